What follows belongs to an exercise in optimizing a design on an open flow for small area, a short achievable clock period and few clock cycles per item; a production flow would make more cautious choices.
Where RTL was checked, it was by simulation tests only, not by an equivalence proof against the original.
The runs stand in the order in which they began. Some may have run side by side, so a run need not build on the results above it, and the first need not be the original design.
Some runs may be left out. An edit can pass the tests and still lose a function that they never use.
The RTL of runs 2 and 5 was laid out without a check of its function.

--- design.v ---
package rsob_pkg;
  localparam int CB    = 8;
  localparam int FULL  = (1 << CB) - 1;
  localparam int PW    = 2 * CB;       
  localparam int TW    = 3 * CB;       
  localparam int NW    = TW + 1;       
  localparam int DW    = PW + 1;       
  localparam int QW    = CB + 1;       
  localparam int NSTG  = 3 + QW;
  localparam int NLANE = 4;
  localparam int LANE_ALPHA = 3;
  localparam logic [PW-1:0] ALPHA_DIV = PW'(FULL * FULL);
  typedef struct packed {
    logic vld;    
    logic byp;    
  } ctl_t;
endpackage
import rsob_pkg::*;
module rsob_front (
  input  logic          clk,
  input  logic [1:0]    en,
  input  logic [CB-1:0] fa,
  input  logic [CB-1:0] ba,
  output logic [PW-1:0] bainv,
  output logic [PW-1:0] den
);
  logic [PW-1:0] fa_full;
  always_ff @(posedge clk) begin
    if (en[0]) begin
      fa_full <= {fa, {CB{1'b0}}} - PW'(fa);
      bainv   <= PW'(ba) * PW'(CB'(FULL) - fa);
    end
  end
  always_ff @(posedge clk) begin
    if (en[1]) begin
      den <= fa_full + bainv;
    end
  end
endmodule
import rsob_pkg::*;
module rsob_lane (
  input  logic            clk,
  input  logic [NSTG-1:0] en,
  input  logic [CB-1:0]   fa,
  input  logic [CB-1:0]   fc,
  input  logic [CB-1:0]   bc,
  input  logic [CB-1:0]   pass_in,
  input  logic [PW-1:0]   bainv,
  input  logic [PW-1:0]   div,
  output logic [QW-1:0]   quo,
  output logic [CB-1:0]   pass_out
);
  logic [PW-1:0] fafc;
  logic [CB-1:0] bc1;
  logic [CB-1:0] pass1;
  logic [TW-1:0] t1;
  logic [TW-1:0] t2;
  logic [CB-1:0] pass2;
  logic [TW-1:0] num;
  logic [NW-1:0] rem  [QW];
  logic [DW-1:0] dv   [QW];
  logic [QW-1:0] q    [QW+1];
  logic [CB-1:0] ps   [QW+1];
  always_ff @(posedge clk) begin
    if (en[0]) begin
      fafc  <= PW'(fa) * PW'(fc);
      bc1   <= bc;
      pass1 <= pass_in;
    end
  end
  always_ff @(posedge clk) begin
    if (en[1]) begin
      t1    <= {fafc, {CB{1'b0}}} - TW'(fafc);
      t2    <= TW'(bainv) * TW'(bc1);
      pass2 <= pass1;
    end
  end
  assign num = t1 + t2;
  always_ff @(posedge clk) begin
    if (en[2]) begin
      rem[0] <= {num, 1'b0} + NW'(div);
      dv[0]  <= {div, 1'b0};
      q[0]   <= '0;
      ps[0]  <= pass2;
    end
  end
  for (genvar j = 0; j < QW; j++) begin : g_step
    localparam int K = QW - 1 - j;
    logic [NW-1:0] dsh;
    logic          ge;
    assign dsh = NW'(dv[j]) << K;
    assign ge  = rem[j] >= dsh;
    always_ff @(posedge clk) begin
      if (en[3+j]) begin
        q[j+1]  <= {q[j][QW-2:0], ge};
        ps[j+1] <= ps[j];
      end
    end
    if (j < QW - 1) begin : g_carry
      always_ff @(posedge clk) begin
        if (en[3+j]) begin
          rem[j+1] <= ge ? rem[j] - dsh : rem[j];
          dv[j+1]  <= dv[j];
        end
      end
    end
  end
  assign quo      = q[QW];
  assign pass_out = ps[QW];
endmodule
import rsob_pkg::*;
module rsob_merge (
  input  logic                  clk,
  input  logic                  rst,
  input  logic                  ctl_vld,
  input  logic                  ctl_byp,
  input  logic [NLANE*QW-1:0]   quo,
  input  logic [NLANE*CB-1:0]   pass,
  input  logic                  m_tready,
  output logic                  adv,
  output logic                  m_tvalid,
  output logic [NLANE*CB-1:0]   m_tdata
);
  logic [NLANE*CB-1:0] data_next;
  assign adv = !m_tvalid || m_tready;
  always_comb begin
    for (int i = 0; i < NLANE; i++) begin
      if (ctl_byp) begin
        data_next[i*CB +: CB] = pass[i*CB +: CB];
      end else if (quo[i*QW +: QW] > QW'(FULL)) begin
        data_next[i*CB +: CB] = CB'(FULL);
      end else begin
        data_next[i*CB +: CB] = quo[i*QW +: CB];
      end
    end
  end
  always_ff @(posedge clk) begin
    if (rst) begin
      m_tvalid <= 1'b0;
    end else if (adv) begin
      m_tvalid <= ctl_vld;
    end
  end
  always_ff @(posedge clk) begin
    if (adv && ctl_vld) begin
      m_tdata <= data_next;
    end
  end
endmodule
import rsob_pkg::*;
module rgba_source_over_blend (
  input  logic                clk,
  input  logic                rst,
  input  logic                s_tvalid,
  output logic                s_tready,
  input  logic [8*CB-1:0]     s_tdata,
  output logic                m_tvalid,
  input  logic                m_tready,
  output logic [NLANE*CB-1:0] m_tdata
);
  logic [CB-1:0]   fc    [NLANE];
  logic [CB-1:0]   bc    [NLANE];
  logic [CB-1:0]   pin   [NLANE];
  logic [PW-1:0]   dvin  [NLANE];
  logic [NLANE*QW-1:0] quo;
  logic [NLANE*CB-1:0] pout;
  logic [CB-1:0]   fa;
  logic [CB-1:0]   ba;
  logic [PW-1:0]   bainv;
  logic [PW-1:0]   den;
  logic [NSTG:0]   en;
  logic            adv;
  logic [NSTG-1:0] vld;
  logic [NSTG-1:0] byp;
  assign fa = s_tdata[3*CB +: CB];
  assign ba = s_tdata[7*CB +: CB];
  always_comb begin
    for (int i = 0; i < NLANE; i++) begin
      if (i == LANE_ALPHA) begin
        fc[i]   = CB'(FULL);
        bc[i]   = CB'(FULL);
        pin[i]  = ba;
        dvin[i] = ALPHA_DIV;
      end else begin
        fc[i]   = s_tdata[i*CB +: CB];
        bc[i]   = s_tdata[(4+i)*CB +: CB];
        pin[i]  = s_tdata[(4+i)*CB +: CB];
        dvin[i] = den;
      end
    end
  end
  assign en[NSTG] = adv;
  for (genvar i = 0; i < NSTG; i++) begin : g_en
    assign en[i] = !vld[i] || en[i+1];
  end
  assign s_tready = en[0];
  for (genvar i = 0; i < NSTG; i++) begin : g_ctl
    if (i == 0) begin : g_head
      always_ff @(posedge clk) begin
        if (rst) begin
          vld[0] <= 1'b0;
          byp[0] <= 1'b0;
        end else if (en[0]) begin
          vld[0] <= s_tvalid;
          byp[0] <= (fa == '0);
        end
      end
    end else begin : g_tail
      always_ff @(posedge clk) begin
        if (rst) begin
          vld[i] <= 1'b0;
          byp[i] <= 1'b0;
        end else if (en[i]) begin
          vld[i] <= vld[i-1];
          byp[i] <= byp[i-1];
        end
      end
    end
  end
  rsob_front u_front (
    .clk   (clk),
    .en    (en[1:0]),
    .fa    (fa),
    .ba    (ba),
    .bainv (bainv),
    .den   (den)
  );
  for (genvar i = 0; i < NLANE; i++) begin : g_lane
    rsob_lane u_lane (
      .clk      (clk),
      .en       (en[NSTG-1:0]),
      .fa       (fa),
      .fc       (fc[i]),
      .bc       (bc[i]),
      .pass_in  (pin[i]),
      .bainv    (bainv),
      .div      (dvin[i]),
      .quo      (quo[i*QW +: QW]),
      .pass_out (pout[i*CB +: CB])
    );
  end
  rsob_merge u_merge (
    .clk      (clk),
    .rst      (rst),
    .ctl_vld  (vld[NSTG-1]),
    .ctl_byp  (byp[NSTG-1]),
    .quo      (quo),
    .pass     (pout),
    .m_tready (m_tready),
    .adv      (adv),
    .m_tvalid (m_tvalid),
    .m_tdata  (m_tdata)
  );
endmodule
--- run.sh ---
#!/bin/bash
# synth_recipe.tcl (not shown) runs the flow's synth.tcl, then flattens the netlist and writes it again
# the make line also repeats each setting of config.mk as NAME=value (left out here)
make -C /OpenROAD-flow-scripts/flow DESIGN_CONFIG=/design/flow/config.mk WORK_HOME=/design/flow/orfs CLKGATE_MAP_FILE= SYNTH_SCRIPT=/design/flow/synth_recipe.tcl finish
--- config.mk ---
export PLATFORM = sky130hd
export DESIGN_NAME = rgba_source_over_blend
export DESIGN_NICKNAME = rgba_source_over_blend
export VERILOG_FILES = /design/flow/design.v
export SDC_FILE = /design/flow/constraint.sdc
export NUM_CORES = 4
export LEC_CHECK = 0
export CAP_MARGIN = 20
export CORE_MARGIN = 2
export CORE_UTILIZATION = 40
export SLEW_MARGIN = 20
--- constraint.sdc ---
create_clock -name core_clock -period 10.0 [get_ports {clk}]
set_input_delay 2.0000 -clock core_clock [delete_from_list [all_inputs] [get_ports {clk}]]
set_output_delay 2.0000 -clock core_clock [all_outputs]
set_load 0.01 [all_outputs]
==> out/summary.md, run 1 <==
Outcome
- **status** no timing/DRC/antenna violations

Detailed routing
- **total wire length after detailed routing** 296000 um
- **starting DRC count in detailed routing** 5069
- **DRT antenna net count** 0
- **via-per-instance ratio** 5.22
- **routed length per placed instance** 19.9 um
- **iteration count of the initial detailed-routing pass** 6
- **DRC Markers** 0
- **via count of the routed design** 77600

Clock network
- **CTS H-tree depth** 4
- **clk root buf** clkbuf_16
- **postcts setup bufs** 0
- **number of hold buffers added after CTS** 0
- **CTS sink count** 1931
- **maximum root-to-sink buffer count** 4
- **TritonCTS clock tree** built
- **TritonCTS buffer count** 215
- **CTS clk-pin slew, worst paths** 0.06 ns
- **insertion delay to the later sink of the worst-skew pair** 0.88 ns
- **quantity of gates resized following cts** 0

GRT
- **number of antenna violations at the first check in global routing** 12
- **global route overflow** 0
- **pin count of the biggest net entering global routing** 156
- **via count of the first global-routing pass** 79700
- **wire length of the first global-routing pass** 463000 um
- **GRT Total Usage** 0.193

Worst setup path
- **family with the most delay on the worst path** simple AND/OR/NAND/NOR gates
- **largest fanout on the critical path** 70
- **cell with the biggest individual delay on the critical path** clkdlybuf4s50_1
- **worst path cell trace** clkdlybuf4s50_1 > nor2b_4 > and2_4 > nand4_1 > nor2_2 > and3_1 > and3_4 > nand4_1 > buf_12 > clkdlybuf4s50_1
- **signal arrival time at the worst endpoint** 5.49 ns
- **critical path endpoint category** primary output
- **CP max stage delay** 0.60 ns
- **sum of buffers and inverters on the critical path** 3
- **Setup crit start kind** primary input
- **worst r2r src** g_lane[1].u_lane.pass1[2]$_DFFE_PP_
- **Setup Crit Path Kind** in -> out
- **endpoint of the worst register-to-register path** g_lane[1].u_lane.t2[20]$_DFFE_PP_
- **Worst EP required** 8.00 ns
- **worst r2r path cells** 16
- **setup slack of the worst register-to-register path** 3.52 ns

Placed design
- **sum of net half-perimeters after detailed placement** 230000 um
- **number of buffers added on ports** 101
- **placer congestion estimate** 0.910
- **Placed Area** 127000 um^2

Synth
- **total of warnings raised by yosys** 16
- **most frequently used flop master after synthesis** edfxtp_1
- **Net Count, Synth** 12100
- **cells after synthesis** 10500
- **#FFs+latches synth** 1931
- **cell area after synthesis** 121000 um^2
- **number of enable flip-flop cells after synthesis** 1906
- **share of async-settable or async-resettable flops after synthesis** 0
- **Avg Cell Area, Syn** 11.5 um^2
- **post-synthesis sequential area ratio** 0.477
- **distinct cell type count of the synthesized netlist** 108

Cells and area
- **commonest non-fill, non-tap cell in the layout** edfxtp_1
- **Final Net Count** 12300
- **fraction of final layout cells sized beyond drive strength 1** 0.0580
- **area of all placed cells without fillers** 134000 um^2
- **Storage cell area** 57700 um^2
- **total area of multi-input combinational cells** 58700 um^2
- **most frequent cells in the layout** edfxtp_1, inv_1, ha_1, nand2_1, nor2_1
- **Filler Cell Count** 27200
- **Synth-to-Final Area Change** 10.7%
- **post-route core utilization** 0.446

Timing
- **final worst path period share** 0.749
- **setup violation total in the final timing report** 0
- **worst-case hold slack** 0.370 ns
- **Relative slew margins** 0.233
- **Setup TNS** 0 ns
- **post-route minimum period** 7.49 ns
- **Max Clock Skew** 0.0983 ns
- **hold violation count in the final report** 0
- **RSZ-0062 raised after global routing** no
- **Least-Margin Pin Slew** 1.15 ns
- **total count of max-transition violations in the final report** 0
- **maximum clock rate** 0.133 GHz

Die
- **vertical die dimension** 554 um
- **core region area** 301000 um^2
- **starting utilization of the core area** 0.403
- **Boundary Pins** 102
- **full die area** 307000 um^2
- **horizontal extent of the die** 554 um
- **row count** 201

Min path
- **class of the tightest hold or removal check** reg -> reg
- **Worst Hold End** g_lane[2].u_lane.ps[6][7]$_DFFE_PP_
- **worst hold path depth** 0
- **worst min-delay path startpoint** g_lane[2].u_lane.ps[5][7]$_DFFE_PP_

Run
- **max-cap check violation count** 0

layer usage:
metal,up-vias,global-route usage,wire length [um],part of all wire
li1,37800,-,-,-
met1,37600,0.243,126000,0.43
met2,1726,0.337,146000,0.49
met3,493,0.0242,12200,0.041
met4,2,0.0728,12300,0.042
met5,-,0,10,0.000034
synthesized netlist by cell type, drive strengths merged (93+ instances only):
cell | instances | area [um^2]
edfxtp | 1906 | 57200
o21ai | 452 | 2290
clkbuf | 150 | 563
mux2 | 123 | 1390
ha | 990 | 12400
nand2b | 93 | 582
fa | 528 | 10600
and2 | 381 | 2380
a21o | 216 | 1620
xnor2 | 552 | 4830
nor2b | 158 | 988
nand3 | 162 | 821
xor2 | 265 | 2320
a21oi | 591 | 2970
nor3 | 227 | 1160
nor2 | 655 | 2460
nand2 | 856 | 3210
inv | 1060 | 3980
metrics by stage:
step | worst slack (ns) | std cells
after floorplan | -5.09 | 10500
after global placement | 2.26 | 14500
after detailed placement | 2.21 | 14500
after CTS | 2.56 | 14900
after global routing | 2.36 | 14900
final | 2.51 | 14900
how the worst max path moves through the flow:
stage	endpoint	slack, ns	depth (start not counted)	from
3_5_place_dp	u_front.bainv[14]$_DFFE_PP_	2.21	17	s_tdata[29]
2_1_floorplan	s_tready	-5.09	10	m_tready
6_report	s_tready	2.51	10	m_tready
3_3_place_gp	u_front.bainv[14]$_DFFE_PP_	2.26	19	s_tdata[26]
5_1_grt	s_tready	2.36	10	m_tready
4_1_cts	s_tready	2.56	10	m_tready
worst reg2reg max path, delay by kind of cell, from the launching register on:
family          cells  cell delay [ns]
buf+inv             2             0.11
fa+ha+maj           5             2.27
mux                 1             0.16
compound gates      6             2.33
simple gates        2             0.49
flops               1             0.77
sequential cells by signal, summed over array words and instances, names as in the netlist:
register,cells
g_lane.u_lane.ps,320
g_lane.u_lane.bc1,8
u_front.bainv,16
u_merge.m_tdata,32
g_lane.u_lane.t1,96
g_lane.u_lane.rem,873
u_front.den,16
g_lane.u_lane.pass1,24
g_lane.u_lane.t2,96
vld,12
g_lane.u_lane.q,180
g_lane.u_lane.dv,135
g_lane.u_lane.fafc,62
u_merge.m_tvalid,1
g_lane.u_lane.pass2,32
byp,12
u_front.fa_full,16
cell families after synthesis:
group,after synthesis,synth area share
and+or+nand+nor,3008,0.124
AOI/OAI and AO/OA,1852,0.0966
buffers and inverters,1247,0.0390
muxes,164,0.0148
DFF,1931,0.477
adders and majority gates,1518,0.190
xor gates and xnor gates,818,0.0593
final cells by class:
class | instances | area share
diodes | 7 | 0.000131
clock buffers | 238 | 0.0411
clock inverters | 143 | 0.0113
well taps | 3958 | 0.0370
flip-flops and latches | 1931 | 0.431
multi-input cells | 7360 | 0.438
repair buffers | 169 | 0.0118
inverters | 1064 | 0.0299
Testbench counts, summed over its fixed seeds: cycles 12,104, items 12,000.
Power of run 1 is not shown: default switching activity piles up to over one toggle a cycle in this logic, so the estimate is an artifact.
==> run 2, diff against run 1 <==
==> design.v (replaced) <==
package rsob_pkg;
  localparam int CB = 8;
endpackage
module rgba_source_over_blend (
  input  logic        clk,
  input  logic        rst,
  input  logic        s_tvalid,
  output logic        s_tready,
  input  logic [63:0] s_tdata,
  output logic        m_tvalid,
  input  logic        m_tready,
  output logic [31:0] m_tdata
);
  logic go;
  logic sv;
  logic [31:0] skid;
  logic [31:0] res;
  logic res_v;
  assign s_tready = go;
  logic [63:0] in_q;
  logic        v0;
  always_ff @(posedge clk) begin
    if (rst) v0 <= 1'b0;
    else if (go) v0 <= s_tvalid;
  end
  always_ff @(posedge clk) if (go) in_q <= s_tdata;
  logic [7:0]  fa, ba;
  logic        fz;
  logic [15:0] a_c, b_c;
  assign fa = in_q[31:24];
  assign ba = in_q[63:56];
  assign fz = (fa == 8'd0);
  assign a_c = {fa, 8'd0} - {8'd0, fa};
  logic [7:0]  inv;
  logic [15:0] bp;
  assign inv = ~fa;
  assign bp  = ba * inv;
  assign b_c = bp | {15'd0, fz};
  logic [15:0] a1, b1;
  logic        v1;
  logic [2:0]  n1;
  logic [7:0]  m1 [3];
  logic [7:0]  base1 [3];
  always_ff @(posedge clk) begin
    if (rst) v1 <= 1'b0;
    else if (go) v1 <= v0;
  end
  always_ff @(posedge clk) if (go) begin
    a1 <= a_c;
    b1 <= b_c;
  end
  for (genvar c = 0; c < 3; c++) begin : g_s1
    logic [7:0] fc, bc;
    logic [8:0] df;
    logic       neg;
    assign fc  = in_q[8*c +: 8];
    assign bc  = in_q[32 + 8*c +: 8];
    assign df  = {1'b0, fc} - {1'b0, bc};
    assign neg = df[8] & ~fz;
    always_ff @(posedge clk) if (go) begin
      n1[c]    <= neg;
      m1[c]    <= df[8] ? (bc - fc) : df[7:0];
      base1[c] <= neg ? fc : bc;
    end
  end
  logic [15:0] d2;
  logic        v2;
  logic [24:0] r2 [3];    
  logic [7:0]  base2 [3];
  always_ff @(posedge clk) begin
    if (rst) v2 <= 1'b0;
    else if (go) v2 <= v1;
  end
  always_ff @(posedge clk) if (go) d2 <= a1 + b1;
  for (genvar c = 0; c < 3; c++) begin : g_s2
    logic [15:0] wt;
    logic [23:0] x;
    assign wt = n1[c] ? b1 : a1;
    assign x  = wt * m1[c];
    always_ff @(posedge clk) if (go) begin
      r2[c]    <= {x, 1'b0};
      base2[c] <= base1[c];
    end
  end
  logic [17:0] t8_0;
  logic        g8_0;
  assign t8_0 = {1'b0, r2[0][24:8]} - {2'b0, d2};
  assign g8_0 = ~t8_0[17];
  logic [23:0] ro8_0;
  assign ro8_0 = {(g8_0 ? t8_0[15:0] : r2[0][23:8]), r2[0][7:0]};
  logic [17:0] t8_1;
  logic        g8_1;
  assign t8_1 = {1'b0, r2[1][24:8]} - {2'b0, d2};
  assign g8_1 = ~t8_1[17];
  logic [23:0] ro8_1;
  assign ro8_1 = {(g8_1 ? t8_1[15:0] : r2[1][23:8]), r2[1][7:0]};
  logic [17:0] t8_2;
  logic        g8_2;
  assign t8_2 = {1'b0, r2[2][24:8]} - {2'b0, d2};
  assign g8_2 = ~t8_2[17];
  logic [23:0] ro8_2;
  assign ro8_2 = {(g8_2 ? t8_2[15:0] : r2[2][23:8]), r2[2][7:0]};
  logic [17:0] t7_0;
  logic        g7_0;
  assign t7_0 = {1'b0, ro8_0[23:7]} - {2'b0, d2};
  assign g7_0 = ~t7_0[17];
  logic [22:0] ro7_0;
  assign ro7_0 = {(g7_0 ? t7_0[15:0] : ro8_0[22:7]), ro8_0[6:0]};
  logic [17:0] t7_1;
  logic        g7_1;
  assign t7_1 = {1'b0, ro8_1[23:7]} - {2'b0, d2};
  assign g7_1 = ~t7_1[17];
  logic [22:0] ro7_1;
  assign ro7_1 = {(g7_1 ? t7_1[15:0] : ro8_1[22:7]), ro8_1[6:0]};
  logic [17:0] t7_2;
  logic        g7_2;
  assign t7_2 = {1'b0, ro8_2[23:7]} - {2'b0, d2};
  assign g7_2 = ~t7_2[17];
  logic [22:0] ro7_2;
  assign ro7_2 = {(g7_2 ? t7_2[15:0] : ro8_2[22:7]), ro8_2[6:0]};
  logic v3;
  logic [15:0] d3;
  always_ff @(posedge clk) begin
    if (rst) v3 <= 1'b0;
    else if (go) v3 <= v2;
  end
  always_ff @(posedge clk) if (go) d3 <= d2;
  logic [22:0] r3_0;
  logic [1:0] q3_0;
  logic [7:0] b3_0;
  always_ff @(posedge clk) if (go) begin
    r3_0 <= ro7_0;
    q3_0 <= {g8_0, g7_0};
    b3_0 <= base2[0];
  end
  logic [22:0] r3_1;
  logic [1:0] q3_1;
  logic [7:0] b3_1;
  always_ff @(posedge clk) if (go) begin
    r3_1 <= ro7_1;
    q3_1 <= {g8_1, g7_1};
    b3_1 <= base2[1];
  end
  logic [22:0] r3_2;
  logic [1:0] q3_2;
  logic [7:0] b3_2;
  always_ff @(posedge clk) if (go) begin
    r3_2 <= ro7_2;
    q3_2 <= {g8_2, g7_2};
    b3_2 <= base2[2];
  end
  logic [17:0] t6_0;
  logic        g6_0;
  assign t6_0 = {1'b0, r3_0[22:6]} - {2'b0, d3};
  assign g6_0 = ~t6_0[17];
  logic [21:0] ro6_0;
  assign ro6_0 = {(g6_0 ? t6_0[15:0] : r3_0[21:6]), r3_0[5:0]};
  logic [17:0] t6_1;
  logic        g6_1;
  assign t6_1 = {1'b0, r3_1[22:6]} - {2'b0, d3};
  assign g6_1 = ~t6_1[17];
  logic [21:0] ro6_1;
  assign ro6_1 = {(g6_1 ? t6_1[15:0] : r3_1[21:6]), r3_1[5:0]};
  logic [17:0] t6_2;
  logic        g6_2;
  assign t6_2 = {1'b0, r3_2[22:6]} - {2'b0, d3};
  assign g6_2 = ~t6_2[17];
  logic [21:0] ro6_2;
  assign ro6_2 = {(g6_2 ? t6_2[15:0] : r3_2[21:6]), r3_2[5:0]};
  logic [17:0] t5_0;
  logic        g5_0;
  assign t5_0 = {1'b0, ro6_0[21:5]} - {2'b0, d3};
  assign g5_0 = ~t5_0[17];
  logic [20:0] ro5_0;
  assign ro5_0 = {(g5_0 ? t5_0[15:0] : ro6_0[20:5]), ro6_0[4:0]};
  logic [17:0] t5_1;
  logic        g5_1;
  assign t5_1 = {1'b0, ro6_1[21:5]} - {2'b0, d3};
  assign g5_1 = ~t5_1[17];
  logic [20:0] ro5_1;
  assign ro5_1 = {(g5_1 ? t5_1[15:0] : ro6_1[20:5]), ro6_1[4:0]};
  logic [17:0] t5_2;
  logic        g5_2;
  assign t5_2 = {1'b0, ro6_2[21:5]} - {2'b0, d3};
  assign g5_2 = ~t5_2[17];
  logic [20:0] ro5_2;
  assign ro5_2 = {(g5_2 ? t5_2[15:0] : ro6_2[20:5]), ro6_2[4:0]};
  logic v4;
  logic [15:0] d4;
  always_ff @(posedge clk) begin
    if (rst) v4 <= 1'b0;
    else if (go) v4 <= v3;
  end
  always_ff @(posedge clk) if (go) d4 <= d3;
  logic [20:0] r4_0;
  logic [3:0] q4_0;
  logic [7:0] b4_0;
  always_ff @(posedge clk) if (go) begin
    r4_0 <= ro5_0;
    q4_0 <= {{q3_0, g6_0}, g5_0};
    b4_0 <= b3_0;
  end
  logic [20:0] r4_1;
  logic [3:0] q4_1;
  logic [7:0] b4_1;
  always_ff @(posedge clk) if (go) begin
    r4_1 <= ro5_1;
    q4_1 <= {{q3_1, g6_1}, g5_1};
    b4_1 <= b3_1;
  end
  logic [20:0] r4_2;
  logic [3:0] q4_2;
  logic [7:0] b4_2;
  always_ff @(posedge clk) if (go) begin
    r4_2 <= ro5_2;
    q4_2 <= {{q3_2, g6_2}, g5_2};
    b4_2 <= b3_2;
  end
  logic [17:0] t4_0;
  logic        g4_0;
  assign t4_0 = {1'b0, r4_0[20:4]} - {2'b0, d4};
  assign g4_0 = ~t4_0[17];
  logic [19:0] ro4_0;
  assign ro4_0 = {(g4_0 ? t4_0[15:0] : r4_0[19:4]), r4_0[3:0]};
  logic [17:0] t4_1;
  logic        g4_1;
  assign t4_1 = {1'b0, r4_1[20:4]} - {2'b0, d4};
  assign g4_1 = ~t4_1[17];
  logic [19:0] ro4_1;
  assign ro4_1 = {(g4_1 ? t4_1[15:0] : r4_1[19:4]), r4_1[3:0]};
  logic [17:0] t4_2;
  logic        g4_2;
  assign t4_2 = {1'b0, r4_2[20:4]} - {2'b0, d4};
  assign g4_2 = ~t4_2[17];
  logic [19:0] ro4_2;
  assign ro4_2 = {(g4_2 ? t4_2[15:0] : r4_2[19:4]), r4_2[3:0]};
  logic [17:0] t3_0;
  logic        g3_0;
  assign t3_0 = {1'b0, ro4_0[19:3]} - {2'b0, d4};
  assign g3_0 = ~t3_0[17];
  logic [18:0] ro3_0;
  assign ro3_0 = {(g3_0 ? t3_0[15:0] : ro4_0[18:3]), ro4_0[2:0]};
  logic [17:0] t3_1;
  logic        g3_1;
  assign t3_1 = {1'b0, ro4_1[19:3]} - {2'b0, d4};
  assign g3_1 = ~t3_1[17];
  logic [18:0] ro3_1;
  assign ro3_1 = {(g3_1 ? t3_1[15:0] : ro4_1[18:3]), ro4_1[2:0]};
  logic [17:0] t3_2;
  logic        g3_2;
  assign t3_2 = {1'b0, ro4_2[19:3]} - {2'b0, d4};
  assign g3_2 = ~t3_2[17];
  logic [18:0] ro3_2;
  assign ro3_2 = {(g3_2 ? t3_2[15:0] : ro4_2[18:3]), ro4_2[2:0]};
  logic v5;
  logic [15:0] d5;
  always_ff @(posedge clk) begin
    if (rst) v5 <= 1'b0;
    else if (go) v5 <= v4;
  end
  always_ff @(posedge clk) if (go) d5 <= d4;
  logic [18:0] r5_0;
  logic [5:0] q5_0;
  logic [7:0] b5_0;
  always_ff @(posedge clk) if (go) begin
    r5_0 <= ro3_0;
    q5_0 <= {{q4_0, g4_0}, g3_0};
    b5_0 <= b4_0;
  end
  logic [18:0] r5_1;
  logic [5:0] q5_1;
  logic [7:0] b5_1;
  always_ff @(posedge clk) if (go) begin
    r5_1 <= ro3_1;
    q5_1 <= {{q4_1, g4_1}, g3_1};
    b5_1 <= b4_1;
  end
  logic [18:0] r5_2;
  logic [5:0] q5_2;
  logic [7:0] b5_2;
  always_ff @(posedge clk) if (go) begin
    r5_2 <= ro3_2;
    q5_2 <= {{q4_2, g4_2}, g3_2};
    b5_2 <= b4_2;
  end
  logic [17:0] t2_0;
  logic        g2_0;
  assign t2_0 = {1'b0, r5_0[18:2]} - {2'b0, d5};
  assign g2_0 = ~t2_0[17];
  logic [17:0] ro2_0;
  assign ro2_0 = {(g2_0 ? t2_0[15:0] : r5_0[17:2]), r5_0[1:0]};
  logic [17:0] t2_1;
  logic        g2_1;
  assign t2_1 = {1'b0, r5_1[18:2]} - {2'b0, d5};
  assign g2_1 = ~t2_1[17];
  logic [17:0] ro2_1;
  assign ro2_1 = {(g2_1 ? t2_1[15:0] : r5_1[17:2]), r5_1[1:0]};
  logic [17:0] t2_2;
  logic        g2_2;
  assign t2_2 = {1'b0, r5_2[18:2]} - {2'b0, d5};
  assign g2_2 = ~t2_2[17];
  logic [17:0] ro2_2;
  assign ro2_2 = {(g2_2 ? t2_2[15:0] : r5_2[17:2]), r5_2[1:0]};
  logic [17:0] t1_0;
  logic        g1_0;
  assign t1_0 = {1'b0, ro2_0[17:1]} - {2'b0, d5};
  assign g1_0 = ~t1_0[17];
  logic [16:0] ro1_0;
  assign ro1_0 = {(g1_0 ? t1_0[15:0] : ro2_0[16:1]), ro2_0[0:0]};
  logic [17:0] t1_1;
  logic        g1_1;
  assign t1_1 = {1'b0, ro2_1[17:1]} - {2'b0, d5};
  assign g1_1 = ~t1_1[17];
  logic [16:0] ro1_1;
  assign ro1_1 = {(g1_1 ? t1_1[15:0] : ro2_1[16:1]), ro2_1[0:0]};
  logic [17:0] t1_2;
  logic        g1_2;
  assign t1_2 = {1'b0, ro2_2[17:1]} - {2'b0, d5};
  assign g1_2 = ~t1_2[17];
  logic [16:0] ro1_2;
  assign ro1_2 = {(g1_2 ? t1_2[15:0] : ro2_2[16:1]), ro2_2[0:0]};
  logic v6;
  logic [15:0] d6;
  always_ff @(posedge clk) begin
    if (rst) v6 <= 1'b0;
    else if (go) v6 <= v5;
  end
  always_ff @(posedge clk) if (go) d6 <= d5;
  logic [16:0] r6_0;
  logic [7:0] q6_0;
  logic [7:0] b6_0;
  always_ff @(posedge clk) if (go) begin
    r6_0 <= ro1_0;
    q6_0 <= {{q5_0, g2_0}, g1_0};
    b6_0 <= b5_0;
  end
  logic [16:0] r6_1;
  logic [7:0] q6_1;
  logic [7:0] b6_1;
  always_ff @(posedge clk) if (go) begin
    r6_1 <= ro1_1;
    q6_1 <= {{q5_1, g2_1}, g1_1};
    b6_1 <= b5_1;
  end
  logic [16:0] r6_2;
  logic [7:0] q6_2;
  logic [7:0] b6_2;
  always_ff @(posedge clk) if (go) begin
    r6_2 <= ro1_2;
    q6_2 <= {{q5_2, g2_2}, g1_2};
    b6_2 <= b5_2;
  end
  logic [17:0] t0_0;
  logic        g0_0;
  assign t0_0 = {1'b0, r6_0[16:0]} - {2'b0, d6};
  assign g0_0 = ~t0_0[17];
  logic [17:0] t0_1;
  logic        g0_1;
  assign t0_1 = {1'b0, r6_1[16:0]} - {2'b0, d6};
  assign g0_1 = ~t0_1[17];
  logic [17:0] t0_2;
  logic        g0_2;
  assign t0_2 = {1'b0, r6_2[16:0]} - {2'b0, d6};
  assign g0_2 = ~t0_2[17];
  logic [8:0] qf [3];
  assign qf[0] = {q6_0, g0_0};
  assign qf[1] = {q6_1, g0_1};
  assign qf[2] = {q6_2, g0_2};
  assign res[7:0] = b6_0 + qf[0][8:1] + {7'd0, qf[0][0]};
  assign res[15:8] = b6_1 + qf[1][8:1] + {7'd0, qf[1][0]};
  assign res[23:16] = b6_2 + qf[2][8:1] + {7'd0, qf[2][0]};
  logic [16:0] at;
  logic [16:0] as2;
  assign at  = {1'b0, d6} + 17'd128;
  assign as2 = at + {9'd0, at[15:8]};
  assign res[31:24] = as2[15:8];
  assign res_v = v6;
  logic push, pop, ld_head;
  assign push    = go & res_v;
  assign pop     = m_tvalid & m_tready;
  assign ld_head = pop | ~m_tvalid;
  always_ff @(posedge clk) begin
    if (rst) begin
      m_tvalid <= 1'b0;
      sv       <= 1'b0;
      go       <= 1'b1;
    end else begin
      if (ld_head) begin
        m_tvalid <= sv | push;
        sv       <= sv & push;
        go       <= ~(sv & push);
      end else begin
        sv       <= sv | push;
        go       <= ~(sv | push);
      end
    end
  end
  always_ff @(posedge clk) begin
    if (ld_head) m_tdata <= sv ? skid : res;
  end
  always_ff @(posedge clk) begin
    if (push & ~(ld_head & ~sv)) skid <= res;
  end
endmodule
==> run 2 against run 1 <==
Final area shrank 48%. Global-route usage shrank 0.82 points. Non-clock buffer count shrank 43. Sequential share of layout area shrank 9.7 points. Still clean on timing, DRC and antenna. First-iteration DRC count shrank 47%. Die area shrank 47%. Synthesized cell count shrank 44%.
==> out/summary.md, run 2 <==
Die
- **starting utilization of the core area** 0.403
- **Boundary Pins** 102
- **full die area** 162000 um^2
- **core region area** 158000 um^2
- **horizontal extent of the die** 403 um
- **vertical die dimension** 403 um
- **row count** 146

GRT
- **pin count of the biggest net entering global routing** 131
- **GRT Total Usage** 0.185
- **number of antenna violations at the first check in global routing** 4
- **via count of the first global-routing pass** 42200
- **global route overflow** 0
- **wire length of the first global-routing pass** 237000 um

Detailed routing
- **via-per-instance ratio** 5.24
- **total wire length after detailed routing** 151000 um
- **iteration count of the initial detailed-routing pass** 6
- **DRC Markers** 0
- **routed length per placed instance** 18.6 um
- **starting DRC count in detailed routing** 2663
- **via count of the routed design** 42600
- **DRT antenna net count** 0

Synth
- **top cell types by occurrence after synthesis** edfxtp_1, ha_1, inv_1
- **area share of the leading cell type in the synthesized netlist** 0.363
- **cells after synthesis** 5868
- **distinct cell type count of the synthesized netlist** 85
- **largest cells by area after synthesis** edfxtp_1, ha_1, fa_1, mux2_2, xnor2_1
- **dominant cell by count in the synthesized netlist** edfxtp_1
- **share of async-settable or async-resettable flops after synthesis** 0
- **most frequently used flop master after synthesis** edfxtp_1
- **total of warnings raised by yosys** 6
- **#FFs+latches synth** 781
- **cell area after synthesis** 63700 um^2
- **Avg Cell Area, Syn** 10.9 um^2
- **post-synthesis sequential area ratio** 0.367
- **Net Count, Synth** 6945
- **number of enable flip-flop cells after synthesis** 771
- **cell type with the highest aggregate area in the netlist** edfxtp_1

Clock network
- **CTS clk-pin slew, worst paths** 0.06 ns
- **TritonCTS clock tree** built
- **TritonCTS buffer count** 86
- **quantity of gates resized following cts** 0
- **clk root buf** clkbuf_16
- **insertion delay to the later sink of the worst-skew pair** 0.71 ns
- **maximum root-to-sink buffer count** 3
- **number of hold buffers added after CTS** 0
- **CTS sink count** 781
- **postcts setup bufs** 0
- **CTS H-tree depth** 3

Outcome
- **status** no timing/DRC/antenna violations

Timing
- **setup violation total in the final timing report** 0
- **maximum clock rate** 0.143 GHz
- **Max Clock Skew** 0.0348 ns
- **Setup TNS** 0 ns
- **final worst path period share** 0.697
- **total count of max-transition violations in the final report** 0
- **post-route minimum period** 6.97 ns
- **hold violation count in the final report** 0
- **Least-Margin Pin Slew** 0.999 ns
- **Relative slew margins** 0.315
- **RSZ-0062 raised after global routing** no

Cells and area
- **most frequent cells in the layout** edfxtp_1, ha_1, inv_1, nor2b_1, a21oi_1
- **Final Net Count** 7066
- **Top Registers** r2: 72 flops, in_q: 64 flops
- **register containing the most flip-flops in the final layout** r2
- **Filler Cell Count** 14600
- **fraction of final layout cells sized beyond drive strength 1** 0.0840
- **Largest register FFs** 72
- **diode count** 0
- **commonest non-fill, non-tap cell in the layout** edfxtp_1
- **Synth-to-Final Area Change** 9.98%

Worst setup path
- **worst r2r src** d3[2]$_DFFE_PP_
- **signal arrival time at the worst endpoint** 7.39 ns
- **worst r2r path cells** 18
- **critical path endpoint category** flip-flop
- **setup slack of the worst register-to-register path** 3.03 ns
- **Worst EP required** 10.42 ns
- **Setup crit start kind** flip-flop
- **endpoint of the worst register-to-register path** r4_0[14]$_DFFE_PP_
- **largest fanout on the critical path** 22
- **Setup Crit Path Kind** reg -> reg

Min path
- **Worst Hold End** b6_1[4]$_DFFE_PP_
- **worst min-delay path startpoint** b5_1[4]$_DFFE_PP_
- **worst hold path depth** 0
- **class of the tightest hold or removal check** reg -> reg

Placed design
- **placer congestion estimate** 0.898
- **sum of net half-perimeters after detailed placement** 119000 um
- **number of buffers added on ports** 101

Run
- **max-cap check violation count** 0

[run 2: worst max-delay path by stage]
stage                    startpoint                  to
floorplan             go$_SDFF_PP1_            s_tready
global placement    d3[2]$_DFFE_PP_  r4_0[11]$_DFFE_PP_
detailed placement  d3[2]$_DFFE_PP_  r4_0[11]$_DFFE_PP_
CTS                 d3[2]$_DFFE_PP_  r4_0[14]$_DFFE_PP_
global route        d3[2]$_DFFE_PP_  r4_0[18]$_DFFE_PP_
finish              d3[2]$_DFFE_PP_  r4_0[14]$_DFFE_PP_
[run 2: final cells by class]
cell class              instances  area, um^2  area share
multi-input cells            4379       37700       0.538
inverters                     615        2310      0.0329
well taps                    2072        2590      0.0370
clock buffers                 101        2210      0.0315
flip-flops and latches        781       23400       0.333
clock inverters                57         696     0.00993
repair buffers                126        1210      0.0173
[run 2: metrics by stage]
step | hold slack, ns | setup slack [ns] | std cells | util | instance area, um^2
finish | 0.414 | 3.03 | 8131 | 0.443 | 70100
global route | 0.419 | 2.54 | 8131 | 0.443 | 70100
CTS | 0.415 | 3.10 | 8130 | 0.443 | 70100
detailed placement | 0.405 | 3.15 | 7972 | 0.425 | 67200
global placement | 0.401 | 3.12 | 7972 | 0.425 | 67200
floorplan | 0.400 | 3.02 | 5868 | - | 63700
[run 2: cell families after synthesis]
group | count (synthesis) | share of synthesized area
simple gates | 1425 | 0.116
compound gates | 1182 | 0.120
fa+ha+maj | 1009 | 0.236
flops | 781 | 0.367
buf+inv | 708 | 0.0424
xor+xnor | 399 | 0.0548
mux | 364 | 0.0637
[run 2: worst max-delay path, cell delays in order, from the launching register on]
cell and delay [ns]:
edfxtp_1 0.43, inv_1 0.32, ha_1 0.36, o21ai_0 0.20
a21oi_1 0.11, o311ai_0 0.62, o21ai_0 0.36, a41oi_1 0.43
nand2_1 0.56, mux2_2 0.50, ha_1 0.36, o211a_1 0.16
o31ai_1 0.08, a21oi_1 0.26, a22oi_1 0.18, o211ai_1 0.32
a31oi_1 0.20, o21ai_2 0.81, mux2_2 0.43
[run 2: metal layers]
metal  track usage  share of wire  vias to the layer above
met3        0.0211          0.034                      217
met1         0.253           0.47                    20500
li1              -              -                    21100
met2         0.303           0.46                      825
met4        0.0626          0.036                        0
met5             0              0                        -
Power of run 2 is left out for the same reason.
==> run 3, diff against run 2 <==
==> design.v (replaced) <==
package rsob_pkg;
  localparam int CB = 8;
endpackage
module rgba_source_over_blend (
  input  logic        clk,
  input  logic        rst,
  input  logic        s_tvalid,
  output logic        s_tready,
  input  logic [63:0] s_tdata,
  output logic        m_tvalid,
  input  logic        m_tready,
  output logic [31:0] m_tdata
);
  logic go;
  logic sv;
  logic [31:0] skid;
  logic [31:0] res;
  logic res_v;
  assign s_tready = go;
  logic [63:0] in_q;
  logic        v0;
  always_ff @(posedge clk) begin
    if (rst) v0 <= 1'b0;
    else if (go) v0 <= s_tvalid;
  end
  always_ff @(posedge clk) if (go) in_q <= s_tdata;
  logic [7:0]  fa, ba, inv;
  logic        fz;
  logic [15:0] bp;
  assign fa  = in_q[31:24];
  assign ba  = in_q[63:56];
  assign inv = ~fa;
  assign fz  = (fa == 8'd0);
  assign bp  = ba * inv;
  logic [7:0]  fa1;
  logic [15:0] b1;
  logic        v1;
  logic [2:0]  n1;
  logic [7:0]  m1 [3];
  logic [7:0]  bc1 [3];
  always_ff @(posedge clk) begin
    if (rst) v1 <= 1'b0;
    else if (go) v1 <= v0;
  end
  always_ff @(posedge clk) if (go) begin
    fa1 <= fa;
    b1  <= {bp[15:1], bp[0] | fz};
  end
  for (genvar c = 0; c < 3; c++) begin : g_s1
    logic [7:0] fc, bc;
    logic [8:0] df;
    logic [7:0] dn;
    assign fc = in_q[8*c +: 8];
    assign bc = in_q[32 + 8*c +: 8];
    assign df = {1'b0, fc} - {1'b0, bc};
    assign dn = bc - fc;
    always_ff @(posedge clk) if (go) begin
      n1[c]  <= df[8];
      m1[c]  <= df[8] ? dn : df[7:0];
      bc1[c] <= bc;
    end
  end
  logic [15:0] d2;
  logic        v2;
  logic [15:0] p2 [3];
  logic [2:0]  n2;
  logic [7:0]  bc2 [3];
  always_ff @(posedge clk) begin
    if (rst) v2 <= 1'b0;
    else if (go) v2 <= v1;
  end
  always_ff @(posedge clk) if (go) d2 <= ({fa1, 8'd0} - {8'd0, fa1}) + b1;
  for (genvar c = 0; c < 3; c++) begin : g_s2
    logic [15:0] p;
    assign p = fa1 * m1[c];
    always_ff @(posedge clk) if (go) begin
      p2[c]  <= p;
      n2[c]  <= n1[c];
      bc2[c] <= bc1[c];
    end
  end
  logic [24:0] x_0;
  assign x_0 = {p2[0], 9'd0} - {8'd0, p2[0], 1'b0};
  logic [24:0] x_1;
  assign x_1 = {p2[1], 9'd0} - {8'd0, p2[1], 1'b0};
  logic [24:0] x_2;
  assign x_2 = {p2[2], 9'd0} - {8'd0, p2[2], 1'b0};
  logic v3;
  logic [15:0] d3;
  always_ff @(posedge clk) begin
    if (rst) v3 <= 1'b0;
    else if (go) v3 <= v2;
  end
  always_ff @(posedge clk) if (go) d3 <= d2;
  logic [24:0] r3_0;
  logic [7:0] bc3_0;
  logic n3_0;
  always_ff @(posedge clk) if (go) begin
    r3_0 <= x_0;
    bc3_0 <= bc2[0];
    n3_0 <= n2[0];
  end
  logic [24:0] r3_1;
  logic [7:0] bc3_1;
  logic n3_1;
  always_ff @(posedge clk) if (go) begin
    r3_1 <= x_1;
    bc3_1 <= bc2[1];
    n3_1 <= n2[1];
  end
  logic [24:0] r3_2;
  logic [7:0] bc3_2;
  logic n3_2;
  always_ff @(posedge clk) if (go) begin
    r3_2 <= x_2;
    bc3_2 <= bc2[2];
    n3_2 <= n2[2];
  end
  logic [17:0] t8_0;
  logic        g8_0;
  assign t8_0 = {1'b0, r3_0[24:8]} - {2'b0, d3};
  assign g8_0 = ~t8_0[17];
  logic [23:0] ro8_0;
  assign ro8_0 = {(g8_0 ? t8_0[15:0] : r3_0[23:8]), r3_0[7:0]};
  logic [17:0] t8_1;
  logic        g8_1;
  assign t8_1 = {1'b0, r3_1[24:8]} - {2'b0, d3};
  assign g8_1 = ~t8_1[17];
  logic [23:0] ro8_1;
  assign ro8_1 = {(g8_1 ? t8_1[15:0] : r3_1[23:8]), r3_1[7:0]};
  logic [17:0] t8_2;
  logic        g8_2;
  assign t8_2 = {1'b0, r3_2[24:8]} - {2'b0, d3};
  assign g8_2 = ~t8_2[17];
  logic [23:0] ro8_2;
  assign ro8_2 = {(g8_2 ? t8_2[15:0] : r3_2[23:8]), r3_2[7:0]};
  logic [17:0] t7_0;
  logic        g7_0;
  assign t7_0 = {1'b0, ro8_0[23:7]} - {2'b0, d3};
  assign g7_0 = ~t7_0[17];
  logic [22:0] ro7_0;
  assign ro7_0 = {(g7_0 ? t7_0[15:0] : ro8_0[22:7]), ro8_0[6:0]};
  logic [17:0] t7_1;
  logic        g7_1;
  assign t7_1 = {1'b0, ro8_1[23:7]} - {2'b0, d3};
  assign g7_1 = ~t7_1[17];
  logic [22:0] ro7_1;
  assign ro7_1 = {(g7_1 ? t7_1[15:0] : ro8_1[22:7]), ro8_1[6:0]};
  logic [17:0] t7_2;
  logic        g7_2;
  assign t7_2 = {1'b0, ro8_2[23:7]} - {2'b0, d3};
  assign g7_2 = ~t7_2[17];
  logic [22:0] ro7_2;
  assign ro7_2 = {(g7_2 ? t7_2[15:0] : ro8_2[22:7]), ro8_2[6:0]};
  logic v4;
  logic [15:0] d4;
  always_ff @(posedge clk) begin
    if (rst) v4 <= 1'b0;
    else if (go) v4 <= v3;
  end
  always_ff @(posedge clk) if (go) d4 <= d3;
  logic [22:0] r4_0;
  logic [1:0] q4_0;
  logic [7:0] bc4_0;
  logic n4_0;
  always_ff @(posedge clk) if (go) begin
    r4_0 <= ro7_0;
    q4_0 <= {g8_0, g7_0};
    bc4_0 <= bc3_0;
    n4_0 <= n3_0;
  end
  logic [22:0] r4_1;
  logic [1:0] q4_1;
  logic [7:0] bc4_1;
  logic n4_1;
  always_ff @(posedge clk) if (go) begin
    r4_1 <= ro7_1;
    q4_1 <= {g8_1, g7_1};
    bc4_1 <= bc3_1;
    n4_1 <= n3_1;
  end
  logic [22:0] r4_2;
  logic [1:0] q4_2;
  logic [7:0] bc4_2;
  logic n4_2;
  always_ff @(posedge clk) if (go) begin
    r4_2 <= ro7_2;
    q4_2 <= {g8_2, g7_2};
    bc4_2 <= bc3_2;
    n4_2 <= n3_2;
  end
  logic [17:0] t6_0;
  logic        g6_0;
  assign t6_0 = {1'b0, r4_0[22:6]} - {2'b0, d4};
  assign g6_0 = ~t6_0[17];
  logic [21:0] ro6_0;
  assign ro6_0 = {(g6_0 ? t6_0[15:0] : r4_0[21:6]), r4_0[5:0]};
  logic [17:0] t6_1;
  logic        g6_1;
  assign t6_1 = {1'b0, r4_1[22:6]} - {2'b0, d4};
  assign g6_1 = ~t6_1[17];
  logic [21:0] ro6_1;
  assign ro6_1 = {(g6_1 ? t6_1[15:0] : r4_1[21:6]), r4_1[5:0]};
  logic [17:0] t6_2;
  logic        g6_2;
  assign t6_2 = {1'b0, r4_2[22:6]} - {2'b0, d4};
  assign g6_2 = ~t6_2[17];
  logic [21:0] ro6_2;
  assign ro6_2 = {(g6_2 ? t6_2[15:0] : r4_2[21:6]), r4_2[5:0]};
  logic [17:0] t5_0;
  logic        g5_0;
  assign t5_0 = {1'b0, ro6_0[21:5]} - {2'b0, d4};
  assign g5_0 = ~t5_0[17];
  logic [20:0] ro5_0;
  assign ro5_0 = {(g5_0 ? t5_0[15:0] : ro6_0[20:5]), ro6_0[4:0]};
  logic [17:0] t5_1;
  logic        g5_1;
  assign t5_1 = {1'b0, ro6_1[21:5]} - {2'b0, d4};
  assign g5_1 = ~t5_1[17];
  logic [20:0] ro5_1;
  assign ro5_1 = {(g5_1 ? t5_1[15:0] : ro6_1[20:5]), ro6_1[4:0]};
  logic [17:0] t5_2;
  logic        g5_2;
  assign t5_2 = {1'b0, ro6_2[21:5]} - {2'b0, d4};
  assign g5_2 = ~t5_2[17];
  logic [20:0] ro5_2;
  assign ro5_2 = {(g5_2 ? t5_2[15:0] : ro6_2[20:5]), ro6_2[4:0]};
  logic v5;
  logic [15:0] d5;
  always_ff @(posedge clk) begin
    if (rst) v5 <= 1'b0;
    else if (go) v5 <= v4;
  end
  always_ff @(posedge clk) if (go) d5 <= d4;
  logic [20:0] r5_0;
  logic [3:0] q5_0;
  logic [7:0] bc5_0;
  logic n5_0;
  always_ff @(posedge clk) if (go) begin
    r5_0 <= ro5_0;
    q5_0 <= {{q4_0, g6_0}, g5_0};
    bc5_0 <= bc4_0;
    n5_0 <= n4_0;
  end
  logic [20:0] r5_1;
  logic [3:0] q5_1;
  logic [7:0] bc5_1;
  logic n5_1;
  always_ff @(posedge clk) if (go) begin
    r5_1 <= ro5_1;
    q5_1 <= {{q4_1, g6_1}, g5_1};
    bc5_1 <= bc4_1;
    n5_1 <= n4_1;
  end
  logic [20:0] r5_2;
  logic [3:0] q5_2;
  logic [7:0] bc5_2;
  logic n5_2;
  always_ff @(posedge clk) if (go) begin
    r5_2 <= ro5_2;
    q5_2 <= {{q4_2, g6_2}, g5_2};
    bc5_2 <= bc4_2;
    n5_2 <= n4_2;
  end
  logic [17:0] t4_0;
  logic        g4_0;
  assign t4_0 = {1'b0, r5_0[20:4]} - {2'b0, d5};
  assign g4_0 = ~t4_0[17];
  logic [19:0] ro4_0;
  assign ro4_0 = {(g4_0 ? t4_0[15:0] : r5_0[19:4]), r5_0[3:0]};
  logic [17:0] t4_1;
  logic        g4_1;
  assign t4_1 = {1'b0, r5_1[20:4]} - {2'b0, d5};
  assign g4_1 = ~t4_1[17];
  logic [19:0] ro4_1;
  assign ro4_1 = {(g4_1 ? t4_1[15:0] : r5_1[19:4]), r5_1[3:0]};
  logic [17:0] t4_2;
  logic        g4_2;
  assign t4_2 = {1'b0, r5_2[20:4]} - {2'b0, d5};
  assign g4_2 = ~t4_2[17];
  logic [19:0] ro4_2;
  assign ro4_2 = {(g4_2 ? t4_2[15:0] : r5_2[19:4]), r5_2[3:0]};
  logic [17:0] t3_0;
  logic        g3_0;
  assign t3_0 = {1'b0, ro4_0[19:3]} - {2'b0, d5};
  assign g3_0 = ~t3_0[17];
  logic [18:0] ro3_0;
  assign ro3_0 = {(g3_0 ? t3_0[15:0] : ro4_0[18:3]), ro4_0[2:0]};
  logic [17:0] t3_1;
  logic        g3_1;
  assign t3_1 = {1'b0, ro4_1[19:3]} - {2'b0, d5};
  assign g3_1 = ~t3_1[17];
  logic [18:0] ro3_1;
  assign ro3_1 = {(g3_1 ? t3_1[15:0] : ro4_1[18:3]), ro4_1[2:0]};
  logic [17:0] t3_2;
  logic        g3_2;
  assign t3_2 = {1'b0, ro4_2[19:3]} - {2'b0, d5};
  assign g3_2 = ~t3_2[17];
  logic [18:0] ro3_2;
  assign ro3_2 = {(g3_2 ? t3_2[15:0] : ro4_2[18:3]), ro4_2[2:0]};
  logic v6;
  logic [15:0] d6;
  always_ff @(posedge clk) begin
    if (rst) v6 <= 1'b0;
    else if (go) v6 <= v5;
  end
  always_ff @(posedge clk) if (go) d6 <= d5;
  logic [18:0] r6_0;
  logic [5:0] q6_0;
  logic [7:0] bc6_0;
  logic n6_0;
  always_ff @(posedge clk) if (go) begin
    r6_0 <= ro3_0;
    q6_0 <= {{q5_0, g4_0}, g3_0};
    bc6_0 <= bc5_0;
    n6_0 <= n5_0;
  end
  logic [18:0] r6_1;
  logic [5:0] q6_1;
  logic [7:0] bc6_1;
  logic n6_1;
  always_ff @(posedge clk) if (go) begin
    r6_1 <= ro3_1;
    q6_1 <= {{q5_1, g4_1}, g3_1};
    bc6_1 <= bc5_1;
    n6_1 <= n5_1;
  end
  logic [18:0] r6_2;
  logic [5:0] q6_2;
  logic [7:0] bc6_2;
  logic n6_2;
  always_ff @(posedge clk) if (go) begin
    r6_2 <= ro3_2;
    q6_2 <= {{q5_2, g4_2}, g3_2};
    bc6_2 <= bc5_2;
    n6_2 <= n5_2;
  end
  logic [17:0] t2_0;
  logic        g2_0;
  assign t2_0 = {1'b0, r6_0[18:2]} - {2'b0, d6};
  assign g2_0 = ~t2_0[17];
  logic [17:0] ro2_0;
  assign ro2_0 = {(g2_0 ? t2_0[15:0] : r6_0[17:2]), r6_0[1:0]};
  logic [17:0] t2_1;
  logic        g2_1;
  assign t2_1 = {1'b0, r6_1[18:2]} - {2'b0, d6};
  assign g2_1 = ~t2_1[17];
  logic [17:0] ro2_1;
  assign ro2_1 = {(g2_1 ? t2_1[15:0] : r6_1[17:2]), r6_1[1:0]};
  logic [17:0] t2_2;
  logic        g2_2;
  assign t2_2 = {1'b0, r6_2[18:2]} - {2'b0, d6};
  assign g2_2 = ~t2_2[17];
  logic [17:0] ro2_2;
  assign ro2_2 = {(g2_2 ? t2_2[15:0] : r6_2[17:2]), r6_2[1:0]};
  logic [17:0] t1_0;
  logic        g1_0;
  assign t1_0 = {1'b0, ro2_0[17:1]} - {2'b0, d6};
  assign g1_0 = ~t1_0[17];
  logic [16:0] ro1_0;
  assign ro1_0 = {(g1_0 ? t1_0[15:0] : ro2_0[16:1]), ro2_0[0:0]};
  logic [17:0] t1_1;
  logic        g1_1;
  assign t1_1 = {1'b0, ro2_1[17:1]} - {2'b0, d6};
  assign g1_1 = ~t1_1[17];
  logic [16:0] ro1_1;
  assign ro1_1 = {(g1_1 ? t1_1[15:0] : ro2_1[16:1]), ro2_1[0:0]};
  logic [17:0] t1_2;
  logic        g1_2;
  assign t1_2 = {1'b0, ro2_2[17:1]} - {2'b0, d6};
  assign g1_2 = ~t1_2[17];
  logic [16:0] ro1_2;
  assign ro1_2 = {(g1_2 ? t1_2[15:0] : ro2_2[16:1]), ro2_2[0:0]};
  logic v7;
  logic [15:0] d7;
  always_ff @(posedge clk) begin
    if (rst) v7 <= 1'b0;
    else if (go) v7 <= v6;
  end
  always_ff @(posedge clk) if (go) d7 <= d6;
  logic [16:0] r7_0;
  logic [7:0] q7_0;
  logic [7:0] bc7_0;
  logic n7_0;
  always_ff @(posedge clk) if (go) begin
    r7_0 <= ro1_0;
    q7_0 <= {{q6_0, g2_0}, g1_0};
    bc7_0 <= bc6_0;
    n7_0 <= n6_0;
  end
  logic [16:0] r7_1;
  logic [7:0] q7_1;
  logic [7:0] bc7_1;
  logic n7_1;
  always_ff @(posedge clk) if (go) begin
    r7_1 <= ro1_1;
    q7_1 <= {{q6_1, g2_1}, g1_1};
    bc7_1 <= bc6_1;
    n7_1 <= n6_1;
  end
  logic [16:0] r7_2;
  logic [7:0] q7_2;
  logic [7:0] bc7_2;
  logic n7_2;
  always_ff @(posedge clk) if (go) begin
    r7_2 <= ro1_2;
    q7_2 <= {{q6_2, g2_2}, g1_2};
    bc7_2 <= bc6_2;
    n7_2 <= n6_2;
  end
  logic [17:0] t0_0;
  logic        g0_0;
  assign t0_0 = {1'b0, r7_0[16:0]} - {2'b0, d7};
  assign g0_0 = ~t0_0[17];
  logic [17:0] t0_1;
  logic        g0_1;
  assign t0_1 = {1'b0, r7_1[16:0]} - {2'b0, d7};
  assign g0_1 = ~t0_1[17];
  logic [17:0] t0_2;
  logic        g0_2;
  assign t0_2 = {1'b0, r7_2[16:0]} - {2'b0, d7};
  assign g0_2 = ~t0_2[17];
  logic [8:0] qf_0;
  logic       cf_0;
  assign qf_0 = {q7_0, g0_0};
  assign cf_0 = qf_0[0] & (~n7_0 | (r7_0 != {1'b0, d7}));
  assign res[7:0] = bc7_0 + (qf_0[8:1] ^ {8{n7_0}}) + {7'd0, cf_0 ^ n7_0};
  logic [8:0] qf_1;
  logic       cf_1;
  assign qf_1 = {q7_1, g0_1};
  assign cf_1 = qf_1[0] & (~n7_1 | (r7_1 != {1'b0, d7}));
  assign res[15:8] = bc7_1 + (qf_1[8:1] ^ {8{n7_1}}) + {7'd0, cf_1 ^ n7_1};
  logic [8:0] qf_2;
  logic       cf_2;
  assign qf_2 = {q7_2, g0_2};
  assign cf_2 = qf_2[0] & (~n7_2 | (r7_2 != {1'b0, d7}));
  assign res[23:16] = bc7_2 + (qf_2[8:1] ^ {8{n7_2}}) + {7'd0, cf_2 ^ n7_2};
  logic [16:0] at;
  logic [16:0] as2;
  assign at  = {1'b0, d7} + 17'd128;
  assign as2 = at + {9'd0, at[15:8]};
  assign res[31:24] = as2[15:8];
  assign res_v = v7;
  logic push, pop, ld_head;
  assign push    = go & res_v;
  assign pop     = m_tvalid & m_tready;
  assign ld_head = pop | ~m_tvalid;
  always_ff @(posedge clk) begin
    if (rst) begin
      m_tvalid <= 1'b0;
      sv       <= 1'b0;
      go       <= 1'b1;
    end else begin
      if (ld_head) begin
        m_tvalid <= sv | push;
        sv       <= sv & push;
        go       <= ~(sv & push);
      end else begin
        sv       <= sv | push;
        go       <= ~(sv | push);
      end
    end
  end
  always_ff @(posedge clk) begin
    if (ld_head) m_tdata <= sv ? skid : res;
  end
  always_ff @(posedge clk) begin
    if (push & ~(ld_head & ~sv)) skid <= res;
  end
endmodule
==> run 3 against run 2 <==
Global-route usage about the same. Via count is 1.8% lower. Cell count decreased by 2.1%. Count of clock-buffer cells in the layout up 12. Wire length is 2.8% lower. Die area down 2.2%. Highest routed layer unchanged. Register-to-register slack better by 0.09 ns. Area after synthesis decreased by 2.2%. Synthesized cell count shrank 3.3%. Clock skew rose by 0.032 ns. Non-clock buffer count up 12.
==> out/summary.md, run 3 <==
Worst setup path
- **Worst EP required** 10.48 ns
- **signal arrival time at the worst endpoint** 7.37 ns
- **worst r2r src** d6[1]$_DFFE_PP_
- **setup slack of the worst register-to-register path** 3.11 ns
- **critical path endpoint category** flip-flop
- **Setup crit start kind** flip-flop
- **Setup Crit Path Kind** reg -> reg
- **endpoint of the worst register-to-register path** r7_2[15]$_DFFE_PP_
- **worst r2r path cells** 20
- **largest fanout on the critical path** 26

GRT
- **via count of the first global-routing pass** 40600
- **pin count of the biggest net entering global routing** 150
- **number of antenna violations at the first check in global routing** 1
- **global route overflow** 0
- **wire length of the first global-routing pass** 230000 um
- **GRT Total Usage** 0.184

Timing
- **Least-Margin Pin Slew** 1.12 ns
- **setup violation total in the final timing report** 0
- **hold violation count in the final report** 0
- **RSZ-0062 raised after global routing** no
- **final worst path period share** 0.689
- **total count of max-transition violations in the final report** 0
- **Max Clock Skew** 0.0670 ns
- **Relative slew margins** 0.254
- **post-route minimum period** 6.89 ns
- **Setup TNS** 0 ns
- **maximum clock rate** 0.145 GHz

Cells and area
- **commonest non-fill, non-tap cell in the layout** edfxtp_1
- **fraction of final layout cells sized beyond drive strength 1** 0.0794
- **register containing the most flip-flops in the final layout** in_q
- **post-route core utilization** 0.448
- **Final Net Count** 6787
- **Largest register FFs** 64
- **Top Registers** in_q: 64 flops, p2: 48 flops
- **Synth-to-Final Area Change** 11.0%
- **Filler Cell Count** 14200
- **diode count** 0
- **area of all placed cells without fillers** 69200 um^2
- **most frequent cells in the layout** edfxtp_1, ha_1, inv_1, nor2_1, nand2_1

Clock network
- **CTS H-tree depth** 3
- **CTS sink count** 880
- **CTS clk-pin slew, worst paths** 0.06 ns
- **clk root buf** clkbuf_16
- **TritonCTS clock tree** built
- **quantity of gates resized following cts** 0
- **postcts setup bufs** 0
- **TritonCTS buffer count** 96
- **maximum root-to-sink buffer count** 3
- **number of hold buffers added after CTS** 0
- **insertion delay to the later sink of the worst-skew pair** 0.74 ns

Die
- **Boundary Pins** 102
- **full die area** 159000 um^2
- **core region area** 154000 um^2
- **starting utilization of the core area** 0.404
- **vertical die dimension** 399 um
- **horizontal extent of the die** 399 um
- **row count** 144

Run
- **max-cap check violation count** 0

Synth
- **cell area after synthesis** 62300 um^2
- **top cell types by occurrence after synthesis** edfxtp_1, ha_1, inv_1
- **distinct cell type count of the synthesized netlist** 86
- **largest cells by area after synthesis** edfxtp_1, ha_1, fa_1, xnor2_1, mux2_2
- **share of async-settable or async-resettable flops after synthesis** 0
- **#FFs+latches synth** 880
- **cells after synthesis** 5676
- **area share of the leading cell type in the synthesized netlist** 0.419
- **number of enable flip-flop cells after synthesis** 869
- **Avg Cell Area, Syn** 11.0 um^2
- **dominant cell by count in the synthesized netlist** edfxtp_1
- **most frequently used flop master after synthesis** edfxtp_1
- **cell type with the highest aggregate area in the netlist** edfxtp_1
- **total of warnings raised by yosys** 5
- **post-synthesis sequential area ratio** 0.422
- **Net Count, Synth** 6625

Detailed routing
- **DRT antenna net count** 0
- **starting DRC count in detailed routing** 2380
- **via-per-instance ratio** 5.26
- **routed length per placed instance** 18.4 um
- **total wire length after detailed routing** 147000 um
- **via count of the routed design** 41900
- **iteration count of the initial detailed-routing pass** 6
- **DRC Markers** 0

Placed design
- **sum of net half-perimeters after detailed placement** 114000 um
- **number of buffers added on ports** 101
- **Placed Area** 65900 um^2
- **placer congestion estimate** 0.898

Outcome
- **status** no timing/DRC/antenna violations

Min path
- **worst min-delay path startpoint** n2[0]$_DFFE_PP_
- **class of the tightest hold or removal check** reg -> reg
- **worst hold path depth** 0
- **Worst Hold End** n3_0$_DFFE_PP_

[run 3: area by class of cell]
| class | instances | area (um^2) | share of cell area |
|---|---|---|---|
| Sequential cell | 880 | 26300 | 0.381 |
| Inverter | 583 | 2190 | 0.0316 |
| Clock inverter | 65 | 742 | 0.0107 |
| Tap cell | 2044 | 2560 | 0.0370 |
| Multi-Input combinational cell | 4139 | 33500 | 0.484 |
| Clock buffer | 113 | 2550 | 0.0369 |
| Timing Repair Buffer | 138 | 1310 | 0.0190 |
[run 3: cell families (layout without fill, tap and decap cells)]
| group | after synthesis | after routing | share of synthesized area |
|---|---|---|---|
| buffers and inverters | 657 | 899 | 0.0403 |
| muxes | 272 | 272 | 0.0482 |
| AOI/OAI and AO/OA | 1179 | 1179 | 0.121 |
| and+or+nand+nor | 1364 | 1364 | 0.107 |
| xor gates and xnor gates | 443 | 443 | 0.0623 |
| DFF | 880 | 880 | 0.422 |
| adders and majority gates | 881 | 881 | 0.199 |
[run 3: through the flow]
| stage | std cells | hold WS [ns] | setup WS, ns |
|---|---|---|---|
| 2_1_floorplan | 5676 | 0.400 | 2.36 |
| 3_3_place_gp | 7784 | 0.400 | 3.35 |
| 3_5_place_dp | 7784 | 0.405 | 3.18 |
| 4_1_cts | 7962 | 0.362 | 3.13 |
| 5_1_grt | 7962 | 0.368 | 2.53 |
| 6_report | 7962 | 0.371 | 3.11 |
[run 3: worst max-delay path by stage]
stage,slack [ns],start,cells after the start,to
final,3.11,d6[1]$_DFFE_PP_,20,r7_2[15]$_DFFE_PP_
after global placement,3.35,d6[1]$_DFFE_PP_,21,r7_1[3]$_DFFE_PP_
after CTS,3.13,d6[1]$_DFFE_PP_,20,r7_2[15]$_DFFE_PP_
after floorplan,2.36,go$_SDFF_PP1_,4,skid[0]$_DFFE_PP_
after global routing,2.53,d6[1]$_DFFE_PP_,20,r7_2[15]$_DFFE_PP_
after detailed placement,3.18,d6[1]$_DFFE_PP_,20,r7_2[15]$_DFFE_PP_
[run 3: critical path: stages, from the launching register on]
cell and delay (ns):
edfxtp_1 0.66, inv_1 0.30, ha_1 0.35, nor2b_1 0.14, o31a_1 0.26, o21ai_0 0.48
a21oi_1 0.20, o211ai_1 0.27, nand2_1 0.59, o21ai_0 0.58, inv_1 0.09, ha_1 0.28
nor2b_1 0.15, o31a_1 0.29, o31ai_1 0.34, a21oi_1 0.20, a41oi_1 0.32, a21oi_1 0.13
nand2_1 0.10, nand2_1 0.44, mux2_2 0.46
[run 3: per-layer routing]
metal / wire length, um / track usage / up-vias
met2: 68900 / 0.306 / 836
met5: 0 / 0 / -
met1: 67500 / 0.249 / 20100
met3: 5060 / 0.0200 / 229
met4: 5420 / 0.0650 / 0
li1: - / - / 20700
Testbench counts for the RTL of run 3, summed over its fixed seeds: cycles 12,072, items 12,000.
Power of run 3 is left out for the same reason.
==> run 4, diff against run 3 <==
--- a/config.mk
+++ b/config.mk
@@ -5,6 +5,7 @@
 export SDC_FILE = /design/flow/constraint.sdc
 export NUM_CORES = 4
 export LEC_CHECK = 0
+export ABC_AREA = 1
 export CAP_MARGIN = 20
 export CORE_MARGIN = 2
 export CORE_UTILIZATION = 40
==> run 4 against run 3 <==
Worst setup slack gained 0.30 ns. Wire length rose by 41%. Critical path type unchanged. Global-route usage grew 4.3 points. Hold slack gained 0.025 ns. Register-to-register slack improved by 0.30 ns. Via count rose by 38%. Final area rose by 12%. Die area increased by 14%. Fmax increased by 4.6%. Critical endpoint is now r6_1[18]$_DFFE_PP_. Clock skew decreased by 0.028 ns.
==> out/summary.md, run 4 <==
Clock network
- **quantity of gates resized following cts** 0
- **CTS sink count** 880
- **number of hold buffers added after CTS** 0
- **postcts setup bufs** 0
- **TritonCTS buffer count** 98
- **maximum root-to-sink buffer count** 3
- **CTS clk-pin slew, worst paths** 0.06 ns
- **insertion delay to the later sink of the worst-skew pair** 0.73 ns
- **CTS H-tree depth** 3
- **clk root buf** clkbuf_16
- **TritonCTS clock tree** built

GRT
- **number of antenna violations at the first check in global routing** 1
- **global route overflow** 0
- **GRT Total Usage** 0.228
- **pin count of the biggest net entering global routing** 82
- **via count of the first global-routing pass** 56300
- **wire length of the first global-routing pass** 321000 um

Worst setup path
- **largest fanout on the critical path** 20
- **Setup crit start kind** flip-flop
- **setup slack of the worst register-to-register path** 3.42 ns
- **signal arrival time at the worst endpoint** 7.02 ns
- **endpoint of the worst register-to-register path** r6_1[18]$_DFFE_PP_
- **worst r2r src** d5[12]$_DFFE_PP_
- **worst path cell trace** inv_1 > ha_1 > nand2_1 > inv_1 > nand2_1 > nand2_1 > a21oi_1 > nand3_1 > o21ai_0 > inv_1 > ha_1 > nand2_1 > o21ai_0 > a21oi_1 > nand2_1 > nand2_1 > nand3_4 > nand2_1 > nand2_1
- **cell seen most often among critical-path stages** nand2_1
- **Worst EP required** 10.43 ns
- **cell with the biggest individual delay on the critical path** nand3_1
- **CP max stage delay** 1.00 ns
- **worst r2r path cells** 19
- **critical path endpoint category** flip-flop
- **Setup Crit Path Kind** reg -> reg

Cells and area
- **most frequent cells in the layout** nand2_1, inv_1, edfxtp_1, ha_1, nor2_1
- **Top Registers** in_q: 64 flops, p2: 48 flops
- **fraction of final layout cells sized beyond drive strength 1** 0.0344
- **Largest register FFs** 64
- **Synth-to-Final Area Change** 9.37%
- **Filler Cell Count** 17500
- **Final Net Count** 9813
- **commonest non-fill, non-tap cell in the layout** nand2_1
- **register containing the most flip-flops in the final layout** in_q

Timing
- **post-route minimum period** 6.58 ns
- **hold violation count in the final report** 0
- **setup violation total in the final timing report** 0
- **maximum clock rate** 0.152 GHz
- **final worst path period share** 0.658
- **RSZ-0062 raised after global routing** no
- **Setup TNS** 0 ns
- **total count of max-transition violations in the final report** 0
- **Max Clock Skew** 0.0389 ns
- **Least-Margin Pin Slew** 1.04 ns
- **Relative slew margins** 0.303

Synth
- **Net Count, Synth** 9739
- **top cell types by occurrence after synthesis** nand2_1, inv_1, edfxtp_1
- **dominant cell by count in the synthesized netlist** nand2_1
- **area share of the leading cell type in the synthesized netlist** 0.368
- **distinct cell type count of the synthesized netlist** 53
- **Avg Cell Area, Syn** 8.06 um^2
- **largest cells by area after synthesis** edfxtp_1, nand2_1, ha_1, inv_1, fa_1
- **share of async-settable or async-resettable flops after synthesis** 0
- **cells after synthesis** 8790
- **total of warnings raised by yosys** 5
- **post-synthesis sequential area ratio** 0.371
- **most frequently used flop master after synthesis** edfxtp_1
- **#FFs+latches synth** 880
- **cell type with the highest aggregate area in the netlist** edfxtp_1
- **cell area after synthesis** 70900 um^2
- **number of enable flip-flop cells after synthesis** 869

Die
- **Boundary Pins** 102
- **vertical die dimension** 425 um
- **row count** 154
- **starting utilization of the core area** 0.402
- **horizontal extent of the die** 425 um
- **full die area** 181000 um^2
- **core region area** 176000 um^2

Detailed routing
- **via count of the routed design** 57700
- **via-per-instance ratio** 5.11
- **starting DRC count in detailed routing** 4446
- **DRC Markers** 0
- **iteration count of the initial detailed-routing pass** 7
- **DRT antenna net count** 0
- **total wire length after detailed routing** 207000 um
- **routed length per placed instance** 18.3 um

Min path
- **worst hold path depth** 0
- **class of the tightest hold or removal check** reg -> reg
- **Worst Hold End** bc5_2[0]$_DFFE_PP_
- **worst min-delay path startpoint** bc4_2[0]$_DFFE_PP_

Run
- **max-cap check violation count** 0

Placed design
- **sum of net half-perimeters after detailed placement** 165000 um
- **number of buffers added on ports** 101
- **placer congestion estimate** 0.960

Outcome
- **status** no timing/DRC/antenna violations

## run 4: metal layers
| metal | routed length [um] | track usage |
|---|---|---|
| met1 | 90200 | 0.299 |
| met2 | 98700 | 0.388 |
| met3 | 9930 | 0.0238 |
| met4 | 7910 | 0.0812 |
| met5 | 0 | 0 |
## run 4: cell families (layout without fill, tap and decap cells)
family / count (synthesis) / in the layout / synth area share
flip-flops: 880 / 880 / 0.371
other: 0 / 2 / 0
AND/OR/NAND/NOR: 4158 / 4158 / 0.250
adder cells (fa/ha/maj): 881 / 881 / 0.175
buffers and inverters: 1646 / 1803 / 0.0910
XOR/XNOR: 419 / 419 / 0.0518
AO/OA/AOI/OAI: 806 / 806 / 0.0614
## run 4: area by class of cell
cell class / count / area (um^2) / share of cell area
clock inverter: 69 / 667 / 0.00860
timing repair buffer: 136 / 1320 / 0.0170
tap: 2340 / 2930 / 0.0378
antenna: 2 / 5.00 / 0.0000646
sequential: 880 / 26300 / 0.340
multi-input combinational: 6264 / 38100 / 0.492
inverter: 1484 / 5580 / 0.0720
clock buffer: 114 / 2580 / 0.0332
## run 4: metrics by stage
stage	util	setup WS, ns	instance area, um^2	cells	hold WS (ns)
6_report	0.440	3.42	77500	11300	0.396
4_1_cts	0.440	3.43	77500	11300	0.404
3_5_place_dp	0.422	3.48	74200	11100	0.405
2_1_floorplan	-	1.81	70900	8790	0.400
3_3_place_gp	0.421	3.46	74200	11100	0.400
5_1_grt	0.440	3.02	77500	11300	0.417
## run 4: critical path, delay by kind of cell, from the launching register on
| family | cells | cell delay, ns |
|---|---|---|
| adder cells (fa/ha/maj) | 2 | 0.73 |
| buffers and inverters | 3 | 0.63 |
| flip-flops | 1 | 0.54 |
| AND/OR/NAND/NOR | 10 | 2.67 |
| AO/OA/AOI/OAI | 4 | 1.69 |
## run 4: how the worst max path moves through the flow
stage               slack (ns)            endpoint             start  depth (start not counted)
floorplan                 1.81   skid[0]$_DFFE_PP_     go$_SDFF_PP1_                          3
CTS                       3.43  r6_1[18]$_DFFE_PP_  d5[10]$_DFFE_PP_                         19
global placement          3.46  r6_1[18]$_DFFE_PP_  d5[10]$_DFFE_PP_                         19
detailed placement        3.48  r6_1[18]$_DFFE_PP_  d5[10]$_DFFE_PP_                         19
finish                    3.42  r6_1[18]$_DFFE_PP_  d5[12]$_DFFE_PP_                         19
global route              3.02  r6_1[18]$_DFFE_PP_  d5[10]$_DFFE_PP_                         19
Power of run 4 is left out for the same reason.
## Run 5: large edit since run 4, in outline
design.v: 470 -> 3840 lines; modules unchanged: 0
  rgba_source_over_blend: edited, 467 -> 3837 lines, shown in part
==> module rgba_source_over_blend, changes in run 5, first 67 of 3868 lines <==
@@ -21,19 +21,615 @@
     else if (go) v0 <= s_tvalid;
   end
   always_ff @(posedge clk) if (go) in_q <= s_tdata;
-  logic [7:0]  fa, ba, inv;
-  logic        fz;
-  logic [15:0] bp;
+  logic [7:0]  fa, ba;
+  logic        dz;
   assign fa  = in_q[31:24];
   assign ba  = in_q[63:56];
-  assign inv = ~fa;
-  assign fz  = (fa == 8'd0);
-  assign bp  = ba * inv;
+  assign dz  = (fa == 8'd0) & (ba == 8'd0);
+  logic dh_pp1;
+  assign dh_pp1 = ba[0] & ~fa[0];
+  logic dh_pp2;
+  assign dh_pp2 = ba[0] & ~fa[1];
+  logic dh_pp3;
+  assign dh_pp3 = ba[0] & ~fa[2];
+  logic dh_pp4;
+  assign dh_pp4 = ba[0] & ~fa[3];
+  logic dh_pp5;
+  assign dh_pp5 = ba[0] & ~fa[4];
+  logic dh_pp6;
+  assign dh_pp6 = ba[0] & ~fa[5];
+  logic dh_pp7;
+  assign dh_pp7 = ba[0] & ~fa[6];
+  logic dh_pp8;
+  assign dh_pp8 = ba[0] & ~fa[7];
+  logic dh_pp9;
+  assign dh_pp9 = ba[1] & ~fa[0];
+  logic dh_pp10;
+  assign dh_pp10 = ba[1] & ~fa[1];
+  logic dh_pp11;
+  assign dh_pp11 = ba[1] & ~fa[2];
+  logic dh_pp12;
+  assign dh_pp12 = ba[1] & ~fa[3];
+  logic dh_pp13;
+  assign dh_pp13 = ba[1] & ~fa[4];
+  logic dh_pp14;
+  assign dh_pp14 = ba[1] & ~fa[5];
+  logic dh_pp15;
+  assign dh_pp15 = ba[1] & ~fa[6];
+  logic dh_pp16;
+  assign dh_pp16 = ba[1] & ~fa[7];
+  logic dh_pp17;
+  assign dh_pp17 = ba[2] & ~fa[0];
+  logic dh_pp18;
+  assign dh_pp18 = ba[2] & ~fa[1];
+  logic dh_pp19;
+  assign dh_pp19 = ba[2] & ~fa[2];
+  logic dh_pp20;
+  assign dh_pp20 = ba[2] & ~fa[3];
+  logic dh_pp21;
+  assign dh_pp21 = ba[2] & ~fa[4];
+  logic dh_pp22;
+  assign dh_pp22 = ba[2] & ~fa[5];
+  logic dh_pp23;
+  assign dh_pp23 = ba[2] & ~fa[6];
+  logic dh_pp24;
+  assign dh_pp24 = ba[2] & ~fa[7];
+  logic dh_pp25;
+  assign dh_pp25 = ba[3] & ~fa[0];
+  logic dh_pp26;
+  assign dh_pp26 = ba[3] & ~fa[1];
--- a/config.mk
+++ b/config.mk
@@ -9,4 +9,5 @@
 export CAP_MARGIN = 20
 export CORE_MARGIN = 2
 export CORE_UTILIZATION = 40
+export SETUP_SLACK_MARGIN = 5
 export SLEW_MARGIN = 20
==> run 5 against run 4 <==
Sequential share of layout area shrank 0.91 points. First-iteration DRC count shrank 1.2%. Die area shrank 0.49%. Via count shrank 0.65%. Global-route usage shrank 0.57 points. Critical path type unchanged.
==> out/summary.md, run 5 <==
Outcome
- **status** no timing/DRC/antenna violations

Timing
- **post-route minimum period** 4.73 ns
- **final worst path period share** 0.473
- **setup violation total in the final timing report** 0
- **Max Clock Skew** 0.0448 ns
- **hold violation count in the final report** 0
- **maximum clock rate** 0.212 GHz
- **RSZ-0062 raised after global routing** yes
- **total count of max-transition violations in the final report** 0
- **Setup TNS** 0 ns
- **Relative slew margins** 0.193
- **Least-Margin Pin Slew** 1.19 ns

Run
- **max-cap check violation count** 0

Detailed routing
- **DRT antenna net count** 0
- **routed length on met2** 97600 um
- **iteration count of the initial detailed-routing pass** 6
- **top routing layer used** met4
- **amount of wire on met3 after detailed routing** 9020 um
- **DRC Markers** 0
- **via-per-instance ratio** 5.08
- **starting DRC count in detailed routing** 4394
- **M1 wire length** 87800 um
- **total wire length after detailed routing** 202000 um
- **routed length per placed instance** 17.9 um
- **via count of the routed design** 57300

Cells and area
- **total area of multi-input combinational cells** 38200 um^2
- **Synth-to-Final Area Change** 11.0%
- **most frequent cells in the layout** nand2_1, inv_1, edfxtp_1, ha_1, nand3_1
- **commonest non-fill, non-tap cell in the layout** nand2_1
- **Final Net Count** 9831
- **Filler Cell Count** 17500
- **fraction of final layout cells sized beyond drive strength 1** 0.0553
- **Top Registers** in_q: 64 flops, p2: 51 flops
- **Largest register FFs** 64
- **Storage cell area** 25900 um^2
- **register containing the most flip-flops in the final layout** in_q

Die
- **Boundary Pins** 102
- **starting utilization of the core area** 0.401
- **full die area** 180000 um^2
- **core region area** 176000 um^2
- **row count** 154
- **horizontal extent of the die** 424 um
- **vertical die dimension** 424 um

Clock network
- **CTS H-tree depth** 3
- **TritonCTS clock tree** built
- **CTS clk-pin slew, worst paths** 0.06 ns
- **CTS sink count** 865
- **maximum root-to-sink buffer count** 3
- **TritonCTS buffer count** 96
- **insertion delay to the later sink of the worst-skew pair** 0.72 ns
- **clk root buf** clkbuf_16

Synth
- **dominant cell by count in the synthesized netlist** nand2_1
- **cell area after synthesis** 70500 um^2
- **cell type with the highest aggregate area in the netlist** edfxtp_1
- **area share of the leading cell type in the synthesized netlist** 0.364
- **share of async-settable or async-resettable flops after synthesis** 0
- **top cell types by occurrence after synthesis** nand2_1, inv_1, edfxtp_1
- **most frequently used flop master after synthesis** edfxtp_1
- **number of enable flip-flop cells after synthesis** 854
- **largest cells by area after synthesis** edfxtp_1, nand2_1, ha_1, inv_1, fa_1
- **distinct cell type count of the synthesized netlist** 47
- **cells after synthesis** 8707
- **Avg Cell Area, Syn** 8.10 um^2
- **#FFs+latches synth** 865
- **post-synthesis sequential area ratio** 0.367
- **total of warnings raised by yosys** 5
- **Net Count, Synth** 9673

GRT
- **global route overflow** 0
- **pin count of the biggest net entering global routing** 180
- **via count of the first global-routing pass** 55400
- **wire length of the first global-routing pass** 312000 um
- **number of antenna violations at the first check in global routing** 2
- **GRT Total Usage** 0.222

Worst setup path
- **Setup Crit Path Kind** reg -> reg
- **largest fanout on the critical path** 17
- **Worst EP required** 10.43 ns
- **Setup crit start kind** flip-flop
- **signal arrival time at the worst endpoint** 5.16 ns
- **critical path endpoint category** flip-flop

Placed design
- **placer congestion estimate** 0.977
- **number of buffers added on ports** 101
- **sum of net half-perimeters after detailed placement** 159000 um

Min path
- **class of the tightest hold or removal check** reg -> reg

run 5: layer usage:
metal,GRT usage,vias up
met3,0.0234,358
met5,0,-
met4,0.0789,0
met1,0.289,27100
met2,0.381,1454
li1,-,28400
run 5: worst paths after layout:
path                                   startpoint            endpoint  slack [ns]  cells after the start
worst max-delay path             d6[13]$_DFFE_PP_  r7_2[13]$_DFFE_PP_        5.27                     20
worst min-delay path            r4_1[3]$_DFFE_PP_   r5_1[3]$_DFFE_PP_        0.40                      0
worst max register to register   d6[13]$_DFFE_PP_  r7_2[13]$_DFFE_PP_        5.27                     20
worst min register to register  r4_1[3]$_DFFE_PP_   r5_1[3]$_DFFE_PP_        0.40                      0
run 5: final cells by class:
cell class              instances  area share
diodes                          2   0.0000639
clock inverters                71      0.0108
multi-input cells            6100       0.487
well taps                    2340      0.0374
flip-flops and latches        865       0.330
clock buffers                 108      0.0313
repair buffers                213      0.0252
inverters                    1589      0.0774
run 5: repair_timing:
item	CTS	global route
hold buffers	0	0
resized for setup	27	55
setup buffers	13	74
endpoints found under the setup margin	152	206
pin swaps	0	10
gates cloned	0	1
run 5: worst max-delay path, stage by stage (launching register included):
cell and delay, ns:
edfxtp_1 0.41, clkinvlp_4 0.32, ha_1 0.50, nand2_1 0.14
nor2_1 0.26, nand2_1 0.15, inv_1 0.07, nand2_1 0.29
nand3_4 0.25, inv_2 0.08, nand2_1 0.08, nand2_1 0.09
ha_1 0.36, a21oi_1 0.23, o21ai_0 0.17, a21oi_1 0.16
nand2_1 0.11, nand2_2 0.28, nand3_4 0.25, nand2_1 0.12
nand2_1 0.09
run 5: metrics by stage:
stage                     hold WS [ns]  cell area (um^2)   util  instances  setup WS, ns
final                            0.395             78300  0.446      11300          5.27
after floorplan                  0.400             70500      -       8707          2.48
after global placement           0.401             73800  0.420      11000          3.99
after detailed placement         0.405             73900  0.421      11000          3.95
after CTS                        0.396             77400  0.441      11200          5.00
after global routing             0.407             78300  0.445      11300          4.94
run 5: cell families after synthesis:
group | share of synthesized area
XOR/XNOR | 0.0384
adder cells (fa/ha/maj) | 0.188
buffers and inverters | 0.0962
AND/OR/NAND/NOR | 0.259
flip-flops | 0.367
AO/OA/AOI/OAI | 0.0516
Power of run 5 is left out for the same reason.
## Run 6: large edit since run 5, in outline
design.v: 3840 -> 3966 lines; modules unchanged: 0
  rgba_source_over_blend: edited, 3837 -> 3963 lines, shown in part
==> module rgba_source_over_blend, changes in run 6, first 60 of 5997 lines <==
@@ -14,17 +14,34 @@
   logic [31:0] res;
   logic res_v;
   assign s_tready = go;
-  logic [63:0] in_q;
+  logic [7:0]  fa, ba;
+  logic [7:0]  m0 [3];
+  logic [2:0]  n0;
+  logic [7:0]  bc0 [3];
   logic        v0;
   always_ff @(posedge clk) begin
     if (rst) v0 <= 1'b0;
     else if (go) v0 <= s_tvalid;
   end
-  always_ff @(posedge clk) if (go) in_q <= s_tdata;
-  logic [7:0]  fa, ba;
+  always_ff @(posedge clk) if (go) begin
+    fa <= s_tdata[31:24];
+    ba <= s_tdata[63:56];
+  end
+  for (genvar c = 0; c < 3; c++) begin : g_s0
+    logic [7:0] fc, bc;
+    logic [8:0] df;
+    logic [7:0] dn;
+    assign fc = s_tdata[8*c +: 8];
+    assign bc = s_tdata[32 + 8*c +: 8];
+    assign df = {1'b0, fc} - {1'b0, bc};
+    assign dn = bc - fc;
+    always_ff @(posedge clk) if (go) begin
+      n0[c]  <= df[8];
+      m0[c]  <= df[8] ? dn : df[7:0];
+      bc0[c] <= bc;
+    end
+  end
   logic        dz;
-  assign fa  = in_q[31:24];
-  assign ba  = in_q[63:56];
   assign dz  = (fa == 8'd0) & (ba == 8'd0);
   logic dh_pp1;
   assign dh_pp1 = ba[0] & ~fa[0];
@@ -499,2993 +516,3106 @@
   logic dh_c236;
   assign dh_c236 = dh_g206 | (dh_p207 & dh_g204);
   logic dh_c237;
-  assign dh_c237 = dh_g210 | (dh_p211 & dh_g208);
+  assign dh_c237 = dh_g208 | (dh_p209 & dh_g206);
   logic dh_q238;
-  assign dh_q238 = dh_p211 & dh_p209;
+  assign dh_q238 = dh_p209 & dh_p207;
   logic dh_c239;
-  assign dh_c239 = dh_g214 | (dh_p215 & dh_g212);
+  assign dh_c239 = dh_g210 | (dh_p211 & dh_g208);
   logic dh_q240;
-  assign dh_q240 = dh_p215 & dh_p213;
+  assign dh_q240 = dh_p211 & dh_p209;
   logic dh_c241;
-  assign dh_c241 = dh_g218 | (dh_p219 & dh_g216);
+  assign dh_c241 = dh_g212 | (dh_p213 & dh_g210);
   logic dh_q242;
-  assign dh_q242 = dh_p219 & dh_p217;
==> run 6 against run 5 <==
Count of clock-buffer cells in the layout is 9 lower. Core utilization increased by 0.35 points. Non-clock buffer count down 7. Worst setup slack lost 0.071 ns. Area after synthesis shrank 16%. Still clean. Die area decreased by 16%. Sequential share of layout area is 1.8 points lower. Largest cell class unchanged.
==> out/summary.md, run 6 <==
Outcome
- **status** no timing/DRC/antenna violations

Timing
- **Least-Margin Pin Slew** 1.03 ns
- **maximum clock rate** 0.208 GHz
- **worst-case hold slack** 0.393 ns
- **hold violation count in the final report** 0
- **Relative slew margins** 0.316
- **total count of max-transition violations in the final report** 0
- **Setup TNS** 0 ns
- **worst path setup slack after routing** 5.20 ns
- **RSZ-0062 raised after global routing** yes
- **Max Clock Skew** 0.0780 ns
- **final worst path period share** 0.480
- **post-route minimum period** 4.80 ns
- **setup violation total in the final timing report** 0

Clock network
- **CTS clk-pin slew, worst paths** 0.06 ns
- **CTS sink count** 691
- **maximum root-to-sink buffer count** 3
- **clk root buf** clkbuf_16
- **CTS H-tree depth** 3
- **insertion delay to the later sink of the worst-skew pair** 0.73 ns
- **TritonCTS clock tree** built
- **TritonCTS buffer count** 83
- **number of hold buffers added after CTS** 0

Worst setup path
- **sum of buffers and inverters on the critical path** 3
- **Setup crit start kind** flip-flop
- **Worst EP required** 10.54 ns
- **family with the most delay on the worst path** simple AND/OR/NAND/NOR gates
- **worst path cell trace** buf_4 > ha_1 > inv_1 > fa_1 > nand3_1 > nand2_1 > nand2_1 > o211ai_1 > nand2_1 > nand2_1 > nand3_1 > nand3_1 > a31oi_2 > ha_1 > nand2_1 > nor2_1 > a211oi_1 > nand3_1 > a21o_1 > nor2_2 > nand2_4 > inv_4 > nand2_1 > nand2_1
- **signal arrival time at the worst endpoint** 5.34 ns
- **critical path endpoint category** flip-flop
- **Setup Crit Path Kind** reg -> reg
- **cell seen most often among critical-path stages** nand2_1
- **largest fanout on the critical path** 19
- **setup slack of the worst register-to-register path** 5.20 ns
- **cell with the biggest individual delay on the critical path** edfxtp_1
- **CP max stage delay** 0.53 ns

Synth
- **most frequently used flop master after synthesis** edfxtp_1
- **total of warnings raised by yosys** 5
- **cells after synthesis** 7036
- **area share of the leading cell type in the synthesized netlist** 0.345
- **cell area after synthesis** 59300 um^2
- **Net Count, Synth** 7918
- **top cell types by occurrence after synthesis** nand2_1, inv_1, edfxtp_1
- **number of enable flip-flop cells after synthesis** 682
- **#FFs+latches synth** 691
- **distinct cell type count of the synthesized netlist** 70
- **largest cells by area after synthesis** edfxtp_1, ha_1, nand2_1, inv_1, fa_1
- **dominant cell by count in the synthesized netlist** nand2_1
- **cell type with the highest aggregate area in the netlist** edfxtp_1
- **share of async-settable or async-resettable flops after synthesis** 0
- **Avg Cell Area, Syn** 8.42 um^2
- **post-synthesis sequential area ratio** 0.349

Detailed routing
- **DRC Markers** 0
- **via-per-instance ratio** 5.16
- **via count of the routed design** 47500
- **routed length per placed instance** 18.1 um
- **iteration count of the initial detailed-routing pass** 6
- **DRT antenna net count** 0
- **total wire length after detailed routing** 166000 um
- **starting DRC count in detailed routing** 3184

GRT
- **wire length of the first global-routing pass** 258000 um
- **number of antenna violations at the first check in global routing** 7
- **global route overflow** 0
- **via count of the first global-routing pass** 46200
- **pin count of the biggest net entering global routing** 161
- **GRT Total Usage** 0.217

Min path
- **class of the tightest hold or removal check** reg -> reg

Die
- **core region area** 147000 um^2
- **vertical die dimension** 389 um
- **Boundary Pins** 102
- **row count** 141
- **horizontal extent of the die** 389 um
- **full die area** 151000 um^2
- **starting utilization of the core area** 0.402

Placed design
- **number of buffers added on ports** 101
- **placer congestion estimate** 0.924
- **pre-CTS setup slack** 4.16 ns
- **sum of net half-perimeters after detailed placement** 130000 um

Cells and area
- **diode count** 0
- **Largest register FFs** 48
- **Final Net Count** 8085
- **most frequent cells in the layout** nand2_1, inv_1, edfxtp_1, ha_1, a21oi_1
- **fraction of final layout cells sized beyond drive strength 1** 0.0640
- **total area of multi-input combinational cells** 34200 um^2
- **Synth-to-Final Area Change** 11.7%
- **register containing the most flip-flops in the final layout** p2
- **Storage cell area** 20700 um^2
- **Top Registers** p2: 48 flops, m_tdata: 32 flops, skid: 32 flops
- **Filler Cell Count** 14400
- **commonest non-fill, non-tap cell in the layout** nand2_1

Run
- **max-cap check violation count** 0

==> run 6: cell types whose count changed in the layout (fill, tap and decap cells not counted), moves of 123 or more <==
cell	change
nand2_1	-1182
xor2_1	+130
o21ai_0	+123
edfxtp_1	-172
nand3_1	-150
nand4_1	-248
a21oi_1	+159
nor2_1	+133
inv_1	-535
==> run 6: worst paths after layout <==
check | start | end | cells past startpoint
setup / recovery | d5[0]$_DFFE_PP_ | r6_2[16]$_DFFE_PP_ | 24
setup reg to reg | d5[0]$_DFFE_PP_ | r6_2[16]$_DFFE_PP_ | 24
hold / removal | q4_1[0]$_DFFE_PP_ | q5_1[2]$_DFFE_PP_ | 0
hold reg to reg | q4_1[0]$_DFFE_PP_ | q5_1[2]$_DFFE_PP_ | 0
==> run 6: layer usage <==
layer  global-route usage  vias up  routed length, um
met3               0.0245      261               7460
met4               0.0828        4               6060
met1                0.281    22400              73500
li1                     -    23700                  -
met5                    0        -                 26
met2                0.372     1106              79200
==> run 6: through the flow <==
stage               cell area [um^2]  utilization  std cells
floorplan                      59300            -       7036
global placement               62300        0.422       8968
detailed placement             62300        0.422       8968
CTS                            65500        0.444       9142
global route                   66200        0.449       9197
finish                         66200        0.449       9197
==> run 6: kinds of logic (layout without fill, tap and decap cells) <==
| family | after synthesis | count (layout) | share of synthesized area |
|---|---|---|---|
| adders and majority gates | 814 | 814 | 0.196 |
| muxes | 9 | 9 | 0.00154 |
| buffers and inverters | 1185 | 1412 | 0.0786 |
| xor gates and xnor gates | 508 | 508 | 0.0751 |
| DFF | 691 | 691 | 0.349 |
| AOI/OAI and AO/OA | 1156 | 1156 | 0.110 |
| and+or+nand+nor | 2673 | 2677 | 0.190 |
==> run 6: what timing repair did <==
item,4_1_cts,5_1_grt
pin swaps,1,8
gates cloned,2,3
resized for setup,37,65
setup buffers,23,52
endpoints found under the setup margin,102,201
==> run 6: final cells by class <==
type,count,share of cell area
inverter,1056,0.0619
clock buffer,99,0.0323
timing repair buffer,206,0.0284
timing repair inverter,1,0.000113
clock inverter,50,0.0122
sequential,691,0.312
multi-input combinational,5164,0.517
tap,1930,0.0365
Testbench counts for the RTL of run 6, summed over its fixed seeds: cycles 12,056, items 12,000.
Power of run 6 is left out for the same reason.
==> run 7, diff against run 6 <==
==> flow/run.sh (new file) <==
#!/bin/bash
# Standard synthesis and layout (standard.sh); the only change is a
# larger setup slack margin for the resizer's timing repair, so that it keeps
# improving the worst paths past the 10 ns constraint. Clock period, I/O
# delays and loads stay as in constraint.sdc. One log per ORFS step.
set -euo pipefail
MARGIN=5.6
for t in synth floorplan place cts route finish; do
  bash standard.sh SETUP_SLACK_MARGIN=$MARGIN $t > flow_$t.log 2>&1
done
==> standard.sh (new file) <==
#!/bin/bash
# synth_recipe.tcl (not shown) runs the flow's synth.tcl, then flattens the netlist and writes it again
# the make line also repeats each setting of config.mk as NAME=value (left out here)
make -C /OpenROAD-flow-scripts/flow DESIGN_CONFIG=/design/flow/config.mk WORK_HOME=/design/flow/orfs CLKGATE_MAP_FILE= SYNTH_SCRIPT=/design/flow/synth_recipe.tcl "${@:-finish}"
--- a/config.mk
+++ b/config.mk
@@ -9,5 +9,4 @@
 export CAP_MARGIN = 20
 export CORE_MARGIN = 2
 export CORE_UTILIZATION = 40
-export SETUP_SLACK_MARGIN = 5
 export SLEW_MARGIN = 20
removed: run.sh
==> run 7 against run 6 <==
Core utilization rose by 4.2 points. Critical path depth fell by 4. Still clean on timing, DRC and antenna. Cell count grew 3.7%. Count of clock-buffer cells in the layout decreased by 8. Clock skew down 0.028 ns. Die area unchanged. Via count rose by 5.2%. Register-to-register slack better by 0.37 ns. Area after synthesis unchanged. First-iteration DRC count grew 3.3%.
==> out/summary.md, run 7 <==
Outcome
- **status** no timing/DRC/antenna violations

Synth
- **distinct cell type count of the synthesized netlist** 70
- **Avg Cell Area, Syn** 8.42 um^2
- **number of enable flip-flop cells after synthesis** 682
- **cell area after synthesis** 59300 um^2
- **Net Count, Synth** 7918
- **area share of the leading cell type in the synthesized netlist** 0.345
- **share of async-settable or async-resettable flops after synthesis** 0
- **top cell types by occurrence after synthesis** nand2_1, inv_1, edfxtp_1
- **cells after synthesis** 7036
- **#FFs+latches synth** 691
- **largest cells by area after synthesis** edfxtp_1, ha_1, nand2_1, inv_1, fa_1
- **most frequently used flop master after synthesis** edfxtp_1
- **cell type with the highest aggregate area in the netlist** edfxtp_1
- **post-synthesis sequential area ratio** 0.349
- **total of warnings raised by yosys** 5
- **dominant cell by count in the synthesized netlist** nand2_1

Timing
- **maximum clock rate** 0.226 GHz
- **Max Clock Skew** 0.0498 ns
- **final worst path period share** 0.442
- **hold violation count in the final report** 0
- **setup violation total in the final timing report** 0
- **post-route minimum period** 4.42 ns
- **worst-case hold slack** 0.398 ns
- **RSZ-0062 raised after global routing** yes
- **total count of max-transition violations in the final report** 0
- **worst path setup slack after routing** 5.58 ns
- **Least-Margin Pin Slew** 1.04 ns
- **Relative slew margins** 0.307
- **Setup TNS** 0 ns

Die
- **row count** 141
- **core region area** 147000 um^2
- **Boundary Pins** 102
- **starting utilization of the core area** 0.402
- **horizontal extent of the die** 389 um
- **vertical die dimension** 389 um
- **full die area** 151000 um^2

Worst setup path
- **Setup Crit Path Kind** reg -> reg
- **stages on the worst setup path** 20
- **sum of buffers and inverters on the critical path** 6
- **Critical Path Start** fa[5]$_DFFE_PP_
- **critical path endpoint category** flip-flop
- **CP max stage delay** 0.52 ns
- **worst r2r path cells** 20
- **largest fanout on the critical path** 6
- **Worst EP required** 10.42 ns
- **worst path cell trace** buf_12 > clkinvlp_4 > nand2_2 > fa_1 > inv_2 > fa_1 > fa_1 > inv_1 > fa_1 > inv_2 > ha_4 > a21oi_2 > o21ai_1 > o21bai_4 > nand2_2 > nand2_2 > a21oi_4 > o21ai_2 > buf_4 > xor2_2
- **cell with the biggest individual delay on the critical path** fa_1
- **worst r2r src** fa[5]$_DFFE_PP_
- **Setup crit start kind** flip-flop
- **signal arrival time at the worst endpoint** 4.84 ns
- **cell seen most often among critical-path stages** fa_1
- **family with the most delay on the worst path** adder cells

Cells and area
- **fraction of final layout cells sized beyond drive strength 1** 0.167
- **Largest register FFs** 48
- **filler-free cell count of the finished design** 9536
- **Final Net Count** 8419
- **commonest non-fill, non-tap cell in the layout** nand2_1
- **register containing the most flip-flops in the final layout** p2
- **most frequent cells in the layout** nand2_1, inv_1, edfxtp_1, ha_1, nor2_1
- **Top Registers** p2: 48 flops, m_tdata: 32 flops, skid: 32 flops
- **Synth-to-Final Area Change** 22.1%

Min path
- **worst hold path depth** 0
- **class of the tightest hold or removal check** reg -> reg
- **worst min-delay path startpoint** bc4_2[4]$_DFFE_PP_

GRT
- **number of antenna violations at the first check in global routing** 4
- **global route overflow** 0
- **GRT Total Usage** 0.221
- **via count of the first global-routing pass** 47500
- **wire length of the first global-routing pass** 263000 um
- **pin count of the biggest net entering global routing** 174

Placed design
- **number of placed instances with taps included** 8969
- **sum of net half-perimeters after detailed placement** 129000 um
- **placer congestion estimate** 0.955
- **number of buffers added on ports** 101
- **pre-CTS setup slack** 4.10 ns

Clock network
- **maximum root-to-sink buffer count** 3
- **CTS sink count** 691
- **insertion delay to the later sink of the worst-skew pair** 0.71 ns
- **number of hold buffers added after CTS** 0
- **TritonCTS buffer count** 84
- **TritonCTS clock tree** built
- **clk root buf** clkbuf_16
- **CTS H-tree depth** 3
- **CTS clk-pin slew, worst paths** 0.06 ns

Detailed routing
- **routed length per placed instance** 18.7 um
- **starting DRC count in detailed routing** 3289
- **via count of the routed design** 49900
- **total wire length after detailed routing** 179000 um
- **iteration count of the initial detailed-routing pass** 6
- **DRC Markers** 0
- **DRT antenna net count** 0
- **via-per-instance ratio** 5.24

Run
- **max-cap check violation count** 0

==> run 7: cell counts after synthesis <==
No cell type changed its count.
==> run 7: worst paths after layout <==
| path | endpoint | slack [ns] |
|---|---|---|
| hold reg to reg | bc5_2[4]$_DFFE_PP_ | 0.40 |
| hold / removal | bc5_2[4]$_DFFE_PP_ | 0.40 |
| setup / recovery | d2[12]$_DFFE_PP_ | 5.58 |
| setup reg to reg | d2[12]$_DFFE_PP_ | 5.58 |
==> run 7: cell type report <==
cell class / count / area [um^2]
clock inverters: 63 / 764
clock buffers: 91 / 2130
repair inverters: 10 / 76.3
multi-input cells: 5183 / 37100
diodes: 1 / 2.50
fillers: 13800 / 75100
flip-flops and latches: 691 / 20700
repair buffers: 511 / 4910
inverters: 1056 / 4290
well taps: 1930 / 2410
==> run 7: cell families after synthesis <==
family,count (synthesis),synth area share
AO/OA/AOI/OAI,1156,0.110
XOR/XNOR,508,0.0751
buffers and inverters,1185,0.0786
adder cells (fa/ha/maj),814,0.196
flip-flops,691,0.349
multiplexers,9,0.00154
AND/OR/NAND/NOR,2673,0.190
==> run 7: through the flow <==
step	utilization	area (um^2)
after floorplan	-	59300
after global placement	0.422	62300
after detailed placement	0.422	62300
after CTS	0.458	67500
after global routing	0.491	72400
final	0.491	72400
==> run 7: per-layer routing <==
metal | track usage | vias up | routed length [um]
li1 | - | 24400 | -
met1 | 0.284 | 23800 | 76100
met2 | 0.388 | 1374 | 86800
met3 | 0.0244 | 362 | 8410
met4 | 0.0715 | 0 | 7390
met5 | 0 | - | 0
==> run 7: timing repair <==
action                     in CTS  in global routing
pin swaps                      16                158
cloned                         15                 31
gates resized for setup       195                568
setup endpoints to repair     255                268
setup buffers                 148                218
Power of run 7 is left out for the same reason.
==> run 8, diff against run 7 <==
--- a/design.v
+++ b/design.v
@@ -16,7 +16,7 @@
   logic [31:0] skid;
   logic [31:0] res;
   logic res_v;
-  assign s_tready = go;
+  assign s_tready = ~(m_tvalid & sv);
   logic [7:0]  fa, ba;
   logic [7:0]  m0 [3];
   logic [2:0]  n0;
@@ -38,9 +38,11 @@
     assign bc = s_tdata[32 + 8*c +: 8];
     assign df = {1'b0, fc} - {1'b0, bc};
     assign dn = bc - fc;
+    logic [7:0] m;
+    assign m = df[8] ? dn : df[7:0];
     always_ff @(posedge clk) if (go) begin
       n0[c]  <= df[8];
-      m0[c]  <= df[8] ? dn : df[7:0];
+      m0[c]  <= m;
       bc0[c] <= bc;
     end
   end
==> run.sh (new file) <==
#!/bin/bash
# synth_recipe.tcl (not shown) runs the flow's synth.tcl, then flattens the netlist and writes it again
# the make line also repeats each setting of config.mk as NAME=value (left out here)
make -C /OpenROAD-flow-scripts/flow DESIGN_CONFIG=/design/flow/config.mk WORK_HOME=/design/flow/orfs CLKGATE_MAP_FILE= SYNTH_SCRIPT=/design/flow/synth_recipe.tcl finish
--- a/config.mk
+++ b/config.mk
@@ -9,4 +9,5 @@
 export CAP_MARGIN = 20
 export CORE_MARGIN = 2
 export CORE_UTILIZATION = 40
+export SETUP_SLACK_MARGIN = 5
 export SLEW_MARGIN = 20
removed: flow/run.sh
removed: standard.sh
==> run 8 against run 7 <==
Wire length is 9.5% lower. Global-route usage is 0.91 points lower. Count of clock-buffer cells in the layout stayed put. Cell count is 4.0% lower. Clock skew is 0.031 ns higher.
==> out/summary.md, run 8 <==
Worst setup path
- **endpoint of the worst register-to-register path** r5_2[4]$_DFFE_PP_
- **signal arrival time at the worst endpoint** 5.17 ns
- **worst r2r src** d4[8]$_DFFE_PP_
- **Worst EP required** 10.40 ns
- **setup slack of the worst register-to-register path** 5.23 ns
- **largest fanout on the critical path** 28
- **Setup Crit Path Kind** reg -> reg
- **critical path endpoint category** flip-flop
- **worst r2r path cells** 20
- **Setup crit start kind** flip-flop

Min path
- **Worst Hold End** bc2[1][7]$_DFFE_PP_
- **class of the tightest hold or removal check** reg -> reg
- **worst min-delay path startpoint** bc0[1][7]$_DFFE_PP_
- **worst hold path depth** 0

Synth
- **cell area after synthesis** 59000 um^2
- **#FFs+latches synth** 691
- **Net Count, Synth** 7892
- **area share of the leading cell type in the synthesized netlist** 0.347
- **share of async-settable or async-resettable flops after synthesis** 0
- **distinct cell type count of the synthesized netlist** 62
- **number of enable flip-flop cells after synthesis** 682
- **cell type with the highest aggregate area in the netlist** edfxtp_1
- **Avg Cell Area, Syn** 8.41 um^2
- **post-synthesis sequential area ratio** 0.350
- **dominant cell by count in the synthesized netlist** nand2_1
- **top cell types by occurrence after synthesis** nand2_1, inv_1, edfxtp_1
- **cells after synthesis** 7010
- **largest cells by area after synthesis** edfxtp_1, ha_1, nand2_1, fa_1, inv_1
- **most frequently used flop master after synthesis** edfxtp_1
- **total of warnings raised by yosys** 5

Timing
- **post-route minimum period** 4.77 ns
- **total count of max-transition violations in the final report** 0
- **hold violation count in the final report** 0
- **Setup TNS** 0 ns
- **maximum clock rate** 0.210 GHz
- **Max Clock Skew** 0.0808 ns
- **RSZ-0062 raised after global routing** yes
- **Relative slew margins** 0.363
- **Least-Margin Pin Slew** 0.955 ns
- **setup violation total in the final timing report** 0
- **final worst path period share** 0.477

Cells and area
- **Top Registers** p2: 48 flops, m_tdata: 32 flops, skid: 32 flops
- **diode count** 0
- **Final Net Count** 8055
- **Largest register FFs** 48
- **fraction of final layout cells sized beyond drive strength 1** 0.0573
- **commonest non-fill, non-tap cell in the layout** nand2_1
- **register containing the most flip-flops in the final layout** p2
- **Synth-to-Final Area Change** 12.0%
- **most frequent cells in the layout** nand2_1, inv_1, edfxtp_1, ha_1, a21oi_1

Detailed routing
- **DRC Markers** 0
- **DRT antenna net count** 0
- **total wire length after detailed routing** 162000 um
- **iteration count of the initial detailed-routing pass** 8
- **via count of the routed design** 47000
- **routed length per placed instance** 17.7 um
- **via-per-instance ratio** 5.14
- **starting DRC count in detailed routing** 2883

Placed design
- **sum of net half-perimeters after detailed placement** 127000 um
- **number of buffers added on ports** 101
- **placer congestion estimate** 0.919

GRT
- **via count of the first global-routing pass** 46000
- **GRT Total Usage** 0.212
- **number of antenna violations at the first check in global routing** 3
- **global route overflow** 0
- **wire length of the first global-routing pass** 253000 um
- **pin count of the biggest net entering global routing** 167

Clock network
- **insertion delay to the later sink of the worst-skew pair** 0.74 ns
- **number of hold buffers added after CTS** 0
- **clk root buf** clkbuf_16
- **TritonCTS clock tree** built
- **CTS sink count** 691
- **CTS H-tree depth** 3
- **TritonCTS buffer count** 81
- **maximum root-to-sink buffer count** 3
- **CTS clk-pin slew, worst paths** 0.06 ns

Outcome
- **status** no timing/DRC/antenna violations

Die
- **core region area** 146000 um^2
- **Boundary Pins** 102
- **horizontal extent of the die** 388 um
- **row count** 140
- **vertical die dimension** 388 um
- **starting utilization of the core area** 0.404
- **full die area** 151000 um^2

Run
- **max-cap check violation count** 0

run 8: cell types whose count changed in the layout (fill, tap and decap cells not counted), sizes merged, moves of 13 or more:
cell,change
buf,-296
clkinvlp,-33
o21ai,+23
nor2,-22
nand2,+21
a21oi,-15
nand3,-13
run 8: worst max-delay path, stage by stage, from the launching register on:
cell        delay [ns]
edfxtp_1          0.53
clkinvlp_4        0.29
ha_1              0.40
a21oi_1           0.17
o21ai_0           0.15
a21oi_1           0.29
o2111ai_4         0.19
buf_12            0.22
o21ai_1           0.29
ha_1              0.34
a21oi_1           0.15
nand2_1           0.14
a21oi_4           0.21
o21ai_2           0.10
nand2_1           0.07
nand3_1           0.10
a21o_1            0.22
nor2_4            0.22
nand2_8           0.15
nand2_1           0.11
o21ai_0           0.10
run 8: what timing repair did:
item,4_1_cts,5_1_grt
gates cloned,0,1
setup endpoints to repair,116,208
pin swaps,0,10
gates resized for setup,21,104
setup buffers,5,71
run 8: cell type report:
cell class	instances	area, um^2
clock inverter	59	922
tap	1917	2400
timing repair buffer	203	1950
fill	14200	80000
sequential	691	20700
inverter	1037	4040
clock buffer	91	2060
multi-input combinational	5159	34000
run 8: worst max path at each step:
stage | from | end | cells after the start
after floorplan | go$_SDFF_PP1_ | skid[0]$_DFFE_PP_ | 2
after global placement | d5[12]$_DFFE_PP_ | r6_1[17]$_DFFE_PP_ | 19
after detailed placement | d5[6]$_DFFE_PP_ | r6_1[17]$_DFFE_PP_ | 20
after CTS | d5[8]$_DFFE_PP_ | r6_1[10]$_DFFE_PP_ | 22
after global routing | d3[12]$_DFFE_PP_ | r4_0[21]$_DFFE_PP_ | 23
final | d4[8]$_DFFE_PP_ | r5_2[4]$_DFFE_PP_ | 20
run 8: layer usage:
metal / part of all wire / global-route usage
met1: 0.44 / 0.273
met2: 0.49 / 0.372
met3: 0.038 / 0.0241
met4: 0.031 / 0.0671
met5: 0.000080 / 0
run 8: cells by family after synthesis:
group | after synthesis | share of synthesized area
muxes | 8 | 0.00136
AOI/OAI and AO/OA | 1147 | 0.109
buffers and inverters | 1161 | 0.0775
xor gates and xnor gates | 504 | 0.0750
adders and majority gates | 814 | 0.197
DFF | 691 | 0.350
and+or+nand+nor | 2685 | 0.190
run 8: stage by stage:
step,utilization,hold WS [ns],worst slack [ns],cell area [um^2],cells
floorplan,-,0.400,3.75,59000,7010
detailed placement,0.424,0.405,4.54,62000,8929
CTS,0.445,0.393,4.90,65100,9084
global placement,0.424,0.401,4.55,61900,8928
global route,0.452,0.397,4.90,66000,9157
finish,0.452,0.401,5.23,66000,9157
Testbench counts for the RTL of run 8, summed over its fixed seeds: cycles 12,056, items 12,000.
Power of run 8 is left out for the same reason.
==> run 9, diff against run 8 <==
--- a/config.mk
+++ b/config.mk
@@ -5,7 +5,6 @@
 export SDC_FILE = /design/flow/constraint.sdc
 export NUM_CORES = 4
 export LEC_CHECK = 0
-export ABC_AREA = 1
 export CAP_MARGIN = 20
 export CORE_MARGIN = 2
 export CORE_UTILIZATION = 40
==> run 9 against run 8 <==
Critical path depth down 1. Non-clock buffer count up 421. Global-route usage down 0.27 points. First-iteration DRC count down 5.4%. Synthesized cell count down 23%. Final area up 6.5%. Die area down 4.6%. Sequential share of layout area down 1.9 points. Worst setup slack worse by 0.58 ns. Wire length down 3.8%. Fmax down 11%. Via count down 10%. Critical endpoint is now r5_2[16]$_DFFE_PP_.
==> out/summary.md, run 9 <==
Worst setup path
- **signal arrival time at the worst endpoint** 5.78 ns
- **Worst EP required** 10.44 ns
- **endpoint of the worst register-to-register path** r5_2[16]$_DFFE_PP_
- **worst r2r src** d4[1]$_DFFE_PP_
- **largest fanout on the critical path** 12
- **Setup Crit Path Kind** reg -> reg
- **Setup crit start kind** flip-flop
- **Critical Path Start** d4[1]$_DFFE_PP_
- **critical path endpoint category** flip-flop
- **setup slack of the worst register-to-register path** 4.65 ns
- **worst r2r path cells** 19

Clock network
- **maximum root-to-sink buffer count** 3
- **TritonCTS buffer count** 77
- **CTS sink count** 691
- **number of hold buffers added after CTS** 0
- **clk root buf** clkbuf_16
- **CTS clk-pin slew, worst paths** 0.06 ns
- **insertion delay to the later sink of the worst-skew pair** 0.70 ns
- **TritonCTS clock tree** built
- **CTS H-tree depth** 3

Placed design
- **placer congestion estimate** 0.894
- **pre-CTS setup slack** 3.17 ns
- **Placed Area** 60100 um^2
- **number of buffers added on ports** 101
- **sum of net half-perimeters after detailed placement** 112000 um

Cells and area
- **most frequent cells in the layout** edfxtp_1, ha_1, inv_1, buf_4, xnor2_1
- **Top Registers** p2: 48 flops, m_tdata: 32 flops, skid: 32 flops
- **commonest non-fill, non-tap cell in the layout** edfxtp_1
- **Synth-to-Final Area Change** 25.1%
- **area of all placed cells without fillers** 70300 um^2
- **Largest register FFs** 48
- **Filler Cell Count** 12400
- **total area of multi-input combinational cells** 36600 um^2
- **register containing the most flip-flops in the final layout** p2
- **Final Net Count** 6899
- **diode count** 0
- **fraction of final layout cells sized beyond drive strength 1** 0.239
- **Storage cell area** 20700 um^2

Outcome
- **status** no timing/DRC/antenna violations

Die
- **vertical die dimension** 379 um
- **row count** 137
- **Boundary Pins** 102
- **full die area** 144000 um^2
- **starting utilization of the core area** 0.403
- **horizontal extent of the die** 379 um
- **core region area** 140000 um^2

Detailed routing
- **iteration count of the initial detailed-routing pass** 6
- **total wire length after detailed routing** 156000 um
- **via count of the routed design** 42200
- **DRC Markers** 0
- **via-per-instance ratio** 5.31
- **DRT antenna net count** 0
- **starting DRC count in detailed routing** 2727
- **routed length per placed instance** 19.6 um

Synth
- **dominant cell by count in the synthesized netlist** edfxtp_1
- **#FFs+latches synth** 691
- **cell area after synthesis** 56200 um^2
- **cells after synthesis** 5393
- **Net Count, Synth** 6275
- **cell type with the highest aggregate area in the netlist** edfxtp_1
- **most frequently used flop master after synthesis** edfxtp_1
- **post-synthesis sequential area ratio** 0.367
- **area share of the leading cell type in the synthesized netlist** 0.364
- **Avg Cell Area, Syn** 10.4 um^2
- **top cell types by occurrence after synthesis** edfxtp_1, ha_1, inv_1
- **distinct cell type count of the synthesized netlist** 92
- **number of enable flip-flop cells after synthesis** 682
- **share of async-settable or async-resettable flops after synthesis** 0
- **total of warnings raised by yosys** 5
- **largest cells by area after synthesis** edfxtp_1, ha_1, fa_1, mux2_2, xnor2_1

Min path
- **worst min-delay path startpoint** bc3_2[0]$_DFFE_PP_
- **worst hold path depth** 0
- **Worst Hold End** bc4_2[0]$_DFFE_PP_
- **class of the tightest hold or removal check** reg -> reg

Timing
- **maximum clock rate** 0.187 GHz
- **hold violation count in the final report** 0
- **final worst path period share** 0.535
- **Least-Margin Pin Slew** 1.09 ns
- **Max Clock Skew** 0.0453 ns
- **post-route minimum period** 5.35 ns
- **Setup TNS** 0 ns
- **worst-case hold slack** 0.407 ns
- **setup violation total in the final timing report** 0
- **total count of max-transition violations in the final report** 0
- **Relative slew margins** 0.267
- **RSZ-0062 raised after global routing** yes
- **worst path setup slack after routing** 4.65 ns

Run
- **max-cap check violation count** 0

GRT
- **global route overflow** 0
- **fraction of met2 tracks used by global routing** 0.350
- **pin count of the biggest net entering global routing** 134
- **number of antenna violations at the first check in global routing** 3
- **GRT Total Usage** 0.210
- **Global Route met1 Usage** 0.276
- **met3 track demand over resource in global routing** 0.0285
- **wire length of the first global-routing pass** 234000 um
- **grt peak-use layer** met2
- **via count of the first global-routing pass** 40800

-- run 9: cell count changes after synthesis, moves of 152 or more --
cell / change
nand3_1: -182
mux2_2: +261
nand2_1: -1395
a21oi_1: -223
nor2_1: -152
xor2_1: -159
inv_1: -448
and2_1: +160
-- run 9: routing by layer --
| metal | vias up | wire length (um) |
|---|---|---|
| met5 | - | 13 |
| met4 | 2 | 6550 |
| met3 | 256 | 6310 |
| met2 | 875 | 74200 |
| met1 | 20500 | 68500 |
| li1 | 20600 | - |
-- run 9: cell families after synthesis --
logic type	after synthesis	synth area share
and+or+nand+nor	1349	0.119
AOI/OAI and AO/OA	1101	0.127
adders and majority gates	814	0.207
DFF	691	0.367
buffers and inverters	653	0.0445
xor gates and xnor gates	479	0.0746
muxes	306	0.0605
-- run 9: worst max path at each step --
stage | endpoint | depth (start not counted)
2_1_floorplan | skid[0]$_DFFE_PP_ | 4
3_3_place_gp | r6_1[10]$_DFFE_PP_ | 20
3_5_place_dp | r6_1[10]$_DFFE_PP_ | 20
4_1_cts | r5_2[13]$_DFFE_PP_ | 22
5_1_grt | r6_2[8]$_DFFE_PP_ | 27
6_report | r5_2[16]$_DFFE_PP_ | 19
-- run 9: metrics by stage --
| step | utilization | std cells |
|---|---|---|
| 6_report | 0.504 | 7954 |
| 5_1_grt | 0.504 | 7954 |
| 4_1_cts | 0.483 | 7793 |
| 3_5_place_dp | 0.431 | 7312 |
| 3_3_place_gp | 0.431 | 7312 |
| 2_1_floorplan | - | 5393 |
-- run 9: layout make-up --
cell class,instances,share of cell area
inverters,568,0.0329
repair buffers,624,0.0812
clock buffers,84,0.0281
multi-input cells,4055,0.520
clock inverters,56,0.0106
flip-flops and latches,691,0.294
well taps,1876,0.0334
-- run 9: worst max-delay path: stages, from the launching register on --
cell	delay, ns
edfxtp_1	0.42
clkinvlp_4	0.17
ha_4	0.23
nor2b_4	0.12
o31a_1	0.26
o41a_1	0.35
o311a_1	0.33
o21ai_2	0.16
o21ai_2	0.10
a211o_4	0.41
buf_6	0.18
mux2_2	0.32
ha_4	0.17
o41a_1	0.45
a211oi_2	0.29
o2bb2ai_2	0.15
o21ai_2	0.10
a221oi_4	0.39
buf_6	0.20
mux2_4	0.30
-- run 9: what timing repair did --
item | 4_1_cts | 5_1_grt
cloned | 19 | 2
endpoints found under the hold margin | 0 | 0
gates resized for setup | 358 | 393
setup buffers | 322 | 158
pin swaps | 149 | 203
setup endpoints to repair | 252 | 251
Power of run 9 is left out for the same reason.
==> run 10, diff against run 9 <==
--- a/design.v
+++ b/design.v
@@ -12,11 +12,10 @@
   output logic [31:0] m_tdata
 );
   logic go;
-  logic sv;
-  logic [31:0] skid;
   logic [31:0] res;
   logic res_v;
-  assign s_tready = ~(m_tvalid & sv);
+  assign go = ~m_tvalid | m_tready;
+  assign s_tready = go;
   logic [7:0]  fa, ba;
   logic [7:0]  m0 [3];
   logic [2:0]  n0;
@@ -3939,30 +3938,9 @@
   assign res[23:16] = cf_2 ? s1_2 : s0_2;
   assign res[31:24] = alpha;
   assign res_v = v6;
-  logic push, pop, ld_head;
-  assign push    = go & res_v;
-  assign pop     = m_tvalid & m_tready;
-  assign ld_head = pop | ~m_tvalid;
   always_ff @(posedge clk) begin
-    if (rst) begin
-      m_tvalid <= 1'b0;
-      sv       <= 1'b0;
-      go       <= 1'b1;
-    end else begin
-      if (ld_head) begin
-        m_tvalid <= sv | push;
-        sv       <= sv & push;
-        go       <= ~(sv & push);
-      end else begin
-        sv       <= sv | push;
-        go       <= ~(sv | push);
-      end
-    end
-  end
-  always_ff @(posedge clk) begin
-    if (ld_head) m_tdata <= sv ? skid : res;
-  end
-  always_ff @(posedge clk) begin
-    if (push & ~(ld_head & ~sv)) skid <= res;
+    if (rst) m_tvalid <= 1'b0;
+    else if (go) m_tvalid <= res_v;
   end
+  always_ff @(posedge clk) if (go) m_tdata <= res;
 endmodule
--- a/config.mk
+++ b/config.mk
@@ -5,6 +5,7 @@
 export SDC_FILE = /design/flow/constraint.sdc
 export NUM_CORES = 4
 export LEC_CHECK = 0
+export ABC_AREA = 1
 export CAP_MARGIN = 20
 export CORE_MARGIN = 2
 export CORE_UTILIZATION = 40
==> run 10 against run 9 <==
Clock skew is 0.0011 ns lower. Non-clock buffer count is 447 lower. Core utilization is 5.7 points lower. Hold slack better by 0.0070 ns. Critical path type is now in -> out. Critical endpoint is now s_tready.
==> out/summary.md, run 10 <==
Outcome
- **status** no timing/DRC/antenna violations

Worst setup path
- **signal arrival time at the worst endpoint** 2.95 ns
- **critical path endpoint category** primary output
- **Setup crit start kind** primary input
- **Worst EP required** 8.00 ns
- **largest fanout on the critical path** 3
- **Setup Crit Path Kind** in -> out

Die
- **vertical die dimension** 388 um
- **row count** 140
- **horizontal extent of the die** 388 um
- **Boundary Pins** 102
- **full die area** 150000 um^2
- **core region area** 146000 um^2
- **starting utilization of the core area** 0.404

Detailed routing
- **DRT antenna net count** 0
- **via-per-instance ratio** 5.04
- **DRC Markers** 0
- **iteration count of the initial detailed-routing pass** 8
- **via count of the routed design** 47100
- **starting DRC count in detailed routing** 2811
- **routed length per placed instance** 16.1 um
- **total wire length after detailed routing** 150000 um

Synth
- **top cell types by occurrence after synthesis** nand2_1, inv_1, edfxtp_1
- **post-synthesis sequential area ratio** 0.334
- **cell type with the highest aggregate area in the netlist** edfxtp_1
- **dominant cell by count in the synthesized netlist** nand2_1
- **Net Count, Synth** 8101
- **area share of the leading cell type in the synthesized netlist** 0.331
- **share of async-settable or async-resettable flops after synthesis** 0
- **largest cells by area after synthesis** edfxtp_1, ha_1, nand2_1, inv_1, fa_1
- **cells after synthesis** 7218
- **number of enable flip-flop cells after synthesis** 650
- **total of warnings raised by yosys** 5
- **#FFs+latches synth** 657
- **most frequently used flop master after synthesis** edfxtp_1
- **cell area after synthesis** 58900 um^2
- **Avg Cell Area, Syn** 8.16 um^2
- **distinct cell type count of the synthesized netlist** 59

GRT
- **wire length of the first global-routing pass** 241000 um
- **grt peak-use layer** met2
- **global route overflow** 0
- **Global Route met1 Usage** 0.260
- **met3 track demand over resource in global routing** 0.0185
- **GRT Total Usage** 0.198
- **via count of the first global-routing pass** 46100
- **pin count of the biggest net entering global routing** 194
- **number of antenna violations at the first check in global routing** 0
- **fraction of met2 tracks used by global routing** 0.338

Timing
- **total count of max-transition violations in the final report** 0
- **worst path setup slack after routing** 5.05 ns
- **Relative slew margins** 0.298
- **RSZ-0062 raised after global routing** no
- **post-route minimum period** 4.95 ns
- **final worst path period share** 0.495
- **worst-case hold slack** 0.414 ns
- **hold violation count in the final report** 0
- **setup violation total in the final timing report** 0
- **maximum clock rate** 0.202 GHz
- **Max Clock Skew** 0.0443 ns
- **Least-Margin Pin Slew** 1.05 ns

Run
- **max-cap check violation count** 0

Placed design
- **sum of net half-perimeters after detailed placement** 119000 um
- **pre-CTS setup slack** 3.68 ns
- **number of buffers added on ports** 101
- **number of placed instances with taps included** 9129
- **placer congestion estimate** 0.951

Clock network
- **maximum root-to-sink buffer count** 3
- **clk root buf** clkbuf_16
- **TritonCTS buffer count** 80
- **CTS H-tree depth** 3
- **number of hold buffers added after CTS** 0
- **CTS sink count** 657
- **TritonCTS clock tree** built
- **CTS clk-pin slew, worst paths** 0.06 ns
- **insertion delay to the later sink of the worst-skew pair** 0.71 ns

Cells and area
- **commonest non-fill, non-tap cell in the layout** nand2_1
- **post-route core utilization** 0.448
- **Filler Cell Count** 14300
- **Synth-to-Final Area Change** 10.9%
- **most frequent cells in the layout** nand2_1, inv_1, edfxtp_1, ha_1, a21oi_1
- **fraction of final layout cells sized beyond drive strength 1** 0.0566
- **Largest register FFs** 48
- **Final Net Count** 8237
- **Top Registers** p2: 48 flops, m_tdata: 32 flops
- **register containing the most flip-flops in the final layout** p2
- **filler-free cell count of the finished design** 9338

Min path
- **class of the tightest hold or removal check** reg -> reg

## run 10: worst paths after layout
path                                   startpoint           endpoint  slack, ns  cells after the start
worst max register to register   d4[14]$_DFFE_PP_  r5_0[4]$_DFFE_PP_       5.16                     21
worst max-delay path                     m_tready           s_tready       5.05                      4
worst min register to register  q4_0[2]$_DFFE_PP_  q5_0[4]$_DFFE_PP_       0.41                      0
worst min-delay path            q4_0[2]$_DFFE_PP_  q5_0[4]$_DFFE_PP_       0.41                      0
## run 10: what timing repair did
item	in CTS	in global routing
resized for setup	23	64
setup buffers	2	50
cloned	5	3
endpoints found under the setup margin	128	174
pin swaps	2	7
## run 10: layer usage
metal | routed length, um | up-vias
met1 | 68700 | 21800
li1 | - | 24200
met5 | 0 | -
met2 | 71300 | 809
met4 | 5140 | 0
met3 | 4870 | 213
## run 10: cell type report
| class | instances | area (um^2) | share of cell area |
|---|---|---|---|
| Multi-Input combinational cell | 5376 | 34700 | 0.531 |
| Sequential cell | 657 | 19700 | 0.301 |
| Inverter | 1058 | 4070 | 0.0624 |
| Tap cell | 1917 | 2400 | 0.0367 |
| Clock buffer | 86 | 2020 | 0.0310 |
| Timing Repair Buffer | 177 | 1680 | 0.0257 |
| Clock inverter | 61 | 741 | 0.0113 |
| Timing Repair inverter | 4 | 25.0 | 0.000383 |
| Antenna cell | 2 | 5.00 | 0.0000766 |
## run 10: worst max-delay path, stage by stage
cell,delay (ns)
clkdlybuf4s50_1,0.44
nor2_4,0.13
clkinvlp_4,0.20
buf_6,0.18
## run 10: cell families (layout without fill, tap and decap cells)
group | count (synthesis) | count (layout) | share of synthesized area
xor gates and xnor gates | 484 | 484 | 0.0723
adders and majority gates | 815 | 815 | 0.198
AOI/OAI and AO/OA | 1040 | 1040 | 0.0985
and+or+nand+nor | 3030 | 3034 | 0.217
buffers and inverters | 1189 | 1386 | 0.0802
DFF | 657 | 657 | 0.334
muxes | 3 | 3 | 0.000510
other | 0 | 2 | 0
## run 10: per-stage QoR
stage / setup TNS, ns / area (um^2)
2_1_floorplan: -1606.93 / 58900
3_3_place_gp: 0 / 61800
3_5_place_dp: 0 / 61800
4_1_cts: 0 / 64700
5_1_grt: 0 / 65300
6_report: 0 / 65300
Testbench counts for the RTL of run 10, summed over its fixed seeds: cycles 12,056, items 12,000.
Power of run 10 is left out for the same reason.
==> run 11, diff against run 10 <==
--- a/config.mk
+++ b/config.mk
@@ -6,8 +6,9 @@
 export NUM_CORES = 4
 export LEC_CHECK = 0
 export ABC_AREA = 1
-export CAP_MARGIN = 20
+export CAP_MARGIN = 0
 export CORE_MARGIN = 2
 export CORE_UTILIZATION = 40
+export CTS_BUF_LIST = sky130_fd_sc_hd__clkbuf_4 sky130_fd_sc_hd__clkbuf_8
 export SETUP_SLACK_MARGIN = 5
-export SLEW_MARGIN = 20
+export SLEW_MARGIN = 0
==> run 11 against run 10 <==
First-iteration DRC count increased by 2.0%. Global-route usage barely moved. Area after synthesis stayed put. Die area is the same. Worst setup slack got worse by 0.0091 ns. Count of clock-buffer cells in the layout is 39 higher. Hold slack lost 0.0077 ns. Sequential cell count is the same. Cell count increased by 0.81%. Largest cell class unchanged. Still clean on timing, DRC and antenna. Wire length rose by 0.24%.
==> out/summary.md, run 11 <==
Timing
- **maximum clock rate** 0.202 GHz
- **RSZ-0062 raised after global routing** yes
- **hold violation count in the final report** 0
- **post-route minimum period** 4.95 ns
- **total count of max-transition violations in the final report** 0
- **setup violation total in the final timing report** 0
- **Relative slew margins** 0.271
- **Max Clock Skew** 0.0306 ns
- **final worst path period share** 0.495
- **Setup TNS** 0 ns
- **Least-Margin Pin Slew** 1.09 ns

Placed design
- **Placed Area** 61800 um^2
- **placer congestion estimate** 0.951
- **number of buffers added on ports** 101
- **sum of net half-perimeters after detailed placement** 119000 um

Clock network
- **CTS sink count** 657
- **TritonCTS clock tree** built
- **number of hold buffers added after CTS** 0
- **maximum root-to-sink buffer count** 3
- **CTS clk-pin slew, worst paths** 0.06 ns
- **TritonCTS buffer count** 116
- **clk root buf** clkbuf_8
- **insertion delay to the later sink of the worst-skew pair** 0.85 ns
- **CTS H-tree depth** 3

Synth
- **cells after synthesis** 7218
- **dominant cell by count in the synthesized netlist** nand2_1
- **Avg Cell Area, Syn** 8.16 um^2
- **#FFs+latches synth** 657
- **distinct cell type count of the synthesized netlist** 59
- **cell type with the highest aggregate area in the netlist** edfxtp_1
- **number of enable flip-flop cells after synthesis** 650
- **largest cells by area after synthesis** edfxtp_1, ha_1, nand2_1, inv_1, fa_1
- **area share of the leading cell type in the synthesized netlist** 0.331
- **total of warnings raised by yosys** 5
- **most frequently used flop master after synthesis** edfxtp_1
- **Net Count, Synth** 8101
- **top cell types by occurrence after synthesis** nand2_1, inv_1, edfxtp_1
- **cell area after synthesis** 58900 um^2
- **share of async-settable or async-resettable flops after synthesis** 0
- **post-synthesis sequential area ratio** 0.334

GRT
- **via count of the first global-routing pass** 46300
- **pin count of the biggest net entering global routing** 194
- **GRT Total Usage** 0.198
- **number of antenna violations at the first check in global routing** 2
- **global route overflow** 0
- **wire length of the first global-routing pass** 241000 um

Cells and area
- **fraction of final layout cells sized beyond drive strength 1** 0.0630
- **Final Net Count** 8271
- **most frequent cells in the layout** nand2_1, inv_1, edfxtp_1, ha_1, a21oi_1
- **Synth-to-Final Area Change** 10.4%
- **commonest non-fill, non-tap cell in the layout** nand2_1
- **register containing the most flip-flops in the final layout** p2
- **Top Registers** p2: 48 flops, m_tdata: 32 flops
- **area of all placed cells without fillers** 65000 um^2
- **Largest register FFs** 48

Worst setup path
- **Setup crit start kind** primary input
- **critical path endpoint category** primary output
- **CP max stage delay** 0.44 ns
- **worst path cell trace** clkdlybuf4s50_1 > nor2_4 > clkinvlp_4 > buf_6
- **Worst EP required** 8.00 ns
- **cell with the biggest individual delay on the critical path** clkdlybuf4s50_1
- **Setup Crit Path Kind** in -> out
- **signal arrival time at the worst endpoint** 2.95 ns
- **largest fanout on the critical path** 2

Detailed routing
- **iteration count of the initial detailed-routing pass** 6
- **DRT antenna net count** 0
- **DRC Markers** 0
- **via count of the routed design** 47300
- **total wire length after detailed routing** 150000 um
- **via-per-instance ratio** 5.02
- **starting DRC count in detailed routing** 2866
- **routed length per placed instance** 16.0 um

Die
- **starting utilization of the core area** 0.404
- **row count** 140
- **Boundary Pins** 102
- **core region area** 146000 um^2
- **full die area** 150000 um^2
- **horizontal extent of the die** 388 um
- **vertical die dimension** 388 um

Run
- **max-cap check violation count** 0

Min path
- **class of the tightest hold or removal check** reg -> reg

Outcome
- **status** no timing/DRC/antenna violations

-- run 11: cell type report --
cell class,instances,area (um^2)
Timing Repair Buffer,175,1660
Sequential cell,657,19700
Antenna cell,7,17.5
Fill cell,14400,80900
Inverter,1058,4070
Clock inverter,95,836
Multi-Input combinational cell,5376,34700
Clock buffer,125,1660
Timing Repair inverter,4,25.0
Tap cell,1917,2400
-- run 11: through the flow --
step,hold WS (ns),setup WS [ns],util,instances
CTS,0.410,4.87,0.441,9355
finish,0.407,5.05,0.446,9414
global route,0.417,4.95,0.446,9410
detailed placement,0.405,3.68,0.423,9129
global placement,0.401,3.69,0.423,9129
floorplan,0.400,-2.46,-,7218
-- run 11: path summary, 6_finish.rpt --
check                                         from                 end  slack [ns]  cells past startpoint
worst min register to register  bc5_0[2]$_DFFE_PP_  bc6_0[2]$_DFFE_PP_        0.41                      0
worst min-delay path            bc5_0[2]$_DFFE_PP_  bc6_0[2]$_DFFE_PP_        0.41                      0
worst max register to register    d4[14]$_DFFE_PP_  r5_0[18]$_DFFE_PP_        5.26                     23
worst max-delay path                      m_tready            s_tready        5.05                      4
-- run 11: worst max-delay path, delay by kind of cell --
kind,cells,cell delay [ns]
AND/OR/NAND/NOR,1,0.13
buffers and inverters,3,0.82
-- run 11: cell families after synthesis --
logic type / count (synthesis) / share of synthesized area
buffers and inverters: 1189 / 0.0802
multiplexers: 3 / 0.000510
flip-flops: 657 / 0.334
XOR/XNOR: 484 / 0.0723
AO/OA/AOI/OAI: 1040 / 0.0985
AND/OR/NAND/NOR: 3030 / 0.217
adder cells (fa/ha/maj): 815 / 0.198
-- run 11: routing by layer --
layer | vias to the layer above | GRT usage | part of all wire | routed length [um]
li1 | 24300 | - | - | -
met1 | 21900 | 0.258 | 0.46 | 69000
met2 | 811 | 0.336 | 0.47 | 70800
met5 | - | 0 | 0 | 0
met3 | 241 | 0.0215 | 0.032 | 4800
met4 | 0 | 0.0767 | 0.038 | 5690
-- run 11: timing repair --
action | in CTS | in global routing
setup endpoints to repair | 142 | 176
setup buffers | 2 | 48
pin swaps | 1 | 8
resized for setup | 22 | 65
cloned | 4 | 4
Power of run 11 is left out for the same reason.
==> run 12, diff against run 11 <==
--- a/design.v
+++ b/design.v
@@ -12,10 +12,11 @@
   output logic [31:0] m_tdata
 );
   logic go;
+  logic sv;
+  logic [31:0] skid;
   logic [31:0] res;
   logic res_v;
-  assign go = ~m_tvalid | m_tready;
-  assign s_tready = go;
+  assign s_tready = ~(m_tvalid & sv);
   logic [7:0]  fa, ba;
   logic [7:0]  m0 [3];
   logic [2:0]  n0;
@@ -3938,9 +3939,30 @@
   assign res[23:16] = cf_2 ? s1_2 : s0_2;
   assign res[31:24] = alpha;
   assign res_v = v6;
+  logic push, pop, ld_head;
+  assign push    = go & res_v;
+  assign pop     = m_tvalid & m_tready;
+  assign ld_head = pop | ~m_tvalid;
   always_ff @(posedge clk) begin
-    if (rst) m_tvalid <= 1'b0;
-    else if (go) m_tvalid <= res_v;
+    if (rst) begin
+      m_tvalid <= 1'b0;
+      sv       <= 1'b0;
+      go       <= 1'b1;
+    end else begin
+      if (ld_head) begin
+        m_tvalid <= sv | push;
+        sv       <= sv & push;
+        go       <= ~(sv & push);
+      end else begin
+        sv       <= sv | push;
+        go       <= ~(sv | push);
+      end
+    end
+  end
+  always_ff @(posedge clk) begin
+    if (ld_head) m_tdata <= sv ? skid : res;
+  end
+  always_ff @(posedge clk) begin
+    if (push & ~(ld_head & ~sv)) skid <= res;
   end
-  always_ff @(posedge clk) if (go) m_tdata <= res;
 endmodule
==> run 12 against run 11 <==
Final area increased by 1.0%. Via count hardly changed. Critical path depth up 20. Sequential share of layout area up 1.2 points. Register-to-register slack worse by 0.06 ns. Wire length grew 7.5%. Hold slack got worse by 0.019 ns. Core utilization is 0.41 points higher. Highest routed layer is now met5.
==> out/summary.md, run 12 <==
Outcome
- **status** no timing/DRC/antenna violations

Synth
- **share of async-settable or async-resettable flops after synthesis** 0
- **distinct cell type count of the synthesized netlist** 62
- **post-synthesis sequential area ratio** 0.350
- **#FFs+latches synth** 691
- **Avg Cell Area, Syn** 8.41 um^2
- **largest cells by area after synthesis** edfxtp_1, ha_1, nand2_1, fa_1, inv_1
- **total of warnings raised by yosys** 5
- **most frequently used flop master after synthesis** edfxtp_1
- **number of enable flip-flop cells after synthesis** 682
- **Net Count, Synth** 7892
- **top cell types by occurrence after synthesis** nand2_1, inv_1, edfxtp_1
- **cells after synthesis** 7010
- **cell area after synthesis** 59000 um^2
- **cell type with the highest aggregate area in the netlist** edfxtp_1
- **area share of the leading cell type in the synthesized netlist** 0.347
- **dominant cell by count in the synthesized netlist** nand2_1

Timing
- **Max Clock Skew** 0.0971 ns
- **Relative slew margins** 0.255
- **Setup TNS** 0 ns
- **maximum clock rate** 0.209 GHz
- **setup violation total in the final timing report** 0
- **total count of max-transition violations in the final report** 0
- **RSZ-0062 raised after global routing** no
- **worst-case hold slack** 0.387 ns
- **final worst path period share** 0.480
- **hold violation count in the final report** 0
- **post-route minimum period** 4.80 ns
- **Least-Margin Pin Slew** 1.12 ns

Detailed routing
- **DRT antenna net count** 0
- **via-per-instance ratio** 5.12
- **via count of the routed design** 47300
- **DRC Markers** 0
- **iteration count of the initial detailed-routing pass** 6
- **routed length per placed instance** 17.5 um
- **total wire length after detailed routing** 162000 um
- **starting DRC count in detailed routing** 2865

Clock network
- **CTS H-tree depth** 3
- **CTS clk-pin slew, worst paths** 0.06 ns
- **TritonCTS clock tree** built
- **clk root buf** clkbuf_8
- **TritonCTS buffer count** 120
- **number of hold buffers added after CTS** 0
- **insertion delay to the later sink of the worst-skew pair** 0.90 ns
- **maximum root-to-sink buffer count** 3
- **CTS sink count** 691

Worst setup path
- **Setup Crit Path Kind** reg -> reg
- **Worst EP required** 10.56 ns
- **Setup crit start kind** flip-flop
- **setup slack of the worst register-to-register path** 5.20 ns
- **worst r2r path cells** 24
- **largest fanout on the critical path** 28
- **endpoint of the worst register-to-register path** r5_2[4]$_DFFE_PP_
- **signal arrival time at the worst endpoint** 5.36 ns
- **critical path endpoint category** flip-flop
- **worst r2r src** d4[12]$_DFFE_PP_

Cells and area
- **Synth-to-Final Area Change** 11.4%
- **Filler Cell Count** 14400
- **area of all placed cells without fillers** 65700 um^2
- **commonest non-fill, non-tap cell in the layout** nand2_1
- **fraction of final layout cells sized beyond drive strength 1** 0.0650
- **most frequent cells in the layout** nand2_1, inv_1, edfxtp_1, ha_1, a21oi_1
- **Largest register FFs** 48
- **Final Net Count** 8095
- **Top Registers** p2: 48 flops, m_tdata: 32 flops, skid: 32 flops
- **register containing the most flip-flops in the final layout** p2

GRT
- **GRT Total Usage** 0.212
- **wire length of the first global-routing pass** 253000 um
- **number of antenna violations at the first check in global routing** 5
- **global route overflow** 0
- **pin count of the biggest net entering global routing** 167
- **via count of the first global-routing pass** 46200

Die
- **row count** 140
- **Boundary Pins** 102
- **full die area** 151000 um^2
- **starting utilization of the core area** 0.404
- **vertical die dimension** 388 um
- **horizontal extent of the die** 388 um
- **core region area** 146000 um^2

Placed design
- **sum of net half-perimeters after detailed placement** 127000 um
- **number of buffers added on ports** 101
- **placer congestion estimate** 0.919
- **Placed Area** 61900 um^2

Min path
- **worst min-delay path startpoint** r3_0[2]$_DFFE_PP_
- **class of the tightest hold or removal check** reg -> reg
- **worst hold path depth** 0
- **Worst Hold End** r4_0[2]$_DFFE_PP_

Run
- **max-cap check violation count** 0

run 12: per-layer routing:
metal,vias to the layer above,track usage,share of wire
met1,22300,0.274,0.44
met5,-,0,0.000080
met4,2,0.0729,0.037
li1,23700,-,-
met3,260,0.0239,0.041
met2,951,0.367,0.48
run 12: repair_timing:
item                                    4_1_cts  5_1_grt
endpoints found under the setup margin      107      207
setup buffers                                 5       74
pin swaps                                     0        8
cloned                                        0        1
resized for setup                            22      109
run 12: final cells by class:
class	instances	area (um^2)	area share
Multi-Input combinational cell	5159	34000	0.518
Tap cell	1917	2400	0.0365
Sequential cell	691	20700	0.314
Timing Repair Buffer	204	1950	0.0297
Clock buffer	149	1870	0.0284
Clock inverter	71	724	0.0110
Antenna cell	8	20.0	0.000305
Inverter	1037	4050	0.0616
run 12: cells by family (layout without fill, tap and decap cells):
family / Yosys count / count (layout) / share of synthesized area
adders and majority gates: 814 / 814 / 0.197
other: 0 / 8 / 0
buffers and inverters: 1161 / 1461 / 0.0775
muxes: 8 / 8 / 0.00136
DFF: 691 / 691 / 0.350
AOI/OAI and AO/OA: 1147 / 1147 / 0.109
and+or+nand+nor: 2685 / 2686 / 0.190
xor gates and xnor gates: 504 / 504 / 0.0750
run 12: critical path, cell delays in order, from the launching register on:
cell        delay (ns)
edfxtp_1          0.51
clkinvlp_4        0.26
buf_4             0.22
ha_1              0.35
nand2_1           0.11
nor2_2            0.16
nand2_1           0.13
inv_1             0.08
nand4_1           0.14
o2111ai_4         0.15
buf_12            0.22
nand2_1           0.07
o21ai_1           0.17
ha_1              0.34
a21oi_1           0.16
nand2_1           0.14
a21oi_4           0.21
o21ai_2           0.10
nand2_1           0.07
nand3_1           0.10
a21o_1            0.22
nor2_4            0.20
nand2_4           0.19
nand2_1           0.11
o21ai_0           0.10
run 12: how the worst max path moves through the flow:
stage,cells past startpoint,start,to,slack (ns)
after floorplan,2,go$_SDFF_PP1_,skid[0]$_DFFE_PP_,3.75
after global placement,19,d5[12]$_DFFE_PP_,r6_1[17]$_DFFE_PP_,4.55
after detailed placement,19,d5[10]$_DFFE_PP_,r6_1[17]$_DFFE_PP_,4.54
after CTS,22,d4[11]$_DFFE_PP_,r5_1[13]$_DFFE_PP_,4.94
after global routing,24,d4[10]$_DFFE_PP_,r5_1[13]$_DFFE_PP_,4.96
final,24,d4[12]$_DFFE_PP_,r5_2[4]$_DFFE_PP_,5.20
run 12: stage by stage:
stage,std cells,util,worst slack (ns)
6_report,9236,0.450,5.20
5_1_grt,9233,0.450,4.96
4_1_cts,9153,0.443,4.94
3_5_place_dp,8928,0.424,4.54
3_3_place_gp,8928,0.424,4.55
2_1_floorplan,7010,-,3.75
Testbench counts for the RTL of run 12, summed over its fixed seeds: cycles 12,056, items 12,000.
Power of run 12 is left out for the same reason.
==> run 13, diff against run 12 <==
--- a/config.mk
+++ b/config.mk
@@ -10,5 +10,6 @@
 export CORE_MARGIN = 2
 export CORE_UTILIZATION = 40
 export CTS_BUF_LIST = sky130_fd_sc_hd__clkbuf_4 sky130_fd_sc_hd__clkbuf_8
+export PLACE_DENSITY = 0.75
 export SETUP_SLACK_MARGIN = 5
 export SLEW_MARGIN = 0
==> run 13 against run 12 <==
Worst setup slack gained 0.057 ns. Global-route usage shrank 0.76 points. Via count grew 0.77%. Hold slack lost 0.0043 ns. Final area shrank 0.23%. Sequential cell count is the same. Count of clock-buffer cells in the layout grew 2. Core utilization shrank 0.10 points. Critical path depth is the same. Die area is the same. Sequential share of layout area grew 0.072 points. Critical endpoint is now r6_2[17]$_DFFE_PP_.
==> out/summary.md, run 13 <==
Detailed routing
- **routed length per placed instance** 17.0 um
- **DRC Markers** 0
- **starting DRC count in detailed routing** 3370
- **total wire length after detailed routing** 157000 um
- **via count of the routed design** 47700
- **iteration count of the initial detailed-routing pass** 6
- **DRT antenna net count** 0
- **via-per-instance ratio** 5.16

Min path
- **worst min-delay path startpoint** r3_0[4]$_DFFE_PP_
- **class of the tightest hold or removal check** reg -> reg
- **worst hold path depth** 0
- **Worst Hold End** r4_0[4]$_DFFE_PP_

Synth
- **number of enable flip-flop cells after synthesis** 682
- **#FFs+latches synth** 691
- **Net Count, Synth** 7892
- **post-synthesis sequential area ratio** 0.350
- **distinct cell type count of the synthesized netlist** 62
- **cell type with the highest aggregate area in the netlist** edfxtp_1
- **most frequently used flop master after synthesis** edfxtp_1
- **cell area after synthesis** 59000 um^2
- **dominant cell by count in the synthesized netlist** nand2_1
- **cells after synthesis** 7010
- **area share of the leading cell type in the synthesized netlist** 0.347
- **Avg Cell Area, Syn** 8.41 um^2
- **total of warnings raised by yosys** 5
- **top cell types by occurrence after synthesis** nand2_1, inv_1, edfxtp_1
- **largest cells by area after synthesis** edfxtp_1, ha_1, nand2_1, fa_1, inv_1
- **share of async-settable or async-resettable flops after synthesis** 0

Cells and area
- **Largest register FFs** 48
- **most frequent cells in the layout** nand2_1, inv_1, edfxtp_1, ha_1, a21oi_1
- **fraction of final layout cells sized beyond drive strength 1** 0.0680
- **post-route core utilization** 0.449
- **Storage cell area** 20700 um^2
- **total area of multi-input combinational cells** 34000 um^2
- **register containing the most flip-flops in the final layout** p2
- **Final Net Count** 8096
- **Synth-to-Final Area Change** 11.2%
- **Filler Cell Count** 14100
- **Top Registers** p2: 48 flops, m_tdata: 32 flops, skid: 32 flops
- **commonest non-fill, non-tap cell in the layout** nand2_1

Die
- **Boundary Pins** 102
- **full die area** 151000 um^2
- **row count** 140
- **vertical die dimension** 388 um
- **horizontal extent of the die** 388 um
- **starting utilization of the core area** 0.404
- **core region area** 146000 um^2

Clock network
- **maximum root-to-sink buffer count** 3
- **TritonCTS clock tree** built
- **CTS sink count** 691
- **TritonCTS buffer count** 113
- **insertion delay to the later sink of the worst-skew pair** 0.88 ns
- **CTS H-tree depth** 3
- **number of hold buffers added after CTS** 0
- **clk root buf** clkbuf_8
- **CTS clk-pin slew, worst paths** 0.06 ns

Worst setup path
- **Worst EP required** 10.71 ns
- **signal arrival time at the worst endpoint** 5.45 ns
- **largest fanout on the critical path** 32
- **cell with the biggest individual delay on the critical path** ha_1
- **worst r2r path cells** 24
- **family with the most delay on the worst path** simple AND/OR/NAND/NOR gates
- **Setup Crit Path Kind** reg -> reg
- **Setup crit start kind** flip-flop
- **endpoint of the worst register-to-register path** r6_2[17]$_DFFE_PP_
- **cell seen most often among critical-path stages** nand2_1
- **worst path cell trace** clkinvlp_4 > ha_1 > nand2_1 > nor3_1 > nand2_1 > inv_1 > nand4_1 > o2111ai_2 > buf_6 > nor2_1 > a21oi_1 > ha_1 > nand2_1 > inv_1 > a21oi_2 > o21ai_2 > nand2_1 > nand3_1 > a21o_1 > nor2_1 > nand2_4 > inv_4 > nand2_1 > nand2_1
- **setup slack of the worst register-to-register path** 5.26 ns
- **critical path endpoint category** flip-flop
- **CP max stage delay** 0.44 ns
- **worst r2r src** d5[14]$_DFFE_PP_
- **sum of buffers and inverters on the critical path** 5

GRT
- **met3 track demand over resource in global routing** 0.0281
- **grt peak-use layer** met2
- **global route overflow** 0
- **GRT Total Usage** 0.205
- **fraction of met2 tracks used by global routing** 0.349
- **wire length of the first global-routing pass** 247000 um
- **via count of the first global-routing pass** 46200
- **Global Route met1 Usage** 0.262
- **number of antenna violations at the first check in global routing** 4
- **pin count of the biggest net entering global routing** 177

Run
- **max-cap check violation count** 0

Timing
- **Least-Margin Pin Slew** 1.10 ns
- **final worst path period share** 0.474
- **RSZ-0062 raised after global routing** yes
- **Setup TNS** 0 ns
- **total count of max-transition violations in the final report** 0
- **hold violation count in the final report** 0
- **Max Clock Skew** 0.0916 ns
- **Relative slew margins** 0.263
- **maximum clock rate** 0.211 GHz
- **post-route minimum period** 4.74 ns
- **setup violation total in the final timing report** 0

Placed design
- **sum of net half-perimeters after detailed placement** 123000 um
- **number of buffers added on ports** 101
- **placer congestion estimate** 0.996

Outcome
- **status** no timing/DRC/antenna violations

==> run 13: cell counts after synthesis <==
Identical to the previous run, type by type.
==> run 13: worst register-to-register path: stages (launching register included) <==
cell	delay, ns
edfxtp_1	0.40
clkinvlp_4	0.30
ha_1	0.45
nand2_1	0.10
nor3_1	0.24
nand2_1	0.13
inv_1	0.08
nand4_1	0.09
o2111ai_2	0.10
buf_6	0.30
nor2_1	0.08
a21oi_1	0.41
ha_1	0.38
nand2_1	0.09
inv_1	0.05
a21oi_2	0.22
o21ai_2	0.11
nand2_1	0.07
nand3_1	0.09
a21o_1	0.18
nor2_1	0.17
nand2_4	0.19
inv_4	0.18
nand2_1	0.07
nand2_1	0.09
==> run 13: timing repair <==
action | in CTS | in global routing
setup endpoints to repair | 83 | 226
resized for setup | 18 | 92
gates cloned | 0 | 1
pin swaps | 1 | 4
endpoints found under the hold margin | 0 | 0
setup buffers | 20 | 67
==> run 13: how the worst max path moves through the flow <==
stage | start | endpoint | cells past startpoint
3_3_place_gp | fa[6]$_DFFE_PP_ | d2[14]$_DFFE_PP_ | 19
3_5_place_dp | fa[6]$_DFFE_PP_ | d2[14]$_DFFE_PP_ | 19
5_1_grt | d5[14]$_DFFE_PP_ | r6_2[13]$_DFFE_PP_ | 24
2_1_floorplan | go$_SDFF_PP1_ | skid[0]$_DFFE_PP_ | 2
6_report | d5[14]$_DFFE_PP_ | r6_2[17]$_DFFE_PP_ | 24
4_1_cts | d5[1]$_DFFE_PP_ | r6_2[17]$_DFFE_PP_ | 22
==> run 13: stage by stage <==
stage               worst slack [ns]  std cells  hold WS [ns]  area (um^2)
global placement                4.50       8928         0.400        61900
global route                    4.90       9227         0.387        65600
detailed placement              4.47       8928         0.405        61900
finish                          5.26       9228         0.383        65600
CTS                             5.00       9156         0.378        64700
floorplan                       3.75       7010         0.400        59000
==> run 13: area by class of cell <==
class	instances	area share
multi-input cells	5159	0.518
flip-flops and latches	691	0.315
inverters	1037	0.0618
well taps	1917	0.0366
repair buffers	212	0.0289
clock buffers	151	0.0283
clock inverters	57	0.0108
diodes	4	0.000153
==> run 13: cell families after synthesis <==
family | after synthesis | synth area share
simple gates | 2685 | 0.190
xor+xnor | 504 | 0.0750
mux | 8 | 0.00136
flops | 691 | 0.350
fa+ha+maj | 814 | 0.197
compound gates | 1147 | 0.109
buf+inv | 1161 | 0.0775
==> run 13: per-layer routing <==
layer,share of wire,vias to the layer above,wire length [um]
met5,0.000083,-,13
li1,-,23700,-
met1,0.43,22400,67900
met4,0.039,2,6070
met2,0.47,1284,74300
met3,0.053,291,8260
Power of run 13 is left out for the same reason.
==> run 14, diff against run 13 <==
==> flow/run.sh (new file) <==
#!/bin/bash
# Standard synthesis and layout (standard.sh); the only change is a
# larger setup slack margin for the resizer's timing repair, so that it keeps
# improving the worst paths past the 10 ns constraint. Clock period, I/O
# delays and loads stay as in constraint.sdc. One log per ORFS step.
set -euo pipefail
MARGIN=5.4
for t in synth floorplan place cts route finish; do
  bash standard.sh SETUP_SLACK_MARGIN=$MARGIN $t > flow_$t.log 2>&1
done
==> standard.sh (new file) <==
#!/bin/bash
# synth_recipe.tcl (not shown) runs the flow's synth.tcl, then flattens the netlist and writes it again
# the make line also repeats each setting of config.mk as NAME=value (left out here)
make -C /OpenROAD-flow-scripts/flow DESIGN_CONFIG=/design/flow/config.mk WORK_HOME=/design/flow/orfs CLKGATE_MAP_FILE= SYNTH_SCRIPT=/design/flow/synth_recipe.tcl "${@:-finish}"
--- a/config.mk
+++ b/config.mk
@@ -11,5 +11,4 @@
 export CORE_UTILIZATION = 40
 export CTS_BUF_LIST = sky130_fd_sc_hd__clkbuf_4 sky130_fd_sc_hd__clkbuf_8
 export PLACE_DENSITY = 0.75
-export SETUP_SLACK_MARGIN = 5
 export SLEW_MARGIN = 0
removed: run.sh
==> run 14 against run 13 <==
Wire length is 4.4% higher. Critical endpoint is now r6_1[13]$_DFFE_PP_. Hold slack better by 0.0044 ns. Synthesized cell count did not move. Area after synthesis stayed put.
==> out/summary.md, run 14 <==
Synth
- **dominant cell by count in the synthesized netlist** nand2_1
- **cells after synthesis** 7010
- **Net Count, Synth** 7892
- **top cell types by occurrence after synthesis** nand2_1, inv_1, edfxtp_1
- **#FFs+latches synth** 691
- **share of async-settable or async-resettable flops after synthesis** 0
- **area share of the leading cell type in the synthesized netlist** 0.347
- **most frequently used flop master after synthesis** edfxtp_1
- **Avg Cell Area, Syn** 8.41 um^2
- **largest cells by area after synthesis** edfxtp_1, ha_1, nand2_1, fa_1, inv_1
- **post-synthesis sequential area ratio** 0.350
- **number of enable flip-flop cells after synthesis** 682
- **cell area after synthesis** 59000 um^2
- **distinct cell type count of the synthesized netlist** 62
- **cell type with the highest aggregate area in the netlist** edfxtp_1
- **total of warnings raised by yosys** 5

Timing
- **hold violation count in the final report** 0
- **post-route minimum period** 4.50 ns
- **RSZ-0062 raised after global routing** yes
- **setup violation total in the final timing report** 0
- **Relative slew margins** 0.266
- **Max Clock Skew** 0.0925 ns
- **Setup TNS** 0 ns
- **final worst path period share** 0.450
- **Least-Margin Pin Slew** 1.10 ns
- **maximum clock rate** 0.222 GHz
- **total count of max-transition violations in the final report** 0

Worst setup path
- **Worst EP required** 10.61 ns
- **cell seen most often among critical-path stages** nand2_1
- **largest fanout on the critical path** 10
- **cell with the biggest individual delay on the critical path** a221oi_2
- **Setup Crit Path Kind** reg -> reg
- **critical path endpoint category** flip-flop
- **family with the most delay on the worst path** compound AO/OA/AOI/OAI gates
- **worst path cell trace** clkinvlp_4 > ha_1 > a21oi_1 > o21ai_0 > a221oi_2 > nand3_2 > buf_4 > a21oi_1 > ha_1 > nand2_1 > inv_1 > a21oi_2 > o21ai_2 > nand3_1 > nand3_1 > a21o_1 > nor2_4 > nand2_2 > nand2_1 > nand2_1
- **signal arrival time at the worst endpoint** 5.12 ns
- **Setup crit start kind** flip-flop
- **sum of buffers and inverters on the critical path** 3
- **CP max stage delay** 0.42 ns

Die
- **row count** 140
- **full die area** 151000 um^2
- **starting utilization of the core area** 0.404
- **vertical die dimension** 388 um
- **core region area** 146000 um^2
- **horizontal extent of the die** 388 um
- **Boundary Pins** 102

Clock network
- **CTS sink count** 691
- **maximum root-to-sink buffer count** 3
- **TritonCTS buffer count** 113
- **insertion delay to the later sink of the worst-skew pair** 0.88 ns
- **CTS clk-pin slew, worst paths** 0.07 ns
- **clk root buf** clkbuf_8
- **number of hold buffers added after CTS** 0
- **CTS H-tree depth** 3
- **TritonCTS clock tree** built

Cells and area
- **Synth-to-Final Area Change** 16.2%
- **commonest non-fill, non-tap cell in the layout** nand2_1
- **Top Registers** p2: 48 flops, m_tdata: 32 flops, skid: 32 flops
- **Final Net Count** 8317
- **register containing the most flip-flops in the final layout** p2
- **Largest register FFs** 48
- **most frequent cells in the layout** nand2_1, inv_1, edfxtp_1, ha_1, a21oi_1
- **Filler Cell Count** 13800
- **fraction of final layout cells sized beyond drive strength 1** 0.115

Placed design
- **sum of net half-perimeters after detailed placement** 123000 um
- **placer congestion estimate** 0.996
- **number of buffers added on ports** 101

Detailed routing
- **routed length per placed instance** 17.3 um
- **via count of the routed design** 49100
- **starting DRC count in detailed routing** 3765
- **iteration count of the initial detailed-routing pass** 8
- **via-per-instance ratio** 5.20
- **total wire length after detailed routing** 163000 um
- **DRC Markers** 0
- **DRT antenna net count** 0

Outcome
- **status** no timing/DRC/antenna violations

Run
- **max-cap check violation count** 0

Min path
- **class of the tightest hold or removal check** reg -> reg

GRT
- **wire length of the first global-routing pass** 249000 um
- **GRT Total Usage** 0.207
- **global route overflow** 0
- **pin count of the biggest net entering global routing** 177
- **via count of the first global-routing pass** 46600
- **number of antenna violations at the first check in global routing** 4

==> run 14: cell types whose count changed in the layout (fill, tap and decap cells not counted), moves of 17 or more <==
cell	change
buf_4	+189
a21oi_1	-34
ha_1	-30
inv_1	-29
a21oi_2	+28
clkinvlp_4	+22
o21ai_0	-22
ha_4	+20
buf_12	+17
==> run 14: logic make-up after synthesis <==
family	Yosys count	share of synthesized area
AOI/OAI and AO/OA	1147	0.109
xor gates and xnor gates	504	0.0750
adders and majority gates	814	0.197
buffers and inverters	1161	0.0775
DFF	691	0.350
muxes	8	0.00136
and+or+nand+nor	2685	0.190
==> run 14: what timing repair did <==
action | 4_1_cts | 5_1_grt
gates resized for setup | 92 | 267
setup endpoints to repair | 247 | 263
cloned | 1 | 18
pin swaps | 6 | 51
setup buffers | 94 | 196
==> run 14: path summary, 6_finish.rpt <==
path,start,to,slack [ns],depth (start not counted)
worst max register to register,d5[10]$_DFFE_PP_,r6_1[13]$_DFFE_PP_,5.50,20
worst min-delay path,r3_0[4]$_DFFE_PP_,r4_0[4]$_DFFE_PP_,0.39,0
worst min register to register,r3_0[4]$_DFFE_PP_,r4_0[4]$_DFFE_PP_,0.39,0
worst max-delay path,d5[10]$_DFFE_PP_,r6_1[13]$_DFFE_PP_,5.50,20
==> run 14: through the flow <==
| step | utilization | area, um^2 | hold WS (ns) | std cells | setup slack [ns] |
|---|---|---|---|---|---|
| final | 0.469 | 68500 | 0.387 | 9448 | 5.50 |
| after global routing | 0.469 | 68500 | 0.387 | 9446 | 5.30 |
| after CTS | 0.449 | 65600 | 0.378 | 9231 | 5.39 |
| after detailed placement | 0.424 | 61900 | 0.405 | 8928 | 4.47 |
| after global placement | 0.424 | 61900 | 0.400 | 8928 | 4.50 |
| after floorplan | - | 59000 | 0.400 | 7010 | 3.75 |
==> run 14: cell type report <==
cell class / count / area (um^2) / area share
antenna: 3 / 7.51 / 0.000110
clock buffer: 151 / 1850 / 0.0270
clock inverter: 57 / 706 / 0.0103
inverter: 1037 / 4200 / 0.0613
multi-input combinational: 5168 / 34900 / 0.509
sequential: 691 / 20700 / 0.302
tap: 1917 / 2400 / 0.0350
timing repair buffer: 421 / 3770 / 0.0550
timing repair inverter: 3 / 23.8 / 0.000347
==> run 14: routing by layer <==
layer | part of all wire | global-route usage | vias up
met5 | 0.00021 | 0 | -
met4 | 0.038 | 0.0770 | 4
met3 | 0.055 | 0.0293 | 302
met2 | 0.48 | 0.355 | 1448
met1 | 0.42 | 0.263 | 23200
li1 | - | - | 24200
Power of run 14 is left out for the same reason.
==> run 15, diff against run 14 <==
--- a/design.v
+++ b/design.v
@@ -12,11 +12,10 @@
   output logic [31:0] m_tdata
 );
   logic go;
-  logic sv;
-  logic [31:0] skid;
   logic [31:0] res;
   logic res_v;
-  assign s_tready = ~(m_tvalid & sv);
+  assign go = ~m_tvalid | m_tready;
+  assign s_tready = go;
   logic [7:0]  fa, ba;
   logic [7:0]  m0 [3];
   logic [2:0]  n0;
@@ -3939,30 +3938,9 @@
   assign res[23:16] = cf_2 ? s1_2 : s0_2;
   assign res[31:24] = alpha;
   assign res_v = v6;
-  logic push, pop, ld_head;
-  assign push    = go & res_v;
-  assign pop     = m_tvalid & m_tready;
-  assign ld_head = pop | ~m_tvalid;
   always_ff @(posedge clk) begin
-    if (rst) begin
-      m_tvalid <= 1'b0;
-      sv       <= 1'b0;
-      go       <= 1'b1;
-    end else begin
-      if (ld_head) begin
-        m_tvalid <= sv | push;
-        sv       <= sv & push;
-        go       <= ~(sv & push);
-      end else begin
-        sv       <= sv | push;
-        go       <= ~(sv | push);
-      end
-    end
-  end
-  always_ff @(posedge clk) begin
-    if (ld_head) m_tdata <= sv ? skid : res;
-  end
-  always_ff @(posedge clk) begin
-    if (push & ~(ld_head & ~sv)) skid <= res;
+    if (rst) m_tvalid <= 1'b0;
+    else if (go) m_tvalid <= res_v;
   end
+  always_ff @(posedge clk) if (go) m_tdata <= res;
 endmodule
==> run.sh (new file) <==
#!/bin/bash
# synth_recipe.tcl (not shown) runs the flow's synth.tcl, then flattens the netlist and writes it again
# the make line also repeats each setting of config.mk as NAME=value (left out here)
make -C /OpenROAD-flow-scripts/flow DESIGN_CONFIG=/design/flow/config.mk WORK_HOME=/design/flow/orfs CLKGATE_MAP_FILE= SYNTH_SCRIPT=/design/flow/synth_recipe.tcl finish
--- a/config.mk
+++ b/config.mk
@@ -11,4 +11,5 @@
 export CORE_UTILIZATION = 40
 export CTS_BUF_LIST = sky130_fd_sc_hd__clkbuf_4 sky130_fd_sc_hd__clkbuf_8
 export PLACE_DENSITY = 0.75
+export SETUP_SLACK_MARGIN = 5
 export SLEW_MARGIN = 0
removed: flow/run.sh
removed: standard.sh
==> run 15 against run 14 <==
Still clean. Synthesized cell count is 3.0% higher. Die area barely moved. Cell count is 0.65% lower. Clock skew down 0.029 ns. Core utilization decreased by 2.4 points. Sequential share of layout area up 0.13 points. Largest cell class unchanged.
==> out/summary.md, run 15 <==
Outcome
- **status** no timing/DRC/antenna violations

Cells and area
- **Final Net Count** 8259
- **area of all placed cells without fillers** 64900 um^2
- **fraction of final layout cells sized beyond drive strength 1** 0.0620
- **Largest register FFs** 48
- **register containing the most flip-flops in the final layout** p2
- **Top Registers** p2: 48 flops, m_tdata: 32 flops
- **Filler Cell Count** 14000
- **Synth-to-Final Area Change** 10.2%
- **commonest non-fill, non-tap cell in the layout** nand2_1
- **most frequent cells in the layout** nand2_1, inv_1, edfxtp_1, ha_1, a21oi_1

Placed design
- **sum of net half-perimeters after detailed placement** 117000 um
- **placer congestion estimate** 0.967
- **pre-CTS setup slack** 3.91 ns
- **number of buffers added on ports** 101
- **Placed Area** 61800 um^2

Worst setup path
- **worst path cell trace** clkinvlp_4 > ha_1 > nand2_1 > nor2_1 > inv_2 > nor2_2 > nand4_1 > nand3_4 > clkinvlp_4 > buf_4 > o21ai_1 > ha_1 > a21oi_1 > o21ai_0 > a21oi_1 > nand2_1 > nand3b_1 > nand2_1 > a21oi_4 > nand3_2 > nand2_1 > nand2_1
- **Setup Crit Path Kind** reg -> reg
- **cell with the biggest individual delay on the critical path** ha_1
- **critical path endpoint category** flip-flop
- **Worst EP required** 10.55 ns
- **cell seen most often among critical-path stages** nand2_1
- **largest fanout on the critical path** 12
- **CP max stage delay** 0.45 ns
- **Setup crit start kind** flip-flop
- **signal arrival time at the worst endpoint** 5.32 ns
- **sum of buffers and inverters on the critical path** 4
- **family with the most delay on the worst path** simple AND/OR/NAND/NOR gates

Die
- **vertical die dimension** 388 um
- **starting utilization of the core area** 0.404
- **core region area** 146000 um^2
- **row count** 140
- **Boundary Pins** 102
- **full die area** 150000 um^2
- **horizontal extent of the die** 388 um

Timing
- **hold violation count in the final report** 0
- **worst path setup slack after routing** 5.22 ns
- **post-route minimum period** 4.78 ns
- **final worst path period share** 0.478
- **setup violation total in the final timing report** 0
- **maximum clock rate** 0.209 GHz
- **Max Clock Skew** 0.0634 ns
- **Setup TNS** 0 ns
- **total count of max-transition violations in the final report** 0
- **RSZ-0062 raised after global routing** no
- **Relative slew margins** 0.279
- **worst-case hold slack** 0.406 ns
- **Least-Margin Pin Slew** 1.08 ns

Synth
- **post-synthesis sequential area ratio** 0.334
- **share of async-settable or async-resettable flops after synthesis** 0
- **dominant cell by count in the synthesized netlist** nand2_1
- **total of warnings raised by yosys** 5
- **cell type with the highest aggregate area in the netlist** edfxtp_1
- **distinct cell type count of the synthesized netlist** 59
- **most frequently used flop master after synthesis** edfxtp_1
- **#FFs+latches synth** 657
- **largest cells by area after synthesis** edfxtp_1, ha_1, nand2_1, inv_1, fa_1
- **cells after synthesis** 7218
- **cell area after synthesis** 58900 um^2
- **area share of the leading cell type in the synthesized netlist** 0.331
- **Net Count, Synth** 8101
- **top cell types by occurrence after synthesis** nand2_1, inv_1, edfxtp_1
- **number of enable flip-flop cells after synthesis** 650
- **Avg Cell Area, Syn** 8.16 um^2

Run
- **max-cap check violation count** 0

Clock network
- **TritonCTS clock tree** built
- **CTS sink count** 657
- **insertion delay to the later sink of the worst-skew pair** 0.84 ns
- **number of hold buffers added after CTS** 0
- **CTS H-tree depth** 3
- **clk root buf** clkbuf_8
- **CTS clk-pin slew, worst paths** 0.06 ns
- **maximum root-to-sink buffer count** 3
- **TritonCTS buffer count** 113

GRT
- **GRT Total Usage** 0.196
- **wire length of the first global-routing pass** 241000 um
- **via count of the first global-routing pass** 47200
- **number of antenna violations at the first check in global routing** 1
- **global route overflow** 0
- **pin count of the biggest net entering global routing** 185

Min path
- **class of the tightest hold or removal check** reg -> reg

Detailed routing
- **routed length per placed instance** 16.0 um
- **via count of the routed design** 48500
- **DRT antenna net count** 0
- **DRC Markers** 0
- **iteration count of the initial detailed-routing pass** 6
- **starting DRC count in detailed routing** 3501
- **total wire length after detailed routing** 150000 um
- **via-per-instance ratio** 5.17

==> run 15: cell type report <==
class                           instances  area (um^2)  area share
Antenna cell                            2         5.00   0.0000771
Clock buffer                          142         1770      0.0273
Clock inverter                         65          519     0.00800
Inverter                             1058         4050      0.0625
Multi-Input combinational cell       5378        34800       0.536
Sequential cell                       657        19700       0.303
Tap cell                             1917         2400      0.0370
Timing Repair Buffer                  166         1700      0.0262
Timing Repair inverter                  2         15.0    0.000231
==> run 15: metrics by stage <==
stage | instances | utilization
detailed placement | 9125 | 0.423
floorplan | 7218 | -
finish | 9387 | 0.445
CTS | 9342 | 0.441
global placement | 9125 | 0.423
global route | 9387 | 0.445
==> run 15: path summary, 6_finish.rpt <==
check | start | cells past startpoint | slack, ns | end
max | d5[10]$_DFFE_PP_ | 22 | 5.22 | r6_2[13]$_DFFE_PP_
min | n4_1$_DFFE_PP_ | 0 | 0.41 | n5_1$_DFFE_PP_
max reg2reg | d5[10]$_DFFE_PP_ | 22 | 5.22 | r6_2[13]$_DFFE_PP_
min reg2reg | n4_1$_DFFE_PP_ | 0 | 0.41 | n5_1$_DFFE_PP_
==> run 15: what timing repair did <==
item,in CTS,in global routing
setup buffers,4,37
cloned,6,6
resized for setup,17,69
pin swaps,1,10
endpoints found under the setup margin,128,179
==> run 15: per-layer routing <==
layer	routed length [um]	track usage	vias to the layer above
met5	0	0	-
met4	7380	0.0943	0
met3	6800	0.0224	343
li1	-	-	24300
met2	70900	0.333	1319
met1	64800	0.247	22600
==> run 15: logic make-up after synthesis <==
family / synth area share
simple gates: 0.217
mux: 0.000510
compound gates: 0.0985
fa+ha+maj: 0.198
buf+inv: 0.0802
xor+xnor: 0.0723
flops: 0.334
Testbench counts for the RTL of run 15, summed over its fixed seeds: cycles 12,056, items 12,000.
Power of run 15 is left out for the same reason.
==> run 16, diff against run 15 <==
--- a/design.v
+++ b/design.v
@@ -12,10 +12,11 @@
   output logic [31:0] m_tdata
 );
   logic go;
+  logic sv;
+  logic [31:0] skid;
   logic [31:0] res;
   logic res_v;
-  assign go = ~m_tvalid | m_tready;
-  assign s_tready = go;
+  assign s_tready = ~(m_tvalid & sv);
   logic [7:0]  fa, ba;
   logic [7:0]  m0 [3];
   logic [2:0]  n0;
@@ -3938,9 +3939,30 @@
   assign res[23:16] = cf_2 ? s1_2 : s0_2;
   assign res[31:24] = alpha;
   assign res_v = v6;
+  logic push, pop, ld_head;
+  assign push    = go & res_v;
+  assign pop     = m_tvalid & m_tready;
+  assign ld_head = pop | ~m_tvalid;
   always_ff @(posedge clk) begin
-    if (rst) m_tvalid <= 1'b0;
-    else if (go) m_tvalid <= res_v;
+    if (rst) begin
+      m_tvalid <= 1'b0;
+      sv       <= 1'b0;
+      go       <= 1'b1;
+    end else begin
+      if (ld_head) begin
+        m_tvalid <= sv | push;
+        sv       <= sv & push;
+        go       <= ~(sv & push);
+      end else begin
+        sv       <= sv | push;
+        go       <= ~(sv | push);
+      end
+    end
+  end
+  always_ff @(posedge clk) begin
+    if (ld_head) m_tdata <= sv ? skid : res;
+  end
+  always_ff @(posedge clk) begin
+    if (push & ~(ld_head & ~sv)) skid <= res;
   end
-  always_ff @(posedge clk) if (go) m_tdata <= res;
 endmodule
--- a/config.mk
+++ b/config.mk
@@ -8,7 +8,7 @@
 export ABC_AREA = 1
 export CAP_MARGIN = 0
 export CORE_MARGIN = 2
-export CORE_UTILIZATION = 40
+export CORE_UTILIZATION = 50
 export CTS_BUF_LIST = sky130_fd_sc_hd__clkbuf_4 sky130_fd_sc_hd__clkbuf_8
 export PLACE_DENSITY = 0.75
 export SETUP_SLACK_MARGIN = 5
==> run 16 against run 15 <==
Final area down 0.31%. Critical endpoint is now r6_1[16]$_DFFE_PP_. Critical path type unchanged. Via count is 1.5% lower. Wire length grew 3.9%. Sequential cell count is 34 higher. Register-to-register slack lost 0.06 ns. Still clean.
==> out/summary.md, run 16 <==
Outcome
- **status** no timing/DRC/antenna violations

Synth
- **Net Count, Synth** 7892
- **dominant cell by count in the synthesized netlist** nand2_1
- **distinct cell type count of the synthesized netlist** 62
- **cell area after synthesis** 59000 um^2
- **largest cells by area after synthesis** edfxtp_1, ha_1, nand2_1, fa_1, inv_1
- **area share of the leading cell type in the synthesized netlist** 0.347
- **#FFs+latches synth** 691
- **total of warnings raised by yosys** 5
- **share of async-settable or async-resettable flops after synthesis** 0
- **most frequently used flop master after synthesis** edfxtp_1
- **number of enable flip-flop cells after synthesis** 682
- **Avg Cell Area, Syn** 8.41 um^2
- **cell type with the highest aggregate area in the netlist** edfxtp_1
- **cells after synthesis** 7010
- **post-synthesis sequential area ratio** 0.350
- **top cell types by occurrence after synthesis** nand2_1, inv_1, edfxtp_1

Cells and area
- **Top Registers** p2: 48 flops, m_tdata: 32 flops, skid: 32 flops
- **Largest register FFs** 48
- **Final Net Count** 8059
- **Synth-to-Final Area Change** 9.70%
- **commonest non-fill, non-tap cell in the layout** nand2_1
- **Filler Cell Count** 10400
- **register containing the most flip-flops in the final layout** p2
- **fraction of final layout cells sized beyond drive strength 1** 0.0593
- **most frequent cells in the layout** nand2_1, inv_1, edfxtp_1, ha_1, a21oi_1

Detailed routing
- **total wire length after detailed routing** 156000 um
- **via count of the routed design** 47800
- **routed length per placed instance** 17.7 um
- **iteration count of the initial detailed-routing pass** 6
- **starting DRC count in detailed routing** 3650
- **DRT antenna net count** 0
- **via-per-instance ratio** 5.43
- **DRC Markers** 0

Worst setup path
- **worst path cell trace** inv_1 > ha_1 > a21oi_1 > o21ai_0 > a221oi_1 > nand3_1 > buf_4 > o21ai_0 > ha_1 > a21oi_1 > nand2_1 > a21oi_2 > o21ai_2 > nand3_1 > nand3_1 > a21o_1 > nor2_1 > nand2_2 > inv_4 > nand2_1 > nand2_1
- **signal arrival time at the worst endpoint** 5.48 ns
- **Setup Crit Path Kind** reg -> reg
- **endpoint of the worst register-to-register path** r6_1[16]$_DFFE_PP_
- **critical path endpoint category** flip-flop
- **setup slack of the worst register-to-register path** 5.16 ns
- **CP max stage delay** 0.45 ns
- **sum of buffers and inverters on the critical path** 3
- **family with the most delay on the worst path** compound AO/OA/AOI/OAI gates
- **worst r2r src** d5[12]$_DFFE_PP_
- **worst r2r path cells** 21
- **Setup crit start kind** flip-flop
- **largest fanout on the critical path** 32
- **cell with the biggest individual delay on the critical path** edfxtp_1
- **Worst EP required** 10.64 ns

Timing
- **Setup TNS** 0 ns
- **Least-Margin Pin Slew** 1.09 ns
- **setup violation total in the final timing report** 0
- **worst-case hold slack** 0.390 ns
- **Max Clock Skew** 0.0659 ns
- **post-route minimum period** 4.84 ns
- **final worst path period share** 0.484
- **Relative slew margins** 0.270
- **maximum clock rate** 0.207 GHz
- **total count of max-transition violations in the final report** 0
- **RSZ-0062 raised after global routing** yes
- **hold violation count in the final report** 0

GRT
- **wire length of the first global-routing pass** 245000 um
- **via count of the first global-routing pass** 46600
- **pin count of the biggest net entering global routing** 181
- **GRT Total Usage** 0.255
- **global route overflow** 0
- **number of antenna violations at the first check in global routing** 3

Die
- **vertical die dimension** 347 um
- **row count** 125
- **horizontal extent of the die** 347 um
- **starting utilization of the core area** 0.506
- **full die area** 121000 um^2
- **Boundary Pins** 102
- **core region area** 117000 um^2

Run
- **max-cap check violation count** 0

Clock network
- **TritonCTS buffer count** 117
- **number of hold buffers added after CTS** 0
- **clk root buf** clkbuf_8
- **maximum root-to-sink buffer count** 3
- **CTS clk-pin slew, worst paths** 0.07 ns
- **TritonCTS clock tree** built
- **CTS sink count** 691
- **insertion delay to the later sink of the worst-skew pair** 0.83 ns
- **CTS H-tree depth** 3

Placed design
- **number of buffers added on ports** 101
- **sum of net half-perimeters after detailed placement** 122000 um
- **placer congestion estimate** 0.964

Min path
- **Worst Hold End** r5_0[2]$_DFFE_PP_
- **class of the tightest hold or removal check** reg -> reg
- **worst hold path depth** 0
- **worst min-delay path startpoint** r4_0[2]$_DFFE_PP_

-- run 16: changes by cell type after synthesis, moves of 22 or more --
cell      delta
nand3_1    -189
nand2_1    -163
a31oi_1     +22
a21oi_1     +43
nor2_1      +29
xor2_1      -34
edfxtp_1    +32
o21ai_0     +46
xnor2_1     +54
-- run 16: timing repair --
| action | in CTS | in global routing |
|---|---|---|
| gates resized for setup | 6 | 85 |
| pin swaps | 0 | 4 |
| endpoints found under the setup margin | 73 | 191 |
| setup buffers | 7 | 42 |
-- run 16: cells by family after synthesis --
family | share of synthesized area
flip-flops | 0.350
XOR/XNOR | 0.0750
AND/OR/NAND/NOR | 0.190
adder cells (fa/ha/maj) | 0.197
buffers and inverters | 0.0775
AO/OA/AOI/OAI | 0.109
multiplexers | 0.00136
-- run 16: area by class of cell --
cell class                 instances  area (um^2)  area share
tap                             1524         1910      0.0295
multi-input combinational       5158        33900       0.524
timing repair buffer             172         1630      0.0252
sequential                       691        20700       0.319
clock inverter                    68          723      0.0112
clock buffer                     145         1820      0.0281
antenna                            6         15.0    0.000232
inverter                        1037         4010      0.0620
-- run 16: layer usage --
metal  track usage  share of wire
met1         0.321           0.42
met3        0.0311          0.049
met2         0.443           0.48
met5             0              0
met4         0.109          0.044
-- run 16: through the flow --
stage / std cells / area [um^2] / worst slack [ns] / utilization
after floorplan: 7010 / 59000 / 3.75 / -
after global placement: 8533 / 61400 / 4.54 / 0.527
after detailed placement: 8533 / 61400 / 4.52 / 0.527
after CTS: 8753 / 64100 / 5.01 / 0.550
after global routing: 8799 / 64700 / 4.91 / 0.555
final: 8801 / 64700 / 5.16 / 0.555
-- run 16: worst max path at each step --
| stage | from | end | cells past startpoint |
|---|---|---|---|
| finish | d5[12]$_DFFE_PP_ | r6_1[16]$_DFFE_PP_ | 21 |
| global route | d5[12]$_DFFE_PP_ | r6_1[16]$_DFFE_PP_ | 21 |
| CTS | d5[8]$_DFFE_PP_ | r6_0[4]$_DFFE_PP_ | 21 |
| detailed placement | fa[6]$_DFFE_PP_ | d2[14]$_DFFE_PP_ | 19 |
| global placement | fa[6]$_DFFE_PP_ | d2[14]$_DFFE_PP_ | 19 |
| floorplan | go$_SDFF_PP1_ | skid[0]$_DFFE_PP_ | 2 |
Testbench counts for the RTL of run 16, summed over its fixed seeds: cycles 12,056, items 12,000.
Power of run 16 is left out for the same reason.
--- run 17: outline of the changes from run 16 ---
design.v: 3968 -> 3302 lines; modules unchanged: 0
  rgba_source_over_blend: edited, 3965 -> 3299 lines, shown in part
==> module rgba_source_over_blend, changes in run 17, first 55 of 2531 lines <==
@@ -9,11 +9,10 @@
   output logic [31:0] m_tdata
 );
   logic go;
-  logic sv;
-  logic [31:0] skid;
   logic [31:0] res;
   logic res_v;
-  assign s_tready = ~(m_tvalid & sv);
+  assign go = ~m_tvalid | m_tready;
+  assign s_tready = go;
   logic [7:0]  fa, ba;
   logic [7:0]  m0 [3];
   logic [2:0]  n0;
@@ -518,201 +517,133 @@
   logic dh_c236;
   assign dh_c236 = dh_g206 | (dh_p207 & dh_g204);
   logic dh_c237;
-  assign dh_c237 = dh_g208 | (dh_p209 & dh_g206);
+  assign dh_c237 = dh_g210 | (dh_p211 & dh_g208);
   logic dh_q238;
-  assign dh_q238 = dh_p209 & dh_p207;
+  assign dh_q238 = dh_p211 & dh_p209;
   logic dh_c239;
-  assign dh_c239 = dh_g210 | (dh_p211 & dh_g208);
+  assign dh_c239 = dh_g214 | (dh_p215 & dh_g212);
   logic dh_q240;
-  assign dh_q240 = dh_p211 & dh_p209;
+  assign dh_q240 = dh_p215 & dh_p213;
   logic dh_c241;
-  assign dh_c241 = dh_g212 | (dh_p213 & dh_g210);
+  assign dh_c241 = dh_g218 | (dh_p219 & dh_g216);
   logic dh_q242;
-  assign dh_q242 = dh_p213 & dh_p211;
+  assign dh_q242 = dh_p219 & dh_p217;
   logic dh_c243;
-  assign dh_c243 = dh_g214 | (dh_p215 & dh_g212);
+  assign dh_c243 = dh_g222 | (dh_p223 & dh_g220);
   logic dh_q244;
-  assign dh_q244 = dh_p215 & dh_p213;
+  assign dh_q244 = dh_p223 & dh_p221;
   logic dh_c245;
-  assign dh_c245 = dh_g216 | (dh_p217 & dh_g214);
+  assign dh_c245 = dh_g226 | (dh_p227 & dh_g224);
   logic dh_q246;
-  assign dh_q246 = dh_p217 & dh_p215;
+  assign dh_q246 = dh_p227 & dh_p225;
   logic dh_c247;
-  assign dh_c247 = dh_g218 | (dh_p219 & dh_g216);
+  assign dh_c247 = dh_g230 | (dh_p231 & dh_g228);
   logic dh_q248;
-  assign dh_q248 = dh_p219 & dh_p217;
+  assign dh_q248 = dh_p231 & dh_p229;
   logic dh_c249;
-  assign dh_c249 = dh_g220 | (dh_p221 & dh_g218);
--- a/config.mk
+++ b/config.mk
@@ -8,7 +8,7 @@
 export ABC_AREA = 1
 export CAP_MARGIN = 0
 export CORE_MARGIN = 2
-export CORE_UTILIZATION = 50
+export CORE_UTILIZATION = 40
 export CTS_BUF_LIST = sky130_fd_sc_hd__clkbuf_4 sky130_fd_sc_hd__clkbuf_8
 export PLACE_DENSITY = 0.75
 export SETUP_SLACK_MARGIN = 5
==> run 17 against run 16 <==
Still clean. Critical path depth decreased by 17. Die area is 24% higher. Via count down 1.2%. First-iteration DRC count fell by 6.8%.
==> out/summary.md, run 17 <==
Synth
- **top cell types by occurrence after synthesis** nand2_1, inv_1, edfxtp_1
- **largest cells by area after synthesis** edfxtp_1, ha_1, nand2_1, fa_1, inv_1
- **number of enable flip-flop cells after synthesis** 650
- **area share of the leading cell type in the synthesized netlist** 0.334
- **dominant cell by count in the synthesized netlist** nand2_1
- **#FFs+latches synth** 657
- **cell type with the highest aggregate area in the netlist** edfxtp_1
- **total of warnings raised by yosys** 5
- **share of async-settable or async-resettable flops after synthesis** 0
- **distinct cell type count of the synthesized netlist** 63
- **cell area after synthesis** 58500 um^2
- **Net Count, Synth** 7956
- **cells after synthesis** 7054
- **Avg Cell Area, Syn** 8.29 um^2
- **most frequently used flop master after synthesis** edfxtp_1
- **post-synthesis sequential area ratio** 0.336

Cells and area
- **most frequent cells in the layout** nand2_1, inv_1, edfxtp_1, ha_1, a21oi_1
- **total area of multi-input combinational cells** 34400 um^2
- **Storage cell area** 19700 um^2
- **Synth-to-Final Area Change** 10.4%
- **fraction of final layout cells sized beyond drive strength 1** 0.0589
- **filler-free cell count of the finished design** 9233
- **Top Registers** p2: 48 flops, m_tdata: 32 flops
- **commonest non-fill, non-tap cell in the layout** nand2_1
- **Largest register FFs** 48
- **post-route core utilization** 0.444
- **Filler Cell Count** 14000
- **Final Net Count** 8123
- **register containing the most flip-flops in the final layout** p2

Detailed routing
- **total wire length after detailed routing** 147000 um
- **via count of the routed design** 47200
- **DRC Markers** 0
- **iteration count of the initial detailed-routing pass** 6
- **starting DRC count in detailed routing** 3403
- **via-per-instance ratio** 5.11
- **routed length per placed instance** 15.9 um
- **DRT antenna net count** 0

Timing
- **post-route minimum period** 4.77 ns
- **hold violation count in the final report** 0
- **maximum clock rate** 0.210 GHz
- **Relative slew margins** 0.307
- **setup violation total in the final timing report** 0
- **Max Clock Skew** 0.0751 ns
- **total count of max-transition violations in the final report** 0
- **RSZ-0062 raised after global routing** yes
- **Least-Margin Pin Slew** 1.04 ns
- **final worst path period share** 0.477

Clock network
- **maximum root-to-sink buffer count** 3
- **CTS H-tree depth** 3
- **CTS clk-pin slew, worst paths** 0.06 ns
- **clk root buf** clkbuf_8
- **TritonCTS clock tree** built
- **insertion delay to the later sink of the worst-skew pair** 0.88 ns
- **number of hold buffers added after CTS** 0
- **TritonCTS buffer count** 111
- **CTS sink count** 657

Min path
- **worst hold path depth** 0
- **worst min-delay path startpoint** q4_2[0]$_DFFE_PP_
- **Worst Hold End** q5_2[2]$_DFFE_PP_
- **class of the tightest hold or removal check** reg -> reg

Worst setup path
- **cell with the biggest individual delay on the critical path** clkinvlp_4
- **largest fanout on the critical path** 3
- **endpoint of the worst register-to-register path** r5_2[17]$_DFFE_PP_
- **worst r2r path cells** 25
- **Worst EP required** 8.00 ns
- **worst path cell trace** dlymetal6s2s_1 > nor2_4 > clkinvlp_4 > buf_8
- **critical path endpoint category** primary output
- **Setup Crit Path Kind** in -> out
- **CP max stage delay** 0.23 ns
- **signal arrival time at the worst endpoint** 2.77 ns
- **setup slack of the worst register-to-register path** 5.28 ns
- **family with the most delay on the worst path** buffers and inverters
- **worst r2r src** d4[14]$_DFFE_PP_
- **Setup crit start kind** primary input
- **sum of buffers and inverters on the critical path** 3

GRT
- **wire length of the first global-routing pass** 236000 um
- **via count of the first global-routing pass** 46400
- **number of antenna violations at the first check in global routing** 1
- **global route overflow** 0
- **pin count of the biggest net entering global routing** 196
- **GRT Total Usage** 0.196

Placed design
- **number of buffers added on ports** 101
- **placer congestion estimate** 0.964
- **sum of net half-perimeters after detailed placement** 117000 um
- **number of placed instances with taps included** 8988

Outcome
- **status** no timing/DRC/antenna violations

Die
- **row count** 140
- **core region area** 145000 um^2
- **starting utilization of the core area** 0.402
- **vertical die dimension** 386 um
- **Boundary Pins** 102
- **horizontal extent of the die** 386 um
- **full die area** 149000 um^2

Run
- **max-cap check violation count** 0

==> run 17: cell types whose count changed after synthesis, sizes merged, moves of 15 or more <==
cell / delta
o21bai: +17
o21ai: -100
xnor2: -45
edfxtp: -32
a211oi: -15
nor2: +25
nand3: +204
nor3: -32
buf: +16
nand2: +38
fa: +15
==> run 17: layout make-up <==
| cell class | count | area share |
|---|---|---|
| tap | 1917 | 0.0372 |
| clock buffer | 139 | 0.0269 |
| multi-input combinational | 5246 | 0.533 |
| clock inverter | 66 | 0.0123 |
| timing repair inverter | 1 | 0.000116 |
| sequential | 657 | 0.305 |
| antenna | 3 | 0.000116 |
| timing repair buffer | 182 | 0.0255 |
| inverter | 1022 | 0.0602 |
==> run 17: logic make-up (layout without fill, tap and decap cells) <==
family | Yosys count | after routing | share of synthesized area
and+or+nand+nor | 2908 | 2908 | 0.209
buffers and inverters | 1151 | 1410 | 0.0779
AOI/OAI and AO/OA | 1051 | 1051 | 0.103
adders and majority gates | 834 | 834 | 0.205
DFF | 657 | 657 | 0.336
xor gates and xnor gates | 450 | 450 | 0.0684
muxes | 3 | 3 | 0.000514
other | 0 | 3 | 0
==> run 17: per-stage QoR <==
step	hold WS, ns	worst slack [ns]	cell area, um^2	setup TNS (ns)
3_5_place_dp	0.405	4.23	61500	0
2_1_floorplan	0.400	-2.46	58500	-1607.72
3_3_place_gp	0.402	4.25	61500	0
6_report	0.400	5.23	64500	0
5_1_grt	0.406	4.98	64500	0
4_1_cts	0.407	4.77	64100	0
==> run 17: worst max path at each step <==
stage | to | from | slack (ns) | depth (start not counted)
floorplan | ba[0]$_DFFE_PP_ | m_tready | -2.46 | 2
global placement | s_tready | m_tready | 4.25 | 4
detailed placement | s_tready | m_tready | 4.23 | 4
CTS | s_tready | m_tready | 4.77 | 4
global route | r4_0[6]$_DFFE_PP_ | d3[8]$_DFFE_PP_ | 4.98 | 20
finish | s_tready | m_tready | 5.23 | 4
==> run 17: layer usage <==
metal	track usage	part of all wire
met5	0	0
met3	0.0253	0.044
met4	0.0937	0.050
met1	0.247	0.44
met2	0.332	0.47
==> run 17: what timing repair did <==
| action | 4_1_cts | 5_1_grt |
|---|---|---|
| cloned | 0 | 1 |
| resized for setup | 16 | 33 |
| setup buffers | 2 | 34 |
| pin swaps | 2 | 6 |
| setup endpoints to repair | 103 | 171 |
==> run 17: worst reg2reg max path, cell delays in order, from the launching register on <==
cell and delay [ns]:
edfxtp_1 0.53, inv_1 0.21, buf_4 0.25, ha_1 0.35, nand2_1 0.09, nor2_1 0.19, inv_1 0.07, nor2_1 0.10
nor2_1 0.05, nand2_2 0.11, nand2_2 0.11, nand2_8 0.20, nor2_1 0.07, a21oi_1 0.28, ha_1 0.35, a21oi_2 0.18
o21ai_0 0.10, nand2_1 0.08, nand4_1 0.15, nand2_1 0.10, o211ai_1 0.13, a21oi_2 0.14, buf_4 0.23, nand2_4 0.19
nand2_1 0.10, nand2_1 0.06
Testbench counts for the RTL of run 17, summed over its fixed seeds: cycles 12,056, items 12,000.
Power of run 17 is left out for the same reason.
==> run 18, diff against run 17 <==
--- a/design.v
+++ b/design.v
@@ -12,10 +12,11 @@
   output logic [31:0] m_tdata
 );
   logic go;
+  logic sv;
+  logic [31:0] skid;
   logic [31:0] res;
   logic res_v;
-  assign go = ~m_tvalid | m_tready;
-  assign s_tready = go;
+  assign s_tready = ~(m_tvalid & sv);
   logic [7:0]  fa, ba;
   logic [7:0]  m0 [3];
   logic [2:0]  n0;
@@ -3294,9 +3295,30 @@
   assign res[23:16] = cf_2 ? s1_2 : s0_2;
   assign res[31:24] = alpha;
   assign res_v = v6;
+  logic push, pop, ld_head;
+  assign push    = go & res_v;
+  assign pop     = m_tvalid & m_tready;
+  assign ld_head = pop | ~m_tvalid;
   always_ff @(posedge clk) begin
-    if (rst) m_tvalid <= 1'b0;
-    else if (go) m_tvalid <= res_v;
+    if (rst) begin
+      m_tvalid <= 1'b0;
+      sv       <= 1'b0;
+      go       <= 1'b1;
+    end else begin
+      if (ld_head) begin
+        m_tvalid <= sv | push;
+        sv       <= sv & push;
+        go       <= ~(sv & push);
+      end else begin
+        sv       <= sv | push;
+        go       <= ~(sv | push);
+      end
+    end
+  end
+  always_ff @(posedge clk) begin
+    if (ld_head) m_tdata <= sv ? skid : res;
+  end
+  always_ff @(posedge clk) begin
+    if (push & ~(ld_head & ~sv)) skid <= res;
   end
-  always_ff @(posedge clk) if (go) m_tdata <= res;
 endmodule
==> run 18 against run 17 <==
Sequential cell count grew 34. Area after synthesis shrank 0.45%. Register-to-register slack lost 0.09 ns. Sequential share of layout area grew 1.6 points. Core utilization grew 0.43 points. First-iteration DRC count shrank 4.6%. Fmax shrank 0.73%.
==> out/summary.md, run 18 <==
Worst setup path
- **Setup crit start kind** flip-flop
- **Setup Crit Path Kind** reg -> reg
- **endpoint of the worst register-to-register path** r6_0[17]$_DFFE_PP_
- **worst r2r src** d5[10]$_DFFE_PP_
- **critical path endpoint category** flip-flop
- **largest fanout on the critical path** 32
- **Worst EP required** 10.68 ns
- **setup slack of the worst register-to-register path** 5.19 ns
- **worst r2r path cells** 22
- **signal arrival time at the worst endpoint** 5.48 ns

Cells and area
- **Top Registers** p2: 48 flops, m_tdata: 32 flops, skid: 32 flops
- **commonest non-fill, non-tap cell in the layout** nand2_1
- **Filler Cell Count** 13600
- **register containing the most flip-flops in the final layout** p2
- **Largest register FFs** 48
- **fraction of final layout cells sized beyond drive strength 1** 0.0678
- **Synth-to-Final Area Change** 10.9%
- **most frequent cells in the layout** nand2_1, inv_1, edfxtp_1, ha_1, a21oi_1
- **Final Net Count** 7881
- **area of all placed cells without fillers** 64500 um^2
- **filler-free cell count of the finished design** 8982

Die
- **Boundary Pins** 102
- **starting utilization of the core area** 0.404
- **full die area** 149000 um^2
- **horizontal extent of the die** 385 um
- **vertical die dimension** 385 um
- **core region area** 144000 um^2
- **row count** 139

Timing
- **final worst path period share** 0.481
- **Setup TNS** 0 ns
- **maximum clock rate** 0.208 GHz
- **RSZ-0062 raised after global routing** yes
- **hold violation count in the final report** 0
- **worst path setup slack after routing** 5.19 ns
- **Relative slew margins** 0.325
- **Least-Margin Pin Slew** 1.01 ns
- **setup violation total in the final timing report** 0
- **post-route minimum period** 4.81 ns
- **total count of max-transition violations in the final report** 0
- **Max Clock Skew** 0.0599 ns

Synth
- **cell type with the highest aggregate area in the netlist** edfxtp_1
- **post-synthesis sequential area ratio** 0.355
- **most frequently used flop master after synthesis** edfxtp_1
- **Avg Cell Area, Syn** 8.56 um^2
- **share of async-settable or async-resettable flops after synthesis** 0
- **#FFs+latches synth** 691
- **cell area after synthesis** 58200 um^2
- **Net Count, Synth** 7698
- **total of warnings raised by yosys** 5
- **dominant cell by count in the synthesized netlist** nand2_1
- **distinct cell type count of the synthesized netlist** 64
- **top cell types by occurrence after synthesis** nand2_1, inv_1, edfxtp_1
- **number of enable flip-flop cells after synthesis** 682
- **area share of the leading cell type in the synthesized netlist** 0.352
- **cells after synthesis** 6795
- **largest cells by area after synthesis** edfxtp_1, ha_1, nand2_1, fa_1, inv_1

Clock network
- **insertion delay to the later sink of the worst-skew pair** 0.86 ns
- **maximum root-to-sink buffer count** 3
- **TritonCTS clock tree** built
- **clk root buf** clkbuf_8
- **CTS H-tree depth** 3
- **CTS clk-pin slew, worst paths** 0.07 ns
- **TritonCTS buffer count** 113
- **CTS sink count** 691

Min path
- **worst min-delay path startpoint** bc3_2[5]$_DFFE_PP_
- **class of the tightest hold or removal check** reg -> reg
- **Worst Hold End** bc4_2[5]$_DFFE_PP_
- **worst hold path depth** 0

GRT
- **wire length of the first global-routing pass** 238000 um
- **number of antenna violations at the first check in global routing** 4
- **global route overflow** 0
- **pin count of the biggest net entering global routing** 187
- **GRT Total Usage** 0.201
- **via count of the first global-routing pass** 44800

Detailed routing
- **routed length per placed instance** 16.8 um
- **via-per-instance ratio** 5.15
- **DRC Markers** 0
- **via count of the routed design** 46300
- **total wire length after detailed routing** 151000 um
- **DRT antenna net count** 0
- **starting DRC count in detailed routing** 3247
- **iteration count of the initial detailed-routing pass** 6

Placed design
- **number of buffers added on ports** 101
- **number of placed instances with taps included** 8703
- **pre-CTS setup slack** 4.28 ns
- **sum of net half-perimeters after detailed placement** 117000 um
- **Placed Area** 61200 um^2
- **placer congestion estimate** 0.970

Run
- **max-cap check violation count** 0

Outcome
- **status** no timing/DRC/antenna violations

==> run 18: per-layer routing <==
metal / routed length, um / part of all wire / track usage / vias up
li1: - / - / - / 22800
met1: 65500 / 0.43 / 0.263 / 21700
met2: 70300 / 0.47 / 0.338 / 1404
met3: 8550 / 0.057 / 0.0273 / 313
met4: 6600 / 0.044 / 0.0794 / 2
met5: 7 / 0.000046 / 0 / -
==> run 18: worst max path at each step <==
stage / from / endpoint / slack, ns / cells past startpoint
3_3_place_gp: d5[1]$_DFFE_PP_ / r6_1[17]$_DFFE_PP_ / 4.30 / 20
6_report: d5[10]$_DFFE_PP_ / r6_0[17]$_DFFE_PP_ / 5.19 / 22
3_5_place_dp: d5[1]$_DFFE_PP_ / r6_1[17]$_DFFE_PP_ / 4.28 / 20
2_1_floorplan: go$_SDFF_PP1_ / skid[0]$_DFFE_PP_ / 3.75 / 2
5_1_grt: d4[15]$_DFFE_PP_ / r5_2[5]$_DFFE_PP_ / 4.96 / 22
4_1_cts: d4[6]$_DFFE_PP_ / r5_2[5]$_DFFE_PP_ / 5.01 / 22
==> run 18: cell type report <==
class / count / area (um^2) / area share
well taps: 1903 / 2380 / 0.0369
clock inverters: 77 / 783 / 0.0121
clock buffers: 136 / 1730 / 0.0268
repair buffers: 195 / 1830 / 0.0283
flip-flops and latches: 691 / 20700 / 0.320
multi-input cells: 4914 / 33000 / 0.512
diodes: 3 / 7.51 / 0.000116
inverters: 1063 / 4110 / 0.0636
==> run 18: worst max-delay path: stages, from the launching register on <==
cell        delay [ns]
edfxtp_1          0.53
clkinvlp_4        0.27
buf_4             0.21
ha_2              0.31
a21oi_1           0.17
o21ai_0           0.14
a221oi_1          0.30
nand3_1           0.16
buf_8             0.21
o21ai_2           0.25
ha_1              0.33
a21oi_1           0.14
nand2_1           0.11
a21oi_2           0.24
o21ai_1           0.16
nand3_1           0.11
nand3_1           0.10
a21o_1            0.22
nor2_4            0.18
nand2_4           0.15
inv_6             0.16
nand2_1           0.07
nand2_1           0.12
==> run 18: cells by family after synthesis <==
family / synth area share
multiplexers: 0.00161
buffers and inverters: 0.0803
flip-flops: 0.355
XOR/XNOR: 0.0732
AO/OA/AOI/OAI: 0.104
adder cells (fa/ha/maj): 0.206
AND/OR/NAND/NOR: 0.180
==> run 18: through the flow <==
stage           util  hold WS (ns)
3_5_place_dp   0.425         0.405
5_1_grt        0.448         0.418
3_3_place_gp   0.425         0.401
2_1_floorplan      -         0.400
6_report       0.448         0.409
4_1_cts        0.443         0.413
==> run 18: repair_timing <==
item                       CTS  global route
pin swaps                    1             1
cloned                       0             1
setup buffers               10            52
gates resized for setup     18            76
setup endpoints to repair   86           201
hold buffers                 0             0
Testbench counts for the RTL of run 18, summed over its fixed seeds: cycles 12,056, items 12,000.
Power of run 18 is left out for the same reason.
==> run 19, diff against run 18 <==
--- a/design.v
+++ b/design.v
@@ -12,11 +12,10 @@
   output logic [31:0] m_tdata
 );
   logic go;
-  logic sv;
-  logic [31:0] skid;
   logic [31:0] res;
   logic res_v;
-  assign s_tready = ~(m_tvalid & sv);
+  assign go = ~m_tvalid | m_tready;
+  assign s_tready = go;
   logic [7:0]  fa, ba;
   logic [7:0]  m0 [3];
   logic [2:0]  n0;
@@ -520,134 +519,140 @@
   assign dh_p235 = dh_k201 ^ dh_s202;
   logic dh_c236;
   assign dh_c236 = dh_g206 | (dh_p207 & dh_g204);
-  logic dh_c237;
-  assign dh_c237 = dh_g210 | (dh_p211 & dh_g208);
-  logic dh_q238;
-  assign dh_q238 = dh_p211 & dh_p209;
-  logic dh_c239;
-  assign dh_c239 = dh_g214 | (dh_p215 & dh_g212);
-  logic dh_q240;
-  assign dh_q240 = dh_p215 & dh_p213;
-  logic dh_c241;
-  assign dh_c241 = dh_g218 | (dh_p219 & dh_g216);
-  logic dh_q242;
-  assign dh_q242 = dh_p219 & dh_p217;
-  logic dh_c243;
-  assign dh_c243 = dh_g222 | (dh_p223 & dh_g220);
-  logic dh_q244;
-  assign dh_q244 = dh_p223 & dh_p221;
-  logic dh_c245;
-  assign dh_c245 = dh_g226 | (dh_p227 & dh_g224);
-  logic dh_q246;
-  assign dh_q246 = dh_p227 & dh_p225;
-  logic dh_c247;
-  assign dh_c247 = dh_g230 | (dh_p231 & dh_g228);
-  logic dh_q248;
-  assign dh_q248 = dh_p231 & dh_p229;
-  logic dh_c249;
-  assign dh_c249 = dh_g234 | (dh_p235 & dh_g232);
-  logic dh_q250;
-  assign dh_q250 = dh_p235 & dh_p233;
-  logic dh_c251;
-  assign dh_c251 = dh_g208 | (dh_p209 & dh_c236);
+  logic dh_q237;
+  assign dh_q237 = dh_p207 & dh_p205;
+  logic dh_c238;
+  assign dh_c238 = dh_g210 | (dh_p211 & dh_g208);
+  logic dh_q239;
+  assign dh_q239 = dh_p211 & dh_p209;
+  logic dh_c240;
+  assign dh_c240 = dh_g214 | (dh_p215 & dh_g212);
+  logic dh_q241;
+  assign dh_q241 = dh_p215 & dh_p213;
+  logic dh_c242;
+  assign dh_c242 = dh_g218 | (dh_p219 & dh_g216);
+  logic dh_q243;
+  assign dh_q243 = dh_p219 & dh_p217;
+  logic dh_c244;
+  assign dh_c244 = dh_g222 | (dh_p223 & dh_g220);
+  logic dh_q245;
+  assign dh_q245 = dh_p223 & dh_p221;
+  logic dh_c246;
+  assign dh_c246 = dh_g226 | (dh_p227 & dh_g224);
+  logic dh_q247;
+  assign dh_q247 = dh_p227 & dh_p225;
+  logic dh_c248;
+  assign dh_c248 = dh_g230 | (dh_p231 & dh_g228);
+  logic dh_q249;
+  assign dh_q249 = dh_p231 & dh_p229;
+  logic dh_c250;
+  assign dh_c250 = dh_g234 | (dh_p235 & dh_g232);
+  logic dh_q251;
+  assign dh_q251 = dh_p235 & dh_p233;
   logic dh_c252;
-  assign dh_c252 = dh_c237 | (dh_q238 & dh_c236);
-  logic dh_c253;
-  assign dh_c253 = dh_g216 | (dh_p217 & dh_c239);
-  logic dh_q254;
-  assign dh_q254 = dh_p217 & dh_q240;
-  logic dh_c255;
-  assign dh_c255 = dh_c241 | (dh_q242 & dh_c239);
-  logic dh_q256;
-  assign dh_q256 = dh_q242 & dh_q240;
-  logic dh_c257;
-  assign dh_c257 = dh_g224 | (dh_p225 & dh_c243);
-  logic dh_q258;
-  assign dh_q258 = dh_p225 & dh_q244;
-  logic dh_c259;
-  assign dh_c259 = dh_c245 | (dh_q246 & dh_c243);
-  logic dh_q260;
-  assign dh_q260 = dh_q246 & dh_q244;
-  logic dh_c261;
-  assign dh_c261 = dh_g232 | (dh_p233 & dh_c247);
-  logic dh_q262;
-  assign dh_q262 = dh_p233 & dh_q248;
-  logic dh_c263;
-  assign dh_c263 = dh_c249 | (dh_q250 & dh_c247);
-  logic dh_q264;
-  assign dh_q264 = dh_q250 & dh_q248;
-  logic dh_c265;
-  assign dh_c265 = dh_g212 | (dh_p213 & dh_c252);
+  assign dh_c252 = dh_c238 | (dh_q239 & dh_c236);
+  logic dh_q253;
+  assign dh_q253 = dh_q239 & dh_q237;
+  logic dh_c254;
+  assign dh_c254 = dh_c242 | (dh_q243 & dh_c240);
+  logic dh_q255;
+  assign dh_q255 = dh_q243 & dh_q241;
+  logic dh_c256;
+  assign dh_c256 = dh_c246 | (dh_q247 & dh_c244);
+  logic dh_q257;
+  assign dh_q257 = dh_q247 & dh_q245;
+  logic dh_c258;
+  assign dh_c258 = dh_c250 | (dh_q251 & dh_c248);
+  logic dh_q259;
+  assign dh_q259 = dh_q251 & dh_q249;
+  logic dh_c260;
+  assign dh_c260 = dh_c254 | (dh_q255 & dh_c252);
+  logic dh_q261;
+  assign dh_q261 = dh_q255 & dh_q253;
+  logic dh_c262;
+  assign dh_c262 = dh_c258 | (dh_q259 & dh_c256);
+  logic dh_q263;
+  assign dh_q263 = dh_q259 & dh_q257;
+  logic dh_c264;
+  assign dh_c264 = dh_c262 | (dh_q263 & dh_c260);
+  logic dh_q265;
+  assign dh_q265 = dh_q263 & dh_q261;
   logic dh_c266;
-  assign dh_c266 = dh_c239 | (dh_q240 & dh_c252);
-  logic dh_c267;
-  assign dh_c267 = dh_c253 | (dh_q254 & dh_c252);
+  assign dh_c266 = dh_c256 | (dh_q257 & dh_c260);
+  logic dh_q267;
+  assign dh_q267 = dh_q257 & dh_q261;
   logic dh_c268;
-  assign dh_c268 = dh_c255 | (dh_q256 & dh_c252);
-  logic dh_c269;
-  assign dh_c269 = dh_g228 | (dh_p229 & dh_c259);
-  logic dh_q270;
-  assign dh_q270 = dh_p229 & dh_q260;
-  logic dh_c271;
-  assign dh_c271 = dh_c247 | (dh_q248 & dh_c259);
-  logic dh_q272;
-  assign dh_q272 = dh_q248 & dh_q260;
-  logic dh_c273;
-  assign dh_c273 = dh_c261 | (dh_q262 & dh_c259);
-  logic dh_q274;
-  assign dh_q274 = dh_q262 & dh_q260;
-  logic dh_c275;
-  assign dh_c275 = dh_c263 | (dh_q264 & dh_c259);
-  logic dh_q276;
-  assign dh_q276 = dh_q264 & dh_q260;
-  logic dh_c277;
-  assign dh_c277 = dh_g220 | (dh_p221 & dh_c268);
+  assign dh_c268 = dh_c240 | (dh_q241 & dh_c252);
+  logic dh_q269;
+  assign dh_q269 = dh_q241 & dh_q253;
+  logic dh_c270;
+  assign dh_c270 = dh_c244 | (dh_q245 & dh_c260);
+  logic dh_q271;
+  assign dh_q271 = dh_q245 & dh_q261;
+  logic dh_c272;
+  assign dh_c272 = dh_c248 | (dh_q249 & dh_c266);
+  logic dh_q273;
+  assign dh_q273 = dh_q249 & dh_q267;
+  logic dh_c274;
+  assign dh_c274 = dh_g208 | (dh_p209 & dh_c236);
+  logic dh_q275;
+  assign dh_q275 = dh_p209 & dh_q237;
+  logic dh_c276;
+  assign dh_c276 = dh_g212 | (dh_p213 & dh_c252);
+  logic dh_q277;
+  assign dh_q277 = dh_p213 & dh_q253;
   logic dh_c278;
-  assign dh_c278 = dh_c243 | (dh_q244 & dh_c268);
-  logic dh_c279;
-  assign dh_c279 = dh_c257 | (dh_q258 & dh_c268);
+  assign dh_c278 = dh_g216 | (dh_p217 & dh_c268);
+  logic dh_q279;
+  assign dh_q279 = dh_p217 & dh_q269;
   logic dh_c280;
-  assign dh_c280 = dh_c259 | (dh_q260 & dh_c268);
-  logic dh_c281;
-  assign dh_c281 = dh_c269 | (dh_q270 & dh_c268);
+  assign dh_c280 = dh_g220 | (dh_p221 & dh_c260);
+  logic dh_q281;
+  assign dh_q281 = dh_p221 & dh_q261;
   logic dh_c282;
-  assign dh_c282 = dh_c271 | (dh_q272 & dh_c268);
-  logic dh_c283;
-  assign dh_c283 = dh_c273 | (dh_q274 & dh_c268);
+  assign dh_c282 = dh_g224 | (dh_p225 & dh_c270);
+  logic dh_q283;
+  assign dh_q283 = dh_p225 & dh_q271;
   logic dh_c284;
-  assign dh_c284 = dh_c275 | (dh_q276 & dh_c268);
-  logic dh_s285;
-  assign dh_s285 = dh_p207 ^ dh_g204;
-  logic dh_s286;
-  assign dh_s286 = dh_p209 ^ dh_c236;
-  logic dh_s287;
-  assign dh_s287 = dh_p211 ^ dh_c251;
+  assign dh_c284 = dh_g228 | (dh_p229 & dh_c266);
+  logic dh_q285;
+  assign dh_q285 = dh_p229 & dh_q267;
+  logic dh_c286;
+  assign dh_c286 = dh_g232 | (dh_p233 & dh_c272);
+  logic dh_q287;
+  assign dh_q287 = dh_p233 & dh_q273;
   logic dh_s288;
-  assign dh_s288 = dh_p213 ^ dh_c252;
+  assign dh_s288 = dh_p207 ^ dh_g204;
   logic dh_s289;
-  assign dh_s289 = dh_p215 ^ dh_c265;
+  assign dh_s289 = dh_p209 ^ dh_c236;
   logic dh_s290;
-  assign dh_s290 = dh_p217 ^ dh_c266;
+  assign dh_s290 = dh_p211 ^ dh_c274;
   logic dh_s291;
-  assign dh_s291 = dh_p219 ^ dh_c267;
+  assign dh_s291 = dh_p213 ^ dh_c252;
   logic dh_s292;
-  assign dh_s292 = dh_p221 ^ dh_c268;
+  assign dh_s292 = dh_p215 ^ dh_c276;
   logic dh_s293;
-  assign dh_s293 = dh_p223 ^ dh_c277;
+  assign dh_s293 = dh_p217 ^ dh_c268;
   logic dh_s294;
-  assign dh_s294 = dh_p225 ^ dh_c278;
+  assign dh_s294 = dh_p219 ^ dh_c278;
   logic dh_s295;
-  assign dh_s295 = dh_p227 ^ dh_c279;
+  assign dh_s295 = dh_p221 ^ dh_c260;
   logic dh_s296;
-  assign dh_s296 = dh_p229 ^ dh_c280;
+  assign dh_s296 = dh_p223 ^ dh_c280;
   logic dh_s297;
-  assign dh_s297 = dh_p231 ^ dh_c281;
+  assign dh_s297 = dh_p225 ^ dh_c270;
   logic dh_s298;
-  assign dh_s298 = dh_p233 ^ dh_c282;
+  assign dh_s298 = dh_p227 ^ dh_c282;
   logic dh_s299;
-  assign dh_s299 = dh_p235 ^ dh_c283;
+  assign dh_s299 = dh_p229 ^ dh_c266;
+  logic dh_s300;
+  assign dh_s300 = dh_p231 ^ dh_c284;
+  logic dh_s301;
+  assign dh_s301 = dh_p233 ^ dh_c272;
+  logic dh_s302;
+  assign dh_s302 = dh_p235 ^ dh_c286;
   logic [15:0] d_c;
-  assign d_c = {dh_s299, dh_s298, dh_s297, dh_s296, dh_s295, dh_s294, dh_s293, dh_s292, dh_s291, dh_s290, dh_s289, dh_s288, dh_s287, dh_s286, dh_s285, dh_p205};
+  assign d_c = {dh_s302, dh_s301, dh_s300, dh_s299, dh_s298, dh_s297, dh_s296, dh_s295, dh_s294, dh_s293, dh_s292, dh_s291, dh_s290, dh_s289, dh_s288, dh_p205};
   logic [15:0] d2;
   logic        v2;
   logic [15:0] p2 [3];
@@ -1012,118 +1017,122 @@
   assign ph0_p176 = ph0_k148 ^ ph0_pp64;
   logic ph0_c177;
   assign ph0_c177 = ph0_g151 | (ph0_p152 & ph0_g149);
-  logic ph0_c178;
-  assign ph0_c178 = ph0_g155 | (ph0_p156 & ph0_g153);
-  logic ph0_q179;
-  assign ph0_q179 = ph0_p156 & ph0_p154;
-  logic ph0_c180;
-  assign ph0_c180 = ph0_g159 | (ph0_p160 & ph0_g157);
-  logic ph0_q181;
-  assign ph0_q181 = ph0_p160 & ph0_p158;
-  logic ph0_c182;
-  assign ph0_c182 = ph0_g163 | (ph0_p164 & ph0_g161);
-  logic ph0_q183;
-  assign ph0_q183 = ph0_p164 & ph0_p162;
-  logic ph0_c184;
-  assign ph0_c184 = ph0_g167 | (ph0_p168 & ph0_g165);
-  logic ph0_q185;
-  assign ph0_q185 = ph0_p168 & ph0_p166;
-  logic ph0_c186;
-  assign ph0_c186 = ph0_g171 | (ph0_p172 & ph0_g169);
-  logic ph0_q187;
-  assign ph0_q187 = ph0_p172 & ph0_p170;
-  logic ph0_c188;
-  assign ph0_c188 = ph0_g175 | (ph0_p176 & ph0_g173);
-  logic ph0_q189;
-  assign ph0_q189 = ph0_p176 & ph0_p174;
-  logic ph0_c190;
-  assign ph0_c190 = ph0_g153 | (ph0_p154 & ph0_c177);
+  logic ph0_q178;
+  assign ph0_q178 = ph0_p152 & ph0_p150;
+  logic ph0_c179;
+  assign ph0_c179 = ph0_g155 | (ph0_p156 & ph0_g153);
+  logic ph0_q180;
+  assign ph0_q180 = ph0_p156 & ph0_p154;
+  logic ph0_c181;
+  assign ph0_c181 = ph0_g159 | (ph0_p160 & ph0_g157);
+  logic ph0_q182;
+  assign ph0_q182 = ph0_p160 & ph0_p158;
+  logic ph0_c183;
+  assign ph0_c183 = ph0_g163 | (ph0_p164 & ph0_g161);
+  logic ph0_q184;
+  assign ph0_q184 = ph0_p164 & ph0_p162;
+  logic ph0_c185;
+  assign ph0_c185 = ph0_g167 | (ph0_p168 & ph0_g165);
+  logic ph0_q186;
+  assign ph0_q186 = ph0_p168 & ph0_p166;
+  logic ph0_c187;
+  assign ph0_c187 = ph0_g171 | (ph0_p172 & ph0_g169);
+  logic ph0_q188;
+  assign ph0_q188 = ph0_p172 & ph0_p170;
+  logic ph0_c189;
+  assign ph0_c189 = ph0_g175 | (ph0_p176 & ph0_g173);
+  logic ph0_q190;
+  assign ph0_q190 = ph0_p176 & ph0_p174;
   logic ph0_c191;
-  assign ph0_c191 = ph0_c178 | (ph0_q179 & ph0_c177);
-  logic ph0_c192;
-  assign ph0_c192 = ph0_g161 | (ph0_p162 & ph0_c180);
-  logic ph0_q193;
-  assign ph0_q193 = ph0_p162 & ph0_q181;
-  logic ph0_c194;
-  assign ph0_c194 = ph0_c182 | (ph0_q183 & ph0_c180);
-  logic ph0_q195;
-  assign ph0_q195 = ph0_q183 & ph0_q181;
-  logic ph0_c196;
-  assign ph0_c196 = ph0_g169 | (ph0_p170 & ph0_c184);
-  logic ph0_q197;
-  assign ph0_q197 = ph0_p170 & ph0_q185;
-  logic ph0_c198;
-  assign ph0_c198 = ph0_c186 | (ph0_q187 & ph0_c184);
-  logic ph0_q199;
-  assign ph0_q199 = ph0_q187 & ph0_q185;
-  logic ph0_c200;
-  assign ph0_c200 = 1'b0 & ph0_c188;
-  logic ph0_q201;
-  assign ph0_q201 = 1'b0 & ph0_q189;
-  logic ph0_c202;
-  assign ph0_c202 = ph0_g157 | (ph0_p158 & ph0_c191);
+  assign ph0_c191 = ph0_c179 | (ph0_q180 & ph0_c177);
+  logic ph0_q192;
+  assign ph0_q192 = ph0_q180 & ph0_q178;
+  logic ph0_c193;
+  assign ph0_c193 = ph0_c183 | (ph0_q184 & ph0_c181);
+  logic ph0_q194;
+  assign ph0_q194 = ph0_q184 & ph0_q182;
+  logic ph0_c195;
+  assign ph0_c195 = ph0_c187 | (ph0_q188 & ph0_c185);
+  logic ph0_q196;
+  assign ph0_q196 = ph0_q188 & ph0_q186;
+  logic ph0_c197;
+  assign ph0_c197 = ph0_c193 | (ph0_q194 & ph0_c191);
+  logic ph0_q198;
+  assign ph0_q198 = ph0_q194 & ph0_q192;
+  logic ph0_c199;
+  assign ph0_c199 = ph0_c195 | (ph0_q196 & ph0_c197);
+  logic ph0_q200;
+  assign ph0_q200 = ph0_q196 & ph0_q198;
+  logic ph0_c201;
+  assign ph0_c201 = ph0_c181 | (ph0_q182 & ph0_c191);
+  logic ph0_q202;
+  assign ph0_q202 = ph0_q182 & ph0_q192;
   logic ph0_c203;
-  assign ph0_c203 = ph0_c180 | (ph0_q181 & ph0_c191);
-  logic ph0_c204;
-  assign ph0_c204 = ph0_c192 | (ph0_q193 & ph0_c191);
+  assign ph0_c203 = ph0_c185 | (ph0_q186 & ph0_c197);
+  logic ph0_q204;
+  assign ph0_q204 = ph0_q186 & ph0_q198;
   logic ph0_c205;
-  assign ph0_c205 = ph0_c194 | (ph0_q195 & ph0_c191);
-  logic ph0_c206;
-  assign ph0_c206 = ph0_g173 | (ph0_p174 & ph0_c198);
-  logic ph0_q207;
-  assign ph0_q207 = ph0_p174 & ph0_q199;
-  logic ph0_c208;
-  assign ph0_c208 = ph0_c188 | (ph0_q189 & ph0_c198);
-  logic ph0_q209;
-  assign ph0_q209 = ph0_q189 & ph0_q199;
-  logic ph0_c210;
-  assign ph0_c210 = ph0_c200 | (ph0_q201 & ph0_c198);
-  logic ph0_q211;
-  assign ph0_q211 = ph0_q201 & ph0_q199;
-  logic ph0_c212;
-  assign ph0_c212 = ph0_g165 | (ph0_p166 & ph0_c205);
+  assign ph0_c205 = ph0_c189 | (ph0_q190 & ph0_c199);
+  logic ph0_q206;
+  assign ph0_q206 = ph0_q190 & ph0_q200;
+  logic ph0_c207;
+  assign ph0_c207 = ph0_g153 | (ph0_p154 & ph0_c177);
+  logic ph0_q208;
+  assign ph0_q208 = ph0_p154 & ph0_q178;
+  logic ph0_c209;
+  assign ph0_c209 = ph0_g157 | (ph0_p158 & ph0_c191);
+  logic ph0_q210;
+  assign ph0_q210 = ph0_p158 & ph0_q192;
+  logic ph0_c211;
+  assign ph0_c211 = ph0_g161 | (ph0_p162 & ph0_c201);
+  logic ph0_q212;
+  assign ph0_q212 = ph0_p162 & ph0_q202;
   logic ph0_c213;
-  assign ph0_c213 = ph0_c184 | (ph0_q185 & ph0_c205);
-  logic ph0_c214;
-  assign ph0_c214 = ph0_c196 | (ph0_q197 & ph0_c205);
+  assign ph0_c213 = ph0_g165 | (ph0_p166 & ph0_c197);
+  logic ph0_q214;
+  assign ph0_q214 = ph0_p166 & ph0_q198;
   logic ph0_c215;
-  assign ph0_c215 = ph0_c198 | (ph0_q199 & ph0_c205);
-  logic ph0_c216;
-  assign ph0_c216 = ph0_c206 | (ph0_q207 & ph0_c205);
+  assign ph0_c215 = ph0_g169 | (ph0_p170 & ph0_c203);
+  logic ph0_q216;
+  assign ph0_q216 = ph0_p170 & ph0_q204;
   logic ph0_c217;
-  assign ph0_c217 = ph0_c208 | (ph0_q209 & ph0_c205);
-  logic ph0_c218;
-  assign ph0_c218 = ph0_c210 | (ph0_q211 & ph0_c205);
-  logic ph0_s219;
-  assign ph0_s219 = ph0_p152 ^ ph0_g149;
-  logic ph0_s220;
-  assign ph0_s220 = ph0_p154 ^ ph0_c177;
+  assign ph0_c217 = ph0_g173 | (ph0_p174 & ph0_c199);
+  logic ph0_q218;
+  assign ph0_q218 = ph0_p174 & ph0_q200;
+  logic ph0_c219;
+  assign ph0_c219 = 1'b0 & ph0_c205;
+  logic ph0_q220;
+  assign ph0_q220 = 1'b0 & ph0_q206;
   logic ph0_s221;
-  assign ph0_s221 = ph0_p156 ^ ph0_c190;
+  assign ph0_s221 = ph0_p152 ^ ph0_g149;
   logic ph0_s222;
-  assign ph0_s222 = ph0_p158 ^ ph0_c191;
+  assign ph0_s222 = ph0_p154 ^ ph0_c177;
   logic ph0_s223;
-  assign ph0_s223 = ph0_p160 ^ ph0_c202;
+  assign ph0_s223 = ph0_p156 ^ ph0_c207;
   logic ph0_s224;
-  assign ph0_s224 = ph0_p162 ^ ph0_c203;
+  assign ph0_s224 = ph0_p158 ^ ph0_c191;
   logic ph0_s225;
-  assign ph0_s225 = ph0_p164 ^ ph0_c204;
+  assign ph0_s225 = ph0_p160 ^ ph0_c209;
   logic ph0_s226;
-  assign ph0_s226 = ph0_p166 ^ ph0_c205;
+  assign ph0_s226 = ph0_p162 ^ ph0_c201;
   logic ph0_s227;
-  assign ph0_s227 = ph0_p168 ^ ph0_c212;
+  assign ph0_s227 = ph0_p164 ^ ph0_c211;
   logic ph0_s228;
-  assign ph0_s228 = ph0_p170 ^ ph0_c213;
+  assign ph0_s228 = ph0_p166 ^ ph0_c197;
   logic ph0_s229;
-  assign ph0_s229 = ph0_p172 ^ ph0_c214;
+  assign ph0_s229 = ph0_p168 ^ ph0_c213;
   logic ph0_s230;
-  assign ph0_s230 = ph0_p174 ^ ph0_c215;
+  assign ph0_s230 = ph0_p170 ^ ph0_c203;
   logic ph0_s231;
-  assign ph0_s231 = ph0_p176 ^ ph0_c216;
+  assign ph0_s231 = ph0_p172 ^ ph0_c215;
   logic ph0_s232;
-  assign ph0_s232 = 1'b0 ^ ph0_c217;
+  assign ph0_s232 = ph0_p174 ^ ph0_c199;
+  logic ph0_s233;
+  assign ph0_s233 = ph0_p176 ^ ph0_c217;
+  logic ph0_s234;
+  assign ph0_s234 = 1'b0 ^ ph0_c205;
   always_ff @(posedge clk) if (go) begin
-    p2[0]  <= {ph0_s232, ph0_s231, ph0_s230, ph0_s229, ph0_s228, ph0_s227, ph0_s226, ph0_s225, ph0_s224, ph0_s223, ph0_s222, ph0_s221, ph0_s220, ph0_s219, ph0_p150, ph0_pp1};
+    p2[0]  <= {ph0_s234, ph0_s233, ph0_s232, ph0_s231, ph0_s230, ph0_s229, ph0_s228, ph0_s227, ph0_s226, ph0_s225, ph0_s224, ph0_s223, ph0_s222, ph0_s221, ph0_p150, ph0_pp1};
     bc2[0] <= bc0[0];
     n2[0]  <= n0[0];
   end
@@ -1481,118 +1490,122 @@
   assign ph1_p176 = ph1_k148 ^ ph1_pp64;
   logic ph1_c177;
   assign ph1_c177 = ph1_g151 | (ph1_p152 & ph1_g149);
-  logic ph1_c178;
-  assign ph1_c178 = ph1_g155 | (ph1_p156 & ph1_g153);
-  logic ph1_q179;
-  assign ph1_q179 = ph1_p156 & ph1_p154;
-  logic ph1_c180;
-  assign ph1_c180 = ph1_g159 | (ph1_p160 & ph1_g157);
-  logic ph1_q181;
-  assign ph1_q181 = ph1_p160 & ph1_p158;
-  logic ph1_c182;
-  assign ph1_c182 = ph1_g163 | (ph1_p164 & ph1_g161);
-  logic ph1_q183;
-  assign ph1_q183 = ph1_p164 & ph1_p162;
-  logic ph1_c184;
-  assign ph1_c184 = ph1_g167 | (ph1_p168 & ph1_g165);
-  logic ph1_q185;
-  assign ph1_q185 = ph1_p168 & ph1_p166;
-  logic ph1_c186;
-  assign ph1_c186 = ph1_g171 | (ph1_p172 & ph1_g169);
-  logic ph1_q187;
-  assign ph1_q187 = ph1_p172 & ph1_p170;
-  logic ph1_c188;
-  assign ph1_c188 = ph1_g175 | (ph1_p176 & ph1_g173);
-  logic ph1_q189;
-  assign ph1_q189 = ph1_p176 & ph1_p174;
-  logic ph1_c190;
-  assign ph1_c190 = ph1_g153 | (ph1_p154 & ph1_c177);
+  logic ph1_q178;
+  assign ph1_q178 = ph1_p152 & ph1_p150;
+  logic ph1_c179;
+  assign ph1_c179 = ph1_g155 | (ph1_p156 & ph1_g153);
+  logic ph1_q180;
+  assign ph1_q180 = ph1_p156 & ph1_p154;
+  logic ph1_c181;
+  assign ph1_c181 = ph1_g159 | (ph1_p160 & ph1_g157);
+  logic ph1_q182;
+  assign ph1_q182 = ph1_p160 & ph1_p158;
+  logic ph1_c183;
+  assign ph1_c183 = ph1_g163 | (ph1_p164 & ph1_g161);
+  logic ph1_q184;
+  assign ph1_q184 = ph1_p164 & ph1_p162;
+  logic ph1_c185;
+  assign ph1_c185 = ph1_g167 | (ph1_p168 & ph1_g165);
+  logic ph1_q186;
+  assign ph1_q186 = ph1_p168 & ph1_p166;
+  logic ph1_c187;
+  assign ph1_c187 = ph1_g171 | (ph1_p172 & ph1_g169);
+  logic ph1_q188;
+  assign ph1_q188 = ph1_p172 & ph1_p170;
+  logic ph1_c189;
+  assign ph1_c189 = ph1_g175 | (ph1_p176 & ph1_g173);
+  logic ph1_q190;
+  assign ph1_q190 = ph1_p176 & ph1_p174;
   logic ph1_c191;
-  assign ph1_c191 = ph1_c178 | (ph1_q179 & ph1_c177);
-  logic ph1_c192;
-  assign ph1_c192 = ph1_g161 | (ph1_p162 & ph1_c180);
-  logic ph1_q193;
-  assign ph1_q193 = ph1_p162 & ph1_q181;
-  logic ph1_c194;
-  assign ph1_c194 = ph1_c182 | (ph1_q183 & ph1_c180);
-  logic ph1_q195;
-  assign ph1_q195 = ph1_q183 & ph1_q181;
-  logic ph1_c196;
-  assign ph1_c196 = ph1_g169 | (ph1_p170 & ph1_c184);
-  logic ph1_q197;
-  assign ph1_q197 = ph1_p170 & ph1_q185;
-  logic ph1_c198;
-  assign ph1_c198 = ph1_c186 | (ph1_q187 & ph1_c184);
-  logic ph1_q199;
-  assign ph1_q199 = ph1_q187 & ph1_q185;
-  logic ph1_c200;
-  assign ph1_c200 = 1'b0 & ph1_c188;
-  logic ph1_q201;
-  assign ph1_q201 = 1'b0 & ph1_q189;
-  logic ph1_c202;
-  assign ph1_c202 = ph1_g157 | (ph1_p158 & ph1_c191);
+  assign ph1_c191 = ph1_c179 | (ph1_q180 & ph1_c177);
+  logic ph1_q192;
+  assign ph1_q192 = ph1_q180 & ph1_q178;
+  logic ph1_c193;
+  assign ph1_c193 = ph1_c183 | (ph1_q184 & ph1_c181);
+  logic ph1_q194;
+  assign ph1_q194 = ph1_q184 & ph1_q182;
+  logic ph1_c195;
+  assign ph1_c195 = ph1_c187 | (ph1_q188 & ph1_c185);
+  logic ph1_q196;
+  assign ph1_q196 = ph1_q188 & ph1_q186;
+  logic ph1_c197;
+  assign ph1_c197 = ph1_c193 | (ph1_q194 & ph1_c191);
+  logic ph1_q198;
+  assign ph1_q198 = ph1_q194 & ph1_q192;
+  logic ph1_c199;
+  assign ph1_c199 = ph1_c195 | (ph1_q196 & ph1_c197);
+  logic ph1_q200;
+  assign ph1_q200 = ph1_q196 & ph1_q198;
+  logic ph1_c201;
+  assign ph1_c201 = ph1_c181 | (ph1_q182 & ph1_c191);
+  logic ph1_q202;
+  assign ph1_q202 = ph1_q182 & ph1_q192;
   logic ph1_c203;
-  assign ph1_c203 = ph1_c180 | (ph1_q181 & ph1_c191);
-  logic ph1_c204;
-  assign ph1_c204 = ph1_c192 | (ph1_q193 & ph1_c191);
+  assign ph1_c203 = ph1_c185 | (ph1_q186 & ph1_c197);
+  logic ph1_q204;
+  assign ph1_q204 = ph1_q186 & ph1_q198;
   logic ph1_c205;
-  assign ph1_c205 = ph1_c194 | (ph1_q195 & ph1_c191);
-  logic ph1_c206;
-  assign ph1_c206 = ph1_g173 | (ph1_p174 & ph1_c198);
-  logic ph1_q207;
-  assign ph1_q207 = ph1_p174 & ph1_q199;
-  logic ph1_c208;
-  assign ph1_c208 = ph1_c188 | (ph1_q189 & ph1_c198);
-  logic ph1_q209;
-  assign ph1_q209 = ph1_q189 & ph1_q199;
-  logic ph1_c210;
-  assign ph1_c210 = ph1_c200 | (ph1_q201 & ph1_c198);
-  logic ph1_q211;
-  assign ph1_q211 = ph1_q201 & ph1_q199;
-  logic ph1_c212;
-  assign ph1_c212 = ph1_g165 | (ph1_p166 & ph1_c205);
+  assign ph1_c205 = ph1_c189 | (ph1_q190 & ph1_c199);
+  logic ph1_q206;
+  assign ph1_q206 = ph1_q190 & ph1_q200;
+  logic ph1_c207;
+  assign ph1_c207 = ph1_g153 | (ph1_p154 & ph1_c177);
+  logic ph1_q208;
+  assign ph1_q208 = ph1_p154 & ph1_q178;
+  logic ph1_c209;
+  assign ph1_c209 = ph1_g157 | (ph1_p158 & ph1_c191);
+  logic ph1_q210;
+  assign ph1_q210 = ph1_p158 & ph1_q192;
+  logic ph1_c211;
+  assign ph1_c211 = ph1_g161 | (ph1_p162 & ph1_c201);
+  logic ph1_q212;
+  assign ph1_q212 = ph1_p162 & ph1_q202;
   logic ph1_c213;
-  assign ph1_c213 = ph1_c184 | (ph1_q185 & ph1_c205);
-  logic ph1_c214;
-  assign ph1_c214 = ph1_c196 | (ph1_q197 & ph1_c205);
+  assign ph1_c213 = ph1_g165 | (ph1_p166 & ph1_c197);
+  logic ph1_q214;
+  assign ph1_q214 = ph1_p166 & ph1_q198;
   logic ph1_c215;
-  assign ph1_c215 = ph1_c198 | (ph1_q199 & ph1_c205);
-  logic ph1_c216;
-  assign ph1_c216 = ph1_c206 | (ph1_q207 & ph1_c205);
+  assign ph1_c215 = ph1_g169 | (ph1_p170 & ph1_c203);
+  logic ph1_q216;
+  assign ph1_q216 = ph1_p170 & ph1_q204;
   logic ph1_c217;
-  assign ph1_c217 = ph1_c208 | (ph1_q209 & ph1_c205);
-  logic ph1_c218;
-  assign ph1_c218 = ph1_c210 | (ph1_q211 & ph1_c205);
-  logic ph1_s219;
-  assign ph1_s219 = ph1_p152 ^ ph1_g149;
-  logic ph1_s220;
-  assign ph1_s220 = ph1_p154 ^ ph1_c177;
+  assign ph1_c217 = ph1_g173 | (ph1_p174 & ph1_c199);
+  logic ph1_q218;
+  assign ph1_q218 = ph1_p174 & ph1_q200;
+  logic ph1_c219;
+  assign ph1_c219 = 1'b0 & ph1_c205;
+  logic ph1_q220;
+  assign ph1_q220 = 1'b0 & ph1_q206;
   logic ph1_s221;
-  assign ph1_s221 = ph1_p156 ^ ph1_c190;
+  assign ph1_s221 = ph1_p152 ^ ph1_g149;
   logic ph1_s222;
-  assign ph1_s222 = ph1_p158 ^ ph1_c191;
+  assign ph1_s222 = ph1_p154 ^ ph1_c177;
   logic ph1_s223;
-  assign ph1_s223 = ph1_p160 ^ ph1_c202;
+  assign ph1_s223 = ph1_p156 ^ ph1_c207;
   logic ph1_s224;
-  assign ph1_s224 = ph1_p162 ^ ph1_c203;
+  assign ph1_s224 = ph1_p158 ^ ph1_c191;
   logic ph1_s225;
-  assign ph1_s225 = ph1_p164 ^ ph1_c204;
+  assign ph1_s225 = ph1_p160 ^ ph1_c209;
   logic ph1_s226;
-  assign ph1_s226 = ph1_p166 ^ ph1_c205;
+  assign ph1_s226 = ph1_p162 ^ ph1_c201;
   logic ph1_s227;
-  assign ph1_s227 = ph1_p168 ^ ph1_c212;
+  assign ph1_s227 = ph1_p164 ^ ph1_c211;
   logic ph1_s228;
-  assign ph1_s228 = ph1_p170 ^ ph1_c213;
+  assign ph1_s228 = ph1_p166 ^ ph1_c197;
   logic ph1_s229;
-  assign ph1_s229 = ph1_p172 ^ ph1_c214;
+  assign ph1_s229 = ph1_p168 ^ ph1_c213;
   logic ph1_s230;
-  assign ph1_s230 = ph1_p174 ^ ph1_c215;
+  assign ph1_s230 = ph1_p170 ^ ph1_c203;
   logic ph1_s231;
-  assign ph1_s231 = ph1_p176 ^ ph1_c216;
+  assign ph1_s231 = ph1_p172 ^ ph1_c215;
   logic ph1_s232;
-  assign ph1_s232 = 1'b0 ^ ph1_c217;
+  assign ph1_s232 = ph1_p174 ^ ph1_c199;
+  logic ph1_s233;
+  assign ph1_s233 = ph1_p176 ^ ph1_c217;
+  logic ph1_s234;
+  assign ph1_s234 = 1'b0 ^ ph1_c205;
   always_ff @(posedge clk) if (go) begin
-    p2[1]  <= {ph1_s232, ph1_s231, ph1_s230, ph1_s229, ph1_s228, ph1_s227, ph1_s226, ph1_s225, ph1_s224, ph1_s223, ph1_s222, ph1_s221, ph1_s220, ph1_s219, ph1_p150, ph1_pp1};
+    p2[1]  <= {ph1_s234, ph1_s233, ph1_s232, ph1_s231, ph1_s230, ph1_s229, ph1_s228, ph1_s227, ph1_s226, ph1_s225, ph1_s224, ph1_s223, ph1_s222, ph1_s221, ph1_p150, ph1_pp1};
     bc2[1] <= bc0[1];
     n2[1]  <= n0[1];
   end
@@ -1950,118 +1963,122 @@
   assign ph2_p176 = ph2_k148 ^ ph2_pp64;
   logic ph2_c177;
   assign ph2_c177 = ph2_g151 | (ph2_p152 & ph2_g149);
-  logic ph2_c178;
-  assign ph2_c178 = ph2_g155 | (ph2_p156 & ph2_g153);
-  logic ph2_q179;
-  assign ph2_q179 = ph2_p156 & ph2_p154;
-  logic ph2_c180;
-  assign ph2_c180 = ph2_g159 | (ph2_p160 & ph2_g157);
-  logic ph2_q181;
-  assign ph2_q181 = ph2_p160 & ph2_p158;
-  logic ph2_c182;
-  assign ph2_c182 = ph2_g163 | (ph2_p164 & ph2_g161);
-  logic ph2_q183;
-  assign ph2_q183 = ph2_p164 & ph2_p162;
-  logic ph2_c184;
-  assign ph2_c184 = ph2_g167 | (ph2_p168 & ph2_g165);
-  logic ph2_q185;
-  assign ph2_q185 = ph2_p168 & ph2_p166;
-  logic ph2_c186;
-  assign ph2_c186 = ph2_g171 | (ph2_p172 & ph2_g169);
-  logic ph2_q187;
-  assign ph2_q187 = ph2_p172 & ph2_p170;
-  logic ph2_c188;
-  assign ph2_c188 = ph2_g175 | (ph2_p176 & ph2_g173);
-  logic ph2_q189;
-  assign ph2_q189 = ph2_p176 & ph2_p174;
-  logic ph2_c190;
-  assign ph2_c190 = ph2_g153 | (ph2_p154 & ph2_c177);
+  logic ph2_q178;
+  assign ph2_q178 = ph2_p152 & ph2_p150;
+  logic ph2_c179;
+  assign ph2_c179 = ph2_g155 | (ph2_p156 & ph2_g153);
+  logic ph2_q180;
+  assign ph2_q180 = ph2_p156 & ph2_p154;
+  logic ph2_c181;
+  assign ph2_c181 = ph2_g159 | (ph2_p160 & ph2_g157);
+  logic ph2_q182;
+  assign ph2_q182 = ph2_p160 & ph2_p158;
+  logic ph2_c183;
+  assign ph2_c183 = ph2_g163 | (ph2_p164 & ph2_g161);
+  logic ph2_q184;
+  assign ph2_q184 = ph2_p164 & ph2_p162;
+  logic ph2_c185;
+  assign ph2_c185 = ph2_g167 | (ph2_p168 & ph2_g165);
+  logic ph2_q186;
+  assign ph2_q186 = ph2_p168 & ph2_p166;
+  logic ph2_c187;
+  assign ph2_c187 = ph2_g171 | (ph2_p172 & ph2_g169);
+  logic ph2_q188;
+  assign ph2_q188 = ph2_p172 & ph2_p170;
+  logic ph2_c189;
+  assign ph2_c189 = ph2_g175 | (ph2_p176 & ph2_g173);
+  logic ph2_q190;
+  assign ph2_q190 = ph2_p176 & ph2_p174;
   logic ph2_c191;
-  assign ph2_c191 = ph2_c178 | (ph2_q179 & ph2_c177);
-  logic ph2_c192;
-  assign ph2_c192 = ph2_g161 | (ph2_p162 & ph2_c180);
-  logic ph2_q193;
-  assign ph2_q193 = ph2_p162 & ph2_q181;
-  logic ph2_c194;
-  assign ph2_c194 = ph2_c182 | (ph2_q183 & ph2_c180);
-  logic ph2_q195;
-  assign ph2_q195 = ph2_q183 & ph2_q181;
-  logic ph2_c196;
-  assign ph2_c196 = ph2_g169 | (ph2_p170 & ph2_c184);
-  logic ph2_q197;
-  assign ph2_q197 = ph2_p170 & ph2_q185;
-  logic ph2_c198;
-  assign ph2_c198 = ph2_c186 | (ph2_q187 & ph2_c184);
-  logic ph2_q199;
-  assign ph2_q199 = ph2_q187 & ph2_q185;
-  logic ph2_c200;
-  assign ph2_c200 = 1'b0 & ph2_c188;
-  logic ph2_q201;
-  assign ph2_q201 = 1'b0 & ph2_q189;
-  logic ph2_c202;
-  assign ph2_c202 = ph2_g157 | (ph2_p158 & ph2_c191);
+  assign ph2_c191 = ph2_c179 | (ph2_q180 & ph2_c177);
+  logic ph2_q192;
+  assign ph2_q192 = ph2_q180 & ph2_q178;
+  logic ph2_c193;
+  assign ph2_c193 = ph2_c183 | (ph2_q184 & ph2_c181);
+  logic ph2_q194;
+  assign ph2_q194 = ph2_q184 & ph2_q182;
+  logic ph2_c195;
+  assign ph2_c195 = ph2_c187 | (ph2_q188 & ph2_c185);
+  logic ph2_q196;
+  assign ph2_q196 = ph2_q188 & ph2_q186;
+  logic ph2_c197;
+  assign ph2_c197 = ph2_c193 | (ph2_q194 & ph2_c191);
+  logic ph2_q198;
+  assign ph2_q198 = ph2_q194 & ph2_q192;
+  logic ph2_c199;
+  assign ph2_c199 = ph2_c195 | (ph2_q196 & ph2_c197);
+  logic ph2_q200;
+  assign ph2_q200 = ph2_q196 & ph2_q198;
+  logic ph2_c201;
+  assign ph2_c201 = ph2_c181 | (ph2_q182 & ph2_c191);
+  logic ph2_q202;
+  assign ph2_q202 = ph2_q182 & ph2_q192;
   logic ph2_c203;
-  assign ph2_c203 = ph2_c180 | (ph2_q181 & ph2_c191);
-  logic ph2_c204;
-  assign ph2_c204 = ph2_c192 | (ph2_q193 & ph2_c191);
+  assign ph2_c203 = ph2_c185 | (ph2_q186 & ph2_c197);
+  logic ph2_q204;
+  assign ph2_q204 = ph2_q186 & ph2_q198;
   logic ph2_c205;
-  assign ph2_c205 = ph2_c194 | (ph2_q195 & ph2_c191);
-  logic ph2_c206;
-  assign ph2_c206 = ph2_g173 | (ph2_p174 & ph2_c198);
-  logic ph2_q207;
-  assign ph2_q207 = ph2_p174 & ph2_q199;
-  logic ph2_c208;
-  assign ph2_c208 = ph2_c188 | (ph2_q189 & ph2_c198);
-  logic ph2_q209;
-  assign ph2_q209 = ph2_q189 & ph2_q199;
-  logic ph2_c210;
-  assign ph2_c210 = ph2_c200 | (ph2_q201 & ph2_c198);
-  logic ph2_q211;
-  assign ph2_q211 = ph2_q201 & ph2_q199;
-  logic ph2_c212;
-  assign ph2_c212 = ph2_g165 | (ph2_p166 & ph2_c205);
+  assign ph2_c205 = ph2_c189 | (ph2_q190 & ph2_c199);
+  logic ph2_q206;
+  assign ph2_q206 = ph2_q190 & ph2_q200;
+  logic ph2_c207;
+  assign ph2_c207 = ph2_g153 | (ph2_p154 & ph2_c177);
+  logic ph2_q208;
+  assign ph2_q208 = ph2_p154 & ph2_q178;
+  logic ph2_c209;
+  assign ph2_c209 = ph2_g157 | (ph2_p158 & ph2_c191);
+  logic ph2_q210;
+  assign ph2_q210 = ph2_p158 & ph2_q192;
+  logic ph2_c211;
+  assign ph2_c211 = ph2_g161 | (ph2_p162 & ph2_c201);
+  logic ph2_q212;
+  assign ph2_q212 = ph2_p162 & ph2_q202;
   logic ph2_c213;
-  assign ph2_c213 = ph2_c184 | (ph2_q185 & ph2_c205);
-  logic ph2_c214;
-  assign ph2_c214 = ph2_c196 | (ph2_q197 & ph2_c205);
+  assign ph2_c213 = ph2_g165 | (ph2_p166 & ph2_c197);
+  logic ph2_q214;
+  assign ph2_q214 = ph2_p166 & ph2_q198;
   logic ph2_c215;
-  assign ph2_c215 = ph2_c198 | (ph2_q199 & ph2_c205);
-  logic ph2_c216;
-  assign ph2_c216 = ph2_c206 | (ph2_q207 & ph2_c205);
+  assign ph2_c215 = ph2_g169 | (ph2_p170 & ph2_c203);
+  logic ph2_q216;
+  assign ph2_q216 = ph2_p170 & ph2_q204;
   logic ph2_c217;
-  assign ph2_c217 = ph2_c208 | (ph2_q209 & ph2_c205);
-  logic ph2_c218;
-  assign ph2_c218 = ph2_c210 | (ph2_q211 & ph2_c205);
-  logic ph2_s219;
-  assign ph2_s219 = ph2_p152 ^ ph2_g149;
-  logic ph2_s220;
-  assign ph2_s220 = ph2_p154 ^ ph2_c177;
+  assign ph2_c217 = ph2_g173 | (ph2_p174 & ph2_c199);
+  logic ph2_q218;
+  assign ph2_q218 = ph2_p174 & ph2_q200;
+  logic ph2_c219;
+  assign ph2_c219 = 1'b0 & ph2_c205;
+  logic ph2_q220;
+  assign ph2_q220 = 1'b0 & ph2_q206;
   logic ph2_s221;
-  assign ph2_s221 = ph2_p156 ^ ph2_c190;
+  assign ph2_s221 = ph2_p152 ^ ph2_g149;
   logic ph2_s222;
-  assign ph2_s222 = ph2_p158 ^ ph2_c191;
+  assign ph2_s222 = ph2_p154 ^ ph2_c177;
   logic ph2_s223;
-  assign ph2_s223 = ph2_p160 ^ ph2_c202;
+  assign ph2_s223 = ph2_p156 ^ ph2_c207;
   logic ph2_s224;
-  assign ph2_s224 = ph2_p162 ^ ph2_c203;
+  assign ph2_s224 = ph2_p158 ^ ph2_c191;
   logic ph2_s225;
-  assign ph2_s225 = ph2_p164 ^ ph2_c204;
+  assign ph2_s225 = ph2_p160 ^ ph2_c209;
   logic ph2_s226;
-  assign ph2_s226 = ph2_p166 ^ ph2_c205;
+  assign ph2_s226 = ph2_p162 ^ ph2_c201;
   logic ph2_s227;
-  assign ph2_s227 = ph2_p168 ^ ph2_c212;
+  assign ph2_s227 = ph2_p164 ^ ph2_c211;
   logic ph2_s228;
-  assign ph2_s228 = ph2_p170 ^ ph2_c213;
+  assign ph2_s228 = ph2_p166 ^ ph2_c197;
   logic ph2_s229;
-  assign ph2_s229 = ph2_p172 ^ ph2_c214;
+  assign ph2_s229 = ph2_p168 ^ ph2_c213;
   logic ph2_s230;
-  assign ph2_s230 = ph2_p174 ^ ph2_c215;
+  assign ph2_s230 = ph2_p170 ^ ph2_c203;
   logic ph2_s231;
-  assign ph2_s231 = ph2_p176 ^ ph2_c216;
+  assign ph2_s231 = ph2_p172 ^ ph2_c215;
   logic ph2_s232;
-  assign ph2_s232 = 1'b0 ^ ph2_c217;
+  assign ph2_s232 = ph2_p174 ^ ph2_c199;
+  logic ph2_s233;
+  assign ph2_s233 = ph2_p176 ^ ph2_c217;
+  logic ph2_s234;
+  assign ph2_s234 = 1'b0 ^ ph2_c205;
   always_ff @(posedge clk) if (go) begin
-    p2[2]  <= {ph2_s232, ph2_s231, ph2_s230, ph2_s229, ph2_s228, ph2_s227, ph2_s226, ph2_s225, ph2_s224, ph2_s223, ph2_s222, ph2_s221, ph2_s220, ph2_s219, ph2_p150, ph2_pp1};
+    p2[2]  <= {ph2_s234, ph2_s233, ph2_s232, ph2_s231, ph2_s230, ph2_s229, ph2_s228, ph2_s227, ph2_s226, ph2_s225, ph2_s224, ph2_s223, ph2_s222, ph2_s221, ph2_p150, ph2_pp1};
     bc2[2] <= bc0[2];
     n2[2]  <= n0[2];
   end
@@ -2164,205 +2181,209 @@
   logic xh0_c49;
   assign xh0_c49 = xh0_n2 & xh0_n1;
   logic xh0_q50;
-  assign xh0_q50 = xh0_n4 & xh0_n3;
+  assign xh0_q50 = xh0_n2 & xh0_n1;
   logic xh0_q51;
-  assign xh0_q51 = xh0_n6 & xh0_n5;
+  assign xh0_q51 = xh0_n4 & xh0_n3;
   logic xh0_q52;
-  assign xh0_q52 = xh0_n8 & xh0_n7;
-  logic xh0_c53;
-  assign xh0_c53 = xh0_g19 | (xh0_p20 & xh0_g17);
-  logic xh0_q54;
-  assign xh0_q54 = xh0_p20 & xh0_p18;
-  logic xh0_c55;
-  assign xh0_c55 = xh0_g23 | (xh0_p24 & xh0_g21);
-  logic xh0_q56;
-  assign xh0_q56 = xh0_p24 & xh0_p22;
-  logic xh0_c57;
-  assign xh0_c57 = xh0_g27 | (xh0_p28 & xh0_g25);
-  logic xh0_q58;
-  assign xh0_q58 = xh0_p28 & xh0_p26;
-  logic xh0_c59;
-  assign xh0_c59 = xh0_g31 | (xh0_p32 & xh0_g29);
-  logic xh0_q60;
-  assign xh0_q60 = xh0_p32 & xh0_p30;
-  logic xh0_c61;
-  assign xh0_c61 = xh0_g35 | (xh0_p36 & xh0_g33);
-  logic xh0_q62;
-  assign xh0_q62 = xh0_p36 & xh0_p34;
-  logic xh0_c63;
-  assign xh0_c63 = xh0_g39 | (xh0_p40 & xh0_g37);
-  logic xh0_q64;
-  assign xh0_q64 = xh0_p40 & xh0_p38;
-  logic xh0_c65;
-  assign xh0_c65 = xh0_g43 | (xh0_p44 & xh0_g41);
-  logic xh0_q66;
-  assign xh0_q66 = xh0_p44 & xh0_p42;
-  logic xh0_c67;
-  assign xh0_c67 = xh0_g47 | (xh0_p48 & xh0_g45);
-  logic xh0_q68;
-  assign xh0_q68 = xh0_p48 & xh0_p46;
-  logic xh0_c69;
-  assign xh0_c69 = xh0_n3 & xh0_c49;
+  assign xh0_q52 = xh0_n6 & xh0_n5;
+  logic xh0_q53;
+  assign xh0_q53 = xh0_n8 & xh0_n7;
+  logic xh0_c54;
+  assign xh0_c54 = xh0_g19 | (xh0_p20 & xh0_g17);
+  logic xh0_q55;
+  assign xh0_q55 = xh0_p20 & xh0_p18;
+  logic xh0_c56;
+  assign xh0_c56 = xh0_g23 | (xh0_p24 & xh0_g21);
+  logic xh0_q57;
+  assign xh0_q57 = xh0_p24 & xh0_p22;
+  logic xh0_c58;
+  assign xh0_c58 = xh0_g27 | (xh0_p28 & xh0_g25);
+  logic xh0_q59;
+  assign xh0_q59 = xh0_p28 & xh0_p26;
+  logic xh0_c60;
+  assign xh0_c60 = xh0_g31 | (xh0_p32 & xh0_g29);
+  logic xh0_q61;
+  assign xh0_q61 = xh0_p32 & xh0_p30;
+  logic xh0_c62;
+  assign xh0_c62 = xh0_g35 | (xh0_p36 & xh0_g33);
+  logic xh0_q63;
+  assign xh0_q63 = xh0_p36 & xh0_p34;
+  logic xh0_c64;
+  assign xh0_c64 = xh0_g39 | (xh0_p40 & xh0_g37);
+  logic xh0_q65;
+  assign xh0_q65 = xh0_p40 & xh0_p38;
+  logic xh0_c66;
+  assign xh0_c66 = xh0_g43 | (xh0_p44 & xh0_g41);
+  logic xh0_q67;
+  assign xh0_q67 = xh0_p44 & xh0_p42;
+  logic xh0_c68;
+  assign xh0_c68 = xh0_g47 | (xh0_p48 & xh0_g45);
+  logic xh0_q69;
+  assign xh0_q69 = xh0_p48 & xh0_p46;
   logic xh0_c70;
-  assign xh0_c70 = xh0_q50 & xh0_c49;
+  assign xh0_c70 = xh0_q51 & xh0_c49;
   logic xh0_q71;
-  assign xh0_q71 = xh0_n7 & xh0_q51;
+  assign xh0_q71 = xh0_q51 & xh0_q50;
   logic xh0_q72;
-  assign xh0_q72 = xh0_q52 & xh0_q51;
+  assign xh0_q72 = xh0_q53 & xh0_q52;
   logic xh0_c73;
-  assign xh0_c73 = xh0_g21 | (xh0_p22 & xh0_c53);
+  assign xh0_c73 = xh0_c56 | (xh0_q57 & xh0_c54);
   logic xh0_q74;
-  assign xh0_q74 = xh0_p22 & xh0_q54;
+  assign xh0_q74 = xh0_q57 & xh0_q55;
   logic xh0_c75;
-  assign xh0_c75 = xh0_c55 | (xh0_q56 & xh0_c53);
+  assign xh0_c75 = xh0_c60 | (xh0_q61 & xh0_c58);
   logic xh0_q76;
-  assign xh0_q76 = xh0_q56 & xh0_q54;
+  assign xh0_q76 = xh0_q61 & xh0_q59;
   logic xh0_c77;
-  assign xh0_c77 = xh0_g29 | (xh0_p30 & xh0_c57);
+  assign xh0_c77 = xh0_c64 | (xh0_q65 & xh0_c62);
   logic xh0_q78;
-  assign xh0_q78 = xh0_p30 & xh0_q58;
+  assign xh0_q78 = xh0_q65 & xh0_q63;
   logic xh0_c79;
-  assign xh0_c79 = xh0_c59 | (xh0_q60 & xh0_c57);
+  assign xh0_c79 = xh0_c68 | (xh0_q69 & xh0_c66);
   logic xh0_q80;
-  assign xh0_q80 = xh0_q60 & xh0_q58;
+  assign xh0_q80 = xh0_q69 & xh0_q67;
   logic xh0_c81;
-  assign xh0_c81 = xh0_g37 | (xh0_p38 & xh0_c61);
+  assign xh0_c81 = xh0_q72 & xh0_c70;
   logic xh0_q82;
-  assign xh0_q82 = xh0_p38 & xh0_q62;
+  assign xh0_q82 = xh0_q72 & xh0_q71;
   logic xh0_c83;
-  assign xh0_c83 = xh0_c63 | (xh0_q64 & xh0_c61);
+  assign xh0_c83 = xh0_c75 | (xh0_q76 & xh0_c73);
   logic xh0_q84;
-  assign xh0_q84 = xh0_q64 & xh0_q62;
+  assign xh0_q84 = xh0_q76 & xh0_q74;
   logic xh0_c85;
-  assign xh0_c85 = xh0_g45 | (xh0_p46 & xh0_c65);
+  assign xh0_c85 = xh0_c79 | (xh0_q80 & xh0_c77);
   logic xh0_q86;
-  assign xh0_q86 = xh0_p46 & xh0_q66;
+  assign xh0_q86 = xh0_q80 & xh0_q78;
   logic xh0_c87;
-  assign xh0_c87 = xh0_c67 | (xh0_q68 & xh0_c65);
+  assign xh0_c87 = xh0_c83 | (xh0_q84 & xh0_c81);
   logic xh0_q88;
-  assign xh0_q88 = xh0_q68 & xh0_q66;
+  assign xh0_q88 = xh0_q84 & xh0_q82;
   logic xh0_c89;
-  assign xh0_c89 = xh0_n5 & xh0_c70;
-  logic xh0_c90;
-  assign xh0_c90 = xh0_q51 & xh0_c70;
+  assign xh0_c89 = xh0_c85 | (xh0_q86 & xh0_c87);
+  logic xh0_q90;
+  assign xh0_q90 = xh0_q86 & xh0_q88;
   logic xh0_c91;
-  assign xh0_c91 = xh0_q71 & xh0_c70;
-  logic xh0_c92;
-  assign xh0_c92 = xh0_q72 & xh0_c70;
+  assign xh0_c91 = xh0_c73 | (xh0_q74 & xh0_c81);
+  logic xh0_q92;
+  assign xh0_q92 = xh0_q74 & xh0_q82;
   logic xh0_c93;
-  assign xh0_c93 = xh0_g25 | (xh0_p26 & xh0_c75);
+  assign xh0_c93 = xh0_c77 | (xh0_q78 & xh0_c87);
   logic xh0_q94;
-  assign xh0_q94 = xh0_p26 & xh0_q76;
+  assign xh0_q94 = xh0_q78 & xh0_q88;
   logic xh0_c95;
-  assign xh0_c95 = xh0_c57 | (xh0_q58 & xh0_c75);
+  assign xh0_c95 = xh0_q52 & xh0_c70;
   logic xh0_q96;
-  assign xh0_q96 = xh0_q58 & xh0_q76;
+  assign xh0_q96 = xh0_q52 & xh0_q71;
   logic xh0_c97;
-  assign xh0_c97 = xh0_c77 | (xh0_q78 & xh0_c75);
+  assign xh0_c97 = xh0_c54 | (xh0_q55 & xh0_c81);
   logic xh0_q98;
-  assign xh0_q98 = xh0_q78 & xh0_q76;
+  assign xh0_q98 = xh0_q55 & xh0_q82;
   logic xh0_c99;
-  assign xh0_c99 = xh0_c79 | (xh0_q80 & xh0_c75);
+  assign xh0_c99 = xh0_c58 | (xh0_q59 & xh0_c91);
   logic xh0_q100;
-  assign xh0_q100 = xh0_q80 & xh0_q76;
+  assign xh0_q100 = xh0_q59 & xh0_q92;
   logic xh0_c101;
-  assign xh0_c101 = xh0_g41 | (xh0_p42 & xh0_c83);
+  assign xh0_c101 = xh0_c62 | (xh0_q63 & xh0_c87);
   logic xh0_q102;
-  assign xh0_q102 = xh0_p42 & xh0_q84;
+  assign xh0_q102 = xh0_q63 & xh0_q88;
   logic xh0_c103;
-  assign xh0_c103 = xh0_c65 | (xh0_q66 & xh0_c83);
+  assign xh0_c103 = xh0_c66 | (xh0_q67 & xh0_c93);
   logic xh0_q104;
-  assign xh0_q104 = xh0_q66 & xh0_q84;
+  assign xh0_q104 = xh0_q67 & xh0_q94;
   logic xh0_c105;
-  assign xh0_c105 = xh0_c85 | (xh0_q86 & xh0_c83);
+  assign xh0_c105 = xh0_n3 & xh0_c49;
   logic xh0_q106;
-  assign xh0_q106 = xh0_q86 & xh0_q84;
+  assign xh0_q106 = xh0_n3 & xh0_q50;
   logic xh0_c107;
-  assign xh0_c107 = xh0_c87 | (xh0_q88 & xh0_c83);
+  assign xh0_c107 = xh0_n5 & xh0_c70;
   logic xh0_q108;
-  assign xh0_q108 = xh0_q88 & xh0_q84;
+  assign xh0_q108 = xh0_n5 & xh0_q71;
   logic xh0_c109;
-  assign xh0_c109 = xh0_g17 | (xh0_p18 & xh0_c92);
-  logic xh0_c110;
-  assign xh0_c110 = xh0_c53 | (xh0_q54 & xh0_c92);
+  assign xh0_c109 = xh0_n7 & xh0_c95;
+  logic xh0_q110;
+  assign xh0_q110 = xh0_n7 & xh0_q96;
   logic xh0_c111;
-  assign xh0_c111 = xh0_c73 | (xh0_q74 & xh0_c92);
-  logic xh0_c112;
-  assign xh0_c112 = xh0_c75 | (xh0_q76 & xh0_c92);
+  assign xh0_c111 = xh0_g17 | (xh0_p18 & xh0_c81);
+  logic xh0_q112;
+  assign xh0_q112 = xh0_p18 & xh0_q82;
   logic xh0_c113;
-  assign xh0_c113 = xh0_c93 | (xh0_q94 & xh0_c92);
-  logic xh0_c114;
-  assign xh0_c114 = xh0_c95 | (xh0_q96 & xh0_c92);
+  assign xh0_c113 = xh0_g21 | (xh0_p22 & xh0_c97);
+  logic xh0_q114;
+  assign xh0_q114 = xh0_p22 & xh0_q98;
   logic xh0_c115;
-  assign xh0_c115 = xh0_c97 | (xh0_q98 & xh0_c92);
-  logic xh0_c116;
-  assign xh0_c116 = xh0_c99 | (xh0_q100 & xh0_c92);
+  assign xh0_c115 = xh0_g25 | (xh0_p26 & xh0_c91);
+  logic xh0_q116;
+  assign xh0_q116 = xh0_p26 & xh0_q92;
   logic xh0_c117;
-  assign xh0_c117 = xh0_g33 | (xh0_p34 & xh0_c116);
-  logic xh0_c118;
-  assign xh0_c118 = xh0_c61 | (xh0_q62 & xh0_c116);
+  assign xh0_c117 = xh0_g29 | (xh0_p30 & xh0_c99);
+  logic xh0_q118;
+  assign xh0_q118 = xh0_p30 & xh0_q100;
   logic xh0_c119;
-  assign xh0_c119 = xh0_c81 | (xh0_q82 & xh0_c116);
-  logic xh0_c120;
-  assign xh0_c120 = xh0_c83 | (xh0_q84 & xh0_c116);
+  assign xh0_c119 = xh0_g33 | (xh0_p34 & xh0_c87);
+  logic xh0_q120;
+  assign xh0_q120 = xh0_p34 & xh0_q88;
   logic xh0_c121;
-  assign xh0_c121 = xh0_c101 | (xh0_q102 & xh0_c116);
-  logic xh0_c122;
-  assign xh0_c122 = xh0_c103 | (xh0_q104 & xh0_c116);
+  assign xh0_c121 = xh0_g37 | (xh0_p38 & xh0_c101);
+  logic xh0_q122;
+  assign xh0_q122 = xh0_p38 & xh0_q102;
   logic xh0_c123;
-  assign xh0_c123 = xh0_c105 | (xh0_q106 & xh0_c116);
-  logic xh0_c124;
-  assign xh0_c124 = xh0_c107 | (xh0_q108 & xh0_c116);
-  logic xh0_s125;
-  assign xh0_s125 = ~xh0_n1;
-  logic xh0_s126;
-  assign xh0_s126 = xh0_n2 ^ xh0_n1;
+  assign xh0_c123 = xh0_g41 | (xh0_p42 & xh0_c93);
+  logic xh0_q124;
+  assign xh0_q124 = xh0_p42 & xh0_q94;
+  logic xh0_c125;
+  assign xh0_c125 = xh0_g45 | (xh0_p46 & xh0_c103);
+  logic xh0_q126;
+  assign xh0_q126 = xh0_p46 & xh0_q104;
   logic xh0_s127;
-  assign xh0_s127 = xh0_n3 ^ xh0_c49;
+  assign xh0_s127 = ~xh0_n1;
   logic xh0_s128;
-  assign xh0_s128 = xh0_n4 ^ xh0_c69;
+  assign xh0_s128 = xh0_n2 ^ xh0_n1;
   logic xh0_s129;
-  assign xh0_s129 = xh0_n5 ^ xh0_c70;
+  assign xh0_s129 = xh0_n3 ^ xh0_c49;
   logic xh0_s130;
-  assign xh0_s130 = xh0_n6 ^ xh0_c89;
+  assign xh0_s130 = xh0_n4 ^ xh0_c105;
   logic xh0_s131;
-  assign xh0_s131 = xh0_n7 ^ xh0_c90;
+  assign xh0_s131 = xh0_n5 ^ xh0_c70;
   logic xh0_s132;
-  assign xh0_s132 = xh0_n8 ^ xh0_c91;
+  assign xh0_s132 = xh0_n6 ^ xh0_c107;
   logic xh0_s133;
-  assign xh0_s133 = xh0_p18 ^ xh0_c92;
+  assign xh0_s133 = xh0_n7 ^ xh0_c95;
   logic xh0_s134;
-  assign xh0_s134 = xh0_p20 ^ xh0_c109;
+  assign xh0_s134 = xh0_n8 ^ xh0_c109;
   logic xh0_s135;
-  assign xh0_s135 = xh0_p22 ^ xh0_c110;
+  assign xh0_s135 = xh0_p18 ^ xh0_c81;
   logic xh0_s136;
-  assign xh0_s136 = xh0_p24 ^ xh0_c111;
+  assign xh0_s136 = xh0_p20 ^ xh0_c111;
   logic xh0_s137;
-  assign xh0_s137 = xh0_p26 ^ xh0_c112;
+  assign xh0_s137 = xh0_p22 ^ xh0_c97;
   logic xh0_s138;
-  assign xh0_s138 = xh0_p28 ^ xh0_c113;
+  assign xh0_s138 = xh0_p24 ^ xh0_c113;
   logic xh0_s139;
-  assign xh0_s139 = xh0_p30 ^ xh0_c114;
+  assign xh0_s139 = xh0_p26 ^ xh0_c91;
   logic xh0_s140;
-  assign xh0_s140 = xh0_p32 ^ xh0_c115;
+  assign xh0_s140 = xh0_p28 ^ xh0_c115;
   logic xh0_s141;
-  assign xh0_s141 = xh0_p34 ^ xh0_c116;
+  assign xh0_s141 = xh0_p30 ^ xh0_c99;
   logic xh0_s142;
-  assign xh0_s142 = xh0_p36 ^ xh0_c117;
+  assign xh0_s142 = xh0_p32 ^ xh0_c117;
   logic xh0_s143;
-  assign xh0_s143 = xh0_p38 ^ xh0_c118;
+  assign xh0_s143 = xh0_p34 ^ xh0_c87;
   logic xh0_s144;
-  assign xh0_s144 = xh0_p40 ^ xh0_c119;
+  assign xh0_s144 = xh0_p36 ^ xh0_c119;
   logic xh0_s145;
-  assign xh0_s145 = xh0_p42 ^ xh0_c120;
+  assign xh0_s145 = xh0_p38 ^ xh0_c101;
   logic xh0_s146;
-  assign xh0_s146 = xh0_p44 ^ xh0_c121;
+  assign xh0_s146 = xh0_p40 ^ xh0_c121;
   logic xh0_s147;
-  assign xh0_s147 = xh0_p46 ^ xh0_c122;
+  assign xh0_s147 = xh0_p42 ^ xh0_c93;
   logic xh0_s148;
-  assign xh0_s148 = xh0_p48 ^ xh0_c123;
+  assign xh0_s148 = xh0_p44 ^ xh0_c123;
+  logic xh0_s149;
+  assign xh0_s149 = xh0_p46 ^ xh0_c103;
+  logic xh0_s150;
+  assign xh0_s150 = xh0_p48 ^ xh0_c125;
   logic [24:0] x_0;
-  assign x_0 = {xh0_s148, xh0_s147, xh0_s146, xh0_s145, xh0_s144, xh0_s143, xh0_s142, xh0_s141, xh0_s140, xh0_s139, xh0_s138, xh0_s137, xh0_s136, xh0_s135, xh0_s134, xh0_s133, xh0_s132, xh0_s131, xh0_s130, xh0_s129, xh0_s128, xh0_s127, xh0_s126, xh0_s125, 1'b0};
+  assign x_0 = {xh0_s150, xh0_s149, xh0_s148, xh0_s147, xh0_s146, xh0_s145, xh0_s144, xh0_s143, xh0_s142, xh0_s141, xh0_s140, xh0_s139, xh0_s138, xh0_s137, xh0_s136, xh0_s135, xh0_s134, xh0_s133, xh0_s132, xh0_s131, xh0_s130, xh0_s129, xh0_s128, xh0_s127, 1'b0};
   logic xh1_n1;
   assign xh1_n1 = ~p2[1][0];
   logic xh1_n2;
@@ -2462,205 +2483,209 @@
   logic xh1_c49;
   assign xh1_c49 = xh1_n2 & xh1_n1;
   logic xh1_q50;
-  assign xh1_q50 = xh1_n4 & xh1_n3;
+  assign xh1_q50 = xh1_n2 & xh1_n1;
   logic xh1_q51;
-  assign xh1_q51 = xh1_n6 & xh1_n5;
+  assign xh1_q51 = xh1_n4 & xh1_n3;
   logic xh1_q52;
-  assign xh1_q52 = xh1_n8 & xh1_n7;
-  logic xh1_c53;
-  assign xh1_c53 = xh1_g19 | (xh1_p20 & xh1_g17);
-  logic xh1_q54;
-  assign xh1_q54 = xh1_p20 & xh1_p18;
-  logic xh1_c55;
-  assign xh1_c55 = xh1_g23 | (xh1_p24 & xh1_g21);
-  logic xh1_q56;
-  assign xh1_q56 = xh1_p24 & xh1_p22;
-  logic xh1_c57;
-  assign xh1_c57 = xh1_g27 | (xh1_p28 & xh1_g25);
-  logic xh1_q58;
-  assign xh1_q58 = xh1_p28 & xh1_p26;
-  logic xh1_c59;
-  assign xh1_c59 = xh1_g31 | (xh1_p32 & xh1_g29);
-  logic xh1_q60;
-  assign xh1_q60 = xh1_p32 & xh1_p30;
-  logic xh1_c61;
-  assign xh1_c61 = xh1_g35 | (xh1_p36 & xh1_g33);
-  logic xh1_q62;
-  assign xh1_q62 = xh1_p36 & xh1_p34;
-  logic xh1_c63;
-  assign xh1_c63 = xh1_g39 | (xh1_p40 & xh1_g37);
-  logic xh1_q64;
-  assign xh1_q64 = xh1_p40 & xh1_p38;
-  logic xh1_c65;
-  assign xh1_c65 = xh1_g43 | (xh1_p44 & xh1_g41);
-  logic xh1_q66;
-  assign xh1_q66 = xh1_p44 & xh1_p42;
-  logic xh1_c67;
-  assign xh1_c67 = xh1_g47 | (xh1_p48 & xh1_g45);
-  logic xh1_q68;
-  assign xh1_q68 = xh1_p48 & xh1_p46;
-  logic xh1_c69;
-  assign xh1_c69 = xh1_n3 & xh1_c49;
+  assign xh1_q52 = xh1_n6 & xh1_n5;
+  logic xh1_q53;
+  assign xh1_q53 = xh1_n8 & xh1_n7;
+  logic xh1_c54;
+  assign xh1_c54 = xh1_g19 | (xh1_p20 & xh1_g17);
+  logic xh1_q55;
+  assign xh1_q55 = xh1_p20 & xh1_p18;
+  logic xh1_c56;
+  assign xh1_c56 = xh1_g23 | (xh1_p24 & xh1_g21);
+  logic xh1_q57;
+  assign xh1_q57 = xh1_p24 & xh1_p22;
+  logic xh1_c58;
+  assign xh1_c58 = xh1_g27 | (xh1_p28 & xh1_g25);
+  logic xh1_q59;
+  assign xh1_q59 = xh1_p28 & xh1_p26;
+  logic xh1_c60;
+  assign xh1_c60 = xh1_g31 | (xh1_p32 & xh1_g29);
+  logic xh1_q61;
+  assign xh1_q61 = xh1_p32 & xh1_p30;
+  logic xh1_c62;
+  assign xh1_c62 = xh1_g35 | (xh1_p36 & xh1_g33);
+  logic xh1_q63;
+  assign xh1_q63 = xh1_p36 & xh1_p34;
+  logic xh1_c64;
+  assign xh1_c64 = xh1_g39 | (xh1_p40 & xh1_g37);
+  logic xh1_q65;
+  assign xh1_q65 = xh1_p40 & xh1_p38;
+  logic xh1_c66;
+  assign xh1_c66 = xh1_g43 | (xh1_p44 & xh1_g41);
+  logic xh1_q67;
+  assign xh1_q67 = xh1_p44 & xh1_p42;
+  logic xh1_c68;
+  assign xh1_c68 = xh1_g47 | (xh1_p48 & xh1_g45);
+  logic xh1_q69;
+  assign xh1_q69 = xh1_p48 & xh1_p46;
   logic xh1_c70;
-  assign xh1_c70 = xh1_q50 & xh1_c49;
+  assign xh1_c70 = xh1_q51 & xh1_c49;
   logic xh1_q71;
-  assign xh1_q71 = xh1_n7 & xh1_q51;
+  assign xh1_q71 = xh1_q51 & xh1_q50;
   logic xh1_q72;
-  assign xh1_q72 = xh1_q52 & xh1_q51;
+  assign xh1_q72 = xh1_q53 & xh1_q52;
   logic xh1_c73;
-  assign xh1_c73 = xh1_g21 | (xh1_p22 & xh1_c53);
+  assign xh1_c73 = xh1_c56 | (xh1_q57 & xh1_c54);
   logic xh1_q74;
-  assign xh1_q74 = xh1_p22 & xh1_q54;
+  assign xh1_q74 = xh1_q57 & xh1_q55;
   logic xh1_c75;
-  assign xh1_c75 = xh1_c55 | (xh1_q56 & xh1_c53);
+  assign xh1_c75 = xh1_c60 | (xh1_q61 & xh1_c58);
   logic xh1_q76;
-  assign xh1_q76 = xh1_q56 & xh1_q54;
+  assign xh1_q76 = xh1_q61 & xh1_q59;
   logic xh1_c77;
-  assign xh1_c77 = xh1_g29 | (xh1_p30 & xh1_c57);
+  assign xh1_c77 = xh1_c64 | (xh1_q65 & xh1_c62);
   logic xh1_q78;
-  assign xh1_q78 = xh1_p30 & xh1_q58;
+  assign xh1_q78 = xh1_q65 & xh1_q63;
   logic xh1_c79;
-  assign xh1_c79 = xh1_c59 | (xh1_q60 & xh1_c57);
+  assign xh1_c79 = xh1_c68 | (xh1_q69 & xh1_c66);
   logic xh1_q80;
-  assign xh1_q80 = xh1_q60 & xh1_q58;
+  assign xh1_q80 = xh1_q69 & xh1_q67;
   logic xh1_c81;
-  assign xh1_c81 = xh1_g37 | (xh1_p38 & xh1_c61);
+  assign xh1_c81 = xh1_q72 & xh1_c70;
   logic xh1_q82;
-  assign xh1_q82 = xh1_p38 & xh1_q62;
+  assign xh1_q82 = xh1_q72 & xh1_q71;
   logic xh1_c83;
-  assign xh1_c83 = xh1_c63 | (xh1_q64 & xh1_c61);
+  assign xh1_c83 = xh1_c75 | (xh1_q76 & xh1_c73);
   logic xh1_q84;
-  assign xh1_q84 = xh1_q64 & xh1_q62;
+  assign xh1_q84 = xh1_q76 & xh1_q74;
   logic xh1_c85;
-  assign xh1_c85 = xh1_g45 | (xh1_p46 & xh1_c65);
+  assign xh1_c85 = xh1_c79 | (xh1_q80 & xh1_c77);
   logic xh1_q86;
-  assign xh1_q86 = xh1_p46 & xh1_q66;
+  assign xh1_q86 = xh1_q80 & xh1_q78;
   logic xh1_c87;
-  assign xh1_c87 = xh1_c67 | (xh1_q68 & xh1_c65);
+  assign xh1_c87 = xh1_c83 | (xh1_q84 & xh1_c81);
   logic xh1_q88;
-  assign xh1_q88 = xh1_q68 & xh1_q66;
+  assign xh1_q88 = xh1_q84 & xh1_q82;
   logic xh1_c89;
-  assign xh1_c89 = xh1_n5 & xh1_c70;
-  logic xh1_c90;
-  assign xh1_c90 = xh1_q51 & xh1_c70;
+  assign xh1_c89 = xh1_c85 | (xh1_q86 & xh1_c87);
+  logic xh1_q90;
+  assign xh1_q90 = xh1_q86 & xh1_q88;
   logic xh1_c91;
-  assign xh1_c91 = xh1_q71 & xh1_c70;
-  logic xh1_c92;
-  assign xh1_c92 = xh1_q72 & xh1_c70;
+  assign xh1_c91 = xh1_c73 | (xh1_q74 & xh1_c81);
+  logic xh1_q92;
+  assign xh1_q92 = xh1_q74 & xh1_q82;
   logic xh1_c93;
-  assign xh1_c93 = xh1_g25 | (xh1_p26 & xh1_c75);
+  assign xh1_c93 = xh1_c77 | (xh1_q78 & xh1_c87);
   logic xh1_q94;
-  assign xh1_q94 = xh1_p26 & xh1_q76;
+  assign xh1_q94 = xh1_q78 & xh1_q88;
   logic xh1_c95;
-  assign xh1_c95 = xh1_c57 | (xh1_q58 & xh1_c75);
+  assign xh1_c95 = xh1_q52 & xh1_c70;
   logic xh1_q96;
-  assign xh1_q96 = xh1_q58 & xh1_q76;
+  assign xh1_q96 = xh1_q52 & xh1_q71;
   logic xh1_c97;
-  assign xh1_c97 = xh1_c77 | (xh1_q78 & xh1_c75);
+  assign xh1_c97 = xh1_c54 | (xh1_q55 & xh1_c81);
   logic xh1_q98;
-  assign xh1_q98 = xh1_q78 & xh1_q76;
+  assign xh1_q98 = xh1_q55 & xh1_q82;
   logic xh1_c99;
-  assign xh1_c99 = xh1_c79 | (xh1_q80 & xh1_c75);
+  assign xh1_c99 = xh1_c58 | (xh1_q59 & xh1_c91);
   logic xh1_q100;
-  assign xh1_q100 = xh1_q80 & xh1_q76;
+  assign xh1_q100 = xh1_q59 & xh1_q92;
   logic xh1_c101;
-  assign xh1_c101 = xh1_g41 | (xh1_p42 & xh1_c83);
+  assign xh1_c101 = xh1_c62 | (xh1_q63 & xh1_c87);
   logic xh1_q102;
-  assign xh1_q102 = xh1_p42 & xh1_q84;
+  assign xh1_q102 = xh1_q63 & xh1_q88;
   logic xh1_c103;
-  assign xh1_c103 = xh1_c65 | (xh1_q66 & xh1_c83);
+  assign xh1_c103 = xh1_c66 | (xh1_q67 & xh1_c93);
   logic xh1_q104;
-  assign xh1_q104 = xh1_q66 & xh1_q84;
+  assign xh1_q104 = xh1_q67 & xh1_q94;
   logic xh1_c105;
-  assign xh1_c105 = xh1_c85 | (xh1_q86 & xh1_c83);
+  assign xh1_c105 = xh1_n3 & xh1_c49;
   logic xh1_q106;
-  assign xh1_q106 = xh1_q86 & xh1_q84;
+  assign xh1_q106 = xh1_n3 & xh1_q50;
   logic xh1_c107;
-  assign xh1_c107 = xh1_c87 | (xh1_q88 & xh1_c83);
+  assign xh1_c107 = xh1_n5 & xh1_c70;
   logic xh1_q108;
-  assign xh1_q108 = xh1_q88 & xh1_q84;
+  assign xh1_q108 = xh1_n5 & xh1_q71;
   logic xh1_c109;
-  assign xh1_c109 = xh1_g17 | (xh1_p18 & xh1_c92);
-  logic xh1_c110;
-  assign xh1_c110 = xh1_c53 | (xh1_q54 & xh1_c92);
+  assign xh1_c109 = xh1_n7 & xh1_c95;
+  logic xh1_q110;
+  assign xh1_q110 = xh1_n7 & xh1_q96;
   logic xh1_c111;
-  assign xh1_c111 = xh1_c73 | (xh1_q74 & xh1_c92);
-  logic xh1_c112;
-  assign xh1_c112 = xh1_c75 | (xh1_q76 & xh1_c92);
+  assign xh1_c111 = xh1_g17 | (xh1_p18 & xh1_c81);
+  logic xh1_q112;
+  assign xh1_q112 = xh1_p18 & xh1_q82;
   logic xh1_c113;
-  assign xh1_c113 = xh1_c93 | (xh1_q94 & xh1_c92);
-  logic xh1_c114;
-  assign xh1_c114 = xh1_c95 | (xh1_q96 & xh1_c92);
+  assign xh1_c113 = xh1_g21 | (xh1_p22 & xh1_c97);
+  logic xh1_q114;
+  assign xh1_q114 = xh1_p22 & xh1_q98;
   logic xh1_c115;
-  assign xh1_c115 = xh1_c97 | (xh1_q98 & xh1_c92);
-  logic xh1_c116;
-  assign xh1_c116 = xh1_c99 | (xh1_q100 & xh1_c92);
+  assign xh1_c115 = xh1_g25 | (xh1_p26 & xh1_c91);
+  logic xh1_q116;
+  assign xh1_q116 = xh1_p26 & xh1_q92;
   logic xh1_c117;
-  assign xh1_c117 = xh1_g33 | (xh1_p34 & xh1_c116);
-  logic xh1_c118;
-  assign xh1_c118 = xh1_c61 | (xh1_q62 & xh1_c116);
+  assign xh1_c117 = xh1_g29 | (xh1_p30 & xh1_c99);
+  logic xh1_q118;
+  assign xh1_q118 = xh1_p30 & xh1_q100;
   logic xh1_c119;
-  assign xh1_c119 = xh1_c81 | (xh1_q82 & xh1_c116);
-  logic xh1_c120;
-  assign xh1_c120 = xh1_c83 | (xh1_q84 & xh1_c116);
+  assign xh1_c119 = xh1_g33 | (xh1_p34 & xh1_c87);
+  logic xh1_q120;
+  assign xh1_q120 = xh1_p34 & xh1_q88;
   logic xh1_c121;
-  assign xh1_c121 = xh1_c101 | (xh1_q102 & xh1_c116);
-  logic xh1_c122;
-  assign xh1_c122 = xh1_c103 | (xh1_q104 & xh1_c116);
+  assign xh1_c121 = xh1_g37 | (xh1_p38 & xh1_c101);
+  logic xh1_q122;
+  assign xh1_q122 = xh1_p38 & xh1_q102;
   logic xh1_c123;
-  assign xh1_c123 = xh1_c105 | (xh1_q106 & xh1_c116);
-  logic xh1_c124;
-  assign xh1_c124 = xh1_c107 | (xh1_q108 & xh1_c116);
-  logic xh1_s125;
-  assign xh1_s125 = ~xh1_n1;
-  logic xh1_s126;
-  assign xh1_s126 = xh1_n2 ^ xh1_n1;
+  assign xh1_c123 = xh1_g41 | (xh1_p42 & xh1_c93);
+  logic xh1_q124;
+  assign xh1_q124 = xh1_p42 & xh1_q94;
+  logic xh1_c125;
+  assign xh1_c125 = xh1_g45 | (xh1_p46 & xh1_c103);
+  logic xh1_q126;
+  assign xh1_q126 = xh1_p46 & xh1_q104;
   logic xh1_s127;
-  assign xh1_s127 = xh1_n3 ^ xh1_c49;
+  assign xh1_s127 = ~xh1_n1;
   logic xh1_s128;
-  assign xh1_s128 = xh1_n4 ^ xh1_c69;
+  assign xh1_s128 = xh1_n2 ^ xh1_n1;
   logic xh1_s129;
-  assign xh1_s129 = xh1_n5 ^ xh1_c70;
+  assign xh1_s129 = xh1_n3 ^ xh1_c49;
   logic xh1_s130;
-  assign xh1_s130 = xh1_n6 ^ xh1_c89;
+  assign xh1_s130 = xh1_n4 ^ xh1_c105;
   logic xh1_s131;
-  assign xh1_s131 = xh1_n7 ^ xh1_c90;
+  assign xh1_s131 = xh1_n5 ^ xh1_c70;
   logic xh1_s132;
-  assign xh1_s132 = xh1_n8 ^ xh1_c91;
+  assign xh1_s132 = xh1_n6 ^ xh1_c107;
   logic xh1_s133;
-  assign xh1_s133 = xh1_p18 ^ xh1_c92;
+  assign xh1_s133 = xh1_n7 ^ xh1_c95;
   logic xh1_s134;
-  assign xh1_s134 = xh1_p20 ^ xh1_c109;
+  assign xh1_s134 = xh1_n8 ^ xh1_c109;
   logic xh1_s135;
-  assign xh1_s135 = xh1_p22 ^ xh1_c110;
+  assign xh1_s135 = xh1_p18 ^ xh1_c81;
   logic xh1_s136;
-  assign xh1_s136 = xh1_p24 ^ xh1_c111;
+  assign xh1_s136 = xh1_p20 ^ xh1_c111;
   logic xh1_s137;
-  assign xh1_s137 = xh1_p26 ^ xh1_c112;
+  assign xh1_s137 = xh1_p22 ^ xh1_c97;
   logic xh1_s138;
-  assign xh1_s138 = xh1_p28 ^ xh1_c113;
+  assign xh1_s138 = xh1_p24 ^ xh1_c113;
   logic xh1_s139;
-  assign xh1_s139 = xh1_p30 ^ xh1_c114;
+  assign xh1_s139 = xh1_p26 ^ xh1_c91;
   logic xh1_s140;
-  assign xh1_s140 = xh1_p32 ^ xh1_c115;
+  assign xh1_s140 = xh1_p28 ^ xh1_c115;
   logic xh1_s141;
-  assign xh1_s141 = xh1_p34 ^ xh1_c116;
+  assign xh1_s141 = xh1_p30 ^ xh1_c99;
   logic xh1_s142;
-  assign xh1_s142 = xh1_p36 ^ xh1_c117;
+  assign xh1_s142 = xh1_p32 ^ xh1_c117;
   logic xh1_s143;
-  assign xh1_s143 = xh1_p38 ^ xh1_c118;
+  assign xh1_s143 = xh1_p34 ^ xh1_c87;
   logic xh1_s144;
-  assign xh1_s144 = xh1_p40 ^ xh1_c119;
+  assign xh1_s144 = xh1_p36 ^ xh1_c119;
   logic xh1_s145;
-  assign xh1_s145 = xh1_p42 ^ xh1_c120;
+  assign xh1_s145 = xh1_p38 ^ xh1_c101;
   logic xh1_s146;
-  assign xh1_s146 = xh1_p44 ^ xh1_c121;
+  assign xh1_s146 = xh1_p40 ^ xh1_c121;
   logic xh1_s147;
-  assign xh1_s147 = xh1_p46 ^ xh1_c122;
+  assign xh1_s147 = xh1_p42 ^ xh1_c93;
   logic xh1_s148;
-  assign xh1_s148 = xh1_p48 ^ xh1_c123;
+  assign xh1_s148 = xh1_p44 ^ xh1_c123;
+  logic xh1_s149;
+  assign xh1_s149 = xh1_p46 ^ xh1_c103;
+  logic xh1_s150;
+  assign xh1_s150 = xh1_p48 ^ xh1_c125;
   logic [24:0] x_1;
-  assign x_1 = {xh1_s148, xh1_s147, xh1_s146, xh1_s145, xh1_s144, xh1_s143, xh1_s142, xh1_s141, xh1_s140, xh1_s139, xh1_s138, xh1_s137, xh1_s136, xh1_s135, xh1_s134, xh1_s133, xh1_s132, xh1_s131, xh1_s130, xh1_s129, xh1_s128, xh1_s127, xh1_s126, xh1_s125, 1'b0};
+  assign x_1 = {xh1_s150, xh1_s149, xh1_s148, xh1_s147, xh1_s146, xh1_s145, xh1_s144, xh1_s143, xh1_s142, xh1_s141, xh1_s140, xh1_s139, xh1_s138, xh1_s137, xh1_s136, xh1_s135, xh1_s134, xh1_s133, xh1_s132, xh1_s131, xh1_s130, xh1_s129, xh1_s128, xh1_s127, 1'b0};
   logic xh2_n1;
   assign xh2_n1 = ~p2[2][0];
   logic xh2_n2;
@@ -2760,205 +2785,209 @@
   logic xh2_c49;
   assign xh2_c49 = xh2_n2 & xh2_n1;
   logic xh2_q50;
-  assign xh2_q50 = xh2_n4 & xh2_n3;
+  assign xh2_q50 = xh2_n2 & xh2_n1;
   logic xh2_q51;
-  assign xh2_q51 = xh2_n6 & xh2_n5;
+  assign xh2_q51 = xh2_n4 & xh2_n3;
   logic xh2_q52;
-  assign xh2_q52 = xh2_n8 & xh2_n7;
-  logic xh2_c53;
-  assign xh2_c53 = xh2_g19 | (xh2_p20 & xh2_g17);
-  logic xh2_q54;
-  assign xh2_q54 = xh2_p20 & xh2_p18;
-  logic xh2_c55;
-  assign xh2_c55 = xh2_g23 | (xh2_p24 & xh2_g21);
-  logic xh2_q56;
-  assign xh2_q56 = xh2_p24 & xh2_p22;
-  logic xh2_c57;
-  assign xh2_c57 = xh2_g27 | (xh2_p28 & xh2_g25);
-  logic xh2_q58;
-  assign xh2_q58 = xh2_p28 & xh2_p26;
-  logic xh2_c59;
-  assign xh2_c59 = xh2_g31 | (xh2_p32 & xh2_g29);
-  logic xh2_q60;
-  assign xh2_q60 = xh2_p32 & xh2_p30;
-  logic xh2_c61;
-  assign xh2_c61 = xh2_g35 | (xh2_p36 & xh2_g33);
-  logic xh2_q62;
-  assign xh2_q62 = xh2_p36 & xh2_p34;
-  logic xh2_c63;
-  assign xh2_c63 = xh2_g39 | (xh2_p40 & xh2_g37);
-  logic xh2_q64;
-  assign xh2_q64 = xh2_p40 & xh2_p38;
-  logic xh2_c65;
-  assign xh2_c65 = xh2_g43 | (xh2_p44 & xh2_g41);
-  logic xh2_q66;
-  assign xh2_q66 = xh2_p44 & xh2_p42;
-  logic xh2_c67;
-  assign xh2_c67 = xh2_g47 | (xh2_p48 & xh2_g45);
-  logic xh2_q68;
-  assign xh2_q68 = xh2_p48 & xh2_p46;
-  logic xh2_c69;
-  assign xh2_c69 = xh2_n3 & xh2_c49;
+  assign xh2_q52 = xh2_n6 & xh2_n5;
+  logic xh2_q53;
+  assign xh2_q53 = xh2_n8 & xh2_n7;
+  logic xh2_c54;
+  assign xh2_c54 = xh2_g19 | (xh2_p20 & xh2_g17);
+  logic xh2_q55;
+  assign xh2_q55 = xh2_p20 & xh2_p18;
+  logic xh2_c56;
+  assign xh2_c56 = xh2_g23 | (xh2_p24 & xh2_g21);
+  logic xh2_q57;
+  assign xh2_q57 = xh2_p24 & xh2_p22;
+  logic xh2_c58;
+  assign xh2_c58 = xh2_g27 | (xh2_p28 & xh2_g25);
+  logic xh2_q59;
+  assign xh2_q59 = xh2_p28 & xh2_p26;
+  logic xh2_c60;
+  assign xh2_c60 = xh2_g31 | (xh2_p32 & xh2_g29);
+  logic xh2_q61;
+  assign xh2_q61 = xh2_p32 & xh2_p30;
+  logic xh2_c62;
+  assign xh2_c62 = xh2_g35 | (xh2_p36 & xh2_g33);
+  logic xh2_q63;
+  assign xh2_q63 = xh2_p36 & xh2_p34;
+  logic xh2_c64;
+  assign xh2_c64 = xh2_g39 | (xh2_p40 & xh2_g37);
+  logic xh2_q65;
+  assign xh2_q65 = xh2_p40 & xh2_p38;
+  logic xh2_c66;
+  assign xh2_c66 = xh2_g43 | (xh2_p44 & xh2_g41);
+  logic xh2_q67;
+  assign xh2_q67 = xh2_p44 & xh2_p42;
+  logic xh2_c68;
+  assign xh2_c68 = xh2_g47 | (xh2_p48 & xh2_g45);
+  logic xh2_q69;
+  assign xh2_q69 = xh2_p48 & xh2_p46;
   logic xh2_c70;
-  assign xh2_c70 = xh2_q50 & xh2_c49;
+  assign xh2_c70 = xh2_q51 & xh2_c49;
   logic xh2_q71;
-  assign xh2_q71 = xh2_n7 & xh2_q51;
+  assign xh2_q71 = xh2_q51 & xh2_q50;
   logic xh2_q72;
-  assign xh2_q72 = xh2_q52 & xh2_q51;
+  assign xh2_q72 = xh2_q53 & xh2_q52;
   logic xh2_c73;
-  assign xh2_c73 = xh2_g21 | (xh2_p22 & xh2_c53);
+  assign xh2_c73 = xh2_c56 | (xh2_q57 & xh2_c54);
   logic xh2_q74;
-  assign xh2_q74 = xh2_p22 & xh2_q54;
+  assign xh2_q74 = xh2_q57 & xh2_q55;
   logic xh2_c75;
-  assign xh2_c75 = xh2_c55 | (xh2_q56 & xh2_c53);
+  assign xh2_c75 = xh2_c60 | (xh2_q61 & xh2_c58);
   logic xh2_q76;
-  assign xh2_q76 = xh2_q56 & xh2_q54;
+  assign xh2_q76 = xh2_q61 & xh2_q59;
   logic xh2_c77;
-  assign xh2_c77 = xh2_g29 | (xh2_p30 & xh2_c57);
+  assign xh2_c77 = xh2_c64 | (xh2_q65 & xh2_c62);
   logic xh2_q78;
-  assign xh2_q78 = xh2_p30 & xh2_q58;
+  assign xh2_q78 = xh2_q65 & xh2_q63;
   logic xh2_c79;
-  assign xh2_c79 = xh2_c59 | (xh2_q60 & xh2_c57);
+  assign xh2_c79 = xh2_c68 | (xh2_q69 & xh2_c66);
   logic xh2_q80;
-  assign xh2_q80 = xh2_q60 & xh2_q58;
+  assign xh2_q80 = xh2_q69 & xh2_q67;
   logic xh2_c81;
-  assign xh2_c81 = xh2_g37 | (xh2_p38 & xh2_c61);
+  assign xh2_c81 = xh2_q72 & xh2_c70;
   logic xh2_q82;
-  assign xh2_q82 = xh2_p38 & xh2_q62;
+  assign xh2_q82 = xh2_q72 & xh2_q71;
   logic xh2_c83;
-  assign xh2_c83 = xh2_c63 | (xh2_q64 & xh2_c61);
+  assign xh2_c83 = xh2_c75 | (xh2_q76 & xh2_c73);
   logic xh2_q84;
-  assign xh2_q84 = xh2_q64 & xh2_q62;
+  assign xh2_q84 = xh2_q76 & xh2_q74;
   logic xh2_c85;
-  assign xh2_c85 = xh2_g45 | (xh2_p46 & xh2_c65);
+  assign xh2_c85 = xh2_c79 | (xh2_q80 & xh2_c77);
   logic xh2_q86;
-  assign xh2_q86 = xh2_p46 & xh2_q66;
+  assign xh2_q86 = xh2_q80 & xh2_q78;
   logic xh2_c87;
-  assign xh2_c87 = xh2_c67 | (xh2_q68 & xh2_c65);
+  assign xh2_c87 = xh2_c83 | (xh2_q84 & xh2_c81);
   logic xh2_q88;
-  assign xh2_q88 = xh2_q68 & xh2_q66;
+  assign xh2_q88 = xh2_q84 & xh2_q82;
   logic xh2_c89;
-  assign xh2_c89 = xh2_n5 & xh2_c70;
-  logic xh2_c90;
-  assign xh2_c90 = xh2_q51 & xh2_c70;
+  assign xh2_c89 = xh2_c85 | (xh2_q86 & xh2_c87);
+  logic xh2_q90;
+  assign xh2_q90 = xh2_q86 & xh2_q88;
   logic xh2_c91;
-  assign xh2_c91 = xh2_q71 & xh2_c70;
-  logic xh2_c92;
-  assign xh2_c92 = xh2_q72 & xh2_c70;
+  assign xh2_c91 = xh2_c73 | (xh2_q74 & xh2_c81);
+  logic xh2_q92;
+  assign xh2_q92 = xh2_q74 & xh2_q82;
   logic xh2_c93;
-  assign xh2_c93 = xh2_g25 | (xh2_p26 & xh2_c75);
+  assign xh2_c93 = xh2_c77 | (xh2_q78 & xh2_c87);
   logic xh2_q94;
-  assign xh2_q94 = xh2_p26 & xh2_q76;
+  assign xh2_q94 = xh2_q78 & xh2_q88;
   logic xh2_c95;
-  assign xh2_c95 = xh2_c57 | (xh2_q58 & xh2_c75);
+  assign xh2_c95 = xh2_q52 & xh2_c70;
   logic xh2_q96;
-  assign xh2_q96 = xh2_q58 & xh2_q76;
+  assign xh2_q96 = xh2_q52 & xh2_q71;
   logic xh2_c97;
-  assign xh2_c97 = xh2_c77 | (xh2_q78 & xh2_c75);
+  assign xh2_c97 = xh2_c54 | (xh2_q55 & xh2_c81);
   logic xh2_q98;
-  assign xh2_q98 = xh2_q78 & xh2_q76;
+  assign xh2_q98 = xh2_q55 & xh2_q82;
   logic xh2_c99;
-  assign xh2_c99 = xh2_c79 | (xh2_q80 & xh2_c75);
+  assign xh2_c99 = xh2_c58 | (xh2_q59 & xh2_c91);
   logic xh2_q100;
-  assign xh2_q100 = xh2_q80 & xh2_q76;
+  assign xh2_q100 = xh2_q59 & xh2_q92;
   logic xh2_c101;
-  assign xh2_c101 = xh2_g41 | (xh2_p42 & xh2_c83);
+  assign xh2_c101 = xh2_c62 | (xh2_q63 & xh2_c87);
   logic xh2_q102;
-  assign xh2_q102 = xh2_p42 & xh2_q84;
+  assign xh2_q102 = xh2_q63 & xh2_q88;
   logic xh2_c103;
-  assign xh2_c103 = xh2_c65 | (xh2_q66 & xh2_c83);
+  assign xh2_c103 = xh2_c66 | (xh2_q67 & xh2_c93);
   logic xh2_q104;
-  assign xh2_q104 = xh2_q66 & xh2_q84;
+  assign xh2_q104 = xh2_q67 & xh2_q94;
   logic xh2_c105;
-  assign xh2_c105 = xh2_c85 | (xh2_q86 & xh2_c83);
+  assign xh2_c105 = xh2_n3 & xh2_c49;
   logic xh2_q106;
-  assign xh2_q106 = xh2_q86 & xh2_q84;
+  assign xh2_q106 = xh2_n3 & xh2_q50;
   logic xh2_c107;
-  assign xh2_c107 = xh2_c87 | (xh2_q88 & xh2_c83);
+  assign xh2_c107 = xh2_n5 & xh2_c70;
   logic xh2_q108;
-  assign xh2_q108 = xh2_q88 & xh2_q84;
+  assign xh2_q108 = xh2_n5 & xh2_q71;
   logic xh2_c109;
-  assign xh2_c109 = xh2_g17 | (xh2_p18 & xh2_c92);
-  logic xh2_c110;
-  assign xh2_c110 = xh2_c53 | (xh2_q54 & xh2_c92);
+  assign xh2_c109 = xh2_n7 & xh2_c95;
+  logic xh2_q110;
+  assign xh2_q110 = xh2_n7 & xh2_q96;
   logic xh2_c111;
-  assign xh2_c111 = xh2_c73 | (xh2_q74 & xh2_c92);
-  logic xh2_c112;
-  assign xh2_c112 = xh2_c75 | (xh2_q76 & xh2_c92);
+  assign xh2_c111 = xh2_g17 | (xh2_p18 & xh2_c81);
+  logic xh2_q112;
+  assign xh2_q112 = xh2_p18 & xh2_q82;
   logic xh2_c113;
-  assign xh2_c113 = xh2_c93 | (xh2_q94 & xh2_c92);
-  logic xh2_c114;
-  assign xh2_c114 = xh2_c95 | (xh2_q96 & xh2_c92);
+  assign xh2_c113 = xh2_g21 | (xh2_p22 & xh2_c97);
+  logic xh2_q114;
+  assign xh2_q114 = xh2_p22 & xh2_q98;
   logic xh2_c115;
-  assign xh2_c115 = xh2_c97 | (xh2_q98 & xh2_c92);
-  logic xh2_c116;
-  assign xh2_c116 = xh2_c99 | (xh2_q100 & xh2_c92);
+  assign xh2_c115 = xh2_g25 | (xh2_p26 & xh2_c91);
+  logic xh2_q116;
+  assign xh2_q116 = xh2_p26 & xh2_q92;
   logic xh2_c117;
-  assign xh2_c117 = xh2_g33 | (xh2_p34 & xh2_c116);
-  logic xh2_c118;
-  assign xh2_c118 = xh2_c61 | (xh2_q62 & xh2_c116);
+  assign xh2_c117 = xh2_g29 | (xh2_p30 & xh2_c99);
+  logic xh2_q118;
+  assign xh2_q118 = xh2_p30 & xh2_q100;
   logic xh2_c119;
-  assign xh2_c119 = xh2_c81 | (xh2_q82 & xh2_c116);
-  logic xh2_c120;
-  assign xh2_c120 = xh2_c83 | (xh2_q84 & xh2_c116);
+  assign xh2_c119 = xh2_g33 | (xh2_p34 & xh2_c87);
+  logic xh2_q120;
+  assign xh2_q120 = xh2_p34 & xh2_q88;
   logic xh2_c121;
-  assign xh2_c121 = xh2_c101 | (xh2_q102 & xh2_c116);
-  logic xh2_c122;
-  assign xh2_c122 = xh2_c103 | (xh2_q104 & xh2_c116);
+  assign xh2_c121 = xh2_g37 | (xh2_p38 & xh2_c101);
+  logic xh2_q122;
+  assign xh2_q122 = xh2_p38 & xh2_q102;
   logic xh2_c123;
-  assign xh2_c123 = xh2_c105 | (xh2_q106 & xh2_c116);
-  logic xh2_c124;
-  assign xh2_c124 = xh2_c107 | (xh2_q108 & xh2_c116);
-  logic xh2_s125;
-  assign xh2_s125 = ~xh2_n1;
-  logic xh2_s126;
-  assign xh2_s126 = xh2_n2 ^ xh2_n1;
+  assign xh2_c123 = xh2_g41 | (xh2_p42 & xh2_c93);
+  logic xh2_q124;
+  assign xh2_q124 = xh2_p42 & xh2_q94;
+  logic xh2_c125;
+  assign xh2_c125 = xh2_g45 | (xh2_p46 & xh2_c103);
+  logic xh2_q126;
+  assign xh2_q126 = xh2_p46 & xh2_q104;
   logic xh2_s127;
-  assign xh2_s127 = xh2_n3 ^ xh2_c49;
+  assign xh2_s127 = ~xh2_n1;
   logic xh2_s128;
-  assign xh2_s128 = xh2_n4 ^ xh2_c69;
+  assign xh2_s128 = xh2_n2 ^ xh2_n1;
   logic xh2_s129;
-  assign xh2_s129 = xh2_n5 ^ xh2_c70;
+  assign xh2_s129 = xh2_n3 ^ xh2_c49;
   logic xh2_s130;
-  assign xh2_s130 = xh2_n6 ^ xh2_c89;
+  assign xh2_s130 = xh2_n4 ^ xh2_c105;
   logic xh2_s131;
-  assign xh2_s131 = xh2_n7 ^ xh2_c90;
+  assign xh2_s131 = xh2_n5 ^ xh2_c70;
   logic xh2_s132;
-  assign xh2_s132 = xh2_n8 ^ xh2_c91;
+  assign xh2_s132 = xh2_n6 ^ xh2_c107;
   logic xh2_s133;
-  assign xh2_s133 = xh2_p18 ^ xh2_c92;
+  assign xh2_s133 = xh2_n7 ^ xh2_c95;
   logic xh2_s134;
-  assign xh2_s134 = xh2_p20 ^ xh2_c109;
+  assign xh2_s134 = xh2_n8 ^ xh2_c109;
   logic xh2_s135;
-  assign xh2_s135 = xh2_p22 ^ xh2_c110;
+  assign xh2_s135 = xh2_p18 ^ xh2_c81;
   logic xh2_s136;
-  assign xh2_s136 = xh2_p24 ^ xh2_c111;
+  assign xh2_s136 = xh2_p20 ^ xh2_c111;
   logic xh2_s137;
-  assign xh2_s137 = xh2_p26 ^ xh2_c112;
+  assign xh2_s137 = xh2_p22 ^ xh2_c97;
   logic xh2_s138;
-  assign xh2_s138 = xh2_p28 ^ xh2_c113;
+  assign xh2_s138 = xh2_p24 ^ xh2_c113;
   logic xh2_s139;
-  assign xh2_s139 = xh2_p30 ^ xh2_c114;
+  assign xh2_s139 = xh2_p26 ^ xh2_c91;
   logic xh2_s140;
-  assign xh2_s140 = xh2_p32 ^ xh2_c115;
+  assign xh2_s140 = xh2_p28 ^ xh2_c115;
   logic xh2_s141;
-  assign xh2_s141 = xh2_p34 ^ xh2_c116;
+  assign xh2_s141 = xh2_p30 ^ xh2_c99;
   logic xh2_s142;
-  assign xh2_s142 = xh2_p36 ^ xh2_c117;
+  assign xh2_s142 = xh2_p32 ^ xh2_c117;
   logic xh2_s143;
-  assign xh2_s143 = xh2_p38 ^ xh2_c118;
+  assign xh2_s143 = xh2_p34 ^ xh2_c87;
   logic xh2_s144;
-  assign xh2_s144 = xh2_p40 ^ xh2_c119;
+  assign xh2_s144 = xh2_p36 ^ xh2_c119;
   logic xh2_s145;
-  assign xh2_s145 = xh2_p42 ^ xh2_c120;
+  assign xh2_s145 = xh2_p38 ^ xh2_c101;
   logic xh2_s146;
-  assign xh2_s146 = xh2_p44 ^ xh2_c121;
+  assign xh2_s146 = xh2_p40 ^ xh2_c121;
   logic xh2_s147;
-  assign xh2_s147 = xh2_p46 ^ xh2_c122;
+  assign xh2_s147 = xh2_p42 ^ xh2_c93;
   logic xh2_s148;
-  assign xh2_s148 = xh2_p48 ^ xh2_c123;
+  assign xh2_s148 = xh2_p44 ^ xh2_c123;
+  logic xh2_s149;
+  assign xh2_s149 = xh2_p46 ^ xh2_c103;
+  logic xh2_s150;
+  assign xh2_s150 = xh2_p48 ^ xh2_c125;
   logic [24:0] x_2;
-  assign x_2 = {xh2_s148, xh2_s147, xh2_s146, xh2_s145, xh2_s144, xh2_s143, xh2_s142, xh2_s141, xh2_s140, xh2_s139, xh2_s138, xh2_s137, xh2_s136, xh2_s135, xh2_s134, xh2_s133, xh2_s132, xh2_s131, xh2_s130, xh2_s129, xh2_s128, xh2_s127, xh2_s126, xh2_s125, 1'b0};
+  assign x_2 = {xh2_s150, xh2_s149, xh2_s148, xh2_s147, xh2_s146, xh2_s145, xh2_s144, xh2_s143, xh2_s142, xh2_s141, xh2_s140, xh2_s139, xh2_s138, xh2_s137, xh2_s136, xh2_s135, xh2_s134, xh2_s133, xh2_s132, xh2_s131, xh2_s130, xh2_s129, xh2_s128, xh2_s127, 1'b0};
   logic        g8_0;
   logic [17:0] t8_0;
   assign t8_0 = {1'b0, x_0[24:8]} - {2'b0, d2};
@@ -3295,30 +3324,9 @@
   assign res[23:16] = cf_2 ? s1_2 : s0_2;
   assign res[31:24] = alpha;
   assign res_v = v6;
-  logic push, pop, ld_head;
-  assign push    = go & res_v;
-  assign pop     = m_tvalid & m_tready;
-  assign ld_head = pop | ~m_tvalid;
   always_ff @(posedge clk) begin
-    if (rst) begin
-      m_tvalid <= 1'b0;
-      sv       <= 1'b0;
-      go       <= 1'b1;
-    end else begin
-      if (ld_head) begin
-        m_tvalid <= sv | push;
-        sv       <= sv & push;
-        go       <= ~(sv & push);
-      end else begin
-        sv       <= sv | push;
-        go       <= ~(sv | push);
-      end
-    end
-  end
-  always_ff @(posedge clk) begin
-    if (ld_head) m_tdata <= sv ? skid : res;
-  end
-  always_ff @(posedge clk) begin
-    if (push & ~(ld_head & ~sv)) skid <= res;
+    if (rst) m_tvalid <= 1'b0;
+    else if (go) m_tvalid <= res_v;
   end
+  always_ff @(posedge clk) if (go) m_tdata <= res;
 endmodule
==> run 19 against run 18 <==
Sequential cell count decreased by 34. Count of clock-buffer cells in the layout rose by 7. Critical endpoint is now d2[15]$_DFFE_PP_. Hold slack better by 0.0054 ns. Cell count increased by 0.75%. Final area shrank 0.82%. Highest routed layer is now met4. Via count increased by 0.32%. First-iteration DRC count is 5.6% lower. Worst setup slack improved by 0.041 ns.
==> out/summary.md, run 19 <==
Outcome
- **status** no timing/DRC/antenna violations

Timing
- **Least-Margin Pin Slew** 1.04 ns
- **final worst path period share** 0.477
- **maximum clock rate** 0.210 GHz
- **worst path setup slack after routing** 5.23 ns
- **Relative slew margins** 0.303
- **setup violation total in the final timing report** 0
- **post-route minimum period** 4.77 ns
- **RSZ-0062 raised after global routing** yes
- **hold violation count in the final report** 0
- **Setup TNS** 0 ns
- **Max Clock Skew** 0.0806 ns
- **total count of max-transition violations in the final report** 0

Worst setup path
- **Worst EP required** 10.59 ns
- **stages on the worst setup path** 18
- **worst r2r path cells** 18
- **worst path cell trace** buf_8 > nor2_1 > fa_1 > fa_1 > fa_1 > inv_1 > fa_1 > inv_1 > ha_1 > nand2_1 > nor2_1 > a221o_1 > inv_1 > o21ai_2 > a31oi_2 > fa_1 > xor2_1 > xnor2_1
- **Critical Path Start** fa[6]$_DFFE_PP_
- **endpoint of the worst register-to-register path** d2[15]$_DFFE_PP_
- **Setup crit start kind** flip-flop
- **worst r2r src** fa[6]$_DFFE_PP_
- **endpoint of the most critical setup path** d2[15]$_DFFE_PP_
- **setup slack of the worst register-to-register path** 5.23 ns
- **family with the most delay on the worst path** adder cells
- **CP max stage delay** 0.51 ns
- **largest fanout on the critical path** 32
- **sum of buffers and inverters on the critical path** 4
- **critical path endpoint category** flip-flop
- **cell seen most often among critical-path stages** fa_1
- **Setup Crit Path Kind** reg -> reg
- **signal arrival time at the worst endpoint** 5.36 ns
- **cell with the biggest individual delay on the critical path** fa_1

Detailed routing
- **total wire length after detailed routing** 143000 um
- **DRT antenna net count** 0
- **via count of the routed design** 46400
- **DRC Markers** 0
- **via-per-instance ratio** 5.13
- **starting DRC count in detailed routing** 3066
- **routed length per placed instance** 15.8 um
- **iteration count of the initial detailed-routing pass** 5

Cells and area
- **Largest register FFs** 48
- **Top Registers** p2: 48 flops, m_tdata: 32 flops
- **Final Net Count** 7987
- **area of all placed cells without fillers** 64000 um^2
- **post-route core utilization** 0.445
- **Filler Cell Count** 13700
- **most frequent cells in the layout** nand2_1, inv_1, edfxtp_1, ha_1, nor2_1
- **fraction of final layout cells sized beyond drive strength 1** 0.0558
- **Synth-to-Final Area Change** 10.2%
- **register containing the most flip-flops in the final layout** p2
- **commonest non-fill, non-tap cell in the layout** nand2_1

GRT
- **fraction of met2 tracks used by global routing** 0.331
- **met3 track demand over resource in global routing** 0.0230
- **Global Route met1 Usage** 0.244
- **pin count of the biggest net entering global routing** 199
- **grt peak-use layer** met2
- **number of antenna violations at the first check in global routing** 2
- **global route overflow** 0
- **via count of the first global-routing pass** 45600
- **wire length of the first global-routing pass** 231000 um
- **GRT Total Usage** 0.192

Die
- **starting utilization of the core area** 0.404
- **full die area** 148000 um^2
- **row count** 139
- **vertical die dimension** 385 um
- **Boundary Pins** 102
- **core region area** 144000 um^2
- **horizontal extent of the die** 385 um

Clock network
- **CTS clk-pin slew, worst paths** 0.06 ns
- **maximum root-to-sink buffer count** 3
- **CTS sink count** 657
- **TritonCTS clock tree** built
- **TritonCTS buffer count** 110
- **insertion delay to the later sink of the worst-skew pair** 0.85 ns
- **CTS H-tree depth** 3
- **clk root buf** clkbuf_8

Placed design
- **sum of net half-perimeters after detailed placement** 113000 um
- **pre-CTS setup slack** 4.03 ns
- **placer congestion estimate** 0.950
- **Placed Area** 60900 um^2
- **number of buffers added on ports** 101

Synth
- **most frequently used flop master after synthesis** edfxtp_1
- **top cell types by occurrence after synthesis** nand2_1, inv_1, edfxtp_1
- **post-synthesis sequential area ratio** 0.339
- **cells after synthesis** 6892
- **share of async-settable or async-resettable flops after synthesis** 0
- **number of enable flip-flop cells after synthesis** 650
- **largest cells by area after synthesis** edfxtp_1, ha_1, nand2_1, fa_1, inv_1
- **cell area after synthesis** 58000 um^2
- **area share of the leading cell type in the synthesized netlist** 0.336
- **Avg Cell Area, Syn** 8.42 um^2
- **cell type with the highest aggregate area in the netlist** edfxtp_1
- **total of warnings raised by yosys** 5
- **dominant cell by count in the synthesized netlist** nand2_1
- **#FFs+latches synth** 657
- **distinct cell type count of the synthesized netlist** 56
- **Net Count, Synth** 7827

Min path
- **class of the tightest hold or removal check** reg -> reg

Run
- **max-cap check violation count** 0

## run 19: area by class of cell
| cell class | count | area, um^2 | share of cell area |
|---|---|---|---|
| Antenna cell | 1 | 2.50 | 0.0000391 |
| Clock buffer | 143 | 1790 | 0.0280 |
| Clock inverter | 62 | 589 | 0.00921 |
| Inverter | 980 | 3730 | 0.0583 |
| Multi-Input combinational cell | 5128 | 34200 | 0.534 |
| Sequential cell | 657 | 19700 | 0.307 |
| Tap cell | 1903 | 2380 | 0.0372 |
| Timing Repair Buffer | 173 | 1670 | 0.0261 |
| Timing Repair inverter | 2 | 10.0 | 0.000156 |
## run 19: logic make-up (layout without fill, tap and decap cells)
kind of cell,after synthesis,count (layout),synth area share
flops,657,657,0.339
mux,5,5,0.000862
simple gates,2791,2793,0.201
xor+xnor,445,445,0.0671
other cells,0,1,0
buf+inv,1109,1360,0.0761
fa+ha+maj,867,867,0.216
compound gates,1018,1018,0.0999
## run 19: stage by stage
| step | instances | hold slack (ns) |
|---|---|---|
| 3_3_place_gp | 8791 | 0.401 |
| 5_1_grt | 9049 | 0.418 |
| 6_report | 9049 | 0.414 |
| 3_5_place_dp | 8791 | 0.405 |
| 2_1_floorplan | 6892 | 0.400 |
| 4_1_cts | 8999 | 0.412 |
## run 19: what timing repair did
item | in CTS | in global routing
setup buffers | 2 | 46
hold buffers | 0 | 0
cloned | 1 | 3
pin swaps | 1 | 11
resized for setup | 15 | 59
endpoints found under the setup margin | 372 | 466
## run 19: how the worst min path moves through the flow
| stage | startpoint | to | slack (ns) | cells after the start |
|---|---|---|---|---|
| 2_1_floorplan | bc0[0][0]$_DFFE_PP_ | bc2[0][0]$_DFFE_PP_ | 0.40 | 0 |
| 3_3_place_gp | r3_1[4]$_DFFE_PP_ | r4_1[4]$_DFFE_PP_ | 0.40 | 0 |
| 3_5_place_dp | bc0[0][3]$_DFFE_PP_ | bc2[0][3]$_DFFE_PP_ | 0.40 | 0 |
| 4_1_cts | bc5_2[6]$_DFFE_PP_ | bc6_2[6]$_DFFE_PP_ | 0.41 | 0 |
| 5_1_grt | bc2[0][4]$_DFFE_PP_ | bc3_0[4]$_DFFE_PP_ | 0.42 | 0 |
| 6_report | q5_0[4]$_DFFE_PP_ | q6_0[6]$_DFFE_PP_ | 0.41 | 0 |
## run 19: routing by layer
| layer | part of all wire | up-vias | wire, um |
|---|---|---|---|
| met5 | 0 | - | 0 |
| met4 | 0.039 | 0 | 5540 |
| met3 | 0.046 | 261 | 6580 |
| met2 | 0.48 | 1082 | 68500 |
| met1 | 0.44 | 21800 | 62400 |
| li1 | - | 23300 | - |
Testbench counts for the RTL of run 19, summed over its fixed seeds: cycles 12,056, items 12,000.
Power of run 19 is left out for the same reason.
==> run 20, diff against run 19 <==
==> design.v: back to that of run 17 <==
==> flow/run.sh (new file) <==
#!/bin/bash
# Standard synthesis and layout (standard.sh); the only change is a
# larger setup slack margin for the resizer's timing repair, so that it keeps
# improving the worst paths past the 10 ns constraint. Clock period, I/O
# delays and loads stay as in constraint.sdc. One log per ORFS step.
set -euo pipefail
MARGIN=5.4
for t in synth floorplan place cts route finish; do
  bash standard.sh SETUP_SLACK_MARGIN=$MARGIN $t > flow_$t.log 2>&1
done
==> standard.sh (new file) <==
#!/bin/bash
# synth_recipe.tcl (not shown) runs the flow's synth.tcl, then flattens the netlist and writes it again
# the make line also repeats each setting of config.mk as NAME=value (left out here)
make -C /OpenROAD-flow-scripts/flow DESIGN_CONFIG=/design/flow/config.mk WORK_HOME=/design/flow/orfs CLKGATE_MAP_FILE= SYNTH_SCRIPT=/design/flow/synth_recipe.tcl "${@:-finish}"
--- a/config.mk
+++ b/config.mk
@@ -11,5 +11,4 @@
 export CORE_UTILIZATION = 40
 export CTS_BUF_LIST = sky130_fd_sc_hd__clkbuf_4 sky130_fd_sc_hd__clkbuf_8
 export PLACE_DENSITY = 0.75
-export SETUP_SLACK_MARGIN = 5
 export SLEW_MARGIN = 0
removed: run.sh
==> run 20 against run 19 <==
Worst setup slack gained 0.12 ns. Register-to-register slack gained 0.35 ns. Critical path type is now in -> out. Global-route usage grew 0.48 points. Critical endpoint is now s_tready. Fmax grew 2.6%. Die area grew 0.68%. Critical path depth shrank 14.
==> out/summary.md, run 20 <==
Synth
- **cell type with the highest aggregate area in the netlist** edfxtp_1
- **cells after synthesis** 7054
- **Avg Cell Area, Syn** 8.29 um^2
- **area share of the leading cell type in the synthesized netlist** 0.334
- **share of async-settable or async-resettable flops after synthesis** 0
- **total of warnings raised by yosys** 5
- **largest cells by area after synthesis** edfxtp_1, ha_1, nand2_1, fa_1, inv_1
- **combinational family with the most area after synthesis** simple AND/OR/NAND/NOR gates
- **post-synthesis sequential area ratio** 0.336
- **arithmetic-cell share of the synthesized area counting full adders, half adders and majority gates** 0.205
- **post-synthesis compound-gate area fraction** 0.103
- **dominant cell by count in the synthesized netlist** nand2_1
- **Net Count, Synth** 7956
- **XOR/XNOR share of the synthesized area** 0.0684
- **distinct cell type count of the synthesized netlist** 63
- **#FFs+latches synth** 657
- **post-synthesis simple-gate area fraction** 0.209
- **mux contribution to synthesized area** 0.000514
- **cell area after synthesis** 58500 um^2
- **most frequently used flop master after synthesis** edfxtp_1
- **number of enable flip-flop cells after synthesis** 650
- **top cell types by occurrence after synthesis** nand2_1, inv_1, edfxtp_1

Clock network
- **TritonCTS clock tree** built
- **clk root buf** clkbuf_8
- **TritonCTS buffer count** 111
- **CTS H-tree depth** 3
- **CTS clk-pin slew, worst paths** 0.06 ns
- **maximum root-to-sink buffer count** 3
- **insertion delay to the later sink of the worst-skew pair** 0.87 ns
- **CTS sink count** 657

Timing
- **post-route minimum period** 4.64 ns
- **hold violation count in the final report** 0
- **maximum clock rate** 0.215 GHz
- **final worst path period share** 0.464
- **Relative slew margins** 0.257
- **setup violation total in the final timing report** 0
- **Max Clock Skew** 0.0788 ns
- **RSZ-0062 raised after global routing** yes
- **total count of max-transition violations in the final report** 0
- **Least-Margin Pin Slew** 1.11 ns

Detailed routing
- **iteration count of the initial detailed-routing pass** 6
- **via count of the routed design** 48000
- **DRT antenna net count** 0
- **total wire length after detailed routing** 150000 um
- **starting DRC count in detailed routing** 3686
- **via-per-instance ratio** 5.13
- **routed length per placed instance** 16.0 um
- **DRC Markers** 0

Cells and area
- **commonest non-fill, non-tap cell in the layout** nand2_1
- **register containing the most flip-flops in the final layout** p2
- **Synth-to-Final Area Change** 13.4%
- **area of all placed cells without fillers** 66300 um^2
- **Largest register FFs** 48
- **most frequent cells in the layout** nand2_1, inv_1, edfxtp_1, ha_1, a21oi_1
- **Final Net Count** 8248
- **Top Registers** p2: 48 flops, m_tdata: 32 flops
- **fraction of final layout cells sized beyond drive strength 1** 0.0908

Worst setup path
- **worst r2r path cells** 21
- **endpoint of the most critical setup path** s_tready
- **Worst EP required** 8.00 ns
- **setup slack of the worst register-to-register path** 5.58 ns
- **Critical Path Start** m_tready
- **critical path endpoint category** primary output
- **Setup Crit Path Kind** in -> out
- **Setup crit start kind** primary input
- **endpoint of the worst register-to-register path** r5_1[17]$_DFFE_PP_
- **signal arrival time at the worst endpoint** 2.64 ns
- **largest fanout on the critical path** 2
- **worst r2r src** d4[9]$_DFFE_PP_

Min path
- **worst min-delay path startpoint** q4_2[0]$_DFFE_PP_
- **class of the tightest hold or removal check** reg -> reg

GRT
- **number of antenna violations at the first check in global routing** 3
- **pin count of the biggest net entering global routing** 196
- **via count of the first global-routing pass** 46600
- **global route overflow** 0
- **GRT Total Usage** 0.197
- **wire length of the first global-routing pass** 236000 um

Placed design
- **number of buffers added on ports** 101
- **placer congestion estimate** 0.964
- **sum of net half-perimeters after detailed placement** 117000 um
- **Placed Area** 61500 um^2

Run
- **max-cap check violation count** 0

Die
- **vertical die dimension** 386 um
- **core region area** 145000 um^2
- **row count** 140
- **Boundary Pins** 102
- **starting utilization of the core area** 0.402
- **full die area** 149000 um^2
- **horizontal extent of the die** 386 um

Outcome
- **status** no timing/DRC/antenna violations

-- run 20: cells by family (layout without fill, tap and decap cells) --
| kind of cell | after synthesis | count (layout) |
|---|---|---|
| XOR/XNOR | 450 | 450 |
| buffers and inverters | 1151 | 1528 |
| AND/OR/NAND/NOR | 2908 | 2915 |
| multiplexers | 3 | 3 |
| other | 0 | 2 |
| flip-flops | 657 | 657 |
| AO/OA/AOI/OAI | 1051 | 1051 |
| adder cells (fa/ha/maj) | 834 | 834 |
-- run 20: worst max-delay path: stages --
cell and delay, ns:
buf_6 0.09, nor2_4 0.11, clkinvlp_4 0.21, buf_8 0.21
-- run 20: how the worst min path moves through the flow --
stage	endpoint	depth (start not counted)	slack [ns]
6_report	q5_2[2]$_DFFE_PP_	0	0.40
5_1_grt	q5_2[2]$_DFFE_PP_	0	0.41
4_1_cts	q5_2[2]$_DFFE_PP_	0	0.41
3_5_place_dp	bc2[1][1]$_DFFE_PP_	0	0.40
3_3_place_gp	bc4_2[7]$_DFFE_PP_	0	0.40
2_1_floorplan	bc2[0][0]$_DFFE_PP_	0	0.40
-- run 20: timing repair --
| action | CTS | global route |
|---|---|---|
| pin swaps | 8 | 21 |
| endpoints found under the setup margin | 174 | 235 |
| hold buffers | 0 | 0 |
| setup buffers | 25 | 127 |
| cloned | 1 | 9 |
| gates resized for setup | 53 | 190 |
-- run 20: metal layers --
layer  wire length (um)  track usage  share of wire
met5                  0            0              0
met4               7110       0.0947          0.047
met3               7290       0.0277          0.049
met2              71300        0.334           0.48
met1              64000        0.246           0.43
-- run 20: cell type report --
| cell class | count | area [um^2] |
|---|---|---|
| inverter | 1022 | 3990 |
| clock buffer | 139 | 1740 |
| timing repair buffer | 299 | 2720 |
| tap | 1917 | 2400 |
| timing repair inverter | 2 | 15.0 |
| antenna | 2 | 5.00 |
| multi-input combinational | 5253 | 34900 |
| fill | 13800 | 79100 |
| sequential | 657 | 19700 |
| clock inverter | 66 | 795 |
-- run 20: per-stage QoR --
stage          worst slack [ns]  hold slack (ns)  std cells   TNS, ns  utilization
5_1_grt                    5.32            0.407       9357         0        0.456
6_report                   5.36            0.402       9357         0        0.456
3_3_place_gp               4.25            0.402       8988         0        0.423
4_1_cts                    5.16            0.407       9219         0        0.443
3_5_place_dp               4.23            0.405       8988         0        0.423
2_1_floorplan             -2.46            0.400       7054  -1607.72            -
Testbench counts for the RTL of run 20, summed over its fixed seeds: cycles 12,056, items 12,000.
Power of run 20 is left out for the same reason.

## separate check: timing with driven ports
The results above use ideal ports. As a check the final layouts listed here were re-extracted and re-timed, cells and wires unchanged.
Step 1 assumes that a clkbuf_16 drives the clock port and a buf_2 every other input.
Step 2, shift: input delay + t, output delay - t, t = (earliest + latest rising clock arrival at the registers) / 2. This alone moves slack from input paths to output paths.
Slacks: ideal ports / drivers / drivers and shift; pairs: ideal ports / drivers.
run | t, ns | setup slack, ns | worst setup path after step 2
run 1 | 0.942 | 2.506 / 2.481 / 2.141 | input to register
run 2 | 0.758 | 3.028 / 3.028 / 3.028 | register to register
run 3 | 0.783 | 3.113 / 3.113 / 3.113 | register to register
run 4 | 0.790 | 3.415 / 3.415 / 3.415 | register to register
run 5 | 0.787 | 5.275 / 5.275 / 5.275 | register to register
run 6 | 0.760 | 5.204 / 5.204 / 5.204 | register to register
run 7 | 0.769 | 5.577 / 5.577 / 5.220 | input to register
run 8 | 0.766 | 5.229 / 5.229 / 5.012 | input to register
run 9 | 0.750 | 4.653 / 4.653 / 4.491 | input to register
run 10 | 0.764 | 5.054 / 5.033 / 4.928 | input to register
run 11 | 0.907 | 5.045 / 5.024 / 4.915 | input to register
run 12 | 0.917 | 5.204 / 5.204 / 5.023 | input to register
run 13 | 0.907 | 5.261 / 5.261 / 5.224 | input to register
run 14 | 0.911 | 5.498 / 5.498 / 5.233 | input to register
run 15 | 0.875 | 5.223 / 5.223 / 5.223 | register to register
run 16 | 0.874 | 5.158 / 5.158 / 5.158 | register to register
run 17 | 0.910 | 5.227 / 5.208 / 4.931 | input to register
run 18 | 0.902 | 5.192 / 5.192 / 5.152 | input to register
run 19 | 0.882 | 5.233 / 5.210 / 4.562 | input to register
run 20 | 0.900 | 5.355 / 5.322 / 4.978 | input to register
After both steps every run listed still meets setup and hold. The setup slack of run 19, which loses most, moves by -0.023 ns with the drivers and by -0.671 ns with both steps.
